Background: an optimization exercise with open tools, aiming at small area and a short achievable clock period. Do not read the settings as production practice.
RTL that was checked went through simulation tests only; none was proved equivalent to the original.
The runs stand in the order in which they began. Some may have run side by side, so a run need not build on the results above it, and the first need not be the original design.
Some runs may be left out. An edit can pass the tests and still lose a function that they never use.
No functional check of the RTL was part of runs 2 to 12, 17 to 20, 28, 30, 33 and 36 to 38.
No activity file was given, so power comes from the tool's default toggle rates. The clock port is modelled as an ideal driver; clocking choices that lean on that would not hold on a real chip.

===== config.mk =====
export PLATFORM = sky130hd
export DESIGN_NAME = integral_image_engine
export DESIGN_NICKNAME = integral_image_engine
export VERILOG_FILES = /design/flow/design.v
export SDC_FILE = /design/flow/constraint.sdc
export NUM_CORES = 4
export LEC_CHECK = 0
export CAP_MARGIN = 20
export CORE_MARGIN = 2
export CORE_UTILIZATION = 40
export SLEW_MARGIN = 20

===== constraint.sdc =====
create_clock -name core_clock -period 10.0 [get_ports {clk}]
set_input_delay 2.0000 -clock core_clock [delete_from_list [all_inputs] [get_ports {clk}]]
set_output_delay 2.0000 -clock core_clock [all_outputs]
set_load 0.01 [all_outputs]

===== design.v =====
module integral_image_engine #(
    parameter int IMG_W  = 160,
    parameter int IMG_H  = 120,
    parameter int PIX_W  = 4,
    parameter int SUM_W  = 20,
    parameter int ADDR_W = 15
) (
    input  logic              clk,
    input  logic              rst_n,
    input  logic              frame_start,
    input  logic              pix_valid,
    input  logic [PIX_W-1:0]  pix_data,
    input  logic [1:0]        mode,
    input  logic              arm,
    output logic              wr_en,
    output logic [ADDR_W-1:0] wr_addr,
    output logic [SUM_W-1:0]  wr_data,
    output logic              frame_done,
    output logic              busy,
    output logic              overflow
);
    localparam int XW = (IMG_W > 1) ? $clog2(IMG_W) : 1;
    localparam int YW = $clog2(IMG_H + 1);
    localparam int CW0 = $clog2(IMG_H * ((1 << PIX_W) - 1) + 1);
    localparam int CW  = (CW0 < SUM_W) ? CW0 : SUM_W;
    localparam int HW  = SUM_W - PIX_W;    
    localparam int CHW = CW - PIX_W;
    localparam logic [XW-1:0] X_LAST = XW'(IMG_W - 1);
    localparam logic [YW-1:0] Y_LAST = YW'(IMG_H - 1);
    localparam logic [1:0] MODE_CONT   = 2'b00;
    localparam logic [1:0] MODE_SINGLE = 2'b01;
    logic [XW-1:0]     x;
    logic [YW-1:0]     y;
    logic              in_frame;
    logic              capture;
    logic              armed;
    logic [IMG_W*CW-1:0] sr;
    logic [CW-1:0]       head;
    logic              decision;
    logic              cap_now;
    logic              accept;
    logic              x_first, y_first, x_last, y_last;
    logic              last_pix;
    logic              in_frame_next;
    logic [ADDR_W-1:0] cur_addr;
    logic [SUM_W-1:0]  base;       
    logic [PIX_W:0]    lo_sum;
    logic [HW-1:0]     base_hi_inc;
    logic [SUM_W-1:0]  ii;
    logic [CW-1:0]     above;
    logic [PIX_W:0]    col_lo;
    logic [CHW-1:0]    above_hi_inc;
    logic [CW-1:0]     col_new;
    assign head = sr[CW-1:0];
    always_comb begin
        decision = 1'b0;
        case (mode)
            MODE_CONT:   decision = 1'b1;
            MODE_SINGLE: decision = armed | arm;
            default:     decision = 1'b0;
        endcase
        cap_now = frame_start ? decision : capture;
        accept  = pix_valid & (frame_start | in_frame);
        x_first  = (x == '0);
        y_first  = (y == '0);
        x_last   = (x == X_LAST);
        y_last   = (y == Y_LAST);
        last_pix = ~frame_start & x_last & y_last;
        if (accept) in_frame_next = ~last_pix;
        else        in_frame_next = frame_start | in_frame;
        cur_addr = (frame_start | (x_first & y_first)) ? '0 : wr_addr + ADDR_W'(1);
        base        = (x_first ? '0 : wr_data) + (y_first ? '0 : SUM_W'(head));
        base_hi_inc = base[SUM_W-1:PIX_W] + HW'(1);
        lo_sum      = (frame_start ? '0 : {1'b0, base[PIX_W-1:0]}) + {1'b0, pix_data};
        ii[PIX_W-1:0]     = lo_sum[PIX_W-1:0];
        ii[SUM_W-1:PIX_W] = frame_start ? '0 : (lo_sum[PIX_W] ? base_hi_inc : base[SUM_W-1:PIX_W]);
        above        = (frame_start | y_first) ? '0 : head;
        above_hi_inc = above[CW-1:PIX_W] + CHW'(1);
        col_lo       = {1'b0, above[PIX_W-1:0]} + {1'b0, pix_data};
        col_new      = {col_lo[PIX_W] ? above_hi_inc : above[CW-1:PIX_W], col_lo[PIX_W-1:0]};
    end
    always_ff @(posedge clk) begin
        if (accept) begin
            sr <= {col_new, sr[IMG_W*CW-1:CW]};
        end
    end
    always_ff @(posedge clk or negedge rst_n) begin
        if (!rst_n) begin
            x          <= '0;
            y          <= '0;
            in_frame   <= 1'b0;
            capture    <= 1'b0;
            armed      <= 1'b0;
            wr_en      <= 1'b0;
            wr_addr    <= '0;
            wr_data    <= '0;
            frame_done <= 1'b0;
            busy       <= 1'b0;
            overflow   <= 1'b0;
        end else begin
            if (accept) begin
                if (frame_start) begin
                    x <= (IMG_W > 1) ? XW'(1) : '0;
                    y <= (IMG_W > 1) ? '0 : YW'(1);
                end else if (x_last) begin
                    x <= '0;
                    y <= y + YW'(1);
                end else begin
                    x <= x + XW'(1);
                end
                wr_addr <= cur_addr;
                wr_data <= ii;
            end else if (frame_start) begin
                x <= '0;
                y <= '0;
            end
            in_frame   <= in_frame_next;
            capture    <= cap_now;
            wr_en      <= accept & cap_now;
            frame_done <= accept & cap_now & last_pix;
            busy       <= cap_now & in_frame_next;
            if (frame_start) begin
                overflow <= 1'b0;
            end else if (pix_valid && !in_frame) begin
                overflow <= 1'b1;
            end
            if (frame_start && (mode == MODE_SINGLE)) begin
                armed <= 1'b0;
            end else if (arm) begin
                armed <= 1'b1;
            end
        end
    end
endmodule

===== run.sh =====
#!/bin/bash
# synth_recipe.tcl (not shown) runs the flow's synth.tcl, then flattens the netlist and writes it again
# the make line also repeats each setting of config.mk as NAME=value (left out here)
make -C /OpenROAD-flow-scripts/flow DESIGN_CONFIG=/design/flow/config.mk WORK_HOME=/design/flow/orfs CLKGATE_MAP_FILE= SYNTH_SCRIPT=/design/flow/synth_recipe.tcl finish

==> impl_metrics.prom, run 1 <==
# TYPE chip_impl_metric gauge
chip_impl_metric{name="ys_seq_area_share",unit="%"} 94.86
chip_impl_metric{name="grt_start_max_net_pins",unit=""} 199
chip_impl_metric{name="peakVddDrop",unit="V"} 0.0001741
chip_impl_metric{name="synth_top_area_share",unit="%"} 92.36
chip_impl_metric{name="antenna_cells_inserted",unit=""} 0
chip_impl_info{name="worst_setup_path_end_kind",value="flop"} 1
chip_impl_metric{name="dp_hpwl",unit="microns"} 33970
chip_impl_metric{name="synth_area",unit="sq um"} 57220
chip_impl_metric{name="wl_per_cell",unit="microns"} 16.28
chip_impl_info{name="hold_start",value="sr[884]"} 1
chip_impl_metric{name="async_reset_ff_share",unit="%"} 3.137
chip_impl_metric{name="placement_rows",unit=""} 138
chip_impl_metric{name="floorplan.initialDensity",unit="%"} 40.36
chip_impl_metric{name="drt_first_iter_violations",unit=""} 2065
chip_impl_metric{name="max_cap_violations",unit=""} 0
chip_impl_metric{name="synth.yosys.warnings",unit=""} 1
chip_impl_info{name="top_flip_flop_cell_by_instance_count_after_synthesis",value="edfxtp_1"} 1
chip_impl_metric{name="postCtsSetupBuffers",unit=""} 0
chip_impl_metric{name="clk_latency",unit="ps"} 750
chip_impl_metric{name="dr.pass1.iters",unit=""} 8
chip_impl_metric{name="worst-path-max-fanout",unit=""} 22
chip_impl_info{name="post_synth_main_area_contributors",value="edfxtp_1, dfrtp_1, ha_1"} 1
chip_impl_metric{name="whs",unit="ps"} 407.3
chip_impl_metric{name="finalMaxSlewViolations",unit=""} 0
chip_impl_metric{name="worst_slew_margin_rel",unit="%"} 24.72
chip_impl_metric{name="grt_pass1_vias",unit=""} 20190
chip_impl_info{name="start_kind",value="flop"} 1
chip_impl_metric{name="layout.cell_area.non_filler",unit="sq um"} 65310
chip_impl_metric{name="fmax",unit="MHz"} 193.1
chip_impl_metric{name="floorplan.die_area",unit="sq um"} 146100
chip_impl_info{name="ctsRootBufferMaster",value="clkbuf_16"} 1
chip_impl_metric{name="sequential_power_share",unit="%"} 59.5
chip_impl_metric{name="intPower",unit="mW"} 12.17
chip_impl_info{name="grt_setup_unrepaired",value="no"} 1
chip_impl_metric{name="post_route_cells_drive_above_1_share",unit="%"} 10.55
chip_impl_metric{name="routed_wirelength",unit="microns"} 73360
chip_impl_metric{name="cts-buffers-inserted",unit=""} 162
chip_impl_metric{name="pwr-share-comb",unit="%"} 1.4
chip_impl_metric{name="final_antenna_net_count",unit=""} 0
chip_impl_metric{name="timing.final.crit_period",unit="ps"} 5179
chip_impl_metric{name="synth.ff_latch_count",unit=""} 1817
chip_impl_metric{name="number_of_standard_cells_after_synthesis",unit=""} 2274
chip_impl_metric{name="nets",unit=""} 2530
chip_impl_metric{name="cts_max_level",unit=""} 4
chip_impl_metric{name="power.static_leakage",unit="nW"} 21.93
chip_impl_metric{name="fp.dieH",unit="microns"} 382.2
chip_impl_metric{name="clk_pwr_share",unit="%"} 39.1
chip_impl_metric{name="multi_input_comb_area",unit="sq um"} 2810
chip_impl_metric{name="tightestPinTransition",unit="ps"} 1129
chip_impl_metric{name="finClkSkew",unit="ps"} 18.83
chip_impl_info{name="outcome",value="no timing/DRC/antenna violations"} 1
chip_impl_info{name="mostFrequentLayoutCell",value="edfxtp_1"} 1
chip_impl_metric{name="coreArea",unit="sq um"} 141800
chip_impl_metric{name="placement.cell_area",unit="sq um"} 60240
chip_impl_metric{name="timing.final.hold_violations",unit=""} 0
chip_impl_metric{name="antenna_found_initial",unit=""} 3
chip_impl_metric{name="boundaryPins",unit=""} 50
chip_impl_metric{name="floorplan.die.width",unit="microns"} 382.2
chip_impl_metric{name="critPathArrivalTime",unit="ps"} 5810
chip_impl_metric{name="num-fill-cells",unit=""} 11330
chip_impl_metric{name="p_sw",unit="mW"} 2.870
chip_impl_metric{name="critical_path_required",unit="ps"} 10630
chip_impl_metric{name="place.port_buffers",unit=""} 49
chip_impl_metric{name="ys_types",unit=""} 65
chip_impl_metric{name="synth_enable_flop_cells",unit=""} 1760
chip_impl_info{name="worstReg2RegStart",value="x[0]"} 1
chip_impl_metric{name="dr_total_vias",unit=""} 20830
chip_impl_metric{name="groute.usage.overall",unit="%"} 9.869
chip_impl_info{name="layout.cells.most_common_list",value="edfxtp_1, clkbuf_16, nand2_1"} 1
chip_impl_info{name="yosysTopAreaCell",value="edfxtp_1"} 1
chip_impl_metric{name="via_density_per_instance",unit=""} 4.623
chip_impl_metric{name="swShare",unit="%"} 19.08
chip_impl_metric{name="count_of_clock_tree_sinks",unit=""} 1817
chip_impl_info{name="clock_tree_from_tritoncts",value="done"} 1
chip_impl_metric{name="globalRouteOverflowTotal",unit=""} 0
chip_impl_metric{name="cts-root-to-sink-buffers",unit=""} 3
chip_impl_metric{name="setup_total_negative_slack",unit="ps"} 0
chip_impl_metric{name="drc",unit=""} 0
chip_impl_metric{name="ctsHoldBuffers",unit=""} 0
chip_impl_metric{name="path_clk_slew",unit="ps"} 60
chip_impl_metric{name="avgSynthCellArea",unit="sq um"} 25.16
chip_impl_metric{name="global_route_wire_length_before_repair",unit="microns"} 115200
chip_impl_info{name="worst-setup-path-type",value="flop to flop"} 1
chip_impl_info{name="critical_path.startpoint",value="x[0]"} 1
chip_impl_metric{name="layout_overhead_on_the_synthesized_area",unit="%"} 14.14
chip_impl_metric{name="cts_resized",unit=""} 0
chip_impl_metric{name="p_per_area",unit="nW/um^2"} 230.3
chip_impl_metric{name="globalplace.congestion",unit=""} 0.7712
chip_impl_metric{name="fin_crit_sh",unit="%"} 51.79
chip_impl_info{name="min-delay-path-class",value="flop to flop"} 1
chip_impl_metric{name="register_area",unit="sq um"} 54280
chip_impl_metric{name="synthesis.nets",unit=""} 2314
chip_impl_metric{name="report.final.setup_viol",unit=""} 0
-- cells by family after synthesis --
family          count (synthesis)  synth area share, %
compound gates                 96                1.146
xor+xnor                       48               0.7347
fa+ha+maj                      29               0.6735
buf+inv                        38               0.2515
flops                        1817                94.86
mux                             9               0.1640
simple gates                  237                2.174
-- cells in the mapped netlist (all sizes together) (11+ instances only) --
library cell / n
nand4: 14
nand3: 14
nor2b: 11
xor2: 33
clkbuf: 13
ha: 26
o21ai: 32
nor2: 53
nand2: 61
dfrtp: 57
xnor2: 15
a21oi: 23
and2: 28
nor3: 15
inv: 21
edfxtp: 1760
-- critical path, cell delays in order (launching register included) --
cell and delay, ps:
dfrtp_1 440, inv_1 130, ha_1 190, nor4b_1 370, nand2_1 530, and2_1 360, ha_1 230, fa_1 510
nand2b_1 110, fa_1 450, nor2b_1 120, o21ai_0 100, nand2b_1 190, and3_1 220, nand4_1 300, nor3_1 210
nor4bb_1 330, or4_1 180, nand3_1 80
-- registers in the layout, indices dropped and copies added (netlist names) --
name / cells
frame_done: 1
wr_addr: 15
x: 8
y: 7
capture: 1
busy: 1
sr: 1760
wr_data: 20
armed: 1
wr_en: 1
overflow: 1
in_frame: 1
-- worst paths after layout --
path / slack [ps] / end / cells past startpoint
min in group asynchronous: 1400 / wr_data[18] / 2
worst max register to register: 4820 / wr_data[17] / 18
worst min-delay path: 410 / sr[873] / 0
worst min register to register: 410 / sr[873] / 0
worst max-delay path: 4820 / wr_data[17] / 18
max in group asynchronous: 8110 / wr_data[2] / 2
-- through the flow --
step | total power, mW | std cells | util (%) | setup WS (ps)
3_3_place_gp | 9.313 | 4216 | 42.50 | 4510
6_report | 15.04 | 4505 | 46.07 | 4821
3_5_place_dp | 9.319 | 4216 | 42.50 | 4373
4_1_cts | 15.28 | 4505 | 46.07 | 4819
5_1_grt | 15.63 | 4505 | 46.07 | 4358
2_1_floorplan | 9.235 | 2274 | - | 2299
-- layer usage --
metal  vias to the layer above  GRT usage [%]  part of all wire [%]
li1                       9463              -                     -
met1                     10830          15.49                    52
met3                       138          2.746                   4.8
met2                       394          13.08                    42
met5                         -              0                 0.022
met4                         2          3.470                   2.1
-- cell type report --
cell class | instances | share of cell area (%)
sequential | 1817 | 83.11
timing repair buffer | 68 | 1.075
multi-input combinational | 419 | 4.303
clock inverter | 88 | 1.149
tap | 1890 | 3.621
clock buffer | 201 | 6.609
inverter | 22 | 0.1379
-- power groups by stage --
stage                     clock [mW]  combinational (mW)  sequential, mW
after global placement             0               0.210            9.10
after CTS                       6.10               0.219            8.96
after floorplan                    0               0.137            9.10
after detailed placement           0               0.222            9.10
after global routing            6.40               0.241            8.99
final                           5.87               0.214            8.95
==> inputs of run 2 (changes only) <==
--- a/design.v
+++ b/design.v
@@ -34,6 +34,8 @@
     logic              in_frame;
     logic              capture;
     logic              armed;
+    logic              x_zero;      
+    logic              y_zero;      
     logic [IMG_W*CW-1:0] sr;
     logic [CW-1:0]       head;
     logic              decision;
@@ -61,8 +63,8 @@
         endcase
         cap_now = frame_start ? decision : capture;
         accept  = pix_valid & (frame_start | in_frame);
-        x_first  = (x == '0);
-        y_first  = (y == '0);
+        x_first  = x_zero;
+        y_first  = y_zero;
         x_last   = (x == X_LAST);
         y_last   = (y == Y_LAST);
         last_pix = ~frame_start & x_last & y_last;
@@ -88,6 +90,8 @@
         if (!rst_n) begin
             x          <= '0;
             y          <= '0;
+            x_zero     <= 1'b1;
+            y_zero     <= 1'b1;
             in_frame   <= 1'b0;
             capture    <= 1'b0;
             armed      <= 1'b0;
@@ -100,19 +104,26 @@
         end else begin
             if (accept) begin
                 if (frame_start) begin
-                    x <= (IMG_W > 1) ? XW'(1) : '0;
-                    y <= (IMG_W > 1) ? '0 : YW'(1);
+                    x      <= (IMG_W > 1) ? XW'(1) : '0;
+                    y      <= (IMG_W > 1) ? '0 : YW'(1);
+                    x_zero <= (IMG_W == 1);
+                    y_zero <= (IMG_W > 1);
                 end else if (x_last) begin
-                    x <= '0;
-                    y <= y + YW'(1);
+                    x      <= '0;
+                    y      <= y + YW'(1);
+                    x_zero <= 1'b1;
+                    y_zero <= 1'b0;
                 end else begin
-                    x <= x + XW'(1);
+                    x      <= x + XW'(1);
+                    x_zero <= 1'b0;
                 end
                 wr_addr <= cur_addr;
                 wr_data <= ii;
             end else if (frame_start) begin
-                x <= '0;
-                y <= '0;
+                x      <= '0;
+                y      <= '0;
+                x_zero <= 1'b1;
+                y_zero <= 1'b1;
             end
             in_frame   <= in_frame_next;
             capture    <= cap_now;
--- a/config.mk
+++ b/config.mk
@@ -5,7 +5,10 @@
 export SDC_FILE = /design/flow/constraint.sdc
 export NUM_CORES = 4
 export LEC_CHECK = 0
+export ABC_CLOCK_PERIOD_IN_PS = 3000
 export CAP_MARGIN = 20
 export CORE_MARGIN = 2
-export CORE_UTILIZATION = 40
+export CORE_UTILIZATION = 70
+export CTS_BUF_LIST = sky130_fd_sc_hd__clkbuf_8
+export CTS_CLUSTER_SIZE = 24
 export SLEW_MARGIN = 20
==> impl_metrics.prom, run 2 <==
# TYPE chip_impl_metric gauge
chip_impl_info{name="biggestRegsByFlops",value="sr (1760), wr_data (20), wr_addr (15)"} 1
chip_impl_metric{name="pwr-share-comb",unit="%"} 1.4
chip_impl_info{name="mostFrequentLayoutCell",value="edfxtp_1"} 1
chip_impl_metric{name="synth_area",unit="sq um"} 57220
chip_impl_metric{name="sequential_power_share",unit="%"} 61.7
chip_impl_metric{name="fp.dieH",unit="microns"} 289.9
chip_impl_metric{name="peakVddDrop",unit="V"} 0.0001630
chip_impl_metric{name="whs",unit="ps"} 353.6
chip_impl_metric{name="boundaryPins",unit=""} 50
chip_impl_metric{name="synth.ff_latch_count",unit=""} 1819
chip_impl_metric{name="timing.final.hold_violations",unit=""} 0
chip_impl_metric{name="antenna_found_initial",unit=""} 1
chip_impl_info{name="yosysMostFrequentCell",value="edfxtp_1"} 1
chip_impl_metric{name="cts-buffers-inserted",unit=""} 282
chip_impl_metric{name="cts_max_level",unit=""} 5
chip_impl_metric{name="clk_pwr_share",unit="%"} 37.0
chip_impl_info{name="grt_setup_unrepaired",value="no"} 1
chip_impl_info{name="post_synth_main_area_contributors",value="edfxtp_1, dfrtp_1, ha_1"} 1
chip_impl_info{name="timing.critical_path.slowest_stage_cell",value="buf_4"} 1
chip_impl_metric{name="dr_total_vias",unit=""} 21220
chip_impl_metric{name="global_route_wire_length_before_repair",unit="microns"} 112700
chip_impl_metric{name="async_reset_ff_share",unit="%"} 3.244
chip_impl_metric{name="nets",unit=""} 2642
chip_impl_metric{name="max_cap_violations",unit=""} 0
chip_impl_info{name="top_flip_flop_cell_by_instance_count_after_synthesis",value="edfxtp_1"} 1
chip_impl_metric{name="synth_top_area_share",unit="%"} 92.36
chip_impl_info{name="min-delay-path-class",value="flop to flop"} 1
chip_impl_metric{name="p_sw",unit="mW"} 2.852
chip_impl_metric{name="largest_register_ff_count",unit=""} 1760
chip_impl_metric{name="fin_crit_sh",unit="%"} 49.03
chip_impl_info{name="worst-setup-path-type",value="input pin to flop"} 1
chip_impl_metric{name="finalMaxSlewViolations",unit=""} 0
chip_impl_metric{name="floorplan.die_area",unit="sq um"} 84050
chip_impl_metric{name="critPathArrivalTime",unit="ps"} 5390
chip_impl_info{name="outcome",value="no timing/DRC/antenna violations"} 1
chip_impl_metric{name="drc",unit=""} 0
chip_impl_metric{name="wl_per_cell",unit="microns"} 18.96
chip_impl_metric{name="placement.cell_area",unit="sq um"} 59170
chip_impl_metric{name="p_per_area",unit="nW/um^2"} 227.2
chip_impl_metric{name="finClkSkew",unit="ps"} 73.74
chip_impl_metric{name="cts_resized",unit=""} 0
chip_impl_metric{name="worst_slew_margin_rel",unit="%"} 29.81
chip_impl_metric{name="routed_wirelength",unit="microns"} 72880
chip_impl_metric{name="coreArea",unit="sq um"} 80680
chip_impl_metric{name="groute.usage.overall",unit="%"} 17.42
chip_impl_metric{name="critical_path_required",unit="ps"} 10490
chip_impl_metric{name="setup_total_negative_slack",unit="ps"} 0
chip_impl_metric{name="drt_first_iter_violations",unit=""} 1967
chip_impl_metric{name="placement_rows",unit=""} 104
chip_impl_metric{name="layout.cell_area.non_filler",unit="sq um"} 64040
chip_impl_metric{name="swShare",unit="%"} 19.60
chip_impl_info{name="layout.cells.most_common_list",value="edfxtp_1, clkbuf_8, inv_1"} 1
chip_impl_info{name="largest-register",value="sr"} 1
chip_impl_metric{name="synth.yosys.warnings",unit=""} 1
chip_impl_info{name="crit_chain",value="clkdlybuf4s50_1, buf_4, o21ai_2, inv_8, buf_4, buf_12"} 1
chip_impl_metric{name="cts-root-to-sink-buffers",unit=""} 4
chip_impl_metric{name="grt_start_max_net_pins",unit=""} 213
chip_impl_metric{name="ys_seq_area_share",unit="%"} 94.94
chip_impl_metric{name="report.final.setup_viol",unit=""} 0
chip_impl_info{name="critical-path-top-delay-family",value="buffers and inverters"} 1
chip_impl_metric{name="dp_hpwl",unit="microns"} 32820
chip_impl_metric{name="via_density_per_instance",unit=""} 5.521
chip_impl_metric{name="critical_path_buf_inv_count",unit=""} 5
chip_impl_metric{name="place.port_buffers",unit=""} 49
chip_impl_metric{name="ctsHoldBuffers",unit=""} 0
chip_impl_metric{name="post_route_cells_drive_above_1_share",unit="%"} 13.04
chip_impl_metric{name="fmax",unit="MHz"} 204.0
chip_impl_metric{name="globalRouteOverflowTotal",unit=""} 0
chip_impl_metric{name="worst-path-max-fanout",unit=""} 163
chip_impl_metric{name="avgSynthCellArea",unit="sq um"} 25.20
chip_impl_metric{name="largest_stage_delay_on_the_critical_path",unit="ps"} 830
chip_impl_metric{name="grt_pass1_vias",unit=""} 20920
chip_impl_metric{name="globalplace.congestion",unit=""} 0.8113
chip_impl_info{name="yosysTopAreaCell",value="edfxtp_1"} 1
chip_impl_info{name="ctsRootBufferMaster",value="clkbuf_8"} 1
chip_impl_metric{name="post-layout-total-power",unit="mW"} 14.55
chip_impl_metric{name="dr.pass1.iters",unit=""} 5
chip_impl_info{name="clock_tree_from_tritoncts",value="done"} 1
chip_impl_metric{name="synth_enable_flop_cells",unit=""} 1760
chip_impl_info{name="synth_common_cells",value="edfxtp_1, nand2_1, dfrtp_1"} 1
chip_impl_metric{name="synthesis.nets",unit=""} 2309
chip_impl_metric{name="ys_types",unit=""} 65
chip_impl_metric{name="floorplan.initialDensity",unit="%"} 70.93
chip_impl_metric{name="power.static_leakage",unit="nW"} 22.25
chip_impl_metric{name="clk_latency",unit="ps"} 910
chip_impl_metric{name="tightestPinTransition",unit="ps"} 1053
chip_impl_metric{name="intPower",unit="mW"} 11.70
chip_impl_info{name="worst_setup_path_end_kind",value="flop"} 1
chip_impl_metric{name="postCtsSetupBuffers",unit=""} 0
chip_impl_info{name="critPathMostFrequentCell",value="buf_4"} 1
chip_impl_metric{name="number_of_standard_cells_after_synthesis",unit=""} 2271
chip_impl_metric{name="path_clk_slew",unit="ps"} 60
chip_impl_metric{name="final_antenna_net_count",unit=""} 0
chip_impl_metric{name="floorplan.die.width",unit="microns"} 289.9
chip_impl_metric{name="layout_overhead_on_the_synthesized_area",unit="%"} 11.91
chip_impl_metric{name="timing.final.crit_period",unit="ps"} 4903
chip_impl_metric{name="count_of_clock_tree_sinks",unit=""} 1819
chip_impl_info{name="start_kind",value="input pin"} 1
run 2: cells by family (layout without fill, tap and decap cells):
group / Yosys count / after routing / share of synthesized area [%]
flops: 1819 / 1819 / 94.94
compound gates: 106 / 106 / 1.238
xor+xnor: 48 / 48 / 0.7609
fa+ha+maj: 27 / 27 / 0.6297
mux: 6 / 6 / 0.1071
simple gates: 233 / 233 / 2.099
other cells: 0 / 1 / 0
buf+inv: 32 / 544 / 0.2230
run 2: per-stage QoR:
step                utilization [%]  setup WS [ps]  cells
floorplan                         -           2550   2271
global placement              73.35           4282   3380
detailed placement            73.35           4154   3380
CTS                           79.38           5167   3843
global route                  79.38           4895   3844
finish                        79.38           5097   3844
run 2: layout make-up:
cell class | instances | area [sq um]
flip-flops and latches | 1819 | 54330
fillers | 3743 | 16640
clock buffers | 290 | 3991
multi-input cells | 420 | 2770
well taps | 1060 | 1326
clock inverters | 173 | 874.6
repair buffers | 68 | 690.7
inverters | 13 | 56.30
diodes | 1 | 2.502
run 2: per-layer routing:
metal | up-vias | global-route usage [%] | wire length [microns]
met5 | - | 0 | 0
met4 | 0 | 7.813 | 2059
met3 | 168 | 4.167 | 3166
met2 | 487 | 22.68 | 31000
met1 | 10840 | 28.75 | 36650
li1 | 9727 | - | -
run 2: path summary, 6_finish.rpt:
check,start,end,slack [ps],cells past startpoint
setup / recovery,frame_start,sr[1434],5100,6
hold / removal,sr[690],sr[679],350,0
setup reg to reg,x_zero,wr_data[19],5660,11
hold reg to reg,sr[690],sr[679],350,0
max in group asynchronous,rst_n,y[2],8170,2
min in group asynchronous,rst_n,wr_addr[12],1280,2
run 2: power by group through the flow:
stage	combinational, mW	clock (mW)	sequential (mW)
floorplan	0.137	0	9.11
global placement	0.201	0	9.11
detailed placement	0.210	0	9.11
CTS	0.206	5.60	8.98
global route	0.229	5.91	9.00
finish	0.203	5.38	8.97
==> inputs of run 3 (changes only) <==
--- a/config.mk
+++ b/config.mk
@@ -9,6 +9,4 @@
 export CAP_MARGIN = 20
 export CORE_MARGIN = 2
 export CORE_UTILIZATION = 70
-export CTS_BUF_LIST = sky130_fd_sc_hd__clkbuf_8
-export CTS_CLUSTER_SIZE = 24
 export SLEW_MARGIN = 20
==> impl_metrics.prom, run 3 <==
# TYPE chip_impl_metric gauge
chip_impl_metric{name="rrSetupSlack",unit="ps"} 5500
chip_impl_metric{name="peakVddDrop",unit="V"} 0.0002819
chip_impl_metric{name="wl_per_cell",unit="microns"} 24.89
chip_impl_info{name="yosysMostFrequentCell",value="edfxtp_1"} 1
chip_impl_info{name="clock_tree_from_tritoncts",value="done"} 1
chip_impl_metric{name="worst-path-max-fanout",unit=""} 212
chip_impl_metric{name="worst_slew_margin_rel",unit="%"} 24.01
chip_impl_info{name="worst-setup-path-type",value="input pin to flop"} 1
chip_impl_info{name="yosysTopAreaCell",value="edfxtp_1"} 1
chip_impl_metric{name="tightestPinTransition",unit="ps"} 1140
chip_impl_metric{name="finalMaxSlewViolations",unit=""} 0
chip_impl_info{name="start_kind",value="input pin"} 1
chip_impl_info{name="critPathMostFrequentCell",value="buf_4"} 1
chip_impl_metric{name="routed_wirelength",unit="microns"} 91550
chip_impl_metric{name="globalRouteOverflowTotal",unit=""} 0
chip_impl_metric{name="p_sw",unit="mW"} 3.187
chip_impl_info{name="critical_path.startpoint",value="frame_start"} 1
chip_impl_metric{name="async_reset_ff_share",unit="%"} 3.244
chip_impl_metric{name="cts_max_level",unit=""} 4
chip_impl_info{name="ctsRootBufferMaster",value="clkbuf_16"} 1
chip_impl_metric{name="dr_total_vias",unit=""} 21630
chip_impl_metric{name="globalplace.congestion",unit=""} 0.8113
chip_impl_metric{name="ys_seq_area_share",unit="%"} 94.94
chip_impl_metric{name="max_cap_violations",unit=""} 0
chip_impl_metric{name="grt_start_max_net_pins",unit=""} 213
chip_impl_metric{name="timing.final.crit_period",unit="ps"} 5096
chip_impl_metric{name="drc",unit=""} 0
chip_impl_info{name="layout.cells.most_common_list",value="edfxtp_1, clkbuf_16, nand2_1"} 1
chip_impl_metric{name="finalCoreUtilization",unit="%"} 79.89
chip_impl_metric{name="largest_register_ff_count",unit=""} 1760
chip_impl_metric{name="avgSynthCellArea",unit="sq um"} 25.20
chip_impl_metric{name="clk_pwr_share",unit="%"} 40.4
chip_impl_metric{name="postCtsSetupBuffers",unit=""} 0
chip_impl_info{name="timing.critical_path.slowest_stage_cell",value="buf_12"} 1
chip_impl_metric{name="clk_latency",unit="ps"} 740
chip_impl_info{name="crit_chain",value="clkdlybuf4s50_1, buf_4, o21ai_2, inv_8, buf_4, buf_12"} 1
chip_impl_metric{name="sequential_power_share",unit="%"} 58.2
chip_impl_info{name="mostFrequentLayoutCell",value="edfxtp_1"} 1
chip_impl_metric{name="cts-root-to-sink-buffers",unit=""} 3
chip_impl_metric{name="critical_path_buf_inv_count",unit=""} 5
chip_impl_metric{name="largest_stage_delay_on_the_critical_path",unit="ps"} 760
chip_impl_info{name="timing.rr.end",value="wr_data[18]"} 1
chip_impl_metric{name="setup_total_negative_slack",unit="ps"} 0
chip_impl_metric{name="dr.pass1.iters",unit=""} 6
chip_impl_metric{name="ff2ff_path_depth",unit=""} 11
chip_impl_metric{name="nets",unit=""} 2526
chip_impl_info{name="worst_setup_path_end_kind",value="flop"} 1
chip_impl_metric{name="placement_rows",unit=""} 104
chip_impl_metric{name="synthesis.nets",unit=""} 2309
chip_impl_metric{name="fmax",unit="MHz"} 196.2
chip_impl_info{name="post_synth_main_area_contributors",value="edfxtp_1, dfrtp_1, ha_1"} 1
chip_impl_info{name="min-delay-path-class",value="flop to flop"} 1
chip_impl_metric{name="finClkSkew",unit="ps"} 28.59
chip_impl_metric{name="post_route_cells_drive_above_1_share",unit="%"} 10.16
chip_impl_metric{name="final_antenna_net_count",unit=""} 0
chip_impl_metric{name="drt_first_iter_violations",unit=""} 2601
chip_impl_metric{name="ctsHoldBuffers",unit=""} 0
chip_impl_info{name="top_flip_flop_cell_by_instance_count_after_synthesis",value="edfxtp_1"} 1
chip_impl_info{name="critical-path-top-delay-family",value="buffers and inverters"} 1
chip_impl_metric{name="grt_pass1_vias",unit=""} 22220
chip_impl_metric{name="whs",unit="ps"} 400.8
chip_impl_metric{name="coreArea",unit="sq um"} 80680
chip_impl_info{name="biggestRegsByFlops",value="sr (1760), wr_data (20), wr_addr (15)"} 1
chip_impl_info{name="critical_path.endpoint",value="sr[1118]"} 1
chip_impl_metric{name="intPower",unit="mW"} 12.28
chip_impl_metric{name="antenna_cells_inserted",unit=""} 0
chip_impl_metric{name="floorplan.die_area",unit="sq um"} 84050
chip_impl_metric{name="ys_types",unit=""} 65
chip_impl_metric{name="floorplan.die.width",unit="microns"} 289.9
chip_impl_info{name="outcome",value="no timing/DRC/antenna violations"} 1
chip_impl_metric{name="swShare",unit="%"} 20.61
chip_impl_metric{name="antenna_found_initial",unit=""} 2
chip_impl_info{name="worstReg2RegStart",value="x_zero"} 1
chip_impl_metric{name="via_density_per_instance",unit=""} 5.881
chip_impl_info{name="synth_common_cells",value="edfxtp_1, nand2_1, dfrtp_1"} 1
chip_impl_metric{name="power.static_leakage",unit="nW"} 22.02
chip_impl_metric{name="count_of_clock_tree_sinks",unit=""} 1819
chip_impl_metric{name="report.final.setup_viol",unit=""} 0
chip_impl_metric{name="p_per_area",unit="nW/um^2"} 240.0
chip_impl_metric{name="fin_crit_sh",unit="%"} 50.96
chip_impl_info{name="grt_setup_unrepaired",value="no"} 1
chip_impl_metric{name="dp_hpwl",unit="microns"} 32820
chip_impl_metric{name="synth_enable_flop_cells",unit=""} 1760
chip_impl_metric{name="number_of_standard_cells_after_synthesis",unit=""} 2271
chip_impl_metric{name="fp.dieH",unit="microns"} 289.9
chip_impl_metric{name="cts-buffers-inserted",unit=""} 166
chip_impl_metric{name="critPathArrivalTime",unit="ps"} 5450
chip_impl_metric{name="critical_path_required",unit="ps"} 10360
chip_impl_metric{name="cts_resized",unit=""} 0
chip_impl_metric{name="timing.final.hold_violations",unit=""} 0
chip_impl_metric{name="pwr-share-comb",unit="%"} 1.4
chip_impl_metric{name="synth.ff_latch_count",unit=""} 1819
chip_impl_metric{name="global_route_wire_length_before_repair",unit="microns"} 137600
chip_impl_metric{name="place.port_buffers",unit=""} 49
chip_impl_metric{name="boundaryPins",unit=""} 50
chip_impl_metric{name="groute.usage.overall",unit="%"} 22.10
chip_impl_info{name="largest-register",value="sr"} 1
chip_impl_metric{name="synth_top_area_share",unit="%"} 92.36
chip_impl_metric{name="path_clk_slew",unit="ps"} 70
chip_impl_metric{name="synth.yosys.warnings",unit=""} 1
chip_impl_metric{name="worst-path-stages",unit=""} 6
chip_impl_metric{name="floorplan.initialDensity",unit="%"} 70.93
chip_impl_metric{name="synth_area",unit="sq um"} 57220
chip_impl_metric{name="layout_overhead_on_the_synthesized_area",unit="%"} 12.63
==> run 3: kinds of logic (layout without fill, tap and decap cells) <==
| kind of cell | count (synthesis) | in the layout | synth area share (%) |
|---|---|---|---|
| fa+ha+maj | 27 | 27 | 0.6297 |
| buf+inv | 32 | 379 | 0.2230 |
| simple gates | 233 | 233 | 2.099 |
| xor+xnor | 48 | 48 | 0.7609 |
| flops | 1819 | 1819 | 94.94 |
| mux | 6 | 6 | 0.1071 |
| compound gates | 106 | 106 | 1.238 |
==> run 3: worst reg2reg max path, delay by kind of cell, from the launching register on <==
| family | cells | cell delay (ps) |
|---|---|---|
| xor+xnor | 1 | 180 |
| flops | 1 | 950 |
| simple gates | 3 | 460 |
| fa+ha+maj | 2 | 700 |
| compound gates | 5 | 2130 |
==> run 3: final cells by class <==
type	count	area, sq um
Clock buffer	197	4270
Clock inverter	101	1005
Fill cell	3620	16230
Inverter	13	56.30
Multi-Input combinational cell	420	2770
Sequential cell	1819	54330
Tap cell	1060	1326
Timing Repair Buffer	68	694.4
==> run 3: layer usage <==
metal	share of wire [%]	global-route usage (%)	routed length [microns]	vias to the layer above
met5	0.014	0	13	-
met4	1.9	6.237	1732	2
met3	4.9	4.075	4456	167
met2	51	35.91	46260	700
met1	43	31.84	39090	11290
li1	-	-	-	9474
==> run 3: worst min-delay path by stage <==
stage                     cells past startpoint  slack [ps]  startpoint       end
final                                         0         400    sr[1116]  sr[1105]
after global routing                          0         410     sr[430]   sr[419]
after CTS                                     0         400      sr[90]    sr[79]
after detailed placement                      0         400    sr[1013]  sr[1002]
after global placement                        0         400     sr[531]   sr[520]
after floorplan                               0         400      sr[11]     sr[0]
==> run 3: power groups by stage <==
stage | combinational [mW] | sequential [mW] | clock (mW)
final | 0.209 | 9.01 | 6.25
after global routing | 0.233 | 9.04 | 6.66
after CTS | 0.210 | 9.02 | 6.43
after detailed placement | 0.210 | 9.11 | 0
after global placement | 0.201 | 9.11 | 0
after floorplan | 0.137 | 9.11 | 0
==> run 3: metrics by stage <==
step / instances / total power [mW] / setup slack, ps / instance area, sq um
2_1_floorplan: 2271 / 9.244 / 2550 / 57240
3_3_place_gp: 3380 / 9.316 / 4282 / 59170
3_5_place_dp: 3380 / 9.322 / 4154 / 59170
4_1_cts: 3678 / 15.66 / 4964 / 64450
5_1_grt: 3678 / 15.93 / 4687 / 64450
6_report: 3678 / 15.47 / 4904 / 64450
==> inputs of run 4 (changes only) <==
--- a/config.mk
+++ b/config.mk
@@ -9,4 +9,5 @@
 export CAP_MARGIN = 20
 export CORE_MARGIN = 2
 export CORE_UTILIZATION = 70
+export SETUP_SLACK_MARGIN = 5
 export SLEW_MARGIN = 20
==> impl_metrics.prom, run 4 <==
# TYPE chip_impl_metric gauge
chip_impl_info{name="outcome",value="no timing/DRC/antenna violations"} 1
chip_impl_metric{name="place.port_buffers",unit=""} 49
chip_impl_metric{name="fmax",unit="MHz"} 207.7
chip_impl_metric{name="critical_path_required",unit="ps"} 10360
chip_impl_metric{name="postCtsSetupBuffers",unit=""} 0
chip_impl_metric{name="synth_area",unit="sq um"} 57220
chip_impl_metric{name="largest_register_ff_count",unit=""} 1760
chip_impl_metric{name="intPower",unit="mW"} 12.36
chip_impl_metric{name="cts-buffers-inserted",unit=""} 164
chip_impl_metric{name="groute.usage.overall",unit="%"} 22.16
chip_impl_metric{name="boundaryPins",unit=""} 50
chip_impl_info{name="mostFrequentLayoutCell",value="edfxtp_1"} 1
chip_impl_info{name="biggestRegsByFlops",value="sr (1760), wr_data (20), wr_addr (15)"} 1
chip_impl_metric{name="wl_per_cell",unit="microns"} 25.80
chip_impl_info{name="layout.cells.most_common_list",value="edfxtp_1, clkbuf_16, nand2_1"} 1
chip_impl_metric{name="pwr-share-comb",unit="%"} 1.4
chip_impl_metric{name="layout_overhead_on_the_synthesized_area",unit="%"} 12.99
chip_impl_metric{name="cts_max_level",unit=""} 4
chip_impl_info{name="synth_common_cells",value="edfxtp_1, nand2_1, dfrtp_1"} 1
chip_impl_metric{name="coreArea",unit="sq um"} 80680
chip_impl_metric{name="avgSynthCellArea",unit="sq um"} 25.20
chip_impl_metric{name="clk_pwr_share",unit="%"} 40.7
chip_impl_info{name="grt_setup_unrepaired",value="no"} 1
chip_impl_info{name="worstHoldEndpoint",value="sr[1044]"} 1
chip_impl_info{name="worstReg2RegStart",value="x_zero"} 1
chip_impl_metric{name="critPathArrivalTime",unit="ps"} 5180
chip_impl_metric{name="nets",unit=""} 2525
chip_impl_metric{name="floorplan.die.width",unit="microns"} 289.9
chip_impl_metric{name="synth_enable_flop_cells",unit=""} 1760
chip_impl_metric{name="route.met3.wl",unit="microns"} 4863
chip_impl_metric{name="synth.ff_latch_count",unit=""} 1819
chip_impl_info{name="largest-register",value="sr"} 1
chip_impl_metric{name="cts-root-to-sink-buffers",unit=""} 3
chip_impl_info{name="worst-setup-path-type",value="input pin to flop"} 1
chip_impl_metric{name="clk_latency",unit="ps"} 780
chip_impl_metric{name="dr.pass1.iters",unit=""} 6
chip_impl_metric{name="final_critical_path_setup_slack",unit="ps"} 5185
chip_impl_metric{name="worst_setup_slack_post_dpl",unit="ps"} 3854
chip_impl_info{name="hold_start",value="sr[1055]"} 1
chip_impl_metric{name="p_per_area",unit="nW/um^2"} 240.6
chip_impl_info{name="clock_tree_from_tritoncts",value="done"} 1
chip_impl_metric{name="placement.cell_area",unit="sq um"} 59200
chip_impl_metric{name="p_sw",unit="mW"} 3.200
chip_impl_metric{name="peakVddDrop",unit="V"} 0.0002101
chip_impl_metric{name="rrSetupSlack",unit="ps"} 5550
chip_impl_metric{name="fp.dieH",unit="microns"} 289.9
chip_impl_metric{name="power.static_leakage",unit="nW"} 22.13
chip_impl_metric{name="via_density_per_instance",unit=""} 5.931
chip_impl_metric{name="ys_seq_area_share",unit="%"} 94.94
chip_impl_metric{name="globalRouteOverflowTotal",unit=""} 0
chip_impl_metric{name="floorplan.die_area",unit="sq um"} 84050
chip_impl_info{name="ctsRootBufferMaster",value="clkbuf_16"} 1
chip_impl_metric{name="post_route_cells_drive_above_1_share",unit="%"} 10.47
chip_impl_info{name="post_synth_main_area_contributors",value="edfxtp_1, dfrtp_1, ha_1"} 1
chip_impl_info{name="top_flip_flop_cell_by_instance_count_after_synthesis",value="edfxtp_1"} 1
chip_impl_metric{name="max_cap_violations",unit=""} 0
chip_impl_metric{name="timing.final.hold_violations",unit=""} 0
chip_impl_metric{name="timing.final.crit_period",unit="ps"} 4815
chip_impl_metric{name="placement_rows",unit=""} 104
chip_impl_metric{name="fin_crit_sh",unit="%"} 48.15
chip_impl_metric{name="floorplan.initialDensity",unit="%"} 70.93
chip_impl_metric{name="async_reset_ff_share",unit="%"} 3.244
chip_impl_metric{name="count_of_clock_tree_sinks",unit=""} 1819
chip_impl_metric{name="drt_first_iter_violations",unit=""} 2592
chip_impl_metric{name="detail_route.wirelength.met1",unit="microns"} 40430
chip_impl_metric{name="dp_hpwl",unit="microns"} 31930
chip_impl_metric{name="synth.yosys.warnings",unit=""} 1
chip_impl_metric{name="worst_hold_path_depth",unit=""} 0
chip_impl_metric{name="worst_slew_margin_rel",unit="%"} 34.89
chip_impl_metric{name="worst-path-max-fanout",unit=""} 148
chip_impl_metric{name="synth_top_area_share",unit="%"} 92.36
chip_impl_info{name="yosysTopAreaCell",value="edfxtp_1"} 1
chip_impl_info{name="top_layer",value="met5"} 1
chip_impl_metric{name="ff2ff_path_depth",unit=""} 11
chip_impl_metric{name="final_antenna_net_count",unit=""} 0
chip_impl_metric{name="grt_start_max_net_pins",unit=""} 177
chip_impl_info{name="timing.rr.end",value="wr_data[18]"} 1
chip_impl_metric{name="path_clk_slew",unit="ps"} 110
chip_impl_metric{name="ys_types",unit=""} 65
chip_impl_metric{name="dr_total_vias",unit=""} 21820
chip_impl_info{name="yosysMostFrequentCell",value="edfxtp_1"} 1
chip_impl_metric{name="swShare",unit="%"} 20.57
chip_impl_metric{name="tightestPinTransition",unit="ps"} 976.7
chip_impl_metric{name="antenna_found_initial",unit=""} 5
chip_impl_metric{name="setup_total_negative_slack",unit="ps"} 0
chip_impl_info{name="worst_setup_path_end_kind",value="flop"} 1
chip_impl_metric{name="number_of_standard_cells_after_synthesis",unit=""} 2271
chip_impl_metric{name="global_route_wire_length_before_repair",unit="microns"} 138300
chip_impl_metric{name="report.final.setup_viol",unit=""} 0
chip_impl_metric{name="synthesis.nets",unit=""} 2309
chip_impl_metric{name="finalCoreUtilization",unit="%"} 80.14
chip_impl_metric{name="met2_routed_wl",unit="microns"} 46900
chip_impl_metric{name="layout.cell_area.non_filler",unit="sq um"} 64660
chip_impl_metric{name="sequential_power_share",unit="%"} 57.9
chip_impl_metric{name="grt_pass1_vias",unit=""} 22070
chip_impl_info{name="start_kind",value="input pin"} 1
chip_impl_info{name="min-delay-path-class",value="flop to flop"} 1
chip_impl_metric{name="globalplace.congestion",unit=""} 0.7950
chip_impl_metric{name="drc",unit=""} 0
chip_impl_metric{name="finClkSkew",unit="ps"} 59.17
chip_impl_metric{name="finalMaxSlewViolations",unit=""} 0
chip_impl_metric{name="whs",unit="ps"} 388.4
chip_impl_metric{name="routed_wirelength",unit="microns"} 94900
## run 4: cell counts after synthesis
No cell type changed its count.
## run 4: how the worst max path moves through the flow
stage | cells after the start | slack [ps] | startpoint | endpoint
final | 7 | 5190 | frame_start | sr[909]
after CTS | 7 | 5010 | frame_start | sr[1005]
after global routing | 7 | 5010 | frame_start | sr[909]
after floorplan | 6 | 2610 | pix_valid | x[3]
after global placement | 7 | 3980 | frame_start | sr[1342]
after detailed placement | 7 | 3850 | frame_start | sr[1399]
## run 4: final cells by class
cell class | count | area, sq um
sequential | 1819 | 54330
fill | 3600 | 16020
clock buffer | 186 | 4187
multi-input combinational | 420 | 2778
tap | 1060 | 1326
clock inverter | 110 | 1107
timing repair buffer | 69 | 862.1
inverter | 13 | 65.06
antenna | 1 | 2.502
## run 4: logic make-up (layout without fill, tap and decap cells)
group | Yosys count | in the layout | share of synthesized area, %
flip-flops | 1819 | 1819 | 94.94
adder cells (fa/ha/maj) | 27 | 27 | 0.6297
AND/OR/NAND/NOR | 233 | 233 | 2.099
other | 0 | 1 | 0
AO/OA/AOI/OAI | 106 | 106 | 1.238
multiplexers | 6 | 6 | 0.1071
buffers and inverters | 32 | 378 | 0.2230
XOR/XNOR | 48 | 48 | 0.7609
## run 4: timing repair
action / CTS / global route
gates cloned: 1 / 3
hold buffers: 0 / 0
resized for setup: 5 / 6
setup endpoints to repair: 590 / 548
## run 4: worst max-delay path, cell delays in order
cell and delay [ps]:
clkdlybuf4s50_1 450, buf_4 440, o21ai_4 70, buf_4 290, inv_16 490, buf_16 550
buf_8 540
## run 4: routing by layer
| layer | vias to the layer above | GRT usage, % |
|---|---|---|
| li1 | 9499 | - |
| met1 | 11370 | 32.75 |
| met2 | 770 | 35.10 |
| met3 | 178 | 3.791 |
| met4 | 2 | 6.911 |
| met5 | - | 0 |
## run 4: metrics by stage
| step | std cells | power (mW) |
|---|---|---|
| 2_1_floorplan | 2271 | 9.244 |
| 3_3_place_gp | 3377 | 9.314 |
| 3_5_place_dp | 3377 | 9.319 |
| 4_1_cts | 3674 | 15.67 |
| 5_1_grt | 3677 | 16.03 |
| 6_report | 3678 | 15.56 |
## run 4: power by group through the flow
stage | Clock, mW | Combinational, mW | Sequential, mW
global route | 6.75 | 0.244 | 9.03
global placement | 0 | 0.201 | 9.11
detailed placement | 0 | 0.210 | 9.11
floorplan | 0 | 0.137 | 9.11
CTS | 6.45 | 0.213 | 9.01
finish | 6.33 | 0.218 | 9.01
==> inputs of run 5 (changes only) <==
==> flow/run.sh (new file) <==
#!/bin/bash
# Standard ORFS layout; repair aims for a tighter setup target than the clock.
bash standard.sh SETUP_SLACK_MARGIN=6.6 finish > standard.log 2>&1
==> standard.sh (new file) <==
#!/bin/bash
# synth_recipe.tcl (not shown) runs the flow's synth.tcl, then flattens the netlist and writes it again
# the make line also repeats each setting of config.mk as NAME=value (left out here)
make -C /OpenROAD-flow-scripts/flow DESIGN_CONFIG=/design/flow/config.mk WORK_HOME=/design/flow/orfs CLKGATE_MAP_FILE= SYNTH_SCRIPT=/design/flow/synth_recipe.tcl "${@:-finish}"
--- a/config.mk
+++ b/config.mk
@@ -9,5 +9,4 @@
 export CAP_MARGIN = 20
 export CORE_MARGIN = 2
 export CORE_UTILIZATION = 70
-export SETUP_SLACK_MARGIN = 5
 export SLEW_MARGIN = 20
removed: run.sh
==> impl_metrics.prom, run 5 <==
# TYPE chip_impl_metric gauge
chip_impl_metric{name="floorplan.die.width",unit="microns"} 289.9
chip_impl_info{name="ctsRootBufferMaster",value="clkbuf_16"} 1
chip_impl_metric{name="count_of_clock_tree_sinks",unit=""} 1819
chip_impl_info{name="top_flip_flop_cell_by_instance_count_after_synthesis",value="edfxtp_1"} 1
chip_impl_metric{name="synth_area",unit="sq um"} 57220
chip_impl_metric{name="cts-root-to-sink-buffers",unit=""} 3
chip_impl_metric{name="synth-simple-area-share",unit="%"} 2.099
chip_impl_metric{name="synthesis.nets",unit=""} 2309
chip_impl_metric{name="ys_types",unit=""} 65
chip_impl_metric{name="synth_enable_flop_cells",unit=""} 1760
chip_impl_metric{name="grt_start_max_net_pins",unit=""} 158
chip_impl_metric{name="cts_max_level",unit=""} 4
chip_impl_metric{name="synth.ff_latch_count",unit=""} 1819
chip_impl_metric{name="floorplan.initialDensity",unit="%"} 70.93
chip_impl_metric{name="async_reset_ff_share",unit="%"} 3.244
chip_impl_metric{name="antenna_found_initial",unit=""} 3
chip_impl_info{name="post_synth_main_area_contributors",value="edfxtp_1, dfrtp_1, ha_1"} 1
chip_impl_metric{name="multiplexer_fraction_of_the_synthesized_cell_area",unit="%"} 0.1071
chip_impl_info{name="worst_endpoint_after_grt_repair",value="wr_data[12]$_DFFE_PN0P_/D"} 1
chip_impl_info{name="outcome",value="aborted with a tool error"} 1
chip_impl_metric{name="dp_hpwl",unit="microns"} 31930
chip_impl_metric{name="synth.yosys.warnings",unit=""} 1
chip_impl_info{name="synth_common_cells",value="edfxtp_1, nand2_1, dfrtp_1"} 1
chip_impl_metric{name="boundaryPins",unit=""} 50
chip_impl_metric{name="fraction_of_the_mapped_netlist_area_in_adder_cells",unit="%"} 0.6297
chip_impl_info{name="yosysMostFrequentCell",value="edfxtp_1"} 1
chip_impl_metric{name="fp.dieH",unit="microns"} 289.9
chip_impl_metric{name="number_of_standard_cells_after_synthesis",unit=""} 2271
chip_impl_metric{name="synth_top_area_share",unit="%"} 92.36
chip_impl_metric{name="synth-xor-area-share",unit="%"} 0.7609
chip_impl_info{name="timing.repair.worst_endpoint_type",value="sequential cell input"} 1
chip_impl_metric{name="place.port_buffers",unit=""} 49
chip_impl_info{name="yosysTopAreaCell",value="edfxtp_1"} 1
chip_impl_info{name="synth_comb_area_leader",value="simple AND/OR/NAND/NOR gates"} 1
chip_impl_metric{name="synth-compound-area-share",unit="%"} 1.238
chip_impl_info{name="stop_stage",value="5_1_grt"} 1
chip_impl_metric{name="globalplace.congestion",unit=""} 0.7950
chip_impl_metric{name="avgSynthCellArea",unit="sq um"} 25.20
chip_impl_metric{name="cts-buffers-inserted",unit=""} 164
chip_impl_metric{name="ys_seq_area_share",unit="%"} 94.94
chip_impl_info{name="toolErrorMsg",value="[ERROR DPL-0033] detailed placement checks failed during check placement."} 1
chip_impl_metric{name="placement_rows",unit=""} 104
-- run 5: power by group through the flow --
stage	clock [mW]	combinational [mW]	sequential, mW
CTS	6.45	0.265	9.01
detailed placement	0	0.210	9.11
global placement	0	0.201	9.11
floorplan	0	0.137	9.11
-- run 5: stage by stage --
stage	cell area [sq um]	power, mW	setup WS [ps]	cells	hold slack, ps
after global placement	59200	9.314	3979	3377	400.8
after floorplan	57260	9.244	2612	2271	400.3
after detailed placement	59200	9.319	3854	3377	404.5
after CTS	65740	15.72	6235	3743	406.7
-- run 5: timing repair --
item                       4_1_cts
hold buffers                     0
gates resized for setup        232
setup buffers                   48
pin swaps                       21
gates cloned                    22
setup endpoints to repair     1853
-- run 5: how the worst min path moves through the flow --
stage	start	to	slack, ps
floorplan	sr[11]	sr[0]	400
global placement	sr[758]	sr[747]	400
detailed placement	sr[1019]	sr[1008]	400
CTS	sr[922]	sr[911]	410
-- run 5: cells by family after synthesis --
family / count (synthesis)
fa+ha+maj: 27
flops: 1819
buf+inv: 32
simple gates: 233
compound gates: 106
mux: 6
xor+xnor: 48
==> inputs of run 6 (changes only) <==
--- a/config.mk
+++ b/config.mk
@@ -8,5 +8,5 @@
 export ABC_CLOCK_PERIOD_IN_PS = 3000
 export CAP_MARGIN = 20
 export CORE_MARGIN = 2
-export CORE_UTILIZATION = 70
+export CORE_UTILIZATION = 55
 export SLEW_MARGIN = 20
==> impl_metrics.prom, run 6 <==
# TYPE chip_impl_metric gauge
chip_impl_metric{name="drt_first_iter_violations",unit=""} 2205
chip_impl_metric{name="grt_pass1_vias",unit=""} 20770
chip_impl_metric{name="avgSynthCellArea",unit="sq um"} 25.20
chip_impl_metric{name="ys_seq_area_share",unit="%"} 94.94
chip_impl_info{name="yosysMostFrequentCell",value="edfxtp_1"} 1
chip_impl_metric{name="dr_total_vias",unit=""} 21300
chip_impl_metric{name="synthesis.nets",unit=""} 2309
chip_impl_metric{name="dp_hpwl",unit="microns"} 31920
chip_impl_metric{name="boundaryPins",unit=""} 50
chip_impl_metric{name="number_of_instances_in_the_placed_design",unit=""} 3698
chip_impl_metric{name="p_per_area",unit="nW/um^2"} 230.4
chip_impl_info{name="post_synth_main_area_contributors",value="edfxtp_1, dfrtp_1, ha_1"} 1
chip_impl_metric{name="number_of_standard_cells_after_synthesis",unit=""} 2271
chip_impl_metric{name="groute.usage.overall",unit="%"} 14.01
chip_impl_metric{name="clk_latency",unit="ps"} 730
chip_impl_metric{name="place.port_buffers",unit=""} 49
chip_impl_metric{name="synth.ff_latch_count",unit=""} 1819
chip_impl_metric{name="worst-path-max-fanout",unit=""} 6
chip_impl_info{name="biggestRegsByFlops",value="sr (1760), wr_data (20), wr_addr (15)"} 1
chip_impl_metric{name="antenna_cells_inserted",unit=""} 0
chip_impl_metric{name="number_of_standard_cells_in_the_final_layout_excluding_fillers",unit=""} 4084
chip_impl_metric{name="antenna_found_initial",unit=""} 1
chip_impl_metric{name="setup_total_negative_slack",unit="ps"} 0
chip_impl_metric{name="globalRouteOverflowTotal",unit=""} 0
chip_impl_metric{name="final_antenna_net_count",unit=""} 0
chip_impl_metric{name="path_clk_slew",unit="ps"} 60
chip_impl_metric{name="finClkSkew",unit="ps"} 23.72
chip_impl_info{name="mostFrequentLayoutCell",value="edfxtp_1"} 1
chip_impl_metric{name="synth_enable_flop_cells",unit=""} 1760
chip_impl_metric{name="async_reset_ff_share",unit="%"} 3.244
chip_impl_metric{name="dr.pass1.iters",unit=""} 5
chip_impl_info{name="grt_setup_unrepaired",value="yes"} 1
chip_impl_info{name="clock_tree_from_tritoncts",value="done"} 1
chip_impl_info{name="largest-register",value="sr"} 1
chip_impl_metric{name="drc",unit=""} 0
chip_impl_metric{name="power.static_leakage",unit="nW"} 22.73
chip_impl_metric{name="coreArea",unit="sq um"} 103300
chip_impl_metric{name="worst_setup_slack_post_dpl",unit="ps"} 3976
chip_impl_metric{name="post_route_cells_drive_above_1_share",unit="%"} 15.87
chip_impl_metric{name="synth_top_area_share",unit="%"} 92.36
chip_impl_metric{name="max_cap_violations",unit=""} 0
chip_impl_metric{name="cts-buffers-inserted",unit=""} 170
chip_impl_metric{name="count_of_clock_tree_sinks",unit=""} 1819
chip_impl_metric{name="report.final.setup_viol",unit=""} 0
chip_impl_metric{name="largest_register_ff_count",unit=""} 1760
chip_impl_metric{name="global_route_wire_length_before_repair",unit="microns"} 117200
chip_impl_metric{name="floorplan.initialDensity",unit="%"} 55.37
chip_impl_info{name="top_flip_flop_cell_by_instance_count_after_synthesis",value="edfxtp_1"} 1
chip_impl_metric{name="final_critical_path_setup_slack",unit="ps"} 6134
chip_impl_info{name="start_kind",value="input pin"} 1
chip_impl_metric{name="floorplan.die.width",unit="microns"} 326.6
chip_impl_metric{name="globalplace.congestion",unit=""} 0.7698
chip_impl_metric{name="worst_slew_margin_rel",unit="%"} 33.48
chip_impl_metric{name="fmax",unit="MHz"} 258.7
chip_impl_info{name="outcome",value="no timing/DRC/antenna violations"} 1
chip_impl_info{name="worst-setup-path-type",value="input pin to flop"} 1
chip_impl_metric{name="fp.dieH",unit="microns"} 326.6
chip_impl_metric{name="timing.final.hold_violations",unit=""} 0
chip_impl_metric{name="timing.final.crit_period",unit="ps"} 3866
chip_impl_metric{name="tightestPinTransition",unit="ps"} 997.7
chip_impl_metric{name="ctsHoldBuffers",unit=""} 0
chip_impl_metric{name="num-fill-cells",unit=""} 6771
chip_impl_metric{name="nets",unit=""} 2604
chip_impl_metric{name="floorplan.die_area",unit="sq um"} 106600
chip_impl_metric{name="wl_per_cell",unit="microns"} 18.49
chip_impl_info{name="layout.cells.most_common_list",value="edfxtp_1, clkbuf_16, nand2_1"} 1
chip_impl_metric{name="peakVddDrop",unit="V"} 0.0001543
chip_impl_info{name="min-delay-path-class",value="flop to flop"} 1
chip_impl_metric{name="finalMaxSlewViolations",unit=""} 0
chip_impl_metric{name="synth.yosys.warnings",unit=""} 1
chip_impl_metric{name="synth_area",unit="sq um"} 57220
chip_impl_metric{name="grt_start_max_net_pins",unit=""} 204
chip_impl_metric{name="critPathArrivalTime",unit="ps"} 4470
chip_impl_metric{name="routed_wirelength",unit="microns"} 75500
chip_impl_metric{name="via_density_per_instance",unit=""} 5.216
chip_impl_metric{name="post-layout-total-power",unit="mW"} 15.19
chip_impl_metric{name="layout_overhead_on_the_synthesized_area",unit="%"} 15.22
chip_impl_metric{name="cts-root-to-sink-buffers",unit=""} 3
chip_impl_metric{name="placement_rows",unit=""} 118
chip_impl_metric{name="critical_path_required",unit="ps"} 10610
chip_impl_info{name="yosysTopAreaCell",value="edfxtp_1"} 1
chip_impl_info{name="ctsRootBufferMaster",value="clkbuf_16"} 1
chip_impl_metric{name="fin_crit_sh",unit="%"} 38.66
chip_impl_info{name="worst_setup_path_end_kind",value="flop"} 1
chip_impl_metric{name="ys_types",unit=""} 65
chip_impl_info{name="synth_common_cells",value="edfxtp_1, nand2_1, dfrtp_1"} 1
chip_impl_metric{name="cts_max_level",unit=""} 4
## run 6: final timing paths
path / start / endpoint / slack [ps] / depth (start not counted)
worst max-delay path: frame_start / wr_data[12] / 6130 / 13
worst min-delay path: sr[1467] / sr[1456] / 400 / 0
worst max register to register: y_zero / wr_data[12] / 6210 / 13
worst min register to register: sr[1467] / sr[1456] / 400 / 0
max in group asynchronous: rst_n / wr_data[15] / 7990 / 2
min in group asynchronous: rst_n / wr_addr[12] / 1430 / 2
## run 6: area by class of cell
class	instances	area (sq um)	area share, %
flip-flops and latches	1819	54350	82.43
clock buffers	226	4581	6.947
multi-input cells	422	3109	4.716
well taps	1380	1727	2.619
repair buffers	138	1426	2.163
clock inverters	84	651.9	0.9887
inverters	13	75.07	0.1139
repair inverters	2	17.52	0.02657
## run 6: power by group
group	internal, mW	switching [mW]	total (mW)
Combinational	0.0597	0.184	0.243
Clock	3.43	2.56	5.99
Sequential	8.83	0.127	8.96
Total	12.3	2.88	15.2
## run 6: per-layer routing
layer	up-vias	wire, microns	GRT usage, %
met2	455	31870	18.44
met3	169	3543	3.188
met4	0	2095	5.844
met1	11020	37990	22.75
met5	-	0	0
li1	9660	-	-
## run 6: stage by stage
| step | util [%] | hold slack [ps] | area (sq um) |
|---|---|---|---|
| after floorplan | - | 400.3 | 57260 |
| after global placement | 57.65 | 400.6 | 59580 |
| after detailed placement | 57.65 | 404.5 | 59580 |
| after CTS | 63.48 | 398.5 | 65610 |
| after global routing | 63.80 | 405.1 | 65930 |
| final | 63.80 | 396.0 | 65930 |
## run 6: what timing repair did
action	4_1_cts	5_1_grt
pin swaps	18	17
setup endpoints to repair	1856	1471
gates resized for setup	245	46
gates cloned	11	2
setup buffers	52	11
## run 6: critical path: stages
cell       delay, ps
buf_8            100
buf_12           120
buf_6            130
nand2b_4         150
fa_2             420
nor2b_4          140
o22a_1           200
nand2_2           80
and3b_2          260
nand4_1          170
o2111ai_2        240
a21oi_1           90
or3b_1           370
## run 6: cells by family (layout without fill, tap and decap cells)
kind of cell / after synthesis / in the layout / share of synthesized area (%)
DFF: 1819 / 1819 / 94.94
and+or+nand+nor: 233 / 233 / 2.099
AOI/OAI and AO/OA: 106 / 108 / 1.238
xor gates and xnor gates: 48 / 48 / 0.7609
buffers and inverters: 32 / 463 / 0.2230
adders and majority gates: 27 / 27 / 0.6297
muxes: 6 / 6 / 0.1071
==> inputs of run 7 (changes only) <==
--- a/design.v
+++ b/design.v
@@ -37,6 +37,8 @@
     logic              x_zero;      
     logic              y_zero;      
     logic [IMG_W*CW-1:0] sr;
+    logic [CW-1:0]       tail;
+    logic                pend;
     logic [CW-1:0]       head;
     logic              decision;
     logic              cap_now;
@@ -53,7 +55,7 @@
     logic [PIX_W:0]    col_lo;
     logic [CHW-1:0]    above_hi_inc;
     logic [CW-1:0]     col_new;
-    assign head = sr[CW-1:0];
+    assign head = pend ? sr[2*CW-1:CW] : sr[CW-1:0];
     always_comb begin
         decision = 1'b0;
         case (mode)
@@ -82,8 +84,11 @@
         col_new      = {col_lo[PIX_W] ? above_hi_inc : above[CW-1:PIX_W], col_lo[PIX_W-1:0]};
     end
     always_ff @(posedge clk) begin
+        if (pend) begin
+            sr <= {tail, sr[IMG_W*CW-1:CW]};
+        end
         if (accept) begin
-            sr <= {col_new, sr[IMG_W*CW-1:CW]};
+            tail <= col_new;
         end
     end
     always_ff @(posedge clk or negedge rst_n) begin
@@ -93,6 +98,7 @@
             x_zero     <= 1'b1;
             y_zero     <= 1'b1;
             in_frame   <= 1'b0;
+            pend       <= 1'b0;
             capture    <= 1'b0;
             armed      <= 1'b0;
             wr_en      <= 1'b0;
@@ -126,6 +132,7 @@
                 y_zero <= 1'b1;
             end
             in_frame   <= in_frame_next;
+            pend       <= accept;
             capture    <= cap_now;
             wr_en      <= accept & cap_now;
             frame_done <= accept & cap_now & last_pix;
==> impl_metrics.prom, run 7 <==
# TYPE chip_impl_metric gauge
chip_impl_metric{name="ys_types",unit=""} 66
chip_impl_info{name="yosysMostFrequentCell",value="edfxtp_1"} 1
chip_impl_metric{name="p_per_area",unit="nW/um^2"} 232.9
chip_impl_info{name="min-delay-path-class",value="flop to flop"} 1
chip_impl_metric{name="layout.cell_area.non_filler",unit="sq um"} 66790
chip_impl_metric{name="synth_area",unit="sq um"} 57680
chip_impl_metric{name="report.final.setup_viol",unit=""} 0
chip_impl_metric{name="timing.final.crit_period",unit="ps"} 3640
chip_impl_metric{name="synthesis.nets",unit=""} 2325
chip_impl_metric{name="fmax",unit="MHz"} 274.7
chip_impl_metric{name="coreArea",unit="sq um"} 103800
chip_impl_metric{name="cts-root-to-sink-buffers",unit=""} 3
chip_impl_metric{name="place.port_buffers",unit=""} 49
chip_impl_metric{name="synth.yosys.warnings",unit=""} 1
chip_impl_metric{name="fin_crit_sh",unit="%"} 36.40
chip_impl_metric{name="drt_first_iter_violations",unit=""} 2068
chip_impl_metric{name="synth_enable_flop_cells",unit=""} 1771
chip_impl_info{name="worst_setup_path_end_kind",value="flop"} 1
chip_impl_info{name="outcome",value="no timing/DRC/antenna violations"} 1
chip_impl_metric{name="drc",unit=""} 0
chip_impl_metric{name="synth_top_area_share",unit="%"} 92.20
chip_impl_metric{name="critical_path_required",unit="ps"} 10610
chip_impl_metric{name="finClkSkew",unit="ps"} 27.65
chip_impl_metric{name="dr.pass1.iters",unit=""} 5
chip_impl_info{name="worstReg2RegStart",value="pend"} 1
chip_impl_metric{name="path_clk_slew",unit="ps"} 60
chip_impl_metric{name="dr_total_vias",unit=""} 21270
chip_impl_info{name="yosysTopAreaCell",value="edfxtp_1"} 1
chip_impl_info{name="synth_common_cells",value="edfxtp_1, dfrtp_1, nor2_1"} 1
chip_impl_metric{name="clk_pwr_share",unit="%"} 40.2
chip_impl_metric{name="routed_wirelength",unit="microns"} 75470
chip_impl_info{name="grt_setup_unrepaired",value="yes"} 1
chip_impl_metric{name="placement.cell_area",unit="sq um"} 60120
chip_impl_info{name="mostFrequentLayoutCell",value="edfxtp_1"} 1
chip_impl_metric{name="floorplan.die.width",unit="microns"} 327.8
chip_impl_metric{name="critPathArrivalTime",unit="ps"} 4250
chip_impl_metric{name="layout_overhead_on_the_synthesized_area",unit="%"} 15.78
chip_impl_metric{name="peakVddDrop",unit="V"} 0.0002365
chip_impl_info{name="worst-setup-path-type",value="input pin to flop"} 1
chip_impl_metric{name="swShare",unit="%"} 19.17
chip_impl_info{name="clock_tree_from_tritoncts",value="done"} 1
chip_impl_metric{name="floorplan.die_area",unit="sq um"} 107500
chip_impl_metric{name="globalRouteOverflowTotal",unit=""} 0
chip_impl_metric{name="wl_per_cell",unit="microns"} 18.42
chip_impl_metric{name="nets",unit=""} 2617
chip_impl_info{name="timing.rr.end",value="wr_data[18]"} 1
chip_impl_metric{name="setup_total_negative_slack",unit="ps"} 0
chip_impl_metric{name="async_reset_ff_share",unit="%"} 3.277
chip_impl_info{name="start_kind",value="input pin"} 1
chip_impl_metric{name="finalMaxSlewViolations",unit=""} 0
chip_impl_metric{name="post_route_cells_drive_above_1_share",unit="%"} 17.78
chip_impl_metric{name="finalCoreUtilization",unit="%"} 64.35
chip_impl_metric{name="largest_register_ff_count",unit=""} 1760
chip_impl_metric{name="synth.ff_latch_count",unit=""} 1831
chip_impl_info{name="top_flip_flop_cell_by_instance_count_after_synthesis",value="edfxtp_1"} 1
chip_impl_metric{name="count_of_clock_tree_sinks",unit=""} 1831
chip_impl_metric{name="pwr-share-comb",unit="%"} 1.7
chip_impl_metric{name="largest_stage_delay_on_the_critical_path",unit="ps"} 380
chip_impl_metric{name="dp_hpwl",unit="microns"} 32700
chip_impl_metric{name="clk_latency",unit="ps"} 750
chip_impl_metric{name="ys_seq_area_share",unit="%"} 94.80
chip_impl_info{name="biggestRegsByFlops",value="sr (1760), wr_data (20), wr_addr (15)"} 1
chip_impl_info{name="largest-register",value="sr"} 1
chip_impl_metric{name="worst-path-max-fanout",unit=""} 4
chip_impl_metric{name="floorplan.initialDensity",unit="%"} 55.57
chip_impl_metric{name="cts-buffers-inserted",unit=""} 171
chip_impl_metric{name="groute.usage.overall",unit="%"} 13.98
chip_impl_metric{name="placement_rows",unit=""} 118
chip_impl_info{name="ctsRootBufferMaster",value="clkbuf_16"} 1
chip_impl_metric{name="max_cap_violations",unit=""} 0
chip_impl_metric{name="rrSetupSlack",unit="ps"} 6430
chip_impl_metric{name="number_of_standard_cells_after_synthesis",unit=""} 2287
chip_impl_info{name="timing.critical_path.slowest_stage_cell",value="fa_2"} 1
chip_impl_metric{name="worst_slew_margin_rel",unit="%"} 27.65
chip_impl_metric{name="antenna_found_initial",unit=""} 0
chip_impl_metric{name="num-fill-cells",unit=""} 6688
chip_impl_metric{name="grt_pass1_vias",unit=""} 20860
chip_impl_metric{name="via_density_per_instance",unit=""} 5.194
chip_impl_metric{name="sequential_power_share",unit="%"} 58.1
chip_impl_metric{name="final_antenna_net_count",unit=""} 0
chip_impl_metric{name="ff2ff_path_depth",unit=""} 15
chip_impl_metric{name="avgSynthCellArea",unit="sq um"} 25.22
chip_impl_info{name="post_synth_main_area_contributors",value="edfxtp_1, dfrtp_1, ha_1"} 1
chip_impl_metric{name="tightestPinTransition",unit="ps"} 1085
chip_impl_metric{name="cts_max_level",unit=""} 4
chip_impl_info{name="hold_start",value="sr[969]"} 1
chip_impl_metric{name="global_route_wire_length_before_repair",unit="microns"} 117900
chip_impl_metric{name="fp.dieH",unit="microns"} 327.8
chip_impl_metric{name="p_sw",unit="mW"} 2.982
chip_impl_info{name="crit_chain",value="buf_12, buf_12, nor2b_4, ha_4, inv_2, fa_2, nand2b_4, a21oi_4, and2_4, nand3_4, nand2b_4, nor2_2, a2bb2oi_1, o211ai_1"} 1
chip_impl_metric{name="timing.final.hold_violations",unit=""} 0
chip_impl_info{name="critical_path.startpoint",value="frame_start"} 1
chip_impl_info{name="worstHoldEndpoint",value="sr[958]"} 1
chip_impl_metric{name="antenna_cells_inserted",unit=""} 0
chip_impl_info{name="critical-path-top-delay-family",value="simple AND/OR/NAND/NOR gates"} 1
chip_impl_metric{name="power.static_leakage",unit="nW"} 22.90
chip_impl_metric{name="grt_start_max_net_pins",unit=""} 201
chip_impl_info{name="layout.cells.most_common_list",value="edfxtp_1, clkbuf_16, buf_4"} 1
chip_impl_metric{name="globalplace.congestion",unit=""} 0.7627
chip_impl_metric{name="intPower",unit="mW"} 12.57
chip_impl_metric{name="boundaryPins",unit=""} 50
chip_impl_metric{name="critical_path_buf_inv_count",unit=""} 3
chip_impl_metric{name="worst_hold_path_depth",unit=""} 0
-- run 7: cell count changes after synthesis, moves of 6 or more --
cell,previous run,this run
edfxtp_1,1760,1771
o21ai_0,33,27
nor2b_1,32,17
inv_1,13,20
xnor2_1,13,27
nand2_1,58,52
nor2_1,48,56
mux2i_1,5,16
-- run 7: power groups by stage --
stage               Combinational [mW]  Clock [mW]  Sequential (mW)
finish                           0.271        6.25             9.03
detailed placement               0.232           0             9.18
floorplan                       0.0501           0             9.37
CTS                              0.269        6.47             9.04
global route                     0.301        6.77             9.07
global placement                 0.219           0             9.18
-- run 7: worst register-to-register path, stage by stage (launching register included) --
cell and delay (ps):
dfrtp_4 510, buf_12 150, mux2i_4 210, nor2_2 60, ha_2 210, fa_2 560
nand2b_4 70, fa_2 340, nand2b_4 150, a21oi_4 190, and2_4 190, nand3_4 100
nand2b_4 190, nor2_2 190, a2bb2oi_1 210, o211ai_1 110
-- run 7: through the flow --
stage	cells	power [mW]	setup WS (ps)	hold slack, ps
finish	4096	15.56	6360	400.4
global route	4096	16.14	6297	397.5
CTS	4082	15.78	6392	397.6
detailed placement	3717	9.412	4944	404.5
global placement	3717	9.403	5047	402.1
floorplan	2287	9.421	-6005	400.3
-- run 7: area by class of cell --
class                      count  area (sq um)  area share (%)
clock inverter                99          1005           1.504
inverter                      20         75.07          0.1124
tap                         1380          1727           2.585
sequential                  1831         54710           81.91
multi-input combinational    417          3480           5.210
clock buffer                 211          4472           6.696
timing repair buffer         138          1323           1.980
-- run 7: worst max path at each step --
stage	endpoint	slack [ps]	cells past startpoint
2_1_floorplan	wr_data[17]	-6010	13
3_3_place_gp	wr_data[18]	5050	14
3_5_place_dp	sr[805]	4940	4
4_1_cts	wr_data[16]	6390	14
5_1_grt	wr_data[16]	6300	15
6_report	wr_data[18]	6360	14
-- run 7: kinds of logic after synthesis --
kind of cell	Yosys count	synth area share, %
multiplexers	17	0.2972
AND/OR/NAND/NOR	210	1.850
buffers and inverters	39	0.2625
flip-flops	1831	94.80
adder cells (fa/ha/maj)	27	0.6247
XOR/XNOR	59	0.9479
AO/OA/AOI/OAI	104	1.213
-- run 7: what timing repair did --
action / 4_1_cts / 5_1_grt
cloned: 5 / 0
resized for setup: 268 / 42
pin swaps: 21 / 24
endpoints found under the setup margin: 789 / 70
setup buffers: 50 / 14
hold buffers: 0 / 0
-- run 7: per-layer routing --
metal	global-route usage (%)	wire length [microns]	part of all wire [%]
met5	0	0	0
met4	5.355	1681	2.2
met3	3.297	3223	4.3
met2	17.92	31020	41
met1	23.26	39540	52
==> inputs of run 8 (changes only) <==
--- a/design.v
+++ b/design.v
@@ -75,13 +75,18 @@
         cur_addr = (frame_start | (x_first & y_first)) ? '0 : wr_addr + ADDR_W'(1);
         base        = (x_first ? '0 : wr_data) + (y_first ? '0 : SUM_W'(head));
         base_hi_inc = base[SUM_W-1:PIX_W] + HW'(1);
-        lo_sum      = (frame_start ? '0 : {1'b0, base[PIX_W-1:0]}) + {1'b0, pix_data};
-        ii[PIX_W-1:0]     = lo_sum[PIX_W-1:0];
-        ii[SUM_W-1:PIX_W] = frame_start ? '0 : (lo_sum[PIX_W] ? base_hi_inc : base[SUM_W-1:PIX_W]);
-        above        = (frame_start | y_first) ? '0 : head;
+        lo_sum      = {1'b0, base[PIX_W-1:0]} + {1'b0, pix_data};
+        if (frame_start)
+            ii = SUM_W'(pix_data);
+        else
+            ii = {(lo_sum[PIX_W] ? base_hi_inc : base[SUM_W-1:PIX_W]), lo_sum[PIX_W-1:0]};
+        above        = y_first ? '0 : head;
         above_hi_inc = above[CW-1:PIX_W] + CHW'(1);
         col_lo       = {1'b0, above[PIX_W-1:0]} + {1'b0, pix_data};
-        col_new      = {col_lo[PIX_W] ? above_hi_inc : above[CW-1:PIX_W], col_lo[PIX_W-1:0]};
+        if (frame_start)
+            col_new = CW'(pix_data);
+        else
+            col_new = {col_lo[PIX_W] ? above_hi_inc : above[CW-1:PIX_W], col_lo[PIX_W-1:0]};
     end
     always_ff @(posedge clk) begin
         if (pend) begin
==> impl_metrics.prom, run 8 <==
# TYPE chip_impl_metric gauge
chip_impl_metric{name="boundaryPins",unit=""} 50
chip_impl_metric{name="floorplan.die_area",unit="sq um"} 107400
chip_impl_metric{name="path_clk_slew",unit="ps"} 60
chip_impl_metric{name="synth.ff_latch_count",unit=""} 1831
chip_impl_metric{name="power.static_leakage",unit="nW"} 22.95
chip_impl_metric{name="worst-path-stages",unit=""} 16
chip_impl_metric{name="p_per_area",unit="nW/um^2"} 233.1
chip_impl_metric{name="synth_top_area_share",unit="%"} 92.25
chip_impl_metric{name="routed_wirelength",unit="microns"} 76110
chip_impl_metric{name="register_area",unit="sq um"} 54710
chip_impl_metric{name="critical_path_buf_inv_count",unit=""} 3
chip_impl_metric{name="critical_path_required",unit="ps"} 10610
chip_impl_metric{name="fp.dieH",unit="microns"} 327.8
chip_impl_info{name="layout.cells.most_common_list",value="edfxtp_1, clkbuf_16, buf_4"} 1
chip_impl_metric{name="synth_area",unit="sq um"} 57650
chip_impl_info{name="ctsRootBufferMaster",value="clkbuf_16"} 1
chip_impl_metric{name="critPathArrivalTime",unit="ps"} 4540
chip_impl_metric{name="ff2ff_path_depth",unit=""} 16
chip_impl_info{name="critical-path-top-delay-family",value="simple AND/OR/NAND/NOR gates"} 1
chip_impl_info{name="worst_setup_path_end_kind",value="flop"} 1
chip_impl_metric{name="synth.yosys.warnings",unit=""} 1
chip_impl_metric{name="globalRouteOverflowTotal",unit=""} 0
chip_impl_metric{name="globalplace.congestion",unit=""} 0.8015
chip_impl_metric{name="grt_start_max_net_pins",unit=""} 217
chip_impl_info{name="grt_setup_unrepaired",value="yes"} 1
chip_impl_metric{name="async_reset_ff_share",unit="%"} 3.277
chip_impl_metric{name="ctsHoldBuffers",unit=""} 0
chip_impl_metric{name="worst_slew_margin_rel",unit="%"} 31.88
chip_impl_metric{name="antenna_cells_inserted",unit=""} 0
chip_impl_metric{name="floorplan.die.width",unit="microns"} 327.8
chip_impl_metric{name="max_cap_violations",unit=""} 0
chip_impl_metric{name="num-fill-cells",unit=""} 6610
chip_impl_metric{name="drc",unit=""} 0
chip_impl_metric{name="fin_crit_sh",unit="%"} 39.32
chip_impl_metric{name="clk_latency",unit="ps"} 740
chip_impl_metric{name="antenna_found_initial",unit=""} 3
chip_impl_metric{name="drt_first_iter_violations",unit=""} 2065
chip_impl_info{name="crit_chain",value="mux2i_1, nor2_1, ha_2, inv_2, fa_2, nand2b_4, a21oi_4, buf_4, xor2_4, inv_1, ha_1, nand2b_4, nand3b_1, nand4bb_4, or4_1, a32o_1"} 1
chip_impl_metric{name="grt_pass1_vias",unit=""} 21110
chip_impl_metric{name="groute.usage.overall",unit="%"} 14.05
chip_impl_metric{name="layout_overhead_on_the_synthesized_area",unit="%"} 15.65
chip_impl_metric{name="worst_setup_slack_post_dpl",unit="ps"} 4364
chip_impl_metric{name="cts-root-to-sink-buffers",unit=""} 3
chip_impl_metric{name="timing.final.crit_period",unit="ps"} 3932
chip_impl_info{name="timing.rr.end",value="wr_data[18]"} 1
chip_impl_metric{name="largest_register_ff_count",unit=""} 1760
chip_impl_metric{name="placement_rows",unit=""} 118
chip_impl_info{name="start_kind",value="flop"} 1
chip_impl_info{name="min-delay-path-class",value="flop to flop"} 1
chip_impl_metric{name="post_route_cells_drive_above_1_share",unit="%"} 17.58
chip_impl_metric{name="post-layout-total-power",unit="mW"} 15.54
chip_impl_metric{name="ys_seq_area_share",unit="%"} 94.86
chip_impl_metric{name="final_antenna_net_count",unit=""} 0
chip_impl_metric{name="nets",unit=""} 2631
chip_impl_metric{name="cts_max_level",unit=""} 4
chip_impl_metric{name="peakVddDrop",unit="V"} 0.0001406
chip_impl_metric{name="largest_stage_delay_on_the_critical_path",unit="ps"} 560
chip_impl_metric{name="cts-buffers-inserted",unit=""} 171
chip_impl_info{name="critical_path.startpoint",value="pend"} 1
chip_impl_metric{name="wl_per_cell",unit="microns"} 18.51
chip_impl_info{name="yosysTopAreaCell",value="edfxtp_1"} 1
chip_impl_metric{name="fmax",unit="MHz"} 254.3
chip_impl_metric{name="synth_enable_flop_cells",unit=""} 1771
chip_impl_info{name="timing.critical_path.slowest_stage_cell",value="dfrtp_4"} 1
chip_impl_info{name="clock_tree_from_tritoncts",value="done"} 1
chip_impl_info{name="worst-setup-path-type",value="flop to flop"} 1
chip_impl_info{name="top_flip_flop_cell_by_instance_count_after_synthesis",value="edfxtp_1"} 1
chip_impl_info{name="critPathMostFrequentCell",value="nand2b_4"} 1
chip_impl_info{name="outcome",value="no timing/DRC/antenna violations"} 1
chip_impl_metric{name="placement.cell_area",unit="sq um"} 60050
chip_impl_metric{name="worst-path-max-fanout",unit=""} 7
chip_impl_metric{name="multi_input_comb_area",unit="sq um"} 3251
chip_impl_metric{name="whs",unit="ps"} 404.4
chip_impl_info{name="biggestRegsByFlops",value="sr (1760), wr_data (20), wr_addr (15)"} 1
chip_impl_metric{name="dr_total_vias",unit=""} 21610
chip_impl_info{name="critical_path.endpoint",value="wr_data[18]"} 1
chip_impl_metric{name="coreArea",unit="sq um"} 103800
chip_impl_metric{name="place.port_buffers",unit=""} 49
chip_impl_metric{name="dp_hpwl",unit="microns"} 32410
chip_impl_metric{name="count_of_clock_tree_sinks",unit=""} 1831
chip_impl_info{name="post_synth_main_area_contributors",value="edfxtp_1, dfrtp_1, ha_1"} 1
chip_impl_metric{name="synthesis.nets",unit=""} 2318
chip_impl_info{name="worstReg2RegStart",value="pend"} 1
chip_impl_metric{name="dr.pass1.iters",unit=""} 5
chip_impl_metric{name="tightestPinTransition",unit="ps"} 1022
chip_impl_metric{name="global_route_wire_length_before_repair",unit="microns"} 118900
chip_impl_metric{name="report.final.setup_viol",unit=""} 0
chip_impl_metric{name="timing.final.hold_violations",unit=""} 0
chip_impl_metric{name="finClkSkew",unit="ps"} 16.95
chip_impl_metric{name="via_density_per_instance",unit=""} 5.256
chip_impl_metric{name="floorplan.initialDensity",unit="%"} 55.54
chip_impl_metric{name="setup_total_negative_slack",unit="ps"} 0
chip_impl_metric{name="number_of_standard_cells_after_synthesis",unit=""} 2283
chip_impl_metric{name="layout.cell_area.non_filler",unit="sq um"} 66670
chip_impl_metric{name="avgSynthCellArea",unit="sq um"} 25.25
chip_impl_metric{name="final_critical_path_setup_slack",unit="ps"} 6068
chip_impl_metric{name="rrSetupSlack",unit="ps"} 6070
chip_impl_metric{name="ys_types",unit=""} 63
chip_impl_info{name="mostFrequentLayoutCell",value="edfxtp_1"} 1
chip_impl_info{name="yosysMostFrequentCell",value="edfxtp_1"} 1
chip_impl_info{name="synth_common_cells",value="edfxtp_1, nor2_1, dfrtp_1"} 1
chip_impl_metric{name="finalMaxSlewViolations",unit=""} 0
chip_impl_info{name="largest-register",value="sr"} 1
[run 8: power breakdown]
group	internal [mW]	switching, mW	total (mW)	leakage, nW
combinational	0.0776	0.207	0.284	2.19
sequential	8.89	0.130	9.02	18.1
clock	3.64	2.59	6.23	2.65
total	12.6	2.93	15.5	23.0
[run 8: cell type report]
cell class / count / share of cell area (%)
clock buffer: 218 / 6.921
clock inverter: 90 / 1.269
inverter: 18 / 0.1070
multi-input combinational: 413 / 4.876
sequential: 1831 / 82.06
tap: 1380 / 2.590
timing repair buffer: 161 / 2.181
[run 8: logic make-up after synthesis]
logic type      synth area share, %
compound gates                1.252
xor+xnor                     0.9202
fa+ha+maj                    0.5599
buf+inv                      0.2821
flops                         94.86
mux                          0.3755
simple gates                  1.754
[run 8: worst min-delay path by stage]
stage / from / slack, ps / endpoint / cells past startpoint
2_1_floorplan: sr[1011] / 400 / sr[1000] / 0
3_3_place_gp: sr[1307] / 400 / sr[1296] / 0
3_5_place_dp: sr[1022] / 400 / sr[1011] / 0
4_1_cts: sr[1752] / 400 / sr[1741] / 0
5_1_grt: sr[1752] / 410 / sr[1741] / 0
6_report: sr[273] / 400 / sr[262] / 0
[run 8: worst reg2reg max path: stages (launching register included)]
cell and delay [ps]:
dfrtp_4 560, mux2i_1 160, nor2_1 170, ha_2 220
inv_2 40, fa_2 340, nand2b_4 160, a21oi_4 230
buf_4 200, xor2_4 90, inv_1 80, ha_1 190
nand2b_4 60, nand3b_1 190, nand4bb_4 320, or4_1 550
a32o_1 270
[run 8: per-layer routing]
layer	GRT usage (%)	share of wire [%]	wire length, microns	up-vias
li1	-	-	-	9721
met1	23.01	51	38820	11210
met2	18.49	42	31790	523
met3	3.213	4.7	3575	156
met4	5.385	2.5	1924	0
met5	0	0	0	-
[run 8: metrics by stage]
stage	util, %	instances
final	64.23	4111
after global routing	64.23	4111
after CTS	63.86	4088
after detailed placement	57.85	3713
after global placement	57.85	3713
after floorplan	-	2283
[run 8: repair_timing]
item	CTS	global route
cloned	3	2
pin swaps	20	23
resized for setup	240	42
setup buffers	64	20
setup endpoints to repair	910	604
==> inputs of run 9 (changes only) <==
--- a/config.mk
+++ b/config.mk
@@ -9,4 +9,6 @@
 export CAP_MARGIN = 20
 export CORE_MARGIN = 2
 export CORE_UTILIZATION = 55
+export CTS_CLUSTER_DIAMETER = 80
+export CTS_CLUSTER_SIZE = 30
 export SLEW_MARGIN = 20
==> impl_metrics.prom, run 9 <==
# TYPE chip_impl_metric gauge
chip_impl_metric{name="multi_input_comb_area",unit="sq um"} 3327
chip_impl_metric{name="async_reset_ff_share",unit="%"} 3.277
chip_impl_info{name="top_flip_flop_cell_by_instance_count_after_synthesis",value="edfxtp_1"} 1
chip_impl_metric{name="intPower",unit="mW"} 10.47
chip_impl_info{name="min-delay-path-class",value="flop to flop"} 1
chip_impl_metric{name="antenna_cells_inserted",unit=""} 0
chip_impl_info{name="hold_start",value="sr[1245]"} 1
chip_impl_metric{name="worst-path-max-fanout",unit=""} 8
chip_impl_metric{name="drt_first_iter_violations",unit=""} 2221
chip_impl_metric{name="floorplan.die.width",unit="microns"} 327.8
chip_impl_info{name="grt_setup_unrepaired",value="yes"} 1
chip_impl_info{name="yosysMostFrequentCell",value="edfxtp_1"} 1
chip_impl_metric{name="global_route_wire_length_before_repair",unit="microns"} 115800
chip_impl_info{name="post_synth_main_area_contributors",value="edfxtp_1, dfrtp_1, ha_1"} 1
chip_impl_metric{name="fp.dieH",unit="microns"} 327.8
chip_impl_metric{name="synth_enable_flop_cells",unit=""} 1771
chip_impl_metric{name="post_route_cells_drive_above_1_share",unit="%"} 13.64
chip_impl_metric{name="floorplan.initialDensity",unit="%"} 55.54
chip_impl_info{name="layout.cells.most_common_list",value="edfxtp_1, buf_4, clkbuf_16"} 1
chip_impl_metric{name="placement_rows",unit=""} 118
chip_impl_metric{name="worst_slew_margin_rel",unit="%"} 32.36
chip_impl_info{name="timing.rr.end",value="wr_data[18]"} 1
chip_impl_metric{name="dp_hpwl",unit="microns"} 32410
chip_impl_metric{name="wl_per_cell",unit="microns"} 18.90
chip_impl_metric{name="globalplace.congestion",unit=""} 0.8015
chip_impl_metric{name="cts_max_level",unit=""} 3
chip_impl_metric{name="globalRouteOverflowTotal",unit=""} 0
chip_impl_metric{name="synth.yosys.warnings",unit=""} 1
chip_impl_metric{name="setup_total_negative_slack",unit="ps"} 0
chip_impl_metric{name="tightestPinTransition",unit="ps"} 1015
chip_impl_info{name="biggestRegsByFlops",value="sr (1760), wr_data (20), wr_addr (15)"} 1
chip_impl_metric{name="critPathArrivalTime",unit="ps"} 4620
chip_impl_metric{name="grt_pass1_vias",unit=""} 20240
chip_impl_metric{name="ys_types",unit=""} 63
chip_impl_metric{name="largest_register_ff_count",unit=""} 1760
chip_impl_metric{name="clk_latency",unit="ps"} 670
chip_impl_info{name="start_kind",value="flop"} 1
chip_impl_metric{name="layout_overhead_on_the_synthesized_area",unit="%"} 10.67
chip_impl_metric{name="synth_area",unit="sq um"} 57650
chip_impl_metric{name="pwr-share-comb",unit="%"} 2.3
chip_impl_metric{name="grt_start_max_net_pins",unit=""} 206
chip_impl_metric{name="final_antenna_net_count",unit=""} 0
chip_impl_metric{name="dr.pass1.iters",unit=""} 5
chip_impl_metric{name="drc",unit=""} 0
chip_impl_info{name="synth_common_cells",value="edfxtp_1, nor2_1, dfrtp_1"} 1
chip_impl_metric{name="peakVddDrop",unit="V"} 0.0001433
chip_impl_metric{name="floorplan.die_area",unit="sq um"} 107400
chip_impl_metric{name="rrSetupSlack",unit="ps"} 5930
chip_impl_metric{name="sequential_power_share",unit="%"} 69.9
chip_impl_metric{name="routed_wirelength",unit="microns"} 74300
chip_impl_metric{name="finalMaxSlewViolations",unit=""} 0
chip_impl_metric{name="groute.usage.overall",unit="%"} 13.59
chip_impl_metric{name="register_area",unit="sq um"} 54710
chip_impl_metric{name="swShare",unit="%"} 18.82
chip_impl_metric{name="post-layout-total-power",unit="mW"} 12.89
chip_impl_metric{name="p_per_area",unit="nW/um^2"} 202.1
chip_impl_metric{name="number_of_standard_cells_after_synthesis",unit=""} 2283
chip_impl_metric{name="timing.final.hold_violations",unit=""} 0
chip_impl_metric{name="ff2ff_path_depth",unit=""} 15
chip_impl_metric{name="place.port_buffers",unit=""} 49
chip_impl_metric{name="max_cap_violations",unit=""} 0
chip_impl_metric{name="synth_top_area_share",unit="%"} 92.25
chip_impl_metric{name="path_clk_slew",unit="ps"} 110
chip_impl_metric{name="critical_path_required",unit="ps"} 10560
chip_impl_metric{name="finClkSkew",unit="ps"} 31.76
chip_impl_metric{name="ys_seq_area_share",unit="%"} 94.86
chip_impl_metric{name="avgSynthCellArea",unit="sq um"} 25.25
chip_impl_metric{name="power.static_leakage",unit="nW"} 21.52
chip_impl_metric{name="clk_pwr_share",unit="%"} 27.8
chip_impl_metric{name="p_sw",unit="mW"} 2.426
chip_impl_metric{name="nets",unit=""} 2556
chip_impl_metric{name="coreArea",unit="sq um"} 103800
chip_impl_metric{name="antenna_found_initial",unit=""} 0
chip_impl_info{name="mostFrequentLayoutCell",value="edfxtp_1"} 1
chip_impl_metric{name="worst_hold_path_depth",unit=""} 0
chip_impl_metric{name="dr_total_vias",unit=""} 21010
chip_impl_info{name="largest-register",value="sr"} 1
chip_impl_metric{name="via_density_per_instance",unit=""} 5.344
chip_impl_metric{name="report.final.setup_viol",unit=""} 0
chip_impl_metric{name="synthesis.nets",unit=""} 2318
chip_impl_metric{name="cts-buffers-inserted",unit=""} 73
chip_impl_metric{name="fmax",unit="MHz"} 245.8
chip_impl_info{name="worstHoldEndpoint",value="sr[1234]"} 1
chip_impl_info{name="worstReg2RegStart",value="pend"} 1
chip_impl_metric{name="timing.final.crit_period",unit="ps"} 4068
chip_impl_metric{name="count_of_clock_tree_sinks",unit=""} 1831
chip_impl_metric{name="boundaryPins",unit=""} 50
chip_impl_metric{name="cts-root-to-sink-buffers",unit=""} 3
chip_impl_metric{name="synth.ff_latch_count",unit=""} 1831
chip_impl_info{name="worst_setup_path_end_kind",value="flop"} 1
chip_impl_info{name="yosysTopAreaCell",value="edfxtp_1"} 1
chip_impl_info{name="clock_tree_from_tritoncts",value="done"} 1
chip_impl_info{name="worst-setup-path-type",value="flop to flop"} 1
chip_impl_metric{name="fin_crit_sh",unit="%"} 40.68
chip_impl_info{name="critical_path.startpoint",value="pend"} 1
chip_impl_info{name="ctsRootBufferMaster",value="clkbuf_16"} 1
chip_impl_metric{name="num-fill-cells",unit=""} 6881
chip_impl_info{name="outcome",value="no timing/DRC/antenna violations"} 1
## run 9: layout make-up
class,instances,area share (%)
multi-input cells,413,5.215
clock inverters,9,0.2138
flip-flops and latches,1831,85.75
well taps,1380,2.706
clock buffers,96,3.199
repair buffers,184,2.806
inverters,18,0.1118
## run 9: worst max-delay path by stage
stage / slack, ps / to
final: 5930 / wr_data[18]
after detailed placement: 4360 / wr_data[18]
after CTS: 6110 / wr_data[18]
after global placement: 4600 / wr_data[18]
after global routing: 5810 / wr_data[18]
after floorplan: -6490 / wr_data[18]
## run 9: power groups by stage
stage	clock, mW	combinational (mW)	sequential, mW
global placement	0	0.222	9.18
finish	3.59	0.296	9.01
detailed placement	0	0.233	9.18
CTS	3.77	0.281	9.02
global route	4.00	0.326	9.05
floorplan	0	0.0574	9.37
## run 9: per-layer routing
| metal | vias up | GRT usage, % | routed length, microns |
|---|---|---|---|
| met1 | 11000 | 22.54 | 38330 |
| li1 | 9479 | - | - |
| met2 | 392 | 18.60 | 31340 |
| met4 | 0 | 4.148 | 1895 |
| met3 | 131 | 2.403 | 2733 |
| met5 | - | 0 | 0 |
## run 9: cell families after synthesis
| family | Yosys count | share of synthesized area [%] |
|---|---|---|
| AO/OA/AOI/OAI | 107 | 1.252 |
| XOR/XNOR | 58 | 0.9202 |
| adder cells (fa/ha/maj) | 24 | 0.5599 |
| buffers and inverters | 39 | 0.2821 |
| flip-flops | 1831 | 94.86 |
| multiplexers | 20 | 0.3755 |
| AND/OR/NAND/NOR | 204 | 1.754 |
## run 9: per-stage QoR
step | setup WS, ps | hold slack [ps] | area (sq um) | utilization [%] | instances
2_1_floorplan | -6486 | 400.3 | 57740 | - | 2283
3_3_place_gp | 4599 | 402.5 | 60050 | 57.85 | 3713
3_5_place_dp | 4364 | 404.5 | 60050 | 57.85 | 3713
4_1_cts | 6110 | 420.8 | 63320 | 61.01 | 3893
5_1_grt | 5814 | 420.9 | 63800 | 61.47 | 3931
6_report | 5932 | 413.3 | 63800 | 61.47 | 3931
## run 9: worst max-delay path, cell delays in order (launching register included)
cell	delay, ps
dfrtp_4	580
mux2i_1	160
nor2_1	180
ha_2	240
inv_2	40
fa_2	340
nand2b_4	160
a21oi_4	220
buf_6	140
o2111ai_4	160
a21oi_2	250
xnor2_2	210
o2111ai_2	200
or3_4	390
or4_1	410
a32o_1	260
## run 9: timing repair
action,CTS,global route
hold buffers,0,0
gates cloned,5,0
setup buffers,70,38
gates resized for setup,193,61
setup endpoints to repair,921,507
pin swaps,26,31
hold endpoints to repair,0,0
==> inputs of run 10 (changes only) <==
--- a/design.v
+++ b/design.v
@@ -27,6 +27,25 @@
     localparam int CHW = CW - PIX_W;
     localparam logic [XW-1:0] X_LAST = XW'(IMG_W - 1);
     localparam logic [YW-1:0] Y_LAST = YW'(IMG_H - 1);
+    function automatic logic [SUM_W-1:0] pp_add(input logic [SUM_W-1:0] a,
+                                                input logic [SUM_W-1:0] b);
+        logic [SUM_W-1:0] g, p;
+        g = a & b;
+        p = a ^ b;
+        for (int d = 1; d < SUM_W; d = d * 2) begin
+            g = g | (p & (g << d));
+            p = p & ((p << d) | SUM_W'((1 << d) - 1));
+        end
+        pp_add = a ^ b ^ (g << 1);
+    endfunction
+    function automatic logic [SUM_W-1:0] pp_inc(input logic [SUM_W-1:0] a);
+        logic [SUM_W-1:0] c;
+        c = a;
+        for (int d = 1; d < SUM_W; d = d * 2) begin
+            c = c & ((c << d) | SUM_W'((1 << d) - 1));
+        end
+        pp_inc = a ^ ((c << 1) | SUM_W'(1));
+    endfunction
     localparam logic [1:0] MODE_CONT   = 2'b00;
     localparam logic [1:0] MODE_SINGLE = 2'b01;
     logic [XW-1:0]     x;
@@ -56,6 +75,16 @@
     logic [CHW-1:0]    above_hi_inc;
     logic [CW-1:0]     col_new;
     assign head = pend ? sr[2*CW-1:CW] : sr[CW-1:0];
+    logic [ADDR_W-1:0] addr_inc;
+    logic [XW-1:0]     x_inc;
+    logic [YW-1:0]     y_inc;
+    assign addr_inc     = ADDR_W'(pp_inc(SUM_W'(wr_addr)));
+    assign x_inc        = XW'(pp_inc(SUM_W'(x)));
+    assign y_inc        = YW'(pp_inc(SUM_W'(y)));
+    assign base         = pp_add(x_zero ? '0 : wr_data, y_zero ? '0 : SUM_W'(head));
+    assign base_hi_inc  = HW'(pp_inc(SUM_W'(base[SUM_W-1:PIX_W])));
+    assign above        = y_zero ? '0 : head;
+    assign above_hi_inc = CHW'(pp_inc(SUM_W'(above[CW-1:PIX_W])));
     always_comb begin
         decision = 1'b0;
         case (mode)
@@ -72,16 +101,12 @@
         last_pix = ~frame_start & x_last & y_last;
         if (accept) in_frame_next = ~last_pix;
         else        in_frame_next = frame_start | in_frame;
-        cur_addr = (frame_start | (x_first & y_first)) ? '0 : wr_addr + ADDR_W'(1);
-        base        = (x_first ? '0 : wr_data) + (y_first ? '0 : SUM_W'(head));
-        base_hi_inc = base[SUM_W-1:PIX_W] + HW'(1);
+        cur_addr = (frame_start | (x_first & y_first)) ? '0 : addr_inc;
         lo_sum      = {1'b0, base[PIX_W-1:0]} + {1'b0, pix_data};
         if (frame_start)
             ii = SUM_W'(pix_data);
         else
             ii = {(lo_sum[PIX_W] ? base_hi_inc : base[SUM_W-1:PIX_W]), lo_sum[PIX_W-1:0]};
-        above        = y_first ? '0 : head;
-        above_hi_inc = above[CW-1:PIX_W] + CHW'(1);
         col_lo       = {1'b0, above[PIX_W-1:0]} + {1'b0, pix_data};
         if (frame_start)
             col_new = CW'(pix_data);
@@ -121,11 +146,11 @@
                     y_zero <= (IMG_W > 1);
                 end else if (x_last) begin
                     x      <= '0;
-                    y      <= y + YW'(1);
+                    y      <= y_inc;
                     x_zero <= 1'b1;
                     y_zero <= 1'b0;
                 end else begin
-                    x      <= x + XW'(1);
+                    x      <= x_inc;
                     x_zero <= 1'b0;
                 end
                 wr_addr <= cur_addr;
==> impl_metrics.prom, run 10 <==
# TYPE chip_impl_metric gauge
chip_impl_info{name="outcome",value="no timing/DRC/antenna violations"} 1
chip_impl_metric{name="coreArea",unit="sq um"} 104800
chip_impl_metric{name="worst_slew_margin_rel",unit="%"} 19.28
chip_impl_metric{name="ctsHoldBuffers",unit=""} 0
chip_impl_metric{name="finClkSkew",unit="ps"} 20.80
chip_impl_metric{name="async_reset_ff_share",unit="%"} 3.277
chip_impl_info{name="post_synth_main_area_contributors",value="edfxtp_1, dfrtp_1, xor2_1"} 1
chip_impl_metric{name="grt_pass1_vias",unit=""} 20030
chip_impl_metric{name="floorplan.initialDensity",unit="%"} 55.22
chip_impl_metric{name="drc",unit=""} 0
chip_impl_info{name="biggestRegsByFlops",value="sr (1760), wr_data (20), wr_addr (15)"} 1
chip_impl_metric{name="number_of_standard_cells_after_synthesis",unit=""} 2322
chip_impl_info{name="ctsRootBufferMaster",value="clkbuf_16"} 1
chip_impl_metric{name="global_route.usage.met1",unit="%"} 22.52
chip_impl_metric{name="groute.usage.overall",unit="%"} 13.47
chip_impl_metric{name="global_route.usage.met2",unit="%"} 18.19
chip_impl_info{name="clock_tree_from_tritoncts",value="done"} 1
chip_impl_metric{name="count_of_clock_tree_sinks",unit=""} 1831
chip_impl_metric{name="placement_rows",unit=""} 119
chip_impl_metric{name="power.static_leakage",unit="nW"} 21.20
chip_impl_metric{name="synth_area",unit="sq um"} 57890
chip_impl_metric{name="worst-path-max-fanout",unit=""} 7
chip_impl_metric{name="routed_wirelength",unit="microns"} 73590
chip_impl_metric{name="dp_hpwl",unit="microns"} 33100
chip_impl_metric{name="finalMaxSlewViolations",unit=""} 0
chip_impl_metric{name="critPathArrivalTime",unit="ps"} 4500
chip_impl_metric{name="antenna_found_initial",unit=""} 2
chip_impl_metric{name="cts-buffers-inserted",unit=""} 74
chip_impl_metric{name="number_of_standard_cells_in_the_final_layout_excluding_fillers",unit=""} 3941
chip_impl_metric{name="cts_max_level",unit=""} 3
chip_impl_metric{name="via_density_per_instance",unit=""} 5.327
chip_impl_metric{name="wl_per_cell",unit="microns"} 18.67
chip_impl_metric{name="cts-root-to-sink-buffers",unit=""} 3
chip_impl_metric{name="dr.pass1.iters",unit=""} 7
chip_impl_metric{name="number_of_instances_in_the_placed_design",unit=""} 3758
chip_impl_metric{name="dr_total_vias",unit=""} 20990
chip_impl_metric{name="post-layout-total-power",unit="mW"} 12.90
chip_impl_metric{name="synth.ff_latch_count",unit=""} 1831
chip_impl_metric{name="synth_enable_flop_cells",unit=""} 1771
chip_impl_metric{name="synth_top_area_share",unit="%"} 91.87
chip_impl_metric{name="timing.final.crit_period",unit="ps"} 3956
chip_impl_metric{name="max_cap_violations",unit=""} 0
chip_impl_info{name="grt_setup_unrepaired",value="yes"} 1
chip_impl_info{name="start_kind",value="flop"} 1
chip_impl_metric{name="path_clk_slew",unit="ps"} 100
chip_impl_metric{name="largest_register_ff_count",unit=""} 1760
chip_impl_info{name="worst-setup-path-type",value="flop to flop"} 1
chip_impl_info{name="worst_setup_path_end_kind",value="flop"} 1
chip_impl_metric{name="globalRouteOverflowTotal",unit=""} 0
chip_impl_metric{name="final_critical_path_setup_slack",unit="ps"} 6044
chip_impl_info{name="top_flip_flop_cell_by_instance_count_after_synthesis",value="edfxtp_1"} 1
chip_impl_metric{name="drt_first_iter_violations",unit=""} 2076
chip_impl_metric{name="nets",unit=""} 2562
chip_impl_metric{name="peakVddDrop",unit="V"} 0.0001278
chip_impl_metric{name="avgSynthCellArea",unit="sq um"} 24.93
chip_impl_metric{name="final_antenna_net_count",unit=""} 0
chip_impl_metric{name="antenna_cells_inserted",unit=""} 0
chip_impl_info{name="yosysMostFrequentCell",value="edfxtp_1"} 1
chip_impl_metric{name="floorplan.die_area",unit="sq um"} 107900
chip_impl_metric{name="ys_types",unit=""} 71
chip_impl_info{name="largest-register",value="sr"} 1
chip_impl_info{name="min-delay-path-class",value="flop to flop"} 1
chip_impl_info{name="mostFrequentLayoutCell",value="edfxtp_1"} 1
chip_impl_metric{name="critical_path_required",unit="ps"} 10540
chip_impl_metric{name="post_route_cells_drive_above_1_share",unit="%"} 12.04
chip_impl_metric{name="boundaryPins",unit=""} 50
chip_impl_metric{name="p_per_area",unit="nW/um^2"} 203.1
chip_impl_info{name="synth_common_cells",value="edfxtp_1, nor2_1, dfrtp_1"} 1
chip_impl_metric{name="fin_crit_sh",unit="%"} 39.56
chip_impl_metric{name="layout_overhead_on_the_synthesized_area",unit="%"} 9.716
chip_impl_metric{name="global_route_wire_length_before_repair",unit="microns"} 115000
chip_impl_metric{name="fmax",unit="MHz"} 252.8
chip_impl_metric{name="place.port_buffers",unit=""} 49
chip_impl_metric{name="fp.dieH",unit="microns"} 328.4
chip_impl_metric{name="timing.final.hold_violations",unit=""} 0
chip_impl_metric{name="tightestPinTransition",unit="ps"} 1211
chip_impl_info{name="layout.cells.most_common_list",value="edfxtp_1, clkbuf_16, buf_4"} 1
chip_impl_metric{name="grt_use_met3",unit="%"} 2.424
chip_impl_info{name="yosysTopAreaCell",value="edfxtp_1"} 1
chip_impl_metric{name="synth.yosys.warnings",unit=""} 1
chip_impl_metric{name="report.final.setup_viol",unit=""} 0
chip_impl_metric{name="worst_setup_slack_post_dpl",unit="ps"} 4429
chip_impl_metric{name="synthesis.nets",unit=""} 2357
chip_impl_info{name="global_route.peak_usage_layer",value="met1"} 1
chip_impl_metric{name="globalplace.congestion",unit=""} 0.7697
chip_impl_metric{name="floorplan.die.width",unit="microns"} 328.4
chip_impl_metric{name="clk_latency",unit="ps"} 670
chip_impl_metric{name="ys_seq_area_share",unit="%"} 94.47
chip_impl_metric{name="grt_start_max_net_pins",unit=""} 222
==> run 10: cell count changes after synthesis, moves of 4 or more <==
cell	before	now
nand2b_1	8	14
and3_1	5	10
nand2_1	47	53
o21ai_0	23	33
xnor2_1	25	19
a21oi_1	23	27
==> run 10: worst paths after layout <==
path | from | endpoint | slack, ps | depth (start not counted)
worst min-delay path | sr[645] | sr[634] | 410 | 0
worst max register to register | pend | wr_data[18] | 6040 | 14
worst max-delay path | pend | wr_data[18] | 6040 | 14
max in group asynchronous | rst_n | pend | 7860 | 2
min in group asynchronous | rst_n | wr_addr[12] | 1480 | 2
worst min register to register | sr[645] | sr[634] | 410 | 0
==> run 10: routing by layer <==
| layer | up-vias | wire length (microns) |
|---|---|---|
| li1 | 9563 | - |
| met1 | 11010 | 38470 |
| met2 | 321 | 30770 |
| met3 | 98 | 2941 |
| met4 | 2 | 1390 |
| met5 | - | 13 |
==> run 10: report_power, final <==
| part | internal (mW) | total [mW] | leakage, nW | switching (mW) |
|---|---|---|---|---|
| logic | 0.0938 | 0.330 | 2.05 | 0.236 |
| clock network | 1.47 | 3.56 | 1.04 | 2.09 |
| registers | 8.88 | 9.01 | 18.1 | 0.130 |
==> run 10: layout make-up <==
type	count	area [sq um]
flip-flops and latches	1831	54710
well taps	1391	1740
fillers	7220	41310
inverters	16	62.56
clock inverters	11	183.9
clock buffers	88	1968
multi-input cells	454	3428
repair buffers	150	1415
==> run 10: critical path, stage by stage, from the launching register on <==
cell and delay (ps):
dfrtp_4 570, mux2i_1 180, nor2_1 90, ha_2 190, fa_2 390, a211oi_4 250
buf_4 160, nor3_4 50, a221oi_4 390, a211o_1 230, mux2i_2 290, nand4_1 190
or2_4 290, o41a_1 300, a221o_1 270
==> run 10: cells by family (layout without fill, tap and decap cells) <==
group | after synthesis | after routing | share of synthesized area [%]
flip-flops | 1831 | 1831 | 94.47
AND/OR/NAND/NOR | 230 | 230 | 2.015
AO/OA/AOI/OAI | 128 | 129 | 1.535
XOR/XNOR | 51 | 51 | 0.7954
buffers and inverters | 38 | 265 | 0.2615
adder cells (fa/ha/maj) | 25 | 25 | 0.5750
multiplexers | 19 | 19 | 0.3480
==> run 10: metrics by stage <==
stage                TNS, ps  instance area (sq um)  hold slack, ps  utilization (%)
floorplan           -4762500                  57950           400.3                -
global placement           0                  60270           400.4            57.49
detailed placement         0                  60270           404.5            57.49
CTS                        0                  63270           413.1            60.36
global route               0                  63510           411.4            60.59
finish                     0                  63510           411.1            60.59
==> run 10: repair_timing <==
action                                 4_1_cts  5_1_grt
cloned                                       2        2
endpoints found under the hold margin        0        0
setup endpoints to repair                  529       35
setup buffers                               69       10
gates resized for setup                    192       30
pin swaps                                   23       14
==> inputs of run 11 (changes only) <==
--- a/config.mk
+++ b/config.mk
@@ -5,7 +5,7 @@
 export SDC_FILE = /design/flow/constraint.sdc
 export NUM_CORES = 4
 export LEC_CHECK = 0
-export ABC_CLOCK_PERIOD_IN_PS = 3000
+export ABC_CLOCK_PERIOD_IN_PS = 2200
 export CAP_MARGIN = 20
 export CORE_MARGIN = 2
 export CORE_UTILIZATION = 55
==> impl_metrics.prom, run 11 <==
# TYPE chip_impl_metric gauge
chip_impl_metric{name="antenna_cells_inserted",unit=""} 0
chip_impl_metric{name="cts-root-to-sink-buffers",unit=""} 3
chip_impl_info{name="outcome",value="no timing/DRC/antenna violations"} 1
chip_impl_info{name="biggestRegsByFlops",value="sr (1760), wr_data (20), wr_addr (15)"} 1
chip_impl_info{name="yosysTopAreaCell",value="edfxtp_1"} 1
chip_impl_info{name="post_synth_main_area_contributors",value="edfxtp_1, dfrtp_1, xor2_1"} 1
chip_impl_metric{name="async_reset_ff_share",unit="%"} 3.277
chip_impl_metric{name="synth.ff_latch_count",unit=""} 1831
chip_impl_metric{name="timing.final.crit_period",unit="ps"} 3956
chip_impl_info{name="largest-register",value="sr"} 1
chip_impl_metric{name="final_antenna_net_count",unit=""} 0
chip_impl_metric{name="dr_total_vias",unit=""} 20990
chip_impl_metric{name="cts-buffers-inserted",unit=""} 74
chip_impl_info{name="mostFrequentLayoutCell",value="edfxtp_1"} 1
chip_impl_metric{name="avgSynthCellArea",unit="sq um"} 24.93
chip_impl_info{name="yosysMostFrequentCell",value="edfxtp_1"} 1
chip_impl_metric{name="synth.yosys.warnings",unit=""} 1
chip_impl_info{name="clock_tree_from_tritoncts",value="done"} 1
chip_impl_metric{name="number_of_standard_cells_in_the_final_layout_excluding_fillers",unit=""} 3941
chip_impl_info{name="worstHoldEndpoint",value="sr[634]"} 1
chip_impl_metric{name="place.port_buffers",unit=""} 49
chip_impl_metric{name="post_route_cells_drive_above_1_share",unit="%"} 12.04
chip_impl_info{name="start_kind",value="flop"} 1
chip_impl_info{name="ctsRootBufferMaster",value="clkbuf_16"} 1
chip_impl_metric{name="worst_slew_margin_rel",unit="%"} 19.28
chip_impl_metric{name="antenna_found_initial",unit=""} 2
chip_impl_metric{name="floorplan.die_area",unit="sq um"} 107900
chip_impl_metric{name="final_critical_path_setup_slack",unit="ps"} 6044
chip_impl_info{name="grt_setup_unrepaired",value="yes"} 1
chip_impl_metric{name="synth_top_area_share",unit="%"} 91.87
chip_impl_metric{name="grt_pass1_vias",unit=""} 20030
chip_impl_metric{name="wl_per_cell",unit="microns"} 18.67
chip_impl_metric{name="ys_seq_area_share",unit="%"} 94.47
chip_impl_metric{name="finClkSkew",unit="ps"} 20.80
chip_impl_info{name="worst_setup_path_end_kind",value="flop"} 1
chip_impl_info{name="global_route.peak_usage_layer",value="met1"} 1
chip_impl_metric{name="clk_latency",unit="ps"} 670
chip_impl_metric{name="number_of_instances_in_the_placed_design",unit=""} 3758
chip_impl_metric{name="worst_hold_path_depth",unit=""} 0
chip_impl_metric{name="drc",unit=""} 0
chip_impl_info{name="hold_start",value="sr[645]"} 1
chip_impl_metric{name="count_of_clock_tree_sinks",unit=""} 1831
chip_impl_metric{name="floorplan.initialDensity",unit="%"} 55.22
chip_impl_info{name="min-delay-path-class",value="flop to flop"} 1
chip_impl_metric{name="timing.final.hold_violations",unit=""} 0
chip_impl_metric{name="max_cap_violations",unit=""} 0
chip_impl_metric{name="globalRouteOverflowTotal",unit=""} 0
chip_impl_metric{name="floorplan.die.width",unit="microns"} 328.4
chip_impl_metric{name="cts_max_level",unit=""} 3
chip_impl_info{name="worst-setup-path-type",value="flop to flop"} 1
chip_impl_metric{name="critPathArrivalTime",unit="ps"} 4500
chip_impl_info{name="top_flip_flop_cell_by_instance_count_after_synthesis",value="edfxtp_1"} 1
chip_impl_metric{name="placement_rows",unit=""} 119
chip_impl_metric{name="layout_overhead_on_the_synthesized_area",unit="%"} 9.716
chip_impl_metric{name="critical_path_required",unit="ps"} 10540
chip_impl_metric{name="largest_register_ff_count",unit=""} 1760
chip_impl_metric{name="worst_setup_slack_post_dpl",unit="ps"} 4429
chip_impl_metric{name="synthesis.nets",unit=""} 2357
chip_impl_metric{name="fmax",unit="MHz"} 252.8
chip_impl_metric{name="report.final.setup_viol",unit=""} 0
chip_impl_info{name="synth_common_cells",value="edfxtp_1, nor2_1, dfrtp_1"} 1
chip_impl_metric{name="p_per_area",unit="nW/um^2"} 203.1
chip_impl_metric{name="global_route.usage.met2",unit="%"} 18.19
chip_impl_metric{name="global_route.usage.met1",unit="%"} 22.52
chip_impl_metric{name="drt_first_iter_violations",unit=""} 2076
chip_impl_metric{name="whs",unit="ps"} 411.1
chip_impl_metric{name="dr.pass1.iters",unit=""} 7
chip_impl_metric{name="coreArea",unit="sq um"} 104800
chip_impl_metric{name="layout.cell_area.non_filler",unit="sq um"} 63510
chip_impl_info{name="layout.cells.most_common_list",value="edfxtp_1, clkbuf_16, buf_4"} 1
chip_impl_metric{name="ys_types",unit=""} 71
chip_impl_metric{name="synth_enable_flop_cells",unit=""} 1771
chip_impl_metric{name="worst-path-max-fanout",unit=""} 7
chip_impl_metric{name="power.static_leakage",unit="nW"} 21.20
chip_impl_metric{name="placement.cell_area",unit="sq um"} 60270
chip_impl_metric{name="finalMaxSlewViolations",unit=""} 0
chip_impl_metric{name="dp_hpwl",unit="microns"} 33100
chip_impl_metric{name="grt_start_max_net_pins",unit=""} 222
chip_impl_metric{name="tightestPinTransition",unit="ps"} 1211
chip_impl_info{name="timing.rr.end",value="wr_data[18]"} 1
chip_impl_metric{name="via_density_per_instance",unit=""} 5.327
chip_impl_metric{name="nets",unit=""} 2562
chip_impl_metric{name="number_of_standard_cells_after_synthesis",unit=""} 2322
chip_impl_metric{name="routed_wirelength",unit="microns"} 73590
chip_impl_metric{name="fp.dieH",unit="microns"} 328.4
chip_impl_metric{name="boundaryPins",unit=""} 50
chip_impl_metric{name="rrSetupSlack",unit="ps"} 6040
chip_impl_metric{name="fin_crit_sh",unit="%"} 39.56
chip_impl_metric{name="globalplace.congestion",unit=""} 0.7697
chip_impl_metric{name="groute.usage.overall",unit="%"} 13.47
chip_impl_metric{name="path_clk_slew",unit="ps"} 100
chip_impl_metric{name="ff2ff_path_depth",unit=""} 14
chip_impl_metric{name="grt_use_met3",unit="%"} 2.424
chip_impl_info{name="worstReg2RegStart",value="pend"} 1
chip_impl_metric{name="synth_area",unit="sq um"} 57890
chip_impl_metric{name="global_route_wire_length_before_repair",unit="microns"} 115000
chip_impl_metric{name="post-layout-total-power",unit="mW"} 12.90
chip_impl_metric{name="peakVddDrop",unit="V"} 0.0001278
## run 11: cell families after synthesis
logic type / count (synthesis) / share of synthesized area, %
AO/OA/AOI/OAI: 128 / 1.535
XOR/XNOR: 51 / 0.7954
adder cells (fa/ha/maj): 25 / 0.5750
buffers and inverters: 38 / 0.2615
flip-flops: 1831 / 94.47
multiplexers: 19 / 0.3480
AND/OR/NAND/NOR: 230 / 2.015
## run 11: area by class of cell
class                   instances  area, sq um
fillers                      7220        41310
multi-input cells             454         3428
clock buffers                  88         1968
well taps                    1391         1740
repair buffers                150         1415
clock inverters                11        183.9
inverters                      16        62.56
flip-flops and latches       1831        54710
## run 11: how the worst max path moves through the flow
stage,startpoint,slack (ps),end,depth (start not counted)
after floorplan,pend,-6200,wr_data[18],11
after global placement,pend,4580,wr_data[18],13
after detailed placement,pend,4430,wr_data[18],13
after CTS,pend,5980,wr_data[18],14
after global routing,pend,5890,wr_data[18],14
final,pend,6040,wr_data[18],14
## run 11: critical path: stages, from the launching register on
cell and delay [ps]:
dfrtp_4 570, mux2i_1 180, nor2_1 90, ha_2 190, fa_2 390, a211oi_4 250, buf_4 160, nor3_4 50
a221oi_4 390, a211o_1 230, mux2i_2 290, nand4_1 190, or2_4 290, o41a_1 300, a221o_1 270
## run 11: metrics by stage
step,setup TNS [ps],util [%]
6_report,0,60.59
5_1_grt,0,60.59
4_1_cts,0,60.36
3_5_place_dp,0,57.49
3_3_place_gp,0,57.49
2_1_floorplan,-4762500,-
## run 11: report_power, final
| group | switching (mW) | internal (mW) |
|---|---|---|
| Clock | 2.09 | 1.47 |
| Sequential | 0.130 | 8.88 |
| Combinational | 0.236 | 0.0938 |
| Total | 2.46 | 10.4 |
## run 11: routing by layer
layer / up-vias / wire (microns)
met1: 11010 / 38470
met3: 98 / 2941
met5: - / 13
met2: 321 / 30770
li1: 9563 / -
met4: 2 / 1390
## run 11: timing repair
item / 4_1_cts / 5_1_grt
hold buffers: 0 / 0
cloned: 2 / 2
gates resized for setup: 192 / 30
setup endpoints to repair: 529 / 35
pin swaps: 23 / 14
setup buffers: 69 / 10
==> inputs of run 12 (changes only) <==
--- a/config.mk
+++ b/config.mk
@@ -5,7 +5,7 @@
 export SDC_FILE = /design/flow/constraint.sdc
 export NUM_CORES = 4
 export LEC_CHECK = 0
-export ABC_CLOCK_PERIOD_IN_PS = 2200
+export ABC_CLOCK_PERIOD_IN_PS = 1500
 export CAP_MARGIN = 20
 export CORE_MARGIN = 2
 export CORE_UTILIZATION = 55
==> impl_metrics.prom, run 12 <==
# TYPE chip_impl_metric gauge
chip_impl_metric{name="dr.pass1.iters",unit=""} 7
chip_impl_metric{name="floorplan.die.width",unit="microns"} 328.4
chip_impl_metric{name="final_critical_path_setup_slack",unit="ps"} 6044
chip_impl_metric{name="p_per_area",unit="nW/um^2"} 203.1
chip_impl_metric{name="post-layout-total-power",unit="mW"} 12.90
chip_impl_metric{name="via_density_per_instance",unit=""} 5.327
chip_impl_metric{name="fmax",unit="MHz"} 252.8
chip_impl_metric{name="layout_overhead_on_the_synthesized_area",unit="%"} 9.716
chip_impl_metric{name="nets",unit=""} 2562
chip_impl_metric{name="max_cap_violations",unit=""} 0
chip_impl_metric{name="placement_rows",unit=""} 119
chip_impl_info{name="worst_setup_path_end_kind",value="flop"} 1
chip_impl_metric{name="synthesis.nets",unit=""} 2357
chip_impl_info{name="clock_tree_from_tritoncts",value="done"} 1
chip_impl_metric{name="tightestPinTransition",unit="ps"} 1211
chip_impl_metric{name="clk_latency",unit="ps"} 670
chip_impl_metric{name="synth_area",unit="sq um"} 57890
chip_impl_metric{name="ctsHoldBuffers",unit=""} 0
chip_impl_metric{name="grt_start_max_net_pins",unit=""} 222
chip_impl_metric{name="power.static_leakage",unit="nW"} 21.20
chip_impl_metric{name="synth-simple-area-share",unit="%"} 2.015
chip_impl_metric{name="multiplexer_fraction_of_the_synthesized_cell_area",unit="%"} 0.3480
chip_impl_metric{name="synth_top_area_share",unit="%"} 91.87
chip_impl_metric{name="largest_register_ff_count",unit=""} 1760
chip_impl_info{name="min-delay-path-class",value="flop to flop"} 1
chip_impl_metric{name="critical_path_required",unit="ps"} 10540
chip_impl_metric{name="number_of_standard_cells_after_synthesis",unit=""} 2322
chip_impl_info{name="yosysTopAreaCell",value="edfxtp_1"} 1
chip_impl_metric{name="floorplan.initialDensity",unit="%"} 55.22
chip_impl_metric{name="boundaryPins",unit=""} 50
chip_impl_info{name="layout.cells.most_common_list",value="edfxtp_1, clkbuf_16, buf_4"} 1
chip_impl_metric{name="dr_total_vias",unit=""} 20990
chip_impl_info{name="yosysMostFrequentCell",value="edfxtp_1"} 1
chip_impl_metric{name="cts-root-to-sink-buffers",unit=""} 3
chip_impl_metric{name="ys_types",unit=""} 71
chip_impl_metric{name="cts-buffers-inserted",unit=""} 74
chip_impl_metric{name="clk_pwr_share",unit="%"} 27.6
chip_impl_metric{name="finalMaxSlewViolations",unit=""} 0
chip_impl_metric{name="whs",unit="ps"} 411.1
chip_impl_metric{name="async_reset_ff_share",unit="%"} 3.277
chip_impl_info{name="post_synth_main_area_contributors",value="edfxtp_1, dfrtp_1, xor2_1"} 1
chip_impl_info{name="top_flip_flop_cell_by_instance_count_after_synthesis",value="edfxtp_1"} 1
chip_impl_metric{name="fraction_of_the_mapped_netlist_area_in_adder_cells",unit="%"} 0.5750
chip_impl_metric{name="finalCoreUtilization",unit="%"} 60.59
chip_impl_metric{name="post_route_cells_drive_above_1_share",unit="%"} 12.04
chip_impl_metric{name="peakVddDrop",unit="V"} 0.0001278
chip_impl_metric{name="worst_slew_margin_rel",unit="%"} 19.28
chip_impl_metric{name="worst_setup_slack_post_dpl",unit="ps"} 4429
chip_impl_info{name="synth_comb_area_leader",value="simple AND/OR/NAND/NOR gates"} 1
chip_impl_metric{name="floorplan.die_area",unit="sq um"} 107900
chip_impl_metric{name="drc",unit=""} 0
chip_impl_metric{name="dp_hpwl",unit="microns"} 33100
chip_impl_metric{name="place.port_buffers",unit=""} 49
chip_impl_metric{name="fin_crit_sh",unit="%"} 39.56
chip_impl_metric{name="synth.ff_latch_count",unit=""} 1831
chip_impl_metric{name="cts_max_level",unit=""} 3
chip_impl_metric{name="timing.final.hold_violations",unit=""} 0
chip_impl_metric{name="pwr-share-comb",unit="%"} 2.6
chip_impl_metric{name="critPathArrivalTime",unit="ps"} 4500
chip_impl_metric{name="count_of_clock_tree_sinks",unit=""} 1831
chip_impl_info{name="synth_common_cells",value="edfxtp_1, nor2_1, dfrtp_1"} 1
chip_impl_metric{name="intPower",unit="mW"} 10.44
chip_impl_info{name="outcome",value="no timing/DRC/antenna violations"} 1
chip_impl_metric{name="globalRouteOverflowTotal",unit=""} 0
chip_impl_info{name="largest-register",value="sr"} 1
chip_impl_metric{name="path_clk_slew",unit="ps"} 100
chip_impl_info{name="biggestRegsByFlops",value="sr (1760), wr_data (20), wr_addr (15)"} 1
chip_impl_metric{name="report.final.setup_viol",unit=""} 0
chip_impl_metric{name="routed_wirelength",unit="microns"} 73590
chip_impl_info{name="mostFrequentLayoutCell",value="edfxtp_1"} 1
chip_impl_metric{name="wl_per_cell",unit="microns"} 18.67
chip_impl_metric{name="globalplace.congestion",unit=""} 0.7697
chip_impl_metric{name="final_antenna_net_count",unit=""} 0
chip_impl_metric{name="sequential_power_share",unit="%"} 69.9
chip_impl_metric{name="antenna_cells_inserted",unit=""} 0
chip_impl_info{name="ctsRootBufferMaster",value="clkbuf_16"} 1
chip_impl_metric{name="fp.dieH",unit="microns"} 328.4
chip_impl_metric{name="worst-path-max-fanout",unit=""} 7
chip_impl_metric{name="finClkSkew",unit="ps"} 20.80
chip_impl_metric{name="ys_seq_area_share",unit="%"} 94.47
chip_impl_metric{name="antenna_found_initial",unit=""} 2
chip_impl_metric{name="synth.yosys.warnings",unit=""} 1
chip_impl_metric{name="timing.final.crit_period",unit="ps"} 3956
chip_impl_info{name="worst-setup-path-type",value="flop to flop"} 1
chip_impl_metric{name="synth-compound-area-share",unit="%"} 1.535
chip_impl_metric{name="swShare",unit="%"} 19.05
chip_impl_metric{name="p_sw",unit="mW"} 2.458
chip_impl_metric{name="synth-xor-area-share",unit="%"} 0.7954
chip_impl_info{name="start_kind",value="flop"} 1
chip_impl_info{name="grt_setup_unrepaired",value="yes"} 1
chip_impl_metric{name="groute.usage.overall",unit="%"} 13.47
chip_impl_metric{name="global_route_wire_length_before_repair",unit="microns"} 115000
chip_impl_metric{name="avgSynthCellArea",unit="sq um"} 24.93
chip_impl_metric{name="grt_pass1_vias",unit=""} 20030
chip_impl_metric{name="coreArea",unit="sq um"} 104800
chip_impl_metric{name="drt_first_iter_violations",unit=""} 2076
chip_impl_metric{name="synth_enable_flop_cells",unit=""} 1771
## run 12: cell counts after synthesis
Identical to the previous run, type by type.
## run 12: cells by family after synthesis
family	count (synthesis)
fa+ha+maj	25
compound gates	128
xor+xnor	51
simple gates	230
mux	19
buf+inv	38
flops	1831
## run 12: power by group through the flow
stage	registers, mW	logic (mW)	clock network (mW)
2_1_floorplan	9.37	0.0806	0
3_3_place_gp	9.19	0.254	0
3_5_place_dp	9.19	0.268	0
4_1_cts	9.02	0.321	3.75
5_1_grt	9.06	0.364	3.98
6_report	9.01	0.330	3.56
## run 12: timing repair
item | CTS | global route
setup buffers | 69 | 10
pin swaps | 23 | 14
setup endpoints to repair | 529 | 35
cloned | 2 | 2
gates resized for setup | 192 | 30
## run 12: path summary, 6_finish.rpt
kind	from	end	slack [ps]	cells past startpoint
max	pend	wr_data[18]	6040	14
min	sr[645]	sr[634]	410	0
max reg2reg	pend	wr_data[18]	6040	14
min reg2reg	sr[645]	sr[634]	410	0
max in group asynchronous	rst_n	pend	7860	2
min in group asynchronous	rst_n	wr_addr[12]	1480	2
## run 12: through the flow
step	TNS (ps)	cells	area (sq um)
detailed placement	0	3758	60270
global route	0	3941	63510
CTS	0	3928	63270
floorplan	-4762500	2322	57950
finish	0	3941	63510
global placement	0	3758	60270
## run 12: layer usage
layer,track usage [%],vias up,wire [microns]
met5,0,-,13
met4,4.169,2,1390
met3,2.424,98,2941
met2,18.19,321,30770
met1,22.52,11010,38470
li1,-,9563,-
## run 12: critical path, stage by stage (launching register included)
cell,delay [ps]
dfrtp_4,570
mux2i_1,180
nor2_1,90
ha_2,190
fa_2,390
a211oi_4,250
buf_4,160
nor3_4,50
a221oi_4,390
a211o_1,230
mux2i_2,290
nand4_1,190
or2_4,290
o41a_1,300
a221o_1,270
## run 12: cell type report
type	instances	area [sq um]
Clock buffer	88	1968
Clock inverter	11	183.9
Tap cell	1391	1740
Sequential cell	1831	54710
Inverter	16	62.56
Fill cell	7220	41310
Multi-Input combinational cell	454	3428
Timing Repair Buffer	150	1415
==> inputs of run 13 (changes only) <==
--- a/design.v
+++ b/design.v
@@ -58,7 +58,8 @@
     logic [IMG_W*CW-1:0] sr;
     logic [CW-1:0]       tail;
     logic                pend;
-    logic [CW-1:0]       head;
+    logic [CW-1:0]       above;
+    logic [CW-1:0]       head_next;
     logic              decision;
     logic              cap_now;
     logic              accept;
@@ -68,22 +69,24 @@
     logic [ADDR_W-1:0] cur_addr;
     logic [SUM_W-1:0]  base;       
     logic [PIX_W:0]    lo_sum;
-    logic [HW-1:0]     base_hi_inc;
+    logic [SUM_W-1:0]  acc;        
+    logic [SUM_W-1:0]  base16;     
     logic [SUM_W-1:0]  ii;
-    logic [CW-1:0]     above;
     logic [PIX_W:0]    col_lo;
     logic [CHW-1:0]    above_hi_inc;
     logic [CW-1:0]     col_new;
-    assign head = pend ? sr[2*CW-1:CW] : sr[CW-1:0];
+    assign head_next = pend ? sr[3*CW-1:2*CW] : sr[2*CW-1:CW];
     logic [ADDR_W-1:0] addr_inc;
     logic [XW-1:0]     x_inc;
     logic [YW-1:0]     y_inc;
     assign addr_inc     = ADDR_W'(pp_inc(SUM_W'(wr_addr)));
     assign x_inc        = XW'(pp_inc(SUM_W'(x)));
     assign y_inc        = YW'(pp_inc(SUM_W'(y)));
-    assign base         = pp_add(x_zero ? '0 : wr_data, y_zero ? '0 : SUM_W'(head));
-    assign base_hi_inc  = HW'(pp_inc(SUM_W'(base[SUM_W-1:PIX_W])));
-    assign above        = y_zero ? '0 : head;
+    assign acc          = x_zero ? '0 : wr_data;
+    assign base         = pp_add(acc, SUM_W'(above));
+    assign base16       = pp_add(acc ^ SUM_W'(above) ^ SUM_W'(1 << PIX_W),
+                                 ((acc & SUM_W'(above)) |
+                                  ((acc | SUM_W'(above)) & SUM_W'(1 << PIX_W))) << 1);
     assign above_hi_inc = CHW'(pp_inc(SUM_W'(above[CW-1:PIX_W])));
     always_comb begin
         decision = 1'b0;
@@ -106,7 +109,7 @@
         if (frame_start)
             ii = SUM_W'(pix_data);
         else
-            ii = {(lo_sum[PIX_W] ? base_hi_inc : base[SUM_W-1:PIX_W]), lo_sum[PIX_W-1:0]};
+            ii = {(lo_sum[PIX_W] ? base16[SUM_W-1:PIX_W] : base[SUM_W-1:PIX_W]), lo_sum[PIX_W-1:0]};
         col_lo       = {1'b0, above[PIX_W-1:0]} + {1'b0, pix_data};
         if (frame_start)
             col_new = CW'(pix_data);
@@ -119,6 +122,11 @@
         end
         if (accept) begin
             tail <= col_new;
+        end
+        if (frame_start) begin
+            above <= '0;
+        end else if (accept) begin
+            above <= (y_first & ~x_last) ? '0 : head_next;
         end
     end
     always_ff @(posedge clk or negedge rst_n) begin
==> flow/run.sh (replaced) <==
#!/bin/bash
# Standard ORFS layout, with adders left to ABC instead of full-adder cells,
# and repair aiming for a tighter setup target than the clock.
bash standard.sh ADDER_MAP_FILE= SETUP_SLACK_MARGIN=6.6 finish > standard.log 2>&1
--- a/config.mk
+++ b/config.mk
@@ -5,7 +5,7 @@
 export SDC_FILE = /design/flow/constraint.sdc
 export NUM_CORES = 4
 export LEC_CHECK = 0
-export ABC_CLOCK_PERIOD_IN_PS = 1500
+export ABC_CLOCK_PERIOD_IN_PS = 3000
 export CAP_MARGIN = 20
 export CORE_MARGIN = 2
 export CORE_UTILIZATION = 55
==> impl_metrics.prom, run 13 <==
# TYPE chip_impl_metric gauge
chip_impl_metric{name="power.static_leakage",unit="nW"} 20.97
chip_impl_metric{name="avgSynthCellArea",unit="sq um"} 23.94
chip_impl_metric{name="boundaryPins",unit=""} 50
chip_impl_metric{name="fmax",unit="MHz"} 289.3
chip_impl_metric{name="number_of_standard_cells_after_synthesis",unit=""} 2436
chip_impl_info{name="critical_path.startpoint",value="pix_data[3]"} 1
chip_impl_info{name="start_kind",value="input pin"} 1
chip_impl_metric{name="grt_start_max_net_pins",unit=""} 182
chip_impl_metric{name="number_of_instances_in_the_placed_design",unit=""} 3844
chip_impl_metric{name="globalplace.congestion",unit=""} 0.7625
chip_impl_info{name="clock_tree_from_tritoncts",value="done"} 1
chip_impl_metric{name="clk_latency",unit="ps"} 670
chip_impl_metric{name="globalRouteOverflowTotal",unit=""} 0
chip_impl_info{name="post_synth_main_area_contributors",value="edfxtp_1, dfrtp_1, xnor2_1"} 1
chip_impl_info{name="ctsRootBufferMaster",value="clkbuf_16"} 1
chip_impl_metric{name="antenna_found_initial",unit=""} 0
chip_impl_info{name="timing.critical_path.slowest_stage_cell",value="a211o_1"} 1
chip_impl_metric{name="global_route_wire_length_before_repair",unit="microns"} 116300
chip_impl_metric{name="async_reset_ff_share",unit="%"} 3.277
chip_impl_metric{name="worst_slew_margin_rel",unit="%"} 29.93
chip_impl_info{name="worstReg2RegStart",value="x_zero"} 1
chip_impl_metric{name="num-fill-cells",unit=""} 7274
chip_impl_metric{name="finClkSkew",unit="ps"} 17.86
chip_impl_metric{name="dr_total_vias",unit=""} 21280
chip_impl_metric{name="timing.final.crit_period",unit="ps"} 3456
chip_impl_metric{name="placement_rows",unit=""} 119
chip_impl_info{name="crit_chain",value="buf_12, nand2b_4, nor3_4, o21a_1, a2111oi_4, o211ai_1, a211o_1, o2bb2ai_4, buf_6, nand4_1, o311ai_2"} 1
chip_impl_metric{name="synthesis.nets",unit=""} 2447
chip_impl_metric{name="final_antenna_net_count",unit=""} 0
chip_impl_metric{name="critical_path_required",unit="ps"} 10580
chip_impl_metric{name="largest_register_ff_count",unit=""} 1749
chip_impl_metric{name="cts_max_level",unit=""} 3
chip_impl_metric{name="synth_area",unit="sq um"} 58320
chip_impl_metric{name="ctsHoldBuffers",unit=""} 0
chip_impl_info{name="critical-path-top-delay-family",value="compound AO/OA/AOI/OAI gates"} 1
chip_impl_info{name="yosysMostFrequentCell",value="edfxtp_1"} 1
chip_impl_metric{name="dr.pass1.iters",unit=""} 7
chip_impl_metric{name="peakVddDrop",unit="V"} 0.0001802
chip_impl_metric{name="ys_seq_area_share",unit="%"} 93.58
chip_impl_metric{name="worst_setup_slack_post_dpl",unit="ps"} 5110
chip_impl_info{name="grt_setup_unrepaired",value="yes"} 1
chip_impl_metric{name="final_critical_path_setup_slack",unit="ps"} 6544
chip_impl_metric{name="synth.yosys.warnings",unit=""} 1
chip_impl_metric{name="p_per_area",unit="nW/um^2"} 204.2
chip_impl_metric{name="wl_per_cell",unit="microns"} 18.61
chip_impl_metric{name="synth.ff_latch_count",unit=""} 1831
chip_impl_metric{name="fin_crit_sh",unit="%"} 34.56
chip_impl_metric{name="cts-buffers-inserted",unit=""} 73
chip_impl_metric{name="layout_overhead_on_the_synthesized_area",unit="%"} 8.092
chip_impl_metric{name="fp.dieH",unit="microns"} 329.6
chip_impl_info{name="worst_setup_path_end_kind",value="flop"} 1
chip_impl_metric{name="critical_path_buf_inv_count",unit=""} 2
chip_impl_metric{name="cts-root-to-sink-buffers",unit=""} 3
chip_impl_metric{name="synth_top_area_share",unit="%"} 90.62
chip_impl_metric{name="via_density_per_instance",unit=""} 5.330
chip_impl_info{name="yosysTopAreaCell",value="edfxtp_1"} 1
chip_impl_info{name="layout.cells.most_common_list",value="edfxtp_1, nand2_1, nor2_1, clkbuf_16, o21ai_0"} 1
chip_impl_metric{name="max_cap_violations",unit=""} 0
chip_impl_info{name="min-delay-path-class",value="flop to flop"} 1
chip_impl_metric{name="synth_enable_flop_cells",unit=""} 1760
chip_impl_metric{name="drt_first_iter_violations",unit=""} 2313
chip_impl_info{name="hold_start",value="sr[1196]"} 1
chip_impl_metric{name="count_of_clock_tree_sinks",unit=""} 1831
chip_impl_info{name="largest-register",value="sr"} 1
chip_impl_metric{name="finalMaxSlewViolations",unit=""} 0
chip_impl_metric{name="nets",unit=""} 2589
chip_impl_metric{name="floorplan.initialDensity",unit="%"} 55.40
chip_impl_metric{name="worst-path-max-fanout",unit=""} 7
chip_impl_metric{name="place.port_buffers",unit=""} 49
chip_impl_info{name="mostFrequentLayoutCell",value="edfxtp_1"} 1
chip_impl_metric{name="grt_pass1_vias",unit=""} 20310
chip_impl_metric{name="groute.usage.overall",unit="%"} 13.53
chip_impl_metric{name="report.final.setup_viol",unit=""} 0
chip_impl_metric{name="floorplan.die.width",unit="microns"} 329.6
chip_impl_metric{name="drc",unit=""} 0
chip_impl_info{name="outcome",value="no timing/DRC/antenna violations"} 1
chip_impl_metric{name="dp_hpwl",unit="microns"} 33670
chip_impl_metric{name="ys_types",unit=""} 84
chip_impl_metric{name="antenna_cells_inserted",unit=""} 0
chip_impl_metric{name="critPathArrivalTime",unit="ps"} 4040
chip_impl_metric{name="tightestPinTransition",unit="ps"} 1051
chip_impl_metric{name="floorplan.die_area",unit="sq um"} 108700
chip_impl_metric{name="post-layout-total-power",unit="mW"} 12.87
chip_impl_info{name="biggestRegsByFlops",value="sr (1749), wr_data (20), wr_addr (15)"} 1
chip_impl_metric{name="post_route_cells_drive_above_1_share",unit="%"} 9.915
chip_impl_metric{name="coreArea",unit="sq um"} 105300
chip_impl_info{name="synth_common_cells",value="edfxtp_1, nand2_1, nor2_1"} 1
chip_impl_metric{name="routed_wirelength",unit="microns"} 74310
chip_impl_metric{name="number_of_standard_cells_in_the_final_layout_excluding_fillers",unit=""} 3993
chip_impl_info{name="worst-setup-path-type",value="input pin to flop"} 1
chip_impl_info{name="top_flip_flop_cell_by_instance_count_after_synthesis",value="edfxtp_1"} 1
chip_impl_metric{name="path_clk_slew",unit="ps"} 110
chip_impl_metric{name="timing.final.hold_violations",unit=""} 0
chip_impl_metric{name="largest_stage_delay_on_the_critical_path",unit="ps"} 370
## run 13: path summary, 6_finish.rpt
path | to | slack (ps) | cells past startpoint
setup / recovery | wr_data[14] | 6540 | 11
hold / removal | sr[1185] | 420 | 0
setup reg to reg | wr_data[14] | 6670 | 11
hold reg to reg | sr[1185] | 420 | 0
max in group asynchronous | wr_data[5] | 7860 | 2
min in group asynchronous | wr_addr[13] | 1490 | 2
## run 13: layout make-up
cell class	instances	area (sq um)	share of cell area (%)
clock buffer	86	1897	3.009
clock inverter	13	235.2	0.3731
inverter	15	60.06	0.09527
multi-input combinational	536	3500	5.551
sequential	1831	54600	86.61
tap	1391	1740	2.761
timing repair buffer	121	1007	1.598
## run 13: per-stage QoR
step / TNS [ps] / utilization [%] / hold slack (ps) / area, sq um
floorplan: -4450680 / - / 400.3 / 58320
global placement: 0 / 57.44 / 401.8 / 60460
detailed placement: 0 / 57.44 / 404.5 / 60460
CTS: 0 / 59.75 / 413.1 / 62900
global route: 0 / 59.88 / 427.3 / 63040
finish: 0 / 59.88 / 417.4 / 63040
## run 13: power by group
group / total (mW) / leakage (nW) / switching [mW] / internal (mW)
Clock: 3.56 / 1.03 / 2.11 / 1.45
Combinational: 0.316 / 1.86 / 0.235 / 0.0805
Sequential: 9.00 / 18.1 / 0.130 / 8.87
Total: 12.9 / 21.0 / 2.47 / 10.4
## run 13: timing repair
item,4_1_cts,5_1_grt
pin swaps,9,10
setup endpoints to repair,93,32
setup buffers,40,10
gates resized for setup,156,46
## run 13: worst register-to-register path, cell delays in order, from the launching register on
cell and delay [ps]:
dfstp_2 540, clkbuf_8 370, nand2b_2 230, xnor2_2 130
and2_4 240, o41a_2 460, o2111a_1 190, a211o_1 360
o2bb2ai_4 250, buf_6 140, nand4_1 110, o311ai_2 220
## run 13: layer usage
metal	vias up	part of all wire, %	global-route usage (%)
li1	9762	-	-
met1	11080	52	22.59
met2	305	42	18.30
met3	135	3.5	2.582
met4	0	2.5	3.943
met5	-	0	0
## run 13: cell families after synthesis
kind of cell / Yosys count / synth area share [%]
flops: 1831 / 93.58
simple gates: 256 / 2.075
compound gates: 177 / 2.030
xor+xnor: 79 / 1.231
buf+inv: 69 / 0.6586
mux: 17 / 0.3025
fa+ha+maj: 7 / 0.1244
==> inputs of run 14 (changes only) <==
==> flow/run.sh (replaced) <==
#!/bin/bash
# Standard ORFS layout; repair aims for a tighter setup target than the clock.
bash standard.sh SETUP_SLACK_MARGIN=6.6 finish > standard.log 2>&1
==> impl_metrics.prom, run 14 <==
# TYPE chip_impl_metric gauge
chip_impl_metric{name="power.static_leakage",unit="nW"} 21.24
chip_impl_info{name="worst-setup-path-type",value="input pin to flop"} 1
chip_impl_metric{name="antenna_found_initial",unit=""} 0
chip_impl_info{name="clock_tree_from_tritoncts",value="done"} 1
chip_impl_metric{name="tightestPinTransition",unit="ps"} 1042
chip_impl_metric{name="synth_top_area_share",unit="%"} 91.39
chip_impl_metric{name="largest_register_ff_count",unit=""} 1749
chip_impl_metric{name="largest_stage_delay_on_the_critical_path",unit="ps"} 540
chip_impl_metric{name="count_of_clock_tree_sinks",unit=""} 1831
chip_impl_info{name="timing.critical_path.slowest_stage_cell",value="or4_1"} 1
chip_impl_metric{name="fp.dieH",unit="microns"} 328.3
chip_impl_metric{name="synth.yosys.warnings",unit=""} 1
chip_impl_metric{name="globalRouteOverflowTotal",unit=""} 0
chip_impl_metric{name="placement.cell_area",unit="sq um"} 60190
chip_impl_info{name="biggestRegsByFlops",value="sr (1749), wr_data (20), wr_addr (15)"} 1
chip_impl_metric{name="dr_total_vias",unit=""} 20690
chip_impl_metric{name="antenna_cells_inserted",unit=""} 0
chip_impl_metric{name="cts-buffers-inserted",unit=""} 72
chip_impl_metric{name="synth_area",unit="sq um"} 57830
chip_impl_metric{name="synthesis.nets",unit=""} 2384
chip_impl_metric{name="boundaryPins",unit=""} 50
chip_impl_info{name="min-delay-path-class",value="flop to flop"} 1
chip_impl_metric{name="dr.pass1.iters",unit=""} 4
chip_impl_metric{name="floorplan.die_area",unit="sq um"} 107800
chip_impl_info{name="mostFrequentLayoutCell",value="edfxtp_1"} 1
chip_impl_info{name="grt_setup_unrepaired",value="yes"} 1
chip_impl_metric{name="grt_start_max_net_pins",unit=""} 177
chip_impl_info{name="outcome",value="no timing/DRC/antenna violations"} 1
chip_impl_metric{name="floorplan.initialDensity",unit="%"} 55.64
chip_impl_info{name="largest-register",value="sr"} 1
chip_impl_metric{name="cts_max_level",unit=""} 3
chip_impl_metric{name="globalplace.congestion",unit=""} 0.7698
chip_impl_metric{name="timing.final.crit_period",unit="ps"} 3422
chip_impl_metric{name="post_route_cells_drive_above_1_share",unit="%"} 9.368
chip_impl_metric{name="peakVddDrop",unit="V"} 0.0001840
chip_impl_metric{name="critPathArrivalTime",unit="ps"} 4010
chip_impl_metric{name="async_reset_ff_share",unit="%"} 3.277
chip_impl_info{name="layout.cells.most_common_list",value="edfxtp_1, clkbuf_16, nand2_1"} 1
chip_impl_metric{name="timing.final.hold_violations",unit=""} 0
chip_impl_metric{name="final_antenna_net_count",unit=""} 0
chip_impl_info{name="ctsRootBufferMaster",value="clkbuf_16"} 1
chip_impl_metric{name="placement_rows",unit=""} 118
chip_impl_metric{name="synth.ff_latch_count",unit=""} 1831
chip_impl_metric{name="max_cap_violations",unit=""} 0
chip_impl_metric{name="drt_first_iter_violations",unit=""} 2028
chip_impl_metric{name="finClkSkew",unit="ps"} 15.97
chip_impl_metric{name="layout.cell_area.non_filler",unit="sq um"} 62990
chip_impl_info{name="worst_setup_path_end_kind",value="flop"} 1
chip_impl_metric{name="critical_path_required",unit="ps"} 10590
chip_impl_info{name="start_kind",value="input pin"} 1
chip_impl_info{name="top_flip_flop_cell_by_instance_count_after_synthesis",value="edfxtp_1"} 1
chip_impl_metric{name="coreArea",unit="sq um"} 103900
chip_impl_metric{name="drc",unit=""} 0
chip_impl_metric{name="number_of_standard_cells_after_synthesis",unit=""} 2330
chip_impl_info{name="yosysMostFrequentCell",value="edfxtp_1"} 1
chip_impl_metric{name="fmax",unit="MHz"} 292.2
chip_impl_metric{name="synth_enable_flop_cells",unit=""} 1760
chip_impl_metric{name="global_route_wire_length_before_repair",unit="microns"} 112800
chip_impl_metric{name="ys_types",unit=""} 66
chip_impl_metric{name="floorplan.die.width",unit="microns"} 328.3
chip_impl_metric{name="ys_seq_area_share",unit="%"} 94.37
chip_impl_metric{name="report.final.setup_viol",unit=""} 0
chip_impl_info{name="post_synth_main_area_contributors",value="edfxtp_1, dfrtp_1, ha_1"} 1
chip_impl_metric{name="clk_latency",unit="ps"} 670
chip_impl_metric{name="finalMaxSlewViolations",unit=""} 0
chip_impl_metric{name="p_per_area",unit="nW/um^2"} 203.1
chip_impl_metric{name="ctsHoldBuffers",unit=""} 0
chip_impl_info{name="crit_chain",value="dlygate4sd2_1, ha_4, a21oi_4, and2_4, buf_6, nor2_4, nand2_2, o21bai_4, nand2_4, or4_1, nand3_1"} 1
chip_impl_metric{name="grt_pass1_vias",unit=""} 19920
chip_impl_metric{name="nets",unit=""} 2571
chip_impl_metric{name="worst_slew_margin_rel",unit="%"} 30.51
chip_impl_metric{name="path_clk_slew",unit="ps"} 100
chip_impl_metric{name="dp_hpwl",unit="microns"} 34220
chip_impl_metric{name="cts-root-to-sink-buffers",unit=""} 3
chip_impl_metric{name="whs",unit="ps"} 417.5
chip_impl_metric{name="routed_wirelength",unit="microns"} 72350
chip_impl_info{name="yosysTopAreaCell",value="edfxtp_1"} 1
chip_impl_metric{name="wl_per_cell",unit="microns"} 18.50
chip_impl_metric{name="layout_overhead_on_the_synthesized_area",unit="%"} 8.918
chip_impl_metric{name="place.port_buffers",unit=""} 49
chip_impl_metric{name="worst-path-max-fanout",unit=""} 6
chip_impl_metric{name="avgSynthCellArea",unit="sq um"} 24.82
chip_impl_info{name="synth_common_cells",value="edfxtp_1, nand2_1, dfrtp_1"} 1
chip_impl_metric{name="groute.usage.overall",unit="%"} 13.24
chip_impl_metric{name="fin_crit_sh",unit="%"} 34.22
chip_impl_metric{name="via_density_per_instance",unit=""} 5.292
## run 14: cell count changes after synthesis, sizes merged, moves of 11 or more
cell	before	now
inv	15	26
ha	0	33
buf	20	4
clkbuf	32	16
nor2	79	48
xnor2	49	17
o21ai	65	52
## run 14: path summary, 6_finish.rpt
check                            start     endpoint  slack, ps  cells past startpoint
setup / recovery           pix_data[3]  wr_data[16]       6580                     11
hold / removal                sr[1360]     sr[1349]        420                      0
setup reg to reg                x_zero  wr_data[16]       6620                     16
hold reg to reg               sr[1360]     sr[1349]        420                      0
max in group asynchronous        rst_n         pend       7870                      2
min in group asynchronous        rst_n  wr_addr[11]       1510                      2
## run 14: what timing repair did
item | in CTS | in global routing
resized for setup | 131 | 33
setup buffers | 50 | 11
cloned | 1 | 0
pin swaps | 11 | 9
setup endpoints to repair | 95 | 38
## run 14: layout make-up
class	instances	area, sq um
Sequential cell	1831	54590
Inverter	27	105.1
Clock buffer	79	1871
Tap cell	1380	1727
Clock inverter	8	125.1
Multi-Input combinational cell	452	3337
Fill cell	7157	40950
Timing Repair Buffer	133	1231
## run 14: critical path, delay by kind of cell
family	cells	cell delay [ps]
AO/OA/AOI/OAI	2	280
AND/OR/NAND/NOR	6	980
buffers and inverters	2	480
adder cells (fa/ha/maj)	1	270
## run 14: logic make-up after synthesis
logic type / share of synthesized area [%]
flip-flops: 94.37
AND/OR/NAND/NOR: 1.889
AO/OA/AOI/OAI: 1.315
buffers and inverters: 0.3115
XOR/XNOR: 0.7183
adder cells (fa/ha/maj): 1.077
multiplexers: 0.3159
## run 14: through the flow
step                power (mW)  util (%)   TNS, ps  worst slack (ps)  instances
finish                   12.79     60.60         0              6578       3910
floorplan                9.457         -  -4450680             -2793       2330
detailed placement       9.474     57.90         0              5122       3761
global route             13.29     60.60         0              6503       3910
global placement         9.463     57.90         0              5243       3761
CTS                      12.99     60.40         0              6576       3899
## run 14: power breakdown
group	leakage, nW	total [mW]	internal [mW]	switching (mW)
Combinational	2.18	0.354	0.108	0.246
Clock	0.976	3.44	1.40	2.04
Sequential	18.1	9.00	8.87	0.131
## run 14: per-layer routing
layer  part of all wire (%)  vias up  global-route usage (%)
met3                    2.7      107                   2.243
met4                    2.4        0                   4.010
li1                       -     9457                       -
met1                     53    10880                   22.26
met2                     42      249                   17.89
met5                      0        -                       0
==> inputs of run 15 (changes only) <==
==> flow/run.sh (replaced) <==
#!/bin/bash
# Standard ORFS layout; repair aims for a tighter setup target than the clock.
bash standard.sh SETUP_SLACK_MARGIN=7.0 finish > standard.log 2>&1
--- a/config.mk
+++ b/config.mk
@@ -8,7 +8,7 @@
 export ABC_CLOCK_PERIOD_IN_PS = 3000
 export CAP_MARGIN = 20
 export CORE_MARGIN = 2
-export CORE_UTILIZATION = 55
+export CORE_UTILIZATION = 65
 export CTS_CLUSTER_DIAMETER = 80
 export CTS_CLUSTER_SIZE = 30
 export SLEW_MARGIN = 20
==> impl_metrics.prom, run 15 <==
# TYPE chip_impl_metric gauge
chip_impl_metric{name="tightestPinTransition",unit="ps"} 1036
chip_impl_metric{name="fp.dieH",unit="microns"} 302.3
chip_impl_metric{name="synth_top_area_share",unit="%"} 91.39
chip_impl_metric{name="number_of_standard_cells_after_synthesis",unit=""} 2330
chip_impl_metric{name="largest_register_ff_count",unit=""} 1749
chip_impl_metric{name="via_density_per_instance",unit=""} 5.574
chip_impl_metric{name="clk_latency",unit="ps"} 640
chip_impl_metric{name="avgSynthCellArea",unit="sq um"} 24.82
chip_impl_info{name="largest-register",value="sr"} 1
chip_impl_info{name="yosysTopAreaCell",value="edfxtp_1"} 1
chip_impl_metric{name="critPathArrivalTime",unit="ps"} 3860
chip_impl_info{name="clock_tree_from_tritoncts",value="done"} 1
chip_impl_info{name="ctsRootBufferMaster",value="clkbuf_16"} 1
chip_impl_metric{name="post-layout-total-power",unit="mW"} 12.86
chip_impl_info{name="worst_setup_path_end_kind",value="flop"} 1
chip_impl_metric{name="peakVddDrop",unit="V"} 0.0001715
chip_impl_metric{name="floorplan.die_area",unit="sq um"} 91370
chip_impl_info{name="layout.cells.most_common_list",value="edfxtp_1, buf_4, clkbuf_16"} 1
chip_impl_metric{name="cts-buffers-inserted",unit=""} 73
chip_impl_metric{name="dr_total_vias",unit=""} 20820
chip_impl_metric{name="nets",unit=""} 2602
chip_impl_info{name="post_synth_main_area_contributors",value="edfxtp_1, dfrtp_1, ha_1"} 1
chip_impl_metric{name="synthesis.nets",unit=""} 2384
chip_impl_metric{name="final_antenna_net_count",unit=""} 0
chip_impl_metric{name="final_critical_path_setup_slack",unit="ps"} 6714
chip_impl_metric{name="cts_max_level",unit=""} 3
chip_impl_info{name="yosysMostFrequentCell",value="edfxtp_1"} 1
chip_impl_metric{name="grt_pass1_vias",unit=""} 19820
chip_impl_metric{name="layout_overhead_on_the_synthesized_area",unit="%"} 9.751
chip_impl_info{name="grt_setup_unrepaired",value="yes"} 1
chip_impl_metric{name="critical_path_required",unit="ps"} 10570
chip_impl_metric{name="routed_wirelength",unit="microns"} 73370
chip_impl_metric{name="placement.cell_area",unit="sq um"} 59900
chip_impl_metric{name="boundaryPins",unit=""} 50
chip_impl_info{name="synth_common_cells",value="edfxtp_1, nand2_1, dfrtp_1"} 1
chip_impl_metric{name="antenna_found_initial",unit=""} 2
chip_impl_metric{name="synth.yosys.warnings",unit=""} 1
chip_impl_metric{name="number_of_instances_in_the_placed_design",unit=""} 3540
chip_impl_metric{name="report.final.setup_viol",unit=""} 0
chip_impl_metric{name="setup_total_negative_slack",unit="ps"} 0
chip_impl_metric{name="max_cap_violations",unit=""} 0
chip_impl_metric{name="timing.final.crit_period",unit="ps"} 3286
chip_impl_metric{name="drc",unit=""} 0
chip_impl_metric{name="fin_crit_sh",unit="%"} 32.86
chip_impl_metric{name="finalMaxSlewViolations",unit=""} 0
chip_impl_metric{name="power.static_leakage",unit="nW"} 21.51
chip_impl_metric{name="worst_setup_slack_post_dpl",unit="ps"} 4698
chip_impl_metric{name="ctsHoldBuffers",unit=""} 0
chip_impl_info{name="outcome",value="no timing/DRC/antenna violations"} 1
chip_impl_metric{name="number_of_standard_cells_in_the_final_layout_excluding_fillers",unit=""} 3736
chip_impl_metric{name="global_route_wire_length_before_repair",unit="microns"} 112900
chip_impl_metric{name="coreArea",unit="sq um"} 88240
chip_impl_metric{name="wl_per_cell",unit="microns"} 19.64
chip_impl_metric{name="layout.cell_area.non_filler",unit="sq um"} 63470
chip_impl_metric{name="async_reset_ff_share",unit="%"} 3.277
chip_impl_metric{name="fmax",unit="MHz"} 304.3
chip_impl_metric{name="synth_area",unit="sq um"} 57830
chip_impl_info{name="biggestRegsByFlops",value="sr (1749), wr_data (20), wr_addr (15)"} 1
chip_impl_metric{name="worst_slew_margin_rel",unit="%"} 30.96
chip_impl_info{name="min-delay-path-class",value="flop to flop"} 1
chip_impl_metric{name="grt_start_max_net_pins",unit=""} 216
chip_impl_metric{name="place.port_buffers",unit=""} 49
chip_impl_info{name="mostFrequentLayoutCell",value="edfxtp_1"} 1
chip_impl_metric{name="rrSetupSlack",unit="ps"} 6780
chip_impl_info{name="start_kind",value="input pin"} 1
chip_impl_metric{name="worst-path-max-fanout",unit=""} 6
chip_impl_metric{name="cts-root-to-sink-buffers",unit=""} 3
chip_impl_metric{name="post_route_cells_drive_above_1_share",unit="%"} 14.04
chip_impl_metric{name="count_of_clock_tree_sinks",unit=""} 1831
chip_impl_metric{name="dr.pass1.iters",unit=""} 5
chip_impl_metric{name="ys_types",unit=""} 66
chip_impl_metric{name="antenna_cells_inserted",unit=""} 0
chip_impl_metric{name="synth.ff_latch_count",unit=""} 1831
chip_impl_metric{name="placement_rows",unit=""} 109
chip_impl_metric{name="groute.usage.overall",unit="%"} 15.89
chip_impl_metric{name="globalRouteOverflowTotal",unit=""} 0
chip_impl_metric{name="globalplace.congestion",unit=""} 0.7702
chip_impl_info{name="top_flip_flop_cell_by_instance_count_after_synthesis",value="edfxtp_1"} 1
chip_impl_metric{name="finClkSkew",unit="ps"} 23.85
chip_impl_metric{name="num-fill-cells",unit=""} 4972
chip_impl_metric{name="dp_hpwl",unit="microns"} 34060
chip_impl_metric{name="p_per_area",unit="nW/um^2"} 202.7
chip_impl_metric{name="floorplan.initialDensity",unit="%"} 65.54
chip_impl_metric{name="timing.final.hold_violations",unit=""} 0
chip_impl_metric{name="drt_first_iter_violations",unit=""} 2113
chip_impl_metric{name="path_clk_slew",unit="ps"} 100
chip_impl_info{name="worst-setup-path-type",value="input pin to flop"} 1
chip_impl_metric{name="floorplan.die.width",unit="microns"} 302.3
chip_impl_metric{name="synth_enable_flop_cells",unit=""} 1760
chip_impl_metric{name="ys_seq_area_share",unit="%"} 94.37
-- run 15: changes by cell type in the layout (fill, tap and decap cells not counted), sizes merged --
cell	delta
clkinv	+6
dlygate4sd2	-14
clkdlybuf4s15	-26
bufinv	-1
buf	+65
clkbuf	+9
bufbuf	+1
inv	+1
-- run 15: through the flow --
step / hold slack, ps / utilization [%]
final: 408.9 / 71.93
after global routing: 416.8 / 71.93
after CTS: 402.9 / 71.58
after detailed placement: 404.5 / 67.88
after global placement: 401.5 / 67.88
after floorplan: 400.3 / -
-- run 15: critical path, cell delays in order --
cell      delay, ps
buf_8           110
ha_4            160
fa_2            350
nand3_2          90
and2_4          170
nor2_2           30
nand2_1         100
o21bai_4        140
nand2_4         100
or4_4           530
nand3_2          80
-- run 15: what timing repair did --
item,CTS,global route
setup buffers,82,11
endpoints found under the setup margin,242,569
pin swaps,38,29
cloned,4,1
resized for setup,343,51
-- run 15: layout make-up --
cell class                 count  area (sq um)  area share, %
clock buffer                  86          1897          2.989
multi-input combinational    452          3618          5.701
inverter                      27         117.6         0.1853
timing repair buffer         161          1588          2.502
timing repair inverter         2         10.01        0.01577
tap                         1165          1458          2.297
clock inverter                12         183.9         0.2898
sequential                  1831         54600          86.02
-- run 15: logic make-up (layout without fill, tap and decap cells) --
logic type | after synthesis | in the layout | share of synthesized area, %
fa+ha+maj | 44 | 44 | 1.077
compound gates | 123 | 123 | 1.315
xor+xnor | 45 | 45 | 0.7183
flops | 1831 | 1831 | 94.37
mux | 18 | 18 | 0.3159
simple gates | 222 | 222 | 1.889
buf+inv | 47 | 288 | 0.3115
-- run 15: metal layers --
| layer | GRT usage, % | wire [microns] | up-vias |
|---|---|---|---|
| met3 | 3.225 | 3240 | 113 |
| met1 | 27.34 | 37990 | 10850 |
| met5 | 0 | 16 | - |
| li1 | - | - | 9526 |
| met2 | 21.31 | 30920 | 334 |
| met4 | 3.831 | 1200 | 2 |
-- run 15: final timing paths --
| kind | start | end | cells past startpoint |
|---|---|---|---|
| worst max register to register | x_zero | wr_data[16] | 14 |
| worst max-delay path | pix_data[0] | wr_data[16] | 11 |
| worst min register to register | sr[43] | sr[32] | 0 |
| worst min-delay path | sr[43] | sr[32] | 0 |
| max in group asynchronous | rst_n | pend | 2 |
| min in group asynchronous | rst_n | wr_addr[7] | 2 |
-- run 15: power by group --
part / leakage (nW) / internal (mW) / switching (mW)
clock network: 1.01 / 1.40 / 2.05
registers: 18.1 / 8.87 / 0.136
logic: 2.41 / 0.140 / 0.262
total: 21.5 / 10.4 / 2.45
==> inputs of run 16 (changes only) <==
==> flow/run.sh (replaced) <==
#!/bin/bash
# Standard ORFS layout; repair aims for a tighter setup target than the clock.
bash standard.sh SETUP_SLACK_MARGIN=7.3 finish > standard.log 2>&1
==> impl_metrics.prom, run 16 <==
# TYPE chip_impl_metric gauge
chip_impl_metric{name="ctsHoldBuffers",unit=""} 0
chip_impl_metric{name="peakVddDrop",unit="V"} 0.0001717
chip_impl_metric{name="floorplan.die.width",unit="microns"} 302.3
chip_impl_info{name="min-delay-path-class",value="flop to flop"} 1
chip_impl_metric{name="synth.ff_latch_count",unit=""} 1831
chip_impl_metric{name="register_area",unit="sq um"} 54600
chip_impl_metric{name="layout.cell_area.non_filler",unit="sq um"} 63860
chip_impl_metric{name="wl_per_cell",unit="microns"} 19.80
chip_impl_metric{name="number_of_standard_cells_after_synthesis",unit=""} 2330
chip_impl_metric{name="avgSynthCellArea",unit="sq um"} 24.82
chip_impl_info{name="clock_tree_from_tritoncts",value="done"} 1
chip_impl_metric{name="floorplan.initialDensity",unit="%"} 65.54
chip_impl_metric{name="worst_setup_slack_post_dpl",unit="ps"} 4698
chip_impl_metric{name="ys_seq_area_share",unit="%"} 94.37
chip_impl_metric{name="finClkSkew",unit="ps"} 25.41
chip_impl_metric{name="multi_input_comb_area",unit="sq um"} 3690
chip_impl_metric{name="placement.cell_area",unit="sq um"} 59900
chip_impl_metric{name="synth_enable_flop_cells",unit=""} 1760
chip_impl_metric{name="grt_start_max_net_pins",unit=""} 206
chip_impl_metric{name="p_per_area",unit="nW/um^2"} 201.9
chip_impl_metric{name="max_cap_violations",unit=""} 0
chip_impl_metric{name="cts-buffers-inserted",unit=""} 73
chip_impl_metric{name="power.static_leakage",unit="nW"} 21.69
chip_impl_info{name="synth_common_cells",value="edfxtp_1, nand2_1, dfrtp_1"} 1
chip_impl_info{name="mostFrequentLayoutCell",value="edfxtp_1"} 1
chip_impl_info{name="layout.cells.most_common_list",value="edfxtp_1, buf_4, clkbuf_16"} 1
chip_impl_metric{name="cts-root-to-sink-buffers",unit=""} 3
chip_impl_info{name="critPathMostFrequentCell",value="nand3_2"} 1
chip_impl_metric{name="antenna_found_initial",unit=""} 2
chip_impl_info{name="biggestRegsByFlops",value="sr (1749), wr_data (20), wr_addr (15)"} 1
chip_impl_metric{name="dr.pass1.iters",unit=""} 7
chip_impl_metric{name="place.port_buffers",unit=""} 49
chip_impl_metric{name="drt_first_iter_violations",unit=""} 2078
chip_impl_metric{name="whs",unit="ps"} 408.8
chip_impl_metric{name="timing.final.crit_period",unit="ps"} 3271
chip_impl_info{name="outcome",value="no timing/DRC/antenna violations"} 1
chip_impl_metric{name="antenna_cells_inserted",unit=""} 0
chip_impl_info{name="crit_chain",value="buf_8, ha_4, fa_2, nand3_2, and2_4, nor2_2, nand2_1, o21bai_4, nand2_4, or4_4, nand3_2"} 1
chip_impl_metric{name="async_reset_ff_share",unit="%"} 3.277
chip_impl_info{name="grt_setup_unrepaired",value="yes"} 1
chip_impl_info{name="ctsRootBufferMaster",value="clkbuf_16"} 1
chip_impl_metric{name="fin_crit_sh",unit="%"} 32.71
chip_impl_metric{name="globalplace.congestion",unit=""} 0.7702
chip_impl_metric{name="cts_max_level",unit=""} 3
chip_impl_info{name="start_kind",value="input pin"} 1
chip_impl_metric{name="grt_pass1_vias",unit=""} 19880
chip_impl_metric{name="path_clk_slew",unit="ps"} 100
chip_impl_metric{name="synth_top_area_share",unit="%"} 91.39
chip_impl_info{name="yosysMostFrequentCell",value="edfxtp_1"} 1
chip_impl_info{name="post_synth_main_area_contributors",value="edfxtp_1, dfrtp_1, ha_1"} 1
chip_impl_metric{name="boundaryPins",unit=""} 50
chip_impl_metric{name="timing.final.hold_violations",unit=""} 0
chip_impl_metric{name="global_route_wire_length_before_repair",unit="microns"} 113600
chip_impl_metric{name="placement_rows",unit=""} 109
chip_impl_metric{name="setup_total_negative_slack",unit="ps"} 0
chip_impl_metric{name="finalMaxSlewViolations",unit=""} 0
chip_impl_metric{name="worst-path-max-fanout",unit=""} 6
chip_impl_metric{name="critical_path_required",unit="ps"} 10580
chip_impl_info{name="critical-path-top-delay-family",value="simple AND/OR/NAND/NOR gates"} 1
chip_impl_info{name="yosysTopAreaCell",value="edfxtp_1"} 1
chip_impl_metric{name="final_critical_path_setup_slack",unit="ps"} 6729
chip_impl_metric{name="globalRouteOverflowTotal",unit=""} 0
chip_impl_metric{name="synth.yosys.warnings",unit=""} 1
chip_impl_info{name="worst-setup-path-type",value="input pin to flop"} 1
chip_impl_metric{name="tightestPinTransition",unit="ps"} 898.6
chip_impl_metric{name="report.final.setup_viol",unit=""} 0
chip_impl_metric{name="fp.dieH",unit="microns"} 302.3
chip_impl_metric{name="dp_hpwl",unit="microns"} 34060
chip_impl_info{name="timing.critical_path.slowest_stage_cell",value="or4_4"} 1
chip_impl_metric{name="critPathArrivalTime",unit="ps"} 3850
chip_impl_metric{name="critical_path_buf_inv_count",unit=""} 1
chip_impl_metric{name="fmax",unit="MHz"} 305.7
chip_impl_metric{name="largest_register_ff_count",unit=""} 1749
chip_impl_metric{name="coreArea",unit="sq um"} 88240
chip_impl_info{name="top_flip_flop_cell_by_instance_count_after_synthesis",value="edfxtp_1"} 1
chip_impl_metric{name="dr_total_vias",unit=""} 20990
chip_impl_info{name="largest-register",value="sr"} 1
chip_impl_info{name="worst_setup_path_end_kind",value="flop"} 1
chip_impl_metric{name="largest_stage_delay_on_the_critical_path",unit="ps"} 530
chip_impl_metric{name="final_antenna_net_count",unit=""} 0
chip_impl_metric{name="synth_area",unit="sq um"} 57830
chip_impl_metric{name="groute.usage.overall",unit="%"} 16.00
chip_impl_metric{name="nets",unit=""} 2624
chip_impl_metric{name="ys_types",unit=""} 66
chip_impl_metric{name="layout_overhead_on_the_synthesized_area",unit="%"} 10.42
chip_impl_metric{name="post_route_cells_drive_above_1_share",unit="%"} 15.12
chip_impl_metric{name="finalCoreUtilization",unit="%"} 72.37
chip_impl_metric{name="num-fill-cells",unit=""} 4939
chip_impl_metric{name="clk_latency",unit="ps"} 640
chip_impl_metric{name="synthesis.nets",unit=""} 2384
chip_impl_metric{name="worst_slew_margin_rel",unit="%"} 40.09
chip_impl_metric{name="via_density_per_instance",unit=""} 5.584
chip_impl_metric{name="floorplan.die_area",unit="sq um"} 91370
chip_impl_metric{name="count_of_clock_tree_sinks",unit=""} 1831
chip_impl_metric{name="drc",unit=""} 0
chip_impl_metric{name="routed_wirelength",unit="microns"} 74420
[run 16: metal layers]
layer  track usage, %  vias up  wire [microns]  part of all wire [%]
met5                0        -              16                 0.021
met4            3.878        2            1204                   1.6
met3            3.103      106            3502                   4.7
li1                 -     9572               -                     -
met2            21.38      351           31210                    42
met1            27.70    10960           38480                    52
[run 16: timing repair]
action,4_1_cts,5_1_grt
setup buffers,95,16
gates resized for setup,374,56
setup endpoints to repair,1197,855
pin swaps,48,39
gates cloned,5,4
[run 16: worst paths after layout]
| path | slack, ps | to | depth (start not counted) | from |
|---|---|---|---|---|
| max | 6730 | wr_data[16] | 11 | pix_data[0] |
| min | 410 | sr[32] | 0 | sr[43] |
| max reg2reg | 6780 | wr_data[12] | 15 | x_zero |
| min reg2reg | 410 | sr[32] | 0 | sr[43] |
| max in group asynchronous | 7850 | pend | 2 | rst_n |
| min in group asynchronous | 1530 | wr_addr[7] | 2 | rst_n |
[run 16: cell type report]
type	count	share of cell area [%]
Tap cell	1165	2.283
Timing Repair inverter	2	0.02155
Multi-Input combinational cell	452	5.778
Timing Repair Buffer	183	2.974
Inverter	27	0.1842
Clock inverter	12	0.2880
Clock buffer	86	2.971
Sequential cell	1831	85.50
[run 16: report_power, final]
group	internal, mW	switching [mW]
Combinational	0.162	0.271
Sequential	8.87	0.137
Clock	1.40	2.05
[run 16: logic make-up after synthesis]
kind of cell	count (synthesis)	share of synthesized area [%]
simple gates	222	1.889
compound gates	123	1.315
mux	18	0.3159
buf+inv	47	0.3115
fa+ha+maj	44	1.077
xor+xnor	45	0.7183
flops	1831	94.37
[run 16: per-stage QoR]
| step | power [mW] | instances |
|---|---|---|
| final | 12.89 | 3758 |
| after global routing | 13.37 | 3758 |
| after CTS | 13.03 | 3738 |
| after detailed placement | 9.470 | 3540 |
| after global placement | 9.453 | 3540 |
| after floorplan | 9.457 | 2330 |
==> inputs of run 17 (changes only) <==
--- a/design.v
+++ b/design.v
@@ -68,11 +68,9 @@
     logic              in_frame_next;
     logic [ADDR_W-1:0] cur_addr;
     logic [SUM_W-1:0]  base;       
-    logic [PIX_W:0]    lo_sum;
     logic [SUM_W-1:0]  acc;        
     logic [SUM_W-1:0]  base16;     
     logic [SUM_W-1:0]  ii;
-    logic [PIX_W:0]    col_lo;
     logic [CHW-1:0]    above_hi_inc;
     logic [CW-1:0]     col_new;
     assign head_next = pend ? sr[3*CW-1:2*CW] : sr[2*CW-1:CW];
@@ -88,6 +86,12 @@
                                  ((acc & SUM_W'(above)) |
                                   ((acc | SUM_W'(above)) & SUM_W'(1 << PIX_W))) << 1);
     assign above_hi_inc = CHW'(pp_inc(SUM_W'(above[CW-1:PIX_W])));
+    integral_image_pix_add #(.W(SUM_W), .PIX_W(PIX_W)) u_ii_add (
+        .pix(pix_data), .restart(frame_start), .lo(base[PIX_W-1:0]),
+        .hi(base[SUM_W-1:PIX_W]), .hi_inc(base16[SUM_W-1:PIX_W]), .sum(ii));
+    integral_image_pix_add #(.W(CW), .PIX_W(PIX_W)) u_col_add (
+        .pix(pix_data), .restart(frame_start), .lo(above[PIX_W-1:0]),
+        .hi(above[CW-1:PIX_W]), .hi_inc(above_hi_inc), .sum(col_new));
     always_comb begin
         decision = 1'b0;
         case (mode)
@@ -105,16 +109,6 @@
         if (accept) in_frame_next = ~last_pix;
         else        in_frame_next = frame_start | in_frame;
         cur_addr = (frame_start | (x_first & y_first)) ? '0 : addr_inc;
-        lo_sum      = {1'b0, base[PIX_W-1:0]} + {1'b0, pix_data};
-        if (frame_start)
-            ii = SUM_W'(pix_data);
-        else
-            ii = {(lo_sum[PIX_W] ? base16[SUM_W-1:PIX_W] : base[SUM_W-1:PIX_W]), lo_sum[PIX_W-1:0]};
-        col_lo       = {1'b0, above[PIX_W-1:0]} + {1'b0, pix_data};
-        if (frame_start)
-            col_new = CW'(pix_data);
-        else
-            col_new = {col_lo[PIX_W] ? above_hi_inc : above[CW-1:PIX_W], col_lo[PIX_W-1:0]};
     end
     always_ff @(posedge clk) begin
         if (pend) begin
@@ -188,3 +182,34 @@
         end
     end
 endmodule
+module integral_image_pix_add #(
+    parameter int W     = 20,
+    parameter int PIX_W = 4
+) (
+    input  logic [PIX_W-1:0] pix,
+    input  logic             restart,
+    input  logic [PIX_W-1:0] lo,
+    input  logic [W-PIX_W-1:0] hi,
+    input  logic [W-PIX_W-1:0] hi_inc,
+    output logic [W-1:0]     sum
+);
+    logic [PIX_W-1:0] g, t;
+    logic [PIX_W:0]   c;
+    logic             term;
+    always_comb begin
+        g = lo & pix;
+        t = lo ^ pix;
+        c = '0;
+        for (int i = 1; i <= PIX_W; i++) begin
+            for (int j = 0; j < i; j++) begin
+                term = g[j];
+                for (int k = j + 1; k < i; k++) term = term & t[k];
+                c[i] = c[i] | term;
+            end
+        end
+        if (restart)
+            sum = W'(pix);
+        else
+            sum = {c[PIX_W] ? hi_inc : hi, t ^ c[PIX_W-1:0]};
+    end
+endmodule
==> flow/run.sh (replaced) <==
#!/bin/bash
# Standard ORFS layout; repair aims for a tighter setup target than the clock.
bash standard.sh SETUP_SLACK_MARGIN=7.0 MATCH_CELL_FOOTPRINT=0 finish > standard.log 2>&1
--- a/config.mk
+++ b/config.mk
@@ -12,3 +12,5 @@
 export CTS_CLUSTER_DIAMETER = 80
 export CTS_CLUSTER_SIZE = 30
 export SLEW_MARGIN = 20
+export SYNTH_HIERARCHICAL = 1
+export SYNTH_MINIMUM_KEEP_SIZE = 0
==> impl_metrics.prom, run 17 <==
# TYPE chip_impl_metric gauge
chip_impl_metric{name="grt_pass1_vias",unit=""} 20080
chip_impl_metric{name="worst_slew_margin_rel",unit="%"} 27.35
chip_impl_metric{name="synthesis.nets",unit=""} 2498
chip_impl_metric{name="clk_pwr_share",unit="%"} 27.4
chip_impl_metric{name="synth_area",unit="sq um"} 58610
chip_impl_info{name="layout.cells.most_common_list",value="edfxtp_1, nand2_1, clkbuf_16"} 1
chip_impl_metric{name="whs",unit="ps"} 396.6
chip_impl_metric{name="fin_crit_sh",unit="%"} 34.01
chip_impl_metric{name="p_per_area",unit="nW/um^2"} 200.4
chip_impl_metric{name="synth.ff_latch_count",unit=""} 1831
chip_impl_info{name="critPathMostFrequentCell",value="nand2_1"} 1
chip_impl_metric{name="synth_enable_flop_cells",unit=""} 1760
chip_impl_metric{name="antenna_cells_inserted",unit=""} 0
chip_impl_metric{name="boundaryPins",unit=""} 50
chip_impl_metric{name="clk_latency",unit="ps"} 670
chip_impl_metric{name="globalRouteOverflowTotal",unit=""} 0
chip_impl_metric{name="ys_types",unit=""} 66
chip_impl_metric{name="routed_wirelength",unit="microns"} 72300
chip_impl_info{name="min-delay-path-class",value="flop to flop"} 1
chip_impl_metric{name="worst-path-max-fanout",unit=""} 7
chip_impl_metric{name="groute.usage.overall",unit="%"} 15.40
chip_impl_info{name="post_synth_main_area_contributors",value="edfxtp_1, dfrtp_1, mux2i_1"} 1
chip_impl_metric{name="fmax",unit="MHz"} 294.0
chip_impl_metric{name="tightestPinTransition",unit="ps"} 1090
chip_impl_metric{name="number_of_instances_in_the_placed_design",unit=""} 3655
chip_impl_info{name="ctsRootBufferMaster",value="clkbuf_16"} 1
chip_impl_metric{name="synth.yosys.warnings",unit=""} 9
chip_impl_metric{name="fp.dieH",unit="microns"} 304.3
chip_impl_info{name="timing.critical_path.slowest_stage_cell",value="dfstp_4"} 1
chip_impl_metric{name="layout_overhead_on_the_synthesized_area",unit="%"} 8.979
chip_impl_metric{name="place.port_buffers",unit=""} 49
chip_impl_metric{name="intPower",unit="mW"} 10.40
chip_impl_info{name="start_kind",value="flop"} 1
chip_impl_metric{name="drc",unit=""} 0
chip_impl_metric{name="power.static_leakage",unit="nW"} 21.75
chip_impl_metric{name="placement_rows",unit=""} 110
chip_impl_info{name="yosysMostFrequentCell",value="edfxtp_1"} 1
chip_impl_metric{name="antenna_found_initial",unit=""} 0
chip_impl_metric{name="finalMaxSlewViolations",unit=""} 0
chip_impl_metric{name="globalplace.congestion",unit=""} 0.8120
chip_impl_metric{name="critPathArrivalTime",unit="ps"} 4020
chip_impl_metric{name="finalCoreUtilization",unit="%"} 71.18
chip_impl_metric{name="critical_path_buf_inv_count",unit=""} 2
chip_impl_metric{name="via_density_per_instance",unit=""} 5.544
chip_impl_metric{name="timing.final.crit_period",unit="ps"} 3401
chip_impl_metric{name="pwr-share-comb",unit="%"} 2.3
chip_impl_metric{name="coreArea",unit="sq um"} 89740
chip_impl_metric{name="largest_stage_delay_on_the_critical_path",unit="ps"} 740
chip_impl_metric{name="cts-root-to-sink-buffers",unit=""} 3
chip_impl_info{name="grt_setup_unrepaired",value="yes"} 1
chip_impl_metric{name="drt_first_iter_violations",unit=""} 1985
chip_impl_info{name="worst_setup_path_end_kind",value="flop"} 1
chip_impl_metric{name="floorplan.initialDensity",unit="%"} 65.31
chip_impl_metric{name="floorplan.die.width",unit="microns"} 304.3
chip_impl_metric{name="final_antenna_net_count",unit=""} 0
chip_impl_metric{name="nets",unit=""} 2687
chip_impl_metric{name="largest_register_ff_count",unit=""} 1749
chip_impl_info{name="yosysTopAreaCell",value="edfxtp_1"} 1
chip_impl_info{name="synth_common_cells",value="edfxtp_1, nand2_1, dfrtp_1"} 1
chip_impl_info{name="biggestRegsByFlops",value="sr (1749), wr_data (20), wr_addr (15)"} 1
chip_impl_metric{name="global_route_wire_length_before_repair",unit="microns"} 112900
chip_impl_metric{name="number_of_standard_cells_in_the_final_layout_excluding_fillers",unit=""} 3828
chip_impl_metric{name="path_clk_slew",unit="ps"} 110
chip_impl_info{name="mostFrequentLayoutCell",value="edfxtp_1"} 1
chip_impl_metric{name="async_reset_ff_share",unit="%"} 3.277
chip_impl_metric{name="cts-buffers-inserted",unit=""} 73
chip_impl_metric{name="dr.pass1.iters",unit=""} 5
chip_impl_metric{name="number_of_standard_cells_after_synthesis",unit=""} 2446
chip_impl_metric{name="timing.final.hold_violations",unit=""} 0
chip_impl_metric{name="p_sw",unit="mW"} 2.401
chip_impl_metric{name="sequential_power_share",unit="%"} 70.3
chip_impl_metric{name="max_cap_violations",unit=""} 0
chip_impl_info{name="critical-path-top-delay-family",value="simple AND/OR/NAND/NOR gates"} 1
chip_impl_metric{name="synth_top_area_share",unit="%"} 90.18
chip_impl_metric{name="grt_start_max_net_pins",unit=""} 217
chip_impl_metric{name="critical_path_required",unit="ps"} 10620
chip_impl_metric{name="wl_per_cell",unit="microns"} 18.89
chip_impl_metric{name="ys_seq_area_share",unit="%"} 93.12
chip_impl_info{name="crit_chain",value="clkinvlp_4, nand2_4, inv_2, ha_4, fa_2, o21ai_2, a21o_1, o21a_1, or4_4, o311ai_2, nand2b_1, mux2i_1, nand2_1, nand2_1"} 1
chip_impl_metric{name="post_route_cells_drive_above_1_share",unit="%"} 11.54
chip_impl_metric{name="peakVddDrop",unit="V"} 0.0001543
chip_impl_info{name="largest-register",value="sr"} 1
chip_impl_metric{name="report.final.setup_viol",unit=""} 0
chip_impl_info{name="clock_tree_from_tritoncts",value="done"} 1
chip_impl_metric{name="swShare",unit="%"} 18.76
chip_impl_info{name="top_flip_flop_cell_by_instance_count_after_synthesis",value="edfxtp_1"} 1
chip_impl_metric{name="floorplan.die_area",unit="sq um"} 92590
chip_impl_metric{name="cts_max_level",unit=""} 3
chip_impl_metric{name="dr_total_vias",unit=""} 21220
chip_impl_info{name="worst-setup-path-type",value="flop to flop"} 1
chip_impl_metric{name="avgSynthCellArea",unit="sq um"} 23.96
chip_impl_info{name="outcome",value="no timing/DRC/antenna violations"} 1
chip_impl_metric{name="dp_hpwl",unit="microns"} 31870
chip_impl_metric{name="finClkSkew",unit="ps"} 36.55
chip_impl_metric{name="count_of_clock_tree_sinks",unit=""} 1831
==> run 17: layout make-up <==
type / count / area [sq um]
clock inverter: 10 / 203.9
multi-input combinational: 562 / 4116
inverter: 23 / 93.84
tap: 1176 / 1471
clock buffer: 82 / 1924
sequential: 1831 / 54600
timing repair buffer: 144 / 1464
fill: 5234 / 25860
==> run 17: timing repair <==
item,in CTS,in global routing
hold buffers,0,0
endpoints found under the setup margin,1063,539
setup buffers,57,18
pin swaps,20,25
resized for setup,203,42
cloned,5,0
==> run 17: through the flow <==
stage | area, sq um | power, mW | setup TNS (ps) | setup WS [ps]
4_1_cts | 63560 | 12.97 | 0 | 6607
2_1_floorplan | 58610 | 9.425 | -4450680 | -2793
3_5_place_dp | 60640 | 9.408 | 0 | 5406
5_1_grt | 63870 | 13.27 | 0 | 6483
3_3_place_gp | 60640 | 9.402 | 0 | 5507
6_report | 63870 | 12.80 | 0 | 6599
==> run 17: worst reg2reg max path, cell delays in order, from the launching register on <==
cell        delay [ps]
dfstp_4            740
clkinvlp_4         210
nand2_4            140
inv_2               50
ha_4               160
fa_2               570
o21ai_2             80
a21o_1             240
o21a_1             220
or4_4              510
o311ai_2            90
nand2b_1            90
mux2i_1            130
nand2_1             60
nand2_1             60
==> run 17: power groups by stage <==
stage                     logic, mW  registers [mW]  clock network, mW
after floorplan              0.0708            9.35                  0
after global placement        0.234            9.17                  0
after detailed placement      0.246            9.16                  0
after CTS                     0.283            9.01               3.68
after global routing          0.322            9.04               3.91
final                         0.292            9.00               3.51
==> run 17: final timing paths <==
kind	from	to	slack [ps]	cells past startpoint
worst min register to register	sr[903]	sr[892]	400	0
max in group asynchronous	rst_n	pend	7910	2
worst max-delay path	x_zero	wr_data[11]	6600	14
worst min-delay path	sr[903]	sr[892]	400	0
min in group asynchronous	rst_n	wr_data[5]	1490	2
worst max register to register	x_zero	wr_data[11]	6600	14
==> run 17: cell families after synthesis <==
group / Yosys count / synth area share (%)
muxes: 48 / 0.8262
xor gates and xnor gates: 51 / 0.7750
and+or+nand+nor: 297 / 2.481
buffers and inverters: 53 / 0.3949
adders and majority gates: 43 / 1.025
DFF: 1831 / 93.12
AOI/OAI and AO/OA: 123 / 1.381
==> run 17: layer usage <==
metal / vias up / share of wire, % / global-route usage [%]
met5: - / 0 / 0
met4: 0 / 2.8 / 4.893
met3: 128 / 3.6 / 2.918
met2: 306 / 42 / 20.69
met1: 10950 / 52 / 26.02
li1: 9837 / - / -
==> inputs of run 18 (changes only) <==
--- a/design.v
+++ b/design.v
@@ -68,6 +68,8 @@
     logic              in_frame_next;
     logic [ADDR_W-1:0] cur_addr;
     logic [SUM_W-1:0]  base;       
+    logic [SUM_W-1:0]  acc_q;      
+    logic [ADDR_W-1:0] addr_q;     
     logic [SUM_W-1:0]  acc;        
     logic [SUM_W-1:0]  base16;     
     logic [SUM_W-1:0]  ii;
@@ -77,10 +79,10 @@
     logic [ADDR_W-1:0] addr_inc;
     logic [XW-1:0]     x_inc;
     logic [YW-1:0]     y_inc;
-    assign addr_inc     = ADDR_W'(pp_inc(SUM_W'(wr_addr)));
+    assign addr_inc     = ADDR_W'(pp_inc(SUM_W'(addr_q)));
     assign x_inc        = XW'(pp_inc(SUM_W'(x)));
     assign y_inc        = YW'(pp_inc(SUM_W'(y)));
-    assign acc          = x_zero ? '0 : wr_data;
+    assign acc          = x_zero ? '0 : acc_q;
     assign base         = pp_add(acc, SUM_W'(above));
     assign base16       = pp_add(acc ^ SUM_W'(above) ^ SUM_W'(1 << PIX_W),
                                  ((acc & SUM_W'(above)) |
@@ -115,7 +117,9 @@
             sr <= {tail, sr[IMG_W*CW-1:CW]};
         end
         if (accept) begin
-            tail <= col_new;
+            tail   <= col_new;
+            acc_q  <= ii;
+            addr_q <= cur_addr;
         end
         if (frame_start) begin
             above <= '0;
@@ -155,14 +159,14 @@
                     x      <= x_inc;
                     x_zero <= 1'b0;
                 end
-                wr_addr <= cur_addr;
-                wr_data <= ii;
             end else if (frame_start) begin
                 x      <= '0;
                 y      <= '0;
                 x_zero <= 1'b1;
                 y_zero <= 1'b1;
             end
+            wr_addr    <= cur_addr;
+            wr_data    <= ii;
             in_frame   <= in_frame_next;
             pend       <= accept;
             capture    <= cap_now;
==> impl_metrics.prom, run 18 <==
# TYPE chip_impl_metric gauge
chip_impl_info{name="outcome",value="no timing/DRC/antenna violations"} 1
chip_impl_metric{name="cts_max_level",unit=""} 3
chip_impl_metric{name="worst_setup_slack_post_dpl",unit="ps"} 4866
chip_impl_metric{name="critPathArrivalTime",unit="ps"} 3860
chip_impl_metric{name="floorplan.die_area",unit="sq um"} 93930
chip_impl_metric{name="place.port_buffers",unit=""} 49
chip_impl_metric{name="groute.usage.overall",unit="%"} 15.37
chip_impl_info{name="worst_setup_path_end_kind",value="flop"} 1
chip_impl_metric{name="placement_rows",unit=""} 110
chip_impl_metric{name="p_per_area",unit="nW/um^2"} 202.7
chip_impl_metric{name="global_route_wire_length_before_repair",unit="microns"} 112600
chip_impl_metric{name="power.static_leakage",unit="nW"} 21.67
chip_impl_info{name="largest-register",value="sr"} 1
chip_impl_metric{name="post-layout-total-power",unit="mW"} 13.02
chip_impl_info{name="worstReg2RegStart",value="x_zero"} 1
chip_impl_metric{name="fp.dieH",unit="microns"} 306.5
chip_impl_metric{name="report.final.setup_viol",unit=""} 0
chip_impl_metric{name="ctsHoldBuffers",unit=""} 0
chip_impl_metric{name="dr.pass1.iters",unit=""} 6
chip_impl_metric{name="synth.ff_latch_count",unit=""} 1866
chip_impl_info{name="critical_path.startpoint",value="x_zero"} 1
chip_impl_metric{name="peakVddDrop",unit="V"} 0.0001958
chip_impl_metric{name="async_reset_ff_share",unit="%"} 3.215
chip_impl_metric{name="number_of_standard_cells_after_synthesis",unit=""} 2420
chip_impl_metric{name="critical_path_required",unit="ps"} 10490
chip_impl_info{name="top_flip_flop_cell_by_instance_count_after_synthesis",value="edfxtp_1"} 1
chip_impl_metric{name="clk_latency",unit="ps"} 660
chip_impl_info{name="grt_setup_unrepaired",value="yes"} 1
chip_impl_metric{name="dr_total_vias",unit=""} 21010
chip_impl_metric{name="antenna_found_initial",unit=""} 1
chip_impl_metric{name="wl_per_cell",unit="microns"} 19.32
chip_impl_metric{name="max_cap_violations",unit=""} 0
chip_impl_info{name="min-delay-path-class",value="flop to flop"} 1
chip_impl_metric{name="drc",unit=""} 0
chip_impl_metric{name="path_clk_slew",unit="ps"} 100
chip_impl_info{name="yosysTopAreaCell",value="edfxtp_1"} 1
chip_impl_metric{name="final_critical_path_setup_slack",unit="ps"} 6632
chip_impl_metric{name="post_route_cells_drive_above_1_share",unit="%"} 9.439
chip_impl_info{name="clock_tree_from_tritoncts",value="done"} 1
chip_impl_metric{name="synth.yosys.warnings",unit=""} 9
chip_impl_metric{name="boundaryPins",unit=""} 50
chip_impl_metric{name="floorplan.initialDensity",unit="%"} 65.87
chip_impl_metric{name="drt_first_iter_violations",unit=""} 2208
chip_impl_metric{name="layout_overhead_on_the_synthesized_area",unit="%"} 7.969
chip_impl_metric{name="synthesis.nets",unit=""} 2472
chip_impl_metric{name="finalMaxSlewViolations",unit=""} 0
chip_impl_info{name="ctsRootBufferMaster",value="clkbuf_16"} 1
chip_impl_info{name="hold_start",value="sr[323]"} 1
chip_impl_info{name="biggestRegsByFlops",value="sr (1749), acc_q (20), wr_data (20)"} 1
chip_impl_metric{name="timing.final.crit_period",unit="ps"} 3368
chip_impl_metric{name="synth_enable_flop_cells",unit=""} 1795
chip_impl_metric{name="setup_total_negative_slack",unit="ps"} 0
chip_impl_metric{name="synth_area",unit="sq um"} 59470
chip_impl_metric{name="avgSynthCellArea",unit="sq um"} 24.57
chip_impl_metric{name="fmax",unit="MHz"} 296.9
chip_impl_metric{name="ys_types",unit=""} 63
chip_impl_metric{name="tightestPinTransition",unit="ps"} 1091
chip_impl_metric{name="grt_start_max_net_pins",unit=""} 214
chip_impl_metric{name="dp_hpwl",unit="microns"} 34190
chip_impl_info{name="start_kind",value="flop"} 1
chip_impl_metric{name="worst_slew_margin_rel",unit="%"} 27.24
chip_impl_info{name="mostFrequentLayoutCell",value="edfxtp_1"} 1
chip_impl_metric{name="cts-buffers-inserted",unit=""} 74
chip_impl_metric{name="final_antenna_net_count",unit=""} 0
chip_impl_metric{name="grt_pass1_vias",unit=""} 19850
chip_impl_info{name="layout.cells.most_common_list",value="edfxtp_1, clkbuf_16, nand2b_1"} 1
chip_impl_info{name="synth_common_cells",value="edfxtp_1, dfrtp_1, nand2b_1"} 1
chip_impl_info{name="yosysMostFrequentCell",value="edfxtp_1"} 1
chip_impl_metric{name="timing.final.hold_violations",unit=""} 0
chip_impl_metric{name="num-fill-cells",unit=""} 5264
chip_impl_info{name="post_synth_main_area_contributors",value="edfxtp_1, dfrtp_1, mux2i_1"} 1
chip_impl_metric{name="floorplan.die.width",unit="microns"} 306.5
chip_impl_metric{name="layout.cell_area.non_filler",unit="sq um"} 64210
chip_impl_metric{name="coreArea",unit="sq um"} 90290
chip_impl_metric{name="nets",unit=""} 2614
chip_impl_metric{name="placement.cell_area",unit="sq um"} 61500
chip_impl_metric{name="count_of_clock_tree_sinks",unit=""} 1866
chip_impl_metric{name="synth_top_area_share",unit="%"} 90.64
chip_impl_info{name="worst-setup-path-type",value="flop to flop"} 1
chip_impl_metric{name="antenna_cells_inserted",unit=""} 0
chip_impl_metric{name="ys_seq_area_share",unit="%"} 93.53
chip_impl_metric{name="fin_crit_sh",unit="%"} 33.68
chip_impl_metric{name="worst-path-max-fanout",unit=""} 5
chip_impl_metric{name="finClkSkew",unit="ps"} 27.46
chip_impl_metric{name="cts-root-to-sink-buffers",unit=""} 3
chip_impl_metric{name="finalCoreUtilization",unit="%"} 71.12
chip_impl_metric{name="globalplace.congestion",unit=""} 0.7635
chip_impl_metric{name="globalRouteOverflowTotal",unit=""} 0
chip_impl_metric{name="largest_register_ff_count",unit=""} 1749
chip_impl_metric{name="routed_wirelength",unit="microns"} 72650
chip_impl_metric{name="via_density_per_instance",unit=""} 5.587
## run 18: routing by layer
metal / GRT usage (%) / wire length (microns) / share of wire [%] / vias to the layer above
met2: 20.28 / 30040 / 41 / 313
met4: 4.651 / 1803 / 2.5 / 0
li1: - / - / - / 9708
met5: 0 / 0 / 0 / -
met1: 26.54 / 38100 / 52 / 10880
met3: 2.786 / 2708 / 3.7 / 109
## run 18: layout make-up
cell class	instances	area, sq um	share of cell area (%)
sequential	1866	55640	86.65
multi-input combinational	500	4008	6.241
clock buffer	91	1958	3.050
tap	1176	1471	2.292
timing repair buffer	92	885.9	1.380
clock inverter	8	125.1	0.1949
inverter	27	113.9	0.1773
timing repair inverter	1	8.758	0.01364
## run 18: where the power goes
part	total, mW	internal, mW	switching [mW]
combinational	0.316	0.0908	0.226
clock	3.50	1.42	2.08
sequential	9.20	9.05	0.146
## run 18: kinds of logic (layout without fill, tap and decap cells)
family          count (synthesis)  count (layout)  share of synthesized area (%)
flops                        1866            1866                          93.53
simple gates                  243             243                          2.182
compound gates                110             110                          1.264
xor+xnor                       60              60                         0.8836
buf+inv                        54             219                         0.3787
mux                            45              45                         0.7616
fa+ha+maj                      42              42                         0.9951
## run 18: path summary, 6_finish.rpt
kind	endpoint	slack [ps]	depth (start not counted)
worst min register to register	sr[312]	410	0
worst min-delay path	sr[312]	410	0
max in group asynchronous	pend	7850	2
min in group asynchronous	wr_addr[0]	1520	2
worst max register to register	acc_q[18]	6630	11
worst max-delay path	acc_q[18]	6630	11
## run 18: repair_timing
item,CTS,global route
pin swaps,25,10
gates cloned,1,2
endpoints found under the setup margin,1204,586
setup buffers,18,7
gates resized for setup,181,34
## run 18: worst max-delay path: stages (launching register included)
cell      delay, ps
dfstp_4         690
nor2b_4          60
ha_4            160
fa_1            530
a211oi_2         90
o32a_1          400
maj3_2          400
or3_1           320
o211ai_1        140
xnor2_1         170
nand2b_1         70
mux2i_1         170
## run 18: metrics by stage
step,hold WS [ps],instances
finish,412.0,3761
global placement,402.3,3633
CTS,406.9,3752
global route,400.3,3761
detailed placement,404.5,3634
floorplan,400.3,2420
==> inputs of run 19 (changes only) <==
--- a/design.v
+++ b/design.v
@@ -53,8 +53,8 @@
     logic              in_frame;
     logic              capture;
     logic              armed;
-    logic              x_zero;      
-    logic              y_zero;      
+    logic              x_nz;        
+    logic              y_nz;        
     logic [IMG_W*CW-1:0] sr;
     logic [CW-1:0]       tail;
     logic                pend;
@@ -68,32 +68,26 @@
     logic              in_frame_next;
     logic [ADDR_W-1:0] cur_addr;
     logic [SUM_W-1:0]  base;       
-    logic [SUM_W-1:0]  acc_q;      
-    logic [ADDR_W-1:0] addr_q;     
+    logic [PIX_W:0]    lo_sum;
     logic [SUM_W-1:0]  acc;        
     logic [SUM_W-1:0]  base16;     
     logic [SUM_W-1:0]  ii;
+    logic [PIX_W:0]    col_lo;
     logic [CHW-1:0]    above_hi_inc;
     logic [CW-1:0]     col_new;
     assign head_next = pend ? sr[3*CW-1:2*CW] : sr[2*CW-1:CW];
     logic [ADDR_W-1:0] addr_inc;
     logic [XW-1:0]     x_inc;
     logic [YW-1:0]     y_inc;
-    assign addr_inc     = ADDR_W'(pp_inc(SUM_W'(addr_q)));
+    assign addr_inc     = ADDR_W'(pp_inc(SUM_W'(wr_addr)));
     assign x_inc        = XW'(pp_inc(SUM_W'(x)));
     assign y_inc        = YW'(pp_inc(SUM_W'(y)));
-    assign acc          = x_zero ? '0 : acc_q;
+    assign acc          = ~x_nz ? '0 : wr_data;
     assign base         = pp_add(acc, SUM_W'(above));
     assign base16       = pp_add(acc ^ SUM_W'(above) ^ SUM_W'(1 << PIX_W),
                                  ((acc & SUM_W'(above)) |
                                   ((acc | SUM_W'(above)) & SUM_W'(1 << PIX_W))) << 1);
     assign above_hi_inc = CHW'(pp_inc(SUM_W'(above[CW-1:PIX_W])));
-    integral_image_pix_add #(.W(SUM_W), .PIX_W(PIX_W)) u_ii_add (
-        .pix(pix_data), .restart(frame_start), .lo(base[PIX_W-1:0]),
-        .hi(base[SUM_W-1:PIX_W]), .hi_inc(base16[SUM_W-1:PIX_W]), .sum(ii));
-    integral_image_pix_add #(.W(CW), .PIX_W(PIX_W)) u_col_add (
-        .pix(pix_data), .restart(frame_start), .lo(above[PIX_W-1:0]),
-        .hi(above[CW-1:PIX_W]), .hi_inc(above_hi_inc), .sum(col_new));
     always_comb begin
         decision = 1'b0;
         case (mode)
@@ -103,23 +97,31 @@
         endcase
         cap_now = frame_start ? decision : capture;
         accept  = pix_valid & (frame_start | in_frame);
-        x_first  = x_zero;
-        y_first  = y_zero;
+        x_first  = ~x_nz;
+        y_first  = ~y_nz;
         x_last   = (x == X_LAST);
         y_last   = (y == Y_LAST);
         last_pix = ~frame_start & x_last & y_last;
         if (accept) in_frame_next = ~last_pix;
         else        in_frame_next = frame_start | in_frame;
         cur_addr = (frame_start | (x_first & y_first)) ? '0 : addr_inc;
+        lo_sum      = {1'b0, base[PIX_W-1:0]} + {1'b0, pix_data};
+        if (frame_start)
+            ii = SUM_W'(pix_data);
+        else
+            ii = {(lo_sum[PIX_W] ? base16[SUM_W-1:PIX_W] : base[SUM_W-1:PIX_W]), lo_sum[PIX_W-1:0]};
+        col_lo       = {1'b0, above[PIX_W-1:0]} + {1'b0, pix_data};
+        if (frame_start)
+            col_new = CW'(pix_data);
+        else
+            col_new = {col_lo[PIX_W] ? above_hi_inc : above[CW-1:PIX_W], col_lo[PIX_W-1:0]};
     end
     always_ff @(posedge clk) begin
         if (pend) begin
             sr <= {tail, sr[IMG_W*CW-1:CW]};
         end
         if (accept) begin
-            tail   <= col_new;
-            acc_q  <= ii;
-            addr_q <= cur_addr;
+            tail <= col_new;
         end
         if (frame_start) begin
             above <= '0;
@@ -131,8 +133,8 @@
         if (!rst_n) begin
             x          <= '0;
             y          <= '0;
-            x_zero     <= 1'b1;
-            y_zero     <= 1'b1;
+            x_nz       <= 1'b0;
+            y_nz       <= 1'b0;
             in_frame   <= 1'b0;
             pend       <= 1'b0;
             capture    <= 1'b0;
@@ -148,25 +150,25 @@
                 if (frame_start) begin
                     x      <= (IMG_W > 1) ? XW'(1) : '0;
                     y      <= (IMG_W > 1) ? '0 : YW'(1);
-                    x_zero <= (IMG_W == 1);
-                    y_zero <= (IMG_W > 1);
+                    x_nz   <= (IMG_W > 1);
+                    y_nz   <= (IMG_W == 1);
                 end else if (x_last) begin
                     x      <= '0;
                     y      <= y_inc;
-                    x_zero <= 1'b1;
-                    y_zero <= 1'b0;
+                    x_nz   <= 1'b0;
+                    y_nz   <= 1'b1;
                 end else begin
                     x      <= x_inc;
-                    x_zero <= 1'b0;
+                    x_nz   <= 1'b1;
                 end
+                wr_addr <= cur_addr;
+                wr_data <= ii;
             end else if (frame_start) begin
                 x      <= '0;
                 y      <= '0;
-                x_zero <= 1'b1;
-                y_zero <= 1'b1;
+                x_nz   <= 1'b0;
+                y_nz   <= 1'b0;
             end
-            wr_addr    <= cur_addr;
-            wr_data    <= ii;
             in_frame   <= in_frame_next;
             pend       <= accept;
             capture    <= cap_now;
@@ -186,34 +188,3 @@
         end
     end
 endmodule
-module integral_image_pix_add #(
-    parameter int W     = 20,
-    parameter int PIX_W = 4
-) (
-    input  logic [PIX_W-1:0] pix,
-    input  logic             restart,
-    input  logic [PIX_W-1:0] lo,
-    input  logic [W-PIX_W-1:0] hi,
-    input  logic [W-PIX_W-1:0] hi_inc,
-    output logic [W-1:0]     sum
-);
-    logic [PIX_W-1:0] g, t;
-    logic [PIX_W:0]   c;
-    logic             term;
-    always_comb begin
-        g = lo & pix;
-        t = lo ^ pix;
-        c = '0;
-        for (int i = 1; i <= PIX_W; i++) begin
-            for (int j = 0; j < i; j++) begin
-                term = g[j];
-                for (int k = j + 1; k < i; k++) term = term & t[k];
-                c[i] = c[i] | term;
-            end
-        end
-        if (restart)
-            sum = W'(pix);
-        else
-            sum = {c[PIX_W] ? hi_inc : hi, t ^ c[PIX_W-1:0]};
-    end
-endmodule
--- a/config.mk
+++ b/config.mk
@@ -12,5 +12,3 @@
 export CTS_CLUSTER_DIAMETER = 80
 export CTS_CLUSTER_SIZE = 30
 export SLEW_MARGIN = 20
-export SYNTH_HIERARCHICAL = 1
-export SYNTH_MINIMUM_KEEP_SIZE = 0
==> impl_metrics.prom, run 19 <==
# TYPE chip_impl_metric gauge
chip_impl_metric{name="synth.yosys.warnings",unit=""} 1
chip_impl_metric{name="synthesis.nets",unit=""} 2401
chip_impl_metric{name="peakVddDrop",unit="V"} 0.0001541
chip_impl_metric{name="drc",unit=""} 0
chip_impl_metric{name="fin_crit_sh",unit="%"} 35.28
chip_impl_metric{name="intPower",unit="mW"} 10.39
chip_impl_metric{name="antenna_found_initial",unit=""} 0
chip_impl_info{name="timing.critical_path.slowest_stage_cell",value="fa_2"} 1
chip_impl_metric{name="synth-xor-area-share",unit="%"} 0.6871
chip_impl_metric{name="final_critical_path_setup_slack",unit="ps"} 6472
chip_impl_info{name="critical-path-top-delay-family",value="compound AO/OA/AOI/OAI gates"} 1
chip_impl_metric{name="routed_wirelength",unit="microns"} 71790
chip_impl_metric{name="boundaryPins",unit=""} 50
chip_impl_info{name="post_synth_main_area_contributors",value="edfxtp_1, dfrtp_1, ha_1"} 1
chip_impl_metric{name="synth.ff_latch_count",unit=""} 1831
chip_impl_metric{name="num-fill-cells",unit=""} 5030
chip_impl_metric{name="synth-compound-area-share",unit="%"} 1.706
chip_impl_metric{name="swShare",unit="%"} 18.86
chip_impl_info{name="worst-setup-path-type",value="input pin to flop"} 1
chip_impl_metric{name="avgSynthCellArea",unit="sq um"} 24.75
chip_impl_metric{name="worst_slew_margin_rel",unit="%"} 33.85
chip_impl_metric{name="ys_seq_area_share",unit="%"} 93.95
chip_impl_metric{name="fmax",unit="MHz"} 283.4
chip_impl_info{name="yosysMostFrequentCell",value="edfxtp_1"} 1
chip_impl_info{name="worstReg2RegStart",value="x_nz"} 1
chip_impl_metric{name="coreArea",unit="sq um"} 88510
chip_impl_metric{name="rrSetupSlack",unit="ps"} 6650
chip_impl_metric{name="synth_area",unit="sq um"} 58090
chip_impl_metric{name="report.final.setup_viol",unit=""} 0
chip_impl_metric{name="critical_path_required",unit="ps"} 10560
chip_impl_metric{name="placement.cell_area",unit="sq um"} 60090
chip_impl_metric{name="dr.pass1.iters",unit=""} 5
chip_impl_metric{name="fp.dieH",unit="microns"} 302.9
chip_impl_info{name="grt_setup_unrepaired",value="yes"} 1
chip_impl_metric{name="dr_total_vias",unit=""} 20900
chip_impl_metric{name="ys_types",unit=""} 81
chip_impl_metric{name="tightestPinTransition",unit="ps"} 992.3
chip_impl_info{name="min-delay-path-class",value="flop to flop"} 1
chip_impl_metric{name="synth-simple-area-share",unit="%"} 1.852
chip_impl_metric{name="nets",unit=""} 2608
chip_impl_metric{name="antenna_cells_inserted",unit=""} 0
chip_impl_metric{name="synth_enable_flop_cells",unit=""} 1760
chip_impl_metric{name="fraction_of_the_mapped_netlist_area_in_adder_cells",unit="%"} 1.055
chip_impl_info{name="clock_tree_from_tritoncts",value="done"} 1
chip_impl_metric{name="globalplace.congestion",unit=""} 0.7945
chip_impl_metric{name="cts_max_level",unit=""} 3
chip_impl_metric{name="layout_overhead_on_the_synthesized_area",unit="%"} 9.092
chip_impl_info{name="layout.cells.most_common_list",value="edfxtp_1, clkbuf_16, buf_4"} 1
chip_impl_info{name="critical_path.startpoint",value="pix_data[0]"} 1
chip_impl_metric{name="p_sw",unit="mW"} 2.415
chip_impl_metric{name="wl_per_cell",unit="microns"} 19.15
chip_impl_metric{name="groute.usage.overall",unit="%"} 15.36
chip_impl_metric{name="cts-buffers-inserted",unit=""} 72
chip_impl_info{name="largest-register",value="sr"} 1
chip_impl_info{name="top_flip_flop_cell_by_instance_count_after_synthesis",value="edfxtp_1"} 1
chip_impl_metric{name="power.static_leakage",unit="nW"} 21.55
chip_impl_metric{name="path_clk_slew",unit="ps"} 110
chip_impl_metric{name="place.port_buffers",unit=""} 49
chip_impl_info{name="worst_setup_path_end_kind",value="flop"} 1
chip_impl_metric{name="max_cap_violations",unit=""} 0
chip_impl_metric{name="largest_stage_delay_on_the_critical_path",unit="ps"} 350
chip_impl_metric{name="cts-root-to-sink-buffers",unit=""} 3
chip_impl_info{name="hold_start",value="sr[450]"} 1
chip_impl_metric{name="pwr-share-comb",unit="%"} 2.8
chip_impl_metric{name="worst_setup_slack_post_dpl",unit="ps"} 4985
chip_impl_metric{name="floorplan.die.width",unit="microns"} 302.9
chip_impl_metric{name="count_of_clock_tree_sinks",unit=""} 1831
chip_impl_metric{name="p_per_area",unit="nW/um^2"} 202.0
chip_impl_metric{name="grt_pass1_vias",unit=""} 19640
chip_impl_info{name="outcome",value="no timing/DRC/antenna violations"} 1
chip_impl_info{name="yosysTopAreaCell",value="edfxtp_1"} 1
chip_impl_metric{name="finalMaxSlewViolations",unit=""} 0
chip_impl_metric{name="largest_register_ff_count",unit=""} 1749
chip_impl_metric{name="placement_rows",unit=""} 109
chip_impl_metric{name="clk_latency",unit="ps"} 660
chip_impl_info{name="synth_comb_area_leader",value="simple AND/OR/NAND/NOR gates"} 1
chip_impl_metric{name="number_of_standard_cells_after_synthesis",unit=""} 2347
chip_impl_metric{name="critical_path_buf_inv_count",unit=""} 1
chip_impl_metric{name="sequential_power_share",unit="%"} 70.3
chip_impl_metric{name="final_antenna_net_count",unit=""} 0
chip_impl_metric{name="floorplan.die_area",unit="sq um"} 91770
chip_impl_info{name="crit_chain",value="buf_8, ha_4, fa_2, a21o_1, a21o_4, a311o_2, o211a_4, a32o_1, a31o_1"} 1
chip_impl_metric{name="critPathArrivalTime",unit="ps"} 4080
chip_impl_info{name="biggestRegsByFlops",value="sr (1749), wr_data (20), wr_addr (15)"} 1
chip_impl_metric{name="worst-path-max-fanout",unit=""} 8
chip_impl_metric{name="clk_pwr_share",unit="%"} 27.0
chip_impl_info{name="start_kind",value="input pin"} 1
chip_impl_metric{name="layout.cell_area.non_filler",unit="sq um"} 63370
chip_impl_metric{name="grt_start_max_net_pins",unit=""} 229
chip_impl_metric{name="multiplexer_fraction_of_the_synthesized_cell_area",unit="%"} 0.3489
chip_impl_metric{name="ctsHoldBuffers",unit=""} 0
chip_impl_metric{name="async_reset_ff_share",unit="%"} 3.277
chip_impl_metric{name="synth_top_area_share",unit="%"} 90.99
chip_impl_metric{name="drt_first_iter_violations",unit=""} 2176
chip_impl_metric{name="post_route_cells_drive_above_1_share",unit="%"} 12.46
chip_impl_metric{name="timing.final.hold_violations",unit=""} 0
chip_impl_metric{name="global_route_wire_length_before_repair",unit="microns"} 110300
chip_impl_metric{name="dp_hpwl",unit="microns"} 33030
chip_impl_metric{name="timing.final.crit_period",unit="ps"} 3528
chip_impl_metric{name="globalRouteOverflowTotal",unit=""} 0
chip_impl_metric{name="floorplan.initialDensity",unit="%"} 65.63
chip_impl_info{name="synth_common_cells",value="edfxtp_1, nand2_1, dfrtp_1"} 1
chip_impl_metric{name="finClkSkew",unit="ps"} 43.30
chip_impl_info{name="ctsRootBufferMaster",value="clkbuf_16"} 1
chip_impl_info{name="mostFrequentLayoutCell",value="edfxtp_1"} 1
chip_impl_metric{name="via_density_per_instance",unit=""} 5.574
-- run 19: cell count changes in the layout (fill, tap and decap cells not counted), sizes merged, moves of 6 or more --
cell    change
buf        +65
nand2b     -52
edfxtp     -35
mux2i      -25
o21ai      +22
nand2      +20
xnor2      -14
a21oi      +12
nor2b      -10
and2        +9
nor2        +7
clkbuf      +6
o31ai       -6
-- run 19: worst paths after layout --
| check | cells past startpoint | endpoint |
|---|---|---|
| max | 9 | wr_data[18] |
| max reg2reg | 12 | wr_data[18] |
| max in group asynchronous | 2 | pend |
| min | 0 | sr[439] |
| min in group asynchronous | 2 | wr_addr[1] |
| min reg2reg | 0 | sr[439] |
-- run 19: logic make-up after synthesis --
group                    Yosys count
buffers and inverters             48
adder cells (fa/ha/maj)           43
flip-flops                      1831
multiplexers                      20
XOR/XNOR                          44
AND/OR/NAND/NOR                  213
AO/OA/AOI/OAI                    148
-- run 19: final cells by class --
cell class	instances	area, sq um	share of cell area (%)
Clock buffer	95	1931	3.047
Clock inverter	9	150.1	0.2369
Inverter	24	93.84	0.1481
Multi-Input combinational cell	468	3567	5.629
Sequential cell	1831	54590	86.15
Tap cell	1165	1458	2.300
Timing Repair Buffer	157	1578	2.490
-- run 19: power groups by stage --
stage	Clock, mW	Combinational [mW]	Sequential (mW)
final	3.45	0.353	9.00
after detailed placement	0	0.278	9.16
after global routing	3.85	0.387	9.04
after CTS	3.61	0.319	9.01
after global placement	0	0.265	9.16
after floorplan	0	0.0875	9.35
-- run 19: repair_timing --
| item | CTS | global route |
|---|---|---|
| setup buffers | 56 | 27 |
| pin swaps | 32 | 24 |
| setup endpoints to repair | 675 | 896 |
| hold endpoints to repair | 0 | 0 |
| cloned | 2 | 4 |
| gates resized for setup | 184 | 69 |
-- run 19: per-layer routing --
layer  up-vias  global-route usage (%)  part of all wire, %
met5         -                       0                    0
met4         0                   3.612                  1.9
met3        87                   2.828                  4.1
met2       353                   20.25                   41
met1     10850                   26.99                   53
li1       9608                       -                    -
-- run 19: per-stage QoR --
stage / setup TNS, ps / power, mW / std cells / hold slack, ps / util, %
2_1_floorplan: -4450680 / 9.442 / 2347 / 400.3 / -
3_3_place_gp: 0 / 9.429 / 3555 / 400.1 / 67.89
3_5_place_dp: 0 / 9.442 / 3555 / 404.5 / 67.89
4_1_cts: 0 / 12.93 / 3717 / 405.0 / 70.93
5_1_grt: 0 / 13.28 / 3749 / 406.4 / 71.59
6_report: 0 / 12.80 / 3749 / 411.5 / 71.59
-- run 19: worst register-to-register path, stage by stage (launching register included) --
cell and delay, ps:
dfrtp_2 440, buf_12 140, and2_4 140, ha_2 190, fa_1 440, a31oi_4 220
xnor2_2 160, ha_4 250, a21o_4 240, a311o_2 310, o211a_4 270, a32o_1 270
a31o_1 200
==> inputs of run 20 (changes only) <==
--- a/design.v
+++ b/design.v
@@ -68,26 +68,32 @@
     logic              in_frame_next;
     logic [ADDR_W-1:0] cur_addr;
     logic [SUM_W-1:0]  base;       
-    logic [PIX_W:0]    lo_sum;
+    logic [SUM_W-1:0]  acc_q;      
+    logic [ADDR_W-1:0] addr_q;     
     logic [SUM_W-1:0]  acc;        
     logic [SUM_W-1:0]  base16;     
     logic [SUM_W-1:0]  ii;
-    logic [PIX_W:0]    col_lo;
     logic [CHW-1:0]    above_hi_inc;
     logic [CW-1:0]     col_new;
     assign head_next = pend ? sr[3*CW-1:2*CW] : sr[2*CW-1:CW];
     logic [ADDR_W-1:0] addr_inc;
     logic [XW-1:0]     x_inc;
     logic [YW-1:0]     y_inc;
-    assign addr_inc     = ADDR_W'(pp_inc(SUM_W'(wr_addr)));
+    assign addr_inc     = ADDR_W'(pp_inc(SUM_W'(addr_q)));
     assign x_inc        = XW'(pp_inc(SUM_W'(x)));
     assign y_inc        = YW'(pp_inc(SUM_W'(y)));
-    assign acc          = ~x_nz ? '0 : wr_data;
+    assign acc          = ~x_nz ? '0 : acc_q;
     assign base         = pp_add(acc, SUM_W'(above));
     assign base16       = pp_add(acc ^ SUM_W'(above) ^ SUM_W'(1 << PIX_W),
                                  ((acc & SUM_W'(above)) |
                                   ((acc | SUM_W'(above)) & SUM_W'(1 << PIX_W))) << 1);
     assign above_hi_inc = CHW'(pp_inc(SUM_W'(above[CW-1:PIX_W])));
+    integral_image_pix_add #(.W(SUM_W), .PIX_W(PIX_W)) u_ii_add (
+        .pix(pix_data), .restart(frame_start), .lo(base[PIX_W-1:0]),
+        .hi(base[SUM_W-1:PIX_W]), .hi_inc(base16[SUM_W-1:PIX_W]), .sum(ii));
+    integral_image_pix_add #(.W(CW), .PIX_W(PIX_W)) u_col_add (
+        .pix(pix_data), .restart(frame_start), .lo(above[PIX_W-1:0]),
+        .hi(above[CW-1:PIX_W]), .hi_inc(above_hi_inc), .sum(col_new));
     always_comb begin
         decision = 1'b0;
         case (mode)
@@ -105,23 +111,15 @@
         if (accept) in_frame_next = ~last_pix;
         else        in_frame_next = frame_start | in_frame;
         cur_addr = (frame_start | (x_first & y_first)) ? '0 : addr_inc;
-        lo_sum      = {1'b0, base[PIX_W-1:0]} + {1'b0, pix_data};
-        if (frame_start)
-            ii = SUM_W'(pix_data);
-        else
-            ii = {(lo_sum[PIX_W] ? base16[SUM_W-1:PIX_W] : base[SUM_W-1:PIX_W]), lo_sum[PIX_W-1:0]};
-        col_lo       = {1'b0, above[PIX_W-1:0]} + {1'b0, pix_data};
-        if (frame_start)
-            col_new = CW'(pix_data);
-        else
-            col_new = {col_lo[PIX_W] ? above_hi_inc : above[CW-1:PIX_W], col_lo[PIX_W-1:0]};
     end
     always_ff @(posedge clk) begin
         if (pend) begin
             sr <= {tail, sr[IMG_W*CW-1:CW]};
         end
         if (accept) begin
-            tail <= col_new;
+            tail   <= col_new;
+            acc_q  <= ii;
+            addr_q <= cur_addr;
         end
         if (frame_start) begin
             above <= '0;
@@ -161,14 +159,14 @@
                     x      <= x_inc;
                     x_nz   <= 1'b1;
                 end
-                wr_addr <= cur_addr;
-                wr_data <= ii;
             end else if (frame_start) begin
                 x      <= '0;
                 y      <= '0;
                 x_nz   <= 1'b0;
                 y_nz   <= 1'b0;
             end
+            wr_addr    <= cur_addr;
+            wr_data    <= ii;
             in_frame   <= in_frame_next;
             pend       <= accept;
             capture    <= cap_now;
@@ -188,3 +186,34 @@
         end
     end
 endmodule
+module integral_image_pix_add #(
+    parameter int W     = 20,
+    parameter int PIX_W = 4
+) (
+    input  logic [PIX_W-1:0] pix,
+    input  logic             restart,
+    input  logic [PIX_W-1:0] lo,
+    input  logic [W-PIX_W-1:0] hi,
+    input  logic [W-PIX_W-1:0] hi_inc,
+    output logic [W-1:0]     sum
+);
+    logic [PIX_W-1:0] g, t;
+    logic [PIX_W:0]   c;
+    logic             term;
+    always_comb begin
+        g = lo & pix;
+        t = lo ^ pix;
+        c = '0;
+        for (int i = 1; i <= PIX_W; i++) begin
+            for (int j = 0; j < i; j++) begin
+                term = g[j];
+                for (int k = j + 1; k < i; k++) term = term & t[k];
+                c[i] = c[i] | term;
+            end
+        end
+        if (restart)
+            sum = W'(pix);
+        else
+            sum = {c[PIX_W] ? hi_inc : hi, t ^ c[PIX_W-1:0]};
+    end
+endmodule
--- a/config.mk
+++ b/config.mk
@@ -12,3 +12,5 @@
 export CTS_CLUSTER_DIAMETER = 80
 export CTS_CLUSTER_SIZE = 30
 export SLEW_MARGIN = 20
+export SYNTH_HIERARCHICAL = 1
+export SYNTH_MINIMUM_KEEP_SIZE = 0
==> impl_metrics.prom, run 20 <==
# TYPE chip_impl_metric gauge
chip_impl_info{name="hold_start",value="sr[1567]"} 1
chip_impl_metric{name="critical_path_required",unit="ps"} 10480
chip_impl_metric{name="groute.usage.overall",unit="%"} 15.04
chip_impl_metric{name="clk_latency",unit="ps"} 660
chip_impl_metric{name="multi_input_comb_area",unit="sq um"} 3837
chip_impl_metric{name="grt_pass1_vias",unit=""} 19660
chip_impl_metric{name="ys_types",unit=""} 65
chip_impl_metric{name="dr_total_vias",unit=""} 20720
chip_impl_metric{name="boundaryPins",unit=""} 50
chip_impl_metric{name="layout_overhead_on_the_synthesized_area",unit="%"} 8.004
chip_impl_metric{name="synth_area",unit="sq um"} 59370
chip_impl_metric{name="number_of_standard_cells_in_the_final_layout_excluding_fillers",unit=""} 3747
chip_impl_metric{name="count_of_clock_tree_sinks",unit=""} 1866
chip_impl_metric{name="fmax",unit="MHz"} 301.2
chip_impl_metric{name="place.port_buffers",unit=""} 49
chip_impl_metric{name="drc",unit=""} 0
chip_impl_metric{name="timing.final.crit_period",unit="ps"} 3320
chip_impl_metric{name="floorplan.die_area",unit="sq um"} 93770
chip_impl_metric{name="cts_max_level",unit=""} 3
chip_impl_info{name="outcome",value="no timing/DRC/antenna violations"} 1
chip_impl_metric{name="whs",unit="ps"} 412.1
chip_impl_metric{name="max_cap_violations",unit=""} 0
chip_impl_info{name="biggestRegsByFlops",value="sr (1749), acc_q (20), wr_data (20)"} 1
chip_impl_metric{name="floorplan.initialDensity",unit="%"} 65.76
chip_impl_info{name="worstReg2RegStart",value="x_nz"} 1
chip_impl_metric{name="dr.pass1.iters",unit=""} 5
chip_impl_metric{name="coreArea",unit="sq um"} 90290
chip_impl_info{name="yosysMostFrequentCell",value="edfxtp_1"} 1
chip_impl_metric{name="antenna_cells_inserted",unit=""} 0
chip_impl_metric{name="synth.yosys.warnings",unit=""} 9
chip_impl_metric{name="placement_rows",unit=""} 110
chip_impl_info{name="start_kind",value="flop"} 1
chip_impl_metric{name="antenna_found_initial",unit=""} 2
chip_impl_metric{name="finalMaxSlewViolations",unit=""} 0
chip_impl_metric{name="cts-root-to-sink-buffers",unit=""} 3
chip_impl_info{name="timing.rr.end",value="acc_q[11]"} 1
chip_impl_metric{name="ys_seq_area_share",unit="%"} 93.69
chip_impl_info{name="ctsRootBufferMaster",value="clkbuf_16"} 1
chip_impl_info{name="worst-setup-path-type",value="flop to flop"} 1
chip_impl_metric{name="async_reset_ff_share",unit="%"} 3.215
chip_impl_metric{name="synth.ff_latch_count",unit=""} 1866
chip_impl_metric{name="ff2ff_path_depth",unit=""} 13
chip_impl_metric{name="num-fill-cells",unit=""} 5307
chip_impl_metric{name="critPathArrivalTime",unit="ps"} 3800
chip_impl_metric{name="synth_enable_flop_cells",unit=""} 1795
chip_impl_metric{name="number_of_instances_in_the_placed_design",unit=""} 3615
chip_impl_metric{name="number_of_standard_cells_after_synthesis",unit=""} 2397
chip_impl_metric{name="report.final.setup_viol",unit=""} 0
chip_impl_metric{name="ctsHoldBuffers",unit=""} 0
chip_impl_info{name="mostFrequentLayoutCell",value="edfxtp_1"} 1
chip_impl_metric{name="path_clk_slew",unit="ps"} 100
chip_impl_metric{name="fp.dieH",unit="microns"} 306.2
chip_impl_metric{name="globalRouteOverflowTotal",unit=""} 0
chip_impl_metric{name="globalplace.congestion",unit=""} 0.7416
chip_impl_metric{name="peakVddDrop",unit="V"} 0.0001522
chip_impl_metric{name="power.static_leakage",unit="nW"} 21.76
chip_impl_metric{name="rrSetupSlack",unit="ps"} 6680
chip_impl_info{name="worstHoldEndpoint",value="sr[1556]"} 1
chip_impl_metric{name="dp_hpwl",unit="microns"} 32760
chip_impl_info{name="min-delay-path-class",value="flop to flop"} 1
chip_impl_metric{name="tightestPinTransition",unit="ps"} 1155
chip_impl_info{name="layout.cells.most_common_list",value="edfxtp_1, clkbuf_16, nand2b_1, dfrtp_1, nand2_1"} 1
chip_impl_info{name="worst_setup_path_end_kind",value="flop"} 1
chip_impl_metric{name="timing.final.hold_violations",unit=""} 0
chip_impl_metric{name="cts-buffers-inserted",unit=""} 74
chip_impl_metric{name="grt_start_max_net_pins",unit=""} 235
chip_impl_metric{name="nets",unit=""} 2592
chip_impl_info{name="yosysTopAreaCell",value="edfxtp_1"} 1
chip_impl_metric{name="global_route_wire_length_before_repair",unit="microns"} 111000
chip_impl_metric{name="floorplan.die.width",unit="microns"} 306.2
chip_impl_metric{name="via_density_per_instance",unit=""} 5.529
chip_impl_metric{name="p_per_area",unit="nW/um^2"} 203.8
chip_impl_info{name="synth_common_cells",value="edfxtp_1, dfrtp_1, nand2b_1"} 1
chip_impl_metric{name="post_route_cells_drive_above_1_share",unit="%"} 8.829
chip_impl_metric{name="avgSynthCellArea",unit="sq um"} 24.77
chip_impl_metric{name="worst-path-max-fanout",unit=""} 6
chip_impl_info{name="post_synth_main_area_contributors",value="edfxtp_1, dfrtp_1, mux2i_1"} 1
chip_impl_metric{name="routed_wirelength",unit="microns"} 71100
chip_impl_metric{name="drt_first_iter_violations",unit=""} 1941
chip_impl_metric{name="register_area",unit="sq um"} 55630
chip_impl_metric{name="final_antenna_net_count",unit=""} 0
chip_impl_info{name="top_flip_flop_cell_by_instance_count_after_synthesis",value="edfxtp_1"} 1
chip_impl_info{name="clock_tree_from_tritoncts",value="done"} 1
chip_impl_metric{name="synthesis.nets",unit=""} 2449
chip_impl_info{name="grt_setup_unrepaired",value="yes"} 1
chip_impl_metric{name="worst_slew_margin_rel",unit="%"} 22.97
chip_impl_metric{name="finClkSkew",unit="ps"} 22.92
chip_impl_info{name="largest-register",value="sr"} 1
chip_impl_metric{name="synth_top_area_share",unit="%"} 90.79
chip_impl_metric{name="fin_crit_sh",unit="%"} 33.20
chip_impl_metric{name="worst_hold_path_depth",unit=""} 0
chip_impl_metric{name="largest_register_ff_count",unit=""} 1749
chip_impl_metric{name="wl_per_cell",unit="microns"} 18.97
==> run 20: cell count changes after synthesis, moves of 11 or more <==
cell,change
a21oi_1,-17
edfxtp_1,+35
mux2i_1,+34
nand2b_1,+52
o21ai_0,-24
xor2_1,+11
==> run 20: metrics by stage <==
step                      util (%)  setup TNS [ps]  power, mW  setup slack [ps]  cell area (sq um)
after detailed placement     68.02               0      9.649              5244              61410
after global routing         71.02               0      13.57              6582              64120
after CTS                    70.75               0      13.25              6687              63880
after floorplan                  -        -4450680      9.638             -2793              59370
final                        71.02               0      13.07              6680              64120
after global placement       68.00               0      9.636              5242              61400
==> run 20: where the power goes <==
part / switching [mW] / internal (mW) / total [mW]
Combinational: 0.224 / 0.0941 / 0.318
Sequential: 0.143 / 9.05 / 9.19
Clock: 2.09 / 1.46 / 3.56
Total: 2.46 / 10.6 / 13.1
==> run 20: timing repair <==
item                                    in CTS  in global routing
pin swaps                                   14                  8
gates resized for setup                    174                 24
endpoints found under the setup margin    1033                569
cloned                                       2                  1
setup buffers                               11                 10
==> run 20: worst max-delay path: stages (launching register included) <==
cell and delay (ps):
dfrtp_2 490, nand2_2 100, inv_1 50, ha_1 200, fa_1 490, o311a_1 410
maj3_2 380, buf_4 160, buf_6 120, o31ai_4 220, a21oi_2 100, xnor2_1 160
nand2b_1 120, mux2i_4 170
==> run 20: area by class of cell <==
class	count	area share, %
Timing Repair Buffer	92	1.440
Tap cell	1176	2.295
Multi-Input combinational cell	485	5.985
Inverter	21	0.1346
Sequential cell	1866	86.75
Clock buffer	96	3.083
Clock inverter	11	0.3083
==> run 20: worst max path at each step <==
stage | from | endpoint | slack [ps] | depth (start not counted)
finish | x_nz | acc_q[11] | 6680 | 13
global route | x_nz | acc_q[14] | 6580 | 12
CTS | wr_data[3] | wr_data[3] | 6690 | 1
detailed placement | frame_start | above[8] | 5240 | 8
global placement | pix_data[1] | acc_q[13] | 5240 | 6
floorplan | pend | above[0] | -2790 | 3
==> run 20: routing by layer <==
layer  up-vias  global-route usage, %  share of wire, %  wire, microns
met5         -                      0             0.015             11
met3        95                  2.523               3.2           2277
met1     10750                  25.84                53          37420
met4         2                  4.343               2.1           1524
met2       243                  20.28                42          29860
li1       9628                      -                 -              -
==> run 20: kinds of logic (layout without fill, tap and decap cells) <==
| family | count (synthesis) | count (layout) | synth area share (%) |
|---|---|---|---|
| and+or+nand+nor | 245 | 246 | 2.171 |
| adders and majority gates | 43 | 43 | 1.014 |
| AOI/OAI and AO/OA | 86 | 86 | 1.031 |
| muxes | 54 | 54 | 0.9146 |
| DFF | 1866 | 1866 | 93.69 |
| buffers and inverters | 47 | 220 | 0.3414 |
| xor gates and xnor gates | 56 | 56 | 0.8388 |
==> inputs of run 21 (changes only) <==
--- a/design.v
+++ b/design.v
@@ -23,29 +23,9 @@
     localparam int YW = $clog2(IMG_H + 1);
     localparam int CW0 = $clog2(IMG_H * ((1 << PIX_W) - 1) + 1);
     localparam int CW  = (CW0 < SUM_W) ? CW0 : SUM_W;
-    localparam int HW  = SUM_W - PIX_W;    
     localparam int CHW = CW - PIX_W;
     localparam logic [XW-1:0] X_LAST = XW'(IMG_W - 1);
     localparam logic [YW-1:0] Y_LAST = YW'(IMG_H - 1);
-    function automatic logic [SUM_W-1:0] pp_add(input logic [SUM_W-1:0] a,
-                                                input logic [SUM_W-1:0] b);
-        logic [SUM_W-1:0] g, p;
-        g = a & b;
-        p = a ^ b;
-        for (int d = 1; d < SUM_W; d = d * 2) begin
-            g = g | (p & (g << d));
-            p = p & ((p << d) | SUM_W'((1 << d) - 1));
-        end
-        pp_add = a ^ b ^ (g << 1);
-    endfunction
-    function automatic logic [SUM_W-1:0] pp_inc(input logic [SUM_W-1:0] a);
-        logic [SUM_W-1:0] c;
-        c = a;
-        for (int d = 1; d < SUM_W; d = d * 2) begin
-            c = c & ((c << d) | SUM_W'((1 << d) - 1));
-        end
-        pp_inc = a ^ ((c << 1) | SUM_W'(1));
-    endfunction
     localparam logic [1:0] MODE_CONT   = 2'b00;
     localparam logic [1:0] MODE_SINGLE = 2'b01;
     logic [XW-1:0]     x;
@@ -68,26 +48,46 @@
     logic              in_frame_next;
     logic [ADDR_W-1:0] cur_addr;
     logic [SUM_W-1:0]  base;       
-    logic [SUM_W-1:0]  acc_q;      
-    logic [ADDR_W-1:0] addr_q;     
     logic [SUM_W-1:0]  acc;        
     logic [SUM_W-1:0]  base16;     
     logic [SUM_W-1:0]  ii;
     logic [CHW-1:0]    above_hi_inc;
     logic [CW-1:0]     col_new;
     assign head_next = pend ? sr[3*CW-1:2*CW] : sr[2*CW-1:CW];
-    logic [ADDR_W-1:0] addr_inc;
-    logic [XW-1:0]     x_inc;
-    logic [YW-1:0]     y_inc;
-    assign addr_inc     = ADDR_W'(pp_inc(SUM_W'(addr_q)));
-    assign x_inc        = XW'(pp_inc(SUM_W'(x)));
-    assign y_inc        = YW'(pp_inc(SUM_W'(y)));
-    assign acc          = ~x_nz ? '0 : acc_q;
-    assign base         = pp_add(acc, SUM_W'(above));
-    assign base16       = pp_add(acc ^ SUM_W'(above) ^ SUM_W'(1 << PIX_W),
-                                 ((acc & SUM_W'(above)) |
-                                  ((acc | SUM_W'(above)) & SUM_W'(1 << PIX_W))) << 1);
-    assign above_hi_inc = CHW'(pp_inc(SUM_W'(above[CW-1:PIX_W])));
+    logic [ADDR_W-1:0] addr_inc, addr_c;
+    logic [XW-1:0]     x_inc, x_c;
+    logic [YW-1:0]     y_inc, y_c;
+    logic [CHW-1:0]    above_hi, above_c;
+    logic [SUM_W-1:0]  b_op, b_g, b_p, b_c;         
+    logic [SUM_W-1:0]  s_op, k_op, s_g, s_p, s_c;   
+    localparam logic [SUM_W-1:0] K16 = SUM_W'(1 << PIX_W);
+    integral_image_prefix #(.W(ADDR_W), .GW(1)) u_addr_c (
+        .g(wr_addr[0]), .p(wr_addr), .c(addr_c));
+    assign addr_inc = wr_addr ^ {addr_c[ADDR_W-2:0], 1'b1};
+    integral_image_prefix #(.W(XW), .GW(1)) u_x_c (
+        .g(x[0]), .p(x), .c(x_c));
+    assign x_inc = x ^ {x_c[XW-2:0], 1'b1};
+    integral_image_prefix #(.W(YW), .GW(1)) u_y_c (
+        .g(y[0]), .p(y), .c(y_c));
+    assign y_inc = y ^ {y_c[YW-2:0], 1'b1};
+    assign above_hi = above[CW-1:PIX_W];
+    integral_image_prefix #(.W(CHW), .GW(1)) u_above_c (
+        .g(above_hi[0]), .p(above_hi), .c(above_c));
+    assign above_hi_inc = above_hi ^ {above_c[CHW-2:0], 1'b1};
+    assign acc  = ~x_nz ? '0 : wr_data;
+    assign b_op = SUM_W'(above);
+    assign b_g  = acc & b_op;
+    assign b_p  = acc ^ b_op;
+    integral_image_prefix #(.W(SUM_W), .GW(CW)) u_base_c (
+        .g(b_g[CW-1:0]), .p(b_p), .c(b_c));
+    assign base = b_p ^ {b_c[SUM_W-2:0], 1'b0};
+    assign s_op = acc ^ b_op ^ K16;
+    assign k_op = ((acc & b_op) | ((acc | b_op) & K16)) << 1;
+    assign s_g  = s_op & k_op;
+    assign s_p  = s_op ^ k_op;
+    integral_image_prefix #(.W(SUM_W), .GW(CW + 1)) u_base16_c (
+        .g(s_g[CW:0]), .p(s_p), .c(s_c));
+    assign base16 = s_p ^ {s_c[SUM_W-2:0], 1'b0};
     integral_image_pix_add #(.W(SUM_W), .PIX_W(PIX_W)) u_ii_add (
         .pix(pix_data), .restart(frame_start), .lo(base[PIX_W-1:0]),
         .hi(base[SUM_W-1:PIX_W]), .hi_inc(base16[SUM_W-1:PIX_W]), .sum(ii));
@@ -117,9 +117,7 @@
             sr <= {tail, sr[IMG_W*CW-1:CW]};
         end
         if (accept) begin
-            tail   <= col_new;
-            acc_q  <= ii;
-            addr_q <= cur_addr;
+            tail <= col_new;
         end
         if (frame_start) begin
             above <= '0;
@@ -159,14 +157,14 @@
                     x      <= x_inc;
                     x_nz   <= 1'b1;
                 end
+                wr_addr <= cur_addr;
+                wr_data <= ii;
             end else if (frame_start) begin
                 x      <= '0;
                 y      <= '0;
                 x_nz   <= 1'b0;
                 y_nz   <= 1'b0;
             end
-            wr_addr    <= cur_addr;
-            wr_data    <= ii;
             in_frame   <= in_frame_next;
             pend       <= accept;
             capture    <= cap_now;
@@ -217,3 +215,22 @@
             sum = {c[PIX_W] ? hi_inc : hi, t ^ c[PIX_W-1:0]};
     end
 endmodule
+module integral_image_prefix #(
+    parameter int W  = 20,
+    parameter int GW = 20
+) (
+    input  logic [GW-1:0] g,
+    input  logic [W-1:0]  p,
+    output logic [W-1:0]  c
+);
+    logic [W-1:0] gg, pg;
+    always_comb begin
+        gg = W'(g);
+        pg = p;
+        for (int d = 1; d < W; d = d * 2) begin
+            gg = gg | (pg & (gg << d));
+            pg = pg & ((pg << d) | W'((1 << d) - 1));
+        end
+        c = gg;
+    end
+endmodule
==> impl_metrics.prom, run 21 <==
# TYPE chip_impl_metric gauge
chip_impl_metric{name="pwr-share-comb",unit="%"} 2.1
chip_impl_info{name="largest-register",value="sr"} 1
chip_impl_info{name="outcome",value="no timing/DRC/antenna violations"} 1
chip_impl_metric{name="groute.usage.overall",unit="%"} 15.23
chip_impl_metric{name="finClkSkew",unit="ps"} 26.01
chip_impl_metric{name="worst-path-max-fanout",unit=""} 3
chip_impl_metric{name="cts-root-to-sink-buffers",unit=""} 3
chip_impl_metric{name="placement_rows",unit=""} 110
chip_impl_metric{name="finalCoreUtilization",unit="%"} 70.74
chip_impl_info{name="mostFrequentLayoutCell",value="edfxtp_1"} 1
chip_impl_metric{name="antenna_cells_inserted",unit=""} 0
chip_impl_metric{name="rrSetupSlack",unit="ps"} 7060
chip_impl_metric{name="synth_area",unit="sq um"} 58700
chip_impl_metric{name="worst_hold_path_depth",unit=""} 0
chip_impl_metric{name="largest_stage_delay_on_the_critical_path",unit="ps"} 470
chip_impl_metric{name="place.port_buffers",unit=""} 49
chip_impl_info{name="critical-path-top-delay-family",value="flip-flops"} 1
chip_impl_metric{name="coreArea",unit="sq um"} 89740
chip_impl_info{name="hold_start",value="sr[331]"} 1
chip_impl_metric{name="wl_per_cell",unit="microns"} 18.89
chip_impl_info{name="timing.critical_path.slowest_stage_cell",value="dfrtp_2"} 1
chip_impl_metric{name="largest_register_ff_count",unit=""} 1749
chip_impl_metric{name="intPower",unit="mW"} 10.37
chip_impl_metric{name="floorplan.die.width",unit="microns"} 304.5
chip_impl_metric{name="drt_first_iter_violations",unit=""} 2072
chip_impl_metric{name="post_route_cells_drive_above_1_share",unit="%"} 10.97
chip_impl_metric{name="timing.final.hold_violations",unit=""} 0
chip_impl_metric{name="avgSynthCellArea",unit="sq um"} 24.12
chip_impl_metric{name="ff2ff_path_depth",unit=""} 14
chip_impl_metric{name="fin_crit_sh",unit="%"} 32.75
chip_impl_metric{name="via_density_per_instance",unit=""} 5.566
chip_impl_metric{name="globalRouteOverflowTotal",unit=""} 0
chip_impl_metric{name="final_antenna_net_count",unit=""} 0
chip_impl_metric{name="globalplace.congestion",unit=""} 0.7781
chip_impl_metric{name="number_of_instances_in_the_placed_design",unit=""} 3639
chip_impl_metric{name="critical_path_required",unit="ps"} 8000
chip_impl_metric{name="dr_total_vias",unit=""} 21050
chip_impl_metric{name="floorplan.die_area",unit="sq um"} 92720
chip_impl_metric{name="floorplan.initialDensity",unit="%"} 65.41
chip_impl_metric{name="synthesis.nets",unit=""} 2479
chip_impl_info{name="worst-setup-path-type",value="flop to primary output"} 1
chip_impl_metric{name="peakVddDrop",unit="V"} 0.0001551
chip_impl_metric{name="cts_max_level",unit=""} 3
chip_impl_metric{name="post-layout-total-power",unit="mW"} 12.75
chip_impl_metric{name="clk_pwr_share",unit="%"} 27.3
chip_impl_metric{name="worst_slew_margin_rel",unit="%"} 33.91
chip_impl_info{name="biggestRegsByFlops",value="sr (1749), wr_data (20), wr_addr (15)"} 1
chip_impl_metric{name="report.final.setup_viol",unit=""} 0
chip_impl_info{name="layout.cells.most_common_list",value="edfxtp_1, nand2_1, clkbuf_16"} 1
chip_impl_info{name="min-delay-path-class",value="flop to flop"} 1
chip_impl_info{name="clock_tree_from_tritoncts",value="done"} 1
chip_impl_metric{name="cts-buffers-inserted",unit=""} 73
chip_impl_info{name="start_kind",value="flop"} 1
chip_impl_metric{name="routed_wirelength",unit="microns"} 71430
chip_impl_metric{name="power.static_leakage",unit="nW"} 21.76
chip_impl_metric{name="drc",unit=""} 0
chip_impl_metric{name="max_cap_violations",unit=""} 0
chip_impl_metric{name="timing.final.crit_period",unit="ps"} 3275
chip_impl_info{name="worst_setup_path_end_kind",value="primary output"} 1
chip_impl_info{name="worstHoldEndpoint",value="sr[320]"} 1
chip_impl_metric{name="dp_hpwl",unit="microns"} 33610
chip_impl_metric{name="p_per_area",unit="nW/um^2"} 200.8
chip_impl_info{name="grt_setup_unrepaired",value="yes"} 1
chip_impl_metric{name="layout_overhead_on_the_synthesized_area",unit="%"} 8.156
chip_impl_metric{name="fp.dieH",unit="microns"} 304.5
chip_impl_metric{name="boundaryPins",unit=""} 50
chip_impl_metric{name="nets",unit=""} 2634
chip_impl_metric{name="p_sw",unit="mW"} 2.380
chip_impl_metric{name="clk_latency",unit="ps"} 660
chip_impl_metric{name="count_of_clock_tree_sinks",unit=""} 1831
chip_impl_metric{name="critical_path_buf_inv_count",unit=""} 1
chip_impl_metric{name="grt_pass1_vias",unit=""} 20060
chip_impl_metric{name="path_clk_slew",unit="ps"} 100
chip_impl_info{name="timing.rr.end",value="wr_data[18]"} 1
chip_impl_metric{name="fmax",unit="MHz"} 305.3
chip_impl_metric{name="number_of_standard_cells_after_synthesis",unit=""} 2433
chip_impl_metric{name="critPathArrivalTime",unit="ps"} 1280
chip_impl_info{name="ctsRootBufferMaster",value="clkbuf_16"} 1
chip_impl_metric{name="tightestPinTransition",unit="ps"} 991.4
chip_impl_info{name="crit_chain",value="buf_6"} 1
chip_impl_metric{name="global_route_wire_length_before_repair",unit="microns"} 112100
chip_impl_metric{name="antenna_found_initial",unit=""} 0
chip_impl_metric{name="dr.pass1.iters",unit=""} 5
chip_impl_metric{name="worst-path-stages",unit=""} 1
chip_impl_metric{name="finalMaxSlewViolations",unit=""} 0
chip_impl_metric{name="number_of_standard_cells_in_the_final_layout_excluding_fillers",unit=""} 3782
chip_impl_metric{name="swShare",unit="%"} 18.67
chip_impl_metric{name="grt_start_max_net_pins",unit=""} 207
chip_impl_metric{name="setup_total_negative_slack",unit="ps"} 0
chip_impl_metric{name="synth.yosys.warnings",unit=""} 14
chip_impl_info{name="worstReg2RegStart",value="x_nz"} 1
chip_impl_metric{name="sequential_power_share",unit="%"} 70.6
-- run 21: what timing repair did --
action	in CTS	in global routing
endpoints found under the setup margin	593	454
cloned	3	1
setup buffers	36	9
pin swaps	7	11
gates resized for setup	168	41
hold buffers	0	0
-- run 21: worst reg2reg max path: stages (launching register included) --
cell      delay, ps
dfrtp_4         500
buf_12          140
and2_4          150
ha_4            250
a21o_1          190
a21o_1          190
xor2_2          170
ha_4            280
o211a_1         140
a211oi_4        210
buf_4           160
buf_8           130
mux2i_2         230
nand2_1          80
nand2_1          70
-- run 21: routing by layer --
metal	GRT usage (%)	vias up	part of all wire, %
met4	3.949	0	2.0
met2	20.68	293	42
met1	26.05	10920	52
met5	0	-	0
li1	-	9744	-
met3	2.719	95	3.3
-- run 21: layout make-up --
type / count / area (sq um)
sequential: 1831 / 54600
fill: 5244 / 26250
multi-input combinational: 533 / 3998
clock buffer: 85 / 1957
tap: 1176 / 1471
timing repair buffer: 116 / 1192
inverter: 33 / 136.4
clock inverter: 8 / 131.4
-- run 21: worst max path at each step --
stage | startpoint | end
after detailed placement | pix_valid | wr_addr[14]
after global placement | pix_data[1] | wr_data[19]
after global routing | wr_data[8] | wr_data[8]
after CTS | wr_data[6] | wr_data[6]
after floorplan | pend | above[10]
final | wr_data[8] | wr_data[8]
-- run 21: power groups by stage --
| stage | registers [mW] | logic [mW] | clock network [mW] |
|---|---|---|---|
| 2_1_floorplan | 9.35 | 0.0699 | 0 |
| 3_3_place_gp | 9.17 | 0.232 | 0 |
| 3_5_place_dp | 9.16 | 0.244 | 0 |
| 4_1_cts | 9.01 | 0.265 | 3.64 |
| 5_1_grt | 9.04 | 0.304 | 3.87 |
| 6_report | 9.00 | 0.272 | 3.48 |
-- run 21: through the flow --
| step | hold slack, ps | cell area, sq um | worst slack [ps] |
|---|---|---|---|
| 4_1_cts | 415.6 | 63190 | 6670 |
| 3_5_place_dp | 404.5 | 60680 | 5387 |
| 5_1_grt | 409.9 | 63480 | 6657 |
| 3_3_place_gp | 401.0 | 60660 | 5294 |
| 6_report | 413.2 | 63480 | 6725 |
| 2_1_floorplan | 400.3 | 58700 | -3425 |
==> inputs of run 22 (changes only) <==
==> design.v: back to that of run 13 <==
==> flow/run.sh (replaced) <==
#!/bin/bash
# Standard ORFS layout; repair aims for a tighter setup target than the clock.
bash standard.sh SETUP_SLACK_MARGIN=7.0 finish > standard.log 2>&1
--- a/config.mk
+++ b/config.mk
@@ -8,9 +8,7 @@
 export ABC_CLOCK_PERIOD_IN_PS = 3000
 export CAP_MARGIN = 20
 export CORE_MARGIN = 2
-export CORE_UTILIZATION = 65
+export CORE_UTILIZATION = 55
 export CTS_CLUSTER_DIAMETER = 80
 export CTS_CLUSTER_SIZE = 30
 export SLEW_MARGIN = 20
-export SYNTH_HIERARCHICAL = 1
-export SYNTH_MINIMUM_KEEP_SIZE = 0
==> impl_metrics.prom, run 22 <==
# TYPE chip_impl_metric gauge
chip_impl_metric{name="finClkSkew",unit="ps"} 16.46
chip_impl_metric{name="whs",unit="ps"} 416.7
chip_impl_metric{name="cts-root-to-sink-buffers",unit=""} 3
chip_impl_metric{name="p_per_area",unit="nW/um^2"} 202.1
chip_impl_metric{name="synth_area",unit="sq um"} 57830
chip_impl_metric{name="synth.yosys.warnings",unit=""} 1
chip_impl_metric{name="ctsHoldBuffers",unit=""} 0
chip_impl_info{name="post_synth_main_area_contributors",value="edfxtp_1, dfrtp_1, ha_1"} 1
chip_impl_info{name="worst_setup_path_end_kind",value="flop"} 1
chip_impl_metric{name="groute.usage.overall",unit="%"} 13.44
chip_impl_info{name="yosysMostFrequentCell",value="edfxtp_1"} 1
chip_impl_metric{name="synth_enable_flop_cells",unit=""} 1760
chip_impl_metric{name="cts-buffers-inserted",unit=""} 72
chip_impl_metric{name="dr_total_vias",unit=""} 20950
chip_impl_metric{name="synth.ff_latch_count",unit=""} 1831
chip_impl_metric{name="setup_total_negative_slack",unit="ps"} 0
chip_impl_metric{name="dp_hpwl",unit="microns"} 34220
chip_impl_info{name="timing.critical_path.slowest_stage_cell",value="or4_4"} 1
chip_impl_info{name="yosysTopAreaCell",value="edfxtp_1"} 1
chip_impl_metric{name="report.final.setup_viol",unit=""} 0
chip_impl_metric{name="timing.final.crit_period",unit="ps"} 3316
chip_impl_metric{name="synthesis.nets",unit=""} 2384
chip_impl_metric{name="power.static_leakage",unit="nW"} 21.47
chip_impl_metric{name="floorplan.die_area",unit="sq um"} 107800
chip_impl_info{name="largest-register",value="sr"} 1
chip_impl_metric{name="via_density_per_instance",unit=""} 5.312
chip_impl_metric{name="critPathArrivalTime",unit="ps"} 3910
chip_impl_metric{name="drc",unit=""} 0
chip_impl_info{name="start_kind",value="input pin"} 1
chip_impl_metric{name="worst-path-max-fanout",unit=""} 6
chip_impl_metric{name="critical_path_buf_inv_count",unit=""} 2
chip_impl_metric{name="global_route_wire_length_before_repair",unit="microns"} 114400
chip_impl_metric{name="layout_overhead_on_the_synthesized_area",unit="%"} 9.890
chip_impl_metric{name="ys_types",unit=""} 66
chip_impl_info{name="clock_tree_from_tritoncts",value="done"} 1
chip_impl_info{name="min-delay-path-class",value="flop to flop"} 1
chip_impl_metric{name="globalRouteOverflowTotal",unit=""} 0
chip_impl_metric{name="count_of_clock_tree_sinks",unit=""} 1831
chip_impl_metric{name="place.port_buffers",unit=""} 49
chip_impl_metric{name="wl_per_cell",unit="microns"} 18.59
chip_impl_metric{name="routed_wirelength",unit="microns"} 73330
chip_impl_info{name="critPathMostFrequentCell",value="nand3_2"} 1
chip_impl_metric{name="number_of_standard_cells_after_synthesis",unit=""} 2330
chip_impl_metric{name="fin_crit_sh",unit="%"} 33.16
chip_impl_info{name="mostFrequentLayoutCell",value="edfxtp_1"} 1
chip_impl_info{name="synth_common_cells",value="edfxtp_1, nand2_1, dfrtp_1"} 1
chip_impl_metric{name="async_reset_ff_share",unit="%"} 3.277
chip_impl_metric{name="placement_rows",unit=""} 118
chip_impl_info{name="top_flip_flop_cell_by_instance_count_after_synthesis",value="edfxtp_1"} 1
chip_impl_metric{name="coreArea",unit="sq um"} 103900
chip_impl_info{name="grt_setup_unrepaired",value="yes"} 1
chip_impl_metric{name="floorplan.die.width",unit="microns"} 328.3
chip_impl_metric{name="finalCoreUtilization",unit="%"} 61.14
chip_impl_metric{name="antenna_cells_inserted",unit=""} 0
chip_impl_metric{name="finalMaxSlewViolations",unit=""} 0
chip_impl_metric{name="clk_latency",unit="ps"} 670
chip_impl_metric{name="grt_pass1_vias",unit=""} 20090
chip_impl_metric{name="final_critical_path_setup_slack",unit="ps"} 6684
chip_impl_metric{name="fp.dieH",unit="microns"} 328.3
chip_impl_metric{name="antenna_found_initial",unit=""} 1
chip_impl_metric{name="dr.pass1.iters",unit=""} 5
chip_impl_metric{name="critical_path_required",unit="ps"} 10590
chip_impl_metric{name="ys_seq_area_share",unit="%"} 94.37
chip_impl_metric{name="timing.final.hold_violations",unit=""} 0
chip_impl_metric{name="boundaryPins",unit=""} 50
chip_impl_info{name="crit_chain",value="buf_12, ha_4, fa_2, nand3_2, and2_4, buf_6, nor2_4, nand2_2, o21bai_4, nand2_4, or4_4, nand3_2"} 1
chip_impl_metric{name="peakVddDrop",unit="V"} 0.0001839
chip_impl_metric{name="nets",unit=""} 2605
chip_impl_metric{name="cts_max_level",unit=""} 3
chip_impl_metric{name="grt_start_max_net_pins",unit=""} 177
chip_impl_info{name="layout.cells.most_common_list",value="edfxtp_1, buf_4, clkbuf_16"} 1
chip_impl_metric{name="synth_top_area_share",unit="%"} 91.39
chip_impl_info{name="critical-path-top-delay-family",value="simple AND/OR/NAND/NOR gates"} 1
chip_impl_info{name="worst-setup-path-type",value="input pin to flop"} 1
chip_impl_metric{name="num-fill-cells",unit=""} 7084
chip_impl_metric{name="drt_first_iter_violations",unit=""} 2096
chip_impl_metric{name="largest_stage_delay_on_the_critical_path",unit="ps"} 520
chip_impl_metric{name="path_clk_slew",unit="ps"} 100
chip_impl_info{name="outcome",value="no timing/DRC/antenna violations"} 1
chip_impl_metric{name="final_antenna_net_count",unit=""} 0
chip_impl_metric{name="floorplan.initialDensity",unit="%"} 55.64
chip_impl_metric{name="avgSynthCellArea",unit="sq um"} 24.82
chip_impl_metric{name="tightestPinTransition",unit="ps"} 948.1
chip_impl_metric{name="worst_slew_margin_rel",unit="%"} 36.79
chip_impl_info{name="ctsRootBufferMaster",value="clkbuf_16"} 1
chip_impl_metric{name="worst_setup_slack_post_dpl",unit="ps"} 5122
chip_impl_info{name="biggestRegsByFlops",value="sr (1749), wr_data (20), wr_addr (15)"} 1
chip_impl_metric{name="fmax",unit="MHz"} 301.6
chip_impl_metric{name="globalplace.congestion",unit=""} 0.7698
chip_impl_metric{name="post_route_cells_drive_above_1_share",unit="%"} 13.26
chip_impl_metric{name="largest_register_ff_count",unit=""} 1749
chip_impl_metric{name="max_cap_violations",unit=""} 0
==> run 22: worst reg2reg max path, stage by stage, from the launching register on <==
cell and delay, ps:
dfstp_4 670, nor2b_4 60, ha_4 160, fa_2 350, a31o_4 240, xor2_4 160
ha_4 250, a21oi_4 120, and2_4 150, buf_6 120, nor2_4 40, nand2_2 80
o21bai_4 130, nand2_4 100, or4_4 530, nand3_2 80
==> run 22: metrics by stage <==
stage / power, mW / instances / cell area [sq um]
2_1_floorplan: 9.457 / 2330 / 57830
3_3_place_gp: 9.463 / 3761 / 60190
3_5_place_dp: 9.474 / 3761 / 60190
4_1_cts: 13.04 / 3924 / 63220
5_1_grt: 13.34 / 3944 / 63550
6_report: 12.84 / 3944 / 63550
==> run 22: path summary, 6_finish.rpt <==
check,from,to,slack (ps),depth (start not counted)
setup / recovery,pix_data[0],wr_data[16],6680,12
hold / removal,sr[1360],sr[1349],420,0
max in group asynchronous,rst_n,pend,7860,2
min in group asynchronous,rst_n,wr_addr[14],1520,2
setup reg to reg,x_zero,wr_data[16],6720,15
hold reg to reg,sr[1360],sr[1349],420,0
==> run 22: area by class of cell <==
type / instances / area (sq um) / share of cell area, %
multi-input cells: 452 / 3526 / 5.548
well taps: 1380 / 1727 / 2.717
clock buffers: 79 / 1871 / 2.943
inverters: 27 / 107.6 / 0.1693
flip-flops and latches: 1831 / 54590 / 85.91
clock inverters: 8 / 125.1 / 0.1969
repair buffers: 167 / 1600 / 2.518
==> run 22: timing repair <==
action / CTS / global route
gates resized for setup: 310 / 46
setup buffers: 73 / 20
cloned: 3 / 0
pin swaps: 29 / 25
setup endpoints to repair: 125 / 437
==> run 22: logic make-up after synthesis <==
kind of cell / count (synthesis) / synth area share (%)
DFF: 1831 / 94.37
AOI/OAI and AO/OA: 123 / 1.315
and+or+nand+nor: 222 / 1.889
buffers and inverters: 47 / 0.3115
xor gates and xnor gates: 45 / 0.7183
muxes: 18 / 0.3159
adders and majority gates: 44 / 1.077
==> run 22: layer usage <==
| metal | track usage [%] | up-vias | share of wire [%] |
|---|---|---|---|
| met5 | 0 | - | 0 |
| met4 | 3.981 | 0 | 2.4 |
| met3 | 2.237 | 105 | 3.1 |
| met2 | 18.24 | 287 | 42 |
| met1 | 22.60 | 11040 | 53 |
| li1 | - | 9525 | - |
==> run 22: where the power goes <==
part | switching, mW | leakage, nW | internal (mW)
sequential | 0.132 | 18.1 | 8.87
clock | 2.04 | 0.976 | 1.40
combinational | 0.258 | 2.41 | 0.143
total | 2.43 | 21.5 | 10.4
==> inputs of run 23 (changes only) <==
==> design.v: back to that of run 21 <==
==> flow/run.sh (replaced) <==
#!/bin/bash
# Standard ORFS layout; repair aims for a tighter setup target than the clock.
bash standard.sh SETUP_SLACK_MARGIN=7.0 MATCH_CELL_FOOTPRINT=0 finish > standard.log 2>&1
--- a/config.mk
+++ b/config.mk
@@ -12,3 +12,5 @@
 export CTS_CLUSTER_DIAMETER = 80
 export CTS_CLUSTER_SIZE = 30
 export SLEW_MARGIN = 20
+export SYNTH_HIERARCHICAL = 1
+export SYNTH_MINIMUM_KEEP_SIZE = 0
==> impl_metrics.prom, run 23 <==
# TYPE chip_impl_metric gauge
chip_impl_info{name="grt_setup_unrepaired",value="yes"} 1
chip_impl_metric{name="place.port_buffers",unit=""} 49
chip_impl_metric{name="synth_area",unit="sq um"} 58700
chip_impl_metric{name="placement.cell_area",unit="sq um"} 60940
chip_impl_metric{name="post-layout-total-power",unit="mW"} 12.88
chip_impl_metric{name="cts_max_level",unit=""} 3
chip_impl_metric{name="placement_rows",unit=""} 119
chip_impl_metric{name="critPathArrivalTime",unit="ps"} 1260
chip_impl_info{name="layout.cells.most_common_list",value="edfxtp_1, nand2_1, clkbuf_16"} 1
chip_impl_metric{name="number_of_standard_cells_in_the_final_layout_excluding_fillers",unit=""} 3997
chip_impl_metric{name="fmax",unit="MHz"} 306.3
chip_impl_info{name="min-delay-path-class",value="flop to flop"} 1
chip_impl_metric{name="floorplan.die_area",unit="sq um"} 109300
chip_impl_metric{name="count_of_clock_tree_sinks",unit=""} 1831
chip_impl_metric{name="timing.final.hold_violations",unit=""} 0
chip_impl_metric{name="coreArea",unit="sq um"} 105600
chip_impl_info{name="worstReg2RegStart",value="x_nz"} 1
chip_impl_metric{name="critical_path_buf_inv_count",unit=""} 1
chip_impl_metric{name="number_of_standard_cells_after_synthesis",unit=""} 2433
chip_impl_metric{name="path_clk_slew",unit="ps"} 110
chip_impl_metric{name="grt_start_max_net_pins",unit=""} 223
chip_impl_metric{name="largest_register_ff_count",unit=""} 1749
chip_impl_info{name="start_kind",value="flop"} 1
chip_impl_metric{name="drt_first_iter_violations",unit=""} 2073
chip_impl_metric{name="worst-path-max-fanout",unit=""} 3
chip_impl_info{name="clock_tree_from_tritoncts",value="done"} 1
chip_impl_metric{name="final_antenna_net_count",unit=""} 0
chip_impl_info{name="crit_chain",value="clkbuf_2"} 1
chip_impl_metric{name="timing.final.crit_period",unit="ps"} 3264
chip_impl_metric{name="cts-buffers-inserted",unit=""} 75
chip_impl_metric{name="peakVddDrop",unit="V"} 0.0001312
chip_impl_metric{name="fp.dieH",unit="microns"} 330.7
chip_impl_metric{name="fin_crit_sh",unit="%"} 32.64
chip_impl_metric{name="report.final.setup_viol",unit=""} 0
chip_impl_metric{name="setup_total_negative_slack",unit="ps"} 0
chip_impl_metric{name="finalCoreUtilization",unit="%"} 60.54
chip_impl_info{name="critical_path.startpoint",value="wr_data[6]"} 1
chip_impl_metric{name="via_density_per_instance",unit=""} 5.350
chip_impl_metric{name="layout.cell_area.non_filler",unit="sq um"} 63900
chip_impl_info{name="ctsRootBufferMaster",value="clkbuf_16"} 1
chip_impl_metric{name="avgSynthCellArea",unit="sq um"} 24.12
chip_impl_metric{name="ctsHoldBuffers",unit=""} 0
chip_impl_info{name="outcome",value="no timing/DRC/antenna violations"} 1
chip_impl_info{name="largest-register",value="sr"} 1
chip_impl_info{name="critical-path-top-delay-family",value="flip-flops"} 1
chip_impl_metric{name="tightestPinTransition",unit="ps"} 1006
chip_impl_metric{name="finClkSkew",unit="ps"} 18.63
chip_impl_metric{name="routed_wirelength",unit="microns"} 73820
chip_impl_info{name="biggestRegsByFlops",value="sr (1749), wr_data (20), wr_addr (15)"} 1
chip_impl_info{name="worst-setup-path-type",value="flop to primary output"} 1
chip_impl_metric{name="synthesis.nets",unit=""} 2479
chip_impl_metric{name="synth.yosys.warnings",unit=""} 14
chip_impl_metric{name="groute.usage.overall",unit="%"} 13.22
chip_impl_metric{name="antenna_found_initial",unit=""} 0
chip_impl_metric{name="grt_pass1_vias",unit=""} 20450
chip_impl_metric{name="number_of_instances_in_the_placed_design",unit=""} 3855
chip_impl_metric{name="global_route_wire_length_before_repair",unit="microns"} 115100
chip_impl_metric{name="floorplan.die.width",unit="microns"} 330.7
chip_impl_metric{name="globalRouteOverflowTotal",unit=""} 0
chip_impl_metric{name="finalMaxSlewViolations",unit=""} 0
chip_impl_metric{name="worst_slew_margin_rel",unit="%"} 32.90
chip_impl_metric{name="clk_latency",unit="ps"} 670
chip_impl_metric{name="floorplan.initialDensity",unit="%"} 55.60
chip_impl_metric{name="layout_overhead_on_the_synthesized_area",unit="%"} 8.874
chip_impl_metric{name="antenna_cells_inserted",unit=""} 0
chip_impl_metric{name="dr.pass1.iters",unit=""} 7
chip_impl_metric{name="largest_stage_delay_on_the_critical_path",unit="ps"} 440
chip_impl_metric{name="nets",unit=""} 2632
chip_impl_info{name="timing.critical_path.slowest_stage_cell",value="dfrtp_1"} 1
chip_impl_info{name="hold_start",value="sr[1665]"} 1
chip_impl_metric{name="dr_total_vias",unit=""} 21380
chip_impl_metric{name="dp_hpwl",unit="microns"} 34820
chip_impl_metric{name="wl_per_cell",unit="microns"} 18.47
chip_impl_metric{name="globalplace.congestion",unit=""} 0.7772
chip_impl_metric{name="drc",unit=""} 0
chip_impl_metric{name="power.static_leakage",unit="nW"} 21.78
chip_impl_metric{name="max_cap_violations",unit=""} 0
chip_impl_metric{name="boundaryPins",unit=""} 50
chip_impl_metric{name="num-fill-cells",unit=""} 7154
chip_impl_metric{name="p_per_area",unit="nW/um^2"} 201.5
chip_impl_metric{name="post_route_cells_drive_above_1_share",unit="%"} 11.20
chip_impl_info{name="mostFrequentLayoutCell",value="edfxtp_1"} 1
chip_impl_metric{name="cts-root-to-sink-buffers",unit=""} 3
chip_impl_info{name="worst_setup_path_end_kind",value="primary output"} 1
chip_impl_metric{name="critical_path_required",unit="ps"} 8000
run 23: cell count changes in the layout (fill, tap and decap cells not counted), sizes merged, moves of 11 or more:
cell / before / now
nand2: 75 / 103
and2: 6 / 20
o2bb2ai: 0 / 14
buf: 158 / 86
nor2b: 15 / 3
nand2b: 6 / 61
clkbuf: 80 / 104
mux2: 2 / 13
o21ai: 52 / 25
nor2: 48 / 16
run 23: per-layer routing:
| layer | wire length, microns | part of all wire [%] | global-route usage, % | up-vias |
|---|---|---|---|---|
| met5 | 0 | 0 | 0 | - |
| met4 | 1787 | 2.4 | 3.669 | 0 |
| met3 | 2535 | 3.4 | 2.443 | 121 |
| met2 | 31280 | 42 | 18.20 | 312 |
| met1 | 38220 | 52 | 21.85 | 11180 |
| li1 | - | - | - | 9765 |
run 23: per-stage QoR:
step | setup slack (ps) | hold slack [ps]
after floorplan | -3425 | 400.3
after global placement | 5257 | 402.3
after detailed placement | 5440 | 404.5
after CTS | 6654 | 414.8
after global routing | 6653 | 421.7
final | 6736 | 414.0
run 23: repair_timing:
| item | 4_1_cts | 5_1_grt |
|---|---|---|
| resized for setup | 160 | 63 |
| pin swaps | 6 | 11 |
| cloned | 1 | 2 |
| setup endpoints to repair | 991 | 641 |
| setup buffers | 35 | 7 |
run 23: path summary, 6_finish.rpt:
path,end,slack [ps],depth (start not counted)
min in group asynchronous,wr_addr[14],1500,2
worst max register to register,wr_data[17],7120,13
worst max-delay path,wr_data[6],6740,1
worst min register to register,sr[1654],410,0
max in group asynchronous,pend,7860,2
worst min-delay path,sr[1654],410,0
run 23: where the power goes:
group          switching, mW  internal (mW)  total [mW]
Clock                   2.14           1.47        3.61
Sequential             0.131           8.87        9.00
Combinational          0.199         0.0751       0.274
run 23: layout make-up:
type	count	area [sq um]	share of cell area [%]
sequential	1831	54590	85.43
multi-input combinational	533	4088	6.397
clock buffer	83	1971	3.084
tap	1391	1740	2.724
timing repair buffer	112	1149	1.797
clock inverter	14	236.5	0.3701
inverter	33	126.4	0.1978
==> inputs of run 24 (changes only) <==
==> flow/run.sh (replaced) <==
#!/bin/bash
# Standard ORFS layout; repair aims for a tighter setup target than the clock.
bash standard.sh SETUP_SLACK_MARGIN=6.8 MATCH_CELL_FOOTPRINT=0 finish > standard.log 2>&1
==> impl_metrics.prom, run 24 <==
# TYPE chip_impl_metric gauge
chip_impl_info{name="outcome",value="no timing/DRC/antenna violations"} 1
chip_impl_metric{name="worst_setup_slack_post_dpl",unit="ps"} 5440
chip_impl_info{name="critical-path-top-delay-family",value="flip-flops"} 1
chip_impl_metric{name="timing.final.crit_period",unit="ps"} 3265
chip_impl_metric{name="global_route_wire_length_before_repair",unit="microns"} 114800
chip_impl_metric{name="final_antenna_net_count",unit=""} 0
chip_impl_metric{name="power.static_leakage",unit="nW"} 21.76
chip_impl_metric{name="floorplan.die.width",unit="microns"} 330.7
chip_impl_metric{name="report.final.setup_viol",unit=""} 0
chip_impl_metric{name="path_clk_slew",unit="ps"} 110
chip_impl_metric{name="global_route.usage.met1",unit="%"} 21.80
chip_impl_metric{name="post-layout-total-power",unit="mW"} 12.86
chip_impl_metric{name="drc",unit=""} 0
chip_impl_info{name="worst-setup-path-type",value="flop to primary output"} 1
chip_impl_info{name="global_route.peak_usage_layer",value="met1"} 1
chip_impl_metric{name="critical_path_buf_inv_count",unit=""} 1
chip_impl_metric{name="clk_latency",unit="ps"} 670
chip_impl_metric{name="grt_start_max_net_pins",unit=""} 223
chip_impl_metric{name="grt_pass1_vias",unit=""} 20430
chip_impl_info{name="mostFrequentLayoutCell",value="edfxtp_1"} 1
chip_impl_metric{name="critPathArrivalTime",unit="ps"} 1270
chip_impl_metric{name="peakVddDrop",unit="V"} 0.0001305
chip_impl_metric{name="number_of_instances_in_the_placed_design",unit=""} 3855
chip_impl_info{name="crit_chain",value="clkbuf_2"} 1
chip_impl_metric{name="globalRouteOverflowTotal",unit=""} 0
chip_impl_metric{name="dr.pass1.iters",unit=""} 5
chip_impl_metric{name="via_density_per_instance",unit=""} 5.331
chip_impl_metric{name="ctsHoldBuffers",unit=""} 0
chip_impl_metric{name="cts_max_level",unit=""} 3
chip_impl_info{name="min-delay-path-class",value="flop to flop"} 1
chip_impl_metric{name="coreArea",unit="sq um"} 105600
chip_impl_info{name="grt_setup_unrepaired",value="yes"} 1
chip_impl_metric{name="wl_per_cell",unit="microns"} 18.39
chip_impl_info{name="layout.cells.most_common_list",value="edfxtp_1, nand2_1, clkbuf_16"} 1
chip_impl_info{name="ctsRootBufferMaster",value="clkbuf_16"} 1
chip_impl_metric{name="groute.usage.overall",unit="%"} 13.18
chip_impl_metric{name="antenna_found_initial",unit=""} 0
chip_impl_info{name="biggestRegsByFlops",value="sr (1749), wr_data (20), wr_addr (15)"} 1
chip_impl_metric{name="global_route.usage.met2",unit="%"} 18.13
chip_impl_metric{name="finalMaxSlewViolations",unit=""} 0
chip_impl_metric{name="floorplan.die_area",unit="sq um"} 109300
chip_impl_metric{name="routed_wirelength",unit="microns"} 73430
chip_impl_info{name="worst_setup_path_end_kind",value="primary output"} 1
chip_impl_metric{name="fmax",unit="MHz"} 306.2
chip_impl_metric{name="nets",unit=""} 2628
chip_impl_metric{name="cts-buffers-inserted",unit=""} 75
chip_impl_metric{name="post_route_cells_drive_above_1_share",unit="%"} 10.03
chip_impl_info{name="timing.critical_path.slowest_stage_cell",value="dfrtp_1"} 1
chip_impl_metric{name="placement_rows",unit=""} 119
chip_impl_metric{name="avgSynthCellArea",unit="sq um"} 24.12
chip_impl_metric{name="timing.final.hold_violations",unit=""} 0
chip_impl_metric{name="antenna_cells_inserted",unit=""} 0
chip_impl_metric{name="tightestPinTransition",unit="ps"} 1068
chip_impl_info{name="clock_tree_from_tritoncts",value="done"} 1
chip_impl_metric{name="synthesis.nets",unit=""} 2479
chip_impl_metric{name="synth_area",unit="sq um"} 58700
chip_impl_metric{name="cts-root-to-sink-buffers",unit=""} 3
chip_impl_metric{name="finClkSkew",unit="ps"} 17.47
chip_impl_metric{name="p_per_area",unit="nW/um^2"} 202.4
chip_impl_metric{name="largest_stage_delay_on_the_critical_path",unit="ps"} 440
chip_impl_metric{name="worst-path-max-fanout",unit=""} 3
chip_impl_metric{name="critical_path_required",unit="ps"} 8000
chip_impl_info{name="largest-register",value="sr"} 1
chip_impl_metric{name="layout_overhead_on_the_synthesized_area",unit="%"} 8.267
chip_impl_metric{name="largest_register_ff_count",unit=""} 1749
chip_impl_metric{name="fin_crit_sh",unit="%"} 32.65
chip_impl_metric{name="dr_total_vias",unit=""} 21290
chip_impl_metric{name="max_cap_violations",unit=""} 0
chip_impl_metric{name="floorplan.initialDensity",unit="%"} 55.60
chip_impl_metric{name="boundaryPins",unit=""} 50
chip_impl_metric{name="fp.dieH",unit="microns"} 330.7
chip_impl_metric{name="count_of_clock_tree_sinks",unit=""} 1831
chip_impl_metric{name="dp_hpwl",unit="microns"} 34820
chip_impl_metric{name="synth.yosys.warnings",unit=""} 14
chip_impl_info{name="start_kind",value="flop"} 1
chip_impl_metric{name="layout.cell_area.non_filler",unit="sq um"} 63550
chip_impl_metric{name="worst_slew_margin_rel",unit="%"} 28.79
chip_impl_metric{name="grt_use_met3",unit="%"} 2.437
chip_impl_metric{name="place.port_buffers",unit=""} 49
chip_impl_metric{name="number_of_standard_cells_in_the_final_layout_excluding_fillers",unit=""} 3993
chip_impl_metric{name="drt_first_iter_violations",unit=""} 2117
chip_impl_metric{name="globalplace.congestion",unit=""} 0.7772
chip_impl_metric{name="final_critical_path_setup_slack",unit="ps"} 6735
chip_impl_metric{name="placement.cell_area",unit="sq um"} 60940
chip_impl_metric{name="number_of_standard_cells_after_synthesis",unit=""} 2433
==> run 24: cell count changes in the layout (fill, tap and decap cells not counted), sizes merged <==
cell / change
clkbuf: -4
buf: -3
dlymetal6s2s: +3
==> run 24: through the flow <==
stage | hold slack [ps] | TNS, ps | utilization, %
3_5_place_dp | 404.5 | 0 | 57.73
6_report | 413.7 | 0 | 60.20
3_3_place_gp | 402.3 | 0 | 57.72
4_1_cts | 414.8 | 0 | 60.10
2_1_floorplan | 400.3 | -4448050 | -
5_1_grt | 421.7 | 0 | 60.20
==> run 24: layer usage <==
layer / vias to the layer above / share of wire, %
met3: 111 / 3.4
li1: 9760 / -
met2: 284 / 42
met1: 11130 / 52
met5: - / 0
met4: 0 / 2.4
==> run 24: path summary, 6_finish.rpt <==
path,startpoint,to,slack [ps],cells after the start
max in group asynchronous,rst_n,pend,7880,2
worst min-delay path,sr[1665],sr[1654],410,0
worst min register to register,sr[1665],sr[1654],410,0
worst max-delay path,wr_data[6],wr_data[6],6730,1
min in group asynchronous,rst_n,wr_addr[14],1490,2
worst max register to register,x_nz,wr_data[18],6940,13
==> run 24: cell type report <==
class / instances / area (sq um)
Fill cell: 7195 / 42020
Clock buffer: 83 / 1971
Clock inverter: 14 / 236.5
Inverter: 33 / 126.4
Timing Repair Buffer: 108 / 1059
Multi-Input combinational cell: 533 / 3821
Sequential cell: 1831 / 54590
Tap cell: 1391 / 1740
==> run 24: timing repair <==
action	CTS	global route
setup endpoints to repair	531	70
cloned	1	0
pin swaps	2	2
setup buffers	33	7
resized for setup	154	18
==> run 24: where the power goes <==
part / leakage [nW] / switching (mW) / internal (mW)
sequential: 18.1 / 0.131 / 8.87
combinational: 2.59 / 0.194 / 0.0651
clock: 1.07 / 2.14 / 1.47
==> inputs of run 25 (changes only) <==
==> flow/run.sh (replaced) <==
#!/bin/bash
# Standard ORFS layout; repair aims for a tighter setup target than the clock.
bash standard.sh SETUP_SLACK_MARGIN=6.7 MATCH_CELL_FOOTPRINT=0 finish > standard.log 2>&1
==> impl_metrics.prom, run 25 <==
# TYPE chip_impl_metric gauge
chip_impl_metric{name="global_route_wire_length_before_repair",unit="microns"} 114500
chip_impl_metric{name="final_antenna_net_count",unit=""} 0
chip_impl_info{name="grt_setup_unrepaired",value="yes"} 1
chip_impl_metric{name="layout_overhead_on_the_synthesized_area",unit="%"} 8.167
chip_impl_metric{name="worst-path-stages",unit=""} 1
chip_impl_metric{name="rrSetupSlack",unit="ps"} 6910
chip_impl_info{name="timing.rr.end",value="wr_data[18]"} 1
chip_impl_info{name="layout.cells.most_common_list",value="edfxtp_1, nand2_1, clkbuf_16"} 1
chip_impl_metric{name="synthesis.nets",unit=""} 2479
chip_impl_metric{name="finClkSkew",unit="ps"} 18.44
chip_impl_info{name="start_kind",value="flop"} 1
chip_impl_metric{name="path_clk_slew",unit="ps"} 110
chip_impl_info{name="worstReg2RegStart",value="x_nz"} 1
chip_impl_metric{name="cts_max_level",unit=""} 3
chip_impl_metric{name="via_density_per_instance",unit=""} 5.327
chip_impl_info{name="min-delay-path-class",value="flop to flop"} 1
chip_impl_metric{name="nets",unit=""} 2626
chip_impl_metric{name="final_critical_path_setup_slack",unit="ps"} 6737
chip_impl_info{name="clock_tree_from_tritoncts",value="done"} 1
chip_impl_metric{name="peakVddDrop",unit="V"} 0.0001302
chip_impl_metric{name="number_of_standard_cells_after_synthesis",unit=""} 2433
chip_impl_metric{name="placement_rows",unit=""} 119
chip_impl_info{name="critical-path-top-delay-family",value="flip-flops"} 1
chip_impl_metric{name="drc",unit=""} 0
chip_impl_metric{name="grt_pass1_vias",unit=""} 20370
chip_impl_metric{name="timing.final.hold_violations",unit=""} 0
chip_impl_metric{name="number_of_standard_cells_in_the_final_layout_excluding_fillers",unit=""} 3991
chip_impl_metric{name="worst_setup_slack_post_dpl",unit="ps"} 5440
chip_impl_metric{name="report.final.setup_viol",unit=""} 0
chip_impl_metric{name="dr.pass1.iters",unit=""} 5
chip_impl_info{name="ctsRootBufferMaster",value="clkbuf_16"} 1
chip_impl_metric{name="largest_register_ff_count",unit=""} 1749
chip_impl_info{name="mostFrequentLayoutCell",value="edfxtp_1"} 1
chip_impl_metric{name="ctsHoldBuffers",unit=""} 0
chip_impl_metric{name="ff2ff_path_depth",unit=""} 13
chip_impl_metric{name="synth_area",unit="sq um"} 58700
chip_impl_metric{name="wl_per_cell",unit="microns"} 18.33
chip_impl_metric{name="floorplan.die.width",unit="microns"} 330.7
chip_impl_metric{name="finalMaxSlewViolations",unit=""} 0
chip_impl_metric{name="power.static_leakage",unit="nW"} 21.83
chip_impl_metric{name="drt_first_iter_violations",unit=""} 2252
chip_impl_metric{name="antenna_found_initial",unit=""} 0
chip_impl_metric{name="fmax",unit="MHz"} 306.5
chip_impl_metric{name="number_of_instances_in_the_placed_design",unit=""} 3855
chip_impl_metric{name="post_route_cells_drive_above_1_share",unit="%"} 9.692
chip_impl_metric{name="largest_stage_delay_on_the_critical_path",unit="ps"} 460
chip_impl_info{name="crit_chain",value="clkbuf_2"} 1
chip_impl_metric{name="boundaryPins",unit=""} 50
chip_impl_metric{name="coreArea",unit="sq um"} 105600
chip_impl_metric{name="globalplace.congestion",unit=""} 0.7772
chip_impl_info{name="worst-setup-path-type",value="flop to primary output"} 1
chip_impl_metric{name="synth.yosys.warnings",unit=""} 14
chip_impl_info{name="biggestRegsByFlops",value="sr (1749), wr_data (20), wr_addr (15)"} 1
chip_impl_metric{name="fin_crit_sh",unit="%"} 32.63
chip_impl_info{name="critical_path.startpoint",value="wr_data[8]"} 1
chip_impl_info{name="critical_path.endpoint",value="wr_data[8]"} 1
chip_impl_metric{name="worst_slew_margin_rel",unit="%"} 32.25
chip_impl_metric{name="globalRouteOverflowTotal",unit=""} 0
chip_impl_metric{name="critPathArrivalTime",unit="ps"} 1260
chip_impl_metric{name="p_per_area",unit="nW/um^2"} 202.6
chip_impl_metric{name="clk_latency",unit="ps"} 670
chip_impl_metric{name="setup_total_negative_slack",unit="ps"} 0
chip_impl_metric{name="groute.usage.overall",unit="%"} 13.15
chip_impl_metric{name="worst-path-max-fanout",unit=""} 3
chip_impl_info{name="outcome",value="no timing/DRC/antenna violations"} 1
chip_impl_info{name="timing.critical_path.slowest_stage_cell",value="dfrtp_2"} 1
chip_impl_metric{name="placement.cell_area",unit="sq um"} 60940
chip_impl_metric{name="routed_wirelength",unit="microns"} 73170
chip_impl_metric{name="antenna_cells_inserted",unit=""} 0
chip_impl_metric{name="max_cap_violations",unit=""} 0
chip_impl_metric{name="fp.dieH",unit="microns"} 330.7
chip_impl_metric{name="avgSynthCellArea",unit="sq um"} 24.12
chip_impl_metric{name="dr_total_vias",unit=""} 21260
chip_impl_metric{name="dp_hpwl",unit="microns"} 34820
chip_impl_metric{name="cts-buffers-inserted",unit=""} 75
chip_impl_metric{name="floorplan.die_area",unit="sq um"} 109300
chip_impl_info{name="worst_setup_path_end_kind",value="primary output"} 1
chip_impl_metric{name="layout.cell_area.non_filler",unit="sq um"} 63490
chip_impl_metric{name="timing.final.crit_period",unit="ps"} 3263
chip_impl_metric{name="critical_path_required",unit="ps"} 8000
chip_impl_metric{name="floorplan.initialDensity",unit="%"} 55.60
chip_impl_info{name="largest-register",value="sr"} 1
chip_impl_metric{name="place.port_buffers",unit=""} 49
chip_impl_metric{name="cts-root-to-sink-buffers",unit=""} 3
chip_impl_metric{name="grt_start_max_net_pins",unit=""} 223
chip_impl_metric{name="critical_path_buf_inv_count",unit=""} 1
chip_impl_metric{name="count_of_clock_tree_sinks",unit=""} 1831
chip_impl_metric{name="tightestPinTransition",unit="ps"} 1016
## run 25: repair_timing
item	CTS	global route
pin swaps	1	1
setup buffers	26	12
gates cloned	1	0
gates resized for setup	103	19
endpoints found under the setup margin	507	827
## run 25: worst min-delay path by stage
stage	startpoint	endpoint	slack [ps]	cells after the start
2_1_floorplan	sr[1011]	sr[1000]	400	0
3_3_place_gp	tail[9]	sr[1758]	400	0
4_1_cts	sr[1665]	sr[1654]	410	0
6_report	sr[1665]	sr[1654]	410	0
5_1_grt	sr[1396]	sr[1385]	420	0
3_5_place_dp	sr[1031]	sr[1020]	400	0
## run 25: per-layer routing
metal	track usage, %	routed length, microns	up-vias
li1	-	-	9756
met3	2.437	2316	114
met2	18.10	30830	284
met4	3.679	1719	0
met1	21.71	38300	11110
met5	0	0	-
## run 25: area by class of cell
| type | count | area (sq um) |
|---|---|---|
| clock inverter | 14 | 236.5 |
| multi-input combinational | 533 | 3835 |
| timing repair buffer | 106 | 985.9 |
| clock buffer | 83 | 1971 |
| tap | 1391 | 1740 |
| fill | 7196 | 42080 |
| sequential | 1831 | 54590 |
| inverter | 33 | 126.4 |
## run 25: metrics by stage
step	power [mW]	hold WS (ps)	utilization, %
5_1_grt	13.35	420.7	60.14
4_1_cts	13.06	414.8	60.04
3_5_place_dp	9.410	404.5	57.73
3_3_place_gp	9.401	402.3	57.72
2_1_floorplan	9.420	400.3	-
6_report	12.86	410.2	60.14
## run 25: power breakdown
part,internal [mW],switching (mW),total [mW]
registers,8.87,0.130,9.00
logic,0.0646,0.194,0.258
clock network,1.47,2.14,3.61
total,10.4,2.46,12.9
==> inputs of run 26 (changes only) <==
--- a/design.v
+++ b/design.v
@@ -48,6 +48,8 @@
     logic              in_frame_next;
     logic [ADDR_W-1:0] cur_addr;
     logic [SUM_W-1:0]  base;       
+    logic [SUM_W-1:0]  acc_q;      
+    logic [ADDR_W-1:0] addr_q;     
     logic [SUM_W-1:0]  acc;        
     logic [SUM_W-1:0]  base16;     
     logic [SUM_W-1:0]  ii;
@@ -62,8 +64,8 @@
     logic [SUM_W-1:0]  s_op, k_op, s_g, s_p, s_c;   
     localparam logic [SUM_W-1:0] K16 = SUM_W'(1 << PIX_W);
     integral_image_prefix #(.W(ADDR_W), .GW(1)) u_addr_c (
-        .g(wr_addr[0]), .p(wr_addr), .c(addr_c));
-    assign addr_inc = wr_addr ^ {addr_c[ADDR_W-2:0], 1'b1};
+        .g(addr_q[0]), .p(addr_q), .c(addr_c));
+    assign addr_inc = addr_q ^ {addr_c[ADDR_W-2:0], 1'b1};
     integral_image_prefix #(.W(XW), .GW(1)) u_x_c (
         .g(x[0]), .p(x), .c(x_c));
     assign x_inc = x ^ {x_c[XW-2:0], 1'b1};
@@ -74,7 +76,7 @@
     integral_image_prefix #(.W(CHW), .GW(1)) u_above_c (
         .g(above_hi[0]), .p(above_hi), .c(above_c));
     assign above_hi_inc = above_hi ^ {above_c[CHW-2:0], 1'b1};
-    assign acc  = ~x_nz ? '0 : wr_data;
+    assign acc  = ~x_nz ? '0 : acc_q;
     assign b_op = SUM_W'(above);
     assign b_g  = acc & b_op;
     assign b_p  = acc ^ b_op;
@@ -117,7 +119,9 @@
             sr <= {tail, sr[IMG_W*CW-1:CW]};
         end
         if (accept) begin
-            tail <= col_new;
+            tail   <= col_new;
+            acc_q  <= ii;
+            addr_q <= cur_addr;
         end
         if (frame_start) begin
             above <= '0;
@@ -157,14 +161,14 @@
                     x      <= x_inc;
                     x_nz   <= 1'b1;
                 end
-                wr_addr <= cur_addr;
-                wr_data <= ii;
             end else if (frame_start) begin
                 x      <= '0;
                 y      <= '0;
                 x_nz   <= 1'b0;
                 y_nz   <= 1'b0;
             end
+            wr_addr    <= cur_addr;
+            wr_data    <= ii;
             in_frame   <= in_frame_next;
             pend       <= accept;
             capture    <= cap_now;
==> flow/run.sh (replaced) <==
#!/bin/bash
# Standard ORFS layout; repair aims for a tighter setup target than the clock.
bash standard.sh SETUP_SLACK_MARGIN=6.8 MATCH_CELL_FOOTPRINT=0 finish > standard.log 2>&1
--- a/config.mk
+++ b/config.mk
@@ -9,8 +9,8 @@
 export CAP_MARGIN = 20
 export CORE_MARGIN = 2
 export CORE_UTILIZATION = 55
-export CTS_CLUSTER_DIAMETER = 80
-export CTS_CLUSTER_SIZE = 30
+export CTS_CLUSTER_DIAMETER = 60
+export CTS_CLUSTER_SIZE = 20
 export SLEW_MARGIN = 20
 export SYNTH_HIERARCHICAL = 1
 export SYNTH_MINIMUM_KEEP_SIZE = 0
==> impl_metrics.prom, run 26 <==
# TYPE chip_impl_metric gauge
chip_impl_info{name="hold_start",value="sr[388]"} 1
chip_impl_metric{name="global_route_wire_length_before_repair",unit="microns"} 113900
chip_impl_metric{name="post-layout-total-power",unit="mW"} 14.32
chip_impl_metric{name="timing.final.crit_period",unit="ps"} 3251
chip_impl_metric{name="peakVddDrop",unit="V"} 0.0001603
chip_impl_metric{name="fin_crit_sh",unit="%"} 32.51
chip_impl_metric{name="critPathArrivalTime",unit="ps"} 1250
chip_impl_metric{name="antenna_cells_inserted",unit=""} 0
chip_impl_info{name="mostFrequentLayoutCell",value="edfxtp_1"} 1
chip_impl_info{name="biggestRegsByFlops",value="sr (1749), acc_q (20), wr_data (20)"} 1
chip_impl_metric{name="number_of_standard_cells_in_the_final_layout_excluding_fillers",unit=""} 4017
chip_impl_metric{name="cts-root-to-sink-buffers",unit=""} 3
chip_impl_info{name="start_kind",value="flop"} 1
chip_impl_info{name="largest-register",value="sr"} 1
chip_impl_info{name="worst-setup-path-type",value="flop to primary output"} 1
chip_impl_info{name="clock_tree_from_tritoncts",value="done"} 1
chip_impl_metric{name="drc",unit=""} 0
chip_impl_metric{name="number_of_standard_cells_after_synthesis",unit=""} 2381
chip_impl_metric{name="synthesis.nets",unit=""} 2427
chip_impl_metric{name="critical_path_required",unit="ps"} 8000
chip_impl_info{name="worst_setup_path_end_kind",value="primary output"} 1
chip_impl_metric{name="finalMaxSlewViolations",unit=""} 0
chip_impl_metric{name="routed_wirelength",unit="microns"} 72220
chip_impl_metric{name="largest_stage_delay_on_the_critical_path",unit="ps"} 420
chip_impl_metric{name="antenna_found_initial",unit=""} 0
chip_impl_metric{name="place.port_buffers",unit=""} 49
chip_impl_metric{name="timing.final.hold_violations",unit=""} 0
chip_impl_info{name="critical-path-top-delay-family",value="flip-flops"} 1
chip_impl_metric{name="fp.dieH",unit="microns"} 332.5
chip_impl_metric{name="globalplace.congestion",unit=""} 0.8049
chip_impl_metric{name="number_of_instances_in_the_placed_design",unit=""} 3818
chip_impl_info{name="critical_path.startpoint",value="wr_data[5]"} 1
chip_impl_metric{name="worst-path-max-fanout",unit=""} 1
chip_impl_metric{name="placement_rows",unit=""} 120
chip_impl_metric{name="cts-buffers-inserted",unit=""} 117
chip_impl_metric{name="nets",unit=""} 2589
chip_impl_metric{name="grt_pass1_vias",unit=""} 20560
chip_impl_metric{name="fmax",unit="MHz"} 307.6
chip_impl_info{name="timing.critical_path.slowest_stage_cell",value="dfrtp_1"} 1
chip_impl_metric{name="finClkSkew",unit="ps"} 18.85
chip_impl_info{name="min-delay-path-class",value="flop to flop"} 1
chip_impl_info{name="layout.cells.most_common_list",value="edfxtp_1, clkbuf_16, dfrtp_1"} 1
chip_impl_metric{name="floorplan.die.width",unit="microns"} 332.5
chip_impl_metric{name="cts_max_level",unit=""} 3
chip_impl_metric{name="boundaryPins",unit=""} 50
chip_impl_info{name="grt_setup_unrepaired",value="yes"} 1
chip_impl_metric{name="path_clk_slew",unit="ps"} 80
chip_impl_metric{name="report.final.setup_viol",unit=""} 0
chip_impl_metric{name="critical_path_buf_inv_count",unit=""} 1
chip_impl_metric{name="synth_area",unit="sq um"} 59370
chip_impl_info{name="worstReg2RegStart",value="x_nz"} 1
chip_impl_metric{name="grt_start_max_net_pins",unit=""} 216
chip_impl_metric{name="p_per_area",unit="nW/um^2"} 218.8
chip_impl_metric{name="synth.yosys.warnings",unit=""} 14
chip_impl_info{name="crit_chain",value="buf_6"} 1
chip_impl_metric{name="final_antenna_net_count",unit=""} 0
chip_impl_metric{name="max_cap_violations",unit=""} 0
chip_impl_metric{name="floorplan.die_area",unit="sq um"} 110600
chip_impl_metric{name="dr.pass1.iters",unit=""} 5
chip_impl_metric{name="coreArea",unit="sq um"} 107100
chip_impl_metric{name="via_density_per_instance",unit=""} 5.252
chip_impl_metric{name="ctsHoldBuffers",unit=""} 0
chip_impl_metric{name="dp_hpwl",unit="microns"} 33150
chip_impl_metric{name="dr_total_vias",unit=""} 21100
chip_impl_metric{name="largest_register_ff_count",unit=""} 1749
chip_impl_metric{name="drt_first_iter_violations",unit=""} 1958
chip_impl_metric{name="power.static_leakage",unit="nW"} 22.49
chip_impl_metric{name="globalRouteOverflowTotal",unit=""} 0
chip_impl_info{name="outcome",value="no timing/DRC/antenna violations"} 1
chip_impl_metric{name="tightestPinTransition",unit="ps"} 1127
chip_impl_metric{name="layout_overhead_on_the_synthesized_area",unit="%"} 10.30
chip_impl_metric{name="floorplan.initialDensity",unit="%"} 55.46
chip_impl_metric{name="worst_slew_margin_rel",unit="%"} 24.89
chip_impl_metric{name="avgSynthCellArea",unit="sq um"} 24.93
chip_impl_metric{name="wl_per_cell",unit="microns"} 17.98
chip_impl_metric{name="count_of_clock_tree_sinks",unit=""} 1866
chip_impl_metric{name="clk_latency",unit="ps"} 700
chip_impl_info{name="ctsRootBufferMaster",value="clkbuf_16"} 1
chip_impl_metric{name="groute.usage.overall",unit="%"} 12.77
chip_impl_metric{name="post_route_cells_drive_above_1_share",unit="%"} 11.40
==> run 26: changes by cell type in the layout (fill, tap and decap cells not counted), sizes merged, moves of 13 or more <==
cell	change
nor2	+17
buf	-33
nand2b	-15
clkbuf	+55
edfxtp	+35
xnor2	+14
clkinv	+22
o21ai	-13
o2bb2ai	-14
nand2	-64
==> run 26: through the flow <==
stage / instance area [sq um] / hold slack [ps] / setup TNS [ps] / util (%) / setup slack [ps]
CTS: 65340 / 409.9 / 0 / 61.03 / 6676
floorplan: 59370 / 400.3 / -4448050 / - / -3426
finish: 65480 / 411.9 / 0 / 61.17 / 6749
detailed placement: 61660 / 404.5 / 0 / 57.60 / 5294
global route: 65480 / 414.7 / 0 / 61.17 / 6685
global placement: 61650 / 402.4 / 0 / 57.59 / 5274
==> run 26: what timing repair did <==
item / 4_1_cts / 5_1_grt
pin swaps: 1 / 1
resized for setup: 113 / 19
setup endpoints to repair: 174 / 982
setup buffers: 2 / 4
gates cloned: 1 / 1
==> run 26: routing by layer <==
metal  share of wire, %  vias up  GRT usage [%]
met5                  0        -              0
met2                 41      281          16.98
li1                   -     9685              -
met3                3.3      153          2.425
met4                2.9        0          4.468
met1                 52    10980          21.24
==> run 26: final cells by class <==
cell class	instances	area (sq um)
clock buffer	133	3054
multi-input combinational	452	3533
tap	1403	1755
clock inverter	57	636.9
fill	7196	41570
timing repair buffer	70	721.9
sequential	1866	55630
inverter	36	148.9
==> run 26: final timing paths <==
path | to | slack (ps) | depth (start not counted)
worst max register to register | acc_q[5] | 6900 | 11
min in group asynchronous | wr_addr[13] | 1470 | 2
worst min-delay path | sr[377] | 410 | 0
max in group asynchronous | pend | 7920 | 2
worst min register to register | sr[377] | 410 | 0
worst max-delay path | wr_data[5] | 6750 | 1
==> run 26: report_power, final <==
part           switching (mW)  internal (mW)  leakage, nW
Sequential              0.137           9.05         18.5
Combinational           0.220         0.0832         2.24
Clock                    2.41           2.43         1.80
==> inputs of run 27 (changes only) <==
--- a/config.mk
+++ b/config.mk
@@ -9,8 +9,8 @@
 export CAP_MARGIN = 20
 export CORE_MARGIN = 2
 export CORE_UTILIZATION = 55
-export CTS_CLUSTER_DIAMETER = 60
-export CTS_CLUSTER_SIZE = 20
+export CTS_CLUSTER_DIAMETER = 80
+export CTS_CLUSTER_SIZE = 30
 export SLEW_MARGIN = 20
 export SYNTH_HIERARCHICAL = 1
 export SYNTH_MINIMUM_KEEP_SIZE = 0
==> impl_metrics.prom, run 27 <==
# TYPE chip_impl_metric gauge
chip_impl_info{name="outcome",value="no timing/DRC/antenna violations"} 1
chip_impl_info{name="clock_tree_from_tritoncts",value="done"} 1
chip_impl_metric{name="grt_start_max_net_pins",unit=""} 216
chip_impl_metric{name="finClkSkew",unit="ps"} 24.72
chip_impl_metric{name="globalplace.congestion",unit=""} 0.8049
chip_impl_metric{name="max_cap_violations",unit=""} 0
chip_impl_metric{name="worst-path-max-fanout",unit=""} 1
chip_impl_metric{name="number_of_standard_cells_after_synthesis",unit=""} 2381
chip_impl_metric{name="cts_max_level",unit=""} 3
chip_impl_metric{name="largest_register_ff_count",unit=""} 1749
chip_impl_metric{name="critical_path_buf_inv_count",unit=""} 1
chip_impl_metric{name="dr.pass1.iters",unit=""} 5
chip_impl_metric{name="drt_first_iter_violations",unit=""} 2039
chip_impl_metric{name="final_antenna_net_count",unit=""} 0
chip_impl_metric{name="global_route_wire_length_before_repair",unit="microns"} 112000
chip_impl_metric{name="dr_total_vias",unit=""} 20740
chip_impl_info{name="grt_setup_unrepaired",value="yes"} 1
chip_impl_metric{name="register_area",unit="sq um"} 55630
chip_impl_metric{name="globalRouteOverflowTotal",unit=""} 0
chip_impl_metric{name="wl_per_cell",unit="microns"} 18.11
chip_impl_info{name="min-delay-path-class",value="flop to flop"} 1
chip_impl_metric{name="fp.dieH",unit="microns"} 332.5
chip_impl_metric{name="antenna_cells_inserted",unit=""} 0
chip_impl_metric{name="fin_crit_sh",unit="%"} 32.32
chip_impl_metric{name="clk_latency",unit="ps"} 660
chip_impl_metric{name="avgSynthCellArea",unit="sq um"} 24.93
chip_impl_metric{name="cts-root-to-sink-buffers",unit=""} 3
chip_impl_metric{name="placement_rows",unit=""} 120
chip_impl_metric{name="largest_stage_delay_on_the_critical_path",unit="ps"} 420
chip_impl_info{name="crit_chain",value="buf_6"} 1
chip_impl_metric{name="coreArea",unit="sq um"} 107100
chip_impl_metric{name="synth_area",unit="sq um"} 59370
chip_impl_metric{name="worst_slew_margin_rel",unit="%"} 23.42
chip_impl_info{name="critical-path-top-delay-family",value="flip-flops"} 1
chip_impl_metric{name="critPathArrivalTime",unit="ps"} 1230
chip_impl_metric{name="nets",unit=""} 2543
chip_impl_metric{name="via_density_per_instance",unit=""} 5.291
chip_impl_metric{name="cts-buffers-inserted",unit=""} 74
chip_impl_metric{name="timing.final.hold_violations",unit=""} 0
chip_impl_metric{name="p_per_area",unit="nW/um^2"} 204.2
chip_impl_metric{name="post_route_cells_drive_above_1_share",unit="%"} 8.386
chip_impl_metric{name="dp_hpwl",unit="microns"} 33150
chip_impl_info{name="start_kind",value="flop"} 1
chip_impl_metric{name="synth.yosys.warnings",unit=""} 14
chip_impl_metric{name="floorplan.initialDensity",unit="%"} 55.46
chip_impl_metric{name="multi_input_comb_area",unit="sq um"} 3555
chip_impl_info{name="timing.critical_path.slowest_stage_cell",value="dfrtp_1"} 1
chip_impl_info{name="worst_setup_path_end_kind",value="primary output"} 1
chip_impl_metric{name="drc",unit=""} 0
chip_impl_info{name="largest-register",value="sr"} 1
chip_impl_metric{name="count_of_clock_tree_sinks",unit=""} 1866
chip_impl_metric{name="groute.usage.overall",unit="%"} 12.58
chip_impl_metric{name="floorplan.die.width",unit="microns"} 332.5
chip_impl_metric{name="critical_path_required",unit="ps"} 8000
chip_impl_info{name="biggestRegsByFlops",value="sr (1749), acc_q (20), wr_data (20)"} 1
chip_impl_metric{name="place.port_buffers",unit=""} 49
chip_impl_info{name="layout.cells.most_common_list",value="edfxtp_1, clkbuf_16, dfrtp_1"} 1
chip_impl_metric{name="finalMaxSlewViolations",unit=""} 0
chip_impl_metric{name="peakVddDrop",unit="V"} 0.0001461
chip_impl_info{name="ctsRootBufferMaster",value="clkbuf_16"} 1
chip_impl_metric{name="fmax",unit="MHz"} 309.4
chip_impl_metric{name="layout.cell_area.non_filler",unit="sq um"} 63860
chip_impl_metric{name="placement.cell_area",unit="sq um"} 61660
chip_impl_metric{name="num-fill-cells",unit=""} 7330
chip_impl_metric{name="layout_overhead_on_the_synthesized_area",unit="%"} 7.575
chip_impl_info{name="mostFrequentLayoutCell",value="edfxtp_1"} 1
chip_impl_metric{name="timing.final.crit_period",unit="ps"} 3232
chip_impl_metric{name="power.static_leakage",unit="nW"} 21.69
chip_impl_metric{name="antenna_found_initial",unit=""} 0
chip_impl_metric{name="boundaryPins",unit=""} 50
chip_impl_metric{name="grt_pass1_vias",unit=""} 20030
chip_impl_metric{name="finalCoreUtilization",unit="%"} 59.66
chip_impl_metric{name="path_clk_slew",unit="ps"} 110
chip_impl_metric{name="floorplan.die_area",unit="sq um"} 110600
chip_impl_metric{name="routed_wirelength",unit="microns"} 70960
chip_impl_metric{name="synthesis.nets",unit=""} 2427
chip_impl_info{name="worst-setup-path-type",value="flop to primary output"} 1
chip_impl_metric{name="report.final.setup_viol",unit=""} 0
chip_impl_metric{name="tightestPinTransition",unit="ps"} 1149
-- run 27: final timing paths --
path / start / end / slack [ps] / cells after the start
max: wr_data[6] / wr_data[6] / 6770 / 1
min: sr[398] / sr[387] / 400 / 0
max reg2reg: x_nz / acc_q[18] / 6900 / 11
min reg2reg: sr[398] / sr[387] / 400 / 0
max in group asynchronous: rst_n / x_nz / 7900 / 2
min in group asynchronous: rst_n / wr_addr[14] / 1510 / 2
-- run 27: area by class of cell --
class	count	share of cell area, %
Sequential cell	1866	87.11
Multi-Input combinational cell	452	5.566
Clock buffer	84	3.025
Tap cell	1403	2.749
Timing Repair Buffer	67	1.072
Clock inverter	11	0.2469
Inverter	36	0.2331
-- run 27: per-layer routing --
layer  track usage [%]  share of wire, %  vias up
li1                  -                 -     9519
met1             21.03                53    10860
met2             16.86                41      241
met3             2.303               3.0      116
met4             3.975               2.7        0
met5                 0                 0        -
-- run 27: through the flow --
stage / hold slack, ps / setup TNS, ps / total power [mW] / cells / worst slack [ps]
after floorplan: 400.3 / -4448050 / 9.639 / 2381 / -3426
after global placement: 402.4 / 0 / 9.635 / 3817 / 5274
after detailed placement: 404.5 / 0 / 9.650 / 3818 / 5294
after CTS: 402.5 / 0 / 13.24 / 3916 / 6696
after global routing: 410.1 / 0 / 13.54 / 3919 / 6691
final: 400.8 / 0 / 13.04 / 3919 / 6768
-- run 27: power by group --
group	switching [mW]	internal, mW	leakage, nW	total [mW]
combinational	0.219	0.0827	2.22	0.302
sequential	0.136	9.05	18.5	9.19
clock	2.11	1.44	1.02	3.55
-- run 27: timing repair --
| action | in CTS | in global routing |
|---|---|---|
| setup endpoints to repair | 176 | 1001 |
| endpoints found under the hold margin | 0 | 0 |
| pin swaps | 1 | 3 |
| gates cloned | 1 | 0 |
| hold buffers | 0 | 0 |
| setup buffers | 2 | 2 |
| resized for setup | 116 | 20 |
==> inputs of run 28 (changes only) <==
--- a/design.v
+++ b/design.v
@@ -35,11 +35,8 @@
     logic              armed;
     logic              x_nz;        
     logic              y_nz;        
-    logic [IMG_W*CW-1:0] sr;
-    logic [CW-1:0]       tail;
-    logic                pend;
-    logic [CW-1:0]       above;
-    logic [CW-1:0]       head_next;
+    logic [(IMG_W-1)*CW-1:0] sr;
+    logic [CW-1:0]           above;
     logic              decision;
     logic              cap_now;
     logic              accept;
@@ -55,7 +52,6 @@
     logic [SUM_W-1:0]  ii;
     logic [CHW-1:0]    above_hi_inc;
     logic [CW-1:0]     col_new;
-    assign head_next = pend ? sr[3*CW-1:2*CW] : sr[2*CW-1:CW];
     logic [ADDR_W-1:0] addr_inc, addr_c;
     logic [XW-1:0]     x_inc, x_c;
     logic [YW-1:0]     y_inc, y_c;
@@ -115,18 +111,15 @@
         cur_addr = (frame_start | (x_first & y_first)) ? '0 : addr_inc;
     end
     always_ff @(posedge clk) begin
-        if (pend) begin
-            sr <= {tail, sr[IMG_W*CW-1:CW]};
-        end
         if (accept) begin
-            tail   <= col_new;
+            sr     <= {col_new, sr[(IMG_W-1)*CW-1:CW]};
             acc_q  <= ii;
             addr_q <= cur_addr;
         end
         if (frame_start) begin
             above <= '0;
         end else if (accept) begin
-            above <= (y_first & ~x_last) ? '0 : head_next;
+            above <= (y_first & ~x_last) ? '0 : sr[CW-1:0];
         end
     end
     always_ff @(posedge clk or negedge rst_n) begin
@@ -136,7 +129,6 @@
             x_nz       <= 1'b0;
             y_nz       <= 1'b0;
             in_frame   <= 1'b0;
-            pend       <= 1'b0;
             capture    <= 1'b0;
             armed      <= 1'b0;
             wr_en      <= 1'b0;
@@ -170,7 +162,6 @@
             wr_addr    <= cur_addr;
             wr_data    <= ii;
             in_frame   <= in_frame_next;
-            pend       <= accept;
             capture    <= cap_now;
             wr_en      <= accept & cap_now;
             frame_done <= accept & cap_now & last_pix;
==> impl_metrics.prom, run 28 <==
# TYPE chip_impl_metric gauge
chip_impl_metric{name="synth_area",unit="sq um"} 58880
chip_impl_metric{name="register_area",unit="sq um"} 55270
chip_impl_info{name="outcome",value="no timing/DRC/antenna violations"} 1
chip_impl_info{name="biggestRegsByFlops",value="sr (1749), acc_q (20), wr_data (20)"} 1
chip_impl_metric{name="antenna_found_initial",unit=""} 5
chip_impl_metric{name="placement_rows",unit=""} 120
chip_impl_metric{name="floorplan.initialDensity",unit="%"} 55.23
chip_impl_info{name="critical-path-top-delay-family",value="buffers and inverters"} 1
chip_impl_metric{name="layout_overhead_on_the_synthesized_area",unit="%"} 9.433
chip_impl_metric{name="cts-root-to-sink-buffers",unit=""} 3
chip_impl_metric{name="globalRouteOverflowTotal",unit=""} 0
chip_impl_metric{name="dr.pass1.iters",unit=""} 5
chip_impl_info{name="mostFrequentLayoutCell",value="edfxtp_1"} 1
chip_impl_metric{name="post_route_cells_drive_above_1_share",unit="%"} 10.33
chip_impl_metric{name="finalCoreUtilization",unit="%"} 60.44
chip_impl_metric{name="cts-buffers-inserted",unit=""} 75
chip_impl_info{name="start_kind",value="input pin"} 1
chip_impl_metric{name="fmax",unit="MHz"} 306.1
chip_impl_metric{name="count_of_clock_tree_sinks",unit=""} 1854
chip_impl_metric{name="worst_slew_margin_rel",unit="%"} 38.16
chip_impl_metric{name="largest_register_ff_count",unit=""} 1749
chip_impl_metric{name="floorplan.die.width",unit="microns"} 331.2
chip_impl_metric{name="globalplace.congestion",unit=""} 0.7725
chip_impl_metric{name="clk_pwr_share",unit="%"} 27.8
chip_impl_metric{name="grt_pass1_vias",unit=""} 19740
chip_impl_metric{name="worst-path-stages",unit=""} 8
chip_impl_metric{name="nets",unit=""} 2571
chip_impl_info{name="timing.critical_path.slowest_stage_cell",value="clkinvlp_4"} 1
chip_impl_info{name="min-delay-path-class",value="flop to flop"} 1
chip_impl_metric{name="critPathArrivalTime",unit="ps"} 3700
chip_impl_info{name="grt_setup_unrepaired",value="yes"} 1
chip_impl_metric{name="swShare",unit="%"} 19.22
chip_impl_metric{name="grt_start_max_net_pins",unit=""} 105
chip_impl_metric{name="num-fill-cells",unit=""} 7224
chip_impl_metric{name="worst_hold_path_depth",unit=""} 0
chip_impl_metric{name="dr_total_vias",unit=""} 20700
chip_impl_metric{name="via_density_per_instance",unit=""} 5.226
chip_impl_metric{name="coreArea",unit="sq um"} 106600
chip_impl_metric{name="finalMaxSlewViolations",unit=""} 0
chip_impl_info{name="crit_chain",value="buf_2, buf_12, o21ai_4, clkinvlp_4, buf_16, buf_6, buf_16, clkbuf_16"} 1
chip_impl_metric{name="groute.usage.overall",unit="%"} 13.26
chip_impl_metric{name="multi_input_comb_area",unit="sq um"} 3462
chip_impl_metric{name="fp.dieH",unit="microns"} 331.2
chip_impl_info{name="critPathMostFrequentCell",value="buf_16"} 1
chip_impl_metric{name="p_sw",unit="mW"} 2.520
chip_impl_metric{name="ctsHoldBuffers",unit=""} 0
chip_impl_metric{name="largest_stage_delay_on_the_critical_path",unit="ps"} 280
chip_impl_metric{name="clk_latency",unit="ps"} 670
chip_impl_metric{name="p_per_area",unit="nW/um^2"} 203.5
chip_impl_metric{name="timing.final.crit_period",unit="ps"} 3267
chip_impl_metric{name="place.port_buffers",unit=""} 49
chip_impl_metric{name="fin_crit_sh",unit="%"} 32.67
chip_impl_info{name="clock_tree_from_tritoncts",value="done"} 1
chip_impl_metric{name="drt_first_iter_violations",unit=""} 2115
chip_impl_metric{name="report.final.setup_viol",unit=""} 0
chip_impl_metric{name="final_critical_path_setup_slack",unit="ps"} 6733
chip_impl_metric{name="final_antenna_net_count",unit=""} 0
chip_impl_metric{name="worst_setup_slack_post_dpl",unit="ps"} 4355
chip_impl_metric{name="number_of_standard_cells_after_synthesis",unit=""} 2357
chip_impl_metric{name="cts_max_level",unit=""} 3
chip_impl_metric{name="critical_path_buf_inv_count",unit=""} 7
chip_impl_metric{name="peakVddDrop",unit="V"} 0.0001502
chip_impl_info{name="worst-setup-path-type",value="input pin to flop"} 1
chip_impl_metric{name="synthesis.nets",unit=""} 2403
chip_impl_metric{name="power.static_leakage",unit="nW"} 21.99
chip_impl_metric{name="finClkSkew",unit="ps"} 30.51
chip_impl_metric{name="placement.cell_area",unit="sq um"} 61250
chip_impl_metric{name="ff2ff_path_depth",unit=""} 12
chip_impl_metric{name="routed_wirelength",unit="microns"} 75490
chip_impl_info{name="worst_setup_path_end_kind",value="flop"} 1
chip_impl_metric{name="boundaryPins",unit=""} 50
chip_impl_metric{name="synth.yosys.warnings",unit=""} 14
chip_impl_metric{name="tightestPinTransition",unit="ps"} 925.7
chip_impl_info{name="layout.cells.most_common_list",value="edfxtp_1, clkbuf_16, dfrtp_1"} 1
chip_impl_metric{name="global_route_wire_length_before_repair",unit="microns"} 113300
chip_impl_metric{name="avgSynthCellArea",unit="sq um"} 24.98
chip_impl_info{name="largest-register",value="sr"} 1
chip_impl_metric{name="max_cap_violations",unit=""} 0
chip_impl_metric{name="timing.final.hold_violations",unit=""} 0
chip_impl_metric{name="pwr-share-comb",unit="%"} 2.6
chip_impl_metric{name="intPower",unit="mW"} 10.59
chip_impl_metric{name="floorplan.die_area",unit="sq um"} 109700
chip_impl_metric{name="dp_hpwl",unit="microns"} 34760
chip_impl_metric{name="path_clk_slew",unit="ps"} 100
chip_impl_metric{name="layout.cell_area.non_filler",unit="sq um"} 64430
chip_impl_metric{name="setup_total_negative_slack",unit="ps"} 0
chip_impl_metric{name="worst-path-max-fanout",unit=""} 39
chip_impl_metric{name="sequential_power_share",unit="%"} 69.6
chip_impl_metric{name="critical_path_required",unit="ps"} 10430
chip_impl_metric{name="wl_per_cell",unit="microns"} 19.06
chip_impl_metric{name="drc",unit=""} 0
chip_impl_info{name="ctsRootBufferMaster",value="clkbuf_16"} 1
[run 28: cell count changes in the layout (fill, tap and decap cells not counted), moves of 3 or more]
cell / previous run / this run
buf_16: 3 / 14
buf_4: 5 / 18
buf_8: 0 / 3
clkbuf_1: 8 / 15
clkbuf_16: 77 / 94
clkbuf_2: 29 / 34
edfxtp_1: 1795 / 1784
inv_6: 1 / 7
mux2_2: 14 / 3
mux2i_1: 19 / 15
[run 28: per-layer routing]
metal	up-vias	global-route usage (%)	share of wire, %
met5	-	0	0.036
met4	4	3.907	2.5
met3	103	2.723	3.6
met2	215	18.02	42
met1	10820	21.83	51
li1	9551	-	-
[run 28: final cells by class]
cell class,instances,area share (%)
Antenna cell,1,0.003884
Clock buffer,91,3.039
Clock inverter,17,0.4020
Inverter,36,0.2156
Multi-Input combinational cell,441,5.373
Sequential cell,1854,85.78
Tap cell,1403,2.724
Timing Repair Buffer,116,2.457
Timing Repair inverter,1,0.007768
[run 28: worst register-to-register path, delay by kind of cell (launching register included)]
| family | cells | cell delay, ps |
|---|---|---|
| AOI/OAI and AO/OA | 4 | 830 |
| xor gates and xnor gates | 1 | 190 |
| adders and majority gates | 2 | 570 |
| buffers and inverters | 3 | 510 |
| DFF | 1 | 370 |
| muxes | 1 | 250 |
| and+or+nand+nor | 1 | 180 |
[run 28: through the flow]
| step | cells | hold WS (ps) | total power [mW] |
|---|---|---|---|
| after global placement | 3807 | 401.1 | 9.578 |
| after global routing | 3960 | 397.4 | 13.61 |
| after detailed placement | 3808 | 404.5 | 9.589 |
| after floorplan | 2357 | 400.3 | 9.798 |
| after CTS | 3941 | 395.6 | 13.28 |
| final | 3960 | 401.2 | 13.11 |
[run 28: power groups by stage]
stage          Clock (mW)  Combinational [mW]  Sequential, mW
6_report             3.64               0.345            9.12
5_1_grt              4.06               0.382            9.17
4_1_cts              3.82               0.321            9.13
3_5_place_dp            0               0.294            9.29
3_3_place_gp            0               0.279            9.30
2_1_floorplan           0               0.188            9.61
[run 28: final timing paths]
check | startpoint | to | slack [ps]
setup / recovery | frame_start | sr[1717] | 6730
hold / removal | sr[1209] | sr[1198] | 400
setup reg to reg | x_nz | acc_q[14] | 6950
hold reg to reg | sr[1209] | sr[1198] | 400
max in group asynchronous | rst_n | wr_data[8] | 7940
min in group asynchronous | rst_n | wr_addr[4] | 1500
[run 28: repair_timing]
action,in CTS,in global routing
gates cloned,15,10
pin swaps,2,3
gates resized for setup,148,46
setup buffers,10,8
endpoints found under the setup margin,1911,1064
==> inputs of run 29 (changes only) <==
--- a/design.v
+++ b/design.v
@@ -35,8 +35,11 @@
     logic              armed;
     logic              x_nz;        
     logic              y_nz;        
-    logic [(IMG_W-1)*CW-1:0] sr;
-    logic [CW-1:0]           above;
+    logic [IMG_W*CW-1:0] sr;
+    logic [CW-1:0]       tail;
+    logic                pend;
+    logic [CW-1:0]       above;
+    logic [CW-1:0]       head_next;
     logic              decision;
     logic              cap_now;
     logic              accept;
@@ -52,6 +55,7 @@
     logic [SUM_W-1:0]  ii;
     logic [CHW-1:0]    above_hi_inc;
     logic [CW-1:0]     col_new;
+    assign head_next = pend ? sr[3*CW-1:2*CW] : sr[2*CW-1:CW];
     logic [ADDR_W-1:0] addr_inc, addr_c;
     logic [XW-1:0]     x_inc, x_c;
     logic [YW-1:0]     y_inc, y_c;
@@ -111,15 +115,18 @@
         cur_addr = (frame_start | (x_first & y_first)) ? '0 : addr_inc;
     end
     always_ff @(posedge clk) begin
+        if (pend) begin
+            sr <= {tail, sr[IMG_W*CW-1:CW]};
+        end
         if (accept) begin
-            sr     <= {col_new, sr[(IMG_W-1)*CW-1:CW]};
+            tail   <= col_new;
             acc_q  <= ii;
             addr_q <= cur_addr;
         end
         if (frame_start) begin
             above <= '0;
         end else if (accept) begin
-            above <= (y_first & ~x_last) ? '0 : sr[CW-1:0];
+            above <= (y_first & ~x_last) ? '0 : head_next;
         end
     end
     always_ff @(posedge clk or negedge rst_n) begin
@@ -129,6 +136,7 @@
             x_nz       <= 1'b0;
             y_nz       <= 1'b0;
             in_frame   <= 1'b0;
+            pend       <= 1'b0;
             capture    <= 1'b0;
             armed      <= 1'b0;
             wr_en      <= 1'b0;
@@ -162,6 +170,7 @@
             wr_addr    <= cur_addr;
             wr_data    <= ii;
             in_frame   <= in_frame_next;
+            pend       <= accept;
             capture    <= cap_now;
             wr_en      <= accept & cap_now;
             frame_done <= accept & cap_now & last_pix;
--- a/config.mk
+++ b/config.mk
@@ -11,6 +11,7 @@
 export CORE_UTILIZATION = 55
 export CTS_CLUSTER_DIAMETER = 80
 export CTS_CLUSTER_SIZE = 30
+export PLACE_DENSITY = 0.75
 export SLEW_MARGIN = 20
 export SYNTH_HIERARCHICAL = 1
 export SYNTH_MINIMUM_KEEP_SIZE = 0
==> impl_metrics.prom, run 29 <==
# TYPE chip_impl_metric gauge
chip_impl_info{name="ctsRootBufferMaster",value="clkbuf_16"} 1
chip_impl_metric{name="swShare",unit="%"} 18.84
chip_impl_metric{name="routed_wirelength",unit="microns"} 76590
chip_impl_metric{name="boundaryPins",unit=""} 50
chip_impl_info{name="biggestRegsByFlops",value="sr (1749), acc_q (20), wr_data (20)"} 1
chip_impl_metric{name="cts-buffers-inserted",unit=""} 73
chip_impl_metric{name="critical_path_buf_inv_count",unit=""} 1
chip_impl_metric{name="fin_crit_sh",unit="%"} 32.30
chip_impl_metric{name="post-layout-total-power",unit="mW"} 13.00
chip_impl_metric{name="rrSetupSlack",unit="ps"} 6950
chip_impl_info{name="hold_start",value="sr[754]"} 1
chip_impl_metric{name="synth_area",unit="sq um"} 59370
chip_impl_metric{name="via_density_per_instance",unit=""} 5.296
chip_impl_metric{name="dr_total_vias",unit=""} 20770
chip_impl_metric{name="clk_latency",unit="ps"} 660
chip_impl_metric{name="largest_stage_delay_on_the_critical_path",unit="ps"} 440
chip_impl_metric{name="path_clk_slew",unit="ps"} 110
chip_impl_metric{name="detail_route.wirelength.met1",unit="microns"} 36190
chip_impl_metric{name="antenna_found_initial",unit=""} 1
chip_impl_metric{name="count_of_clock_tree_sinks",unit=""} 1866
chip_impl_metric{name="critical_path_required",unit="ps"} 8000
chip_impl_info{name="clock_tree_from_tritoncts",value="done"} 1
chip_impl_metric{name="finClkSkew",unit="ps"} 29.85
chip_impl_metric{name="p_per_area",unit="nW/um^2"} 203.9
chip_impl_metric{name="ff2ff_path_depth",unit=""} 10
chip_impl_info{name="critical-path-top-delay-family",value="flip-flops"} 1
chip_impl_info{name="worst-setup-path-type",value="flop to primary output"} 1
chip_impl_info{name="top_layer",value="met4"} 1
chip_impl_metric{name="peakVddDrop",unit="V"} 0.0001552
chip_impl_metric{name="floorplan.die_area",unit="sq um"} 110600
chip_impl_info{name="timing.rr.end",value="acc_q[7]"} 1
chip_impl_info{name="start_kind",value="flop"} 1
chip_impl_metric{name="grt_pass1_vias",unit=""} 20330
chip_impl_metric{name="placement_rows",unit=""} 120
chip_impl_metric{name="num-fill-cells",unit=""} 7052
chip_impl_metric{name="post_route_cells_drive_above_1_share",unit="%"} 8.376
chip_impl_metric{name="fp.dieH",unit="microns"} 332.5
chip_impl_metric{name="cts-root-to-sink-buffers",unit=""} 3
chip_impl_metric{name="pwr-share-comb",unit="%"} 2.2
chip_impl_info{name="largest-register",value="sr"} 1
chip_impl_metric{name="groute.usage.overall",unit="%"} 13.52
chip_impl_metric{name="power.static_leakage",unit="nW"} 21.63
chip_impl_metric{name="cts_max_level",unit=""} 3
chip_impl_metric{name="final_antenna_net_count",unit=""} 0
chip_impl_metric{name="floorplan.die.width",unit="microns"} 332.5
chip_impl_metric{name="critPathArrivalTime",unit="ps"} 1230
chip_impl_metric{name="tightestPinTransition",unit="ps"} 1109
chip_impl_metric{name="max_cap_violations",unit=""} 0
chip_impl_metric{name="nets",unit=""} 2543
chip_impl_metric{name="setup_total_negative_slack",unit="ps"} 0
chip_impl_metric{name="route.met3.wl",unit="microns"} 2439
chip_impl_metric{name="globalplace.congestion",unit=""} 0.7599
chip_impl_metric{name="largest_register_ff_count",unit=""} 1749
chip_impl_metric{name="avgSynthCellArea",unit="sq um"} 24.93
chip_impl_metric{name="place.port_buffers",unit=""} 49
chip_impl_info{name="mostFrequentLayoutCell",value="edfxtp_1"} 1
chip_impl_info{name="layout.cells.most_common_list",value="edfxtp_1, clkbuf_16, dfrtp_1"} 1
chip_impl_metric{name="timing.final.crit_period",unit="ps"} 3230
chip_impl_info{name="outcome",value="no timing/DRC/antenna violations"} 1
chip_impl_metric{name="intPower",unit="mW"} 10.55
chip_impl_metric{name="sequential_power_share",unit="%"} 70.8
chip_impl_metric{name="wl_per_cell",unit="microns"} 19.53
chip_impl_metric{name="timing.final.hold_violations",unit=""} 0
chip_impl_metric{name="number_of_standard_cells_after_synthesis",unit=""} 2381
chip_impl_metric{name="antenna_cells_inserted",unit=""} 0
chip_impl_metric{name="synth.yosys.warnings",unit=""} 14
chip_impl_info{name="worstReg2RegStart",value="x_nz"} 1
chip_impl_metric{name="coreArea",unit="sq um"} 107100
chip_impl_metric{name="report.final.setup_viol",unit=""} 0
chip_impl_info{name="timing.critical_path.slowest_stage_cell",value="dfrtp_1"} 1
chip_impl_metric{name="dp_hpwl",unit="microns"} 35610
chip_impl_metric{name="clk_pwr_share",unit="%"} 26.9
chip_impl_metric{name="fmax",unit="MHz"} 309.6
chip_impl_metric{name="drc",unit=""} 0
chip_impl_metric{name="drt_first_iter_violations",unit=""} 1931
chip_impl_metric{name="met2_routed_wl",unit="microns"} 36290
chip_impl_metric{name="worst_hold_path_depth",unit=""} 0
chip_impl_metric{name="layout_overhead_on_the_synthesized_area",unit="%"} 7.372
chip_impl_metric{name="worst_slew_margin_rel",unit="%"} 26.08
chip_impl_metric{name="globalRouteOverflowTotal",unit=""} 0
chip_impl_metric{name="p_sw",unit="mW"} 2.448
chip_impl_info{name="crit_chain",value="buf_6"} 1
chip_impl_info{name="worst_setup_path_end_kind",value="primary output"} 1
chip_impl_metric{name="synthesis.nets",unit=""} 2427
chip_impl_metric{name="dr.pass1.iters",unit=""} 5
chip_impl_info{name="min-delay-path-class",value="flop to flop"} 1
chip_impl_metric{name="global_route_wire_length_before_repair",unit="microns"} 116500
chip_impl_info{name="worstHoldEndpoint",value="sr[743]"} 1
chip_impl_metric{name="floorplan.initialDensity",unit="%"} 55.46
chip_impl_info{name="grt_setup_unrepaired",value="yes"} 1
chip_impl_metric{name="finalMaxSlewViolations",unit=""} 0
chip_impl_metric{name="grt_start_max_net_pins",unit=""} 227
chip_impl_metric{name="worst-path-max-fanout",unit=""} 1
## run 29: power groups by stage
| stage | logic, mW | registers [mW] | clock network, mW |
|---|---|---|---|
| 2_1_floorplan | 0.0948 | 9.54 | 0 |
| 3_3_place_gp | 0.277 | 9.35 | 0 |
| 3_5_place_dp | 0.292 | 9.36 | 0 |
| 4_1_cts | 0.281 | 9.22 | 3.64 |
| 5_1_grt | 0.323 | 9.25 | 3.87 |
| 6_report | 0.290 | 9.21 | 3.50 |
## run 29: what timing repair did
item                       in CTS  in global routing
hold buffers                    0                  0
pin swaps                       1                  2
setup endpoints to repair     174                210
gates resized for setup        93                 27
setup buffers                   3                  1
## run 29: layout make-up
type / count / area [sq um] / share of cell area [%]
multi-input cells: 452 / 3560 / 5.584
clock inverters: 6 / 85.08 / 0.1335
clock buffers: 91 / 1968 / 3.088
inverters: 36 / 135.1 / 0.2120
flip-flops and latches: 1866 / 55630 / 87.27
well taps: 1403 / 1755 / 2.754
repair buffers: 68 / 609.3 / 0.9559
## run 29: metal layers
layer | global-route usage, % | vias up
li1 | - | 9506
met4 | 3.385 | 0
met2 | 21.17 | 293
met5 | 0 | -
met3 | 2.140 | 117
met1 | 20.28 | 10860
## run 29: worst max-delay path by stage
stage / depth (start not counted) / end / start / slack, ps
after floorplan: 2 / above[10] / pend / -3430
after global placement: 6 / acc_q[17] / pix_data[1] / 5230
after detailed placement: 7 / acc_q[7] / pix_data[1] / 5340
after CTS: 1 / wr_data[9] / wr_data[9] / 6720
after global routing: 1 / wr_data[9] / wr_data[9] / 6700
final: 1 / wr_data[4] / wr_data[4] / 6770
## run 29: through the flow
stage / worst slack [ps] / instances / instance area [sq um] / util [%] / hold WS [ps]
final: 6770 / 3922 / 63740 / 59.54 / 420.5
after global routing: 6704 / 3922 / 63740 / 59.54 / 425.9
after CTS: 6715 / 3920 / 63580 / 59.39 / 421.5
after detailed placement: 5336 / 3820 / 61650 / 57.59 / 404.5
after global placement: 5234 / 3819 / 61640 / 57.58 / 402.8
after floorplan: -3426 / 2381 / 59370 / - / 400.3
==> inputs of run 30 (changes only) <==
--- a/design.v
+++ b/design.v
@@ -147,6 +147,8 @@
             overflow   <= 1'b0;
         end else begin
             if (accept) begin
+                wr_addr <= cur_addr;
+                wr_data <= ii;
                 if (frame_start) begin
                     x      <= (IMG_W > 1) ? XW'(1) : '0;
                     y      <= (IMG_W > 1) ? '0 : YW'(1);
@@ -167,8 +169,6 @@
                 x_nz   <= 1'b0;
                 y_nz   <= 1'b0;
             end
-            wr_addr    <= cur_addr;
-            wr_data    <= ii;
             in_frame   <= in_frame_next;
             pend       <= accept;
             capture    <= cap_now;
--- a/config.mk
+++ b/config.mk
@@ -11,7 +11,6 @@
 export CORE_UTILIZATION = 55
 export CTS_CLUSTER_DIAMETER = 80
 export CTS_CLUSTER_SIZE = 30
-export PLACE_DENSITY = 0.75
 export SLEW_MARGIN = 20
 export SYNTH_HIERARCHICAL = 1
 export SYNTH_MINIMUM_KEEP_SIZE = 0
==> impl_metrics.prom, run 30 <==
# TYPE chip_impl_metric gauge
chip_impl_info{name="outcome",value="no timing/DRC/antenna violations"} 1
chip_impl_metric{name="path_clk_slew",unit="ps"} 100
chip_impl_metric{name="dp_hpwl",unit="microns"} 34080
chip_impl_metric{name="largest_register_ff_count",unit=""} 1749
chip_impl_metric{name="synth.yosys.warnings",unit=""} 14
chip_impl_metric{name="avgSynthCellArea",unit="sq um"} 24.25
chip_impl_info{name="mostFrequentLayoutCell",value="edfxtp_1"} 1
chip_impl_info{name="min-delay-path-class",value="flop to flop"} 1
chip_impl_metric{name="number_of_standard_cells_after_synthesis",unit=""} 2466
chip_impl_metric{name="wl_per_cell",unit="microns"} 17.75
chip_impl_metric{name="worst_setup_slack_post_dpl",unit="ps"} 5332
chip_impl_metric{name="globalRouteOverflowTotal",unit=""} 0
chip_impl_metric{name="cts-root-to-sink-buffers",unit=""} 3
chip_impl_metric{name="timing.final.crit_period",unit="ps"} 3240
chip_impl_metric{name="routed_wirelength",unit="microns"} 71340
chip_impl_metric{name="coreArea",unit="sq um"} 107500
chip_impl_metric{name="layout_overhead_on_the_synthesized_area",unit="%"} 7.675
chip_impl_metric{name="drt_first_iter_violations",unit=""} 1836
chip_impl_info{name="layout.cells.most_common_list",value="edfxtp_1, nand2_1, clkbuf_16"} 1
chip_impl_metric{name="power.static_leakage",unit="nW"} 21.99
chip_impl_metric{name="via_density_per_instance",unit=""} 5.262
chip_impl_info{name="crit_chain",value="buf_6"} 1
chip_impl_metric{name="finClkSkew",unit="ps"} 21.73
chip_impl_metric{name="floorplan.die_area",unit="sq um"} 111400
chip_impl_metric{name="placement_rows",unit=""} 120
chip_impl_metric{name="peakVddDrop",unit="V"} 0.0001649
chip_impl_metric{name="fmax",unit="MHz"} 308.6
chip_impl_metric{name="max_cap_violations",unit=""} 0
chip_impl_info{name="biggestRegsByFlops",value="sr (1749), acc_q (20), wr_data (20)"} 1
chip_impl_metric{name="final_antenna_net_count",unit=""} 0
chip_impl_metric{name="place.port_buffers",unit=""} 49
chip_impl_metric{name="drc",unit=""} 0
chip_impl_info{name="timing.critical_path.slowest_stage_cell",value="dfrtp_1"} 1
chip_impl_metric{name="grt_start_max_net_pins",unit=""} 216
chip_impl_info{name="critical-path-top-delay-family",value="flip-flops"} 1
chip_impl_metric{name="critPathArrivalTime",unit="ps"} 1240
chip_impl_metric{name="largest_stage_delay_on_the_critical_path",unit="ps"} 440
chip_impl_metric{name="whs",unit="ps"} 410.9
chip_impl_metric{name="critical_path_required",unit="ps"} 8000
chip_impl_metric{name="boundaryPins",unit=""} 50
chip_impl_info{name="clock_tree_from_tritoncts",value="done"} 1
chip_impl_metric{name="groute.usage.overall",unit="%"} 12.67
chip_impl_metric{name="tightestPinTransition",unit="ps"} 1034
chip_impl_metric{name="finalMaxSlewViolations",unit=""} 0
chip_impl_info{name="ctsRootBufferMaster",value="clkbuf_16"} 1
chip_impl_metric{name="cts_max_level",unit=""} 3
chip_impl_metric{name="antenna_found_initial",unit=""} 2
chip_impl_info{name="worst-setup-path-type",value="flop to primary output"} 1
chip_impl_metric{name="fp.dieH",unit="microns"} 333.7
chip_impl_info{name="start_kind",value="flop"} 1
chip_impl_info{name="worst_setup_path_end_kind",value="primary output"} 1
chip_impl_metric{name="antenna_cells_inserted",unit=""} 0
chip_impl_metric{name="fin_crit_sh",unit="%"} 32.40
chip_impl_metric{name="globalplace.congestion",unit=""} 0.7402
chip_impl_metric{name="worst-path-max-fanout",unit=""} 2
chip_impl_metric{name="synthesis.nets",unit=""} 2512
chip_impl_metric{name="grt_pass1_vias",unit=""} 20480
chip_impl_metric{name="dr.pass1.iters",unit=""} 5
chip_impl_metric{name="nets",unit=""} 2647
chip_impl_metric{name="critical_path_buf_inv_count",unit=""} 1
chip_impl_metric{name="final_critical_path_setup_slack",unit="ps"} 6760
chip_impl_metric{name="synth_area",unit="sq um"} 59800
chip_impl_metric{name="post_route_cells_drive_above_1_share",unit="%"} 9.668
chip_impl_info{name="grt_setup_unrepaired",value="yes"} 1
chip_impl_metric{name="count_of_clock_tree_sinks",unit=""} 1866
chip_impl_metric{name="dr_total_vias",unit=""} 21160
chip_impl_info{name="largest-register",value="sr"} 1
chip_impl_metric{name="timing.final.hold_violations",unit=""} 0
chip_impl_metric{name="cts-buffers-inserted",unit=""} 74
chip_impl_metric{name="clk_latency",unit="ps"} 660
chip_impl_metric{name="p_per_area",unit="nW/um^2"} 202.1
chip_impl_metric{name="floorplan.initialDensity",unit="%"} 55.63
chip_impl_metric{name="finalCoreUtilization",unit="%"} 59.89
chip_impl_metric{name="setup_total_negative_slack",unit="ps"} 0
chip_impl_metric{name="global_route_wire_length_before_repair",unit="microns"} 113500
chip_impl_metric{name="worst_slew_margin_rel",unit="%"} 31.08
chip_impl_metric{name="floorplan.die.width",unit="microns"} 333.7
chip_impl_metric{name="report.final.setup_viol",unit=""} 0
[run 30: cell count changes in the layout (fill, tap and decap cells not counted), sizes merged, moves of 3 or more]
cell / before / now
mux2: 14 / 28
clkbuf: 128 / 110
o41ai: 3 / 0
nand3b: 1 / 6
buf: 23 / 60
o311ai: 6 / 0
a21oi: 25 / 30
or4: 3 / 7
or2: 3 / 0
nand2: 39 / 102
[run 30: final cells by class]
class / instances / area (sq um)
clock buffers: 82 / 1934
clock inverters: 10 / 118.9
fillers: 7403 / 43120
inverters: 33 / 123.9
multi-input cells: 532 / 3933
flip-flops and latches: 1866 / 55630
well taps: 1403 / 1755
repair buffers: 94 / 892.1
[run 30: final timing paths]
check                      startpoint     endpoint  slack (ps)  cells after the start
setup / recovery           wr_data[5]   wr_data[5]        6760                      1
max in group asynchronous       rst_n         x_nz        7880                      2
min in group asynchronous       rst_n  wr_addr[12]        1500                      2
hold reg to reg               sr[391]      sr[380]         410                      0
hold / removal                sr[391]      sr[380]         410                      0
setup reg to reg                 x_nz  wr_data[19]        6980                     12
[run 30: layer usage]
layer	vias to the layer above	share of wire, %	global-route usage (%)	wire length [microns]
li1	9819	-	-	-
met1	10990	52	21.19	37390
met2	250	42	17.28	30020
met3	100	3.2	2.273	2265
met4	0	2.3	3.489	1674
met5	-	0	0	0
[run 30: stage by stage]
stage	total power, mW	cell area [sq um]	instances
3_5_place_dp	9.673	62070	3902
6_report	13.01	64390	4020
4_1_cts	13.21	64180	4010
5_1_grt	13.54	64390	4020
2_1_floorplan	9.657	59800	2466
3_3_place_gp	9.661	62050	3901
[run 30: where the power goes]
| group | internal [mW] | total, mW | switching [mW] |
|---|---|---|---|
| Sequential | 9.05 | 9.19 | 0.140 |
| Clock | 1.42 | 3.50 | 2.08 |
| Combinational | 0.0979 | 0.326 | 0.228 |
[run 30: worst reg2reg max path, stage by stage, from the launching register on]
cell      delay (ps)
dfrtp_4          560
and2_1           180
ha_1             320
xor2_1           320
ha_4             260
ha_2             180
o211a_1          250
a211oi_4         210
buf_6            160
buf_8            140
mux2i_4          240
nand2_1           70
nand2_1           80
[run 30: timing repair]
action | 4_1_cts | 5_1_grt
gates resized for setup | 119 | 26
endpoints found under the hold margin | 0 | 0
setup buffers | 15 | 8
cloned | 1 | 1
hold buffers | 0 | 0
pin swaps | 4 | 1
endpoints found under the setup margin | 150 | 472
==> inputs of run 31 (changes only) <==
--- a/design.v
+++ b/design.v
@@ -20,21 +20,20 @@
     output logic              overflow
 );
     localparam int XW = (IMG_W > 1) ? $clog2(IMG_W) : 1;
-    localparam int YW = $clog2(IMG_H + 1);
     localparam int CW0 = $clog2(IMG_H * ((1 << PIX_W) - 1) + 1);
     localparam int CW  = (CW0 < SUM_W) ? CW0 : SUM_W;
     localparam int CHW = CW - PIX_W;
     localparam logic [XW-1:0] X_LAST = XW'(IMG_W - 1);
-    localparam logic [YW-1:0] Y_LAST = YW'(IMG_H - 1);
+    localparam logic [ADDR_W-1:0] A_PRE_LAST = ADDR_W'((IMG_H - 1) * IMG_W - 1);
     localparam logic [1:0] MODE_CONT   = 2'b00;
     localparam logic [1:0] MODE_SINGLE = 2'b01;
     logic [XW-1:0]     x;
-    logic [YW-1:0]     y;
     logic              in_frame;
     logic              capture;
     logic              armed;
     logic              x_nz;        
     logic              y_nz;        
+    logic              y_end;       
     logic [IMG_W*CW-1:0] sr;
     logic [CW-1:0]       tail;
     logic                pend;
@@ -58,7 +57,6 @@
     assign head_next = pend ? sr[3*CW-1:2*CW] : sr[2*CW-1:CW];
     logic [ADDR_W-1:0] addr_inc, addr_c;
     logic [XW-1:0]     x_inc, x_c;
-    logic [YW-1:0]     y_inc, y_c;
     logic [CHW-1:0]    above_hi, above_c;
     logic [SUM_W-1:0]  b_op, b_g, b_p, b_c;         
     logic [SUM_W-1:0]  s_op, k_op, s_g, s_p, s_c;   
@@ -69,9 +67,6 @@
     integral_image_prefix #(.W(XW), .GW(1)) u_x_c (
         .g(x[0]), .p(x), .c(x_c));
     assign x_inc = x ^ {x_c[XW-2:0], 1'b1};
-    integral_image_prefix #(.W(YW), .GW(1)) u_y_c (
-        .g(y[0]), .p(y), .c(y_c));
-    assign y_inc = y ^ {y_c[YW-2:0], 1'b1};
     assign above_hi = above[CW-1:PIX_W];
     integral_image_prefix #(.W(CHW), .GW(1)) u_above_c (
         .g(above_hi[0]), .p(above_hi), .c(above_c));
@@ -108,7 +103,7 @@
         x_first  = ~x_nz;
         y_first  = ~y_nz;
         x_last   = (x == X_LAST);
-        y_last   = (y == Y_LAST);
+        y_last   = y_end;
         last_pix = ~frame_start & x_last & y_last;
         if (accept) in_frame_next = ~last_pix;
         else        in_frame_next = frame_start | in_frame;
@@ -132,7 +127,7 @@
     always_ff @(posedge clk or negedge rst_n) begin
         if (!rst_n) begin
             x          <= '0;
-            y          <= '0;
+            y_end      <= (IMG_H == 1);
             x_nz       <= 1'b0;
             y_nz       <= 1'b0;
             in_frame   <= 1'b0;
@@ -147,16 +142,14 @@
             overflow   <= 1'b0;
         end else begin
             if (accept) begin
-                wr_addr <= cur_addr;
-                wr_data <= ii;
                 if (frame_start) begin
                     x      <= (IMG_W > 1) ? XW'(1) : '0;
-                    y      <= (IMG_W > 1) ? '0 : YW'(1);
+                    y_end  <= (IMG_W > 1) ? (IMG_H == 1) : (IMG_H == 2);
                     x_nz   <= (IMG_W > 1);
                     y_nz   <= (IMG_W == 1);
                 end else if (x_last) begin
                     x      <= '0;
-                    y      <= y_inc;
+                    y_end  <= (cur_addr == A_PRE_LAST);
                     x_nz   <= 1'b0;
                     y_nz   <= 1'b1;
                 end else begin
@@ -165,10 +158,12 @@
                 end
             end else if (frame_start) begin
                 x      <= '0;
-                y      <= '0;
+                y_end  <= (IMG_H == 1);
                 x_nz   <= 1'b0;
                 y_nz   <= 1'b0;
             end
+            wr_addr    <= cur_addr;
+            wr_data    <= ii;
             in_frame   <= in_frame_next;
             pend       <= accept;
             capture    <= cap_now;
==> impl_metrics.prom, run 31 <==
# TYPE chip_impl_metric gauge
chip_impl_info{name="outcome",value="no timing/DRC/antenna violations"} 1
chip_impl_metric{name="synth.yosys.warnings",unit=""} 14
chip_impl_metric{name="critical_path_buf_inv_count",unit=""} 1
chip_impl_metric{name="layout_overhead_on_the_synthesized_area",unit="%"} 7.835
chip_impl_metric{name="globalplace.congestion",unit=""} 0.7846
chip_impl_metric{name="worst_slew_margin_rel",unit="%"} 32.66
chip_impl_metric{name="finalCoreUtilization",unit="%"} 59.56
chip_impl_info{name="min-delay-path-class",value="flop to flop"} 1
chip_impl_metric{name="drc",unit=""} 0
chip_impl_metric{name="grt_start_max_net_pins",unit=""} 207
chip_impl_metric{name="antenna_cells_inserted",unit=""} 0
chip_impl_info{name="worst-setup-path-type",value="flop to primary output"} 1
chip_impl_info{name="mostFrequentLayoutCell",value="edfxtp_1"} 1
chip_impl_metric{name="fp.dieH",unit="microns"} 331.4
chip_impl_metric{name="dp_hpwl",unit="microns"} 31630
chip_impl_metric{name="final_antenna_net_count",unit=""} 0
chip_impl_metric{name="p_per_area",unit="nW/um^2"} 204.4
chip_impl_metric{name="wl_per_cell",unit="microns"} 17.99
chip_impl_info{name="worst_setup_path_end_kind",value="primary output"} 1
chip_impl_metric{name="power.static_leakage",unit="nW"} 21.57
chip_impl_metric{name="post-layout-total-power",unit="mW"} 12.99
chip_impl_metric{name="rrSetupSlack",unit="ps"} 6950
chip_impl_metric{name="cts_max_level",unit=""} 3
chip_impl_info{name="worstReg2RegStart",value="pend"} 1
chip_impl_info{name="hold_start",value="sr[1343]"} 1
chip_impl_metric{name="nets",unit=""} 2518
chip_impl_metric{name="boundaryPins",unit=""} 50
chip_impl_metric{name="ff2ff_path_depth",unit=""} 2
chip_impl_metric{name="dr_total_vias",unit=""} 20460
chip_impl_metric{name="place.port_buffers",unit=""} 49
chip_impl_metric{name="worst-path-max-fanout",unit=""} 1
chip_impl_info{name="largest-register",value="sr"} 1
chip_impl_metric{name="clk_latency",unit="ps"} 680
chip_impl_metric{name="largest_register_ff_count",unit=""} 1749
chip_impl_metric{name="cts-root-to-sink-buffers",unit=""} 3
chip_impl_metric{name="globalRouteOverflowTotal",unit=""} 0
chip_impl_metric{name="timing.final.crit_period",unit="ps"} 3230
chip_impl_metric{name="tightestPinTransition",unit="ps"} 1010
chip_impl_info{name="start_kind",value="flop"} 1
chip_impl_metric{name="finalMaxSlewViolations",unit=""} 0
chip_impl_info{name="timing.critical_path.slowest_stage_cell",value="dfrtp_1"} 1
chip_impl_metric{name="max_cap_violations",unit=""} 0
chip_impl_metric{name="finClkSkew",unit="ps"} 27.40
chip_impl_metric{name="worst_setup_slack_post_dpl",unit="ps"} 5490
chip_impl_metric{name="fmax",unit="MHz"} 309.6
chip_impl_info{name="biggestRegsByFlops",value="sr (1749), acc_q (20), wr_data (20)"} 1
chip_impl_info{name="critical-path-top-delay-family",value="flip-flops"} 1
chip_impl_metric{name="dr.pass1.iters",unit=""} 5
chip_impl_metric{name="floorplan.initialDensity",unit="%"} 55.23
chip_impl_metric{name="synth_area",unit="sq um"} 58960
chip_impl_metric{name="critical_path_required",unit="ps"} 8000
chip_impl_info{name="grt_setup_unrepaired",value="yes"} 1
chip_impl_info{name="layout.cells.most_common_list",value="edfxtp_1, clkbuf_16, dfrtp_1"} 1
chip_impl_metric{name="avgSynthCellArea",unit="sq um"} 25.11
chip_impl_metric{name="report.final.setup_viol",unit=""} 0
chip_impl_metric{name="via_density_per_instance",unit=""} 5.252
chip_impl_metric{name="final_critical_path_setup_slack",unit="ps"} 6770
chip_impl_metric{name="largest_stage_delay_on_the_critical_path",unit="ps"} 430
chip_impl_metric{name="cts-buffers-inserted",unit=""} 74
chip_impl_metric{name="grt_pass1_vias",unit=""} 19530
chip_impl_metric{name="ctsHoldBuffers",unit=""} 0
chip_impl_info{name="timing.rr.end",value="sr[784]"} 1
chip_impl_metric{name="drt_first_iter_violations",unit=""} 1939
chip_impl_info{name="crit_chain",value="buf_6"} 1
chip_impl_metric{name="floorplan.die_area",unit="sq um"} 109800
chip_impl_metric{name="synthesis.nets",unit=""} 2394
chip_impl_info{name="clock_tree_from_tritoncts",value="done"} 1
chip_impl_metric{name="peakVddDrop",unit="V"} 0.0001651
chip_impl_metric{name="routed_wirelength",unit="microns"} 70070
chip_impl_metric{name="coreArea",unit="sq um"} 106800
chip_impl_info{name="worstHoldEndpoint",value="sr[1332]"} 1
chip_impl_metric{name="number_of_standard_cells_after_synthesis",unit=""} 2348
chip_impl_metric{name="path_clk_slew",unit="ps"} 100
chip_impl_info{name="ctsRootBufferMaster",value="clkbuf_16"} 1
chip_impl_metric{name="critPathArrivalTime",unit="ps"} 1230
chip_impl_metric{name="post_route_cells_drive_above_1_share",unit="%"} 8.307
chip_impl_metric{name="worst_hold_path_depth",unit=""} 0
chip_impl_metric{name="timing.final.hold_violations",unit=""} 0
chip_impl_metric{name="count_of_clock_tree_sinks",unit=""} 1860
chip_impl_metric{name="placement_rows",unit=""} 120
chip_impl_info{name="critical_path.startpoint",value="wr_data[10]"} 1
chip_impl_metric{name="fin_crit_sh",unit="%"} 32.30
chip_impl_metric{name="floorplan.die.width",unit="microns"} 331.4
chip_impl_metric{name="groute.usage.overall",unit="%"} 12.35
chip_impl_metric{name="global_route_wire_length_before_repair",unit="microns"} 109600
chip_impl_metric{name="antenna_found_initial",unit=""} 1
-- run 31: worst reg2reg max path, stage by stage (launching register included) --
cell and delay [ps]:
dfrtp_4 1010, buf_16 670, buf_16 870
-- run 31: per-stage QoR --
stage	std cells	TNS, ps	hold slack [ps]	cell area, sq um
6_report	3895	0	415.0	63580
3_3_place_gp	3792	0	400.7	61270
2_1_floorplan	2348	-4457560	400.3	58960
4_1_cts	3892	0	416.4	63370
5_1_grt	3895	0	418.2	63580
3_5_place_dp	3793	0	404.5	61280
-- run 31: worst max-delay path by stage --
| stage | endpoint | depth (start not counted) |
|---|---|---|
| 4_1_cts | wr_data[6] | 1 |
| 3_3_place_gp | acc_q[7] | 6 |
| 3_5_place_dp | acc_q[8] | 7 |
| 5_1_grt | wr_data[6] | 1 |
| 6_report | wr_data[10] | 1 |
| 2_1_floorplan | above[0] | 3 |
-- run 31: repair_timing --
action / 4_1_cts / 5_1_grt
setup buffers: 2 / 2
resized for setup: 121 / 30
cloned: 1 / 1
endpoints found under the setup margin: 135 / 892
pin swaps: 1 / 3
-- run 31: power breakdown --
group          internal, mW  leakage (nW)  switching, mW
registers              9.02          18.4          0.137
logic                0.0785          2.18          0.209
clock network          1.42          1.02           2.13
total                  10.5          21.6           2.47
-- run 31: final cells by class --
class / count / area, sq um
clock buffers: 83 / 1928
clock inverters: 13 / 166.4
fillers: 7319 / 43170
inverters: 33 / 133.9
multi-input cells: 434 / 3367
flip-flops and latches: 1860 / 55480
well taps: 1403 / 1755
repair buffers: 69 / 747.0
-- run 31: routing by layer --
layer	vias up	GRT usage, %	share of wire [%]
met2	241	16.49	41
met5	-	0	0
li1	9382	-	-
met1	10730	20.90	53
met4	0	3.536	2.4
met3	106	2.262	3.3
==> inputs of run 32 (changes only) <==
==> flow/run.sh (replaced) <==
#!/bin/bash
# Standard ORFS layout; repair aims for a tighter setup target than the clock,
# and clock tree synthesis adds no dummy loads.
bash standard.sh SETUP_SLACK_MARGIN=6.8 MATCH_CELL_FOOTPRINT=0 \
  "CTS_ARGS=-sink_clustering_enable -repair_clock_nets -sink_clustering_size 30 -sink_clustering_max_diameter 80 -dont_use_dummy_load" \
  finish > standard.log 2>&1
==> impl_metrics.prom, run 32 <==
# TYPE chip_impl_metric gauge
chip_impl_metric{name="groute.usage.overall",unit="%"} 12.32
chip_impl_metric{name="post_route_cells_drive_above_1_share",unit="%"} 7.817
chip_impl_metric{name="wl_per_cell",unit="microns"} 18.02
chip_impl_info{name="layout.cells.most_common_list",value="edfxtp_1, clkbuf_16, dfrtp_1"} 1
chip_impl_metric{name="largest_register_ff_count",unit=""} 1749
chip_impl_metric{name="via_density_per_instance",unit=""} 5.268
chip_impl_info{name="clock_tree_from_tritoncts",value="done"} 1
chip_impl_metric{name="floorplan.initialDensity",unit="%"} 55.23
chip_impl_info{name="start_kind",value="flop"} 1
chip_impl_metric{name="antenna_found_initial",unit=""} 1
chip_impl_metric{name="drt_first_iter_violations",unit=""} 1952
chip_impl_metric{name="synth.yosys.warnings",unit=""} 14
chip_impl_metric{name="critPathArrivalTime",unit="ps"} 1180
chip_impl_info{name="mostFrequentLayoutCell",value="edfxtp_1"} 1
chip_impl_metric{name="cts-root-to-sink-buffers",unit=""} 3
chip_impl_metric{name="layout_overhead_on_the_synthesized_area",unit="%"} 7.296
chip_impl_metric{name="synth_area",unit="sq um"} 58960
chip_impl_metric{name="critical_path_buf_inv_count",unit=""} 1
chip_impl_info{name="worst_setup_path_end_kind",value="primary output"} 1
chip_impl_info{name="critical-path-top-delay-family",value="flip-flops"} 1
chip_impl_info{name="biggestRegsByFlops",value="sr (1749), acc_q (20), wr_data (20)"} 1
chip_impl_metric{name="globalplace.congestion",unit=""} 0.7846
chip_impl_metric{name="power.static_leakage",unit="nW"} 21.43
chip_impl_metric{name="cts-buffers-inserted",unit=""} 74
chip_impl_metric{name="setup_total_negative_slack",unit="ps"} 0
chip_impl_info{name="crit_chain",value="buf_6"} 1
chip_impl_info{name="min-delay-path-class",value="flop to flop"} 1
chip_impl_metric{name="synthesis.nets",unit=""} 2394
chip_impl_metric{name="grt_start_max_net_pins",unit=""} 207
chip_impl_metric{name="finalCoreUtilization",unit="%"} 59.26
chip_impl_metric{name="nets",unit=""} 2517
chip_impl_metric{name="drc",unit=""} 0
chip_impl_metric{name="global_route_wire_length_before_repair",unit="microns"} 109300
chip_impl_info{name="timing.critical_path.slowest_stage_cell",value="dfrtp_1"} 1
chip_impl_metric{name="count_of_clock_tree_sinks",unit=""} 1860
chip_impl_metric{name="dr_total_vias",unit=""} 20400
chip_impl_info{name="outcome",value="no timing/DRC/antenna violations"} 1
chip_impl_metric{name="finClkSkew",unit="ps"} 61.09
chip_impl_metric{name="path_clk_slew",unit="ps"} 100
chip_impl_metric{name="number_of_standard_cells_after_synthesis",unit=""} 2348
chip_impl_info{name="largest-register",value="sr"} 1
chip_impl_metric{name="routed_wirelength",unit="microns"} 69760
chip_impl_metric{name="fmax",unit="MHz"} 314.1
chip_impl_metric{name="placement_rows",unit=""} 120
chip_impl_metric{name="peakVddDrop",unit="V"} 0.0001408
chip_impl_metric{name="coreArea",unit="sq um"} 106800
chip_impl_metric{name="avgSynthCellArea",unit="sq um"} 25.11
chip_impl_metric{name="cts_max_level",unit=""} 3
chip_impl_info{name="grt_setup_unrepaired",value="yes"} 1
chip_impl_metric{name="final_critical_path_setup_slack",unit="ps"} 6816
chip_impl_metric{name="worst-path-max-fanout",unit=""} 1
chip_impl_metric{name="antenna_cells_inserted",unit=""} 0
chip_impl_metric{name="dr.pass1.iters",unit=""} 5
chip_impl_metric{name="fin_crit_sh",unit="%"} 31.84
chip_impl_metric{name="max_cap_violations",unit=""} 0
chip_impl_metric{name="whs",unit="ps"} 391.0
chip_impl_metric{name="p_per_area",unit="nW/um^2"} 202.5
chip_impl_metric{name="finalMaxSlewViolations",unit=""} 0
chip_impl_metric{name="worst_slew_margin_rel",unit="%"} 32.29
chip_impl_info{name="worst-setup-path-type",value="flop to primary output"} 1
chip_impl_metric{name="clk_latency",unit="ps"} 680
chip_impl_metric{name="grt_pass1_vias",unit=""} 19450
chip_impl_metric{name="timing.final.crit_period",unit="ps"} 3184
chip_impl_metric{name="floorplan.die_area",unit="sq um"} 109800
chip_impl_metric{name="timing.final.hold_violations",unit=""} 0
chip_impl_metric{name="final_antenna_net_count",unit=""} 0
chip_impl_metric{name="worst_setup_slack_post_dpl",unit="ps"} 5490
chip_impl_metric{name="floorplan.die.width",unit="microns"} 331.4
chip_impl_metric{name="tightestPinTransition",unit="ps"} 1016
chip_impl_metric{name="report.final.setup_viol",unit=""} 0
chip_impl_info{name="ctsRootBufferMaster",value="clkbuf_16"} 1
chip_impl_metric{name="place.port_buffers",unit=""} 49
chip_impl_metric{name="critical_path_required",unit="ps"} 8000
chip_impl_metric{name="fp.dieH",unit="microns"} 331.4
chip_impl_metric{name="largest_stage_delay_on_the_critical_path",unit="ps"} 420
chip_impl_metric{name="boundaryPins",unit=""} 50
chip_impl_metric{name="globalRouteOverflowTotal",unit=""} 0
chip_impl_metric{name="dp_hpwl",unit="microns"} 31630
[run 32: cell types whose count changed in the layout (fill, tap and decap cells not counted), moves of 2 or more]
| cell | before | now |
|---|---|---|
| clkbuf_2 | 27 | 29 |
| clkinv_8 | 4 | 0 |
| mux2i_4 | 8 | 6 |
| inv_6 | 6 | 2 |
| mux2i_2 | 4 | 6 |
| clkbuf_1 | 7 | 0 |
| buf_12 | 6 | 8 |
| inv_8 | 2 | 0 |
| buf_16 | 6 | 4 |
| buf_6 | 11 | 9 |
| clkbuf_16 | 78 | 75 |
[run 32: repair_timing]
item | CTS | global route
gates resized for setup | 109 | 35
endpoints found under the setup margin | 135 | 811
gates cloned | 1 | 0
pin swaps | 3 | 4
hold buffers | 0 | 0
setup buffers | 2 | 2
[run 32: final timing paths]
path                          endpoint        start  cells past startpoint  slack, ps
min                           sr[1738]     sr[1749]                      0        390
max reg2reg                    sr[784]         pend                      2       6880
min in group asynchronous        armed        rst_n                      2       1500
min reg2reg                   sr[1738]     sr[1749]                      0        390
max in group asynchronous         pend        rst_n                      2       7940
max                        wr_data[10]  wr_data[10]                      1       6820
[run 32: final cells by class]
| cell class | instances | area (sq um) |
|---|---|---|
| sequential | 1860 | 55480 |
| fill | 7341 | 43490 |
| multi-input combinational | 434 | 3352 |
| clock buffer | 74 | 1852 |
| tap | 1403 | 1755 |
| timing repair buffer | 68 | 686.9 |
| inverter | 33 | 133.9 |
[run 32: per-layer routing]
layer	GRT usage, %	wire length [microns]
met5	0	0
met4	3.604	1719
met3	2.210	2144
met2	16.49	28900
met1	20.81	37000
[run 32: power breakdown]
part           total [mW]  switching, mW  internal [mW]
Sequential           9.16          0.137           9.02
Combinational       0.283          0.208         0.0756
Clock                3.37           2.03           1.34
[run 32: metrics by stage]
step                      area (sq um)  power [mW]  std cells
after floorplan                  58960       9.600       2348
after CTS                        63100       13.01       3870
after global placement           61270       9.588       3792
after detailed placement         61280       9.601       3793
final                            63260       12.81       3872
after global routing             63260       13.31       3872
==> inputs of run 33 (changes only) <==
--- a/design.v
+++ b/design.v
@@ -142,6 +142,8 @@
             overflow   <= 1'b0;
         end else begin
             if (accept) begin
+                wr_addr <= cur_addr;
+                wr_data <= ii;
                 if (frame_start) begin
                     x      <= (IMG_W > 1) ? XW'(1) : '0;
                     y_end  <= (IMG_W > 1) ? (IMG_H == 1) : (IMG_H == 2);
@@ -162,8 +164,6 @@
                 x_nz   <= 1'b0;
                 y_nz   <= 1'b0;
             end
-            wr_addr    <= cur_addr;
-            wr_data    <= ii;
             in_frame   <= in_frame_next;
             pend       <= accept;
             capture    <= cap_now;
==> impl_metrics.prom, run 33 <==
# TYPE chip_impl_metric gauge
chip_impl_info{name="layout.cells.most_common_list",value="edfxtp_1, clkbuf_16, dfrtp_1"} 1
chip_impl_metric{name="floorplan.initialDensity",unit="%"} 55.48
chip_impl_metric{name="globalplace.congestion",unit=""} 0.7812
chip_impl_metric{name="fin_crit_sh",unit="%"} 32.62
chip_impl_info{name="critical-path-top-delay-family",value="flip-flops"} 1
chip_impl_metric{name="num-fill-cells",unit=""} 7301
chip_impl_metric{name="peakVddDrop",unit="V"} 0.0001611
chip_impl_metric{name="largest_register_ff_count",unit=""} 1749
chip_impl_info{name="hold_start",value="tail[6]"} 1
chip_impl_info{name="ctsRootBufferMaster",value="clkbuf_16"} 1
chip_impl_metric{name="nets",unit=""} 2570
chip_impl_metric{name="placement_rows",unit=""} 120
chip_impl_metric{name="placement.cell_area",unit="sq um"} 61700
chip_impl_metric{name="synth.yosys.warnings",unit=""} 14
chip_impl_metric{name="worst-path-max-fanout",unit=""} 2
chip_impl_metric{name="grt_start_max_net_pins",unit=""} 220
chip_impl_metric{name="place.port_buffers",unit=""} 49
chip_impl_metric{name="report.final.setup_viol",unit=""} 0
chip_impl_info{name="min-delay-path-class",value="flop to flop"} 1
chip_impl_metric{name="grt_pass1_vias",unit=""} 19670
chip_impl_metric{name="max_cap_violations",unit=""} 0
chip_impl_metric{name="wl_per_cell",unit="microns"} 18.34
chip_impl_info{name="worstHoldEndpoint",value="sr[1755]"} 1
chip_impl_metric{name="route.met3.wl",unit="microns"} 2611
chip_impl_metric{name="critical_path_required",unit="ps"} 8000
chip_impl_metric{name="ff2ff_path_depth",unit=""} 12
chip_impl_metric{name="synthesis.nets",unit=""} 2431
chip_impl_metric{name="drt_first_iter_violations",unit=""} 2183
chip_impl_metric{name="met2_routed_wl",unit="microns"} 29440
chip_impl_metric{name="avgSynthCellArea",unit="sq um"} 24.90
chip_impl_metric{name="final_antenna_net_count",unit=""} 0
chip_impl_metric{name="critical_path_buf_inv_count",unit=""} 1
chip_impl_metric{name="floorplan.die.width",unit="microns"} 332.6
chip_impl_metric{name="globalRouteOverflowTotal",unit=""} 0
chip_impl_info{name="timing.critical_path.slowest_stage_cell",value="dfrtp_1"} 1
chip_impl_metric{name="largest_stage_delay_on_the_critical_path",unit="ps"} 440
chip_impl_metric{name="synth_area",unit="sq um"} 59390
chip_impl_metric{name="detail_route.wirelength.met1",unit="microns"} 38240
chip_impl_metric{name="clk_latency",unit="ps"} 680
chip_impl_info{name="largest-register",value="sr"} 1
chip_impl_info{name="grt_setup_unrepaired",value="yes"} 1
chip_impl_metric{name="antenna_cells_inserted",unit=""} 0
chip_impl_metric{name="layout.cell_area.non_filler",unit="sq um"} 63890
chip_impl_metric{name="fmax",unit="MHz"} 306.6
chip_impl_metric{name="global_route_wire_length_before_repair",unit="microns"} 111900
chip_impl_metric{name="cts-root-to-sink-buffers",unit=""} 3
chip_impl_metric{name="cts-buffers-inserted",unit=""} 74
chip_impl_metric{name="post-layout-total-power",unit="mW"} 12.86
chip_impl_metric{name="whs",unit="ps"} 374.6
chip_impl_metric{name="worst_hold_path_depth",unit=""} 0
chip_impl_metric{name="p_per_area",unit="nW/um^2"} 201.3
chip_impl_info{name="mostFrequentLayoutCell",value="edfxtp_1"} 1
chip_impl_info{name="worst_setup_path_end_kind",value="primary output"} 1
chip_impl_metric{name="worst_slew_margin_rel",unit="%"} 29.84
chip_impl_metric{name="critPathArrivalTime",unit="ps"} 1260
chip_impl_metric{name="boundaryPins",unit=""} 50
chip_impl_metric{name="path_clk_slew",unit="ps"} 110
chip_impl_metric{name="number_of_standard_cells_after_synthesis",unit=""} 2385
chip_impl_metric{name="finalMaxSlewViolations",unit=""} 0
chip_impl_metric{name="antenna_found_initial",unit=""} 0
chip_impl_info{name="worst-setup-path-type",value="flop to primary output"} 1
chip_impl_metric{name="rrSetupSlack",unit="ps"} 6890
chip_impl_metric{name="multi_input_comb_area",unit="sq um"} 3774
chip_impl_info{name="timing.rr.end",value="wr_data[9]"} 1
chip_impl_info{name="worstReg2RegStart",value="x_nz"} 1
chip_impl_metric{name="drc",unit=""} 0
chip_impl_metric{name="power.static_leakage",unit="nW"} 21.85
chip_impl_info{name="biggestRegsByFlops",value="sr (1749), acc_q (20), wr_data (20)"} 1
chip_impl_metric{name="tightestPinTransition",unit="ps"} 1052
chip_impl_info{name="clock_tree_from_tritoncts",value="done"} 1
chip_impl_info{name="outcome",value="no timing/DRC/antenna violations"} 1
chip_impl_metric{name="groute.usage.overall",unit="%"} 12.67
chip_impl_metric{name="post_route_cells_drive_above_1_share",unit="%"} 9.675
chip_impl_metric{name="fp.dieH",unit="microns"} 332.6
chip_impl_metric{name="via_density_per_instance",unit=""} 5.285
chip_impl_metric{name="routed_wirelength",unit="microns"} 72000
chip_impl_metric{name="timing.final.hold_violations",unit=""} 0
chip_impl_metric{name="cts_max_level",unit=""} 3
chip_impl_metric{name="finClkSkew",unit="ps"} 63.77
chip_impl_info{name="crit_chain",value="clkbuf_2"} 1
chip_impl_metric{name="timing.final.crit_period",unit="ps"} 3262
chip_impl_info{name="top_layer",value="met4"} 1
chip_impl_metric{name="coreArea",unit="sq um"} 107100
chip_impl_metric{name="dp_hpwl",unit="microns"} 33190
chip_impl_info{name="start_kind",value="flop"} 1
chip_impl_metric{name="dr.pass1.iters",unit=""} 5
chip_impl_metric{name="register_area",unit="sq um"} 55480
chip_impl_metric{name="floorplan.die_area",unit="sq um"} 110600
chip_impl_metric{name="layout_overhead_on_the_synthesized_area",unit="%"} 7.563
chip_impl_metric{name="dr_total_vias",unit=""} 20740
chip_impl_metric{name="count_of_clock_tree_sinks",unit=""} 1860
[run 33: cell type report]
cell class              count  area share (%)
clock buffers              74           2.899
inverters                  32          0.1959
multi-input cells         471           5.907
flip-flops and latches   1860           86.85
well taps                1403           2.748
repair buffers             85           1.402
[run 33: what timing repair did]
item                                    in CTS  in global routing
hold buffers                                 0                  0
setup buffers                               11                  6
endpoints found under the setup margin     165                431
gates cloned                                 0                  1
pin swaps                                    5                  5
resized for setup                          124                 36
[run 33: worst max path at each step]
stage,start,end,slack (ps),depth (start not counted)
2_1_floorplan,pend,above[4],-3630,3
6_report,wr_addr[10],wr_addr[10],6740,1
4_1_cts,wr_data[10],wr_data[10],6670,1
3_3_place_gp,pix_data[1],wr_data[17],5150,7
5_1_grt,wr_addr[10],wr_addr[10],6650,1
3_5_place_dp,pix_data[1],wr_data[8],5310,8
[run 33: metal layers]
metal / up-vias / track usage, %
met5: - / 0
met4: 0 / 3.878
met3: 90 / 2.431
met2: 283 / 16.55
met1: 10830 / 21.58
li1: 9537 / -
[run 33: report_power, final]
| group | total (mW) | leakage [nW] | switching (mW) | internal (mW) |
|---|---|---|---|---|
| sequential | 9.17 | 18.4 | 0.143 | 9.02 |
| clock | 3.38 | 0.912 | 2.04 | 1.34 |
| combinational | 0.314 | 2.57 | 0.220 | 0.0943 |
[run 33: stage by stage]
| step | util (%) | cells | setup slack [ps] | setup TNS [ps] |
|---|---|---|---|---|
| 2_1_floorplan | - | 2385 | -3629 | -4457640 |
| 3_3_place_gp | 57.63 | 3830 | 5149 | 0 |
| 3_5_place_dp | 57.64 | 3831 | 5309 | 0 |
| 4_1_cts | 59.41 | 3916 | 6667 | 0 |
| 5_1_grt | 59.68 | 3925 | 6650 | 0 |
| 6_report | 59.68 | 3925 | 6738 | 0 |
==> inputs of run 34 (changes only) <==
--- a/design.v
+++ b/design.v
@@ -142,8 +142,6 @@
             overflow   <= 1'b0;
         end else begin
             if (accept) begin
-                wr_addr <= cur_addr;
-                wr_data <= ii;
                 if (frame_start) begin
                     x      <= (IMG_W > 1) ? XW'(1) : '0;
                     y_end  <= (IMG_W > 1) ? (IMG_H == 1) : (IMG_H == 2);
@@ -164,6 +162,8 @@
                 x_nz   <= 1'b0;
                 y_nz   <= 1'b0;
             end
+            wr_addr    <= cur_addr;
+            wr_data    <= ii;
             in_frame   <= in_frame_next;
             pend       <= accept;
             capture    <= cap_now;
==> flow/run.sh (replaced) <==
#!/bin/bash
# Standard ORFS layout; repair aims for a tighter setup target than the clock,
# and clock tree synthesis adds no dummy loads.
bash standard.sh SETUP_SLACK_MARGIN=7.0 MATCH_CELL_FOOTPRINT=0 \
  "CTS_ARGS=-sink_clustering_enable -repair_clock_nets -sink_clustering_size 30 -sink_clustering_max_diameter 80 -dont_use_dummy_load" \
  finish > standard.log 2>&1
==> impl_metrics.prom, run 34 <==
# TYPE chip_impl_metric gauge
chip_impl_metric{name="globalRouteOverflowTotal",unit=""} 0
chip_impl_metric{name="fp.dieH",unit="microns"} 331.4
chip_impl_metric{name="tightestPinTransition",unit="ps"} 936.0
chip_impl_metric{name="coreArea",unit="sq um"} 106800
chip_impl_metric{name="synth_area",unit="sq um"} 58960
chip_impl_metric{name="finalMaxSlewViolations",unit=""} 0
chip_impl_metric{name="critical_path_buf_inv_count",unit=""} 1
chip_impl_metric{name="final_antenna_net_count",unit=""} 0
chip_impl_metric{name="boundaryPins",unit=""} 50
chip_impl_metric{name="routed_wirelength",unit="microns"} 70950
chip_impl_metric{name="worst-path-max-fanout",unit=""} 1
chip_impl_info{name="ctsRootBufferMaster",value="clkbuf_16"} 1
chip_impl_metric{name="grt_pass1_vias",unit=""} 19540
chip_impl_metric{name="finClkSkew",unit="ps"} 58.10
chip_impl_info{name="outcome",value="no timing/DRC/antenna violations"} 1
chip_impl_metric{name="avgSynthCellArea",unit="sq um"} 25.11
chip_impl_metric{name="global_route_wire_length_before_repair",unit="microns"} 110500
chip_impl_metric{name="largest_register_ff_count",unit=""} 1749
chip_impl_info{name="hold_start",value="sr[1749]"} 1
chip_impl_info{name="crit_chain",value="buf_6"} 1
chip_impl_metric{name="groute.usage.overall",unit="%"} 12.50
chip_impl_metric{name="drc",unit=""} 0
chip_impl_metric{name="dr_total_vias",unit=""} 20500
chip_impl_metric{name="fmax",unit="MHz"} 313.7
chip_impl_metric{name="layout_overhead_on_the_synthesized_area",unit="%"} 7.969
chip_impl_metric{name="p_sw",unit="mW"} 2.386
chip_impl_metric{name="floorplan.initialDensity",unit="%"} 55.23
chip_impl_info{name="critical_path.startpoint",value="wr_data[10]"} 1
chip_impl_metric{name="wl_per_cell",unit="microns"} 18.27
chip_impl_metric{name="sequential_power_share",unit="%"} 71.4
chip_impl_metric{name="worst_hold_path_depth",unit=""} 0
chip_impl_metric{name="largest_stage_delay_on_the_critical_path",unit="ps"} 420
chip_impl_metric{name="num-fill-cells",unit=""} 7289
chip_impl_metric{name="ctsHoldBuffers",unit=""} 0
chip_impl_metric{name="pwr-share-comb",unit="%"} 2.4
chip_impl_metric{name="path_clk_slew",unit="ps"} 100
chip_impl_metric{name="number_of_standard_cells_after_synthesis",unit=""} 2348
chip_impl_info{name="grt_setup_unrepaired",value="yes"} 1
chip_impl_metric{name="synth.yosys.warnings",unit=""} 14
chip_impl_metric{name="place.port_buffers",unit=""} 49
chip_impl_metric{name="max_cap_violations",unit=""} 0
chip_impl_metric{name="p_per_area",unit="nW/um^2"} 201.6
chip_impl_metric{name="clk_latency",unit="ps"} 680
chip_impl_metric{name="count_of_clock_tree_sinks",unit=""} 1860
chip_impl_metric{name="ff2ff_path_depth",unit=""} 11
chip_impl_info{name="largest-register",value="sr"} 1
chip_impl_metric{name="drt_first_iter_violations",unit=""} 1869
chip_impl_info{name="worst_setup_path_end_kind",value="primary output"} 1
chip_impl_metric{name="globalplace.congestion",unit=""} 0.7846
chip_impl_metric{name="layout.cell_area.non_filler",unit="sq um"} 63660
chip_impl_info{name="biggestRegsByFlops",value="sr (1749), acc_q (20), wr_data (20)"} 1
chip_impl_metric{name="intPower",unit="mW"} 10.44
chip_impl_metric{name="cts-root-to-sink-buffers",unit=""} 3
chip_impl_metric{name="floorplan.die.width",unit="microns"} 331.4
chip_impl_metric{name="finalCoreUtilization",unit="%"} 59.63
chip_impl_metric{name="swShare",unit="%"} 18.60
chip_impl_info{name="critical-path-top-delay-family",value="flip-flops"} 1
chip_impl_metric{name="antenna_found_initial",unit=""} 1
chip_impl_metric{name="via_density_per_instance",unit=""} 5.279
chip_impl_metric{name="worst_slew_margin_rel",unit="%"} 37.60
chip_impl_metric{name="worst-path-stages",unit=""} 1
chip_impl_metric{name="multi_input_comb_area",unit="sq um"} 3573
chip_impl_metric{name="cts-buffers-inserted",unit=""} 74
chip_impl_metric{name="clk_pwr_share",unit="%"} 26.3
chip_impl_metric{name="fin_crit_sh",unit="%"} 31.88
chip_impl_metric{name="timing.final.hold_violations",unit=""} 0
chip_impl_metric{name="cts_max_level",unit=""} 3
chip_impl_metric{name="placement_rows",unit=""} 120
chip_impl_metric{name="critical_path_required",unit="ps"} 8000
chip_impl_metric{name="post_route_cells_drive_above_1_share",unit="%"} 9.234
chip_impl_metric{name="register_area",unit="sq um"} 55480
chip_impl_info{name="mostFrequentLayoutCell",value="edfxtp_1"} 1
chip_impl_info{name="worstReg2RegStart",value="x_nz"} 1
chip_impl_info{name="layout.cells.most_common_list",value="edfxtp_1, clkbuf_16, dfrtp_1"} 1
chip_impl_metric{name="floorplan.die_area",unit="sq um"} 109800
chip_impl_metric{name="grt_start_max_net_pins",unit=""} 195
chip_impl_metric{name="peakVddDrop",unit="V"} 0.0001410
chip_impl_info{name="timing.critical_path.slowest_stage_cell",value="dfrtp_1"} 1
chip_impl_metric{name="placement.cell_area",unit="sq um"} 61280
chip_impl_info{name="start_kind",value="flop"} 1
chip_impl_info{name="min-delay-path-class",value="flop to flop"} 1
chip_impl_metric{name="critPathArrivalTime",unit="ps"} 1190
chip_impl_metric{name="report.final.setup_viol",unit=""} 0
chip_impl_metric{name="dr.pass1.iters",unit=""} 4
chip_impl_info{name="clock_tree_from_tritoncts",value="done"} 1
chip_impl_metric{name="synthesis.nets",unit=""} 2394
chip_impl_info{name="worst-setup-path-type",value="flop to primary output"} 1
chip_impl_metric{name="power.static_leakage",unit="nW"} 21.51
chip_impl_metric{name="dp_hpwl",unit="microns"} 31630
chip_impl_metric{name="timing.final.crit_period",unit="ps"} 3188
chip_impl_metric{name="antenna_cells_inserted",unit=""} 0
chip_impl_metric{name="nets",unit=""} 2528
-- run 34: per-layer routing --
layer  share of wire (%)  vias up  global-route usage (%)
met1                  53    10780                   21.13
met5                   0        -                       0
met3                 3.2      104                   2.245
met2                  41      235                   16.71
met4                 2.5        0                   3.614
li1                    -     9381                       -
-- run 34: per-stage QoR --
step                cells  hold slack (ps)  power [mW]  worst slack, ps  TNS (ps)
CTS                  3879            394.1       13.02             6736         0
finish               3883            391.4       12.83             6812         0
floorplan            2348            400.3       9.600            -3610  -4457560
global route         3883            395.7       13.32             6748         0
detailed placement   3793            404.5       9.601             5490         0
global placement     3792            400.7       9.588             5247         0
-- run 34: what timing repair did --
action / 4_1_cts / 5_1_grt
setup endpoints to repair: 907 / 274
cloned: 4 / 1
gates resized for setup: 146 / 43
setup buffers: 8 / 3
pin swaps: 7 / 10
-- run 34: power by group through the flow --
| stage | clock (mW) | combinational (mW) | sequential, mW |
|---|---|---|---|
| 6_report | 3.37 | 0.303 | 9.16 |
| 5_1_grt | 3.79 | 0.335 | 9.20 |
| 4_1_cts | 3.56 | 0.293 | 9.17 |
| 3_5_place_dp | 0 | 0.276 | 9.32 |
| 3_3_place_gp | 0 | 0.262 | 9.33 |
| 2_1_floorplan | 0 | 0.0859 | 9.51 |
-- run 34: path summary, 6_finish.rpt --
kind,endpoint,slack (ps)
min in group asynchronous,armed,1500
max in group asynchronous,pend,7940
max,wr_data[10],6810
max reg2reg,acc_q[9],7090
min,sr[1738],390
min reg2reg,sr[1738],390
-- run 34: final cells by class --
cell class              count  share of cell area [%]
inverters                  33                  0.2221
repair buffers             78                   1.327
flip-flops and latches   1860                   87.16
well taps                1403                   2.758
clock buffers              74                   2.909
multi-input cells         434                   5.614
repair inverters            1                 0.01376
==> inputs of run 35 (changes only) <==
==> flow/run.sh (replaced) <==
#!/bin/bash
# Standard ORFS layout; repair aims for a tighter setup target than the clock,
# and clock tree synthesis adds no dummy loads.
bash standard.sh SETUP_SLACK_MARGIN=6.8 MATCH_CELL_FOOTPRINT=0 \
  "CTS_ARGS=-sink_clustering_enable -repair_clock_nets -sink_clustering_size 33 -sink_clustering_max_diameter 80 -dont_use_dummy_load" \
  finish > standard.log 2>&1
==> impl_metrics.prom, run 35 <==
# TYPE chip_impl_metric gauge
chip_impl_metric{name="finClkSkew",unit="ps"} 50.58
chip_impl_metric{name="floorplan.die_area",unit="sq um"} 109800
chip_impl_metric{name="layout_overhead_on_the_synthesized_area",unit="%"} 7.135
chip_impl_info{name="worst-setup-path-type",value="flop to primary output"} 1
chip_impl_metric{name="finalCoreUtilization",unit="%"} 59.17
chip_impl_metric{name="largest_stage_delay_on_the_critical_path",unit="ps"} 420
chip_impl_metric{name="worst_slew_margin_rel",unit="%"} 30.99
chip_impl_metric{name="clk_latency",unit="ps"} 650
chip_impl_metric{name="path_clk_slew",unit="ps"} 110
chip_impl_metric{name="number_of_standard_cells_after_synthesis",unit=""} 2348
chip_impl_info{name="ctsRootBufferMaster",value="clkbuf_16"} 1
chip_impl_metric{name="global_route_wire_length_before_repair",unit="microns"} 109600
chip_impl_metric{name="globalplace.congestion",unit=""} 0.7846
chip_impl_metric{name="synth.yosys.warnings",unit=""} 14
chip_impl_metric{name="post_route_cells_drive_above_1_share",unit="%"} 7.583
chip_impl_metric{name="largest_register_ff_count",unit=""} 1749
chip_impl_metric{name="avgSynthCellArea",unit="sq um"} 25.11
chip_impl_metric{name="count_of_clock_tree_sinks",unit=""} 1860
chip_impl_metric{name="cts-root-to-sink-buffers",unit=""} 3
chip_impl_metric{name="floorplan.initialDensity",unit="%"} 55.23
chip_impl_metric{name="dr_total_vias",unit=""} 20430
chip_impl_metric{name="worst_setup_slack_post_dpl",unit="ps"} 5490
chip_impl_info{name="crit_chain",value="clkbuf_2"} 1
chip_impl_metric{name="grt_start_max_net_pins",unit=""} 207
chip_impl_metric{name="worst-path-max-fanout",unit=""} 1
chip_impl_metric{name="cts_max_level",unit=""} 3
chip_impl_metric{name="max_cap_violations",unit=""} 0
chip_impl_info{name="mostFrequentLayoutCell",value="edfxtp_1"} 1
chip_impl_metric{name="timing.final.hold_violations",unit=""} 0
chip_impl_metric{name="critical_path_buf_inv_count",unit=""} 1
chip_impl_info{name="timing.critical_path.slowest_stage_cell",value="dfrtp_1"} 1
chip_impl_metric{name="synthesis.nets",unit=""} 2394
chip_impl_metric{name="ctsHoldBuffers",unit=""} 0
chip_impl_info{name="min-delay-path-class",value="flop to flop"} 1
chip_impl_metric{name="place.port_buffers",unit=""} 49
chip_impl_metric{name="final_critical_path_setup_slack",unit="ps"} 6810
chip_impl_metric{name="globalRouteOverflowTotal",unit=""} 0
chip_impl_metric{name="power.static_leakage",unit="nW"} 21.40
chip_impl_info{name="start_kind",value="flop"} 1
chip_impl_metric{name="drt_first_iter_violations",unit=""} 1935
chip_impl_info{name="critical-path-top-delay-family",value="flip-flops"} 1
chip_impl_metric{name="number_of_standard_cells_in_the_final_layout_excluding_fillers",unit=""} 3869
chip_impl_metric{name="layout.cell_area.non_filler",unit="sq um"} 63170
chip_impl_metric{name="placement.cell_area",unit="sq um"} 61280
chip_impl_metric{name="finalMaxSlewViolations",unit=""} 0
chip_impl_metric{name="routed_wirelength",unit="microns"} 69870
chip_impl_info{name="worst_setup_path_end_kind",value="primary output"} 1
chip_impl_metric{name="p_per_area",unit="nW/um^2"} 201.7
chip_impl_metric{name="antenna_cells_inserted",unit=""} 0
chip_impl_metric{name="worst_hold_path_depth",unit=""} 0
chip_impl_metric{name="synth_area",unit="sq um"} 58960
chip_impl_info{name="outcome",value="no timing/DRC/antenna violations"} 1
chip_impl_metric{name="final_antenna_net_count",unit=""} 0
chip_impl_metric{name="worst-path-stages",unit=""} 1
chip_impl_metric{name="number_of_instances_in_the_placed_design",unit=""} 3793
chip_impl_metric{name="coreArea",unit="sq um"} 106800
chip_impl_metric{name="fmax",unit="MHz"} 313.4
chip_impl_info{name="largest-register",value="sr"} 1
chip_impl_metric{name="fin_crit_sh",unit="%"} 31.90
chip_impl_metric{name="grt_pass1_vias",unit=""} 19420
chip_impl_info{name="biggestRegsByFlops",value="sr (1749), acc_q (20), wr_data (20)"} 1
chip_impl_metric{name="nets",unit=""} 2514
chip_impl_metric{name="whs",unit="ps"} 387.7
chip_impl_metric{name="tightestPinTransition",unit="ps"} 1035
chip_impl_info{name="layout.cells.most_common_list",value="edfxtp_1, clkbuf_16, dfrtp_1"} 1
chip_impl_metric{name="floorplan.die.width",unit="microns"} 331.4
chip_impl_metric{name="critical_path_required",unit="ps"} 8000
chip_impl_metric{name="dp_hpwl",unit="microns"} 31630
chip_impl_metric{name="wl_per_cell",unit="microns"} 18.06
chip_impl_metric{name="peakVddDrop",unit="V"} 0.0001372
chip_impl_info{name="grt_setup_unrepaired",value="yes"} 1
chip_impl_metric{name="timing.final.crit_period",unit="ps"} 3190
chip_impl_metric{name="boundaryPins",unit=""} 50
chip_impl_metric{name="placement_rows",unit=""} 120
chip_impl_metric{name="report.final.setup_viol",unit=""} 0
chip_impl_metric{name="fp.dieH",unit="microns"} 331.4
chip_impl_metric{name="critPathArrivalTime",unit="ps"} 1190
chip_impl_info{name="clock_tree_from_tritoncts",value="done"} 1
chip_impl_metric{name="groute.usage.overall",unit="%"} 12.37
chip_impl_metric{name="dr.pass1.iters",unit=""} 5
chip_impl_metric{name="via_density_per_instance",unit=""} 5.280
chip_impl_metric{name="antenna_found_initial",unit=""} 1
chip_impl_metric{name="ff2ff_path_depth",unit=""} 11
chip_impl_metric{name="drc",unit=""} 0
chip_impl_metric{name="cts-buffers-inserted",unit=""} 70
-- run 35: final timing paths --
kind	startpoint	end	slack, ps
setup reg to reg	x_nz	acc_q[9]	6940
max in group asynchronous	rst_n	pend	7940
hold reg to reg	sr[1030]	sr[1019]	390
min in group asynchronous	rst_n	armed	1500
hold / removal	sr[1030]	sr[1019]	390
setup / recovery	wr_data[6]	wr_data[6]	6810
-- run 35: per-stage QoR --
stage	TNS, ps	total power [mW]
CTS	0	12.93
finish	0	12.74
detailed placement	0	9.601
global placement	0	9.588
floorplan	-4457560	9.600
global route	0	13.23
-- run 35: layer usage --
layer,track usage (%),vias to the layer above,routed length [microns]
met4,3.459,0,1652
met2,16.52,251,28850
met5,0,-,0
li1,-,9351,-
met1,20.95,10730,37040
met3,2.280,98,2327
-- run 35: final cells by class --
type	instances	area (sq um)
repair buffers	69	703.2
inverters	33	133.9
flip-flops and latches	1860	55480
clock buffers	70	1752
fillers	7342	43590
multi-input cells	434	3341
well taps	1403	1755
-- run 35: repair_timing --
| action | 4_1_cts | 5_1_grt |
|---|---|---|
| setup buffers | 2 | 2 |
| pin swaps | 3 | 4 |
| gates resized for setup | 111 | 28 |
| endpoints found under the setup margin | 135 | 759 |
| cloned | 1 | 1 |
-- run 35: power breakdown --
group | total, mW | leakage, nW | switching (mW) | internal (mW)
registers | 9.16 | 18.4 | 0.137 | 9.02
logic | 0.283 | 2.17 | 0.208 | 0.0748
clock network | 3.30 | 0.863 | 2.02 | 1.27
==> inputs of run 36 (changes only) <==
--- a/design.v
+++ b/design.v
@@ -48,7 +48,6 @@
     logic [ADDR_W-1:0] cur_addr;
     logic [SUM_W-1:0]  base;       
     logic [SUM_W-1:0]  acc_q;      
-    logic [ADDR_W-1:0] addr_q;     
     logic [SUM_W-1:0]  acc;        
     logic [SUM_W-1:0]  base16;     
     logic [SUM_W-1:0]  ii;
@@ -62,8 +61,8 @@
     logic [SUM_W-1:0]  s_op, k_op, s_g, s_p, s_c;   
     localparam logic [SUM_W-1:0] K16 = SUM_W'(1 << PIX_W);
     integral_image_prefix #(.W(ADDR_W), .GW(1)) u_addr_c (
-        .g(addr_q[0]), .p(addr_q), .c(addr_c));
-    assign addr_inc = addr_q ^ {addr_c[ADDR_W-2:0], 1'b1};
+        .g(wr_addr[0]), .p(wr_addr), .c(addr_c));
+    assign addr_inc = wr_addr ^ {addr_c[ADDR_W-2:0], 1'b1};
     integral_image_prefix #(.W(XW), .GW(1)) u_x_c (
         .g(x[0]), .p(x), .c(x_c));
     assign x_inc = x ^ {x_c[XW-2:0], 1'b1};
@@ -116,7 +115,6 @@
         if (accept) begin
             tail   <= col_new;
             acc_q  <= ii;
-            addr_q <= cur_addr;
         end
         if (frame_start) begin
             above <= '0;
@@ -142,6 +140,7 @@
             overflow   <= 1'b0;
         end else begin
             if (accept) begin
+                wr_addr <= cur_addr;
                 if (frame_start) begin
                     x      <= (IMG_W > 1) ? XW'(1) : '0;
                     y_end  <= (IMG_W > 1) ? (IMG_H == 1) : (IMG_H == 2);
@@ -162,7 +161,6 @@
                 x_nz   <= 1'b0;
                 y_nz   <= 1'b0;
             end
-            wr_addr    <= cur_addr;
             wr_data    <= ii;
             in_frame   <= in_frame_next;
             pend       <= accept;
==> flow/run.sh (replaced) <==
#!/bin/bash
# Standard ORFS layout; repair aims for a tighter setup target than the clock,
# and clock tree synthesis adds no dummy loads.
bash standard.sh SETUP_SLACK_MARGIN=6.8 MATCH_CELL_FOOTPRINT=0 \
  "CTS_ARGS=-sink_clustering_enable -repair_clock_nets -sink_clustering_size 30 -sink_clustering_max_diameter 80 -dont_use_dummy_load" \
  finish > standard.log 2>&1
==> impl_metrics.prom, run 36 <==
# TYPE chip_impl_metric gauge
chip_impl_metric{name="dr_total_vias",unit=""} 20610
chip_impl_info{name="min-delay-path-class",value="flop to flop"} 1
chip_impl_info{name="largest-register",value="sr"} 1
chip_impl_info{name="grt_setup_unrepaired",value="yes"} 1
chip_impl_metric{name="grt_pass1_vias",unit=""} 20030
chip_impl_metric{name="critical_path_buf_inv_count",unit=""} 1
chip_impl_info{name="worst-setup-path-type",value="flop to primary output"} 1
chip_impl_metric{name="globalplace.congestion",unit=""} 0.7838
chip_impl_info{name="layout.cells.most_common_list",value="edfxtp_1, clkbuf_16, nand2_1"} 1
chip_impl_metric{name="dr.pass1.iters",unit=""} 6
chip_impl_metric{name="number_of_standard_cells_in_the_final_layout_excluding_fillers",unit=""} 3907
chip_impl_metric{name="timing.final.hold_violations",unit=""} 0
chip_impl_metric{name="number_of_instances_in_the_placed_design",unit=""} 3808
chip_impl_metric{name="final_critical_path_setup_slack",unit="ps"} 6751
chip_impl_info{name="outcome",value="no timing/DRC/antenna violations"} 1
chip_impl_info{name="critical-path-top-delay-family",value="flip-flops"} 1
chip_impl_metric{name="worst_slew_margin_rel",unit="%"} 31.80
chip_impl_metric{name="post_route_cells_drive_above_1_share",unit="%"} 9.221
chip_impl_metric{name="globalRouteOverflowTotal",unit=""} 0
chip_impl_metric{name="rrSetupSlack",unit="ps"} 6940
chip_impl_info{name="ctsRootBufferMaster",value="clkbuf_16"} 1
chip_impl_metric{name="place.port_buffers",unit=""} 49
chip_impl_metric{name="layout_overhead_on_the_synthesized_area",unit="%"} 7.590
chip_impl_metric{name="boundaryPins",unit=""} 50
chip_impl_metric{name="nets",unit=""} 2564
chip_impl_metric{name="floorplan.die_area",unit="sq um"} 109400
chip_impl_metric{name="detail_route.wirelength.met1",unit="microns"} 38230
chip_impl_metric{name="wl_per_cell",unit="microns"} 18.60
chip_impl_metric{name="finClkSkew",unit="ps"} 37.94
chip_impl_metric{name="grt_start_max_net_pins",unit=""} 206
chip_impl_info{name="top_layer",value="met4"} 1
chip_impl_metric{name="sequential_power_share",unit="%"} 71.4
chip_impl_metric{name="critPathArrivalTime",unit="ps"} 1250
chip_impl_metric{name="cts-buffers-inserted",unit=""} 74
chip_impl_metric{name="synth_area",unit="sq um"} 58700
chip_impl_metric{name="coreArea",unit="sq um"} 105600
chip_impl_metric{name="global_route_wire_length_before_repair",unit="microns"} 113500
chip_impl_metric{name="count_of_clock_tree_sinks",unit=""} 1845
chip_impl_metric{name="routed_wirelength",unit="microns"} 72660
chip_impl_info{name="crit_chain",value="buf_6"} 1
chip_impl_metric{name="p_sw",unit="mW"} 2.356
chip_impl_metric{name="via_density_per_instance",unit=""} 5.275
chip_impl_info{name="clock_tree_from_tritoncts",value="done"} 1
chip_impl_metric{name="route.met3.wl",unit="microns"} 2131
chip_impl_metric{name="report.final.setup_viol",unit=""} 0
chip_impl_metric{name="tightestPinTransition",unit="ps"} 1023
chip_impl_metric{name="synth.yosys.warnings",unit=""} 14
chip_impl_metric{name="finalMaxSlewViolations",unit=""} 0
chip_impl_metric{name="dp_hpwl",unit="microns"} 34620
chip_impl_info{name="worstReg2RegStart",value="x_nz"} 1
chip_impl_metric{name="fin_crit_sh",unit="%"} 32.49
chip_impl_info{name="worstHoldEndpoint",value="sr[277]"} 1
chip_impl_metric{name="floorplan.die.width",unit="microns"} 330.7
chip_impl_metric{name="synthesis.nets",unit=""} 2419
chip_impl_metric{name="clk_pwr_share",unit="%"} 26.4
chip_impl_metric{name="final_antenna_net_count",unit=""} 0
chip_impl_metric{name="avgSynthCellArea",unit="sq um"} 24.74
chip_impl_metric{name="groute.usage.overall",unit="%"} 13.15
chip_impl_metric{name="worst_setup_slack_post_dpl",unit="ps"} 5406
chip_impl_metric{name="peakVddDrop",unit="V"} 0.0001204
chip_impl_metric{name="antenna_found_initial",unit=""} 1
chip_impl_metric{name="num-fill-cells",unit=""} 7153
chip_impl_info{name="worst_setup_path_end_kind",value="primary output"} 1
chip_impl_metric{name="number_of_standard_cells_after_synthesis",unit=""} 2373
chip_impl_info{name="timing.rr.end",value="acc_q[6]"} 1
chip_impl_info{name="timing.critical_path.slowest_stage_cell",value="dfrtp_2"} 1
chip_impl_info{name="mostFrequentLayoutCell",value="edfxtp_1"} 1
chip_impl_info{name="start_kind",value="flop"} 1
chip_impl_metric{name="drt_first_iter_violations",unit=""} 2250
chip_impl_metric{name="fmax",unit="MHz"} 307.7
chip_impl_metric{name="critical_path_required",unit="ps"} 8000
chip_impl_metric{name="met2_routed_wl",unit="microns"} 30420
chip_impl_metric{name="worst-path-max-fanout",unit=""} 1
chip_impl_metric{name="p_per_area",unit="nW/um^2"} 201.2
chip_impl_info{name="biggestRegsByFlops",value="sr (1749), acc_q (20), wr_data (20)"} 1
chip_impl_metric{name="clk_latency",unit="ps"} 640
chip_impl_metric{name="floorplan.initialDensity",unit="%"} 55.61
chip_impl_metric{name="swShare",unit="%"} 18.54
chip_impl_metric{name="worst_hold_path_depth",unit=""} 0
chip_impl_metric{name="largest_stage_delay_on_the_critical_path",unit="ps"} 470
chip_impl_metric{name="pwr-share-comb",unit="%"} 2.1
chip_impl_metric{name="intPower",unit="mW"} 10.35
chip_impl_metric{name="path_clk_slew",unit="ps"} 110
chip_impl_metric{name="antenna_cells_inserted",unit=""} 0
chip_impl_metric{name="power.static_leakage",unit="nW"} 21.57
chip_impl_metric{name="placement_rows",unit=""} 119
chip_impl_metric{name="cts_max_level",unit=""} 3
chip_impl_metric{name="fp.dieH",unit="microns"} 330.7
chip_impl_metric{name="drc",unit=""} 0
chip_impl_metric{name="max_cap_violations",unit=""} 0
chip_impl_metric{name="timing.final.crit_period",unit="ps"} 3249
chip_impl_metric{name="ff2ff_path_depth",unit=""} 11
chip_impl_metric{name="largest_register_ff_count",unit=""} 1749
chip_impl_info{name="hold_start",value="sr[288]"} 1
chip_impl_metric{name="post-layout-total-power",unit="mW"} 12.71
chip_impl_metric{name="cts-root-to-sink-buffers",unit=""} 3
-- run 36: area by class of cell --
type	count	area [sq um]	share of cell area (%)
Clock buffer	74	1852	2.932
Inverter	32	123.9	0.1961
Multi-Input combinational cell	473	3506	5.551
Sequential cell	1845	55050	87.16
Tap cell	1391	1740	2.756
Timing Repair Buffer	92	889.6	1.409
-- run 36: worst max path at each step --
stage / start / depth (start not counted) / end / slack [ps]
global route: wr_data[7] / 1 / wr_data[7] / 6670
CTS: wr_data[8] / 1 / wr_data[8] / 6670
detailed placement: pix_data[1] / 7 / acc_q[17] / 5410
floorplan: pend / 3 / above[4] / -2810
finish: wr_data[8] / 1 / wr_data[8] / 6750
global placement: pix_data[1] / 6 / acc_q[19] / 5180
-- run 36: repair_timing --
item | CTS | global route
gates resized for setup | 139 | 34
setup endpoints to repair | 212 | 831
setup buffers | 21 | 2
pin swaps | 4 | 2
hold buffers | 0 | 0
cloned | 1 | 1
-- run 36: metal layers --
| metal | up-vias | global-route usage, % |
|---|---|---|
| li1 | 9479 | - |
| met1 | 10770 | 21.90 |
| met2 | 247 | 17.99 |
| met3 | 112 | 2.216 |
| met4 | 0 | 3.954 |
| met5 | - | 0 |
-- run 36: through the flow --
step	setup TNS (ps)	area (sq um)	utilization, %	hold WS (ps)
global placement	0	61000	57.78	402.3
floorplan	-4450720	58710	-	400.3
global route	0	63160	59.83	380.9
CTS	0	63000	59.68	386.4
detailed placement	0	61010	57.79	404.5
finish	0	63160	59.83	382.5
-- run 36: power by group through the flow --
stage / Combinational [mW] / Sequential, mW / Clock (mW)
5_1_grt: 0.305 / 9.12 / 3.78
3_5_place_dp: 0.266 / 9.24 / 0
2_1_floorplan: 0.0798 / 9.42 / 0
6_report: 0.273 / 9.07 / 3.36
3_3_place_gp: 0.254 / 9.25 / 0
4_1_cts: 0.271 / 9.09 / 3.55
==> inputs of run 37 (changes only) <==
--- a/design.v
+++ b/design.v
@@ -47,7 +47,7 @@
     logic              in_frame_next;
     logic [ADDR_W-1:0] cur_addr;
     logic [SUM_W-1:0]  base;       
-    logic [SUM_W-1:0]  acc_q;      
+    logic [ADDR_W-1:0] addr_q;     
     logic [SUM_W-1:0]  acc;        
     logic [SUM_W-1:0]  base16;     
     logic [SUM_W-1:0]  ii;
@@ -61,8 +61,8 @@
     logic [SUM_W-1:0]  s_op, k_op, s_g, s_p, s_c;   
     localparam logic [SUM_W-1:0] K16 = SUM_W'(1 << PIX_W);
     integral_image_prefix #(.W(ADDR_W), .GW(1)) u_addr_c (
-        .g(wr_addr[0]), .p(wr_addr), .c(addr_c));
-    assign addr_inc = wr_addr ^ {addr_c[ADDR_W-2:0], 1'b1};
+        .g(addr_q[0]), .p(addr_q), .c(addr_c));
+    assign addr_inc = addr_q ^ {addr_c[ADDR_W-2:0], 1'b1};
     integral_image_prefix #(.W(XW), .GW(1)) u_x_c (
         .g(x[0]), .p(x), .c(x_c));
     assign x_inc = x ^ {x_c[XW-2:0], 1'b1};
@@ -70,7 +70,7 @@
     integral_image_prefix #(.W(CHW), .GW(1)) u_above_c (
         .g(above_hi[0]), .p(above_hi), .c(above_c));
     assign above_hi_inc = above_hi ^ {above_c[CHW-2:0], 1'b1};
-    assign acc  = ~x_nz ? '0 : acc_q;
+    assign acc  = ~x_nz ? '0 : wr_data;
     assign b_op = SUM_W'(above);
     assign b_g  = acc & b_op;
     assign b_p  = acc ^ b_op;
@@ -114,7 +114,7 @@
         end
         if (accept) begin
             tail   <= col_new;
-            acc_q  <= ii;
+            addr_q <= cur_addr;
         end
         if (frame_start) begin
             above <= '0;
@@ -140,7 +140,7 @@
             overflow   <= 1'b0;
         end else begin
             if (accept) begin
-                wr_addr <= cur_addr;
+                wr_data <= ii;
                 if (frame_start) begin
                     x      <= (IMG_W > 1) ? XW'(1) : '0;
                     y_end  <= (IMG_W > 1) ? (IMG_H == 1) : (IMG_H == 2);
@@ -161,7 +161,7 @@
                 x_nz   <= 1'b0;
                 y_nz   <= 1'b0;
             end
-            wr_data    <= ii;
+            wr_addr    <= cur_addr;
             in_frame   <= in_frame_next;
             pend       <= accept;
             capture    <= cap_now;
==> impl_metrics.prom, run 37 <==
# TYPE chip_impl_metric gauge
chip_impl_info{name="outcome",value="no timing/DRC/antenna violations"} 1
chip_impl_metric{name="ff2ff_path_depth",unit=""} 13
chip_impl_metric{name="detail_route.wirelength.met1",unit="microns"} 37820
chip_impl_metric{name="grt_start_max_net_pins",unit=""} 185
chip_impl_metric{name="groute.usage.overall",unit="%"} 13.31
chip_impl_metric{name="avgSynthCellArea",unit="sq um"} 24.52
chip_impl_info{name="timing.critical_path.slowest_stage_cell",value="dfrtp_1"} 1
chip_impl_metric{name="final_critical_path_setup_slack",unit="ps"} 6793
chip_impl_metric{name="synthesis.nets",unit=""} 2435
chip_impl_metric{name="wl_per_cell",unit="microns"} 18.49
chip_impl_metric{name="floorplan.die_area",unit="sq um"} 109100
chip_impl_metric{name="peakVddDrop",unit="V"} 0.0001515
chip_impl_metric{name="cts-root-to-sink-buffers",unit=""} 3
chip_impl_metric{name="placement_rows",unit=""} 119
chip_impl_metric{name="place.port_buffers",unit=""} 49
chip_impl_metric{name="worst_slew_margin_rel",unit="%"} 31.18
chip_impl_metric{name="count_of_clock_tree_sinks",unit=""} 1840
chip_impl_metric{name="final_antenna_net_count",unit=""} 0
chip_impl_metric{name="antenna_found_initial",unit=""} 0
chip_impl_metric{name="worst_hold_path_depth",unit=""} 0
chip_impl_metric{name="post_route_cells_drive_above_1_share",unit="%"} 8.501
chip_impl_metric{name="dr.pass1.iters",unit=""} 5
chip_impl_metric{name="tightestPinTransition",unit="ps"} 1032
chip_impl_info{name="min-delay-path-class",value="flop to flop"} 1
chip_impl_metric{name="synth_area",unit="sq um"} 58580
chip_impl_metric{name="worst-path-max-fanout",unit=""} 2
chip_impl_metric{name="floorplan.die.width",unit="microns"} 330.4
chip_impl_metric{name="boundaryPins",unit=""} 50
chip_impl_metric{name="global_route_wire_length_before_repair",unit="microns"} 114300
chip_impl_info{name="worstHoldEndpoint",value="sr[1748]"} 1
chip_impl_metric{name="via_density_per_instance",unit=""} 5.249
chip_impl_info{name="biggestRegsByFlops",value="sr (1749), wr_data (20)"} 1
chip_impl_metric{name="finClkSkew",unit="ps"} 67.30
chip_impl_info{name="top_layer",value="met4"} 1
chip_impl_info{name="layout.cells.most_common_list",value="edfxtp_1, nand2_1, clkbuf_16"} 1
chip_impl_info{name="largest-register",value="sr"} 1
chip_impl_metric{name="dr_total_vias",unit=""} 20640
chip_impl_metric{name="synth.yosys.warnings",unit=""} 14
chip_impl_metric{name="fmax",unit="MHz"} 311.8
chip_impl_metric{name="number_of_standard_cells_after_synthesis",unit=""} 2389
chip_impl_metric{name="largest_stage_delay_on_the_critical_path",unit="ps"} 420
chip_impl_metric{name="route.met3.wl",unit="microns"} 2259
chip_impl_metric{name="path_clk_slew",unit="ps"} 110
chip_impl_info{name="mostFrequentLayoutCell",value="edfxtp_1"} 1
chip_impl_metric{name="drc",unit=""} 0
chip_impl_metric{name="power.static_leakage",unit="nW"} 21.69
chip_impl_info{name="worst-setup-path-type",value="flop to primary output"} 1
chip_impl_info{name="hold_start",value="sr[1759]"} 1
chip_impl_metric{name="rrSetupSlack",unit="ps"} 6960
chip_impl_info{name="start_kind",value="flop"} 1
chip_impl_metric{name="routed_wirelength",unit="microns"} 72690
chip_impl_metric{name="worst_setup_slack_post_dpl",unit="ps"} 5058
chip_impl_info{name="timing.rr.end",value="wr_data[7]"} 1
chip_impl_metric{name="number_of_standard_cells_in_the_final_layout_excluding_fillers",unit=""} 3932
chip_impl_info{name="clock_tree_from_tritoncts",value="done"} 1
chip_impl_metric{name="finalMaxSlewViolations",unit=""} 0
chip_impl_metric{name="number_of_instances_in_the_placed_design",unit=""} 3825
chip_impl_metric{name="globalplace.congestion",unit=""} 0.7844
chip_impl_metric{name="floorplan.initialDensity",unit="%"} 55.57
chip_impl_metric{name="globalRouteOverflowTotal",unit=""} 0
chip_impl_info{name="critical-path-top-delay-family",value="flip-flops"} 1
chip_impl_info{name="crit_chain",value="buf_6"} 1
chip_impl_metric{name="ctsHoldBuffers",unit=""} 0
chip_impl_metric{name="cts_max_level",unit=""} 3
chip_impl_metric{name="report.final.setup_viol",unit=""} 0
chip_impl_metric{name="critical_path_buf_inv_count",unit=""} 1
chip_impl_metric{name="timing.final.crit_period",unit="ps"} 3207
chip_impl_metric{name="clk_latency",unit="ps"} 650
chip_impl_metric{name="antenna_cells_inserted",unit=""} 0
chip_impl_metric{name="dp_hpwl",unit="microns"} 34430
chip_impl_metric{name="critical_path_required",unit="ps"} 8000
chip_impl_info{name="grt_setup_unrepaired",value="yes"} 1
chip_impl_metric{name="layout_overhead_on_the_synthesized_area",unit="%"} 7.751
chip_impl_info{name="worstReg2RegStart",value="x_nz"} 1
chip_impl_metric{name="cts-buffers-inserted",unit=""} 75
chip_impl_metric{name="grt_pass1_vias",unit=""} 20080
chip_impl_metric{name="met2_routed_wl",unit="microns"} 30870
chip_impl_metric{name="coreArea",unit="sq um"} 105400
chip_impl_metric{name="critPathArrivalTime",unit="ps"} 1210
chip_impl_metric{name="fp.dieH",unit="microns"} 330.4
chip_impl_info{name="critical_path.startpoint",value="wr_data[6]"} 1
chip_impl_metric{name="p_per_area",unit="nW/um^2"} 201.2
chip_impl_metric{name="timing.final.hold_violations",unit=""} 0
chip_impl_metric{name="drt_first_iter_violations",unit=""} 1960
chip_impl_metric{name="max_cap_violations",unit=""} 0
chip_impl_info{name="worst_setup_path_end_kind",value="primary output"} 1
chip_impl_metric{name="nets",unit=""} 2589
chip_impl_metric{name="largest_register_ff_count",unit=""} 1749
chip_impl_info{name="ctsRootBufferMaster",value="clkbuf_16"} 1
chip_impl_metric{name="fin_crit_sh",unit="%"} 32.07
[run 37: report_power, final]
part	switching [mW]	total, mW	internal [mW]
Combinational	0.206	0.281	0.0745
Sequential	0.133	9.05	8.92
Clock	2.01	3.37	1.35
Total	2.35	12.7	10.3
[run 37: how the worst max path moves through the flow]
stage	slack [ps]	to	depth (start not counted)
global route	6720	wr_data[6]	1
floorplan	-3620	above[4]	3
detailed placement	5060	y_end	7
finish	6790	wr_data[6]	1
CTS	6730	wr_data[6]	1
global placement	5210	y_end	7
[run 37: final cells by class]
class / instances / area, sq um
clock buffers: 75 / 1877
fillers: 7309 / 42290
inverters: 32 / 132.6
multi-input cells: 495 / 3518
flip-flops and latches: 1840 / 54880
well taps: 1391 / 1740
repair buffers: 98 / 963.4
repair inverters: 1 / 8.758
[run 37: stage by stage]
stage / power (mW) / instance area (sq um) / setup TNS [ps] / hold WS (ps) / util, %
finish: 12.70 / 63120 / 0 / 345.8 / 59.88
global route: 13.19 / 63120 / 0 / 344.7 / 59.88
CTS: 12.90 / 63030 / 0 / 341.8 / 59.79
detailed placement: 9.485 / 60880 / 0 / 404.5 / 57.75
global placement: 9.476 / 60880 / 0 / 400.5 / 57.75
floorplan: 9.486 / 58580 / -4457530 / 400.3 / -
[run 37: metal layers]
| metal | GRT usage (%) | vias up |
|---|---|---|
| li1 | - | 9512 |
| met1 | 22.21 | 10780 |
| met2 | 18.28 | 235 |
| met3 | 2.318 | 109 |
| met4 | 3.738 | 0 |
| met5 | 0 | - |
[run 37: timing repair]
item,in CTS,in global routing
setup buffers,24,3
gates resized for setup,146,12
setup endpoints to repair,625,557
hold endpoints to repair,0,0
pin swaps,3,3
cloned,3,2
==> inputs of run 38 (changes only) <==
--- a/design.v
+++ b/design.v
@@ -23,11 +23,17 @@
     localparam int CW0 = $clog2(IMG_H * ((1 << PIX_W) - 1) + 1);
     localparam int CW  = (CW0 < SUM_W) ? CW0 : SUM_W;
     localparam int CHW = CW - PIX_W;
-    localparam logic [XW-1:0] X_LAST = XW'(IMG_W - 1);
+    localparam int XL0 = (IMG_W % 32 == 0) ? 5 : (IMG_W % 16 == 0) ? 4 :
+                         (IMG_W % 8 == 0) ? 3 : (IMG_W % 4 == 0) ? 2 :
+                         (IMG_W % 2 == 0) ? 1 : 0;
+    localparam int XL  = (XL0 < XW) ? XL0 : XW - 1;
+    localparam int XHW = XW - XL;
+    localparam logic [XHW-1:0] XH_LAST = XHW'((IMG_W - 1) >> XL);
     localparam logic [ADDR_W-1:0] A_PRE_LAST = ADDR_W'((IMG_H - 1) * IMG_W - 1);
     localparam logic [1:0] MODE_CONT   = 2'b00;
     localparam logic [1:0] MODE_SINGLE = 2'b01;
-    logic [XW-1:0]     x;
+    logic [XHW-1:0]    xh;
+    logic              x_lo_max;    
     logic              in_frame;
     logic              capture;
     logic              armed;
@@ -47,6 +53,7 @@
     logic              in_frame_next;
     logic [ADDR_W-1:0] cur_addr;
     logic [SUM_W-1:0]  base;       
+    logic [SUM_W-1:0]  acc_q;      
     logic [ADDR_W-1:0] addr_q;     
     logic [SUM_W-1:0]  acc;        
     logic [SUM_W-1:0]  base16;     
@@ -55,7 +62,7 @@
     logic [CW-1:0]     col_new;
     assign head_next = pend ? sr[3*CW-1:2*CW] : sr[2*CW-1:CW];
     logic [ADDR_W-1:0] addr_inc, addr_c;
-    logic [XW-1:0]     x_inc, x_c;
+    logic [XHW-1:0]    x_inc, x_c;
     logic [CHW-1:0]    above_hi, above_c;
     logic [SUM_W-1:0]  b_op, b_g, b_p, b_c;         
     logic [SUM_W-1:0]  s_op, k_op, s_g, s_p, s_c;   
@@ -63,14 +70,26 @@
     integral_image_prefix #(.W(ADDR_W), .GW(1)) u_addr_c (
         .g(addr_q[0]), .p(addr_q), .c(addr_c));
     assign addr_inc = addr_q ^ {addr_c[ADDR_W-2:0], 1'b1};
-    integral_image_prefix #(.W(XW), .GW(1)) u_x_c (
-        .g(x[0]), .p(x), .c(x_c));
-    assign x_inc = x ^ {x_c[XW-2:0], 1'b1};
+    generate
+        if (XHW > 1) begin : g_xh_inc
+            integral_image_prefix #(.W(XHW), .GW(1)) u_x_c (
+                .g(xh[0]), .p(xh), .c(x_c));
+            assign x_inc = xh ^ {x_c[XHW-2:0], 1'b1};
+        end else begin : g_xh_inc1
+            assign x_c   = '0;
+            assign x_inc = ~xh;
+        end
+        if (XL > 0) begin : g_x_lo
+            assign x_lo_max = (&addr_inc[XL-1:0]) & ~(x_first & y_first);
+        end else begin : g_x_lo0
+            assign x_lo_max = 1'b1;
+        end
+    endgenerate
     assign above_hi = above[CW-1:PIX_W];
     integral_image_prefix #(.W(CHW), .GW(1)) u_above_c (
         .g(above_hi[0]), .p(above_hi), .c(above_c));
     assign above_hi_inc = above_hi ^ {above_c[CHW-2:0], 1'b1};
-    assign acc  = ~x_nz ? '0 : wr_data;
+    assign acc  = ~x_nz ? '0 : acc_q;
     assign b_op = SUM_W'(above);
     assign b_g  = acc & b_op;
     assign b_p  = acc ^ b_op;
@@ -101,7 +120,7 @@
         accept  = pix_valid & (frame_start | in_frame);
         x_first  = ~x_nz;
         y_first  = ~y_nz;
-        x_last   = (x == X_LAST);
+        x_last   = (xh == XH_LAST) & x_lo_max;
         y_last   = y_end;
         last_pix = ~frame_start & x_last & y_last;
         if (accept) in_frame_next = ~last_pix;
@@ -114,6 +133,7 @@
         end
         if (accept) begin
             tail   <= col_new;
+            acc_q  <= ii;
             addr_q <= cur_addr;
         end
         if (frame_start) begin
@@ -124,7 +144,7 @@
     end
     always_ff @(posedge clk or negedge rst_n) begin
         if (!rst_n) begin
-            x          <= '0;
+            xh         <= '0;
             y_end      <= (IMG_H == 1);
             x_nz       <= 1'b0;
             y_nz       <= 1'b0;
@@ -140,28 +160,28 @@
             overflow   <= 1'b0;
         end else begin
             if (accept) begin
-                wr_data <= ii;
                 if (frame_start) begin
-                    x      <= (IMG_W > 1) ? XW'(1) : '0;
+                    xh     <= (XL == 0 && IMG_W > 1) ? XHW'(1) : '0;
                     y_end  <= (IMG_W > 1) ? (IMG_H == 1) : (IMG_H == 2);
                     x_nz   <= (IMG_W > 1);
                     y_nz   <= (IMG_W == 1);
                 end else if (x_last) begin
-                    x      <= '0;
+                    xh     <= '0;
                     y_end  <= (cur_addr == A_PRE_LAST);
                     x_nz   <= 1'b0;
                     y_nz   <= 1'b1;
                 end else begin
-                    x      <= x_inc;
+                    if (x_lo_max) xh <= x_inc;
                     x_nz   <= 1'b1;
                 end
             end else if (frame_start) begin
-                x      <= '0;
+                xh     <= '0;
                 y_end  <= (IMG_H == 1);
                 x_nz   <= 1'b0;
                 y_nz   <= 1'b0;
             end
             wr_addr    <= cur_addr;
+            wr_data    <= ii;
             in_frame   <= in_frame_next;
             pend       <= accept;
             capture    <= cap_now;
==> impl_metrics.prom, run 38 <==
# TYPE chip_impl_metric gauge
chip_impl_metric{name="power.static_leakage",unit="nW"} 21.41
chip_impl_metric{name="final_antenna_net_count",unit=""} 0
chip_impl_metric{name="timing.final.hold_violations",unit=""} 0
chip_impl_metric{name="report.final.setup_viol",unit=""} 0
chip_impl_metric{name="dp_hpwl",unit="microns"} 33060
chip_impl_metric{name="cts-root-to-sink-buffers",unit=""} 3
chip_impl_info{name="clock_tree_from_tritoncts",value="done"} 1
chip_impl_metric{name="antenna_found_initial",unit=""} 0
chip_impl_metric{name="fin_crit_sh",unit="%"} 31.97
chip_impl_metric{name="setup_total_negative_slack",unit="ps"} 0
chip_impl_info{name="timing.critical_path.slowest_stage_cell",value="dfrtp_1"} 1
chip_impl_metric{name="drc",unit=""} 0
chip_impl_metric{name="critical_path_required",unit="ps"} 8000
chip_impl_metric{name="clk_latency",unit="ps"} 660
chip_impl_metric{name="groute.usage.overall",unit="%"} 12.82
chip_impl_metric{name="peakVddDrop",unit="V"} 0.0001186
chip_impl_metric{name="finalMaxSlewViolations",unit=""} 0
chip_impl_metric{name="coreArea",unit="sq um"} 105700
chip_impl_metric{name="antenna_cells_inserted",unit=""} 0
chip_impl_metric{name="number_of_standard_cells_in_the_final_layout_excluding_fillers",unit=""} 3854
chip_impl_info{name="worst-setup-path-type",value="flop to primary output"} 1
chip_impl_metric{name="fmax",unit="MHz"} 312.8
chip_impl_metric{name="cts_max_level",unit=""} 3
chip_impl_info{name="critical-path-top-delay-family",value="flip-flops"} 1
chip_impl_metric{name="largest_stage_delay_on_the_critical_path",unit="ps"} 420
chip_impl_metric{name="floorplan.die.width",unit="microns"} 330.9
chip_impl_metric{name="floorplan.die_area",unit="sq um"} 109500
chip_impl_metric{name="pwr-share-comb",unit="%"} 2.3
chip_impl_metric{name="avgSynthCellArea",unit="sq um"} 25.16
chip_impl_metric{name="ctsHoldBuffers",unit=""} 0
chip_impl_metric{name="number_of_standard_cells_after_synthesis",unit=""} 2336
chip_impl_metric{name="critical_path_buf_inv_count",unit=""} 1
chip_impl_info{name="ctsRootBufferMaster",value="clkbuf_16"} 1
chip_impl_info{name="biggestRegsByFlops",value="sr (1749), acc_q (20), wr_data (20)"} 1
chip_impl_metric{name="place.port_buffers",unit=""} 49
chip_impl_metric{name="p_sw",unit="mW"} 2.370
chip_impl_metric{name="drt_first_iter_violations",unit=""} 2266
chip_impl_info{name="worst_setup_path_end_kind",value="primary output"} 1
chip_impl_info{name="layout.cells.most_common_list",value="edfxtp_1, clkbuf_16, nand2_1"} 1
chip_impl_metric{name="floorplan.initialDensity",unit="%"} 55.60
chip_impl_metric{name="post_route_cells_drive_above_1_share",unit="%"} 8.201
chip_impl_metric{name="count_of_clock_tree_sinks",unit=""} 1855
chip_impl_metric{name="largest_register_ff_count",unit=""} 1749
chip_impl_metric{name="synth.yosys.warnings",unit=""} 14
chip_impl_metric{name="num-fill-cells",unit=""} 7250
chip_impl_metric{name="swShare",unit="%"} 18.54
chip_impl_metric{name="critPathArrivalTime",unit="ps"} 1200
chip_impl_metric{name="intPower",unit="mW"} 10.41
chip_impl_metric{name="cts-buffers-inserted",unit=""} 74
chip_impl_metric{name="dr.pass1.iters",unit=""} 5
chip_impl_info{name="grt_setup_unrepaired",value="yes"} 1
chip_impl_metric{name="path_clk_slew",unit="ps"} 110
chip_impl_metric{name="grt_pass1_vias",unit=""} 19660
chip_impl_metric{name="worst_slew_margin_rel",unit="%"} 30.77
chip_impl_metric{name="p_per_area",unit="nW/um^2"} 202.5
chip_impl_metric{name="synth_area",unit="sq um"} 58780
chip_impl_metric{name="placement_rows",unit=""} 119
chip_impl_metric{name="worst-path-max-fanout",unit=""} 2
chip_impl_metric{name="synthesis.nets",unit=""} 2382
chip_impl_info{name="start_kind",value="flop"} 1
chip_impl_info{name="mostFrequentLayoutCell",value="edfxtp_1"} 1
chip_impl_metric{name="via_density_per_instance",unit=""} 5.286
chip_impl_metric{name="routed_wirelength",unit="microns"} 70750
chip_impl_info{name="min-delay-path-class",value="flop to flop"} 1
chip_impl_info{name="crit_chain",value="buf_6"} 1
chip_impl_metric{name="nets",unit=""} 2511
chip_impl_metric{name="timing.final.crit_period",unit="ps"} 3197
chip_impl_metric{name="number_of_instances_in_the_placed_design",unit=""} 3770
chip_impl_metric{name="grt_start_max_net_pins",unit=""} 201
chip_impl_metric{name="boundaryPins",unit=""} 50
chip_impl_metric{name="fp.dieH",unit="microns"} 330.9
chip_impl_metric{name="sequential_power_share",unit="%"} 71.4
chip_impl_metric{name="global_route_wire_length_before_repair",unit="microns"} 110900
chip_impl_metric{name="globalRouteOverflowTotal",unit=""} 0
chip_impl_metric{name="dr_total_vias",unit=""} 20370
chip_impl_metric{name="tightestPinTransition",unit="ps"} 1038
chip_impl_metric{name="finClkSkew",unit="ps"} 50.51
chip_impl_info{name="largest-register",value="sr"} 1
chip_impl_metric{name="clk_pwr_share",unit="%"} 26.2
chip_impl_metric{name="layout_overhead_on_the_synthesized_area",unit="%"} 7.406
chip_impl_metric{name="globalplace.congestion",unit=""} 0.7942
chip_impl_info{name="outcome",value="no timing/DRC/antenna violations"} 1
chip_impl_metric{name="max_cap_violations",unit=""} 0
chip_impl_metric{name="wl_per_cell",unit="microns"} 18.36
==> run 38: cell count changes in the layout (fill, tap and decap cells not counted), sizes merged, moves of 5 or more <==
cell / previous run / this run
nor2b: 9 / 1
edfxtp: 1775 / 1795
dfrtp: 54 / 49
a22o: 7 / 0
buf: 64 / 35
nand2: 105 / 50
o21ai: 27 / 22
==> run 38: stage by stage <==
| stage | area [sq um] | hold slack [ps] | setup WS, ps | util [%] | power (mW) |
|---|---|---|---|---|---|
| floorplan | 58780 | 400.3 | -11580 | - | 9.709 |
| global placement | 61080 | 401.8 | 5252 | 57.78 | 9.573 |
| detailed placement | 61090 | 404.5 | 5168 | 57.79 | 9.587 |
| CTS | 62950 | 386.4 | 6724 | 59.55 | 12.99 |
| global route | 63130 | 387.1 | 6730 | 59.72 | 13.29 |
| finish | 63130 | 383.2 | 6803 | 59.72 | 12.78 |
==> run 38: worst paths after layout <==
| path | slack, ps | cells after the start | start | end |
|---|---|---|---|---|
| min in group asynchronous | 1500 | 2 | rst_n | xh[0] |
| max reg2reg | 6880 | 10 | x_nz | acc_q[14] |
| max in group asynchronous | 7960 | 2 | rst_n | pend |
| min reg2reg | 380 | 0 | sr[1363] | sr[1352] |
| min | 380 | 0 | sr[1363] | sr[1352] |
| max | 6800 | 1 | overflow | overflow |
==> run 38: power groups by stage <==
stage / Sequential [mW] / Combinational, mW / Clock [mW]
finish: 9.13 / 0.299 / 3.36
global route: 9.17 / 0.332 / 3.78
CTS: 9.14 / 0.291 / 3.56
detailed placement: 9.30 / 0.287 / 0
global placement: 9.30 / 0.271 / 0
floorplan: 9.62 / 0.0906 / 0
==> run 38: repair_timing <==
item / 4_1_cts / 5_1_grt
resized for setup: 111 / 25
setup buffers: 4 / 3
pin swaps: 3 / 2
endpoints found under the setup margin: 332 / 94
cloned: 2 / 0
==> run 38: routing by layer <==
| metal | GRT usage (%) | routed length, microns |
|---|---|---|
| met1 | 21.56 | 37390 |
| met2 | 17.30 | 29740 |
| met3 | 2.342 | 2046 |
| met4 | 3.604 | 1582 |
| met5 | 0 | 0 |
==> run 38: layout make-up <==
class / instances / area, sq um / share of cell area, %
flip-flops and latches: 1855 / 55360 / 87.69
multi-input cells: 430 / 3362 / 5.326
clock buffers: 74 / 1852 / 2.933
well taps: 1391 / 1740 / 2.757
inverters: 31 / 116.4 / 0.1843
repair buffers: 73 / 701.9 / 1.112

-- port drivers added, routing unchanged --
The results above use ideal ports. As a check the final layouts listed here were re-extracted and re-timed, cells and wires unchanged. Step 1 sets driving cells, clkbuf_16 on the clock port and buf_2 on the other inputs (assumed; they add their load-dependent delay and slew). Step 2 adds t to the input delays and takes it off the output delays; t is the mean of the earliest and latest rising clock arrival at the registers after step 1. Input paths then give back, and output paths get back, about the clock's delay inside the block. Three values: ideal ports, drivers, drivers and shift; two values: the first two.
run | t, ns | slack for setup (ns) | latest minus earliest clock arrival (ns) | worst register clock-pin slew, ns
run 1 | 0.811 | 4.821 / 4.821 / 4.349 | 0.024 / 0.024 | 0.07 / 0.07
run 2 | 0.936 | 5.097 / 5.132 / 4.196 | 0.076 / 0.077 | 0.07 / 0.07
run 3 | 0.801 | 4.904 / 4.938 / 4.137 | 0.047 / 0.047 | 0.07 / 0.07
run 4 | 0.814 | 5.185 / 5.226 / 4.413 | 0.073 / 0.073 | 0.12 / 0.12
run 6 | 0.793 | 6.134 / 6.165 / 5.372 | 0.027 / 0.026 | 0.06 / 0.06
run 7 | 0.806 | 6.360 / 6.381 / 5.575 | 0.032 / 0.032 | 0.07 / 0.07
run 8 | 0.794 | 6.068 / 6.068 / 5.367 | 0.019 / 0.020 | 0.07 / 0.07
run 9 | 0.722 | 5.932 / 5.932 / 5.490 | 0.037 / 0.037 | 0.12 / 0.12
run 10 | 0.720 | 6.044 / 6.044 / 5.496 | 0.036 / 0.037 | 0.11 / 0.11
run 11 | 0.720 | 6.044 / 6.044 / 5.496 | 0.036 / 0.037 | 0.11 / 0.11
run 12 | 0.720 | 6.044 / 6.044 / 5.496 | 0.036 / 0.037 | 0.11 / 0.11
run 13 | 0.741 | 6.544 / 6.522 / 5.781 | 0.030 / 0.030 | 0.11 / 0.11
run 14 | 0.721 | 6.578 / 6.593 / 5.898 | 0.026 / 0.026 | 0.11 / 0.11
run 15 | 0.695 | 6.714 / 6.703 / 6.010 | 0.037 / 0.036 | 0.11 / 0.11
run 16 | 0.696 | 6.729 / 6.705 / 6.021 | 0.038 / 0.038 | 0.11 / 0.11
run 17 | 0.715 | 6.599 / 6.599 / 6.241 | 0.038 / 0.038 | 0.11 / 0.11
run 18 | 0.713 | 6.632 / 6.628 / 6.129 | 0.036 / 0.036 | 0.11 / 0.11
run 19 | 0.704 | 6.472 / 6.498 / 5.794 | 0.044 / 0.044 | 0.11 / 0.11
run 20 | 0.718 | 6.680 / 6.680 / 6.228 | 0.029 / 0.029 | 0.11 / 0.11
run 21 | 0.708 | 6.725 / 6.662 / 6.315 | 0.030 / 0.029 | 0.11 / 0.11
run 22 | 0.717 | 6.684 / 6.694 / 5.983 | 0.025 / 0.026 | 0.11 / 0.11
run 23 | 0.726 | 6.736 / 6.667 / 6.321 | 0.030 / 0.030 | 0.11 / 0.11
run 24 | 0.724 | 6.735 / 6.666 / 6.170 | 0.028 / 0.029 | 0.11 / 0.11
run 25 | 0.724 | 6.737 / 6.669 / 6.112 | 0.031 / 0.031 | 0.11 / 0.11
run 26 | 0.771 | 6.749 / 6.672 / 6.143 | 0.020 / 0.020 | 0.09 / 0.09
run 27 | 0.728 | 6.768 / 6.695 / 6.166 | 0.038 / 0.038 | 0.11 / 0.11
run 28 | 0.722 | 6.733 / 6.692 / 6.017 | 0.037 / 0.037 | 0.11 / 0.11
run 29 | 0.714 | 6.770 / 6.707 / 6.112 | 0.035 / 0.035 | 0.12 / 0.12
run 30 | 0.716 | 6.760 / 6.693 / 6.183 | 0.023 / 0.024 | 0.11 / 0.11
run 31 | 0.726 | 6.770 / 6.706 / 6.157 | 0.032 / 0.033 | 0.11 / 0.11
run 32 | 0.702 | 6.816 / 6.753 / 6.198 | 0.076 / 0.076 | 0.11 / 0.11
run 33 | 0.713 | 6.738 / 6.666 / 6.109 | 0.076 / 0.075 | 0.11 / 0.11
run 34 | 0.704 | 6.812 / 6.749 / 6.320 | 0.076 / 0.076 | 0.11 / 0.11
run 35 | 0.696 | 6.810 / 6.747 / 6.192 | 0.065 / 0.064 | 0.12 / 0.12
run 36 | 0.702 | 6.751 / 6.684 / 6.158 | 0.064 / 0.064 | 0.11 / 0.11
run 37 | 0.691 | 6.793 / 6.729 / 6.217 | 0.085 / 0.086 | 0.11 / 0.11
run 38 | 0.699 | 6.803 / 6.740 / 6.147 | 0.066 / 0.066 | 0.11 / 0.11
After both steps every run listed still meets setup and hold. The setup slack of run 2, which loses most, moves by +0.035 ns with the drivers and by -0.901 ns with both steps.
